Context: an optimization exercise on an open-source flow, tuned for small area, a short achievable clock period and few clock cycles per item. The choices shown serve that exercise and are no tape-out recipe. Only simulation tests tie the RTL to the original design; equivalence was not proved. Runs are listed by start time; runs that overlapped did not see each other's results, and the first one shown may already differ from the original design. Some runs may be left out. An edit can pass the tests and still lose a function that they never use.

File: flow/constraint.sdc
create_clock -name core_clock -period 9.0 [get_ports {clk}]
set_input_delay 1.8000 -clock core_clock [delete_from_list [all_inputs] [get_ports {clk}]]
set_output_delay 1.8000 -clock core_clock [all_outputs]
set_load 0.01 [all_outputs]
File: flow/config.mk
export PLATFORM = sky130hd
export DESIGN_NAME = compass_heading_hard_iron_cal
export DESIGN_NICKNAME = compass_heading_hard_iron_cal
export VERILOG_FILES = /design/flow/design.v
export SDC_FILE = /design/flow/constraint.sdc
export NUM_CORES = 4
export LEC_CHECK = 0
export CAP_MARGIN = 20
export CORE_MARGIN = 2
export CORE_UTILIZATION = 40
export SLEW_MARGIN = 20
File: flow/run.sh
#!/bin/bash
# synth_recipe.tcl (not shown) runs the flow's synth.tcl, then flattens the netlist and writes it again
# the make line also repeats each setting of config.mk as NAME=value (left out here)
make -C /OpenROAD-flow-scripts/flow DESIGN_CONFIG=/design/flow/config.mk WORK_HOME=/design/flow/orfs CLKGATE_MAP_FILE= SYNTH_SCRIPT=/design/flow/synth_recipe.tcl finish
File: flow/design.v
package chc_pkg;
  localparam int MAG_W = 16;
  localparam int DEG_W = 9;
  localparam int CORDIC_STEPS = 16;
  localparam int ATAN_IDX_W   = 5;
  localparam int STEP_W       = $clog2(CORDIC_STEPS);
  localparam int PRESCALE_SH  = 24;
  localparam int CW           = 43;
  localparam int AW           = 26;
  localparam int DEG_FRAC     = 16;
  localparam logic [1:0] ACT_HEADING    = 2'd0;
  localparam logic [1:0] ACT_CAL_START  = 2'd1;
  localparam logic [1:0] ACT_CAL_SAMPLE = 2'd2;
  localparam logic [1:0] ACT_CAL_END    = 2'd3;
  localparam logic signed [AW-1:0] ACC_P90  = AW'(5898240);
  localparam logic signed [AW-1:0] ACC_N90  = AW'(-5898240);
  localparam logic signed [AW-1:0] ACC_180  = AW'(11796480);
  localparam logic signed [AW-1:0] ACC_360  = AW'(23592960);
  localparam logic [DEG_W-1:0]     DEG_360  = DEG_W'(360);
  typedef enum logic [1:0] {
    OP_HEADING,
    OP_CAL_START,
    OP_CAL_SAMPLE,
    OP_CAL_END
  } op_t;
  typedef struct packed {
    op_t                     op;
    logic signed [MAG_W-1:0] x;
    logic signed [MAG_W-1:0] y;
    logic signed [MAG_W-1:0] z;
  } item_t;
  typedef enum logic [1:0] {
    CD_IDLE,
    CD_ITER,
    CD_FINAL
  } cd_state_t;
  typedef enum logic [1:0] {
    BK_IDLE,
    BK_RUN,
    BK_HOLD
  } bk_state_t;
  function automatic logic signed [AW-1:0] atan_q16(input logic [ATAN_IDX_W-1:0] idx);
    logic signed [AW-1:0] r;
    case (idx)
      5'd0:    r = AW'(2949120);
      5'd1:    r = AW'(1740967);
      5'd2:    r = AW'(919879);
      5'd3:    r = AW'(466945);
      5'd4:    r = AW'(234379);
      5'd5:    r = AW'(117304);
      5'd6:    r = AW'(58666);
      5'd7:    r = AW'(29335);
      5'd8:    r = AW'(14668);
      5'd9:    r = AW'(7334);
      5'd10:   r = AW'(3667);
      5'd11:   r = AW'(1833);
      5'd12:   r = AW'(917);
      5'd13:   r = AW'(458);
      5'd14:   r = AW'(229);
      5'd15:   r = AW'(115);
      5'd16:   r = AW'(57);
      5'd17:   r = AW'(29);
      5'd18:   r = AW'(14);
      5'd19:   r = AW'(7);
      5'd20:   r = AW'(4);
      5'd21:   r = AW'(2);
      5'd22:   r = AW'(1);
      default: r = '0;
    endcase
    atan_q16 = r;
  endfunction
endpackage
import chc_pkg::*;
module chc_front (
  input  logic                    clk,
  input  logic                    rst,
  input  logic                    sample_valid,
  output logic                    sample_ready,
  input  logic [1:0]              action,
  input  logic signed [MAG_W-1:0] mag_x,
  input  logic signed [MAG_W-1:0] mag_y,
  input  logic signed [MAG_W-1:0] mag_z,
  output logic                    q_valid,
  output chc_pkg::item_t                 q_item,
  input  logic                    q_pop
);
  chc_pkg::item_t slot0;
  chc_pkg::item_t slot1;
  logic       wr_ptr;
  logic       rd_ptr;
  logic [1:0] count;
  logic       push;
  chc_pkg::item_t item_in;
  always_comb begin
    case (action)
      ACT_HEADING:    item_in.op = OP_HEADING;
      ACT_CAL_START:  item_in.op = OP_CAL_START;
      ACT_CAL_SAMPLE: item_in.op = OP_CAL_SAMPLE;
      ACT_CAL_END:    item_in.op = OP_CAL_END;
      default:        item_in.op = OP_HEADING;
    endcase
    item_in.x = mag_x;
    item_in.y = mag_y;
    item_in.z = mag_z;
  end
  assign sample_ready = (count != 2'd2);
  assign push         = sample_valid && sample_ready;
  assign q_valid      = (count != 2'd0);
  assign q_item       = rd_ptr ? slot1 : slot0;
  always_ff @(posedge clk) begin
    if (rst) begin
      wr_ptr <= 1'b0;
      rd_ptr <= 1'b0;
      count  <= 2'd0;
    end else begin
      if (push) wr_ptr <= ~wr_ptr;
      if (q_pop) rd_ptr <= ~rd_ptr;
      count <= count + 2'(push) - 2'(q_pop);
    end
  end
  always_ff @(posedge clk) begin
    if (push && !wr_ptr) slot0 <= item_in;
    if (push &&  wr_ptr) slot1 <= item_in;
  end
endmodule
import chc_pkg::*;
module chc_cordic (
  input  logic                    clk,
  input  logic                    rst,
  input  logic                    start,
  input  logic signed [MAG_W-1:0] mag_x,
  input  logic signed [MAG_W-1:0] mag_y,
  output logic                    done,
  output logic [DEG_W-1:0]        heading
);
  chc_pkg::cd_state_t state;
  chc_pkg::cd_state_t state_next;
  logic signed [CW-1:0] x;
  logic signed [CW-1:0] y;
  logic signed [AW-1:0] acc;
  logic [STEP_W-1:0]    step;
  logic                 last_step;
  logic signed [MAG_W:0]  neg_x;
  logic signed [MAG_W:0]  neg_y;
  logic signed [CW-1:0]   xs;
  logic signed [CW-1:0]   ys;
  logic signed [AW-1:0]   ang;
  logic signed [AW-1:0]   acc_adj;
  logic [AW-DEG_FRAC-1:0] deg_wide;
  logic [AW-DEG_FRAC-1:0] deg_fix;
  function automatic logic signed [CW-1:0] prescale(input logic signed [MAG_W:0] v);
    prescale = {{(CW-MAG_W-1-PRESCALE_SH){v[MAG_W]}}, v, {PRESCALE_SH{1'b0}}};
  endfunction
  assign neg_x     = -{mag_x[MAG_W-1], mag_x};
  assign neg_y     = -{mag_y[MAG_W-1], mag_y};
  assign xs        = x >>> step;
  assign ys        = y >>> step;
  assign ang       = chc_pkg::atan_q16(ATAN_IDX_W'(step));
  assign last_step = (step == STEP_W'(CORDIC_STEPS - 1));
  assign acc_adj  = acc[AW-1] ? acc + ACC_360 : acc;
  assign deg_wide = acc_adj[AW-1:DEG_FRAC];
  assign deg_fix  = (deg_wide >= (AW-DEG_FRAC)'(360)) ?
                    deg_wide - (AW-DEG_FRAC)'(360) : deg_wide;
  always_ff @(posedge clk) begin
    if (rst) begin
      state <= CD_IDLE;
    end else begin
      state <= state_next;
    end
  end
  always_comb begin
    state_next = state;
    case (state)
      CD_IDLE: begin
        if (start) state_next = (mag_y == '0) ? CD_FINAL : CD_ITER;
      end
      CD_ITER: begin
        if (last_step) state_next = CD_FINAL;
      end
      CD_FINAL: state_next = CD_IDLE;
      default:  state_next = CD_IDLE;
    endcase
  end
  always_ff @(posedge clk) begin
    if (rst) begin
      done <= 1'b0;
    end else begin
      done <= (state == CD_FINAL);
    end
  end
  always_ff @(posedge clk) begin
    case (state)
      CD_IDLE: begin
        step <= '0;
        if (mag_y == '0) begin
          acc <= mag_x[MAG_W-1] ? ACC_180 : '0;
          x   <= '0;
          y   <= '0;
        end else if (!mag_y[MAG_W-1]) begin
          x   <= prescale({mag_y[MAG_W-1], mag_y});
          y   <= prescale(neg_x);
          acc <= ACC_P90;
        end else begin
          x   <= prescale(neg_y);
          y   <= prescale({mag_x[MAG_W-1], mag_x});
          acc <= ACC_N90;
        end
      end
      CD_ITER: begin
        step <= step + 1'b1;
        if (y > 0) begin
          x   <= x + ys;
          y   <= y - xs;
          acc <= acc + ang;
        end else if (y < 0) begin
          x   <= x - ys;
          y   <= y + xs;
          acc <= acc - ang;
        end
      end
      CD_FINAL: heading <= DEG_W'(deg_fix);
      default: ;
    endcase
  end
endmodule
import chc_pkg::*;
module chc_back (
  input  logic                    clk,
  input  logic                    rst,
  input  logic                    q_valid,
  input  chc_pkg::item_t                 q_item,
  output logic                    q_pop,
  output logic                    cd_start,
  input  logic                    cd_done,
  input  logic [DEG_W-1:0]        cd_heading,
  output logic                    result_valid,
  input  logic                    result_ready,
  output logic [DEG_W-1:0]        heading_deg,
  output logic signed [MAG_W-1:0] offset_x,
  output logic signed [MAG_W-1:0] offset_y,
  output logic signed [MAG_W-1:0] offset_z
);
  chc_pkg::bk_state_t state;
  chc_pkg::bk_state_t state_next;
  logic signed [MAG_W-1:0] axis_max    [3];
  logic signed [MAG_W-1:0] axis_min    [3];
  logic signed [MAG_W-1:0] axis_offset [3];
  logic signed [MAG_W-1:0] samp        [3];
  logic signed [MAG_W-1:0] off_new     [3];
  logic signed [MAG_W:0]   mid_sum     [3];
  logic signed [MAG_W:0]   mid_rnd     [3];
  logic out_free;
  logic cal_fire;
  logic load_cal;
  logic load_head;
  logic result_valid_next;
  assign samp[0]  = q_item.x;
  assign samp[1]  = q_item.y;
  assign samp[2]  = q_item.z;
  assign out_free = !result_valid || result_ready;
  assign cal_fire = load_cal;
  always_comb begin
    for (int k = 0; k < 3; k++) begin
      mid_sum[k] = {axis_max[k][MAG_W-1], axis_max[k]} + {axis_min[k][MAG_W-1], axis_min[k]};
      mid_rnd[k] = (mid_sum[k] + (MAG_W+1)'(mid_sum[k][MAG_W])) >>> 1;
      case (q_item.op)
        OP_CAL_START: off_new[k] = '0;
        OP_CAL_END:   off_new[k] = mid_rnd[k][MAG_W-1:0];
        default:      off_new[k] = axis_offset[k];
      endcase
    end
  end
  always_ff @(posedge clk) begin
    if (rst) begin
      state <= BK_IDLE;
    end else begin
      state <= state_next;
    end
  end
  always_comb begin
    state_next = state;
    q_pop      = 1'b0;
    cd_start   = 1'b0;
    load_cal   = 1'b0;
    load_head  = 1'b0;
    case (state)
      BK_IDLE: begin
        if (q_valid) begin
          if (q_item.op == OP_HEADING) begin
            q_pop      = 1'b1;
            cd_start   = 1'b1;
            state_next = BK_RUN;
          end else if (out_free) begin
            q_pop    = 1'b1;
            load_cal = 1'b1;
          end
        end
      end
      BK_RUN: begin
        if (cd_done) begin
          if (out_free) begin
            load_head  = 1'b1;
            state_next = BK_IDLE;
          end else begin
            state_next = BK_HOLD;
          end
        end
      end
      BK_HOLD: begin
        if (out_free) begin
          load_head  = 1'b1;
          state_next = BK_IDLE;
        end
      end
      default: state_next = BK_IDLE;
    endcase
  end
  always_ff @(posedge clk) begin
    if (rst) begin
      for (int k = 0; k < 3; k++) begin
        axis_max[k]    <= '0;
        axis_min[k]    <= '0;
        axis_offset[k] <= '0;
      end
    end else if (cal_fire) begin
      for (int k = 0; k < 3; k++) begin
        axis_offset[k] <= off_new[k];
        case (q_item.op)
          OP_CAL_START: begin
            axis_max[k] <= samp[k];
            axis_min[k] <= samp[k];
          end
          OP_CAL_SAMPLE: begin
            if (samp[k] > axis_max[k]) axis_max[k] <= samp[k];
            if (samp[k] < axis_min[k]) axis_min[k] <= samp[k];
          end
          default: ;
        endcase
      end
    end
  end
  assign result_valid_next = (load_cal || load_head) ? 1'b1 :
                             (result_ready ? 1'b0 : result_valid);
  always_ff @(posedge clk) begin
    if (rst) begin
      result_valid <= 1'b0;
    end else begin
      result_valid <= result_valid_next;
    end
  end
  always_ff @(posedge clk) begin
    if (load_cal) begin
      heading_deg <= '0;
      offset_x    <= off_new[0];
      offset_y    <= off_new[1];
      offset_z    <= off_new[2];
    end else if (load_head) begin
      heading_deg <= cd_heading;
      offset_x    <= axis_offset[0];
      offset_y    <= axis_offset[1];
      offset_z    <= axis_offset[2];
    end
  end
endmodule
import chc_pkg::*;
module compass_heading_hard_iron_cal (
  input  logic                    clk,
  input  logic                    rst,
  input  logic                    sample_valid,
  output logic                    sample_ready,
  input  logic [1:0]              action,
  input  logic signed [MAG_W-1:0] mag_x,
  input  logic signed [MAG_W-1:0] mag_y,
  input  logic signed [MAG_W-1:0] mag_z,
  output logic                    result_valid,
  input  logic                    result_ready,
  output logic [DEG_W-1:0]        heading_deg,
  output logic signed [MAG_W-1:0] offset_x,
  output logic signed [MAG_W-1:0] offset_y,
  output logic signed [MAG_W-1:0] offset_z
);
  logic             q_valid;
  chc_pkg::item_t   q_item;
  logic             q_pop;
  logic             cd_start;
  logic             cd_done;
  logic [DEG_W-1:0] cd_heading;
  chc_front u_front (
    .clk          (clk),
    .rst          (rst),
    .sample_valid (sample_valid),
    .sample_ready (sample_ready),
    .action       (action),
    .mag_x        (mag_x),
    .mag_y        (mag_y),
    .mag_z        (mag_z),
    .q_valid      (q_valid),
    .q_item       (q_item),
    .q_pop        (q_pop)
  );
  chc_cordic u_cordic (
    .clk     (clk),
    .rst     (rst),
    .start   (cd_start),
    .mag_x   (q_item.x),
    .mag_y   (q_item.y),
    .done    (cd_done),
    .heading (cd_heading)
  );
  chc_back u_back (
    .clk          (clk),
    .rst          (rst),
    .q_valid      (q_valid),
    .q_item       (q_item),
    .q_pop        (q_pop),
    .cd_start     (cd_start),
    .cd_done      (cd_done),
    .cd_heading   (cd_heading),
    .result_valid (result_valid),
    .result_ready (result_ready),
    .heading_deg  (heading_deg),
    .offset_x     (offset_x),
    .offset_y     (offset_y),
    .offset_z     (offset_z)
  );
endmodule
==> reports/qor.yml, run 1 <==
placed_design:
  hpwlAfterDp_um: 75900
  place.gp.congestion: 0.950
  portBuffers: 112
routing:
  viasPerCell: 5.74
  wl_per_cell_um: 19.9
  postRouteAntennaNets: 0
  wirelength_um: 102000
  num_vias: 29200
  wl_met1_um: 44600
  met3WireLength_um: 4270
  wl_met2_um: 49200
  drtPass1Iterations: 6
  drc: 0
  top_layer_used: "met4"
  drt_iter0_drc: 2225
worst_setup_path:
  critical_path_peak_fanout: 44
  cp_top_family: "simple AND/OR/NAND/NOR gates"
  reg2reg_depth: 22
  timing.rr.start: "u_cordic.step[0]$_DFFE_PN_"
  r2r_end: "u_cordic.y[42]$_DFFE_PP_"
  crit_top_cell: "buf_4"
  crit_slowest_cell: "buf_4"
  reg2reg_slack_ns: 2.02
  path_buf_inv: 3
  cp_cell_sequence: "buf_4, buf_4, nor2b_1, a22oi_1, nor2b_1, o32ai_1, nand4_1, nor3b_1, and2_1, a21oi_1, xnor2_1, ha_1, nand4_1, nor4_1, nor3_1, a32oi_1, o41ai_1, buf_4, or3b_2, a31oi_1, xnor2_1, o21ai_0"
  crit_arrival_ns: 7.33
  cp.required_ns: 9.35
  critical_path_class: "flop to flop"
  end_kind: "flop"
  start_kind: "flop"
  crit_path_max_incr_delay_ns: 0.57
clocking:
  cts_resized: 0
  cts_root_buf: "clkbuf_16"
  numCtsBuffers: 55
  cts_tree: "done"
  clk_path_buf_depth: 3
  clk_pin_slew_ns: 0.07
  htree_levels: 2
  cts_sinks: 458
  insertion_delay_ns: 0.66
  post_cts_buffers: 0
  cts_hold_buf: 0
floorplanning:
  dieArea_um2: 91000
  rows: 109
  die_w_um: 302
  core_um2: 88100
  start_util_pct: 40.2
  io_pins: 113
  dieHeight_um: 302
final_layout:
  area_growth_pct: 12.0
  drive_gt1_share_pct: 8.79
  diodes: 0
  final_cell_mix: "nor2_1 (358), nand2_1 (313), ha_1 (276), edfxtp_1 (273), a21oi_1 (223)"
  fill_cells: 8657
  final_common_cell: "nor2_1"
  nNetsFinal: 4216
timing:
  finalHoldViolations: 0
  skew_ns: 0.0341
  tightestPinTransition_ns: 1.13
  final.setup.tns_ns: 0
  relSlewSlack_pct: 23.4
  fin_crit_ns: 6.98
  fin_crit_sh_pct: 77.5
  maxSlewViolCount: 0
  setup_viol: 0
  fmax_mhz: 143
  rsz0062_at_grt: "false"
global_routing:
  antenna_found_initial: 0
  grt-ovfl-total: 0
  grt_pass1_wl_um: 159000
  grt_start_max_net_pins: 84
  grt_pass1_vias: 28000
  grt_usage_pct: 22.0
hold_path:
  hold_class: "flop to flop"
  min_from: "u_back.axis_offset[0][6]$_SDFFE_PP0P_"
  hold_end: "u_back.axis_offset[0][6]$_SDFFE_PP0P_"
  hold_path_depth: 2
synthesis:
  synth-edff-count: 273
  syn_inst: 3836
  ys_seq_area_share_pct: 33.6
  yosys_most_used_dff: "edfxtp_1"
  synthArstFlopShare_pct: 0
  ys_warn_count: 10
  synth.cell_area_um2: 35400
  synth_cell_types: 91
  synth-seq-cells: 458
  avgSynthCellArea_um2: 9.24
  synth_nets: 4172
outcome:
  outcome: "no timing/DRC/antenna violations"
flow_run:
  drv_cap: 0
## metal layers
layer | vias up | track usage [%]
met5 | - | 0
met4 | 0 | 7.41
met3 | 169 | 2.39
met2 | 723 | 38.2
met1 | 14100 | 28.3
li1 | 14200 | -
## flip-flops by register name, summed over array words and instances (netlist names)
signal and count:
u_back.axis_offset 48, u_back.offset_y 16, u_back.result_valid 1, u_front.wr_ptr 1, u_back.offset_x 16, u_back.heading_deg 9, u_cordic.acc 26, u_cordic.state 2
u_cordic.y 43, u_front.slot1 50, u_cordic.ang 22, u_back.state 2, u_cordic.heading 9, u_back.axis_min 48, u_cordic.done 1, u_back.offset_z 16
u_cordic.x 43, u_cordic.step 4, u_front.rd_ptr 1, u_front.count 2, u_back.axis_max 48, u_front.slot0 50
## tightest hold or removal path, stage by stage, from the launching register on
cell and delay [ns]:
dfxtp_1 0.32, nand2_1 0.04, o21ai_0 0.05
## cell usage after synthesis (all sizes together), types with 8 or more instances
cell	n	area, um2
a211o	10	87.6
a211oi	59	443
a21boi	10	75.1
a21o	108	811
a21oi	224	1120
a221oi	11	96.3
a22o	12	105
a22oi	8	60.1
a311oi	8	70.1
a31oi	39	244
and2	31	194
and3	25	156
buf	48	248
clkbuf	122	458
dfxtp	185	3700
edfxtp	273	8200
ha	276	3450
inv	174	653
mux2	82	923
mux2i	157	1570
mux4	74	1670
nand2	316	1190
nand2b	44	275
nand3	77	385
nand3b	8	60.1
nand4	47	294
nor2	360	1350
nor2b	71	444
nor3	76	385
nor3b	13	97.6
nor4	21	131
o2111ai	9	78.8
o211ai	27	203
o21a	43	323
o21ai	224	1120
o21bai	20	150
o22ai	37	231
o311ai	10	87.6
o31ai	35	268
or2	23	144
or3	28	180
or4	8	63.8
xnor2	171	1500
xor2	131	1150
## layout make-up
type                       count  area, um2  share of cell area (%)
multi-input combinational   3032      22300                    56.1
sequential                   458      11900                    30.0
clock buffer                  76       1590                    4.01
timing repair buffer         157       1470                    3.70
tap                         1165       1460                    3.67
inverter                     176        661                    1.66
clock inverter                27        327                   0.823
## stage by stage
stage | setup WS [ns] | hold WS, ns | cells | cell area [um2] | util, %
finish | 2.02 | 0.454 | 5091 | 39700 | 45.0
global route | 1.51 | 0.482 | 5091 | 39700 | 45.0
CTS | 2.18 | 0.457 | 5089 | 39700 | 45.0
detailed placement | 2.20 | 0.442 | 4986 | 37800 | 42.8
global placement | 2.28 | 0.435 | 4986 | 37800 | 42.8
floorplan | 2.01 | 0.425 | 3836 | 35400 | -
## worst max path at each step
| stage | startpoint | endpoint | slack (ns) | cells past startpoint |
|---|---|---|---|---|
| final | u_cordic.step[0]$_DFFE_PN_ | u_cordic.y[42]$_DFFE_PP_ | 2.02 | 22 |
| after global routing | u_cordic.step[0]$_DFFE_PN_ | u_cordic.y[42]$_DFFE_PP_ | 1.51 | 22 |
| after CTS | u_cordic.step[0]$_DFFE_PN_ | u_cordic.y[42]$_DFFE_PP_ | 2.18 | 22 |
| after detailed placement | u_cordic.step[0]$_DFFE_PN_ | u_cordic.y[42]$_DFFE_PP_ | 2.20 | 22 |
| after global placement | u_cordic.step[0]$_DFFE_PN_ | u_cordic.x[41]$_DFFE_PP_ | 2.28 | 20 |
| after floorplan | u_cordic.y[42]$_DFFE_PP_ | u_cordic.acc[0]$_SDFFCE_PN0P_ | 2.01 | 4 |
## cell families after synthesis
kind of cell	share of synthesized area, %
adders and majority gates	10.1
muxes	11.7
xor gates and xnor gates	7.46
and+or+nand+nor	15.9
AOI/OAI and AO/OA	17.3
buffers and inverters	3.86
DFF	33.6
Testbench counts, summed over its fixed seeds: cycles 123,374, items 7,200.
Power of run 1 is not shown: the default activity estimate is doubtful for this run.
==> inputs of run 2 (changes only) <==
==> flow/design.v (replaced) <==
module compass_heading_hard_iron_cal (
  input  logic               clk,
  input  logic               rst,
  input  logic               sample_valid,
  output logic               sample_ready,
  input  logic [1:0]         action,
  input  logic signed [15:0] mag_x,
  input  logic signed [15:0] mag_y,
  input  logic signed [15:0] mag_z,
  output logic               result_valid,
  input  logic               result_ready,
  output logic [8:0]         heading_deg,
  output logic signed [15:0] offset_x,
  output logic signed [15:0] offset_y,
  output logic signed [15:0] offset_z
);
  localparam int CAP = 20;    
  localparam int QN  = 19;     
  localparam int QW  = 5;     
  localparam int CW  = 5;   
  logic              in_v;
  logic [1:0]        in_act;
  logic signed [15:0] in_x, in_y, in_z;
  logic              in_fire;
  assign in_fire = sample_valid && sample_ready;
  always_ff @(posedge clk) begin
    if (rst) in_v <= 1'b0;
    else     in_v <= in_fire;
    in_act <= action;
    in_x   <= mag_x;
    in_y   <= mag_y;
    in_z   <= mag_z;
  end
  logic signed [15:0] mx_x, mx_y, mx_z, mn_x, mn_y, mn_z;
  logic signed [15:0] pe_x, pe_y, pe_z;    
  logic signed [16:0] sum_x, sum_y, sum_z;
  logic signed [16:0] mid_x, mid_y, mid_z;
  logic cal_start, cal_sample, cal_end;
  assign cal_start  = in_v && (in_act == 2'd1);
  assign cal_sample = in_v && (in_act == 2'd2);
  assign cal_end    = in_v && (in_act == 2'd3);
  assign sum_x = {mx_x[15], mx_x} + {mn_x[15], mn_x};
  assign sum_y = {mx_y[15], mx_y} + {mn_y[15], mn_y};
  assign sum_z = {mx_z[15], mx_z} + {mn_z[15], mn_z};
  assign mid_x = (sum_x + {16'd0, sum_x[16]}) >>> 1;
  assign mid_y = (sum_y + {16'd0, sum_y[16]}) >>> 1;
  assign mid_z = (sum_z + {16'd0, sum_z[16]}) >>> 1;
  always_ff @(posedge clk) begin
    if (rst) begin
      mx_x <= '0; mx_y <= '0; mx_z <= '0;
      mn_x <= '0; mn_y <= '0; mn_z <= '0;
      pe_x <= '0; pe_y <= '0; pe_z <= '0;
    end else begin
      if (cal_start || (cal_sample && in_x > mx_x)) mx_x <= in_x;
      if (cal_start || (cal_sample && in_y > mx_y)) mx_y <= in_y;
      if (cal_start || (cal_sample && in_z > mx_z)) mx_z <= in_z;
      if (cal_start || (cal_sample && in_x < mn_x)) mn_x <= in_x;
      if (cal_start || (cal_sample && in_y < mn_y)) mn_y <= in_y;
      if (cal_start || (cal_sample && in_z < mn_z)) mn_z <= in_z;
      if (cal_end) begin
        pe_x <= mid_x[15:0];
        pe_y <= mid_y[15:0];
        pe_z <= mid_z[15:0];
      end
    end
  end
  logic [16:0] s0_x0;
  logic signed [16:0] s0_y0;
  logic [0:0] s0_g1;
  logic [0:0] s0_g2;
  logic [0:0] s0_zr0;
  logic [0:0] s1_r0_neg;
  logic [0:0] s1_r0_p;
  logic signed [42:0] s1_r0_xf;
  logic signed [42:0] s1_r0_yf;
  logic signed [42:0] s1_r0_ys;
  logic [43:0] s1_r0_xt;
  logic [16:0] s1_r0_xn;
  logic signed [42:0] s1_r0_xs;
  logic [43:0] s1_r0_yt;
  logic signed [15:0] s1_r0_yn;
  logic [0:0] s2_r1_neg;
  logic [0:0] s2_r1_zr;
  logic [0:0] s2_r1_p;
  logic signed [42:0] s2_r1_xf;
  logic signed [42:0] s2_r1_yf;
  logic signed [42:0] s2_r1_ys;
  logic [43:0] s2_r1_xt;
  logic [17:0] s2_r1_xn;
  logic signed [42:0] s2_r1_xs;
  logic [43:0] s2_r1_yt;
  logic signed [16:0] s2_r1_yn;
  logic [0:0] s3_r2_neg;
  logic [0:0] s3_r2_zr;
  logic [0:0] s3_r2_p;
  logic signed [42:0] s3_r2_xf;
  logic signed [42:0] s3_r2_yf;
  logic signed [42:0] s3_r2_ys;
  logic [43:0] s3_r2_xt;
  logic [19:0] s3_r2_xn;
  logic signed [42:0] s3_r2_xs;
  logic [43:0] s3_r2_yt;
  logic signed [17:0] s3_r2_yn;
  logic [0:0] s4_r3_neg;
  logic [0:0] s4_r3_zr;
  logic [0:0] s4_r3_p;
  logic signed [42:0] s4_r3_xf;
  logic signed [42:0] s4_r3_yf;
  logic signed [42:0] s4_r3_ys;
  logic [43:0] s4_r3_xt;
  logic [22:0] s4_r3_xn;
  logic signed [42:0] s4_r3_xs;
  logic [43:0] s4_r3_yt;
  logic signed [19:0] s4_r3_yn;
  logic [0:0] s5_r4_neg;
  logic [0:0] s5_r4_zr;
  logic [0:0] s5_r4_p;
  logic signed [42:0] s5_r4_xf;
  logic signed [42:0] s5_r4_yf;
  logic signed [42:0] s5_r4_ys;
  logic [43:0] s5_r4_xt;
  logic [26:0] s5_r4_xn;
  logic signed [42:0] s5_r4_xs;
  logic [43:0] s5_r4_yt;
  logic signed [23:0] s5_r4_yn;
  logic [0:0] s6_r5_neg;
  logic [0:0] s6_r5_zr;
  logic [0:0] s6_r5_p;
  logic signed [42:0] s6_r5_xf;
  logic signed [42:0] s6_r5_yf;
  logic signed [42:0] s6_r5_ys;
  logic [43:0] s6_r5_xt;
  logic [31:0] s6_r5_xn;
  logic signed [42:0] s6_r5_xs;
  logic [43:0] s6_r5_yt;
  logic signed [27:0] s6_r5_yn;
  logic [0:0] s7_r6_neg;
  logic [0:0] s7_r6_zr;
  logic [0:0] s7_r6_p;
  logic signed [42:0] s7_r6_xf;
  logic signed [42:0] s7_r6_yf;
  logic signed [42:0] s7_r6_ys;
  logic [43:0] s7_r6_xt;
  logic [37:0] s7_r6_xn;
  logic signed [42:0] s7_r6_xs;
  logic [43:0] s7_r6_yt;
  logic signed [32:0] s7_r6_yn;
  logic [0:0] s8_r7_neg;
  logic [0:0] s8_r7_zr;
  logic [0:0] s8_r7_p;
  logic signed [42:0] s8_r7_xf;
  logic signed [42:0] s8_r7_yf;
  logic signed [42:0] s8_r7_ys;
  logic [43:0] s8_r7_xt;
  logic [40:0] s8_r7_xn;
  logic signed [42:0] s8_r7_xs;
  logic [43:0] s8_r7_yt;
  logic signed [34:0] s8_r7_yn;
  logic [0:0] s9_r8_neg;
  logic [0:0] s9_r8_p;
  logic signed [42:0] s9_r8_xf;
  logic signed [42:0] s9_r8_yf;
  logic signed [42:0] s9_r8_ys;
  logic [43:0] s9_r8_xt;
  logic [40:0] s9_r8_xn;
  logic signed [42:0] s9_r8_xs;
  logic [43:0] s9_r8_yt;
  logic signed [33:0] s9_r8_yn;
  logic [0:0] s10_r9_neg;
  logic [0:0] s10_r9_p;
  logic signed [42:0] s10_r9_xf;
  logic signed [42:0] s10_r9_yf;
  logic signed [42:0] s10_r9_ys;
  logic [43:0] s10_r9_xt;
  logic [40:0] s10_r9_xn;
  logic signed [42:0] s10_r9_xs;
  logic [43:0] s10_r9_yt;
  logic signed [32:0] s10_r9_yn;
  logic [0:0] s11_r10_neg;
  logic [0:0] s11_r10_zr;
  logic [0:0] s11_r10_p;
  logic signed [42:0] s11_r10_xf;
  logic signed [42:0] s11_r10_yf;
  logic signed [42:0] s11_r10_ys;
  logic [43:0] s11_r10_xt;
  logic [40:0] s11_r10_xn;
  logic signed [42:0] s11_r10_xs;
  logic [43:0] s11_r10_yt;
  logic signed [31:0] s11_r10_yn;
  logic [0:0] s12_r11_neg;
  logic [0:0] s12_r11_p;
  logic signed [42:0] s12_r11_xf;
  logic signed [42:0] s12_r11_yf;
  logic signed [42:0] s12_r11_ys;
  logic [43:0] s12_r11_xt;
  logic [40:0] s12_r11_xn;
  logic signed [42:0] s12_r11_xs;
  logic [43:0] s12_r11_yt;
  logic signed [30:0] s12_r11_yn;
  logic [0:0] s13_r12_neg;
  logic [0:0] s13_r12_p;
  logic signed [42:0] s13_r12_xf;
  logic signed [42:0] s13_r12_yf;
  logic signed [42:0] s13_r12_ys;
  logic [43:0] s13_r12_xt;
  logic [40:0] s13_r12_xn;
  logic signed [42:0] s13_r12_xs;
  logic [43:0] s13_r12_yt;
  logic signed [29:0] s13_r12_yn;
  logic [0:0] s14_r13_neg;
  logic [0:0] s14_r13_zr;
  logic [0:0] s14_r13_p;
  logic signed [42:0] s14_r13_xf;
  logic signed [42:0] s14_r13_yf;
  logic signed [42:0] s14_r13_ys;
  logic [43:0] s14_r13_xt;
  logic [40:0] s14_r13_xn;
  logic signed [42:0] s14_r13_xs;
  logic [43:0] s14_r13_yt;
  logic signed [28:0] s14_r13_yn;
  logic [0:0] s15_r14_neg;
  logic [0:0] s15_r14_zr;
  logic [0:0] s15_r14_p;
  logic signed [42:0] s15_r14_xf;
  logic signed [42:0] s15_r14_yf;
  logic signed [42:0] s15_r14_xs;
  logic [43:0] s15_r14_yt;
  logic signed [27:0] s15_r14_yn;
  logic [0:0] s15_r15_neg;
  logic [0:0] s15_r15_zr;
  logic [0:0] s15_r15_p;
  logic [24:0] s16_kz;
  logic [0:0] s16_c1;
  logic [0:0] s16_c2;
  logic [0:0] s16_c3;
  logic [0:0] s16_c4;
  logic [0:0] s16_c5;
  logic [0:0] s16_c6;
  logic [0:0] s16_c7;
  logic [0:0] s16_c8;
  logic [0:0] s16_c9;
  logic [0:0] s16_c10;
  logic [0:0] s16_c11;
  logic [0:0] s16_c12;
  logic [0:0] s16_c13;
  logic [0:0] s16_c14;
  logic [0:0] s16_c15;
  logic [0:0] s16_c16;
  logic [0:0] s16_c17;
  logic [0:0] s16_c18;
  logic [0:0] s16_c19;
  logic [0:0] s16_c20;
  logic [0:0] s16_c21;
  logic [0:0] s16_c22;
  logic [0:0] s16_c23;
  logic [0:0] s16_c24;
  logic [0:0] s16_c25;
  logic [0:0] s16_c26;
  logic [0:0] s16_c27;
  logic [0:0] s16_c28;
  logic [0:0] s16_c29;
  logic [0:0] s16_c30;
  logic [0:0] s16_c31;
  logic [0:0] s16_c32;
  logic [0:0] s16_c33;
  logic [0:0] s16_c34;
  logic [0:0] s16_c35;
  logic [0:0] s16_c36;
  logic [0:0] s16_c37;
  logic [0:0] s16_c38;
  logic [0:0] s16_c39;
  logic [0:0] s16_c40;
  logic [0:0] s16_c41;
  logic [0:0] s16_c42;
  logic [0:0] s16_c43;
  logic [0:0] s16_c44;
  logic [0:0] s16_c45;
  logic [0:0] s16_c46;
  logic [0:0] s16_c47;
  logic [0:0] s16_c48;
  logic [0:0] s16_c49;
  logic [0:0] s16_c50;
  logic [0:0] s16_c51;
  logic [0:0] s16_c52;
  logic [0:0] s16_c53;
  logic [0:0] s16_c54;
  logic [0:0] s16_c55;
  logic [0:0] s16_c56;
  logic [0:0] s16_c57;
  logic [0:0] s16_c58;
  logic [0:0] s16_c59;
  logic [0:0] s16_c60;
  logic [0:0] s16_c61;
  logic [0:0] s16_c62;
  logic [0:0] s16_c63;
  logic [0:0] s16_c64;
  logic [0:0] s16_c65;
  logic [0:0] s16_c66;
  logic [0:0] s16_c67;
  logic [0:0] s16_c68;
  logic [0:0] s16_c69;
  logic [0:0] s16_c70;
  logic [0:0] s16_c71;
  logic [0:0] s16_c72;
  logic [0:0] s16_c73;
  logic [0:0] s16_c74;
  logic [0:0] s16_c75;
  logic [0:0] s16_c76;
  logic [0:0] s16_c77;
  logic [0:0] s16_c78;
  logic [0:0] s16_c79;
  logic [0:0] s16_c80;
  logic [0:0] s16_c81;
  logic [0:0] s16_c82;
  logic [0:0] s16_c83;
  logic [0:0] s16_c84;
  logic [0:0] s16_c85;
  logic [0:0] s16_c86;
  logic [0:0] s16_c87;
  logic [0:0] s16_c88;
  logic [0:0] s16_c89;
  logic [0:0] s16_c90;
  logic [0:0] s16_c91;
  logic [0:0] s16_c92;
  logic [0:0] s16_c93;
  logic [0:0] s16_c94;
  logic [0:0] s16_c95;
  logic [0:0] s16_c96;
  logic [0:0] s16_c97;
  logic [0:0] s16_c98;
  logic [0:0] s16_c99;
  logic [0:0] s16_c100;
  logic [0:0] s16_c101;
  logic [0:0] s16_c102;
  logic [0:0] s16_c103;
  logic [0:0] s16_c104;
  logic [0:0] s16_c105;
  logic [0:0] s16_c106;
  logic [0:0] s16_c107;
  logic [0:0] s16_c108;
  logic [0:0] s16_c109;
  logic [0:0] s16_c110;
  logic [0:0] s16_c111;
  logic [0:0] s16_c112;
  logic [0:0] s16_c113;
  logic [0:0] s16_c114;
  logic [0:0] s16_c115;
  logic [0:0] s16_c116;
  logic [0:0] s16_c117;
  logic [0:0] s16_c118;
  logic [0:0] s16_c119;
  logic [0:0] s16_c120;
  logic [0:0] s16_c121;
  logic [0:0] s16_c122;
  logic [0:0] s16_c123;
  logic [0:0] s16_c124;
  logic [0:0] s16_c125;
  logic [0:0] s16_c126;
  logic [0:0] s16_c127;
  logic [0:0] s16_c128;
  logic [0:0] s16_c129;
  logic [0:0] s16_c130;
  logic [0:0] s16_c131;
  logic [0:0] s16_c132;
  logic [0:0] s16_c133;
  logic [0:0] s16_c134;
  logic [0:0] s16_c135;
  logic [0:0] s16_c136;
  logic [0:0] s16_c137;
  logic [0:0] s16_c138;
  logic [0:0] s16_c139;
  logic [0:0] s16_c140;
  logic [0:0] s16_c141;
  logic [0:0] s16_c142;
  logic [0:0] s16_c143;
  logic [0:0] s16_c144;
  logic [0:0] s16_c145;
  logic [0:0] s16_c146;
  logic [0:0] s16_c147;
  logic [0:0] s16_c148;
  logic [0:0] s16_c149;
  logic [0:0] s16_c150;
  logic [0:0] s16_c151;
  logic [0:0] s16_c152;
  logic [0:0] s16_c153;
  logic [0:0] s16_c154;
  logic [0:0] s16_c155;
  logic [0:0] s16_c156;
  logic [0:0] s16_c157;
  logic [0:0] s16_c158;
  logic [0:0] s16_c159;
  logic [0:0] s16_c160;
  logic [0:0] s16_c161;
  logic [0:0] s16_c162;
  logic [0:0] s16_c163;
  logic [0:0] s16_c164;
  logic [0:0] s16_c165;
  logic [0:0] s16_c166;
  logic [0:0] s16_c167;
  logic [0:0] s16_c168;
  logic [0:0] s16_c169;
  logic [0:0] s16_c170;
  logic [0:0] s16_c171;
  logic [0:0] s16_c172;
  logic [0:0] s16_c173;
  logic [0:0] s16_c174;
  logic [0:0] s16_c175;
  logic [0:0] s16_c176;
  logic [0:0] s16_c177;
  logic [0:0] s16_c178;
  logic [0:0] s16_c179;
  logic [0:0] s16_c180;
  logic [0:0] s16_c181;
  logic [0:0] s16_c182;
  logic [0:0] s16_c183;
  logic [0:0] s16_c184;
  logic [0:0] s16_c185;
  logic [0:0] s16_c186;
  logic [0:0] s16_c187;
  logic [0:0] s16_c188;
  logic [0:0] s16_c189;
  logic [0:0] s16_c190;
  logic [0:0] s16_c191;
  logic [0:0] s16_c192;
  logic [0:0] s16_c193;
  logic [0:0] s16_c194;
  logic [0:0] s16_c195;
  logic [0:0] s16_c196;
  logic [0:0] s16_c197;
  logic [0:0] s16_c198;
  logic [0:0] s16_c199;
  logic [0:0] s16_c200;
  logic [0:0] s16_c201;
  logic [0:0] s16_c202;
  logic [0:0] s16_c203;
  logic [0:0] s16_c204;
  logic [0:0] s16_c205;
  logic [0:0] s16_c206;
  logic [0:0] s16_c207;
  logic [0:0] s16_c208;
  logic [0:0] s16_c209;
  logic [0:0] s16_c210;
  logic [0:0] s16_c211;
  logic [0:0] s16_c212;
  logic [0:0] s16_c213;
  logic [0:0] s16_c214;
  logic [0:0] s16_c215;
  logic [0:0] s16_c216;
  logic [0:0] s16_c217;
  logic [0:0] s16_c218;
  logic [0:0] s16_c219;
  logic [0:0] s16_c220;
  logic [0:0] s16_c221;
  logic [0:0] s16_c222;
  logic [0:0] s16_c223;
  logic [0:0] s16_c224;
  logic [0:0] s16_c225;
  logic [0:0] s16_c226;
  logic [0:0] s16_c227;
  logic [0:0] s16_c228;
  logic [0:0] s16_c229;
  logic [0:0] s16_c230;
  logic [0:0] s16_c231;
  logic [24:0] s16_ra;
  logic [24:0] s16_rb;
  logic [24:0] s17_a;
  logic [8:0] s17_ah;
  logic [8:0] s17_code;
  assign s0_x0 = mag_y[15] ? -{1'b1, mag_y} : {1'b0, mag_y};
  assign s0_y0 = mag_y[15] ? {mag_x[15], mag_x} : -{mag_x[15], mag_x};
  assign s0_g2 = (mag_y == 16'd0);
  assign s0_g1 = s0_g2 ? mag_x[15] : !mag_y[15];
  assign s0_zr0 = s0_g2 || (mag_x == 16'd0);
  assign s1_r0_neg = p1_Y[16];
  assign s1_r0_p = !p1_zrs0 && !s1_r0_neg;
  assign s1_r0_xf = {2'd0, p1_X, 24'd0};
  assign s1_r0_yf = {{2{p1_Y[16]}}, p1_Y, 24'd0};
  assign s1_r0_ys = s1_r0_yf >>> 0;
  assign s1_r0_xt = {s1_r0_xf, 1'b1} + {s1_r0_ys ^ {43{s1_r0_neg}}, s1_r0_neg};
  assign s1_r0_xn = s1_r0_xt[41:25];
  assign s1_r0_xs = s1_r0_xf >>> 0;
  assign s1_r0_yt = {s1_r0_yf, 1'b1} + {s1_r0_xs ^ {43{!s1_r0_neg}}, !s1_r0_neg};
  assign s1_r0_yn = s1_r0_yt[40:25];
  assign s2_r1_neg = p2_Y[15];
  assign s2_r1_zr = p2_zrs0 || (p2_Y == 16'd0);
  assign s2_r1_p = !s2_r1_zr && !s2_r1_neg;
  assign s2_r1_xf = {2'd0, p2_X, 24'd0};
  assign s2_r1_yf = {{3{p2_Y[15]}}, p2_Y, 24'd0};
  assign s2_r1_ys = s2_r1_yf >>> 1;
  assign s2_r1_xt = {s2_r1_xf, 1'b1} + {s2_r1_ys ^ {43{s2_r1_neg}}, s2_r1_neg};
  assign s2_r1_xn = s2_r1_xt[41:24];
  assign s2_r1_xs = s2_r1_xf >>> 1;
  assign s2_r1_yt = {s2_r1_yf, 1'b1} + {s2_r1_xs ^ {43{!s2_r1_neg}}, !s2_r1_neg};
  assign s2_r1_yn = s2_r1_yt[40:24];
  assign s3_r2_neg = p3_Y[16];
  assign s3_r2_zr = p3_zrs1 || (p3_Y == 17'd0);
  assign s3_r2_p = !s3_r2_zr && !s3_r2_neg;
  assign s3_r2_xf = {2'd0, p3_X, 23'd0};
  assign s3_r2_yf = {{3{p3_Y[16]}}, p3_Y, 23'd0};
  assign s3_r2_ys = s3_r2_yf >>> 2;
  assign s3_r2_xt = {s3_r2_xf, 1'b1} + {s3_r2_ys ^ {43{s3_r2_neg}}, s3_r2_neg};
  assign s3_r2_xn = s3_r2_xt[41:22];
  assign s3_r2_xs = s3_r2_xf >>> 2;
  assign s3_r2_yt = {s3_r2_yf, 1'b1} + {s3_r2_xs ^ {43{!s3_r2_neg}}, !s3_r2_neg};
  assign s3_r2_yn = s3_r2_yt[39:22];
  assign s4_r3_neg = p4_Y[17];
  assign s4_r3_zr = p4_zrs2 || (p4_Y == 18'd0);
  assign s4_r3_p = !s4_r3_zr && !s4_r3_neg;
  assign s4_r3_xf = {2'd0, p4_X, 21'd0};
  assign s4_r3_yf = {{4{p4_Y[17]}}, p4_Y, 21'd0};
  assign s4_r3_ys = s4_r3_yf >>> 3;
  assign s4_r3_xt = {s4_r3_xf, 1'b1} + {s4_r3_ys ^ {43{s4_r3_neg}}, s4_r3_neg};
  assign s4_r3_xn = s4_r3_xt[41:19];
  assign s4_r3_xs = s4_r3_xf >>> 3;
  assign s4_r3_yt = {s4_r3_yf, 1'b1} + {s4_r3_xs ^ {43{!s4_r3_neg}}, !s4_r3_neg};
  assign s4_r3_yn = s4_r3_yt[38:19];
  assign s5_r4_neg = p5_Y[19];
  assign s5_r4_zr = p5_zrs3 || (p5_Y == 20'd0);
  assign s5_r4_p = !s5_r4_zr && !s5_r4_neg;
  assign s5_r4_xf = {2'd0, p5_X, 18'd0};
  assign s5_r4_yf = {{5{p5_Y[19]}}, p5_Y, 18'd0};
  assign s5_r4_ys = s5_r4_yf >>> 4;
  assign s5_r4_xt = {s5_r4_xf, 1'b1} + {s5_r4_ys ^ {43{s5_r4_neg}}, s5_r4_neg};
  assign s5_r4_xn = s5_r4_xt[41:15];
  assign s5_r4_xs = s5_r4_xf >>> 4;
  assign s5_r4_yt = {s5_r4_yf, 1'b1} + {s5_r4_xs ^ {43{!s5_r4_neg}}, !s5_r4_neg};
  assign s5_r4_yn = s5_r4_yt[38:15];
  assign s6_r5_neg = p6_Y[23];
  assign s6_r5_zr = p6_zrs4 || (p6_Y == 24'd0);
  assign s6_r5_p = !s6_r5_zr && !s6_r5_neg;
  assign s6_r5_xf = {2'd0, p6_X, 14'd0};
  assign s6_r5_yf = {{5{p6_Y[23]}}, p6_Y, 14'd0};
  assign s6_r5_ys = s6_r5_yf >>> 5;
  assign s6_r5_xt = {s6_r5_xf, 1'b1} + {s6_r5_ys ^ {43{s6_r5_neg}}, s6_r5_neg};
  assign s6_r5_xn = s6_r5_xt[41:10];
  assign s6_r5_xs = s6_r5_xf >>> 5;
  assign s6_r5_yt = {s6_r5_yf, 1'b1} + {s6_r5_xs ^ {43{!s6_r5_neg}}, !s6_r5_neg};
  assign s6_r5_yn = s6_r5_yt[37:10];
  assign s7_r6_neg = p7_Y[27];
  assign s7_r6_zr = p7_zrs5 || (p7_Y == 28'd0);
  assign s7_r6_p = !s7_r6_zr && !s7_r6_neg;
  assign s7_r6_xf = {2'd0, p7_X, 9'd0};
  assign s7_r6_yf = {{6{p7_Y[27]}}, p7_Y, 9'd0};
  assign s7_r6_ys = s7_r6_yf >>> 6;
  assign s7_r6_xt = {s7_r6_xf, 1'b1} + {s7_r6_ys ^ {43{s7_r6_neg}}, s7_r6_neg};
  assign s7_r6_xn = s7_r6_xt[41:4];
  assign s7_r6_xs = s7_r6_xf >>> 6;
  assign s7_r6_yt = {s7_r6_yf, 1'b1} + {s7_r6_xs ^ {43{!s7_r6_neg}}, !s7_r6_neg};
  assign s7_r6_yn = s7_r6_yt[36:4];
  assign s8_r7_neg = p8_Y[32];
  assign s8_r7_zr = p8_zrs6 || (p8_Y == 33'd0);
  assign s8_r7_p = !s8_r7_zr && !s8_r7_neg;
  assign s8_r7_xf = {2'd0, p8_X, 3'd0};
  assign s8_r7_yf = {{7{p8_Y[32]}}, p8_Y, 3'd0};
  assign s8_r7_ys = s8_r7_yf >>> 7;
  assign s8_r7_xt = {s8_r7_xf, 1'b1} + {s8_r7_ys ^ {43{s8_r7_neg}}, s8_r7_neg};
  assign s8_r7_xn = s8_r7_xt[41:1];
  assign s8_r7_xs = s8_r7_xf >>> 7;
  assign s8_r7_yt = {s8_r7_yf, 1'b1} + {s8_r7_xs ^ {43{!s8_r7_neg}}, !s8_r7_neg};
  assign s8_r7_yn = s8_r7_yt[35:1];
  assign s9_r8_neg = p9_Y[34];
  assign s9_r8_p = !p9_zrs7 && !s9_r8_neg;
  assign s9_r8_xf = {2'd0, p9_X};
  assign s9_r8_yf = {{8{p9_Y[34]}}, p9_Y};
  assign s9_r8_ys = s9_r8_yf >>> 8;
  assign s9_r8_xt = {s9_r8_xf, 1'b1} + {s9_r8_ys ^ {43{s9_r8_neg}}, s9_r8_neg};
  assign s9_r8_xn = s9_r8_xt[41:1];
  assign s9_r8_xs = s9_r8_xf >>> 8;
  assign s9_r8_yt = {s9_r8_yf, 1'b1} + {s9_r8_xs ^ {43{!s9_r8_neg}}, !s9_r8_neg};
  assign s9_r8_yn = s9_r8_yt[34:1];
  assign s10_r9_neg = p10_Y[33];
  assign s10_r9_p = !p10_zrs7 && !s10_r9_neg;
  assign s10_r9_xf = {2'd0, p10_X};
  assign s10_r9_yf = {{9{p10_Y[33]}}, p10_Y};
  assign s10_r9_ys = s10_r9_yf >>> 9;
  assign s10_r9_xt = {s10_r9_xf, 1'b1} + {s10_r9_ys ^ {43{s10_r9_neg}}, s10_r9_neg};
  assign s10_r9_xn = s10_r9_xt[41:1];
  assign s10_r9_xs = s10_r9_xf >>> 9;
  assign s10_r9_yt = {s10_r9_yf, 1'b1} + {s10_r9_xs ^ {43{!s10_r9_neg}}, !s10_r9_neg};
  assign s10_r9_yn = s10_r9_yt[33:1];
  assign s11_r10_neg = p11_Y[32];
  assign s11_r10_zr = p11_zrs7 || (p11_Y == 33'd0);
  assign s11_r10_p = !s11_r10_zr && !s11_r10_neg;
  assign s11_r10_xf = {2'd0, p11_X};
  assign s11_r10_yf = {{10{p11_Y[32]}}, p11_Y};
  assign s11_r10_ys = s11_r10_yf >>> 10;
  assign s11_r10_xt = {s11_r10_xf, 1'b1} + {s11_r10_ys ^ {43{s11_r10_neg}}, s11_r10_neg};
  assign s11_r10_xn = s11_r10_xt[41:1];
  assign s11_r10_xs = s11_r10_xf >>> 10;
  assign s11_r10_yt = {s11_r10_yf, 1'b1} + {s11_r10_xs ^ {43{!s11_r10_neg}}, !s11_r10_neg};
  assign s11_r10_yn = s11_r10_yt[32:1];
  assign s12_r11_neg = p12_Y[31];
  assign s12_r11_p = !p12_zrs10 && !s12_r11_neg;
  assign s12_r11_xf = {2'd0, p12_X};
  assign s12_r11_yf = {{11{p12_Y[31]}}, p12_Y};
  assign s12_r11_ys = s12_r11_yf >>> 11;
  assign s12_r11_xt = {s12_r11_xf, 1'b1} + {s12_r11_ys ^ {43{s12_r11_neg}}, s12_r11_neg};
  assign s12_r11_xn = s12_r11_xt[41:1];
  assign s12_r11_xs = s12_r11_xf >>> 11;
  assign s12_r11_yt = {s12_r11_yf, 1'b1} + {s12_r11_xs ^ {43{!s12_r11_neg}}, !s12_r11_neg};
  assign s12_r11_yn = s12_r11_yt[31:1];
  assign s13_r12_neg = p13_Y[30];
  assign s13_r12_p = !p13_zrs10 && !s13_r12_neg;
  assign s13_r12_xf = {2'd0, p13_X};
  assign s13_r12_yf = {{12{p13_Y[30]}}, p13_Y};
  assign s13_r12_ys = s13_r12_yf >>> 12;
  assign s13_r12_xt = {s13_r12_xf, 1'b1} + {s13_r12_ys ^ {43{s13_r12_neg}}, s13_r12_neg};
  assign s13_r12_xn = s13_r12_xt[41:1];
  assign s13_r12_xs = s13_r12_xf >>> 12;
  assign s13_r12_yt = {s13_r12_yf, 1'b1} + {s13_r12_xs ^ {43{!s13_r12_neg}}, !s13_r12_neg};
  assign s13_r12_yn = s13_r12_yt[30:1];
  assign s14_r13_neg = p14_Y[29];
  assign s14_r13_zr = p14_zrs10 || (p14_Y == 30'd0);
  assign s14_r13_p = !s14_r13_zr && !s14_r13_neg;
  assign s14_r13_xf = {2'd0, p14_X};
  assign s14_r13_yf = {{13{p14_Y[29]}}, p14_Y};
  assign s14_r13_ys = s14_r13_yf >>> 13;
  assign s14_r13_xt = {s14_r13_xf, 1'b1} + {s14_r13_ys ^ {43{s14_r13_neg}}, s14_r13_neg};
  assign s14_r13_xn = s14_r13_xt[41:1];
  assign s14_r13_xs = s14_r13_xf >>> 13;
  assign s14_r13_yt = {s14_r13_yf, 1'b1} + {s14_r13_xs ^ {43{!s14_r13_neg}}, !s14_r13_neg};
  assign s14_r13_yn = s14_r13_yt[29:1];
  assign s15_r14_neg = p15_Y[28];
  assign s15_r14_zr = p15_zrs13 || (p15_Y == 29'd0);
  assign s15_r14_p = !s15_r14_zr && !s15_r14_neg;
  assign s15_r14_xf = {2'd0, p15_X};
  assign s15_r14_yf = {{14{p15_Y[28]}}, p15_Y};
  assign s15_r14_xs = s15_r14_xf >>> 14;
  assign s15_r14_yt = {s15_r14_yf, 1'b1} + {s15_r14_xs ^ {43{!s15_r14_neg}}, !s15_r14_neg};
  assign s15_r14_yn = s15_r14_yt[28:1];
  assign s15_r15_neg = s15_r14_yn[27];
  assign s15_r15_zr = s15_r14_zr || (s15_r14_yn == 28'd0);
  assign s15_r15_p = !s15_r15_zr && !s15_r15_neg;
  assign s16_kz = p16_zrs0 ? 25'd6545816 : (p16_zrs1 ? 25'd3596696 : (p16_zrs2 ? 25'd1855729 : (p16_zrs3 ? 25'd935850 : (p16_zrs4 ? 25'd468905 : (p16_zrs5 ? 25'd234526 : (p16_zrs6 ? 25'd117222 : (p16_zrs7 ? 25'd58556 : (p16_zrs10 ? 25'd7219 : (p16_zrs13 ? 25'd802 : (p16_zrs14 ? 25'd344 : (p16_zrs15 ? 25'd115 : (25'd0))))))))))));
  assign s16_c1 = p16_p1 ^ p16_p2 ^ p16_p3;
  assign s16_c2 = (p16_p1 & p16_p2) | (p16_p1 & p16_p3) | (p16_p2 & p16_p3);
  assign s16_c3 = p16_p4 ^ p16_p7 ^ p16_p10;
  assign s16_c4 = (p16_p4 & p16_p7) | (p16_p4 & p16_p10) | (p16_p7 & p16_p10);
  assign s16_c5 = p16_p11 ^ p16_p12 ^ p16_p14;
  assign s16_c6 = (p16_p11 & p16_p12) | (p16_p11 & p16_p14) | (p16_p12 & p16_p14);
  assign s16_c7 = p16_p1 ^ p16_p2 ^ p16_p4;
  assign s16_c8 = (p16_p1 & p16_p2) | (p16_p1 & p16_p4) | (p16_p2 & p16_p4);
  assign s16_c9 = p16_p6 ^ p16_p7 ^ p16_p9;
  assign s16_c10 = (p16_p6 & p16_p7) | (p16_p6 & p16_p9) | (p16_p7 & p16_p9);
  assign s16_c11 = p16_p10 ^ p16_p13 ^ p16_p15;
  assign s16_c12 = (p16_p10 & p16_p13) | (p16_p10 & p16_p15) | (p16_p13 & p16_p15);
  assign s16_c13 = p16_p1 ^ p16_p2 ^ p16_p7;
  assign s16_c14 = (p16_p1 & p16_p2) | (p16_p1 & p16_p7) | (p16_p2 & p16_p7);
  assign s16_c15 = p16_p8 ^ p16_p9 ^ p16_p12;
  assign s16_c16 = (p16_p8 & p16_p9) | (p16_p8 & p16_p12) | (p16_p9 & p16_p12);
  assign s16_c17 = p16_p14 ^ s16_kz[3] ^ 1'b1;
  assign s16_c18 = (p16_p14 & s16_kz[3]) | (p16_p14 & 1'b1) | (s16_kz[3] & 1'b1);
  assign s16_c19 = p16_p4 ^ p16_p5 ^ p16_p6;
  assign s16_c20 = (p16_p4 & p16_p5) | (p16_p4 & p16_p6) | (p16_p5 & p16_p6);
  assign s16_c21 = p16_p8 ^ p16_p11 ^ p16_p13;
  assign s16_c22 = (p16_p8 & p16_p11) | (p16_p8 & p16_p13) | (p16_p11 & p16_p13);
  assign s16_c23 = p16_p5 ^ p16_p7 ^ p16_p10;
  assign s16_c24 = (p16_p5 & p16_p7) | (p16_p5 & p16_p10) | (p16_p7 & p16_p10);
  assign s16_c25 = p16_p12 ^ p16_p15 ^ s16_kz[5];
  assign s16_c26 = (p16_p12 & p16_p15) | (p16_p12 & s16_kz[5]) | (p16_p15 & s16_kz[5]);
  assign s16_c27 = p16_p1 ^ p16_p5 ^ p16_p6;
  assign s16_c28 = (p16_p1 & p16_p5) | (p16_p1 & p16_p6) | (p16_p5 & p16_p6);
  assign s16_c29 = p16_p9 ^ p16_p11 ^ p16_p14;
  assign s16_c30 = (p16_p9 & p16_p11) | (p16_p9 & p16_p14) | (p16_p11 & p16_p14);
  assign s16_c31 = p16_p15 ^ s16_kz[6] ^ 1'b1;
  assign s16_c32 = (p16_p15 & s16_kz[6]) | (p16_p15 & 1'b1) | (s16_kz[6] & 1'b1);
  assign s16_c33 = p16_p2 ^ p16_p8 ^ p16_p10;
  assign s16_c34 = (p16_p2 & p16_p8) | (p16_p2 & p16_p10) | (p16_p8 & p16_p10);
  assign s16_c35 = p16_p13 ^ p16_p14 ^ p16_p15;
  assign s16_c36 = (p16_p13 & p16_p14) | (p16_p13 & p16_p15) | (p16_p14 & p16_p15);
  assign s16_c37 = p16_p1 ^ p16_p4 ^ p16_p7;
  assign s16_c38 = (p16_p1 & p16_p4) | (p16_p1 & p16_p7) | (p16_p4 & p16_p7);
  assign s16_c39 = p16_p9 ^ p16_p12 ^ p16_p13;
  assign s16_c40 = (p16_p9 & p16_p12) | (p16_p9 & p16_p13) | (p16_p12 & p16_p13);
  assign s16_c41 = p16_p2 ^ p16_p4 ^ p16_p6;
  assign s16_c42 = (p16_p2 & p16_p4) | (p16_p2 & p16_p6) | (p16_p4 & p16_p6);
  assign s16_c43 = p16_p8 ^ p16_p11 ^ p16_p12;
  assign s16_c44 = (p16_p8 & p16_p11) | (p16_p8 & p16_p12) | (p16_p11 & p16_p12);
  assign s16_c45 = p16_p13 ^ s16_kz[9] ^ 1'b1;
  assign s16_c46 = (p16_p13 & s16_kz[9]) | (p16_p13 & 1'b1) | (s16_kz[9] & 1'b1);
  assign s16_c47 = p16_p4 ^ p16_p5 ^ p16_p7;
  assign s16_c48 = (p16_p4 & p16_p5) | (p16_p4 & p16_p7) | (p16_p5 & p16_p7);
  assign s16_c49 = p16_p10 ^ p16_p11 ^ p16_p12;
  assign s16_c50 = (p16_p10 & p16_p11) | (p16_p10 & p16_p12) | (p16_p11 & p16_p12);
  assign s16_c51 = p16_p6 ^ p16_p9 ^ p16_p10;
  assign s16_c52 = (p16_p6 & p16_p9) | (p16_p6 & p16_p10) | (p16_p9 & p16_p10);
  assign s16_c53 = p16_p11 ^ s16_kz[11] ^ 1'b1;
  assign s16_c54 = (p16_p11 & s16_kz[11]) | (p16_p11 & 1'b1) | (s16_kz[11] & 1'b1);
  assign s16_c55 = p16_p2 ^ p16_p5 ^ p16_p8;
  assign s16_c56 = (p16_p2 & p16_p5) | (p16_p2 & p16_p8) | (p16_p5 & p16_p8);
  assign s16_c57 = p16_p9 ^ p16_p10 ^ s16_kz[12];
  assign s16_c58 = (p16_p9 & p16_p10) | (p16_p9 & s16_kz[12]) | (p16_p10 & s16_kz[12]);
  assign s16_c59 = p16_p1 ^ p16_p4 ^ p16_p7;
  assign s16_c60 = (p16_p1 & p16_p4) | (p16_p1 & p16_p7) | (p16_p4 & p16_p7);
  assign s16_c61 = p16_p8 ^ p16_p9 ^ s16_kz[13];
  assign s16_c62 = (p16_p8 & p16_p9) | (p16_p8 & s16_kz[13]) | (p16_p9 & s16_kz[13]);
  assign s16_c63 = p16_p3 ^ p16_p6 ^ p16_p7;
  assign s16_c64 = (p16_p3 & p16_p6) | (p16_p3 & p16_p7) | (p16_p6 & p16_p7);
  assign s16_c65 = p16_p5 ^ p16_p6 ^ p16_p7;
  assign s16_c66 = (p16_p5 & p16_p6) | (p16_p5 & p16_p7) | (p16_p6 & p16_p7);
  assign s16_c67 = p16_p1 ^ p16_p4 ^ p16_p5;
  assign s16_c68 = (p16_p1 & p16_p4) | (p16_p1 & p16_p5) | (p16_p4 & p16_p5);
  assign s16_c69 = p16_g2 ^ p16_p0 ^ p16_p3;
  assign s16_c70 = (p16_g2 & p16_p0) | (p16_g2 & p16_p3) | (p16_p0 & p16_p3);
  assign s16_c71 = p16_p4 ^ p16_p5 ^ s16_kz[17];
  assign s16_c72 = (p16_p4 & p16_p5) | (p16_p4 & s16_kz[17]) | (p16_p5 & s16_kz[17]);
  assign s16_c73 = p16_g1 ^ p16_p1 ^ p16_p2;
  assign s16_c74 = (p16_g1 & p16_p1) | (p16_g1 & p16_p2) | (p16_p1 & p16_p2);
  assign s16_c75 = p16_p3 ^ p16_p4 ^ s16_kz[18];
  assign s16_c76 = (p16_p3 & p16_p4) | (p16_p3 & s16_kz[18]) | (p16_p4 & s16_kz[18]);
  assign s16_c77 = p16_g2 ^ p16_p0 ^ p16_p2;
  assign s16_c78 = (p16_g2 & p16_p0) | (p16_g2 & p16_p2) | (p16_p0 & p16_p2);
  assign s16_c79 = p16_g1 ^ p16_g2 ^ p16_p0;
  assign s16_c80 = (p16_g1 & p16_g2) | (p16_g1 & p16_p0) | (p16_g2 & p16_p0);
  assign s16_c81 = p16_p1 ^ p16_p2 ^ s16_kz[20];
  assign s16_c82 = (p16_p1 & p16_p2) | (p16_p1 & s16_kz[20]) | (p16_p2 & s16_kz[20]);
  assign s16_c83 = p16_g1 ^ p16_p1 ^ s16_kz[21];
  assign s16_c84 = (p16_g1 & p16_p1) | (p16_g1 & s16_kz[21]) | (p16_p1 & s16_kz[21]);
  assign s16_c85 = p16_g2 ^ p16_p0 ^ s16_kz[22];
  assign s16_c86 = (p16_g2 & p16_p0) | (p16_g2 & s16_kz[22]) | (p16_p0 & s16_kz[22]);
  assign s16_c87 = s16_c1 ^ s16_c3 ^ s16_c5;
  assign s16_c88 = (s16_c1 & s16_c3) | (s16_c1 & s16_c5) | (s16_c3 & s16_c5);
  assign s16_c89 = s16_c2 ^ s16_c4 ^ s16_c6;
  assign s16_c90 = (s16_c2 & s16_c4) | (s16_c2 & s16_c6) | (s16_c4 & s16_c6);
  assign s16_c91 = s16_c7 ^ s16_c9 ^ s16_c11;
  assign s16_c92 = (s16_c7 & s16_c9) | (s16_c7 & s16_c11) | (s16_c9 & s16_c11);
  assign s16_c93 = s16_c8 ^ s16_c10 ^ s16_c12;
  assign s16_c94 = (s16_c8 & s16_c10) | (s16_c8 & s16_c12) | (s16_c10 & s16_c12);
  assign s16_c95 = s16_c13 ^ s16_c15 ^ s16_c17;
  assign s16_c96 = (s16_c13 & s16_c15) | (s16_c13 & s16_c17) | (s16_c15 & s16_c17);
  assign s16_c97 = s16_c14 ^ s16_c16 ^ s16_c18;
  assign s16_c98 = (s16_c14 & s16_c16) | (s16_c14 & s16_c18) | (s16_c16 & s16_c18);
  assign s16_c99 = s16_c19 ^ s16_c21 ^ s16_kz[4];
  assign s16_c100 = (s16_c19 & s16_c21) | (s16_c19 & s16_kz[4]) | (s16_c21 & s16_kz[4]);
  assign s16_c101 = s16_c20 ^ s16_c22 ^ s16_c23;
  assign s16_c102 = (s16_c20 & s16_c22) | (s16_c20 & s16_c23) | (s16_c22 & s16_c23);
  assign s16_c103 = s16_c24 ^ s16_c26 ^ s16_c27;
  assign s16_c104 = (s16_c24 & s16_c26) | (s16_c24 & s16_c27) | (s16_c26 & s16_c27);
  assign s16_c105 = s16_c28 ^ s16_c30 ^ s16_c32;
  assign s16_c106 = (s16_c28 & s16_c30) | (s16_c28 & s16_c32) | (s16_c30 & s16_c32);
  assign s16_c107 = s16_c33 ^ s16_c35 ^ s16_kz[7];
  assign s16_c108 = (s16_c33 & s16_c35) | (s16_c33 & s16_kz[7]) | (s16_c35 & s16_kz[7]);
  assign s16_c109 = s16_c34 ^ s16_c36 ^ s16_c37;
  assign s16_c110 = (s16_c34 & s16_c36) | (s16_c34 & s16_c37) | (s16_c36 & s16_c37);
  assign s16_c111 = s16_c39 ^ p16_p14 ^ s16_kz[8];
  assign s16_c112 = (s16_c39 & p16_p14) | (s16_c39 & s16_kz[8]) | (p16_p14 & s16_kz[8]);
  assign s16_c113 = s16_c38 ^ s16_c40 ^ s16_c41;
  assign s16_c114 = (s16_c38 & s16_c40) | (s16_c38 & s16_c41) | (s16_c40 & s16_c41);
  assign s16_c115 = s16_c42 ^ s16_c44 ^ s16_c46;
  assign s16_c116 = (s16_c42 & s16_c44) | (s16_c42 & s16_c46) | (s16_c44 & s16_c46);
  assign s16_c117 = s16_c47 ^ s16_c49 ^ s16_kz[10];
  assign s16_c118 = (s16_c47 & s16_c49) | (s16_c47 & s16_kz[10]) | (s16_c49 & s16_kz[10]);
  assign s16_c119 = s16_c48 ^ s16_c50 ^ s16_c51;
  assign s16_c120 = (s16_c48 & s16_c50) | (s16_c48 & s16_c51) | (s16_c50 & s16_c51);
  assign s16_c121 = s16_c52 ^ s16_c54 ^ s16_c55;
  assign s16_c122 = (s16_c52 & s16_c54) | (s16_c52 & s16_c55) | (s16_c54 & s16_c55);
  assign s16_c123 = s16_c56 ^ s16_c58 ^ s16_c59;
  assign s16_c124 = (s16_c56 & s16_c58) | (s16_c56 & s16_c59) | (s16_c58 & s16_c59);
  assign s16_c125 = s16_c60 ^ s16_c62 ^ s16_c63;
  assign s16_c126 = (s16_c60 & s16_c62) | (s16_c60 & s16_c63) | (s16_c62 & s16_c63);
  assign s16_c127 = s16_c64 ^ s16_c65 ^ s16_kz[15];
  assign s16_c128 = (s16_c64 & s16_c65) | (s16_c64 & s16_kz[15]) | (s16_c65 & s16_kz[15]);
  assign s16_c129 = s16_c66 ^ s16_c67 ^ p16_p6;
  assign s16_c130 = (s16_c66 & s16_c67) | (s16_c66 & p16_p6) | (s16_c67 & p16_p6);
  assign s16_c131 = s16_c68 ^ s16_c69 ^ s16_c71;
  assign s16_c132 = (s16_c68 & s16_c69) | (s16_c68 & s16_c71) | (s16_c69 & s16_c71);
  assign s16_c133 = s16_c70 ^ s16_c72 ^ s16_c73;
  assign s16_c134 = (s16_c70 & s16_c72) | (s16_c70 & s16_c73) | (s16_c72 & s16_c73);
  assign s16_c135 = s16_c74 ^ s16_c76 ^ s16_c77;
  assign s16_c136 = (s16_c74 & s16_c76) | (s16_c74 & s16_c77) | (s16_c76 & s16_c77);
  assign s16_c137 = s16_c78 ^ s16_c79 ^ s16_c81;
  assign s16_c138 = (s16_c78 & s16_c79) | (s16_c78 & s16_c81) | (s16_c79 & s16_c81);
  assign s16_c139 = s16_c80 ^ s16_c82 ^ s16_c83;
  assign s16_c140 = (s16_c80 & s16_c82) | (s16_c80 & s16_c83) | (s16_c82 & s16_c83);
  assign s16_c141 = s16_c84 ^ s16_c85 ^ 1'b1;
  assign s16_c142 = (s16_c84 & s16_c85) | (s16_c84 & 1'b1) | (s16_c85 & 1'b1);
  assign s16_c143 = s16_c86 ^ p16_g1 ^ s16_kz[23];
  assign s16_c144 = (s16_c86 & p16_g1) | (s16_c86 & s16_kz[23]) | (p16_g1 & s16_kz[23]);
  assign s16_c145 = s16_c87 ^ p16_p15 ^ s16_kz[1];
  assign s16_c146 = (s16_c87 & p16_p15) | (s16_c87 & s16_kz[1]) | (p16_p15 & s16_kz[1]);
  assign s16_c147 = s16_c88 ^ s16_c89 ^ s16_c91;
  assign s16_c148 = (s16_c88 & s16_c89) | (s16_c88 & s16_c91) | (s16_c89 & s16_c91);
  assign s16_c149 = s16_c90 ^ s16_c92 ^ s16_c93;
  assign s16_c150 = (s16_c90 & s16_c92) | (s16_c90 & s16_c93) | (s16_c92 & s16_c93);
  assign s16_c151 = s16_c94 ^ s16_c96 ^ s16_c97;
  assign s16_c152 = (s16_c94 & s16_c96) | (s16_c94 & s16_c97) | (s16_c96 & s16_c97);
  assign s16_c153 = s16_c98 ^ s16_c100 ^ s16_c101;
  assign s16_c154 = (s16_c98 & s16_c100) | (s16_c98 & s16_c101) | (s16_c100 & s16_c101);
  assign s16_c155 = s16_c102 ^ s16_c103 ^ s16_c29;
  assign s16_c156 = (s16_c102 & s16_c103) | (s16_c102 & s16_c29) | (s16_c103 & s16_c29);
  assign s16_c157 = s16_c104 ^ s16_c105 ^ s16_c107;
  assign s16_c158 = (s16_c104 & s16_c105) | (s16_c104 & s16_c107) | (s16_c105 & s16_c107);
  assign s16_c159 = s16_c106 ^ s16_c108 ^ s16_c109;
  assign s16_c160 = (s16_c106 & s16_c108) | (s16_c106 & s16_c109) | (s16_c108 & s16_c109);
  assign s16_c161 = s16_c110 ^ s16_c112 ^ s16_c113;
  assign s16_c162 = (s16_c110 & s16_c112) | (s16_c110 & s16_c113) | (s16_c112 & s16_c113);
  assign s16_c163 = s16_c114 ^ s16_c115 ^ s16_c117;
  assign s16_c164 = (s16_c114 & s16_c115) | (s16_c114 & s16_c117) | (s16_c115 & s16_c117);
  assign s16_c165 = s16_c116 ^ s16_c118 ^ s16_c119;
  assign s16_c166 = (s16_c116 & s16_c118) | (s16_c116 & s16_c119) | (s16_c118 & s16_c119);
  assign s16_c167 = s16_c120 ^ s16_c121 ^ s16_c57;
  assign s16_c168 = (s16_c120 & s16_c121) | (s16_c120 & s16_c57) | (s16_c121 & s16_c57);
  assign s16_c169 = s16_c122 ^ s16_c123 ^ s16_c61;
  assign s16_c170 = (s16_c122 & s16_c123) | (s16_c122 & s16_c61) | (s16_c123 & s16_c61);
  assign s16_c171 = s16_c124 ^ s16_c125 ^ p16_p8;
  assign s16_c172 = (s16_c124 & s16_c125) | (s16_c124 & p16_p8) | (s16_c125 & p16_p8);
  assign s16_c173 = s16_c128 ^ s16_c129 ^ s16_kz[16];
  assign s16_c174 = (s16_c128 & s16_c129) | (s16_c128 & s16_kz[16]) | (s16_c129 & s16_kz[16]);
  assign s16_c175 = s16_c130 ^ s16_c131 ^ 1'b1;
  assign s16_c176 = (s16_c130 & s16_c131) | (s16_c130 & 1'b1) | (s16_c131 & 1'b1);
  assign s16_c177 = s16_c132 ^ s16_c133 ^ s16_c75;
  assign s16_c178 = (s16_c132 & s16_c133) | (s16_c132 & s16_c75) | (s16_c133 & s16_c75);
  assign s16_c179 = s16_c134 ^ s16_c135 ^ p16_p3;
  assign s16_c180 = (s16_c134 & s16_c135) | (s16_c134 & p16_p3) | (s16_c135 & p16_p3);
  assign s16_c181 = s16_c144 ^ s16_kz[24] ^ 1'b1;
  assign s16_c182 = s16_c146 ^ s16_c147 ^ s16_kz[2];
  assign s16_c183 = (s16_c146 & s16_c147) | (s16_c146 & s16_kz[2]) | (s16_c147 & s16_kz[2]);
  assign s16_c184 = s16_c148 ^ s16_c149 ^ s16_c95;
  assign s16_c185 = (s16_c148 & s16_c149) | (s16_c148 & s16_c95) | (s16_c149 & s16_c95);
  assign s16_c186 = s16_c150 ^ s16_c151 ^ s16_c99;
  assign s16_c187 = (s16_c150 & s16_c151) | (s16_c150 & s16_c99) | (s16_c151 & s16_c99);
  assign s16_c188 = s16_c152 ^ s16_c153 ^ s16_c25;
  assign s16_c189 = (s16_c152 & s16_c153) | (s16_c152 & s16_c25) | (s16_c153 & s16_c25);
  assign s16_c190 = s16_c154 ^ s16_c155 ^ s16_c31;
  assign s16_c191 = (s16_c154 & s16_c155) | (s16_c154 & s16_c31) | (s16_c155 & s16_c31);
  assign s16_c192 = s16_c158 ^ s16_c159 ^ s16_c111;
  assign s16_c193 = (s16_c158 & s16_c159) | (s16_c158 & s16_c111) | (s16_c159 & s16_c111);
  assign s16_c194 = s16_c160 ^ s16_c161 ^ s16_c43;
  assign s16_c195 = (s16_c160 & s16_c161) | (s16_c160 & s16_c43) | (s16_c161 & s16_c43);
  assign s16_c196 = s16_c162 ^ s16_c163 ^ 1'b1;
  assign s16_c197 = (s16_c162 & s16_c163) | (s16_c162 & 1'b1) | (s16_c163 & 1'b1);
  assign s16_c198 = s16_c164 ^ s16_c165 ^ s16_c53;
  assign s16_c199 = (s16_c164 & s16_c165) | (s16_c164 & s16_c53) | (s16_c165 & s16_c53);
  assign s16_c200 = s16_c166 ^ s16_c167 ^ 1'b1;
  assign s16_c201 = (s16_c166 & s16_c167) | (s16_c166 & 1'b1) | (s16_c167 & 1'b1);
  assign s16_c202 = s16_c170 ^ s16_c171 ^ s16_kz[14];
  assign s16_c203 = (s16_c170 & s16_c171) | (s16_c170 & s16_kz[14]) | (s16_c171 & s16_kz[14]);
  assign s16_c204 = s16_c172 ^ s16_c126 ^ s16_c127;
  assign s16_c205 = (s16_c172 & s16_c126) | (s16_c172 & s16_c127) | (s16_c126 & s16_c127);
  assign s16_c206 = s16_c178 ^ s16_c179 ^ s16_kz[19];
  assign s16_c207 = (s16_c178 & s16_c179) | (s16_c178 & s16_kz[19]) | (s16_c179 & s16_kz[19]);
  assign s16_c208 = s16_c180 ^ s16_c136 ^ s16_c137;
  assign s16_c209 = (s16_c180 & s16_c136) | (s16_c180 & s16_c137) | (s16_c136 & s16_c137);
  assign s16_c210 = s16_c187 ^ s16_c188 ^ 1'b1;
  assign s16_c211 = (s16_c187 & s16_c188) | (s16_c187 & 1'b1) | (s16_c188 & 1'b1);
  assign s16_c212 = s16_c191 ^ s16_c156 ^ s16_c157;
  assign s16_c213 = (s16_c191 & s16_c156) | (s16_c191 & s16_c157) | (s16_c156 & s16_c157);
  assign s16_c214 = s16_c193 ^ s16_c194 ^ s16_c45;
  assign s16_c215 = (s16_c193 & s16_c194) | (s16_c193 & s16_c45) | (s16_c194 & s16_c45);
  assign s16_c216 = s16_c201 ^ s16_c168 ^ s16_c169;
  assign s16_c217 = (s16_c201 & s16_c168) | (s16_c201 & s16_c169) | (s16_c168 & s16_c169);
  assign s16_c218 = s16_c209 ^ s16_c138 ^ s16_c139;
  assign s16_c219 = (s16_c209 & s16_c138) | (s16_c209 & s16_c139) | (s16_c138 & s16_c139);
  assign s16_c220 = s16_c211 ^ s16_c189 ^ s16_c190;
  assign s16_c221 = (s16_c211 & s16_c189) | (s16_c211 & s16_c190) | (s16_c189 & s16_c190);
  assign s16_c222 = s16_c215 ^ s16_c195 ^ s16_c196;
  assign s16_c223 = (s16_c215 & s16_c195) | (s16_c215 & s16_c196) | (s16_c195 & s16_c196);
  assign s16_c224 = s16_c219 ^ s16_c140 ^ s16_c141;
  assign s16_c225 = (s16_c219 & s16_c140) | (s16_c219 & s16_c141) | (s16_c140 & s16_c141);
  assign s16_c226 = s16_c223 ^ s16_c197 ^ s16_c198;
  assign s16_c227 = (s16_c223 & s16_c197) | (s16_c223 & s16_c198) | (s16_c197 & s16_c198);
  assign s16_c228 = s16_c225 ^ s16_c142 ^ s16_c143;
  assign s16_c229 = (s16_c225 & s16_c142) | (s16_c225 & s16_c143) | (s16_c142 & s16_c143);
  assign s16_c230 = s16_c227 ^ s16_c199 ^ s16_c200;
  assign s16_c231 = (s16_c227 & s16_c199) | (s16_c227 & s16_c200) | (s16_c199 & s16_c200);
  assign s16_ra = {s16_c229, s16_c228, s16_c224, s16_c218, s16_c207, s16_c206, s16_c176, s16_c174, s16_c205, s16_c203, s16_c217, s16_c231, s16_c230, s16_c226, s16_c222, s16_c214, s16_c213, s16_c221, s16_c220, s16_c210, s16_c185, s16_c183, s16_c182, s16_c145, s16_kz[0]};
  assign s16_rb = {s16_c181, 1'b0, 1'b0, 1'b0, s16_c208, 1'b0, s16_c177, s16_c175, s16_c173, s16_c204, s16_c202, s16_c216, 1'b0, 1'b0, 1'b0, 1'b0, s16_c192, s16_c212, 1'b0, 1'b0, s16_c186, s16_c184, 1'b0, 1'b0, 1'b0};
  assign s17_a = p17_ra + p17_rb;
  assign s17_ah = s17_a[24:16];
  always_comb begin
    case (p17_tag)
      2'd0:    s17_code = s17_ah + (s17_ah[8] ? 9'd360 : 9'd0);
      2'd1:    s17_code = 9'd510;
      2'd3:    s17_code = 9'd511;
      default: s17_code = 9'd0;
    endcase
  end
  logic [0:0] p1_v;
  logic [1:0] p1_tag;
  logic [16:0] p1_X;
  logic signed [16:0] p1_Y;
  logic [0:0] p1_g1;
  logic [0:0] p1_g2;
  logic [0:0] p1_zrs0;
  logic [0:0] p2_v;
  logic [1:0] p2_tag;
  logic [16:0] p2_X;
  logic signed [15:0] p2_Y;
  logic [0:0] p2_g1;
  logic [0:0] p2_g2;
  logic [0:0] p2_zrs0;
  logic [0:0] p2_p0;
  logic [0:0] p3_v;
  logic [1:0] p3_tag;
  logic [17:0] p3_X;
  logic signed [16:0] p3_Y;
  logic [0:0] p3_g1;
  logic [0:0] p3_g2;
  logic [0:0] p3_zrs0;
  logic [0:0] p3_zrs1;
  logic [0:0] p3_p0;
  logic [0:0] p3_p1;
  logic [0:0] p4_v;
  logic [1:0] p4_tag;
  logic [19:0] p4_X;
  logic signed [17:0] p4_Y;
  logic [0:0] p4_g1;
  logic [0:0] p4_g2;
  logic [0:0] p4_zrs0;
  logic [0:0] p4_zrs1;
  logic [0:0] p4_zrs2;
  logic [0:0] p4_p0;
  logic [0:0] p4_p1;
  logic [0:0] p4_p2;
  logic [0:0] p5_v;
  logic [1:0] p5_tag;
  logic [22:0] p5_X;
  logic signed [19:0] p5_Y;
  logic [0:0] p5_g1;
  logic [0:0] p5_g2;
  logic [0:0] p5_zrs0;
  logic [0:0] p5_zrs1;
  logic [0:0] p5_zrs2;
  logic [0:0] p5_zrs3;
  logic [0:0] p5_p0;
  logic [0:0] p5_p1;
  logic [0:0] p5_p2;
  logic [0:0] p5_p3;
  logic [0:0] p6_v;
  logic [1:0] p6_tag;
  logic [26:0] p6_X;
  logic signed [23:0] p6_Y;
  logic [0:0] p6_g1;
  logic [0:0] p6_g2;
  logic [0:0] p6_zrs0;
  logic [0:0] p6_zrs1;
  logic [0:0] p6_zrs2;
  logic [0:0] p6_zrs3;
  logic [0:0] p6_zrs4;
  logic [0:0] p6_p0;
  logic [0:0] p6_p1;
  logic [0:0] p6_p2;
  logic [0:0] p6_p3;
  logic [0:0] p6_p4;
  logic [0:0] p7_v;
  logic [1:0] p7_tag;
  logic [31:0] p7_X;
  logic signed [27:0] p7_Y;
  logic [0:0] p7_g1;
  logic [0:0] p7_g2;
  logic [0:0] p7_zrs0;
  logic [0:0] p7_zrs1;
  logic [0:0] p7_zrs2;
  logic [0:0] p7_zrs3;
  logic [0:0] p7_zrs4;
  logic [0:0] p7_zrs5;
  logic [0:0] p7_p0;
  logic [0:0] p7_p1;
  logic [0:0] p7_p2;
  logic [0:0] p7_p3;
  logic [0:0] p7_p4;
  logic [0:0] p7_p5;
  logic [0:0] p8_v;
  logic [1:0] p8_tag;
  logic [37:0] p8_X;
  logic signed [32:0] p8_Y;
  logic [0:0] p8_g1;
  logic [0:0] p8_g2;
  logic [0:0] p8_zrs0;
  logic [0:0] p8_zrs1;
  logic [0:0] p8_zrs2;
  logic [0:0] p8_zrs3;
  logic [0:0] p8_zrs4;
  logic [0:0] p8_zrs5;
  logic [0:0] p8_zrs6;
  logic [0:0] p8_p0;
  logic [0:0] p8_p1;
  logic [0:0] p8_p2;
  logic [0:0] p8_p3;
  logic [0:0] p8_p4;
  logic [0:0] p8_p5;
  logic [0:0] p8_p6;
  logic [0:0] p9_v;
  logic [1:0] p9_tag;
  logic [40:0] p9_X;
  logic signed [34:0] p9_Y;
  logic [0:0] p9_g1;
  logic [0:0] p9_g2;
  logic [0:0] p9_zrs0;
  logic [0:0] p9_zrs1;
  logic [0:0] p9_zrs2;
  logic [0:0] p9_zrs3;
  logic [0:0] p9_zrs4;
  logic [0:0] p9_zrs5;
  logic [0:0] p9_zrs6;
  logic [0:0] p9_zrs7;
  logic [0:0] p9_p0;
  logic [0:0] p9_p1;
  logic [0:0] p9_p2;
  logic [0:0] p9_p3;
  logic [0:0] p9_p4;
  logic [0:0] p9_p5;
  logic [0:0] p9_p6;
  logic [0:0] p9_p7;
  logic [0:0] p10_v;
  logic [1:0] p10_tag;
  logic [40:0] p10_X;
  logic signed [33:0] p10_Y;
  logic [0:0] p10_g1;
  logic [0:0] p10_g2;
  logic [0:0] p10_zrs0;
  logic [0:0] p10_zrs1;
  logic [0:0] p10_zrs2;
  logic [0:0] p10_zrs3;
  logic [0:0] p10_zrs4;
  logic [0:0] p10_zrs5;
  logic [0:0] p10_zrs6;
  logic [0:0] p10_zrs7;
  logic [0:0] p10_p0;
  logic [0:0] p10_p1;
  logic [0:0] p10_p2;
  logic [0:0] p10_p3;
  logic [0:0] p10_p4;
  logic [0:0] p10_p5;
  logic [0:0] p10_p6;
  logic [0:0] p10_p7;
  logic [0:0] p10_p8;
  logic [0:0] p11_v;
  logic [1:0] p11_tag;
  logic [40:0] p11_X;
  logic signed [32:0] p11_Y;
  logic [0:0] p11_g1;
  logic [0:0] p11_g2;
  logic [0:0] p11_zrs0;
  logic [0:0] p11_zrs1;
  logic [0:0] p11_zrs2;
  logic [0:0] p11_zrs3;
  logic [0:0] p11_zrs4;
  logic [0:0] p11_zrs5;
  logic [0:0] p11_zrs6;
  logic [0:0] p11_zrs7;
  logic [0:0] p11_p0;
  logic [0:0] p11_p1;
  logic [0:0] p11_p2;
  logic [0:0] p11_p3;
  logic [0:0] p11_p4;
  logic [0:0] p11_p5;
  logic [0:0] p11_p6;
  logic [0:0] p11_p7;
  logic [0:0] p11_p8;
  logic [0:0] p11_p9;
  logic [0:0] p12_v;
  logic [1:0] p12_tag;
  logic [40:0] p12_X;
  logic signed [31:0] p12_Y;
  logic [0:0] p12_g1;
  logic [0:0] p12_g2;
  logic [0:0] p12_zrs0;
  logic [0:0] p12_zrs1;
  logic [0:0] p12_zrs2;
  logic [0:0] p12_zrs3;
  logic [0:0] p12_zrs4;
  logic [0:0] p12_zrs5;
  logic [0:0] p12_zrs6;
  logic [0:0] p12_zrs7;
  logic [0:0] p12_zrs10;
  logic [0:0] p12_p0;
  logic [0:0] p12_p1;
  logic [0:0] p12_p2;
  logic [0:0] p12_p3;
  logic [0:0] p12_p4;
  logic [0:0] p12_p5;
  logic [0:0] p12_p6;
  logic [0:0] p12_p7;
  logic [0:0] p12_p8;
  logic [0:0] p12_p9;
  logic [0:0] p12_p10;
  logic [0:0] p13_v;
  logic [1:0] p13_tag;
  logic [40:0] p13_X;
  logic signed [30:0] p13_Y;
  logic [0:0] p13_g1;
  logic [0:0] p13_g2;
  logic [0:0] p13_zrs0;
  logic [0:0] p13_zrs1;
  logic [0:0] p13_zrs2;
  logic [0:0] p13_zrs3;
  logic [0:0] p13_zrs4;
  logic [0:0] p13_zrs5;
  logic [0:0] p13_zrs6;
  logic [0:0] p13_zrs7;
  logic [0:0] p13_zrs10;
  logic [0:0] p13_p0;
  logic [0:0] p13_p1;
  logic [0:0] p13_p2;
  logic [0:0] p13_p3;
  logic [0:0] p13_p4;
  logic [0:0] p13_p5;
  logic [0:0] p13_p6;
  logic [0:0] p13_p7;
  logic [0:0] p13_p8;
  logic [0:0] p13_p9;
  logic [0:0] p13_p10;
  logic [0:0] p13_p11;
  logic [0:0] p14_v;
  logic [1:0] p14_tag;
  logic [40:0] p14_X;
  logic signed [29:0] p14_Y;
  logic [0:0] p14_g1;
  logic [0:0] p14_g2;
  logic [0:0] p14_zrs0;
  logic [0:0] p14_zrs1;
  logic [0:0] p14_zrs2;
  logic [0:0] p14_zrs3;
  logic [0:0] p14_zrs4;
  logic [0:0] p14_zrs5;
  logic [0:0] p14_zrs6;
  logic [0:0] p14_zrs7;
  logic [0:0] p14_zrs10;
  logic [0:0] p14_p0;
  logic [0:0] p14_p1;
  logic [0:0] p14_p2;
  logic [0:0] p14_p3;
  logic [0:0] p14_p4;
  logic [0:0] p14_p5;
  logic [0:0] p14_p6;
  logic [0:0] p14_p7;
  logic [0:0] p14_p8;
  logic [0:0] p14_p9;
  logic [0:0] p14_p10;
  logic [0:0] p14_p11;
  logic [0:0] p14_p12;
  logic [0:0] p15_v;
  logic [1:0] p15_tag;
  logic [40:0] p15_X;
  logic signed [28:0] p15_Y;
  logic [0:0] p15_g1;
  logic [0:0] p15_g2;
  logic [0:0] p15_zrs0;
  logic [0:0] p15_zrs1;
  logic [0:0] p15_zrs2;
  logic [0:0] p15_zrs3;
  logic [0:0] p15_zrs4;
  logic [0:0] p15_zrs5;
  logic [0:0] p15_zrs6;
  logic [0:0] p15_zrs7;
  logic [0:0] p15_zrs10;
  logic [0:0] p15_zrs13;
  logic [0:0] p15_p0;
  logic [0:0] p15_p1;
  logic [0:0] p15_p2;
  logic [0:0] p15_p3;
  logic [0:0] p15_p4;
  logic [0:0] p15_p5;
  logic [0:0] p15_p6;
  logic [0:0] p15_p7;
  logic [0:0] p15_p8;
  logic [0:0] p15_p9;
  logic [0:0] p15_p10;
  logic [0:0] p15_p11;
  logic [0:0] p15_p12;
  logic [0:0] p15_p13;
  logic [0:0] p16_v;
  logic [1:0] p16_tag;
  logic [0:0] p16_g1;
  logic [0:0] p16_g2;
  logic [0:0] p16_zrs0;
  logic [0:0] p16_zrs1;
  logic [0:0] p16_zrs2;
  logic [0:0] p16_zrs3;
  logic [0:0] p16_zrs4;
  logic [0:0] p16_zrs5;
  logic [0:0] p16_zrs6;
  logic [0:0] p16_zrs7;
  logic [0:0] p16_zrs10;
  logic [0:0] p16_zrs13;
  logic [0:0] p16_zrs14;
  logic [0:0] p16_zrs15;
  logic [0:0] p16_p0;
  logic [0:0] p16_p1;
  logic [0:0] p16_p2;
  logic [0:0] p16_p3;
  logic [0:0] p16_p4;
  logic [0:0] p16_p5;
  logic [0:0] p16_p6;
  logic [0:0] p16_p7;
  logic [0:0] p16_p8;
  logic [0:0] p16_p9;
  logic [0:0] p16_p10;
  logic [0:0] p16_p11;
  logic [0:0] p16_p12;
  logic [0:0] p16_p13;
  logic [0:0] p16_p14;
  logic [0:0] p16_p15;
  logic [0:0] p17_v;
  logic [1:0] p17_tag;
  logic [24:0] p17_ra;
  logic [24:0] p17_rb;
  logic [0:0] p18_v;
  logic [1:0] p18_tag;
  logic [8:0] p18_code;
  always_ff @(posedge clk) begin
    if (rst) p1_v <= 1'b0; else p1_v <= in_fire;
    p1_tag <= action;
    p1_X <= s0_x0;
    p1_Y <= s0_y0;
    p1_g1 <= s0_g1;
    p1_g2 <= s0_g2;
    p1_zrs0 <= s0_zr0;
    if (rst) p2_v <= 1'b0; else p2_v <= p1_v;
    p2_tag <= p1_tag;
    p2_X <= s1_r0_xn;
    p2_Y <= s1_r0_yn;
    p2_g1 <= p1_g1;
    p2_g2 <= p1_g2;
    p2_zrs0 <= p1_zrs0;
    p2_p0 <= s1_r0_p;
    if (rst) p3_v <= 1'b0; else p3_v <= p2_v;
    p3_tag <= p2_tag;
    p3_X <= s2_r1_xn;
    p3_Y <= s2_r1_yn;
    p3_g1 <= p2_g1;
    p3_g2 <= p2_g2;
    p3_zrs0 <= p2_zrs0;
    p3_zrs1 <= s2_r1_zr;
    p3_p0 <= p2_p0;
    p3_p1 <= s2_r1_p;
    if (rst) p4_v <= 1'b0; else p4_v <= p3_v;
    p4_tag <= p3_tag;
    p4_X <= s3_r2_xn;
    p4_Y <= s3_r2_yn;
    p4_g1 <= p3_g1;
    p4_g2 <= p3_g2;
    p4_zrs0 <= p3_zrs0;
    p4_zrs1 <= p3_zrs1;
    p4_zrs2 <= s3_r2_zr;
    p4_p0 <= p3_p0;
    p4_p1 <= p3_p1;
    p4_p2 <= s3_r2_p;
    if (rst) p5_v <= 1'b0; else p5_v <= p4_v;
    p5_tag <= p4_tag;
    p5_X <= s4_r3_xn;
    p5_Y <= s4_r3_yn;
    p5_g1 <= p4_g1;
    p5_g2 <= p4_g2;
    p5_zrs0 <= p4_zrs0;
    p5_zrs1 <= p4_zrs1;
    p5_zrs2 <= p4_zrs2;
    p5_zrs3 <= s4_r3_zr;
    p5_p0 <= p4_p0;
    p5_p1 <= p4_p1;
    p5_p2 <= p4_p2;
    p5_p3 <= s4_r3_p;
    if (rst) p6_v <= 1'b0; else p6_v <= p5_v;
    p6_tag <= p5_tag;
    p6_X <= s5_r4_xn;
    p6_Y <= s5_r4_yn;
    p6_g1 <= p5_g1;
    p6_g2 <= p5_g2;
    p6_zrs0 <= p5_zrs0;
    p6_zrs1 <= p5_zrs1;
    p6_zrs2 <= p5_zrs2;
    p6_zrs3 <= p5_zrs3;
    p6_zrs4 <= s5_r4_zr;
    p6_p0 <= p5_p0;
    p6_p1 <= p5_p1;
    p6_p2 <= p5_p2;
    p6_p3 <= p5_p3;
    p6_p4 <= s5_r4_p;
    if (rst) p7_v <= 1'b0; else p7_v <= p6_v;
    p7_tag <= p6_tag;
    p7_X <= s6_r5_xn;
    p7_Y <= s6_r5_yn;
    p7_g1 <= p6_g1;
    p7_g2 <= p6_g2;
    p7_zrs0 <= p6_zrs0;
    p7_zrs1 <= p6_zrs1;
    p7_zrs2 <= p6_zrs2;
    p7_zrs3 <= p6_zrs3;
    p7_zrs4 <= p6_zrs4;
    p7_zrs5 <= s6_r5_zr;
    p7_p0 <= p6_p0;
    p7_p1 <= p6_p1;
    p7_p2 <= p6_p2;
    p7_p3 <= p6_p3;
    p7_p4 <= p6_p4;
    p7_p5 <= s6_r5_p;
    if (rst) p8_v <= 1'b0; else p8_v <= p7_v;
    p8_tag <= p7_tag;
    p8_X <= s7_r6_xn;
    p8_Y <= s7_r6_yn;
    p8_g1 <= p7_g1;
    p8_g2 <= p7_g2;
    p8_zrs0 <= p7_zrs0;
    p8_zrs1 <= p7_zrs1;
    p8_zrs2 <= p7_zrs2;
    p8_zrs3 <= p7_zrs3;
    p8_zrs4 <= p7_zrs4;
    p8_zrs5 <= p7_zrs5;
    p8_zrs6 <= s7_r6_zr;
    p8_p0 <= p7_p0;
    p8_p1 <= p7_p1;
    p8_p2 <= p7_p2;
    p8_p3 <= p7_p3;
    p8_p4 <= p7_p4;
    p8_p5 <= p7_p5;
    p8_p6 <= s7_r6_p;
    if (rst) p9_v <= 1'b0; else p9_v <= p8_v;
    p9_tag <= p8_tag;
    p9_X <= s8_r7_xn;
    p9_Y <= s8_r7_yn;
    p9_g1 <= p8_g1;
    p9_g2 <= p8_g2;
    p9_zrs0 <= p8_zrs0;
    p9_zrs1 <= p8_zrs1;
    p9_zrs2 <= p8_zrs2;
    p9_zrs3 <= p8_zrs3;
    p9_zrs4 <= p8_zrs4;
    p9_zrs5 <= p8_zrs5;
    p9_zrs6 <= p8_zrs6;
    p9_zrs7 <= s8_r7_zr;
    p9_p0 <= p8_p0;
    p9_p1 <= p8_p1;
    p9_p2 <= p8_p2;
    p9_p3 <= p8_p3;
    p9_p4 <= p8_p4;
    p9_p5 <= p8_p5;
    p9_p6 <= p8_p6;
    p9_p7 <= s8_r7_p;
    if (rst) p10_v <= 1'b0; else p10_v <= p9_v;
    p10_tag <= p9_tag;
    p10_X <= s9_r8_xn;
    p10_Y <= s9_r8_yn;
    p10_g1 <= p9_g1;
    p10_g2 <= p9_g2;
    p10_zrs0 <= p9_zrs0;
    p10_zrs1 <= p9_zrs1;
    p10_zrs2 <= p9_zrs2;
    p10_zrs3 <= p9_zrs3;
    p10_zrs4 <= p9_zrs4;
    p10_zrs5 <= p9_zrs5;
    p10_zrs6 <= p9_zrs6;
    p10_zrs7 <= p9_zrs7;
    p10_p0 <= p9_p0;
    p10_p1 <= p9_p1;
    p10_p2 <= p9_p2;
    p10_p3 <= p9_p3;
    p10_p4 <= p9_p4;
    p10_p5 <= p9_p5;
    p10_p6 <= p9_p6;
    p10_p7 <= p9_p7;
    p10_p8 <= s9_r8_p;
    if (rst) p11_v <= 1'b0; else p11_v <= p10_v;
    p11_tag <= p10_tag;
    p11_X <= s10_r9_xn;
    p11_Y <= s10_r9_yn;
    p11_g1 <= p10_g1;
    p11_g2 <= p10_g2;
    p11_zrs0 <= p10_zrs0;
    p11_zrs1 <= p10_zrs1;
    p11_zrs2 <= p10_zrs2;
    p11_zrs3 <= p10_zrs3;
    p11_zrs4 <= p10_zrs4;
    p11_zrs5 <= p10_zrs5;
    p11_zrs6 <= p10_zrs6;
    p11_zrs7 <= p10_zrs7;
    p11_p0 <= p10_p0;
    p11_p1 <= p10_p1;
    p11_p2 <= p10_p2;
    p11_p3 <= p10_p3;
    p11_p4 <= p10_p4;
    p11_p5 <= p10_p5;
    p11_p6 <= p10_p6;
    p11_p7 <= p10_p7;
    p11_p8 <= p10_p8;
    p11_p9 <= s10_r9_p;
    if (rst) p12_v <= 1'b0; else p12_v <= p11_v;
    p12_tag <= p11_tag;
    p12_X <= s11_r10_xn;
    p12_Y <= s11_r10_yn;
    p12_g1 <= p11_g1;
    p12_g2 <= p11_g2;
    p12_zrs0 <= p11_zrs0;
    p12_zrs1 <= p11_zrs1;
    p12_zrs2 <= p11_zrs2;
    p12_zrs3 <= p11_zrs3;
    p12_zrs4 <= p11_zrs4;
    p12_zrs5 <= p11_zrs5;
    p12_zrs6 <= p11_zrs6;
    p12_zrs7 <= p11_zrs7;
    p12_zrs10 <= s11_r10_zr;
    p12_p0 <= p11_p0;
    p12_p1 <= p11_p1;
    p12_p2 <= p11_p2;
    p12_p3 <= p11_p3;
    p12_p4 <= p11_p4;
    p12_p5 <= p11_p5;
    p12_p6 <= p11_p6;
    p12_p7 <= p11_p7;
    p12_p8 <= p11_p8;
    p12_p9 <= p11_p9;
    p12_p10 <= s11_r10_p;
    if (rst) p13_v <= 1'b0; else p13_v <= p12_v;
    p13_tag <= p12_tag;
    p13_X <= s12_r11_xn;
    p13_Y <= s12_r11_yn;
    p13_g1 <= p12_g1;
    p13_g2 <= p12_g2;
    p13_zrs0 <= p12_zrs0;
    p13_zrs1 <= p12_zrs1;
    p13_zrs2 <= p12_zrs2;
    p13_zrs3 <= p12_zrs3;
    p13_zrs4 <= p12_zrs4;
    p13_zrs5 <= p12_zrs5;
    p13_zrs6 <= p12_zrs6;
    p13_zrs7 <= p12_zrs7;
    p13_zrs10 <= p12_zrs10;
    p13_p0 <= p12_p0;
    p13_p1 <= p12_p1;
    p13_p2 <= p12_p2;
    p13_p3 <= p12_p3;
    p13_p4 <= p12_p4;
    p13_p5 <= p12_p5;
    p13_p6 <= p12_p6;
    p13_p7 <= p12_p7;
    p13_p8 <= p12_p8;
    p13_p9 <= p12_p9;
    p13_p10 <= p12_p10;
    p13_p11 <= s12_r11_p;
    if (rst) p14_v <= 1'b0; else p14_v <= p13_v;
    p14_tag <= p13_tag;
    p14_X <= s13_r12_xn;
    p14_Y <= s13_r12_yn;
    p14_g1 <= p13_g1;
    p14_g2 <= p13_g2;
    p14_zrs0 <= p13_zrs0;
    p14_zrs1 <= p13_zrs1;
    p14_zrs2 <= p13_zrs2;
    p14_zrs3 <= p13_zrs3;
    p14_zrs4 <= p13_zrs4;
    p14_zrs5 <= p13_zrs5;
    p14_zrs6 <= p13_zrs6;
    p14_zrs7 <= p13_zrs7;
    p14_zrs10 <= p13_zrs10;
    p14_p0 <= p13_p0;
    p14_p1 <= p13_p1;
    p14_p2 <= p13_p2;
    p14_p3 <= p13_p3;
    p14_p4 <= p13_p4;
    p14_p5 <= p13_p5;
    p14_p6 <= p13_p6;
    p14_p7 <= p13_p7;
    p14_p8 <= p13_p8;
    p14_p9 <= p13_p9;
    p14_p10 <= p13_p10;
    p14_p11 <= p13_p11;
    p14_p12 <= s13_r12_p;
    if (rst) p15_v <= 1'b0; else p15_v <= p14_v;
    p15_tag <= p14_tag;
    p15_X <= s14_r13_xn;
    p15_Y <= s14_r13_yn;
    p15_g1 <= p14_g1;
    p15_g2 <= p14_g2;
    p15_zrs0 <= p14_zrs0;
    p15_zrs1 <= p14_zrs1;
    p15_zrs2 <= p14_zrs2;
    p15_zrs3 <= p14_zrs3;
    p15_zrs4 <= p14_zrs4;
    p15_zrs5 <= p14_zrs5;
    p15_zrs6 <= p14_zrs6;
    p15_zrs7 <= p14_zrs7;
    p15_zrs10 <= p14_zrs10;
    p15_zrs13 <= s14_r13_zr;
    p15_p0 <= p14_p0;
    p15_p1 <= p14_p1;
    p15_p2 <= p14_p2;
    p15_p3 <= p14_p3;
    p15_p4 <= p14_p4;
    p15_p5 <= p14_p5;
    p15_p6 <= p14_p6;
    p15_p7 <= p14_p7;
    p15_p8 <= p14_p8;
    p15_p9 <= p14_p9;
    p15_p10 <= p14_p10;
    p15_p11 <= p14_p11;
    p15_p12 <= p14_p12;
    p15_p13 <= s14_r13_p;
    if (rst) p16_v <= 1'b0; else p16_v <= p15_v;
    p16_tag <= p15_tag;
    p16_g1 <= p15_g1;
    p16_g2 <= p15_g2;
    p16_zrs0 <= p15_zrs0;
    p16_zrs1 <= p15_zrs1;
    p16_zrs2 <= p15_zrs2;
    p16_zrs3 <= p15_zrs3;
    p16_zrs4 <= p15_zrs4;
    p16_zrs5 <= p15_zrs5;
    p16_zrs6 <= p15_zrs6;
    p16_zrs7 <= p15_zrs7;
    p16_zrs10 <= p15_zrs10;
    p16_zrs13 <= p15_zrs13;
    p16_zrs14 <= s15_r14_zr;
    p16_zrs15 <= s15_r15_zr;
    p16_p0 <= p15_p0;
    p16_p1 <= p15_p1;
    p16_p2 <= p15_p2;
    p16_p3 <= p15_p3;
    p16_p4 <= p15_p4;
    p16_p5 <= p15_p5;
    p16_p6 <= p15_p6;
    p16_p7 <= p15_p7;
    p16_p8 <= p15_p8;
    p16_p9 <= p15_p9;
    p16_p10 <= p15_p10;
    p16_p11 <= p15_p11;
    p16_p12 <= p15_p12;
    p16_p13 <= p15_p13;
    p16_p14 <= s15_r14_p;
    p16_p15 <= s15_r15_p;
    if (rst) p17_v <= 1'b0; else p17_v <= p16_v;
    p17_tag <= p16_tag;
    p17_ra <= s16_ra;
    p17_rb <= s16_rb;
    if (rst) p18_v <= 1'b0; else p18_v <= p17_v;
    p18_tag <= p17_tag;
    p18_code <= s17_code;
  end
  logic [8:0]    q_out;
  logic [8:0]    q_0;
  logic [8:0]    q_1;
  logic [8:0]    q_2;
  logic [8:0]    q_3;
  logic [8:0]    q_4;
  logic [8:0]    q_5;
  logic [8:0]    q_6;
  logic [8:0]    q_7;
  logic [8:0]    q_8;
  logic [8:0]    q_9;
  logic [8:0]    q_10;
  logic [8:0]    q_11;
  logic [8:0]    q_12;
  logic [8:0]    q_13;
  logic [8:0]    q_14;
  logic [8:0]    q_15;
  logic [8:0]    q_16;
  logic [8:0]    q_17;
  logic [8:0]    q_18;
  logic [QW-1:0] q_wr, q_rd;
  logic [QW:0]   q_cnt;
  logic          q_ne;
  logic          out_free;
  logic          src_v;
  logic [8:0]    src;
  logic          take;
  logic          push;
  logic [CW-1:0] ost;
  logic [CW-1:0] end_cnt;
  logic [CW-1:0] end_cnt_next;
  logic          dirty;
  logic          dirty_next;
  logic          end_out;
  assign q_ne     = (q_cnt != '0);
  assign out_free = !result_valid || result_ready;
  assign take     = result_valid && result_ready;
  assign src_v    = q_ne || p18_v;
  assign src      = q_ne ? q_out : p18_code;
  always_comb begin
    case (q_rd)
      QW'(0): q_out = q_0;
      QW'(1): q_out = q_1;
      QW'(2): q_out = q_2;
      QW'(3): q_out = q_3;
      QW'(4): q_out = q_4;
      QW'(5): q_out = q_5;
      QW'(6): q_out = q_6;
      QW'(7): q_out = q_7;
      QW'(8): q_out = q_8;
      QW'(9): q_out = q_9;
      QW'(10): q_out = q_10;
      QW'(11): q_out = q_11;
      QW'(12): q_out = q_12;
      QW'(13): q_out = q_13;
      QW'(14): q_out = q_14;
      QW'(15): q_out = q_15;
      QW'(16): q_out = q_16;
      QW'(17): q_out = q_17;
      QW'(18): q_out = q_18;
      default: q_out = 'x;
    endcase
  end
  assign push     = p18_v && !(out_free && !q_ne);
  assign end_out  = out_free && src_v && (src == 9'd511);
  always_ff @(posedge clk) begin
    if (push && q_wr == QW'(0)) q_0 <= p18_code;
    if (push && q_wr == QW'(1)) q_1 <= p18_code;
    if (push && q_wr == QW'(2)) q_2 <= p18_code;
    if (push && q_wr == QW'(3)) q_3 <= p18_code;
    if (push && q_wr == QW'(4)) q_4 <= p18_code;
    if (push && q_wr == QW'(5)) q_5 <= p18_code;
    if (push && q_wr == QW'(6)) q_6 <= p18_code;
    if (push && q_wr == QW'(7)) q_7 <= p18_code;
    if (push && q_wr == QW'(8)) q_8 <= p18_code;
    if (push && q_wr == QW'(9)) q_9 <= p18_code;
    if (push && q_wr == QW'(10)) q_10 <= p18_code;
    if (push && q_wr == QW'(11)) q_11 <= p18_code;
    if (push && q_wr == QW'(12)) q_12 <= p18_code;
    if (push && q_wr == QW'(13)) q_13 <= p18_code;
    if (push && q_wr == QW'(14)) q_14 <= p18_code;
    if (push && q_wr == QW'(15)) q_15 <= p18_code;
    if (push && q_wr == QW'(16)) q_16 <= p18_code;
    if (push && q_wr == QW'(17)) q_17 <= p18_code;
    if (push && q_wr == QW'(18)) q_18 <= p18_code;
  end
  always_ff @(posedge clk) begin
    if (rst) begin
      q_wr  <= '0;
      q_rd  <= '0;
      q_cnt <= '0;
    end else begin
      if (push) q_wr <= (q_wr == QW'(QN - 1)) ? '0 : q_wr + 1'b1;
      if (out_free && q_ne) q_rd <= (q_rd == QW'(QN - 1)) ? '0 : q_rd + 1'b1;
      q_cnt <= q_cnt + (QW+1)'(push) - (QW+1)'(out_free && q_ne);
    end
  end
  always_ff @(posedge clk) begin
    if (rst) begin
      result_valid <= 1'b0;
      offset_x     <= '0;
      offset_y     <= '0;
      offset_z     <= '0;
    end else if (out_free) begin
      result_valid <= src_v;
      if (src_v && src == 9'd510) begin
        offset_x <= '0;
        offset_y <= '0;
        offset_z <= '0;
      end else if (end_out) begin
        offset_x <= pe_x;
        offset_y <= pe_y;
        offset_z <= pe_z;
      end
    end
  end
  always_ff @(posedge clk) begin
    if (out_free) heading_deg <= (src[8:1] == 8'd255) ? 9'd0 : src;
  end
  logic          end_ld;        
  logic          cap_ok;
  logic          end_nz_next;
  assign end_cnt_next = end_cnt + CW'(cal_end) - CW'(end_ld);
  assign end_nz_next  = (end_cnt_next != '0);
  assign dirty_next   = end_nz_next && (dirty || ((end_cnt != '0) && (cal_start || cal_sample)));
  always_comb begin
    case ({in_fire, take})
      2'b10:   cap_ok = (ost < CW'(CAP - 1));
      2'b01:   cap_ok = (ost < CW'(CAP + 1));
      default: cap_ok = (ost < CW'(CAP));
    endcase
  end
  always_ff @(posedge clk) begin
    if (rst) begin
      ost          <= '0;
      end_cnt      <= '0;
      end_ld       <= 1'b0;
      dirty        <= 1'b0;
      sample_ready <= 1'b0;
    end else begin
      ost          <= ost + CW'(in_fire) - CW'(take);
      end_cnt      <= end_cnt_next;
      end_ld       <= end_out;
      dirty        <= dirty_next;
      sample_ready <= cap_ok &&
                      !(end_nz_next && (dirty_next || (in_fire && (action == 2'd1 || action == 2'd2))));
    end
  end
endmodule
--- a/flow/config.mk
+++ b/flow/config.mk
@@ -9,3 +9,4 @@
 export CORE_MARGIN = 2
-export CORE_UTILIZATION = 40
+export CORE_UTILIZATION = 45
+export SETUP_SLACK_MARGIN = 5
 export SLEW_MARGIN = 20
==> run 2 against run 1 <==
  * Still clean
  * Final area grew to 2.6 times the previous value
  * Register-to-register slack improved by 2.8 ns
  * Clock-buffer cell count up 160
==> reports/qor.yml, run 2 <==
synthesis:
  synth.most_common_cell: "dfxtp_1"
  synthArstFlopShare_pct: 0
  synth.cell_area_um2: 90900
  synth_top_area_share_pct: 32.6
  ys_seq_area_share_pct: 38.6
  synthTopCellsByArea: "dfxtp_1 (33%), ha_1 (12%), xnor2_1 (9.4%), edfxtp_1 (5.9%), xor2_1 (5.5%)"
  synthTopCellsByCount: "dfxtp_1 (1480), xnor2_1 (972), ha_1 (866), nor2_1 (742), a21oi_1 (595)"
  avgSynthCellArea_um2: 9.65
  ys_warn_count: 1
  synth-edff-count: 180
  synth_nets: 10400
  yosysTopAreaCell: "dfxtp_1"
  synth-seq-cells: 1660
  yosys_most_used_dff: "dfxtp_1"
  synth_cell_types: 101
  syn_inst: 9419
timing:
  fin_crit_sh_pct: 46.3
  final.setup.tns_ns: 0
  tightestPinTransition_ns: 1.05
  finalHoldViolations: 0
  whs_ns: 0.305
  setup_viol: 0
  fmax_mhz: 240
  skew_ns: 0.0448
  rsz0062_at_grt: "true"
  maxSlewViolCount: 0
  relSlewSlack_pct: 30.1
  fin_crit_ns: 4.17
worst_setup_path:
  critical_path_peak_fanout: 4
  start_kind: "flop"
  timing.rr.start: "p16_p2$_DFF_P_"
  cp.required_ns: 9.75
  reg2reg_slack_ns: 4.83
  critical_path_class: "flop to flop"
  end_kind: "flop"
  crit_arrival_ns: 4.91
  reg2reg_depth: 10
  r2r_end: "p17_ra[12]$_DFF_P_"
routing:
  wl_met2_um: 118000
  postRouteAntennaNets: 0
  wl_per_cell_um: 19.2
  drc: 0
  wirelength_um: 238000
  viasPerCell: 5.40
  drt_iter0_drc: 3967
  top_layer_used: "met5"
  met3WireLength_um: 8150
  num_vias: 67000
  drtPass1Iterations: 6
  wl_met1_um: 104000
floorplanning:
  start_util_pct: 45.4
  rows: 164
  core_um2: 200000
  dieArea_um2: 206000
  io_pins: 113
  dieHeight_um: 453
  die_w_um: 453
clocking:
  cts_root_buf: "clkbuf_16"
  clk_path_buf_depth: 3
  numCtsBuffers: 177
  htree_levels: 4
  insertion_delay_ns: 0.84
  cts_hold_buf: 0
  cts_tree: "done"
  cts_sinks: 1660
  clk_pin_slew_ns: 0.06
placed_design:
  place.gp.congestion: 0.902
  portBuffers: 112
  hpwlAfterDp_um: 186000
hold_path:
  min_from: "p6_p2$_DFF_P_"
  hold_path_depth: 0
  hold_end: "p7_p2$_DFF_P_"
  hold_class: "flop to flop"
final_layout:
  final_cell_mix: "dfxtp_1 (1439), xnor2_1 (969), ha_1 (852), nor2_1 (736), a21oi_1 (586)"
  drive_gt1_share_pct: 7.48
  nNetsFinal: 10600
  seq_area_um2: 35100
  final_common_cell: "dfxtp_1"
  fill_cells: 18400
  area_growth_pct: 13.0
  multi_input_area_um2: 53800
global_routing:
  grt_usage_pct: 22.6
  antenna_found_initial: 8
  grt_pass1_wl_um: 371000
  grt_pass1_vias: 66300
  grt-ovfl-total: 0
  grt_start_max_net_pins: 133
outcome:
  outcome: "no timing/DRC/antenna violations"
flow_run:
  drv_cap: 0
-- run 2: layer usage --
metal  global-route usage [%]  up-vias
li1                         -    33500
met1                     28.0    31800
met2                     40.8     1297
met3                     2.66      414
met4                     7.12        4
met5                        0        -
-- run 2: how the worst max path moves through the flow --
stage | start | endpoint | depth (start not counted)
finish | p16_p2$_DFF_P_ | p17_ra[12]$_DFF_P_ | 10
global route | p16_zrs4$_DFF_P_ | p17_ra[12]$_DFF_P_ | 12
CTS | p15_Y[28]$_DFF_P_ | p16_zrs15$_DFF_P_ | 14
detailed placement | p15_Y[28]$_DFF_P_ | p16_zrs15$_DFF_P_ | 13
global placement | p15_Y[28]$_DFF_P_ | p16_zrs15$_DFF_P_ | 13
floorplan | p16_zrs4$_DFF_P_ | p17_ra[12]$_DFF_P_ | 13
-- run 2: critical path, stage by stage, from the launching register on --
cell and delay, ns:
dfxtp_4 0.41, inv_6 0.04, fa_1 0.52, inv_1 0.05
fa_1 0.47, fa_1 0.52, fa_1 0.44, fa_2 0.37
fa_2 0.35, fa_2 0.36, fa_2 0.57
-- run 2: layout make-up --
cell class,instances,area share (%)
Sequential cell,1660,34.2
Clock buffer,236,4.93
Tap cell,2656,3.24
Clock inverter,97,1.21
Inverter,478,1.76
Timing Repair Buffer,225,2.26
Multi-Input combinational cell,7057,52.4
Antenna cell,4,0.00975
-- run 2: logic make-up (layout without fill, tap and decap cells) --
group           count (synthesis)  after routing  share of synthesized area, %
simple gates                 2355           2355                          12.9
compound gates               2050           2050                          14.8
flops                        1660           1660                          38.6
xor+xnor                     1538           1538                          14.8
fa+ha+maj                     976            976                          14.3
buf+inv                       702           1036                          3.05
mux                           137            137                          1.53
other cells                     1              5                       0.00413
-- run 2: metrics by stage --
stage / std cells / utilization [%] / instance area (um2) / setup WS, ns
4_1_cts: 12400 / 50.8 / 102000 / 4.86
6_report: 12400 / 51.3 / 103000 / 4.83
3_5_place_dp: 12000 / 47.3 / 94800 / 3.50
5_1_grt: 12400 / 51.3 / 103000 / 4.77
3_3_place_gp: 12000 / 47.3 / 94800 / 3.42
2_1_floorplan: 9419 / - / 90900 / 4.98
-- run 2: what timing repair did --
item                                    in CTS  in global routing
resized for setup                           98                140
endpoints found under the setup margin     317                221
pin swaps                                    6                 24
setup buffers                               22                 41
cloned                                       1                  3
Testbench counts for the RTL of run 2, summed over its fixed seeds: cycles 7,440, items 7,200.
Power of run 2 is not shown: default switching activity piles up to over one toggle a cycle in this logic, so the estimate is an artifact.
==> inputs of run 3 (changes only) <==
==> flow/design.v (replaced) <==
module compass_heading_hard_iron_cal (
  input  logic               clk,
  input  logic               rst,
  input  logic               sample_valid,
  output logic               sample_ready,
  input  logic [1:0]         action,
  input  logic signed [15:0] mag_x,
  input  logic signed [15:0] mag_y,
  input  logic signed [15:0] mag_z,
  output logic               result_valid,
  input  logic               result_ready,
  output logic [8:0]         heading_deg,
  output logic signed [15:0] offset_x,
  output logic signed [15:0] offset_y,
  output logic signed [15:0] offset_z
);
  localparam int CAP = 12;    
  localparam int QN  = 11;     
  localparam int QW  = 4;     
  localparam int CW  = 4;   
  logic              in_v;
  logic [1:0]        in_act;
  logic signed [15:0] in_x, in_y, in_z;
  logic              in_fire;
  assign in_fire = sample_valid && sample_ready;
  always_ff @(posedge clk) begin
    if (rst) in_v <= 1'b0;
    else     in_v <= in_fire;
    in_act <= action;
    in_x   <= mag_x;
    in_y   <= mag_y;
    in_z   <= mag_z;
  end
  logic signed [15:0] mx_x, mx_y, mx_z, mn_x, mn_y, mn_z;
  logic signed [15:0] pe_x, pe_y, pe_z;    
  logic signed [16:0] sum_x, sum_y, sum_z;
  logic signed [16:0] mid_x, mid_y, mid_z;
  logic cal_start, cal_sample, cal_end;
  assign cal_start  = in_v && (in_act == 2'd1);
  assign cal_sample = in_v && (in_act == 2'd2);
  assign cal_end    = in_v && (in_act == 2'd3);
  assign sum_x = {mx_x[15], mx_x} + {mn_x[15], mn_x};
  assign sum_y = {mx_y[15], mx_y} + {mn_y[15], mn_y};
  assign sum_z = {mx_z[15], mx_z} + {mn_z[15], mn_z};
  assign mid_x = (sum_x + {16'd0, sum_x[16]}) >>> 1;
  assign mid_y = (sum_y + {16'd0, sum_y[16]}) >>> 1;
  assign mid_z = (sum_z + {16'd0, sum_z[16]}) >>> 1;
  always_ff @(posedge clk) begin
    if (rst) begin
      mx_x <= '0; mx_y <= '0; mx_z <= '0;
      mn_x <= '0; mn_y <= '0; mn_z <= '0;
      pe_x <= '0; pe_y <= '0; pe_z <= '0;
    end else begin
      if (cal_start || (cal_sample && in_x > mx_x)) mx_x <= in_x;
      if (cal_start || (cal_sample && in_y > mx_y)) mx_y <= in_y;
      if (cal_start || (cal_sample && in_z > mx_z)) mx_z <= in_z;
      if (cal_start || (cal_sample && in_x < mn_x)) mn_x <= in_x;
      if (cal_start || (cal_sample && in_y < mn_y)) mn_y <= in_y;
      if (cal_start || (cal_sample && in_z < mn_z)) mn_z <= in_z;
      if (cal_end) begin
        pe_x <= mid_x[15:0];
        pe_y <= mid_y[15:0];
        pe_z <= mid_z[15:0];
      end
    end
  end
  logic [16:0] s0_x0;
  logic signed [16:0] s0_y0;
  logic [0:0] s0_g1;
  logic [0:0] s0_g2;
  logic [0:0] s0_zr0;
  logic [0:0] s1_r0_neg;
  logic [0:0] s1_r0_p;
  logic signed [42:0] s1_r0_xf;
  logic signed [42:0] s1_r0_yf;
  logic signed [42:0] s1_r0_ys;
  logic [43:0] s1_r0_xt;
  logic [16:0] s1_r0_xn;
  logic signed [42:0] s1_r0_xs;
  logic [43:0] s1_r0_yt;
  logic signed [15:0] s1_r0_yn;
  logic [0:0] s1_r1_neg;
  logic [0:0] s1_r1_zr;
  logic [0:0] s1_r1_p;
  logic signed [42:0] s1_r1_xf;
  logic signed [42:0] s1_r1_yf;
  logic signed [42:0] s1_r1_ys;
  logic [43:0] s1_r1_xt;
  logic [17:0] s1_r1_xn;
  logic signed [42:0] s1_r1_xs;
  logic [43:0] s1_r1_yt;
  logic signed [16:0] s1_r1_yn;
  logic [0:0] s2_r2_neg;
  logic [0:0] s2_r2_zr;
  logic [0:0] s2_r2_p;
  logic signed [42:0] s2_r2_xf;
  logic signed [42:0] s2_r2_yf;
  logic signed [42:0] s2_r2_ys;
  logic [43:0] s2_r2_xt;
  logic [19:0] s2_r2_xn;
  logic signed [42:0] s2_r2_xs;
  logic [43:0] s2_r2_yt;
  logic signed [17:0] s2_r2_yn;
  logic [0:0] s2_r3_neg;
  logic [0:0] s2_r3_zr;
  logic [0:0] s2_r3_p;
  logic signed [42:0] s2_r3_xf;
  logic signed [42:0] s2_r3_yf;
  logic signed [42:0] s2_r3_ys;
  logic [43:0] s2_r3_xt;
  logic [22:0] s2_r3_xn;
  logic signed [42:0] s2_r3_xs;
  logic [43:0] s2_r3_yt;
  logic signed [19:0] s2_r3_yn;
  logic [0:0] s3_r4_neg;
  logic [0:0] s3_r4_zr;
  logic [0:0] s3_r4_p;
  logic signed [42:0] s3_r4_xf;
  logic signed [42:0] s3_r4_yf;
  logic signed [42:0] s3_r4_ys;
  logic [43:0] s3_r4_xt;
  logic [26:0] s3_r4_xn;
  logic signed [42:0] s3_r4_xs;
  logic [43:0] s3_r4_yt;
  logic signed [23:0] s3_r4_yn;
  logic [0:0] s3_r5_neg;
  logic [0:0] s3_r5_zr;
  logic [0:0] s3_r5_p;
  logic signed [42:0] s3_r5_xf;
  logic signed [42:0] s3_r5_yf;
  logic signed [42:0] s3_r5_ys;
  logic [43:0] s3_r5_xt;
  logic [31:0] s3_r5_xn;
  logic signed [42:0] s3_r5_xs;
  logic [43:0] s3_r5_yt;
  logic signed [27:0] s3_r5_yn;
  logic [0:0] s4_r6_neg;
  logic [0:0] s4_r6_zr;
  logic [0:0] s4_r6_p;
  logic signed [42:0] s4_r6_xf;
  logic signed [42:0] s4_r6_yf;
  logic signed [42:0] s4_r6_ys;
  logic [43:0] s4_r6_xt;
  logic [37:0] s4_r6_xn;
  logic signed [42:0] s4_r6_xs;
  logic [43:0] s4_r6_yt;
  logic signed [32:0] s4_r6_yn;
  logic [0:0] s4_r7_neg;
  logic [0:0] s4_r7_zr;
  logic [0:0] s4_r7_p;
  logic signed [42:0] s4_r7_xf;
  logic signed [42:0] s4_r7_yf;
  logic signed [42:0] s4_r7_ys;
  logic [43:0] s4_r7_xt;
  logic [40:0] s4_r7_xn;
  logic signed [42:0] s4_r7_xs;
  logic [43:0] s4_r7_yt;
  logic signed [34:0] s4_r7_yn;
  logic [0:0] s5_r8_neg;
  logic [0:0] s5_r8_p;
  logic signed [42:0] s5_r8_xf;
  logic signed [42:0] s5_r8_yf;
  logic signed [42:0] s5_r8_ys;
  logic [43:0] s5_r8_xt;
  logic [40:0] s5_r8_xn;
  logic signed [42:0] s5_r8_xs;
  logic [43:0] s5_r8_yt;
  logic signed [33:0] s5_r8_yn;
  logic [0:0] s5_r9_neg;
  logic [0:0] s5_r9_p;
  logic signed [42:0] s5_r9_xf;
  logic signed [42:0] s5_r9_yf;
  logic signed [42:0] s5_r9_ys;
  logic [43:0] s5_r9_xt;
  logic [40:0] s5_r9_xn;
  logic signed [42:0] s5_r9_xs;
  logic [43:0] s5_r9_yt;
  logic signed [32:0] s5_r9_yn;
  logic [0:0] s6_r10_neg;
  logic [0:0] s6_r10_zr;
  logic [0:0] s6_r10_p;
  logic signed [42:0] s6_r10_xf;
  logic signed [42:0] s6_r10_yf;
  logic signed [42:0] s6_r10_ys;
  logic [43:0] s6_r10_xt;
  logic [40:0] s6_r10_xn;
  logic signed [42:0] s6_r10_xs;
  logic [43:0] s6_r10_yt;
  logic signed [31:0] s6_r10_yn;
  logic [0:0] s6_r11_neg;
  logic [0:0] s6_r11_p;
  logic signed [42:0] s6_r11_xf;
  logic signed [42:0] s6_r11_yf;
  logic signed [42:0] s6_r11_ys;
  logic [43:0] s6_r11_xt;
  logic [40:0] s6_r11_xn;
  logic signed [42:0] s6_r11_xs;
  logic [43:0] s6_r11_yt;
  logic signed [30:0] s6_r11_yn;
  logic [0:0] s7_r12_neg;
  logic [0:0] s7_r12_p;
  logic signed [42:0] s7_r12_xf;
  logic signed [42:0] s7_r12_yf;
  logic signed [42:0] s7_r12_ys;
  logic [43:0] s7_r12_xt;
  logic [40:0] s7_r12_xn;
  logic signed [42:0] s7_r12_xs;
  logic [43:0] s7_r12_yt;
  logic signed [29:0] s7_r12_yn;
  logic [0:0] s7_r13_neg;
  logic [0:0] s7_r13_zr;
  logic [0:0] s7_r13_p;
  logic signed [42:0] s7_r13_xf;
  logic signed [42:0] s7_r13_yf;
  logic signed [42:0] s7_r13_ys;
  logic [43:0] s7_r13_xt;
  logic [40:0] s7_r13_xn;
  logic signed [42:0] s7_r13_xs;
  logic [43:0] s7_r13_yt;
  logic signed [28:0] s7_r13_yn;
  logic [0:0] s8_r14_neg;
  logic [0:0] s8_r14_zr;
  logic [0:0] s8_r14_p;
  logic signed [42:0] s8_r14_xf;
  logic signed [42:0] s8_r14_yf;
  logic signed [42:0] s8_r14_xs;
  logic [43:0] s8_r14_yt;
  logic signed [27:0] s8_r14_yn;
  logic [0:0] s8_r15_neg;
  logic [0:0] s8_r15_zr;
  logic [0:0] s8_r15_p;
  logic [24:0] s8_kz;
  logic [0:0] s8_c1;
  logic [0:0] s8_c2;
  logic [0:0] s8_c3;
  logic [0:0] s8_c4;
  logic [0:0] s8_c5;
  logic [0:0] s8_c6;
  logic [0:0] s8_c7;
  logic [0:0] s8_c8;
  logic [0:0] s8_c9;
  logic [0:0] s8_c10;
  logic [0:0] s8_c11;
  logic [0:0] s8_c12;
  logic [0:0] s8_c13;
  logic [0:0] s8_c14;
  logic [0:0] s8_c15;
  logic [0:0] s8_c16;
  logic [0:0] s8_c17;
  logic [0:0] s8_c18;
  logic [0:0] s8_c19;
  logic [0:0] s8_c20;
  logic [0:0] s8_c21;
  logic [0:0] s8_c22;
  logic [0:0] s8_c23;
  logic [0:0] s8_c24;
  logic [0:0] s8_c25;
  logic [0:0] s8_c26;
  logic [0:0] s8_c27;
  logic [0:0] s8_c28;
  logic [0:0] s8_c29;
  logic [0:0] s8_c30;
  logic [0:0] s8_c31;
  logic [0:0] s8_c32;
  logic [0:0] s8_c33;
  logic [0:0] s8_c34;
  logic [0:0] s8_c35;
  logic [0:0] s8_c36;
  logic [0:0] s8_c37;
  logic [0:0] s8_c38;
  logic [0:0] s8_c39;
  logic [0:0] s8_c40;
  logic [0:0] s8_c41;
  logic [0:0] s8_c42;
  logic [0:0] s8_c43;
  logic [0:0] s8_c44;
  logic [0:0] s8_c45;
  logic [0:0] s8_c46;
  logic [0:0] s8_c47;
  logic [0:0] s8_c48;
  logic [0:0] s8_c49;
  logic [0:0] s8_c50;
  logic [0:0] s8_c51;
  logic [0:0] s8_c52;
  logic [0:0] s8_c53;
  logic [0:0] s8_c54;
  logic [0:0] s8_c55;
  logic [0:0] s8_c56;
  logic [0:0] s8_c57;
  logic [0:0] s8_c58;
  logic [0:0] s8_c59;
  logic [0:0] s8_c60;
  logic [0:0] s8_c61;
  logic [0:0] s8_c62;
  logic [0:0] s8_c63;
  logic [0:0] s8_c64;
  logic [0:0] s8_c65;
  logic [0:0] s8_c66;
  logic [0:0] s8_c67;
  logic [0:0] s8_c68;
  logic [0:0] s8_c69;
  logic [0:0] s8_c70;
  logic [0:0] s8_c71;
  logic [0:0] s8_c72;
  logic [0:0] s8_c73;
  logic [0:0] s8_c74;
  logic [0:0] s8_c75;
  logic [0:0] s8_c76;
  logic [0:0] s8_c77;
  logic [0:0] s8_c78;
  logic [0:0] s8_c79;
  logic [0:0] s8_c80;
  logic [0:0] s8_c81;
  logic [0:0] s8_c82;
  logic [0:0] s8_c83;
  logic [0:0] s8_c84;
  logic [0:0] s8_c85;
  logic [0:0] s8_c86;
  logic [0:0] s8_c87;
  logic [0:0] s8_c88;
  logic [0:0] s8_c89;
  logic [0:0] s8_c90;
  logic [0:0] s8_c91;
  logic [0:0] s8_c92;
  logic [0:0] s8_c93;
  logic [0:0] s8_c94;
  logic [0:0] s8_c95;
  logic [0:0] s8_c96;
  logic [0:0] s8_c97;
  logic [0:0] s8_c98;
  logic [0:0] s8_c99;
  logic [0:0] s8_c100;
  logic [0:0] s8_c101;
  logic [0:0] s8_c102;
  logic [0:0] s8_c103;
  logic [0:0] s8_c104;
  logic [0:0] s8_c105;
  logic [0:0] s8_c106;
  logic [0:0] s8_c107;
  logic [0:0] s8_c108;
  logic [0:0] s8_c109;
  logic [0:0] s8_c110;
  logic [0:0] s8_c111;
  logic [0:0] s8_c112;
  logic [0:0] s8_c113;
  logic [0:0] s8_c114;
  logic [0:0] s8_c115;
  logic [0:0] s8_c116;
  logic [0:0] s8_c117;
  logic [0:0] s8_c118;
  logic [0:0] s8_c119;
  logic [0:0] s8_c120;
  logic [0:0] s8_c121;
  logic [0:0] s8_c122;
  logic [0:0] s8_c123;
  logic [0:0] s8_c124;
  logic [0:0] s8_c125;
  logic [0:0] s8_c126;
  logic [0:0] s8_c127;
  logic [0:0] s8_c128;
  logic [0:0] s8_c129;
  logic [0:0] s8_c130;
  logic [0:0] s8_c131;
  logic [0:0] s8_c132;
  logic [0:0] s8_c133;
  logic [0:0] s8_c134;
  logic [0:0] s8_c135;
  logic [0:0] s8_c136;
  logic [0:0] s8_c137;
  logic [0:0] s8_c138;
  logic [0:0] s8_c139;
  logic [0:0] s8_c140;
  logic [0:0] s8_c141;
  logic [0:0] s8_c142;
  logic [0:0] s8_c143;
  logic [0:0] s8_c144;
  logic [0:0] s8_c145;
  logic [0:0] s8_c146;
  logic [0:0] s8_c147;
  logic [0:0] s8_c148;
  logic [0:0] s8_c149;
  logic [0:0] s8_c150;
  logic [0:0] s8_c151;
  logic [0:0] s8_c152;
  logic [0:0] s8_c153;
  logic [0:0] s8_c154;
  logic [0:0] s8_c155;
  logic [0:0] s8_c156;
  logic [0:0] s8_c157;
  logic [0:0] s8_c158;
  logic [0:0] s8_c159;
  logic [0:0] s8_c160;
  logic [0:0] s8_c161;
  logic [0:0] s8_c162;
  logic [0:0] s8_c163;
  logic [0:0] s8_c164;
  logic [0:0] s8_c165;
  logic [0:0] s8_c166;
  logic [0:0] s8_c167;
  logic [0:0] s8_c168;
  logic [0:0] s8_c169;
  logic [0:0] s8_c170;
  logic [0:0] s8_c171;
  logic [0:0] s8_c172;
  logic [0:0] s8_c173;
  logic [0:0] s8_c174;
  logic [0:0] s8_c175;
  logic [0:0] s8_c176;
  logic [0:0] s8_c177;
  logic [0:0] s8_c178;
  logic [0:0] s8_c179;
  logic [0:0] s8_c180;
  logic [0:0] s8_c181;
  logic [0:0] s8_c182;
  logic [0:0] s8_c183;
  logic [0:0] s8_c184;
  logic [0:0] s8_c185;
  logic [0:0] s8_c186;
  logic [0:0] s8_c187;
  logic [0:0] s8_c188;
  logic [0:0] s8_c189;
  logic [0:0] s8_c190;
  logic [0:0] s8_c191;
  logic [0:0] s8_c192;
  logic [0:0] s8_c193;
  logic [0:0] s8_c194;
  logic [0:0] s8_c195;
  logic [0:0] s8_c196;
  logic [0:0] s8_c197;
  logic [0:0] s8_c198;
  logic [0:0] s8_c199;
  logic [0:0] s8_c200;
  logic [0:0] s8_c201;
  logic [0:0] s8_c202;
  logic [0:0] s8_c203;
  logic [0:0] s8_c204;
  logic [0:0] s8_c205;
  logic [0:0] s8_c206;
  logic [0:0] s8_c207;
  logic [0:0] s8_c208;
  logic [0:0] s8_c209;
  logic [0:0] s8_c210;
  logic [0:0] s8_c211;
  logic [0:0] s8_c212;
  logic [0:0] s8_c213;
  logic [0:0] s8_c214;
  logic [0:0] s8_c215;
  logic [0:0] s8_c216;
  logic [0:0] s8_c217;
  logic [0:0] s8_c218;
  logic [0:0] s8_c219;
  logic [0:0] s8_c220;
  logic [0:0] s8_c221;
  logic [0:0] s8_c222;
  logic [0:0] s8_c223;
  logic [0:0] s8_c224;
  logic [0:0] s8_c225;
  logic [0:0] s8_c226;
  logic [0:0] s8_c227;
  logic [0:0] s8_c228;
  logic [0:0] s8_c229;
  logic [0:0] s8_c230;
  logic [0:0] s8_c231;
  logic [24:0] s8_ra;
  logic [24:0] s8_rb;
  logic [24:0] s9_a;
  logic [8:0] s9_ah;
  logic [8:0] s9_code;
  assign s0_x0 = mag_y[15] ? -{1'b1, mag_y} : {1'b0, mag_y};
  assign s0_y0 = mag_y[15] ? {mag_x[15], mag_x} : -{mag_x[15], mag_x};
  assign s0_g2 = (mag_y == 16'd0);
  assign s0_g1 = s0_g2 ? mag_x[15] : !mag_y[15];
  assign s0_zr0 = s0_g2 || (mag_x == 16'd0);
  assign s1_r0_neg = p1_Y[16];
  assign s1_r0_p = !p1_zrs0 && !s1_r0_neg;
  assign s1_r0_xf = {2'd0, p1_X, 24'd0};
  assign s1_r0_yf = {{2{p1_Y[16]}}, p1_Y, 24'd0};
  assign s1_r0_ys = s1_r0_yf >>> 0;
  assign s1_r0_xt = {s1_r0_xf, 1'b1} + {s1_r0_ys ^ {43{s1_r0_neg}}, s1_r0_neg};
  assign s1_r0_xn = s1_r0_xt[41:25];
  assign s1_r0_xs = s1_r0_xf >>> 0;
  assign s1_r0_yt = {s1_r0_yf, 1'b1} + {s1_r0_xs ^ {43{!s1_r0_neg}}, !s1_r0_neg};
  assign s1_r0_yn = s1_r0_yt[40:25];
  assign s1_r1_neg = s1_r0_yn[15];
  assign s1_r1_zr = p1_zrs0 || (s1_r0_yn == 16'd0);
  assign s1_r1_p = !s1_r1_zr && !s1_r1_neg;
  assign s1_r1_xf = {2'd0, s1_r0_xn, 24'd0};
  assign s1_r1_yf = {{3{s1_r0_yn[15]}}, s1_r0_yn, 24'd0};
  assign s1_r1_ys = s1_r1_yf >>> 1;
  assign s1_r1_xt = {s1_r1_xf, 1'b1} + {s1_r1_ys ^ {43{s1_r1_neg}}, s1_r1_neg};
  assign s1_r1_xn = s1_r1_xt[41:24];
  assign s1_r1_xs = s1_r1_xf >>> 1;
  assign s1_r1_yt = {s1_r1_yf, 1'b1} + {s1_r1_xs ^ {43{!s1_r1_neg}}, !s1_r1_neg};
  assign s1_r1_yn = s1_r1_yt[40:24];
  assign s2_r2_neg = p2_Y[16];
  assign s2_r2_zr = p2_zrs1 || (p2_Y == 17'd0);
  assign s2_r2_p = !s2_r2_zr && !s2_r2_neg;
  assign s2_r2_xf = {2'd0, p2_X, 23'd0};
  assign s2_r2_yf = {{3{p2_Y[16]}}, p2_Y, 23'd0};
  assign s2_r2_ys = s2_r2_yf >>> 2;
  assign s2_r2_xt = {s2_r2_xf, 1'b1} + {s2_r2_ys ^ {43{s2_r2_neg}}, s2_r2_neg};
  assign s2_r2_xn = s2_r2_xt[41:22];
  assign s2_r2_xs = s2_r2_xf >>> 2;
  assign s2_r2_yt = {s2_r2_yf, 1'b1} + {s2_r2_xs ^ {43{!s2_r2_neg}}, !s2_r2_neg};
  assign s2_r2_yn = s2_r2_yt[39:22];
  assign s2_r3_neg = s2_r2_yn[17];
  assign s2_r3_zr = s2_r2_zr || (s2_r2_yn == 18'd0);
  assign s2_r3_p = !s2_r3_zr && !s2_r3_neg;
  assign s2_r3_xf = {2'd0, s2_r2_xn, 21'd0};
  assign s2_r3_yf = {{4{s2_r2_yn[17]}}, s2_r2_yn, 21'd0};
  assign s2_r3_ys = s2_r3_yf >>> 3;
  assign s2_r3_xt = {s2_r3_xf, 1'b1} + {s2_r3_ys ^ {43{s2_r3_neg}}, s2_r3_neg};
  assign s2_r3_xn = s2_r3_xt[41:19];
  assign s2_r3_xs = s2_r3_xf >>> 3;
  assign s2_r3_yt = {s2_r3_yf, 1'b1} + {s2_r3_xs ^ {43{!s2_r3_neg}}, !s2_r3_neg};
  assign s2_r3_yn = s2_r3_yt[38:19];
  assign s3_r4_neg = p3_Y[19];
  assign s3_r4_zr = p3_zrs3 || (p3_Y == 20'd0);
  assign s3_r4_p = !s3_r4_zr && !s3_r4_neg;
  assign s3_r4_xf = {2'd0, p3_X, 18'd0};
  assign s3_r4_yf = {{5{p3_Y[19]}}, p3_Y, 18'd0};
  assign s3_r4_ys = s3_r4_yf >>> 4;
  assign s3_r4_xt = {s3_r4_xf, 1'b1} + {s3_r4_ys ^ {43{s3_r4_neg}}, s3_r4_neg};
  assign s3_r4_xn = s3_r4_xt[41:15];
  assign s3_r4_xs = s3_r4_xf >>> 4;
  assign s3_r4_yt = {s3_r4_yf, 1'b1} + {s3_r4_xs ^ {43{!s3_r4_neg}}, !s3_r4_neg};
  assign s3_r4_yn = s3_r4_yt[38:15];
  assign s3_r5_neg = s3_r4_yn[23];
  assign s3_r5_zr = s3_r4_zr || (s3_r4_yn == 24'd0);
  assign s3_r5_p = !s3_r5_zr && !s3_r5_neg;
  assign s3_r5_xf = {2'd0, s3_r4_xn, 14'd0};
  assign s3_r5_yf = {{5{s3_r4_yn[23]}}, s3_r4_yn, 14'd0};
  assign s3_r5_ys = s3_r5_yf >>> 5;
  assign s3_r5_xt = {s3_r5_xf, 1'b1} + {s3_r5_ys ^ {43{s3_r5_neg}}, s3_r5_neg};
  assign s3_r5_xn = s3_r5_xt[41:10];
  assign s3_r5_xs = s3_r5_xf >>> 5;
  assign s3_r5_yt = {s3_r5_yf, 1'b1} + {s3_r5_xs ^ {43{!s3_r5_neg}}, !s3_r5_neg};
  assign s3_r5_yn = s3_r5_yt[37:10];
  assign s4_r6_neg = p4_Y[27];
  assign s4_r6_zr = p4_zrs5 || (p4_Y == 28'd0);
  assign s4_r6_p = !s4_r6_zr && !s4_r6_neg;
  assign s4_r6_xf = {2'd0, p4_X, 9'd0};
  assign s4_r6_yf = {{6{p4_Y[27]}}, p4_Y, 9'd0};
  assign s4_r6_ys = s4_r6_yf >>> 6;
  assign s4_r6_xt = {s4_r6_xf, 1'b1} + {s4_r6_ys ^ {43{s4_r6_neg}}, s4_r6_neg};
  assign s4_r6_xn = s4_r6_xt[41:4];
  assign s4_r6_xs = s4_r6_xf >>> 6;
  assign s4_r6_yt = {s4_r6_yf, 1'b1} + {s4_r6_xs ^ {43{!s4_r6_neg}}, !s4_r6_neg};
  assign s4_r6_yn = s4_r6_yt[36:4];
  assign s4_r7_neg = s4_r6_yn[32];
  assign s4_r7_zr = s4_r6_zr || (s4_r6_yn == 33'd0);
  assign s4_r7_p = !s4_r7_zr && !s4_r7_neg;
  assign s4_r7_xf = {2'd0, s4_r6_xn, 3'd0};
  assign s4_r7_yf = {{7{s4_r6_yn[32]}}, s4_r6_yn, 3'd0};
  assign s4_r7_ys = s4_r7_yf >>> 7;
  assign s4_r7_xt = {s4_r7_xf, 1'b1} + {s4_r7_ys ^ {43{s4_r7_neg}}, s4_r7_neg};
  assign s4_r7_xn = s4_r7_xt[41:1];
  assign s4_r7_xs = s4_r7_xf >>> 7;
  assign s4_r7_yt = {s4_r7_yf, 1'b1} + {s4_r7_xs ^ {43{!s4_r7_neg}}, !s4_r7_neg};
  assign s4_r7_yn = s4_r7_yt[35:1];
  assign s5_r8_neg = p5_Y[34];
  assign s5_r8_p = !p5_zrs7 && !s5_r8_neg;
  assign s5_r8_xf = {2'd0, p5_X};
  assign s5_r8_yf = {{8{p5_Y[34]}}, p5_Y};
  assign s5_r8_ys = s5_r8_yf >>> 8;
  assign s5_r8_xt = {s5_r8_xf, 1'b1} + {s5_r8_ys ^ {43{s5_r8_neg}}, s5_r8_neg};
  assign s5_r8_xn = s5_r8_xt[41:1];
  assign s5_r8_xs = s5_r8_xf >>> 8;
  assign s5_r8_yt = {s5_r8_yf, 1'b1} + {s5_r8_xs ^ {43{!s5_r8_neg}}, !s5_r8_neg};
  assign s5_r8_yn = s5_r8_yt[34:1];
  assign s5_r9_neg = s5_r8_yn[33];
  assign s5_r9_p = !p5_zrs7 && !s5_r9_neg;
  assign s5_r9_xf = {2'd0, s5_r8_xn};
  assign s5_r9_yf = {{9{s5_r8_yn[33]}}, s5_r8_yn};
  assign s5_r9_ys = s5_r9_yf >>> 9;
  assign s5_r9_xt = {s5_r9_xf, 1'b1} + {s5_r9_ys ^ {43{s5_r9_neg}}, s5_r9_neg};
  assign s5_r9_xn = s5_r9_xt[41:1];
  assign s5_r9_xs = s5_r9_xf >>> 9;
  assign s5_r9_yt = {s5_r9_yf, 1'b1} + {s5_r9_xs ^ {43{!s5_r9_neg}}, !s5_r9_neg};
  assign s5_r9_yn = s5_r9_yt[33:1];
  assign s6_r10_neg = p6_Y[32];
  assign s6_r10_zr = p6_zrs7 || (p6_Y == 33'd0);
  assign s6_r10_p = !s6_r10_zr && !s6_r10_neg;
  assign s6_r10_xf = {2'd0, p6_X};
  assign s6_r10_yf = {{10{p6_Y[32]}}, p6_Y};
  assign s6_r10_ys = s6_r10_yf >>> 10;
  assign s6_r10_xt = {s6_r10_xf, 1'b1} + {s6_r10_ys ^ {43{s6_r10_neg}}, s6_r10_neg};
  assign s6_r10_xn = s6_r10_xt[41:1];
  assign s6_r10_xs = s6_r10_xf >>> 10;
  assign s6_r10_yt = {s6_r10_yf, 1'b1} + {s6_r10_xs ^ {43{!s6_r10_neg}}, !s6_r10_neg};
  assign s6_r10_yn = s6_r10_yt[32:1];
  assign s6_r11_neg = s6_r10_yn[31];
  assign s6_r11_p = !s6_r10_zr && !s6_r11_neg;
  assign s6_r11_xf = {2'd0, s6_r10_xn};
  assign s6_r11_yf = {{11{s6_r10_yn[31]}}, s6_r10_yn};
  assign s6_r11_ys = s6_r11_yf >>> 11;
  assign s6_r11_xt = {s6_r11_xf, 1'b1} + {s6_r11_ys ^ {43{s6_r11_neg}}, s6_r11_neg};
  assign s6_r11_xn = s6_r11_xt[41:1];
  assign s6_r11_xs = s6_r11_xf >>> 11;
  assign s6_r11_yt = {s6_r11_yf, 1'b1} + {s6_r11_xs ^ {43{!s6_r11_neg}}, !s6_r11_neg};
  assign s6_r11_yn = s6_r11_yt[31:1];
  assign s7_r12_neg = p7_Y[30];
  assign s7_r12_p = !p7_zrs10 && !s7_r12_neg;
  assign s7_r12_xf = {2'd0, p7_X};
  assign s7_r12_yf = {{12{p7_Y[30]}}, p7_Y};
  assign s7_r12_ys = s7_r12_yf >>> 12;
  assign s7_r12_xt = {s7_r12_xf, 1'b1} + {s7_r12_ys ^ {43{s7_r12_neg}}, s7_r12_neg};
  assign s7_r12_xn = s7_r12_xt[41:1];
  assign s7_r12_xs = s7_r12_xf >>> 12;
  assign s7_r12_yt = {s7_r12_yf, 1'b1} + {s7_r12_xs ^ {43{!s7_r12_neg}}, !s7_r12_neg};
  assign s7_r12_yn = s7_r12_yt[30:1];
  assign s7_r13_neg = s7_r12_yn[29];
  assign s7_r13_zr = p7_zrs10 || (s7_r12_yn == 30'd0);
  assign s7_r13_p = !s7_r13_zr && !s7_r13_neg;
  assign s7_r13_xf = {2'd0, s7_r12_xn};
  assign s7_r13_yf = {{13{s7_r12_yn[29]}}, s7_r12_yn};
  assign s7_r13_ys = s7_r13_yf >>> 13;
  assign s7_r13_xt = {s7_r13_xf, 1'b1} + {s7_r13_ys ^ {43{s7_r13_neg}}, s7_r13_neg};
  assign s7_r13_xn = s7_r13_xt[41:1];
  assign s7_r13_xs = s7_r13_xf >>> 13;
  assign s7_r13_yt = {s7_r13_yf, 1'b1} + {s7_r13_xs ^ {43{!s7_r13_neg}}, !s7_r13_neg};
  assign s7_r13_yn = s7_r13_yt[29:1];
  assign s8_r14_neg = p8_Y[28];
  assign s8_r14_zr = p8_zrs13 || (p8_Y == 29'd0);
  assign s8_r14_p = !s8_r14_zr && !s8_r14_neg;
  assign s8_r14_xf = {2'd0, p8_X};
  assign s8_r14_yf = {{14{p8_Y[28]}}, p8_Y};
  assign s8_r14_xs = s8_r14_xf >>> 14;
  assign s8_r14_yt = {s8_r14_yf, 1'b1} + {s8_r14_xs ^ {43{!s8_r14_neg}}, !s8_r14_neg};
  assign s8_r14_yn = s8_r14_yt[28:1];
  assign s8_r15_neg = s8_r14_yn[27];
  assign s8_r15_zr = s8_r14_zr || (s8_r14_yn == 28'd0);
  assign s8_r15_p = !s8_r15_zr && !s8_r15_neg;
  assign s8_kz = p8_zrs0 ? 25'd6545816 : (p8_zrs1 ? 25'd3596696 : (p8_zrs2 ? 25'd1855729 : (p8_zrs3 ? 25'd935850 : (p8_zrs4 ? 25'd468905 : (p8_zrs5 ? 25'd234526 : (p8_zrs6 ? 25'd117222 : (p8_zrs7 ? 25'd58556 : (p8_zrs10 ? 25'd7219 : (p8_zrs13 ? 25'd802 : (s8_r14_zr ? 25'd344 : (s8_r15_zr ? 25'd115 : (25'd0))))))))))));
  assign s8_c1 = p8_p1 ^ p8_p2 ^ p8_p3;
  assign s8_c2 = (p8_p1 & p8_p2) | (p8_p1 & p8_p3) | (p8_p2 & p8_p3);
  assign s8_c3 = p8_p4 ^ p8_p7 ^ p8_p10;
  assign s8_c4 = (p8_p4 & p8_p7) | (p8_p4 & p8_p10) | (p8_p7 & p8_p10);
  assign s8_c5 = p8_p11 ^ p8_p12 ^ s8_r14_p;
  assign s8_c6 = (p8_p11 & p8_p12) | (p8_p11 & s8_r14_p) | (p8_p12 & s8_r14_p);
  assign s8_c7 = p8_p1 ^ p8_p2 ^ p8_p4;
  assign s8_c8 = (p8_p1 & p8_p2) | (p8_p1 & p8_p4) | (p8_p2 & p8_p4);
  assign s8_c9 = p8_p6 ^ p8_p7 ^ p8_p9;
  assign s8_c10 = (p8_p6 & p8_p7) | (p8_p6 & p8_p9) | (p8_p7 & p8_p9);
  assign s8_c11 = p8_p10 ^ p8_p13 ^ s8_r15_p;
  assign s8_c12 = (p8_p10 & p8_p13) | (p8_p10 & s8_r15_p) | (p8_p13 & s8_r15_p);
  assign s8_c13 = p8_p1 ^ p8_p2 ^ p8_p7;
  assign s8_c14 = (p8_p1 & p8_p2) | (p8_p1 & p8_p7) | (p8_p2 & p8_p7);
  assign s8_c15 = p8_p8 ^ p8_p9 ^ p8_p12;
  assign s8_c16 = (p8_p8 & p8_p9) | (p8_p8 & p8_p12) | (p8_p9 & p8_p12);
  assign s8_c17 = s8_r14_p ^ s8_kz[3] ^ 1'b1;
  assign s8_c18 = (s8_r14_p & s8_kz[3]) | (s8_r14_p & 1'b1) | (s8_kz[3] & 1'b1);
  assign s8_c19 = p8_p4 ^ p8_p5 ^ p8_p6;
  assign s8_c20 = (p8_p4 & p8_p5) | (p8_p4 & p8_p6) | (p8_p5 & p8_p6);
  assign s8_c21 = p8_p8 ^ p8_p11 ^ p8_p13;
  assign s8_c22 = (p8_p8 & p8_p11) | (p8_p8 & p8_p13) | (p8_p11 & p8_p13);
  assign s8_c23 = p8_p5 ^ p8_p7 ^ p8_p10;
  assign s8_c24 = (p8_p5 & p8_p7) | (p8_p5 & p8_p10) | (p8_p7 & p8_p10);
  assign s8_c25 = p8_p12 ^ s8_r15_p ^ s8_kz[5];
  assign s8_c26 = (p8_p12 & s8_r15_p) | (p8_p12 & s8_kz[5]) | (s8_r15_p & s8_kz[5]);
  assign s8_c27 = p8_p1 ^ p8_p5 ^ p8_p6;
  assign s8_c28 = (p8_p1 & p8_p5) | (p8_p1 & p8_p6) | (p8_p5 & p8_p6);
  assign s8_c29 = p8_p9 ^ p8_p11 ^ s8_r14_p;
  assign s8_c30 = (p8_p9 & p8_p11) | (p8_p9 & s8_r14_p) | (p8_p11 & s8_r14_p);
  assign s8_c31 = s8_r15_p ^ s8_kz[6] ^ 1'b1;
  assign s8_c32 = (s8_r15_p & s8_kz[6]) | (s8_r15_p & 1'b1) | (s8_kz[6] & 1'b1);
  assign s8_c33 = p8_p2 ^ p8_p8 ^ p8_p10;
  assign s8_c34 = (p8_p2 & p8_p8) | (p8_p2 & p8_p10) | (p8_p8 & p8_p10);
  assign s8_c35 = p8_p13 ^ s8_r14_p ^ s8_r15_p;
  assign s8_c36 = (p8_p13 & s8_r14_p) | (p8_p13 & s8_r15_p) | (s8_r14_p & s8_r15_p);
  assign s8_c37 = p8_p1 ^ p8_p4 ^ p8_p7;
  assign s8_c38 = (p8_p1 & p8_p4) | (p8_p1 & p8_p7) | (p8_p4 & p8_p7);
  assign s8_c39 = p8_p9 ^ p8_p12 ^ p8_p13;
  assign s8_c40 = (p8_p9 & p8_p12) | (p8_p9 & p8_p13) | (p8_p12 & p8_p13);
  assign s8_c41 = p8_p2 ^ p8_p4 ^ p8_p6;
  assign s8_c42 = (p8_p2 & p8_p4) | (p8_p2 & p8_p6) | (p8_p4 & p8_p6);
  assign s8_c43 = p8_p8 ^ p8_p11 ^ p8_p12;
  assign s8_c44 = (p8_p8 & p8_p11) | (p8_p8 & p8_p12) | (p8_p11 & p8_p12);
  assign s8_c45 = p8_p13 ^ s8_kz[9] ^ 1'b1;
  assign s8_c46 = (p8_p13 & s8_kz[9]) | (p8_p13 & 1'b1) | (s8_kz[9] & 1'b1);
  assign s8_c47 = p8_p4 ^ p8_p5 ^ p8_p7;
  assign s8_c48 = (p8_p4 & p8_p5) | (p8_p4 & p8_p7) | (p8_p5 & p8_p7);
  assign s8_c49 = p8_p10 ^ p8_p11 ^ p8_p12;
  assign s8_c50 = (p8_p10 & p8_p11) | (p8_p10 & p8_p12) | (p8_p11 & p8_p12);
  assign s8_c51 = p8_p6 ^ p8_p9 ^ p8_p10;
  assign s8_c52 = (p8_p6 & p8_p9) | (p8_p6 & p8_p10) | (p8_p9 & p8_p10);
  assign s8_c53 = p8_p11 ^ s8_kz[11] ^ 1'b1;
  assign s8_c54 = (p8_p11 & s8_kz[11]) | (p8_p11 & 1'b1) | (s8_kz[11] & 1'b1);
  assign s8_c55 = p8_p2 ^ p8_p5 ^ p8_p8;
  assign s8_c56 = (p8_p2 & p8_p5) | (p8_p2 & p8_p8) | (p8_p5 & p8_p8);
  assign s8_c57 = p8_p9 ^ p8_p10 ^ s8_kz[12];
  assign s8_c58 = (p8_p9 & p8_p10) | (p8_p9 & s8_kz[12]) | (p8_p10 & s8_kz[12]);
  assign s8_c59 = p8_p1 ^ p8_p4 ^ p8_p7;
  assign s8_c60 = (p8_p1 & p8_p4) | (p8_p1 & p8_p7) | (p8_p4 & p8_p7);
  assign s8_c61 = p8_p8 ^ p8_p9 ^ s8_kz[13];
  assign s8_c62 = (p8_p8 & p8_p9) | (p8_p8 & s8_kz[13]) | (p8_p9 & s8_kz[13]);
  assign s8_c63 = p8_p3 ^ p8_p6 ^ p8_p7;
  assign s8_c64 = (p8_p3 & p8_p6) | (p8_p3 & p8_p7) | (p8_p6 & p8_p7);
  assign s8_c65 = p8_p5 ^ p8_p6 ^ p8_p7;
  assign s8_c66 = (p8_p5 & p8_p6) | (p8_p5 & p8_p7) | (p8_p6 & p8_p7);
  assign s8_c67 = p8_p1 ^ p8_p4 ^ p8_p5;
  assign s8_c68 = (p8_p1 & p8_p4) | (p8_p1 & p8_p5) | (p8_p4 & p8_p5);
  assign s8_c69 = p8_g2 ^ p8_p0 ^ p8_p3;
  assign s8_c70 = (p8_g2 & p8_p0) | (p8_g2 & p8_p3) | (p8_p0 & p8_p3);
  assign s8_c71 = p8_p4 ^ p8_p5 ^ s8_kz[17];
  assign s8_c72 = (p8_p4 & p8_p5) | (p8_p4 & s8_kz[17]) | (p8_p5 & s8_kz[17]);
  assign s8_c73 = p8_g1 ^ p8_p1 ^ p8_p2;
  assign s8_c74 = (p8_g1 & p8_p1) | (p8_g1 & p8_p2) | (p8_p1 & p8_p2);
  assign s8_c75 = p8_p3 ^ p8_p4 ^ s8_kz[18];
  assign s8_c76 = (p8_p3 & p8_p4) | (p8_p3 & s8_kz[18]) | (p8_p4 & s8_kz[18]);
  assign s8_c77 = p8_g2 ^ p8_p0 ^ p8_p2;
  assign s8_c78 = (p8_g2 & p8_p0) | (p8_g2 & p8_p2) | (p8_p0 & p8_p2);
  assign s8_c79 = p8_g1 ^ p8_g2 ^ p8_p0;
  assign s8_c80 = (p8_g1 & p8_g2) | (p8_g1 & p8_p0) | (p8_g2 & p8_p0);
  assign s8_c81 = p8_p1 ^ p8_p2 ^ s8_kz[20];
  assign s8_c82 = (p8_p1 & p8_p2) | (p8_p1 & s8_kz[20]) | (p8_p2 & s8_kz[20]);
  assign s8_c83 = p8_g1 ^ p8_p1 ^ s8_kz[21];
  assign s8_c84 = (p8_g1 & p8_p1) | (p8_g1 & s8_kz[21]) | (p8_p1 & s8_kz[21]);
  assign s8_c85 = p8_g2 ^ p8_p0 ^ s8_kz[22];
  assign s8_c86 = (p8_g2 & p8_p0) | (p8_g2 & s8_kz[22]) | (p8_p0 & s8_kz[22]);
  assign s8_c87 = s8_c1 ^ s8_c3 ^ s8_c5;
  assign s8_c88 = (s8_c1 & s8_c3) | (s8_c1 & s8_c5) | (s8_c3 & s8_c5);
  assign s8_c89 = s8_c2 ^ s8_c4 ^ s8_c6;
  assign s8_c90 = (s8_c2 & s8_c4) | (s8_c2 & s8_c6) | (s8_c4 & s8_c6);
  assign s8_c91 = s8_c7 ^ s8_c9 ^ s8_c11;
  assign s8_c92 = (s8_c7 & s8_c9) | (s8_c7 & s8_c11) | (s8_c9 & s8_c11);
  assign s8_c93 = s8_c8 ^ s8_c10 ^ s8_c12;
  assign s8_c94 = (s8_c8 & s8_c10) | (s8_c8 & s8_c12) | (s8_c10 & s8_c12);
  assign s8_c95 = s8_c13 ^ s8_c15 ^ s8_c17;
  assign s8_c96 = (s8_c13 & s8_c15) | (s8_c13 & s8_c17) | (s8_c15 & s8_c17);
  assign s8_c97 = s8_c14 ^ s8_c16 ^ s8_c18;
  assign s8_c98 = (s8_c14 & s8_c16) | (s8_c14 & s8_c18) | (s8_c16 & s8_c18);
  assign s8_c99 = s8_c19 ^ s8_c21 ^ s8_kz[4];
  assign s8_c100 = (s8_c19 & s8_c21) | (s8_c19 & s8_kz[4]) | (s8_c21 & s8_kz[4]);
  assign s8_c101 = s8_c20 ^ s8_c22 ^ s8_c23;
  assign s8_c102 = (s8_c20 & s8_c22) | (s8_c20 & s8_c23) | (s8_c22 & s8_c23);
  assign s8_c103 = s8_c24 ^ s8_c26 ^ s8_c27;
  assign s8_c104 = (s8_c24 & s8_c26) | (s8_c24 & s8_c27) | (s8_c26 & s8_c27);
  assign s8_c105 = s8_c28 ^ s8_c30 ^ s8_c32;
  assign s8_c106 = (s8_c28 & s8_c30) | (s8_c28 & s8_c32) | (s8_c30 & s8_c32);
  assign s8_c107 = s8_c33 ^ s8_c35 ^ s8_kz[7];
  assign s8_c108 = (s8_c33 & s8_c35) | (s8_c33 & s8_kz[7]) | (s8_c35 & s8_kz[7]);
  assign s8_c109 = s8_c34 ^ s8_c36 ^ s8_c37;
  assign s8_c110 = (s8_c34 & s8_c36) | (s8_c34 & s8_c37) | (s8_c36 & s8_c37);
  assign s8_c111 = s8_c39 ^ s8_r14_p ^ s8_kz[8];
  assign s8_c112 = (s8_c39 & s8_r14_p) | (s8_c39 & s8_kz[8]) | (s8_r14_p & s8_kz[8]);
  assign s8_c113 = s8_c38 ^ s8_c40 ^ s8_c41;
  assign s8_c114 = (s8_c38 & s8_c40) | (s8_c38 & s8_c41) | (s8_c40 & s8_c41);
  assign s8_c115 = s8_c42 ^ s8_c44 ^ s8_c46;
  assign s8_c116 = (s8_c42 & s8_c44) | (s8_c42 & s8_c46) | (s8_c44 & s8_c46);
  assign s8_c117 = s8_c47 ^ s8_c49 ^ s8_kz[10];
  assign s8_c118 = (s8_c47 & s8_c49) | (s8_c47 & s8_kz[10]) | (s8_c49 & s8_kz[10]);
  assign s8_c119 = s8_c48 ^ s8_c50 ^ s8_c51;
  assign s8_c120 = (s8_c48 & s8_c50) | (s8_c48 & s8_c51) | (s8_c50 & s8_c51);
  assign s8_c121 = s8_c52 ^ s8_c54 ^ s8_c55;
  assign s8_c122 = (s8_c52 & s8_c54) | (s8_c52 & s8_c55) | (s8_c54 & s8_c55);
  assign s8_c123 = s8_c56 ^ s8_c58 ^ s8_c59;
  assign s8_c124 = (s8_c56 & s8_c58) | (s8_c56 & s8_c59) | (s8_c58 & s8_c59);
  assign s8_c125 = s8_c60 ^ s8_c62 ^ s8_c63;
  assign s8_c126 = (s8_c60 & s8_c62) | (s8_c60 & s8_c63) | (s8_c62 & s8_c63);
  assign s8_c127 = s8_c64 ^ s8_c65 ^ s8_kz[15];
  assign s8_c128 = (s8_c64 & s8_c65) | (s8_c64 & s8_kz[15]) | (s8_c65 & s8_kz[15]);
  assign s8_c129 = s8_c66 ^ s8_c67 ^ p8_p6;
  assign s8_c130 = (s8_c66 & s8_c67) | (s8_c66 & p8_p6) | (s8_c67 & p8_p6);
  assign s8_c131 = s8_c68 ^ s8_c69 ^ s8_c71;
  assign s8_c132 = (s8_c68 & s8_c69) | (s8_c68 & s8_c71) | (s8_c69 & s8_c71);
  assign s8_c133 = s8_c70 ^ s8_c72 ^ s8_c73;
  assign s8_c134 = (s8_c70 & s8_c72) | (s8_c70 & s8_c73) | (s8_c72 & s8_c73);
  assign s8_c135 = s8_c74 ^ s8_c76 ^ s8_c77;
  assign s8_c136 = (s8_c74 & s8_c76) | (s8_c74 & s8_c77) | (s8_c76 & s8_c77);
  assign s8_c137 = s8_c78 ^ s8_c79 ^ s8_c81;
  assign s8_c138 = (s8_c78 & s8_c79) | (s8_c78 & s8_c81) | (s8_c79 & s8_c81);
  assign s8_c139 = s8_c80 ^ s8_c82 ^ s8_c83;
  assign s8_c140 = (s8_c80 & s8_c82) | (s8_c80 & s8_c83) | (s8_c82 & s8_c83);
  assign s8_c141 = s8_c84 ^ s8_c85 ^ 1'b1;
  assign s8_c142 = (s8_c84 & s8_c85) | (s8_c84 & 1'b1) | (s8_c85 & 1'b1);
  assign s8_c143 = s8_c86 ^ p8_g1 ^ s8_kz[23];
  assign s8_c144 = (s8_c86 & p8_g1) | (s8_c86 & s8_kz[23]) | (p8_g1 & s8_kz[23]);
  assign s8_c145 = s8_c87 ^ s8_r15_p ^ s8_kz[1];
  assign s8_c146 = (s8_c87 & s8_r15_p) | (s8_c87 & s8_kz[1]) | (s8_r15_p & s8_kz[1]);
  assign s8_c147 = s8_c88 ^ s8_c89 ^ s8_c91;
  assign s8_c148 = (s8_c88 & s8_c89) | (s8_c88 & s8_c91) | (s8_c89 & s8_c91);
  assign s8_c149 = s8_c90 ^ s8_c92 ^ s8_c93;
  assign s8_c150 = (s8_c90 & s8_c92) | (s8_c90 & s8_c93) | (s8_c92 & s8_c93);
  assign s8_c151 = s8_c94 ^ s8_c96 ^ s8_c97;
  assign s8_c152 = (s8_c94 & s8_c96) | (s8_c94 & s8_c97) | (s8_c96 & s8_c97);
  assign s8_c153 = s8_c98 ^ s8_c100 ^ s8_c101;
  assign s8_c154 = (s8_c98 & s8_c100) | (s8_c98 & s8_c101) | (s8_c100 & s8_c101);
  assign s8_c155 = s8_c102 ^ s8_c103 ^ s8_c29;
  assign s8_c156 = (s8_c102 & s8_c103) | (s8_c102 & s8_c29) | (s8_c103 & s8_c29);
  assign s8_c157 = s8_c104 ^ s8_c105 ^ s8_c107;
  assign s8_c158 = (s8_c104 & s8_c105) | (s8_c104 & s8_c107) | (s8_c105 & s8_c107);
  assign s8_c159 = s8_c106 ^ s8_c108 ^ s8_c109;
  assign s8_c160 = (s8_c106 & s8_c108) | (s8_c106 & s8_c109) | (s8_c108 & s8_c109);
  assign s8_c161 = s8_c110 ^ s8_c112 ^ s8_c113;
  assign s8_c162 = (s8_c110 & s8_c112) | (s8_c110 & s8_c113) | (s8_c112 & s8_c113);
  assign s8_c163 = s8_c114 ^ s8_c115 ^ s8_c117;
  assign s8_c164 = (s8_c114 & s8_c115) | (s8_c114 & s8_c117) | (s8_c115 & s8_c117);
  assign s8_c165 = s8_c116 ^ s8_c118 ^ s8_c119;
  assign s8_c166 = (s8_c116 & s8_c118) | (s8_c116 & s8_c119) | (s8_c118 & s8_c119);
  assign s8_c167 = s8_c120 ^ s8_c121 ^ s8_c57;
  assign s8_c168 = (s8_c120 & s8_c121) | (s8_c120 & s8_c57) | (s8_c121 & s8_c57);
  assign s8_c169 = s8_c122 ^ s8_c123 ^ s8_c61;
  assign s8_c170 = (s8_c122 & s8_c123) | (s8_c122 & s8_c61) | (s8_c123 & s8_c61);
  assign s8_c171 = s8_c124 ^ s8_c125 ^ p8_p8;
  assign s8_c172 = (s8_c124 & s8_c125) | (s8_c124 & p8_p8) | (s8_c125 & p8_p8);
  assign s8_c173 = s8_c128 ^ s8_c129 ^ s8_kz[16];
  assign s8_c174 = (s8_c128 & s8_c129) | (s8_c128 & s8_kz[16]) | (s8_c129 & s8_kz[16]);
  assign s8_c175 = s8_c130 ^ s8_c131 ^ 1'b1;
  assign s8_c176 = (s8_c130 & s8_c131) | (s8_c130 & 1'b1) | (s8_c131 & 1'b1);
  assign s8_c177 = s8_c132 ^ s8_c133 ^ s8_c75;
  assign s8_c178 = (s8_c132 & s8_c133) | (s8_c132 & s8_c75) | (s8_c133 & s8_c75);
  assign s8_c179 = s8_c134 ^ s8_c135 ^ p8_p3;
  assign s8_c180 = (s8_c134 & s8_c135) | (s8_c134 & p8_p3) | (s8_c135 & p8_p3);
  assign s8_c181 = s8_c144 ^ s8_kz[24] ^ 1'b1;
  assign s8_c182 = s8_c146 ^ s8_c147 ^ s8_kz[2];
  assign s8_c183 = (s8_c146 & s8_c147) | (s8_c146 & s8_kz[2]) | (s8_c147 & s8_kz[2]);
  assign s8_c184 = s8_c148 ^ s8_c149 ^ s8_c95;
  assign s8_c185 = (s8_c148 & s8_c149) | (s8_c148 & s8_c95) | (s8_c149 & s8_c95);
  assign s8_c186 = s8_c150 ^ s8_c151 ^ s8_c99;
  assign s8_c187 = (s8_c150 & s8_c151) | (s8_c150 & s8_c99) | (s8_c151 & s8_c99);
  assign s8_c188 = s8_c152 ^ s8_c153 ^ s8_c25;
  assign s8_c189 = (s8_c152 & s8_c153) | (s8_c152 & s8_c25) | (s8_c153 & s8_c25);
  assign s8_c190 = s8_c154 ^ s8_c155 ^ s8_c31;
  assign s8_c191 = (s8_c154 & s8_c155) | (s8_c154 & s8_c31) | (s8_c155 & s8_c31);
  assign s8_c192 = s8_c158 ^ s8_c159 ^ s8_c111;
  assign s8_c193 = (s8_c158 & s8_c159) | (s8_c158 & s8_c111) | (s8_c159 & s8_c111);
  assign s8_c194 = s8_c160 ^ s8_c161 ^ s8_c43;
  assign s8_c195 = (s8_c160 & s8_c161) | (s8_c160 & s8_c43) | (s8_c161 & s8_c43);
  assign s8_c196 = s8_c162 ^ s8_c163 ^ 1'b1;
  assign s8_c197 = (s8_c162 & s8_c163) | (s8_c162 & 1'b1) | (s8_c163 & 1'b1);
  assign s8_c198 = s8_c164 ^ s8_c165 ^ s8_c53;
  assign s8_c199 = (s8_c164 & s8_c165) | (s8_c164 & s8_c53) | (s8_c165 & s8_c53);
  assign s8_c200 = s8_c166 ^ s8_c167 ^ 1'b1;
  assign s8_c201 = (s8_c166 & s8_c167) | (s8_c166 & 1'b1) | (s8_c167 & 1'b1);
  assign s8_c202 = s8_c170 ^ s8_c171 ^ s8_kz[14];
  assign s8_c203 = (s8_c170 & s8_c171) | (s8_c170 & s8_kz[14]) | (s8_c171 & s8_kz[14]);
  assign s8_c204 = s8_c172 ^ s8_c126 ^ s8_c127;
  assign s8_c205 = (s8_c172 & s8_c126) | (s8_c172 & s8_c127) | (s8_c126 & s8_c127);
  assign s8_c206 = s8_c178 ^ s8_c179 ^ s8_kz[19];
  assign s8_c207 = (s8_c178 & s8_c179) | (s8_c178 & s8_kz[19]) | (s8_c179 & s8_kz[19]);
  assign s8_c208 = s8_c180 ^ s8_c136 ^ s8_c137;
  assign s8_c209 = (s8_c180 & s8_c136) | (s8_c180 & s8_c137) | (s8_c136 & s8_c137);
  assign s8_c210 = s8_c187 ^ s8_c188 ^ 1'b1;
  assign s8_c211 = (s8_c187 & s8_c188) | (s8_c187 & 1'b1) | (s8_c188 & 1'b1);
  assign s8_c212 = s8_c191 ^ s8_c156 ^ s8_c157;
  assign s8_c213 = (s8_c191 & s8_c156) | (s8_c191 & s8_c157) | (s8_c156 & s8_c157);
  assign s8_c214 = s8_c193 ^ s8_c194 ^ s8_c45;
  assign s8_c215 = (s8_c193 & s8_c194) | (s8_c193 & s8_c45) | (s8_c194 & s8_c45);
  assign s8_c216 = s8_c201 ^ s8_c168 ^ s8_c169;
  assign s8_c217 = (s8_c201 & s8_c168) | (s8_c201 & s8_c169) | (s8_c168 & s8_c169);
  assign s8_c218 = s8_c209 ^ s8_c138 ^ s8_c139;
  assign s8_c219 = (s8_c209 & s8_c138) | (s8_c209 & s8_c139) | (s8_c138 & s8_c139);
  assign s8_c220 = s8_c211 ^ s8_c189 ^ s8_c190;
  assign s8_c221 = (s8_c211 & s8_c189) | (s8_c211 & s8_c190) | (s8_c189 & s8_c190);
  assign s8_c222 = s8_c215 ^ s8_c195 ^ s8_c196;
  assign s8_c223 = (s8_c215 & s8_c195) | (s8_c215 & s8_c196) | (s8_c195 & s8_c196);
  assign s8_c224 = s8_c219 ^ s8_c140 ^ s8_c141;
  assign s8_c225 = (s8_c219 & s8_c140) | (s8_c219 & s8_c141) | (s8_c140 & s8_c141);
  assign s8_c226 = s8_c223 ^ s8_c197 ^ s8_c198;
  assign s8_c227 = (s8_c223 & s8_c197) | (s8_c223 & s8_c198) | (s8_c197 & s8_c198);
  assign s8_c228 = s8_c225 ^ s8_c142 ^ s8_c143;
  assign s8_c229 = (s8_c225 & s8_c142) | (s8_c225 & s8_c143) | (s8_c142 & s8_c143);
  assign s8_c230 = s8_c227 ^ s8_c199 ^ s8_c200;
  assign s8_c231 = (s8_c227 & s8_c199) | (s8_c227 & s8_c200) | (s8_c199 & s8_c200);
  assign s8_ra = {s8_c229, s8_c228, s8_c224, s8_c218, s8_c207, s8_c206, s8_c176, s8_c174, s8_c205, s8_c203, s8_c217, s8_c231, s8_c230, s8_c226, s8_c222, s8_c214, s8_c213, s8_c221, s8_c220, s8_c210, s8_c185, s8_c183, s8_c182, s8_c145, s8_kz[0]};
  assign s8_rb = {s8_c181, 1'b0, 1'b0, 1'b0, s8_c208, 1'b0, s8_c177, s8_c175, s8_c173, s8_c204, s8_c202, s8_c216, 1'b0, 1'b0, 1'b0, 1'b0, s8_c192, s8_c212, 1'b0, 1'b0, s8_c186, s8_c184, 1'b0, 1'b0, 1'b0};
  assign s9_a = p9_ra + p9_rb;
  assign s9_ah = s9_a[24:16];
  always_comb begin
    case (p9_tag)
      2'd0:    s9_code = s9_ah + (s9_ah[8] ? 9'd360 : 9'd0);
      2'd1:    s9_code = 9'd510;
      2'd3:    s9_code = 9'd511;
      default: s9_code = 9'd0;
    endcase
  end
  logic [0:0] p1_v;
  logic [1:0] p1_tag;
  logic [16:0] p1_X;
  logic signed [16:0] p1_Y;
  logic [0:0] p1_g1;
  logic [0:0] p1_g2;
  logic [0:0] p1_zrs0;
  logic [0:0] p2_v;
  logic [1:0] p2_tag;
  logic [17:0] p2_X;
  logic signed [16:0] p2_Y;
  logic [0:0] p2_g1;
  logic [0:0] p2_g2;
  logic [0:0] p2_zrs0;
  logic [0:0] p2_zrs1;
  logic [0:0] p2_p0;
  logic [0:0] p2_p1;
  logic [0:0] p3_v;
  logic [1:0] p3_tag;
  logic [22:0] p3_X;
  logic signed [19:0] p3_Y;
  logic [0:0] p3_g1;
  logic [0:0] p3_g2;
  logic [0:0] p3_zrs0;
  logic [0:0] p3_zrs1;
  logic [0:0] p3_zrs2;
  logic [0:0] p3_zrs3;
  logic [0:0] p3_p0;
  logic [0:0] p3_p1;
  logic [0:0] p3_p2;
  logic [0:0] p3_p3;
  logic [0:0] p4_v;
  logic [1:0] p4_tag;
  logic [31:0] p4_X;
  logic signed [27:0] p4_Y;
  logic [0:0] p4_g1;
  logic [0:0] p4_g2;
  logic [0:0] p4_zrs0;
  logic [0:0] p4_zrs1;
  logic [0:0] p4_zrs2;
  logic [0:0] p4_zrs3;
  logic [0:0] p4_zrs4;
  logic [0:0] p4_zrs5;
  logic [0:0] p4_p0;
  logic [0:0] p4_p1;
  logic [0:0] p4_p2;
  logic [0:0] p4_p3;
  logic [0:0] p4_p4;
  logic [0:0] p4_p5;
  logic [0:0] p5_v;
  logic [1:0] p5_tag;
  logic [40:0] p5_X;
  logic signed [34:0] p5_Y;
  logic [0:0] p5_g1;
  logic [0:0] p5_g2;
  logic [0:0] p5_zrs0;
  logic [0:0] p5_zrs1;
  logic [0:0] p5_zrs2;
  logic [0:0] p5_zrs3;
  logic [0:0] p5_zrs4;
  logic [0:0] p5_zrs5;
  logic [0:0] p5_zrs6;
  logic [0:0] p5_zrs7;
  logic [0:0] p5_p0;
  logic [0:0] p5_p1;
  logic [0:0] p5_p2;
  logic [0:0] p5_p3;
  logic [0:0] p5_p4;
  logic [0:0] p5_p5;
  logic [0:0] p5_p6;
  logic [0:0] p5_p7;
  logic [0:0] p6_v;
  logic [1:0] p6_tag;
  logic [40:0] p6_X;
  logic signed [32:0] p6_Y;
  logic [0:0] p6_g1;
  logic [0:0] p6_g2;
  logic [0:0] p6_zrs0;
  logic [0:0] p6_zrs1;
  logic [0:0] p6_zrs2;
  logic [0:0] p6_zrs3;
  logic [0:0] p6_zrs4;
  logic [0:0] p6_zrs5;
  logic [0:0] p6_zrs6;
  logic [0:0] p6_zrs7;
  logic [0:0] p6_p0;
  logic [0:0] p6_p1;
  logic [0:0] p6_p2;
  logic [0:0] p6_p3;
  logic [0:0] p6_p4;
  logic [0:0] p6_p5;
  logic [0:0] p6_p6;
  logic [0:0] p6_p7;
  logic [0:0] p6_p8;
  logic [0:0] p6_p9;
  logic [0:0] p7_v;
  logic [1:0] p7_tag;
  logic [40:0] p7_X;
  logic signed [30:0] p7_Y;
  logic [0:0] p7_g1;
  logic [0:0] p7_g2;
  logic [0:0] p7_zrs0;
  logic [0:0] p7_zrs1;
  logic [0:0] p7_zrs2;
  logic [0:0] p7_zrs3;
  logic [0:0] p7_zrs4;
  logic [0:0] p7_zrs5;
  logic [0:0] p7_zrs6;
  logic [0:0] p7_zrs7;
  logic [0:0] p7_zrs10;
  logic [0:0] p7_p0;
  logic [0:0] p7_p1;
  logic [0:0] p7_p2;
  logic [0:0] p7_p3;
  logic [0:0] p7_p4;
  logic [0:0] p7_p5;
  logic [0:0] p7_p6;
  logic [0:0] p7_p7;
  logic [0:0] p7_p8;
  logic [0:0] p7_p9;
  logic [0:0] p7_p10;
  logic [0:0] p7_p11;
  logic [0:0] p8_v;
  logic [1:0] p8_tag;
  logic [40:0] p8_X;
  logic signed [28:0] p8_Y;
  logic [0:0] p8_g1;
  logic [0:0] p8_g2;
  logic [0:0] p8_zrs0;
  logic [0:0] p8_zrs1;
  logic [0:0] p8_zrs2;
  logic [0:0] p8_zrs3;
  logic [0:0] p8_zrs4;
  logic [0:0] p8_zrs5;
  logic [0:0] p8_zrs6;
  logic [0:0] p8_zrs7;
  logic [0:0] p8_zrs10;
  logic [0:0] p8_zrs13;
  logic [0:0] p8_p0;
  logic [0:0] p8_p1;
  logic [0:0] p8_p2;
  logic [0:0] p8_p3;
  logic [0:0] p8_p4;
  logic [0:0] p8_p5;
  logic [0:0] p8_p6;
  logic [0:0] p8_p7;
  logic [0:0] p8_p8;
  logic [0:0] p8_p9;
  logic [0:0] p8_p10;
  logic [0:0] p8_p11;
  logic [0:0] p8_p12;
  logic [0:0] p8_p13;
  logic [0:0] p9_v;
  logic [1:0] p9_tag;
  logic [24:0] p9_ra;
  logic [24:0] p9_rb;
  logic [0:0] p10_v;
  logic [1:0] p10_tag;
  logic [8:0] p10_code;
  always_ff @(posedge clk) begin
    if (rst) p1_v <= 1'b0; else p1_v <= in_fire;
    p1_tag <= action;
    p1_X <= s0_x0;
    p1_Y <= s0_y0;
    p1_g1 <= s0_g1;
    p1_g2 <= s0_g2;
    p1_zrs0 <= s0_zr0;
    if (rst) p2_v <= 1'b0; else p2_v <= p1_v;
    p2_tag <= p1_tag;
    p2_X <= s1_r1_xn;
    p2_Y <= s1_r1_yn;
    p2_g1 <= p1_g1;
    p2_g2 <= p1_g2;
    p2_zrs0 <= p1_zrs0;
    p2_zrs1 <= s1_r1_zr;
    p2_p0 <= s1_r0_p;
    p2_p1 <= s1_r1_p;
    if (rst) p3_v <= 1'b0; else p3_v <= p2_v;
    p3_tag <= p2_tag;
    p3_X <= s2_r3_xn;
    p3_Y <= s2_r3_yn;
    p3_g1 <= p2_g1;
    p3_g2 <= p2_g2;
    p3_zrs0 <= p2_zrs0;
    p3_zrs1 <= p2_zrs1;
    p3_zrs2 <= s2_r2_zr;
    p3_zrs3 <= s2_r3_zr;
    p3_p0 <= p2_p0;
    p3_p1 <= p2_p1;
    p3_p2 <= s2_r2_p;
    p3_p3 <= s2_r3_p;
    if (rst) p4_v <= 1'b0; else p4_v <= p3_v;
    p4_tag <= p3_tag;
    p4_X <= s3_r5_xn;
    p4_Y <= s3_r5_yn;
    p4_g1 <= p3_g1;
    p4_g2 <= p3_g2;
    p4_zrs0 <= p3_zrs0;
    p4_zrs1 <= p3_zrs1;
    p4_zrs2 <= p3_zrs2;
    p4_zrs3 <= p3_zrs3;
    p4_zrs4 <= s3_r4_zr;
    p4_zrs5 <= s3_r5_zr;
    p4_p0 <= p3_p0;
    p4_p1 <= p3_p1;
    p4_p2 <= p3_p2;
    p4_p3 <= p3_p3;
    p4_p4 <= s3_r4_p;
    p4_p5 <= s3_r5_p;
    if (rst) p5_v <= 1'b0; else p5_v <= p4_v;
    p5_tag <= p4_tag;
    p5_X <= s4_r7_xn;
    p5_Y <= s4_r7_yn;
    p5_g1 <= p4_g1;
    p5_g2 <= p4_g2;
    p5_zrs0 <= p4_zrs0;
    p5_zrs1 <= p4_zrs1;
    p5_zrs2 <= p4_zrs2;
    p5_zrs3 <= p4_zrs3;
    p5_zrs4 <= p4_zrs4;
    p5_zrs5 <= p4_zrs5;
    p5_zrs6 <= s4_r6_zr;
    p5_zrs7 <= s4_r7_zr;
    p5_p0 <= p4_p0;
    p5_p1 <= p4_p1;
    p5_p2 <= p4_p2;
    p5_p3 <= p4_p3;
    p5_p4 <= p4_p4;
    p5_p5 <= p4_p5;
    p5_p6 <= s4_r6_p;
    p5_p7 <= s4_r7_p;
    if (rst) p6_v <= 1'b0; else p6_v <= p5_v;
    p6_tag <= p5_tag;
    p6_X <= s5_r9_xn;
    p6_Y <= s5_r9_yn;
    p6_g1 <= p5_g1;
    p6_g2 <= p5_g2;
    p6_zrs0 <= p5_zrs0;
    p6_zrs1 <= p5_zrs1;
    p6_zrs2 <= p5_zrs2;
    p6_zrs3 <= p5_zrs3;
    p6_zrs4 <= p5_zrs4;
    p6_zrs5 <= p5_zrs5;
    p6_zrs6 <= p5_zrs6;
    p6_zrs7 <= p5_zrs7;
    p6_p0 <= p5_p0;
    p6_p1 <= p5_p1;
    p6_p2 <= p5_p2;
    p6_p3 <= p5_p3;
    p6_p4 <= p5_p4;
    p6_p5 <= p5_p5;
    p6_p6 <= p5_p6;
    p6_p7 <= p5_p7;
    p6_p8 <= s5_r8_p;
    p6_p9 <= s5_r9_p;
    if (rst) p7_v <= 1'b0; else p7_v <= p6_v;
    p7_tag <= p6_tag;
    p7_X <= s6_r11_xn;
    p7_Y <= s6_r11_yn;
    p7_g1 <= p6_g1;
    p7_g2 <= p6_g2;
    p7_zrs0 <= p6_zrs0;
    p7_zrs1 <= p6_zrs1;
    p7_zrs2 <= p6_zrs2;
    p7_zrs3 <= p6_zrs3;
    p7_zrs4 <= p6_zrs4;
    p7_zrs5 <= p6_zrs5;
    p7_zrs6 <= p6_zrs6;
    p7_zrs7 <= p6_zrs7;
    p7_zrs10 <= s6_r10_zr;
    p7_p0 <= p6_p0;
    p7_p1 <= p6_p1;
    p7_p2 <= p6_p2;
    p7_p3 <= p6_p3;
    p7_p4 <= p6_p4;
    p7_p5 <= p6_p5;
    p7_p6 <= p6_p6;
    p7_p7 <= p6_p7;
    p7_p8 <= p6_p8;
    p7_p9 <= p6_p9;
    p7_p10 <= s6_r10_p;
    p7_p11 <= s6_r11_p;
    if (rst) p8_v <= 1'b0; else p8_v <= p7_v;
    p8_tag <= p7_tag;
    p8_X <= s7_r13_xn;
    p8_Y <= s7_r13_yn;
    p8_g1 <= p7_g1;
    p8_g2 <= p7_g2;
    p8_zrs0 <= p7_zrs0;
    p8_zrs1 <= p7_zrs1;
    p8_zrs2 <= p7_zrs2;
    p8_zrs3 <= p7_zrs3;
    p8_zrs4 <= p7_zrs4;
    p8_zrs5 <= p7_zrs5;
    p8_zrs6 <= p7_zrs6;
    p8_zrs7 <= p7_zrs7;
    p8_zrs10 <= p7_zrs10;
    p8_zrs13 <= s7_r13_zr;
    p8_p0 <= p7_p0;
    p8_p1 <= p7_p1;
    p8_p2 <= p7_p2;
    p8_p3 <= p7_p3;
    p8_p4 <= p7_p4;
    p8_p5 <= p7_p5;
    p8_p6 <= p7_p6;
    p8_p7 <= p7_p7;
    p8_p8 <= p7_p8;
    p8_p9 <= p7_p9;
    p8_p10 <= p7_p10;
    p8_p11 <= p7_p11;
    p8_p12 <= s7_r12_p;
    p8_p13 <= s7_r13_p;
    if (rst) p9_v <= 1'b0; else p9_v <= p8_v;
    p9_tag <= p8_tag;
    p9_ra <= s8_ra;
    p9_rb <= s8_rb;
    if (rst) p10_v <= 1'b0; else p10_v <= p9_v;
    p10_tag <= p9_tag;
    p10_code <= s9_code;
  end
  logic [8:0]    q_out;
  logic [8:0]    q_0;
  logic [8:0]    q_1;
  logic [8:0]    q_2;
  logic [8:0]    q_3;
  logic [8:0]    q_4;
  logic [8:0]    q_5;
  logic [8:0]    q_6;
  logic [8:0]    q_7;
  logic [8:0]    q_8;
  logic [8:0]    q_9;
  logic [8:0]    q_10;
  logic [QW-1:0] q_wr, q_rd;
  logic [QW:0]   q_cnt;
  logic          q_ne;
  logic          out_free;
  logic          src_v;
  logic [8:0]    src;
  logic          take;
  logic          push;
  logic [CW-1:0] ost;
  logic [CW-1:0] end_cnt;
  logic [CW-1:0] end_cnt_next;
  logic          dirty;
  logic          dirty_next;
  logic          end_out;
  assign q_ne     = (q_cnt != '0);
  assign out_free = !result_valid || result_ready;
  assign take     = result_valid && result_ready;
  assign src_v    = q_ne || p10_v;
  assign src      = q_ne ? q_out : p10_code;
  always_comb begin
    case (q_rd)
      QW'(0): q_out = q_0;
      QW'(1): q_out = q_1;
      QW'(2): q_out = q_2;
      QW'(3): q_out = q_3;
      QW'(4): q_out = q_4;
      QW'(5): q_out = q_5;
      QW'(6): q_out = q_6;
      QW'(7): q_out = q_7;
      QW'(8): q_out = q_8;
      QW'(9): q_out = q_9;
      QW'(10): q_out = q_10;
      default: q_out = 'x;
    endcase
  end
  assign push     = p10_v && !(out_free && !q_ne);
  assign end_out  = out_free && src_v && (src == 9'd511);
  always_ff @(posedge clk) begin
    if (push && q_wr == QW'(0)) q_0 <= p10_code;
    if (push && q_wr == QW'(1)) q_1 <= p10_code;
    if (push && q_wr == QW'(2)) q_2 <= p10_code;
    if (push && q_wr == QW'(3)) q_3 <= p10_code;
    if (push && q_wr == QW'(4)) q_4 <= p10_code;
    if (push && q_wr == QW'(5)) q_5 <= p10_code;
    if (push && q_wr == QW'(6)) q_6 <= p10_code;
    if (push && q_wr == QW'(7)) q_7 <= p10_code;
    if (push && q_wr == QW'(8)) q_8 <= p10_code;
    if (push && q_wr == QW'(9)) q_9 <= p10_code;
    if (push && q_wr == QW'(10)) q_10 <= p10_code;
  end
  always_ff @(posedge clk) begin
    if (rst) begin
      q_wr  <= '0;
      q_rd  <= '0;
      q_cnt <= '0;
    end else begin
      if (push) q_wr <= (q_wr == QW'(QN - 1)) ? '0 : q_wr + 1'b1;
      if (out_free && q_ne) q_rd <= (q_rd == QW'(QN - 1)) ? '0 : q_rd + 1'b1;
      q_cnt <= q_cnt + (QW+1)'(push) - (QW+1)'(out_free && q_ne);
    end
  end
  always_ff @(posedge clk) begin
    if (rst) begin
      result_valid <= 1'b0;
      offset_x     <= '0;
      offset_y     <= '0;
      offset_z     <= '0;
    end else if (out_free) begin
      result_valid <= src_v;
      if (src_v && src == 9'd510) begin
        offset_x <= '0;
        offset_y <= '0;
        offset_z <= '0;
      end else if (end_out) begin
        offset_x <= pe_x;
        offset_y <= pe_y;
        offset_z <= pe_z;
      end
    end
  end
  always_ff @(posedge clk) begin
    if (out_free) heading_deg <= (src[8:1] == 8'd255) ? 9'd0 : src;
  end
  logic          end_ld;        
  logic          cap_ok;
  logic          end_nz_next;
  assign end_cnt_next = end_cnt + CW'(cal_end) - CW'(end_ld);
  assign end_nz_next  = (end_cnt_next != '0);
  assign dirty_next   = end_nz_next && (dirty || ((end_cnt != '0) && (cal_start || cal_sample)));
  always_comb begin
    case ({in_fire, take})
      2'b10:   cap_ok = (ost < CW'(CAP - 1));
      2'b01:   cap_ok = (ost < CW'(CAP + 1));
      default: cap_ok = (ost < CW'(CAP));
    endcase
  end
  always_ff @(posedge clk) begin
    if (rst) begin
      ost          <= '0;
      end_cnt      <= '0;
      end_ld       <= 1'b0;
      dirty        <= 1'b0;
      sample_ready <= 1'b0;
    end else begin
      ost          <= ost + CW'(in_fire) - CW'(take);
      end_cnt      <= end_cnt_next;
      end_ld       <= end_out;
      dirty        <= dirty_next;
      sample_ready <= cap_ok &&
                      !(end_nz_next && (dirty_next || (in_fire && (action == 2'd1 || action == 2'd2))));
    end
  end
endmodule
--- a/flow/config.mk
+++ b/flow/config.mk
@@ -10,3 +10,3 @@
 export CORE_UTILIZATION = 45
-export SETUP_SLACK_MARGIN = 5
+export SETUP_SLACK_MARGIN = 3
 export SLEW_MARGIN = 20
==> run 3 against run 2 <==
  * Flip-flop and latch count shrank 649
  * Largest cell class unchanged
  * Final area shrank 11%
  * Core utilization up 1.6 points
  * Critical endpoint is now p9_ra[12]$_DFF_P_
  * Synthesized cell count fell by 3.8%
  * Register-to-register slack got worse by 2.8 ns
  * Hold slack improved by 0.0095 ns
==> reports/qor.yml, run 3 <==
final_layout:
  nNetsFinal: 10400
  area_growth_pct: 16.9
  final_common_cell: "xnor2_1"
  final_cell_mix: "xnor2_1 (1022), dfxtp_1 (889), ha_1 (787), a21oi_1 (670), nor2_1 (610)"
  seq_area_um2: 21400
  drive_gt1_share_pct: 11.9
  fill_cells: 16100
  multi_input_area_um2: 56800
  largest_registers: "p5_X x41, p6_X x41, p7_X x41"
worst_setup_path:
  critical_path_class: "flop to flop"
  critical_path_peak_fanout: 10
  timing.rr.start: "p8_Y[28]$_DFF_P_"
  crit_top_cell: "fa_2"
  crit_path_max_incr_delay_ns: 0.55
  cp.required_ns: 9.64
  end_kind: "flop"
  reg2reg_depth: 25
  crit_arrival_ns: 7.58
  path_buf_inv: 5
  crit_slowest_cell: "fa_2"
  r2r_end: "p9_ra[12]$_DFF_P_"
  reg2reg_slack_ns: 2.06
  cp_top_family: "adder cells"
  start_kind: "flop"
routing:
  postRouteAntennaNets: 0
  viasPerCell: 5.67
  drt_iter0_drc: 5035
  drc: 0
  num_vias: 66900
  wl_per_cell_um: 20.4
  drtPass1Iterations: 7
  wirelength_um: 241000
synthesis:
  syn_inst: 9064
  synthArstFlopShare_pct: 0
  synth_nets: 10100
  synth_cell_types: 114
  synthTopCellsByArea: "dfxtp_1 (23%), ha_1 (14%), xnor2_1 (12%), xor2_1 (4.9%), a21oi_1 (4.6%)"
  ys_seq_area_share_pct: 27.2
  synth-edff-count: 108
  synthTopCellsByCount: "xnor2_1 (1087), dfxtp_1 (903), ha_1 (849), a21oi_1 (728), nor2_1 (621)"
  synth_top_area_share_pct: 23.1
  yosys_most_used_dff: "dfxtp_1"
  synth.cell_area_um2: 78400
  synth-seq-cells: 1011
  avgSynthCellArea_um2: 8.65
  yosysTopAreaCell: "dfxtp_1"
  ys_warn_count: 1
  synth.most_common_cell: "xnor2_1"
timing:
  setup_viol: 0
  finalHoldViolations: 0
  final.setup.tns_ns: 0
  rsz0062_at_grt: "true"
  relSlewSlack_pct: 23.2
  fin_crit_ns: 6.94
  fin_crit_sh_pct: 77.1
  fmax_mhz: 144
  maxSlewViolCount: 0
  tightestPinTransition_ns: 1.15
  skew_ns: 0.0410
clocking:
  numCtsBuffers: 113
  insertion_delay_ns: 0.77
  cts_sinks: 1011
  clk_pin_slew_ns: 0.07
  clk_path_buf_depth: 3
  cts_tree: "done"
  cts_root_buf: "clkbuf_16"
  htree_levels: 3
  cts_hold_buf: 0
floorplanning:
  start_util_pct: 45.2
  core_um2: 173000
  rows: 153
  die_w_um: 421
  io_pins: 113
  dieHeight_um: 421
  dieArea_um2: 178000
placed_design:
  place.gp.congestion: 0.932
  portBuffers: 112
  hpwlAfterDp_um: 187000
global_routing:
  grt-ovfl-total: 0
  grt_start_max_net_pins: 105
  grt_usage_pct: 25.6
  antenna_found_initial: 5
  grt_pass1_wl_um: 364000
  grt_pass1_vias: 63600
hold_path:
  hold_class: "flop to flop"
  hold_path_depth: 0
  min_from: "p7_p8$_DFF_P_"
  hold_end: "p8_p8$_DFF_P_"
outcome:
  outcome: "no timing/DRC/antenna violations"
flow_run:
  drv_cap: 0
[run 3: final cells by class]
cell class / count / area share (%)
antenna: 1 / 0.00273
clock buffer: 144 / 3.43
clock inverter: 68 / 1.02
inverter: 511 / 2.11
multi-input combinational: 7276 / 62.0
sequential: 1011 / 23.3
tap: 2325 / 3.17
timing repair buffer: 471 / 5.01
[run 3: timing repair]
| action | 4_1_cts | 5_1_grt |
|---|---|---|
| gates cloned | 7 | 8 |
| endpoints found under the setup margin | 244 | 166 |
| setup buffers | 108 | 193 |
| pin swaps | 72 | 223 |
| resized for setup | 183 | 419 |
[run 3: logic make-up after synthesis]
family | synth area share, %
adders and majority gates | 16.3
and+or+nand+nor | 15.0
other | 0.00478
AOI/OAI and AO/OA | 19.5
xor gates and xnor gates | 17.1
buffers and inverters | 3.75
DFF | 27.2
muxes | 1.17
[run 3: worst reg2reg max path, cell delays in order (launching register included)]
cell and delay, ns:
dfxtp_4 0.39, buf_6 0.13, buf_12 0.14, xnor2_2 0.13, ha_1 0.35, a21o_1 0.23
a21oi_2 0.17, o21ai_1 0.09, o41a_1 0.44, o31a_1 0.34, nor4_2 0.28, a311oi_2 0.08
nand4_1 0.18, nor4_4 0.07, buf_4 0.16, nor3b_4 0.26, inv_2 0.08, fa_1 0.49
fa_2 0.38, fa_2 0.55, inv_2 0.04, fa_2 0.35, fa_2 0.34, fa_2 0.34
fa_2 0.35, fa_1 0.47
[run 3: how the worst max path moves through the flow]
stage                      from                end  slack, ns  depth (start not counted)
4_1_cts        p8_Y[28]$_DFF_P_  p9_ra[12]$_DFF_P_       1.94                         25
3_5_place_dp   p8_Y[28]$_DFF_P_  p9_ra[12]$_DFF_P_       0.85                         23
6_report       p8_Y[28]$_DFF_P_  p9_ra[12]$_DFF_P_       2.06                         25
5_1_grt        p8_Y[28]$_DFF_P_  p9_ra[12]$_DFF_P_       1.81                         27
2_1_floorplan  p8_Y[28]$_DFF_P_  p9_ra[12]$_DFF_P_       2.17                         26
3_3_place_gp   p8_Y[28]$_DFF_P_  p9_ra[12]$_DFF_P_       0.78                         23
[run 3: per-layer routing]
layer / global-route usage (%) / wire (um) / up-vias
met5: 0 / 11 / -
met4: 8.11 / 7810 / 2
met3: 3.23 / 12100 / 408
met2: 43.5 / 114000 / 1732
met1: 33.6 / 107000 / 31800
li1: - / - / 32900
[run 3: per-stage QoR]
stage | instances | util, % | hold slack [ns] | cell area, um2 | setup slack [ns]
after floorplan | 9064 | - | 0.310 | 78700 | 2.17
after global placement | 11300 | 47.3 | 0.310 | 82000 | 0.784
after detailed placement | 11300 | 47.3 | 0.312 | 82000 | 0.848
after CTS | 11600 | 50.8 | 0.306 | 88000 | 1.94
after global routing | 11800 | 52.9 | 0.304 | 91700 | 1.81
final | 11800 | 52.9 | 0.314 | 91700 | 2.06
Testbench counts for the RTL of run 3, summed over its fixed seeds: cycles 7,344, items 7,200.
Power of run 3 is left out for the same reason.
## Run 4: large edit since run 3, in outline
flow/design.v: 1322 -> 1604 lines; modules unchanged: 0
  compass_heading_hard_iron_cal: edited, 1322 -> 1604 lines, shown in part
==> module compass_heading_hard_iron_cal, changes in run 4, first 62 of 2292 lines <==
@@ -16,6 +16,6 @@
 );
-  localparam int CAP = 12;    
-  localparam int QN  = 11;     
-  localparam int QW  = 4;     
-  localparam int CW  = 4;   
+  localparam int CAP = 20;    
+  localparam int QN  = 19;     
+  localparam int QW  = 5;     
+  localparam int CW  = 5;   
   logic              in_v;
@@ -81,389 +81,353 @@
   logic signed [15:0] s1_r0_yn;
-  logic [0:0] s1_r1_neg;
-  logic [0:0] s1_r1_zr;
-  logic [0:0] s1_r1_p;
-  logic signed [42:0] s1_r1_xf;
-  logic signed [42:0] s1_r1_yf;
-  logic signed [42:0] s1_r1_ys;
-  logic [43:0] s1_r1_xt;
-  logic [17:0] s1_r1_xn;
-  logic signed [42:0] s1_r1_xs;
-  logic [43:0] s1_r1_yt;
-  logic signed [16:0] s1_r1_yn;
-  logic [0:0] s2_r2_neg;
-  logic [0:0] s2_r2_zr;
-  logic [0:0] s2_r2_p;
-  logic signed [42:0] s2_r2_xf;
-  logic signed [42:0] s2_r2_yf;
-  logic signed [42:0] s2_r2_ys;
-  logic [43:0] s2_r2_xt;
-  logic [19:0] s2_r2_xn;
-  logic signed [42:0] s2_r2_xs;
-  logic [43:0] s2_r2_yt;
-  logic signed [17:0] s2_r2_yn;
-  logic [0:0] s2_r3_neg;
-  logic [0:0] s2_r3_zr;
-  logic [0:0] s2_r3_p;
-  logic signed [42:0] s2_r3_xf;
-  logic signed [42:0] s2_r3_yf;
-  logic signed [42:0] s2_r3_ys;
-  logic [43:0] s2_r3_xt;
-  logic [22:0] s2_r3_xn;
-  logic signed [42:0] s2_r3_xs;
-  logic [43:0] s2_r3_yt;
-  logic signed [19:0] s2_r3_yn;
-  logic [0:0] s3_r4_neg;
-  logic [0:0] s3_r4_zr;
-  logic [0:0] s3_r4_p;
-  logic signed [42:0] s3_r4_xf;
-  logic signed [42:0] s3_r4_yf;
-  logic signed [42:0] s3_r4_ys;
-  logic [43:0] s3_r4_xt;
-  logic [26:0] s3_r4_xn;
-  logic signed [42:0] s3_r4_xs;
-  logic [43:0] s3_r4_yt;
-  logic signed [23:0] s3_r4_yn;
-  logic [0:0] s3_r5_neg;
-  logic [0:0] s3_r5_zr;
-  logic [0:0] s3_r5_p;
-  logic signed [42:0] s3_r5_xf;
-  logic signed [42:0] s3_r5_yf;
--- a/flow/config.mk
+++ b/flow/config.mk
@@ -9,4 +9,4 @@
 export CORE_MARGIN = 2
-export CORE_UTILIZATION = 45
-export SETUP_SLACK_MARGIN = 3
+export CORE_UTILIZATION = 55
+export SETUP_SLACK_MARGIN = 5
 export SLEW_MARGIN = 20
==> run 4 against run 3 <==
  * Clock skew decreased by 0.0021 ns
  * Flip-flop and latch count increased by 661
  * Fmax increased by 79%
  * Core utilization increased by 8.9 points
  * Final cell count increased by 2.0%
  * Non-clock buffer count decreased by 262
  * Critical path type unchanged
  * Highest routed layer unchanged
==> reports/qor.yml, run 4 <==
outcome:
  outcome: "no timing/DRC/antenna violations"
routing:
  wl_per_cell_um: 19.6
  viasPerCell: 5.67
  wirelength_um: 236000
  drt_iter0_drc: 4553
  postRouteAntennaNets: 0
  drtPass1Iterations: 5
  drc: 0
  num_vias: 68400
timing:
  maxSlewViolCount: 0
  fin_crit_sh_pct: 43.1
  fmax_mhz: 258
  setup_ws_ns: 5.12
  final.setup.tns_ns: 0
  fin_crit_ns: 3.88
  skew_ns: 0.0389
  setup_viol: 0
  tightestPinTransition_ns: 1.06
  relSlewSlack_pct: 29.4
  finalHoldViolations: 0
  rsz0062_at_grt: "true"
final_layout:
  final_cell_mix: "dfxtp_1 (1474), xnor2_1 (958), ha_1 (908), nor2_1 (762), a21oi_1 (670)"
  drive_gt1_share_pct: 6.08
  nNetsFinal: 10700
  final_common_cell: "dfxtp_1"
  diodes: 0
  area_growth_pct: 11.8
clocking:
  cts_sinks: 1672
  clk_path_buf_depth: 3
  cts_hold_buf: 0
  cts_root_buf: "clkbuf_16"
  clk_pin_slew_ns: 0.06
  cts_tree: "done"
  insertion_delay_ns: 0.84
  numCtsBuffers: 178
  htree_levels: 4
synthesis:
  syn_inst: 9551
  yosysTopAreaCell: "dfxtp_1"
  yosys_most_used_dff: "dfxtp_1"
  avgSynthCellArea_um2: 9.54
  ys_seq_area_share_pct: 38.7
  synth.most_common_cell: "dfxtp_1"
  ys_warn_count: 1
  synth.cell_area_um2: 91100
  synthArstFlopShare_pct: 0
  synthTopCellsByArea: "dfxtp_1 (33%), ha_1 (13%), xnor2_1 (9.2%), edfxtp_1 (5.9%), xor2_1 (5.6%)"
  synth-edff-count: 180
  synth_nets: 10600
  synth_top_area_share_pct: 32.8
  synth_cell_types: 106
  synthTopCellsByCount: "dfxtp_1 (1492), xnor2_1 (959), ha_1 (914), nor2_1 (765), a21oi_1 (678)"
  synth-seq-cells: 1672
floorplanning:
  start_util_pct: 55.3
  die_w_um: 411
  io_pins: 113
  core_um2: 165000
  dieArea_um2: 169000
  dieHeight_um: 411
  rows: 149
worst_setup_path:
  cp_top_family: "compound AO/OA/AOI/OAI gates"
  critical_path_peak_fanout: 48
  crit_slowest_cell: "dfxtp_1"
  crit_path_max_incr_delay_ns: 0.47
  start_kind: "flop"
  cp.required_ns: 9.68
  end_kind: "flop"
  crit_top_cell: "a221o_1"
  crit_arrival_ns: 4.56
  path_buf_inv: 3
  critical_path_class: "flop to flop"
  cp_cell_sequence: "inv_1, ha_4, and4bb_2, a221o_1, a221o_1, a2111oi_2, a41oi_2, nand4_1, nor4_4, buf_4, o211a_2, buf_12, nand3_1, a21oi_1"
placed_design:
  pre_cts_ws_ns: 3.94
  hpwlAfterDp_um: 183000
  place.gp.congestion: 0.923
  portBuffers: 112
global_routing:
  grt_pass1_vias: 66400
  grt-ovfl-total: 0
  grt_usage_pct: 27.2
  grt_start_max_net_pins: 107
  grt_pass1_wl_um: 365000
  antenna_found_initial: 4
hold_path:
  hold_class: "flop to flop"
flow_run:
  drv_cap: 0
[run 4: changes by cell type after synthesis, sizes merged, moves of 63 or more]
| cell | before | now |
|---|---|---|
| ha | 849 | 914 |
| mux2i | 68 | 131 |
| xor2 | 442 | 582 |
| o21ai | 449 | 375 |
| xnor2 | 1087 | 959 |
| nor2 | 625 | 765 |
| edfxtp | 108 | 180 |
| a21o | 350 | 277 |
| nand3 | 300 | 230 |
| dfxtp | 903 | 1492 |
| inv | 511 | 431 |
[run 4: per-layer routing]
metal / vias up / global-route usage, % / part of all wire (%)
li1: 34000 / - / -
met1: 32300 / 33.9 / 43
met2: 1596 / 47.8 / 49
met3: 408 / 3.62 / 4.3
met4: 2 / 9.90 / 3.5
met5: - / 0 / 0.0047
[run 4: kinds of logic after synthesis]
| logic type | count (synthesis) | synth area share, % |
|---|---|---|
| AOI/OAI and AO/OA | 2153 | 15.4 |
| and+or+nand+nor | 2407 | 12.9 |
| xor gates and xnor gates | 1541 | 14.8 |
| muxes | 146 | 1.67 |
| DFF | 1672 | 38.7 |
| other | 1 | 0.00412 |
| adders and majority gates | 969 | 13.8 |
| buffers and inverters | 662 | 2.81 |
[run 4: path summary, 6_finish.rpt]
kind | start | endpoint | slack [ns] | depth (start not counted)
worst max-delay path | q_rd[1]$_SDFFE_PP0P_ | offset_y[9]$_SDFFE_PP0P_ | 5.12 | 14
worst min-delay path | p6_tag[0]$_DFF_P_ | p7_tag[0]$_DFF_P_ | 0.31 | 0
worst max register to register | q_rd[1]$_SDFFE_PP0P_ | offset_y[9]$_SDFFE_PP0P_ | 5.12 | 14
worst min register to register | p6_tag[0]$_DFF_P_ | p7_tag[0]$_DFF_P_ | 0.31 | 0
[run 4: stage by stage]
step	utilization, %	std cells	hold WS, ns	area [um2]
finish	61.8	12000	0.311	102000
global route	61.8	12000	0.313	102000
CTS	61.2	12000	0.306	101000
detailed placement	57.3	11700	0.312	94400
global placement	57.3	11700	0.310	94400
floorplan	-	9551	0.310	91100
[run 4: repair_timing]
item,4_1_cts,5_1_grt
pin swaps,2,12
resized for setup,56,88
gates cloned,0,5
setup buffers,6,46
endpoints found under the setup margin,246,231
[run 4: cell type report]
| cell class | instances | area (um2) |
|---|---|---|
| multi-input cells | 7217 | 53700 |
| repair buffers | 209 | 2240 |
| flip-flops and latches | 1672 | 35300 |
| inverters | 431 | 1620 |
| clock buffers | 232 | 4950 |
| well taps | 2189 | 2740 |
| fillers | 14100 | 62900 |
| clock inverters | 99 | 1260 |
Testbench counts for the RTL of run 4, summed over its fixed seeds: cycles 7,440, items 7,200.
Power of run 4 is left out for the same reason.
==> inputs of run 5 (changes only) <==
--- a/flow/config.mk
+++ b/flow/config.mk
@@ -9,3 +9,5 @@
 export CORE_MARGIN = 2
-export CORE_UTILIZATION = 55
+export CORE_UTILIZATION = 65
+export CTS_CLUSTER_DIAMETER = 80
+export CTS_CLUSTER_SIZE = 30
 export SETUP_SLACK_MARGIN = 5
==> run 5 against run 4 <==
  * Synthesized cell count is the same
  * Clock-buffer cell count shrank 138
  * Fmax shrank 1.8%
  * Die area shrank 15%
  * Flip-flop and latch count is the same
  * Critical path type unchanged
==> reports/qor.yml, run 5 <==
outcome:
  outcome: "no timing/DRC/antenna violations"
hold_path:
  hold_end: "p8_p4$_DFF_P_"
  min_from: "p7_p4$_DFF_P_"
  hold_class: "flop to flop"
  hold_path_depth: 0
timing:
  setup_viol: 0
  fin_crit_ns: 3.95
  setup_ws_ns: 5.05
  rsz0062_at_grt: "true"
  finalHoldViolations: 0
  maxSlewViolCount: 0
  fmax_mhz: 253
  tightestPinTransition_ns: 1.06
  relSlewSlack_pct: 28.8
  skew_ns: 0.0446
  final.setup.tns_ns: 0
  whs_ns: 0.319
  fin_crit_sh_pct: 43.8
routing:
  wl_per_cell_um: 19.5
  drt_iter0_drc: 4982
  wirelength_um: 225000
  drc: 0
  num_vias: 68500
  drtPass1Iterations: 6
  viasPerCell: 5.93
  postRouteAntennaNets: 0
worst_setup_path:
  cp_cell_sequence: "inv_1, ha_2, and4bb_2, a32o_1, a221oi_1, nand4_1, a211oi_1, a22oi_1, o21ai_1, nor4_4, buf_4, a211oi_1"
  crit_path_max_incr_delay_ns: 0.52
  timing.rr.start: "q_rd[1]$_SDFFE_PP0P_"
  reg2reg_depth: 12
  crit_arrival_ns: 4.41
  path_buf_inv: 2
  r2r_end: "heading_deg[3]$_SDFFCE_PN0P_"
  cp_top_family: "compound AO/OA/AOI/OAI gates"
  critical_path_peak_fanout: 15
  crit_slowest_cell: "a211oi_1"
  start_kind: "flop"
  end_kind: "flop"
  worstSetupStartpoint: "q_rd[1]$_SDFFE_PP0P_"
  crit_top_cell: "a211oi_1"
  cp.required_ns: 9.47
  critical_path_class: "flop to flop"
  reg2reg_slack_ns: 5.05
placed_design:
  portBuffers: 112
  pre_cts_ws_ns: 4.11
  place.gp.congestion: 0.958
  hpwlAfterDp_um: 175000
clocking:
  clk_pin_slew_ns: 0.12
  numCtsBuffers: 90
  htree_levels: 3
  cts_hold_buf: 0
  clk_path_buf_depth: 3
  insertion_delay_ns: 0.77
  cts_sinks: 1672
  cts_root_buf: "clkbuf_16"
  cts_tree: "done"
global_routing:
  grt_start_max_net_pins: 94
  antenna_found_initial: 7
  grt-ovfl-total: 0
  grt_pass1_vias: 65900
  grt_usage_pct: 30.5
  grt_pass1_wl_um: 350000
floorplanning:
  io_pins: 113
  start_util_pct: 65.4
  core_um2: 139000
  rows: 137
  dieHeight_um: 378
  dieArea_um2: 143000
  die_w_um: 378
flow_run:
  drv_cap: 0
final_layout:
  fin_util_pct: 70.5
  final_cell_mix: "dfxtp_1 (1474), xnor2_1 (958), ha_1 (909), nor2_1 (763), a21oi_1 (671)"
  final_common_cell: "dfxtp_1"
  drive_gt1_share_pct: 4.34
  fill_cells: 10700
  nNetsFinal: 10600
  area_growth_pct: 7.80
synthesis:
  synth-edff-count: 180
  synthTopCellsByArea: "dfxtp_1 (33%), ha_1 (13%), xnor2_1 (9.2%), edfxtp_1 (5.9%), xor2_1 (5.6%)"
  synth_top_area_share_pct: 32.8
  yosys_most_used_dff: "dfxtp_1"
  synthArstFlopShare_pct: 0
  ys_warn_count: 1
  synth_cell_types: 106
  synth.cell_area_um2: 91100
  synthTopCellsByCount: "dfxtp_1 (1492), xnor2_1 (959), ha_1 (914), nor2_1 (765), a21oi_1 (678)"
  synth.most_common_cell: "dfxtp_1"
  yosysTopAreaCell: "dfxtp_1"
  synth-seq-cells: 1672
  syn_inst: 9551
  ys_seq_area_share_pct: 38.7
  avgSynthCellArea_um2: 9.54
  synth_nets: 10600
## run 5: cell counts after synthesis
No cell type changed its count.
## run 5: cells by family (layout without fill, tap and decap cells)
group           after synthesis  after routing  share of synthesized area [%]
fa+ha+maj                   969            969                           13.8
buf+inv                     662            783                           2.81
compound gates             2153           2153                           15.4
xor+xnor                   1541           1541                           14.8
other cells                   1              2                        0.00412
mux                         146            146                           1.67
simple gates               2407           2407                           12.9
flops                      1672           1672                           38.7
## run 5: how the worst max path moves through the flow
stage / slack (ns) / cells after the start / end
2_1_floorplan: 5.00 / 16 / q_cnt[4]$_SDFF_PP0_
4_1_cts: 4.89 / 14 / p8_Y[32]$_DFF_P_
3_5_place_dp: 4.11 / 16 / q_cnt[4]$_SDFF_PP0_
5_1_grt: 4.84 / 14 / p8_Y[32]$_DFF_P_
3_3_place_gp: 4.15 / 16 / q_cnt[4]$_SDFF_PP0_
6_report: 5.05 / 12 / heading_deg[3]$_SDFFCE_PN0P_
## run 5: through the flow
stage          cell area, um2  std cells
6_report                98200      11500
5_1_grt                 98200      11500
2_1_floorplan           91100       9551
4_1_cts                 97600      11500
3_3_place_gp            94000      11300
3_5_place_dp            94000      11300
## run 5: final cells by class
class	count	area (um2)	share of cell area (%)
flip-flops and latches	1672	35300	36.0
clock inverters	68	1030	1.05
diodes	1	2.50	0.00255
clock buffers	94	2270	2.31
inverters	431	1620	1.65
well taps	1876	2350	2.39
repair buffers	190	2010	2.04
multi-input cells	7217	53600	54.6
## run 5: routing by layer
layer	up-vias	routed length [um]	GRT usage, %
met5	-	0	0
met4	0	8130	10.5
met3	421	9870	2.61
met2	1799	110000	54.1
met1	32600	96700	38.8
li1	33800	-	-
## run 5: repair_timing
action / 4_1_cts / 5_1_grt
resized for setup: 52 / 68
endpoints found under the setup margin: 253 / 249
cloned: 0 / 2
setup buffers: 8 / 31
pin swaps: 2 / 7
hold endpoints to repair: 0 / 0
Power of run 5 is left out for the same reason.
==> inputs of run 6 (changes only) <==
--- a/flow/design.v
+++ b/flow/design.v
@@ -82,3 +82,4 @@
   logic [0:0] s2_r1_neg;
-  logic [0:0] s2_r1_zr;
+  logic [0:0] s2_r1_zf;
+  logic [0:0] s2_r1_zi;
   logic [0:0] s2_r1_p;
@@ -93,3 +94,4 @@
   logic [0:0] s3_r2_neg;
-  logic [0:0] s3_r2_zr;
+  logic [0:0] s3_r2_zf;
+  logic [1:0] s3_r2_zi;
   logic [0:0] s3_r2_p;
@@ -104,3 +106,4 @@
   logic [0:0] s4_r3_neg;
-  logic [0:0] s4_r3_zr;
+  logic [0:0] s4_r3_zf;
+  logic [1:0] s4_r3_zi;
   logic [0:0] s4_r3_p;
@@ -115,3 +118,4 @@
   logic [0:0] s5_r4_neg;
-  logic [0:0] s5_r4_zr;
+  logic [0:0] s5_r4_zf;
+  logic [2:0] s5_r4_zi;
   logic [0:0] s5_r4_p;
@@ -126,3 +130,4 @@
   logic [0:0] s6_r5_neg;
-  logic [0:0] s6_r5_zr;
+  logic [0:0] s6_r5_zf;
+  logic [2:0] s6_r5_zi;
   logic [0:0] s6_r5_p;
@@ -137,3 +142,4 @@
   logic [0:0] s7_r6_neg;
-  logic [0:0] s7_r6_zr;
+  logic [0:0] s7_r6_zf;
+  logic [2:0] s7_r6_zi;
   logic [0:0] s7_r6_p;
@@ -148,3 +154,4 @@
   logic [0:0] s8_r7_neg;
-  logic [0:0] s8_r7_zr;
+  logic [0:0] s8_r7_zf;
+  logic [2:0] s8_r7_zi;
   logic [0:0] s8_r7_p;
@@ -179,3 +186,4 @@
   logic [0:0] s11_r10_neg;
-  logic [0:0] s11_r10_zr;
+  logic [0:0] s11_r10_zf;
+  logic [3:0] s11_r10_zi;
   logic [0:0] s11_r10_p;
@@ -210,3 +218,4 @@
   logic [0:0] s14_r13_neg;
-  logic [0:0] s14_r13_zr;
+  logic [0:0] s14_r13_zf;
+  logic [3:0] s14_r13_zi;
   logic [0:0] s14_r13_p;
@@ -221,3 +230,4 @@
   logic [0:0] s15_r14_neg;
-  logic [0:0] s15_r14_zr;
+  logic [0:0] s15_r14_zf;
+  logic [3:0] s15_r14_zi;
   logic [0:0] s15_r14_p;
@@ -229,3 +239,4 @@
   logic [0:0] s15_r15_neg;
-  logic [0:0] s15_r15_zr;
+  logic [0:0] s15_r15_zf;
+  logic [3:0] s15_r15_zi;
   logic [0:0] s15_r15_p;
@@ -438,3 +449,3 @@
   assign s1_r0_neg = p1_Y[16];
-  assign s1_r0_p = !p1_zrs0 && !s1_r0_neg;
+  assign s1_r0_p = !p1_zf && !s1_r0_neg;
   assign s1_r0_xf = {2'd0, p1_X, 24'd0};
@@ -448,4 +459,5 @@
   assign s2_r1_neg = p2_Y[15];
-  assign s2_r1_zr = p2_zrs0 || (p2_Y == 16'd0);
-  assign s2_r1_p = !s2_r1_zr && !s2_r1_neg;
+  assign s2_r1_zf = p2_zf || (p2_Y == 16'd0);
+  assign s2_r1_zi = p2_zf ? 1'd0 : 1'd1;
+  assign s2_r1_p = !s2_r1_zf && !s2_r1_neg;
   assign s2_r1_xf = {2'd0, p2_X, 24'd0};
@@ -459,4 +471,5 @@
   assign s3_r2_neg = p3_Y[16];
-  assign s3_r2_zr = p3_zrs1 || (p3_Y == 17'd0);
-  assign s3_r2_p = !s3_r2_zr && !s3_r2_neg;
+  assign s3_r2_zf = p3_zf || (p3_Y == 17'd0);
+  assign s3_r2_zi = p3_zf ? p3_zi : 2'd2;
+  assign s3_r2_p = !s3_r2_zf && !s3_r2_neg;
   assign s3_r2_xf = {2'd0, p3_X, 23'd0};
@@ -470,4 +483,5 @@
   assign s4_r3_neg = p4_Y[17];
-  assign s4_r3_zr = p4_zrs2 || (p4_Y == 18'd0);
-  assign s4_r3_p = !s4_r3_zr && !s4_r3_neg;
+  assign s4_r3_zf = p4_zf || (p4_Y == 18'd0);
+  assign s4_r3_zi = p4_zf ? p4_zi : 2'd3;
+  assign s4_r3_p = !s4_r3_zf && !s4_r3_neg;
   assign s4_r3_xf = {2'd0, p4_X, 21'd0};
@@ -481,4 +495,5 @@
   assign s5_r4_neg = p5_Y[19];
-  assign s5_r4_zr = p5_zrs3 || (p5_Y == 20'd0);
-  assign s5_r4_p = !s5_r4_zr && !s5_r4_neg;
+  assign s5_r4_zf = p5_zf || (p5_Y == 20'd0);
+  assign s5_r4_zi = p5_zf ? p5_zi : 3'd4;
+  assign s5_r4_p = !s5_r4_zf && !s5_r4_neg;
   assign s5_r4_xf = {2'd0, p5_X, 18'd0};
@@ -492,4 +507,5 @@
   assign s6_r5_neg = p6_Y[23];
-  assign s6_r5_zr = p6_zrs4 || (p6_Y == 24'd0);
-  assign s6_r5_p = !s6_r5_zr && !s6_r5_neg;
+  assign s6_r5_zf = p6_zf || (p6_Y == 24'd0);
+  assign s6_r5_zi = p6_zf ? p6_zi : 3'd5;
+  assign s6_r5_p = !s6_r5_zf && !s6_r5_neg;
   assign s6_r5_xf = {2'd0, p6_X, 14'd0};
@@ -503,4 +519,5 @@
   assign s7_r6_neg = p7_Y[27];
-  assign s7_r6_zr = p7_zrs5 || (p7_Y == 28'd0);
-  assign s7_r6_p = !s7_r6_zr && !s7_r6_neg;
+  assign s7_r6_zf = p7_zf || (p7_Y == 28'd0);
+  assign s7_r6_zi = p7_zf ? p7_zi : 3'd6;
+  assign s7_r6_p = !s7_r6_zf && !s7_r6_neg;
   assign s7_r6_xf = {2'd0, p7_X, 9'd0};
@@ -514,4 +531,5 @@
   assign s8_r7_neg = p8_Y[32];
-  assign s8_r7_zr = p8_zrs6 || (p8_Y == 33'd0);
-  assign s8_r7_p = !s8_r7_zr && !s8_r7_neg;
+  assign s8_r7_zf = p8_zf || (p8_Y == 33'd0);
+  assign s8_r7_zi = p8_zf ? p8_zi : 3'd7;
+  assign s8_r7_p = !s8_r7_zf && !s8_r7_neg;
   assign s8_r7_xf = {2'd0, p8_X, 3'd0};
@@ -525,3 +543,3 @@
   assign s9_r8_neg = p9_Y[34];
-  assign s9_r8_p = !p9_zrs7 && !s9_r8_neg;
+  assign s9_r8_p = !p9_zf && !s9_r8_neg;
   assign s9_r8_xf = {2'd0, p9_X};
@@ -535,3 +553,3 @@
   assign s10_r9_neg = p10_Y[33];
-  assign s10_r9_p = !p10_zrs7 && !s10_r9_neg;
+  assign s10_r9_p = !p10_zf && !s10_r9_neg;
   assign s10_r9_xf = {2'd0, p10_X};
@@ -545,4 +563,5 @@
   assign s11_r10_neg = p11_Y[32];
-  assign s11_r10_zr = p11_zrs7 || (p11_Y == 33'd0);
-  assign s11_r10_p = !s11_r10_zr && !s11_r10_neg;
+  assign s11_r10_zf = p11_zf || (p11_Y == 33'd0);
+  assign s11_r10_zi = p11_zf ? p11_zi : 4'd8;
+  assign s11_r10_p = !s11_r10_zf && !s11_r10_neg;
   assign s11_r10_xf = {2'd0, p11_X};
@@ -556,3 +575,3 @@
   assign s12_r11_neg = p12_Y[31];
-  assign s12_r11_p = !p12_zrs10 && !s12_r11_neg;
+  assign s12_r11_p = !p12_zf && !s12_r11_neg;
   assign s12_r11_xf = {2'd0, p12_X};
@@ -566,3 +585,3 @@
   assign s13_r12_neg = p13_Y[30];
-  assign s13_r12_p = !p13_zrs10 && !s13_r12_neg;
+  assign s13_r12_p = !p13_zf && !s13_r12_neg;
   assign s13_r12_xf = {2'd0, p13_X};
@@ -576,4 +595,5 @@
   assign s14_r13_neg = p14_Y[29];
-  assign s14_r13_zr = p14_zrs10 || (p14_Y == 30'd0);
-  assign s14_r13_p = !s14_r13_zr && !s14_r13_neg;
+  assign s14_r13_zf = p14_zf || (p14_Y == 30'd0);
+  assign s14_r13_zi = p14_zf ? p14_zi : 4'd9;
+  assign s14_r13_p = !s14_r13_zf && !s14_r13_neg;
   assign s14_r13_xf = {2'd0, p14_X};
@@ -587,4 +607,5 @@
   assign s15_r14_neg = p15_Y[28];
-  assign s15_r14_zr = p15_zrs13 || (p15_Y == 29'd0);
-  assign s15_r14_p = !s15_r14_zr && !s15_r14_neg;
+  assign s15_r14_zf = p15_zf || (p15_Y == 29'd0);
+  assign s15_r14_zi = p15_zf ? p15_zi : 4'd10;
+  assign s15_r14_p = !s15_r14_zf && !s15_r14_neg;
   assign s15_r14_xf = {2'd0, p15_X};
@@ -595,4 +616,5 @@
   assign s15_r15_neg = s15_r14_yn[27];
-  assign s15_r15_zr = s15_r14_zr || (s15_r14_yn == 28'd0);
-  assign s15_r15_p = !s15_r15_zr && !s15_r15_neg;
+  assign s15_r15_zf = s15_r14_zf || (s15_r14_yn == 28'd0);
+  assign s15_r15_zi = s15_r14_zf ? s15_r14_zi : 4'd11;
+  assign s15_r15_p = !s15_r15_zf && !s15_r15_neg;
   assign s16_kg = (p16_g1 ? (p16_g2 ? 25'd5250664 : 25'd32906856) : (p16_g2 ? 25'd27008616 : 25'd21110376));
@@ -602,3 +624,3 @@
   assign s16_kp12 = (p16_p12 ? (p16_p13 ? (p16_p14 ? (p16_p15 ? 25'd3438 : 25'd3208) : (p16_p15 ? 25'd2980 : 25'd2750)) : (p16_p14 ? (p16_p15 ? 25'd2522 : 25'd2292) : (p16_p15 ? 25'd2064 : 25'd1834))) : (p16_p13 ? (p16_p14 ? (p16_p15 ? 25'd1604 : 25'd1374) : (p16_p15 ? 25'd1146 : 25'd916)) : (p16_p14 ? (p16_p15 ? 25'd688 : 25'd458) : (p16_p15 ? 25'd230 : 25'd0))));
-  assign s16_kz = p16_zrs0 ? 25'd6545816 : (p16_zrs1 ? 25'd3596696 : (p16_zrs2 ? 25'd1855729 : (p16_zrs3 ? 25'd935850 : (p16_zrs4 ? 25'd468905 : (p16_zrs5 ? 25'd234526 : (p16_zrs6 ? 25'd117222 : (p16_zrs7 ? 25'd58556 : (p16_zrs10 ? 25'd7219 : (p16_zrs13 ? 25'd802 : (p16_zrs14 ? 25'd344 : (p16_zrs15 ? 25'd115 : (25'd0))))))))))));
+  assign s16_kz = p16_zf ? ((p16_zi == 4'd0) ? 25'd6545816 : ((p16_zi == 4'd1) ? 25'd3596696 : ((p16_zi == 4'd2) ? 25'd1855729 : ((p16_zi == 4'd3) ? 25'd935850 : ((p16_zi == 4'd4) ? 25'd468905 : ((p16_zi == 4'd5) ? 25'd234526 : ((p16_zi == 4'd6) ? 25'd117222 : ((p16_zi == 4'd7) ? 25'd58556 : ((p16_zi == 4'd8) ? 25'd7219 : ((p16_zi == 4'd9) ? 25'd802 : ((p16_zi == 4'd10) ? 25'd344 : ((p16_zi == 4'd11) ? 25'd115 : (25'd0))))))))))))) : 25'd0;
   assign s16_c1 = s16_kg[0] ^ s16_kp0[0] ^ s16_kp4[0];
@@ -811,3 +833,3 @@
   logic [0:0] p1_g2;
-  logic [0:0] p1_zrs0;
+  logic [0:0] p1_zf;
   logic [0:0] p2_v;
@@ -818,3 +840,3 @@
   logic [0:0] p2_g2;
-  logic [0:0] p2_zrs0;
+  logic [0:0] p2_zf;
   logic [0:0] p2_p0;
@@ -826,6 +848,6 @@
   logic [0:0] p3_g2;
-  logic [0:0] p3_zrs0;
-  logic [0:0] p3_zrs1;
+  logic [0:0] p3_zf;
   logic [0:0] p3_p0;
   logic [0:0] p3_p1;
+  logic [0:0] p3_zi;
   logic [0:0] p4_v;
@@ -836,5 +858,3 @@
   logic [0:0] p4_g2;
-  logic [0:0] p4_zrs0;
-  logic [0:0] p4_zrs1;
-  logic [0:0] p4_zrs2;
+  logic [0:0] p4_zf;
   logic [0:0] p4_p0;
@@ -842,2 +862,3 @@
   logic [0:0] p4_p2;
+  logic [1:0] p4_zi;
   logic [0:0] p5_v;
@@ -848,6 +869,3 @@
   logic [0:0] p5_g2;
-  logic [0:0] p5_zrs0;
-  logic [0:0] p5_zrs1;
-  logic [0:0] p5_zrs2;
-  logic [0:0] p5_zrs3;
+  logic [0:0] p5_zf;
   logic [0:0] p5_p0;
@@ -856,2 +874,3 @@
   logic [0:0] p5_p3;
+  logic [1:0] p5_zi;
   logic [0:0] p6_v;
@@ -862,7 +881,3 @@
   logic [0:0] p6_g2;
-  logic [0:0] p6_zrs0;
-  logic [0:0] p6_zrs1;
-  logic [0:0] p6_zrs2;
-  logic [0:0] p6_zrs3;
-  logic [0:0] p6_zrs4;
+  logic [0:0] p6_zf;
   logic [0:0] p6_p0;
@@ -872,2 +887,3 @@
   logic [0:0] p6_p4;
+  logic [2:0] p6_zi;
   logic [0:0] p7_v;
@@ -878,8 +894,3 @@
   logic [0:0] p7_g2;
-  logic [0:0] p7_zrs0;
-  logic [0:0] p7_zrs1;
-  logic [0:0] p7_zrs2;
-  logic [0:0] p7_zrs3;
-  logic [0:0] p7_zrs4;
-  logic [0:0] p7_zrs5;
+  logic [0:0] p7_zf;
   logic [0:0] p7_p0;
@@ -890,2 +901,3 @@
   logic [0:0] p7_p5;
+  logic [2:0] p7_zi;
   logic [0:0] p8_v;
@@ -896,9 +908,3 @@
   logic [0:0] p8_g2;
-  logic [0:0] p8_zrs0;
-  logic [0:0] p8_zrs1;
-  logic [0:0] p8_zrs2;
-  logic [0:0] p8_zrs3;
-  logic [0:0] p8_zrs4;
-  logic [0:0] p8_zrs5;
-  logic [0:0] p8_zrs6;
+  logic [0:0] p8_zf;
   logic [0:0] p8_p0;
@@ -910,2 +916,3 @@
   logic [0:0] p8_p6;
+  logic [2:0] p8_zi;
   logic [0:0] p9_v;
@@ -916,10 +923,3 @@
   logic [0:0] p9_g2;
-  logic [0:0] p9_zrs0;
-  logic [0:0] p9_zrs1;
-  logic [0:0] p9_zrs2;
-  logic [0:0] p9_zrs3;
-  logic [0:0] p9_zrs4;
-  logic [0:0] p9_zrs5;
-  logic [0:0] p9_zrs6;
-  logic [0:0] p9_zrs7;
+  logic [0:0] p9_zf;
   logic [0:0] p9_p0;
@@ -932,2 +932,3 @@
   logic [0:0] p9_p7;
+  logic [2:0] p9_zi;
   logic [0:0] p10_v;
@@ -938,10 +939,3 @@
   logic [0:0] p10_g2;
-  logic [0:0] p10_zrs0;
-  logic [0:0] p10_zrs1;
-  logic [0:0] p10_zrs2;
-  logic [0:0] p10_zrs3;
-  logic [0:0] p10_zrs4;
-  logic [0:0] p10_zrs5;
-  logic [0:0] p10_zrs6;
-  logic [0:0] p10_zrs7;
+  logic [0:0] p10_zf;
   logic [0:0] p10_p0;
@@ -955,2 +949,3 @@
   logic [0:0] p10_p8;
+  logic [2:0] p10_zi;
   logic [0:0] p11_v;
@@ -961,10 +956,3 @@
   logic [0:0] p11_g2;
-  logic [0:0] p11_zrs0;
-  logic [0:0] p11_zrs1;
-  logic [0:0] p11_zrs2;
-  logic [0:0] p11_zrs3;
-  logic [0:0] p11_zrs4;
-  logic [0:0] p11_zrs5;
-  logic [0:0] p11_zrs6;
-  logic [0:0] p11_zrs7;
+  logic [0:0] p11_zf;
   logic [0:0] p11_p0;
@@ -979,2 +967,3 @@
   logic [0:0] p11_p9;
+  logic [2:0] p11_zi;
   logic [0:0] p12_v;
@@ -985,11 +974,3 @@
   logic [0:0] p12_g2;
-  logic [0:0] p12_zrs0;
-  logic [0:0] p12_zrs1;
-  logic [0:0] p12_zrs2;
-  logic [0:0] p12_zrs3;
-  logic [0:0] p12_zrs4;
-  logic [0:0] p12_zrs5;
-  logic [0:0] p12_zrs6;
-  logic [0:0] p12_zrs7;
-  logic [0:0] p12_zrs10;
+  logic [0:0] p12_zf;
   logic [0:0] p12_p0;
@@ -1005,2 +986,3 @@
   logic [0:0] p12_p10;
+  logic [3:0] p12_zi;
   logic [0:0] p13_v;
@@ -1011,11 +993,3 @@
   logic [0:0] p13_g2;
-  logic [0:0] p13_zrs0;
-  logic [0:0] p13_zrs1;
-  logic [0:0] p13_zrs2;
-  logic [0:0] p13_zrs3;
-  logic [0:0] p13_zrs4;
-  logic [0:0] p13_zrs5;
-  logic [0:0] p13_zrs6;
-  logic [0:0] p13_zrs7;
-  logic [0:0] p13_zrs10;
+  logic [0:0] p13_zf;
   logic [0:0] p13_p0;
@@ -1032,2 +1006,3 @@
   logic [0:0] p13_p11;
+  logic [3:0] p13_zi;
   logic [0:0] p14_v;
@@ -1038,11 +1013,3 @@
   logic [0:0] p14_g2;
-  logic [0:0] p14_zrs0;
-  logic [0:0] p14_zrs1;
-  logic [0:0] p14_zrs2;
-  logic [0:0] p14_zrs3;
-  logic [0:0] p14_zrs4;
-  logic [0:0] p14_zrs5;
-  logic [0:0] p14_zrs6;
-  logic [0:0] p14_zrs7;
-  logic [0:0] p14_zrs10;
+  logic [0:0] p14_zf;
   logic [0:0] p14_p0;
@@ -1060,2 +1027,3 @@
   logic [0:0] p14_p12;
+  logic [3:0] p14_zi;
   logic [0:0] p15_v;
@@ -1066,12 +1034,3 @@
   logic [0:0] p15_g2;
-  logic [0:0] p15_zrs0;
-  logic [0:0] p15_zrs1;
-  logic [0:0] p15_zrs2;
-  logic [0:0] p15_zrs3;
-  logic [0:0] p15_zrs4;
-  logic [0:0] p15_zrs5;
-  logic [0:0] p15_zrs6;
-  logic [0:0] p15_zrs7;
-  logic [0:0] p15_zrs10;
-  logic [0:0] p15_zrs13;
+  logic [0:0] p15_zf;
   logic [0:0] p15_p0;
@@ -1090,2 +1049,3 @@
   logic [0:0] p15_p13;
+  logic [3:0] p15_zi;
   logic [0:0] p16_v;
@@ -1094,14 +1054,3 @@
   logic [0:0] p16_g2;
-  logic [0:0] p16_zrs0;
-  logic [0:0] p16_zrs1;
-  logic [0:0] p16_zrs2;
-  logic [0:0] p16_zrs3;
-  logic [0:0] p16_zrs4;
-  logic [0:0] p16_zrs5;
-  logic [0:0] p16_zrs6;
-  logic [0:0] p16_zrs7;
-  logic [0:0] p16_zrs10;
-  logic [0:0] p16_zrs13;
-  logic [0:0] p16_zrs14;
-  logic [0:0] p16_zrs15;
+  logic [0:0] p16_zf;
   logic [0:0] p16_p0;
@@ -1122,2 +1071,3 @@
   logic [0:0] p16_p15;
+  logic [3:0] p16_zi;
   logic [0:0] p17_v;
@@ -1136,3 +1086,3 @@
     p1_g2 <= s0_g2;
-    p1_zrs0 <= s0_zr0;
+    p1_zf <= s0_zr0;
     if (rst) p2_v <= 1'b0; else p2_v <= p1_v;
@@ -1143,3 +1093,3 @@
     p2_g2 <= p1_g2;
-    p2_zrs0 <= p1_zrs0;
+    p2_zf <= p1_zf;
     p2_p0 <= s1_r0_p;
@@ -1151,6 +1101,6 @@
     p3_g2 <= p2_g2;
-    p3_zrs0 <= p2_zrs0;
-    p3_zrs1 <= s2_r1_zr;
+    p3_zf <= s2_r1_zf;
     p3_p0 <= p2_p0;
     p3_p1 <= s2_r1_p;
+    p3_zi <= s2_r1_zi;
     if (rst) p4_v <= 1'b0; else p4_v <= p3_v;
@@ -1161,5 +1111,3 @@
     p4_g2 <= p3_g2;
-    p4_zrs0 <= p3_zrs0;
-    p4_zrs1 <= p3_zrs1;
-    p4_zrs2 <= s3_r2_zr;
+    p4_zf <= s3_r2_zf;
     p4_p0 <= p3_p0;
@@ -1167,2 +1115,3 @@
     p4_p2 <= s3_r2_p;
+    p4_zi <= s3_r2_zi;
     if (rst) p5_v <= 1'b0; else p5_v <= p4_v;
@@ -1173,6 +1122,3 @@
     p5_g2 <= p4_g2;
-    p5_zrs0 <= p4_zrs0;
-    p5_zrs1 <= p4_zrs1;
-    p5_zrs2 <= p4_zrs2;
-    p5_zrs3 <= s4_r3_zr;
+    p5_zf <= s4_r3_zf;
     p5_p0 <= p4_p0;
@@ -1181,2 +1127,3 @@
     p5_p3 <= s4_r3_p;
+    p5_zi <= s4_r3_zi;
     if (rst) p6_v <= 1'b0; else p6_v <= p5_v;
@@ -1187,7 +1134,3 @@
     p6_g2 <= p5_g2;
-    p6_zrs0 <= p5_zrs0;
-    p6_zrs1 <= p5_zrs1;
-    p6_zrs2 <= p5_zrs2;
-    p6_zrs3 <= p5_zrs3;
-    p6_zrs4 <= s5_r4_zr;
+    p6_zf <= s5_r4_zf;
     p6_p0 <= p5_p0;
@@ -1197,2 +1140,3 @@
     p6_p4 <= s5_r4_p;
+    p6_zi <= s5_r4_zi;
     if (rst) p7_v <= 1'b0; else p7_v <= p6_v;
@@ -1203,8 +1147,3 @@
     p7_g2 <= p6_g2;
-    p7_zrs0 <= p6_zrs0;
-    p7_zrs1 <= p6_zrs1;
-    p7_zrs2 <= p6_zrs2;
-    p7_zrs3 <= p6_zrs3;
-    p7_zrs4 <= p6_zrs4;
-    p7_zrs5 <= s6_r5_zr;
+    p7_zf <= s6_r5_zf;
     p7_p0 <= p6_p0;
@@ -1215,2 +1154,3 @@
     p7_p5 <= s6_r5_p;
+    p7_zi <= s6_r5_zi;
     if (rst) p8_v <= 1'b0; else p8_v <= p7_v;
@@ -1221,9 +1161,3 @@
     p8_g2 <= p7_g2;
-    p8_zrs0 <= p7_zrs0;
-    p8_zrs1 <= p7_zrs1;
-    p8_zrs2 <= p7_zrs2;
-    p8_zrs3 <= p7_zrs3;
-    p8_zrs4 <= p7_zrs4;
-    p8_zrs5 <= p7_zrs5;
-    p8_zrs6 <= s7_r6_zr;
+    p8_zf <= s7_r6_zf;
     p8_p0 <= p7_p0;
@@ -1235,2 +1169,3 @@
     p8_p6 <= s7_r6_p;
+    p8_zi <= s7_r6_zi;
     if (rst) p9_v <= 1'b0; else p9_v <= p8_v;
@@ -1241,10 +1176,3 @@
     p9_g2 <= p8_g2;
-    p9_zrs0 <= p8_zrs0;
-    p9_zrs1 <= p8_zrs1;
-    p9_zrs2 <= p8_zrs2;
-    p9_zrs3 <= p8_zrs3;
-    p9_zrs4 <= p8_zrs4;
-    p9_zrs5 <= p8_zrs5;
-    p9_zrs6 <= p8_zrs6;
-    p9_zrs7 <= s8_r7_zr;
+    p9_zf <= s8_r7_zf;
     p9_p0 <= p8_p0;
@@ -1257,2 +1185,3 @@
     p9_p7 <= s8_r7_p;
+    p9_zi <= s8_r7_zi;
     if (rst) p10_v <= 1'b0; else p10_v <= p9_v;
@@ -1263,10 +1192,3 @@
     p10_g2 <= p9_g2;
-    p10_zrs0 <= p9_zrs0;
-    p10_zrs1 <= p9_zrs1;
-    p10_zrs2 <= p9_zrs2;
-    p10_zrs3 <= p9_zrs3;
-    p10_zrs4 <= p9_zrs4;
-    p10_zrs5 <= p9_zrs5;
-    p10_zrs6 <= p9_zrs6;
-    p10_zrs7 <= p9_zrs7;
+    p10_zf <= p9_zf;
     p10_p0 <= p9_p0;
@@ -1280,2 +1202,3 @@
     p10_p8 <= s9_r8_p;
+    p10_zi <= p9_zi;
     if (rst) p11_v <= 1'b0; else p11_v <= p10_v;
@@ -1286,10 +1209,3 @@
     p11_g2 <= p10_g2;
-    p11_zrs0 <= p10_zrs0;
-    p11_zrs1 <= p10_zrs1;
-    p11_zrs2 <= p10_zrs2;
-    p11_zrs3 <= p10_zrs3;
-    p11_zrs4 <= p10_zrs4;
-    p11_zrs5 <= p10_zrs5;
-    p11_zrs6 <= p10_zrs6;
-    p11_zrs7 <= p10_zrs7;
+    p11_zf <= p10_zf;
     p11_p0 <= p10_p0;
@@ -1304,2 +1220,3 @@
     p11_p9 <= s10_r9_p;
+    p11_zi <= p10_zi;
     if (rst) p12_v <= 1'b0; else p12_v <= p11_v;
@@ -1310,11 +1227,3 @@
     p12_g2 <= p11_g2;
-    p12_zrs0 <= p11_zrs0;
-    p12_zrs1 <= p11_zrs1;
-    p12_zrs2 <= p11_zrs2;
-    p12_zrs3 <= p11_zrs3;
-    p12_zrs4 <= p11_zrs4;
-    p12_zrs5 <= p11_zrs5;
-    p12_zrs6 <= p11_zrs6;
-    p12_zrs7 <= p11_zrs7;
-    p12_zrs10 <= s11_r10_zr;
+    p12_zf <= s11_r10_zf;
     p12_p0 <= p11_p0;
@@ -1330,2 +1239,3 @@
     p12_p10 <= s11_r10_p;
+    p12_zi <= s11_r10_zi;
     if (rst) p13_v <= 1'b0; else p13_v <= p12_v;
@@ -1336,11 +1246,3 @@
     p13_g2 <= p12_g2;
-    p13_zrs0 <= p12_zrs0;
-    p13_zrs1 <= p12_zrs1;
-    p13_zrs2 <= p12_zrs2;
-    p13_zrs3 <= p12_zrs3;
-    p13_zrs4 <= p12_zrs4;
-    p13_zrs5 <= p12_zrs5;
-    p13_zrs6 <= p12_zrs6;
-    p13_zrs7 <= p12_zrs7;
-    p13_zrs10 <= p12_zrs10;
+    p13_zf <= p12_zf;
     p13_p0 <= p12_p0;
@@ -1357,2 +1259,3 @@
     p13_p11 <= s12_r11_p;
+    p13_zi <= p12_zi;
     if (rst) p14_v <= 1'b0; else p14_v <= p13_v;
@@ -1363,11 +1266,3 @@
     p14_g2 <= p13_g2;
-    p14_zrs0 <= p13_zrs0;
-    p14_zrs1 <= p13_zrs1;
-    p14_zrs2 <= p13_zrs2;
-    p14_zrs3 <= p13_zrs3;
-    p14_zrs4 <= p13_zrs4;
-    p14_zrs5 <= p13_zrs5;
-    p14_zrs6 <= p13_zrs6;
-    p14_zrs7 <= p13_zrs7;
-    p14_zrs10 <= p13_zrs10;
+    p14_zf <= p13_zf;
     p14_p0 <= p13_p0;
@@ -1385,2 +1280,3 @@
     p14_p12 <= s13_r12_p;
+    p14_zi <= p13_zi;
     if (rst) p15_v <= 1'b0; else p15_v <= p14_v;
@@ -1391,12 +1287,3 @@
     p15_g2 <= p14_g2;
-    p15_zrs0 <= p14_zrs0;
-    p15_zrs1 <= p14_zrs1;
-    p15_zrs2 <= p14_zrs2;
-    p15_zrs3 <= p14_zrs3;
-    p15_zrs4 <= p14_zrs4;
-    p15_zrs5 <= p14_zrs5;
-    p15_zrs6 <= p14_zrs6;
-    p15_zrs7 <= p14_zrs7;
-    p15_zrs10 <= p14_zrs10;
-    p15_zrs13 <= s14_r13_zr;
+    p15_zf <= s14_r13_zf;
     p15_p0 <= p14_p0;
@@ -1415,2 +1302,3 @@
     p15_p13 <= s14_r13_p;
+    p15_zi <= s14_r13_zi;
     if (rst) p16_v <= 1'b0; else p16_v <= p15_v;
@@ -1419,14 +1307,3 @@
     p16_g2 <= p15_g2;
-    p16_zrs0 <= p15_zrs0;
-    p16_zrs1 <= p15_zrs1;
-    p16_zrs2 <= p15_zrs2;
-    p16_zrs3 <= p15_zrs3;
-    p16_zrs4 <= p15_zrs4;
-    p16_zrs5 <= p15_zrs5;
-    p16_zrs6 <= p15_zrs6;
-    p16_zrs7 <= p15_zrs7;
-    p16_zrs10 <= p15_zrs10;
-    p16_zrs13 <= p15_zrs13;
-    p16_zrs14 <= s15_r14_zr;
-    p16_zrs15 <= s15_r15_zr;
+    p16_zf <= s15_r15_zf;
     p16_p0 <= p15_p0;
@@ -1447,2 +1324,3 @@
     p16_p15 <= s15_r15_p;
+    p16_zi <= s15_r15_zi;
     if (rst) p17_v <= 1'b0; else p17_v <= p16_v;
==> flow/flow/run.sh (new file) <==
#!/bin/bash
set -o pipefail
bash standard.sh SETUP_SLACK_MARGIN=5.7 finish > standard_flow.log 2>&1
==> flow/standard.sh (new file) <==
#!/bin/bash
# synth_recipe.tcl (not shown) runs the flow's synth.tcl, then flattens the netlist and writes it again
# the make line also repeats each setting of config.mk as NAME=value (left out here)
make -C /OpenROAD-flow-scripts/flow DESIGN_CONFIG=/design/flow/config.mk WORK_HOME=/design/flow/orfs CLKGATE_MAP_FILE= SYNTH_SCRIPT=/design/flow/synth_recipe.tcl "${@:-finish}"
--- a/flow/config.mk
+++ b/flow/config.mk
@@ -10,4 +10,4 @@
 export CORE_UTILIZATION = 65
-export CTS_CLUSTER_DIAMETER = 80
-export CTS_CLUSTER_SIZE = 30
+export CTS_CLUSTER_DIAMETER = 70
+export CTS_CLUSTER_SIZE = 25
 export SETUP_SLACK_MARGIN = 5
removed: flow/run.sh
==> run 6 against run 5 <==
  * Still clean on timing, DRC and antenna
  * Sequential share of layout area shrank 4.5 points
  * Clock-buffer cell count grew 25
  * First-iteration DRC count grew 27%
  * Worst setup slack gained 0.15 ns
  * Critical path depth grew 2
  * Fmax grew 4.0%
  * Critical path type unchanged
  * Critical endpoint is now p13_Y[30]$_DFF_P_
==> reports/qor.yml, run 6 <==
outcome:
  outcome: "no timing/DRC/antenna violations"
synthesis:
  yosysTopAreaCell: "dfxtp_1"
  synthArstFlopShare_pct: 0
  synth-edff-count: 180
  synth_cell_types: 120
  synth.cell_area_um2: 90500
  synthTopCellsByArea: "dfxtp_1 (32%), ha_1 (13%), xnor2_1 (9.8%), edfxtp_1 (6.0%), xor2_1 (5.2%)"
  synth-seq-cells: 1630
  ys_warn_count: 1
  ys_seq_area_share_pct: 38.1
  yosys_most_used_dff: "dfxtp_1"
  synth_nets: 10500
  synth.most_common_cell: "dfxtp_1"
  synth_top_area_share_pct: 32.1
  synthTopCellsByCount: "dfxtp_1 (1450), xnor2_1 (1014), ha_1 (922), nor2_1 (728), a21oi_1 (642)"
  avgSynthCellArea_um2: 9.53
  syn_inst: 9495
final_layout:
  final_cell_mix: "dfxtp_1 (1396), xnor2_1 (937), ha_1 (807), nor2_1 (688), xor2_1 (514)"
  fill_cells: 8663
  nNetsFinal: 11200
  diodes: 0
  drive_gt1_share_pct: 18.2
  area_growth_pct: 21.3
  design_area_um2: 110000
  fin_util_pct: 79.6
  final_common_cell: "dfxtp_1"
hold_path:
  hold_class: "flop to flop"
  min_from: "p11_g1$_DFF_P_"
routing:
  drc: 0
  wl_per_cell_um: 21.9
  drt_iter0_drc: 6335
  wirelength_um: 263000
  num_vias: 74400
  drtPass1Iterations: 5
  viasPerCell: 6.19
  postRouteAntennaNets: 0
floorplanning:
  start_util_pct: 65.6
  die_w_um: 377
  dieArea_um2: 142000
  io_pins: 113
  rows: 136
  dieHeight_um: 377
  core_um2: 138000
clocking:
  clk_pin_slew_ns: 0.09
  htree_levels: 3
  clk_path_buf_depth: 3
  numCtsBuffers: 110
  cts_root_buf: "clkbuf_16"
  insertion_delay_ns: 0.78
  cts_hold_buf: 0
  cts_sinks: 1630
  cts_tree: "done"
flow_run:
  drv_cap: 0
timing:
  fin_crit_sh_pct: 42.1
  rsz0062_at_grt: "true"
  setup_ws_ns: 5.21
  fin_crit_ns: 3.79
  skew_ns: 0.0323
  fmax_mhz: 264
  setup_viol: 0
  finalHoldViolations: 0
  tightestPinTransition_ns: 1.36
  relSlewSlack_pct: 8.70
  final.setup.tns_ns: 0
  maxSlewViolCount: 0
global_routing:
  antenna_found_initial: 9
  grt_usage_pct: 33.6
  grt-ovfl-total: 0
  grt_pass1_vias: 69700
  grt_pass1_wl_um: 382000
  grt_start_max_net_pins: 116
placed_design:
  pre_cts_ws_ns: 4.24
  hpwlAfterDp_um: 175000
  place.gp.congestion: 0.964
  place_area_um2: 93600
  portBuffers: 112
worst_setup_path:
  timing.rr.start: "p12_Y[31]$_DFF_P_"
  end_kind: "flop"
  reg2reg_slack_ns: 5.21
  reg2reg_depth: 14
  crit_arrival_ns: 4.45
  critical_path_peak_fanout: 7
  cp-endpoint: "p13_Y[30]$_DFF_P_"
  start_kind: "flop"
  worstSetupStartpoint: "p12_Y[31]$_DFF_P_"
  cp.required_ns: 9.65
  r2r_end: "p13_Y[30]$_DFF_P_"
  critical_path_class: "flop to flop"
run 6: area by class of cell:
type                       instances  area (um2)  share of cell area, %
multi-input combinational       7223       59900                   54.6
timing repair buffer             741        7520                   6.85
tap                             1794        2240                   2.05
inverter                         417        1590                   1.44
clock inverter                    88        1130                   1.03
clock buffer                     119        2830                   2.58
sequential                      1630       34600                   31.5
run 6: critical path: stages, from the launching register on:
cell and delay (ns):
dfxtp_4 0.48, buf_8 0.18, xnor2_2 0.08, ha_1 0.32, o21a_1 0.21, o31ai_4 0.07, a22o_1 0.29, o221ai_4 0.15
a41o_1 0.32, a211oi_2 0.31, o31ai_2 0.11, or4b_4 0.52, a31o_1 0.20, a21oi_2 0.16, xor2_2 0.26
run 6: routing by layer:
metal / wire [um] / global-route usage [%] / share of wire (%)
met1: 106000 / 43.2 / 41
met2: 124000 / 57.3 / 47
met3: 18800 / 5.20 / 7.2
met4: 12800 / 11.8 / 4.9
met5: 46 / 0 / 0.018
run 6: worst min-delay path by stage:
stage	cells after the start	to	slack [ns]
3_3_place_gp	0	p14_p1$_DFF_P_	0.31
5_1_grt	0	p12_g1$_DFF_P_	0.33
2_1_floorplan	0	p10_g1$_DFF_P_	0.31
3_5_place_dp	0	p13_p9$_DFF_P_	0.31
6_report	0	p12_g1$_DFF_P_	0.32
4_1_cts	0	p12_g1$_DFF_P_	0.31
run 6: per-stage QoR:
step / instances / hold WS, ns
global route: 12000 / 0.326
global placement: 11200 / 0.310
CTS: 11700 / 0.313
floorplan: 9495 / 0.310
detailed placement: 11200 / 0.312
finish: 12000 / 0.320
run 6: repair_timing:
action                     CTS  global route
setup buffers              276           277
setup endpoints to repair  732           403
gates resized for setup    698           724
pin swaps                  336           498
cloned                      35            15
run 6: cell families after synthesis:
family	Yosys count	synth area share [%]
mux	146	1.67
compound gates	2113	15.2
xor+xnor	1554	15.0
other cells	1	0.00415
simple gates	2426	13.2
buf+inv	647	2.81
flops	1630	38.1
fa+ha+maj	978	14.0
Testbench counts for the RTL of run 6, summed over its fixed seeds: cycles 7,440, items 7,200.
Power of run 6 is left out for the same reason.
==> inputs of run 7 (changes only) <==
==> flow/run.sh (new file) <==
#!/bin/bash
# synth_recipe.tcl (not shown) runs the flow's synth.tcl, then flattens the netlist and writes it again
# the make line also repeats each setting of config.mk as NAME=value (left out here)
make -C /OpenROAD-flow-scripts/flow DESIGN_CONFIG=/design/flow/config.mk WORK_HOME=/design/flow/orfs CLKGATE_MAP_FILE= SYNTH_SCRIPT=/design/flow/synth_recipe.tcl finish
--- a/flow/config.mk
+++ b/flow/config.mk
@@ -9,3 +9,3 @@
 export CORE_MARGIN = 2
-export CORE_UTILIZATION = 65
+export CORE_UTILIZATION = 60
 export CTS_CLUSTER_DIAMETER = 70
removed: flow/flow/run.sh
removed: flow/standard.sh
==> run 7 against run 6 <==
  * Fmax down 5.0%
  * Hold slack about the same
  * Synthesized area unchanged
  * Register-to-register slack worse by 0.20 ns
  * Final cell count down 2.8%
  * Core utilization down 14 points
  * Critical path depth up 1
  * Via count down 9.2%
  * Largest cell class unchanged
==> reports/qor.yml, run 7 <==
final_layout:
  fill_cells: 12400
  drive_gt1_share_pct: 5.04
  final_common_cell: "dfxtp_1"
  final_cell_mix: "dfxtp_1 (1433), xnor2_1 (1014), ha_1 (919), nor2_1 (727), a21oi_1 (628)"
  nNetsFinal: 10600
  fin_util_pct: 65.8
  diodes: 0
  area_growth_pct: 8.93
placed_design:
  hpwlAfterDp_um: 176000
  portBuffers: 112
  pre_cts_ws_ns: 3.72
  place.gp.congestion: 0.930
worst_setup_path:
  crit_arrival_ns: 4.60
  reg2reg_slack_ns: 5.01
  end_kind: "flop"
  start_kind: "flop"
  critical_path_peak_fanout: 48
  critical_path_class: "flop to flop"
  cp.required_ns: 9.60
clocking:
  cts_sinks: 1630
  htree_levels: 3
  insertion_delay_ns: 0.76
  cts_tree: "done"
  numCtsBuffers: 106
  clk_path_buf_depth: 3
  cts_root_buf: "clkbuf_16"
  clk_pin_slew_ns: 0.09
floorplanning:
  core_um2: 150000
  die_w_um: 392
  dieHeight_um: 392
  rows: 142
  io_pins: 113
  dieArea_um2: 154000
  start_util_pct: 60.4
synthesis:
  avgSynthCellArea_um2: 9.53
  synth_top_area_share_pct: 32.1
  synth_cell_types: 120
  syn_inst: 9495
  yosys_most_used_dff: "dfxtp_1"
  synth.most_common_cell: "dfxtp_1"
  synthArstFlopShare_pct: 0
  synth.cell_area_um2: 90500
  yosysTopAreaCell: "dfxtp_1"
  ys_seq_area_share_pct: 38.1
  synth_nets: 10500
  synth-edff-count: 180
  synth-seq-cells: 1630
  ys_warn_count: 1
  synthTopCellsByArea: "dfxtp_1 (32%), ha_1 (13%), xnor2_1 (9.8%), edfxtp_1 (6.0%), xor2_1 (5.2%)"
  synthTopCellsByCount: "dfxtp_1 (1450), xnor2_1 (1014), ha_1 (922), nor2_1 (728), a21oi_1 (642)"
timing:
  final.setup.tns_ns: 0
  finalHoldViolations: 0
  skew_ns: 0.0321
  fmax_mhz: 250
  rsz0062_at_grt: "false"
  tightestPinTransition_ns: 1.06
  relSlewSlack_pct: 29.4
  fin_crit_ns: 3.99
  fin_crit_sh_pct: 44.4
  setup_viol: 0
  maxSlewViolCount: 0
  setup_ws_ns: 5.01
  whs_ns: 0.320
global_routing:
  grt_pass1_wl_um: 353000
  grt_pass1_vias: 65200
  antenna_found_initial: 13
  grt-ovfl-total: 0
  grt_usage_pct: 28.6
  grt_start_max_net_pins: 97
routing:
  drt_iter0_drc: 4170
  wl_per_cell_um: 19.3
  viasPerCell: 5.79
  wirelength_um: 225000
  drc: 0
  num_vias: 67600
  drtPass1Iterations: 5
  postRouteAntennaNets: 0
hold_path:
  hold_class: "flop to flop"
outcome:
  outcome: "no timing/DRC/antenna violations"
flow_run:
  drv_cap: 0
## run 7: cell types whose count changed in the layout (fill, tap and decap cells not counted), sizes merged, moves of 2 or more
cell | before | now
inv | 467 | 462
nand2 | 508 | 506
clkinvlp | 10 | 4
clkdlybuf4s50 | 51 | 110
clkinv | 24 | 27
bufinv | 4 | 1
clkbuf | 135 | 120
buf | 607 | 88
clkdlybuf4s15 | 8 | 0
dlygate4sd2 | 46 | 0
bufbuf | 13 | 1
## run 7: cell type report
cell class	instances	area [um2]	area share [%]
inverters	417	1570	1.60
repair buffers	206	2200	2.23
well taps	2016	2520	2.56
flip-flops and latches	1630	34500	35.0
clock inverters	77	1030	1.05
multi-input cells	7218	54000	54.8
clock buffers	114	2770	2.81
## run 7: logic make-up (layout without fill, tap and decap cells)
| logic type | Yosys count | count (layout) | synth area share [%] |
|---|---|---|---|
| AO/OA/AOI/OAI | 2113 | 2113 | 15.2 |
| XOR/XNOR | 1554 | 1554 | 15.0 |
| adder cells (fa/ha/maj) | 978 | 978 | 14.0 |
| buffers and inverters | 647 | 814 | 2.81 |
| flip-flops | 1630 | 1630 | 38.1 |
| multiplexers | 146 | 146 | 1.67 |
| other | 1 | 1 | 0.00415 |
| AND/OR/NAND/NOR | 2426 | 2426 | 13.2 |
## run 7: worst paths after layout
kind,to,startpoint,cells after the start
setup reg to reg,offset_x[9]$_SDFFE_PP0P_,q_rd[1]$_SDFFE_PP0P_,15
setup / recovery,offset_x[9]$_SDFFE_PP0P_,q_rd[1]$_SDFFE_PP0P_,15
hold / removal,p15_tag[0]$_DFF_P_,p14_tag[0]$_DFF_P_,0
hold reg to reg,p15_tag[0]$_DFF_P_,p14_tag[0]$_DFF_P_,0
## run 7: metal layers
| metal | up-vias | routed length [um] | GRT usage [%] | part of all wire, % |
|---|---|---|---|---|
| met1 | 32100 | 101000 | 37.6 | 45 |
| met4 | 20 | 7380 | 8.75 | 3.3 |
| li1 | 33700 | - | - | - |
| met5 | - | 125 | 0 | 0.055 |
| met3 | 379 | 10200 | 3.40 | 4.5 |
| met2 | 1452 | 107000 | 49.2 | 47 |
## run 7: through the flow
step                      cells  cell area, um2
after floorplan            9495           90500
after global placement    11400           93500
after detailed placement  11400           93500
after CTS                 11600           97700
after global routing      11700           98500
final                     11700           98500
## run 7: what timing repair did
action / in CTS / in global routing
setup buffers: 11 / 40
resized for setup: 67 / 81
endpoints found under the setup margin: 361 / 164
hold buffers: 0 / 0
pin swaps: 2 / 12
gates cloned: 1 / 3
## run 7: critical path: stages (launching register included)
cell and delay, ns:
dfxtp_1 0.46, inv_1 0.12, ha_1 0.19, buf_4 0.21, nor2b_2 0.20, and2_2 0.26, a221o_1 0.30, a2111oi_1 0.70
a41oi_1 0.27, nand3_1 0.20, nor4_4 0.08, buf_6 0.19, nor3b_4 0.19, buf_12 0.18, nand3_1 0.12, a21oi_1 0.09
Power of run 7 is left out for the same reason.
==> inputs of run 8 (changes only) <==
--- a/flow/design.v
+++ b/flow/design.v
@@ -16,4 +16,4 @@
 );
-  localparam int CAP = 20;    
-  localparam int QN  = 19;     
+  localparam int CAP = 19;    
+  localparam int QN  = 18;     
   localparam int QW  = 5;     
@@ -238,2 +238,200 @@
   logic signed [27:0] s15_r14_yn;
+  logic [24:0] s15_kg;
+  logic [24:0] s15_kp0;
+  logic [24:0] s15_kp4;
+  logic [24:0] s15_kp8;
+  logic [24:0] s15_kp12;
+  logic [24:0] s15_kz;
+  logic [0:0] s15_c1;
+  logic [0:0] s15_c2;
+  logic [0:0] s15_c3;
+  logic [0:0] s15_c4;
+  logic [0:0] s15_c5;
+  logic [0:0] s15_c6;
+  logic [0:0] s15_c7;
+  logic [0:0] s15_c8;
+  logic [0:0] s15_c9;
+  logic [0:0] s15_c10;
+  logic [0:0] s15_c11;
+  logic [0:0] s15_c12;
+  logic [0:0] s15_c13;
+  logic [0:0] s15_c14;
+  logic [0:0] s15_c15;
+  logic [0:0] s15_c16;
+  logic [0:0] s15_c17;
+  logic [0:0] s15_c18;
+  logic [0:0] s15_c19;
+  logic [0:0] s15_c20;
+  logic [0:0] s15_c21;
+  logic [0:0] s15_c22;
+  logic [0:0] s15_c23;
+  logic [0:0] s15_c24;
+  logic [0:0] s15_c25;
+  logic [0:0] s15_c26;
+  logic [0:0] s15_c27;
+  logic [0:0] s15_c28;
+  logic [0:0] s15_c29;
+  logic [0:0] s15_c30;
+  logic [0:0] s15_c31;
+  logic [0:0] s15_c32;
+  logic [0:0] s15_c33;
+  logic [0:0] s15_c34;
+  logic [0:0] s15_c35;
+  logic [0:0] s15_c36;
+  logic [0:0] s15_c37;
+  logic [0:0] s15_c38;
+  logic [0:0] s15_c39;
+  logic [0:0] s15_c40;
+  logic [0:0] s15_c41;
+  logic [0:0] s15_c42;
+  logic [0:0] s15_c43;
+  logic [0:0] s15_c44;
+  logic [0:0] s15_c45;
+  logic [0:0] s15_c46;
+  logic [0:0] s15_c47;
+  logic [0:0] s15_c48;
+  logic [0:0] s15_c49;
+  logic [0:0] s15_c50;
+  logic [0:0] s15_c51;
+  logic [0:0] s15_c52;
+  logic [0:0] s15_c53;
+  logic [0:0] s15_c54;
+  logic [0:0] s15_c55;
+  logic [0:0] s15_c56;
+  logic [0:0] s15_c57;
+  logic [0:0] s15_c58;
+  logic [0:0] s15_c59;
+  logic [0:0] s15_c60;
+  logic [0:0] s15_c61;
+  logic [0:0] s15_c62;
+  logic [0:0] s15_c63;
+  logic [0:0] s15_c64;
+  logic [0:0] s15_c65;
+  logic [0:0] s15_c66;
+  logic [0:0] s15_c67;
+  logic [0:0] s15_c68;
+  logic [0:0] s15_c69;
+  logic [0:0] s15_c70;
+  logic [0:0] s15_c71;
+  logic [0:0] s15_c72;
+  logic [0:0] s15_c73;
+  logic [0:0] s15_c74;
+  logic [0:0] s15_c75;
+  logic [0:0] s15_c76;
+  logic [0:0] s15_c77;
+  logic [0:0] s15_c78;
+  logic [0:0] s15_c79;
+  logic [0:0] s15_c80;
+  logic [0:0] s15_c81;
+  logic [0:0] s15_c82;
+  logic [0:0] s15_c83;
+  logic [0:0] s15_c84;
+  logic [0:0] s15_c85;
+  logic [0:0] s15_c86;
+  logic [0:0] s15_c87;
+  logic [0:0] s15_c88;
+  logic [0:0] s15_c89;
+  logic [0:0] s15_c90;
+  logic [0:0] s15_c91;
+  logic [0:0] s15_c92;
+  logic [0:0] s15_c93;
+  logic [0:0] s15_c94;
+  logic [0:0] s15_c95;
+  logic [0:0] s15_c96;
+  logic [0:0] s15_c97;
+  logic [0:0] s15_c98;
+  logic [0:0] s15_c99;
+  logic [0:0] s15_c100;
+  logic [0:0] s15_c101;
+  logic [0:0] s15_c102;
+  logic [0:0] s15_c103;
+  logic [0:0] s15_c104;
+  logic [0:0] s15_c105;
+  logic [0:0] s15_c106;
+  logic [0:0] s15_c107;
+  logic [0:0] s15_c108;
+  logic [0:0] s15_c109;
+  logic [0:0] s15_c110;
+  logic [0:0] s15_c111;
+  logic [0:0] s15_c112;
+  logic [0:0] s15_c113;
+  logic [0:0] s15_c114;
+  logic [0:0] s15_c115;
+  logic [0:0] s15_c116;
+  logic [0:0] s15_c117;
+  logic [0:0] s15_c118;
+  logic [0:0] s15_c119;
+  logic [0:0] s15_c120;
+  logic [0:0] s15_c121;
+  logic [0:0] s15_c122;
+  logic [0:0] s15_c123;
+  logic [0:0] s15_c124;
+  logic [0:0] s15_c125;
+  logic [0:0] s15_c126;
+  logic [0:0] s15_c127;
+  logic [0:0] s15_c128;
+  logic [0:0] s15_c129;
+  logic [0:0] s15_c130;
+  logic [0:0] s15_c131;
+  logic [0:0] s15_c132;
+  logic [0:0] s15_c133;
+  logic [0:0] s15_c134;
+  logic [0:0] s15_c135;
+  logic [0:0] s15_c136;
+  logic [0:0] s15_c137;
+  logic [0:0] s15_c138;
+  logic [0:0] s15_c139;
+  logic [0:0] s15_c140;
+  logic [0:0] s15_c141;
+  logic [0:0] s15_c142;
+  logic [0:0] s15_c143;
+  logic [0:0] s15_c144;
+  logic [0:0] s15_c145;
+  logic [0:0] s15_c146;
+  logic [0:0] s15_c147;
+  logic [0:0] s15_c148;
+  logic [0:0] s15_c149;
+  logic [0:0] s15_c150;
+  logic [0:0] s15_c151;
+  logic [0:0] s15_c152;
+  logic [0:0] s15_c153;
+  logic [0:0] s15_c154;
+  logic [0:0] s15_c155;
+  logic [0:0] s15_c156;
+  logic [0:0] s15_c157;
+  logic [0:0] s15_c158;
+  logic [0:0] s15_c159;
+  logic [0:0] s15_c160;
+  logic [0:0] s15_c161;
+  logic [0:0] s15_c162;
+  logic [0:0] s15_c163;
+  logic [0:0] s15_c164;
+  logic [0:0] s15_c165;
+  logic [0:0] s15_c166;
+  logic [0:0] s15_c167;
+  logic [0:0] s15_c168;
+  logic [0:0] s15_c169;
+  logic [0:0] s15_c170;
+  logic [0:0] s15_c171;
+  logic [0:0] s15_c172;
+  logic [0:0] s15_c173;
+  logic [0:0] s15_c174;
+  logic [0:0] s15_c175;
+  logic [0:0] s15_c176;
+  logic [0:0] s15_c177;
+  logic [0:0] s15_c178;
+  logic [0:0] s15_c179;
+  logic [0:0] s15_c180;
+  logic [0:0] s15_c181;
+  logic [0:0] s15_c182;
+  logic [0:0] s15_c183;
+  logic [0:0] s15_c184;
+  logic [0:0] s15_c185;
+  logic [0:0] s15_c186;
+  logic [0:0] s15_c187;
+  logic [0:0] s15_c188;
+  logic [0:0] s15_c189;
+  logic [0:0] s15_c190;
+  logic [24:0] s15_ra;
+  logic [24:0] s15_rb;
   logic [0:0] s15_r15_neg;
@@ -242,203 +440,8 @@
   logic [0:0] s15_r15_p;
-  logic [24:0] s16_kg;
-  logic [24:0] s16_kp0;
-  logic [24:0] s16_kp4;
-  logic [24:0] s16_kp8;
-  logic [24:0] s16_kp12;
-  logic [24:0] s16_kz;
-  logic [0:0] s16_c1;
-  logic [0:0] s16_c2;
-  logic [0:0] s16_c3;
-  logic [0:0] s16_c4;
-  logic [0:0] s16_c5;
-  logic [0:0] s16_c6;
-  logic [0:0] s16_c7;
-  logic [0:0] s16_c8;
-  logic [0:0] s16_c9;
-  logic [0:0] s16_c10;
-  logic [0:0] s16_c11;
-  logic [0:0] s16_c12;
-  logic [0:0] s16_c13;
-  logic [0:0] s16_c14;
-  logic [0:0] s16_c15;
-  logic [0:0] s16_c16;
-  logic [0:0] s16_c17;
-  logic [0:0] s16_c18;
-  logic [0:0] s16_c19;
-  logic [0:0] s16_c20;
-  logic [0:0] s16_c21;
-  logic [0:0] s16_c22;
-  logic [0:0] s16_c23;
-  logic [0:0] s16_c24;
-  logic [0:0] s16_c25;
-  logic [0:0] s16_c26;
-  logic [0:0] s16_c27;
-  logic [0:0] s16_c28;
-  logic [0:0] s16_c29;
-  logic [0:0] s16_c30;
-  logic [0:0] s16_c31;
-  logic [0:0] s16_c32;
-  logic [0:0] s16_c33;
-  logic [0:0] s16_c34;
-  logic [0:0] s16_c35;
-  logic [0:0] s16_c36;
-  logic [0:0] s16_c37;
-  logic [0:0] s16_c38;
-  logic [0:0] s16_c39;
-  logic [0:0] s16_c40;
-  logic [0:0] s16_c41;
-  logic [0:0] s16_c42;
-  logic [0:0] s16_c43;
-  logic [0:0] s16_c44;
-  logic [0:0] s16_c45;
-  logic [0:0] s16_c46;
-  logic [0:0] s16_c47;
-  logic [0:0] s16_c48;
-  logic [0:0] s16_c49;
-  logic [0:0] s16_c50;
-  logic [0:0] s16_c51;
-  logic [0:0] s16_c52;
-  logic [0:0] s16_c53;
-  logic [0:0] s16_c54;
-  logic [0:0] s16_c55;
-  logic [0:0] s16_c56;
-  logic [0:0] s16_c57;
-  logic [0:0] s16_c58;
-  logic [0:0] s16_c59;
-  logic [0:0] s16_c60;
-  logic [0:0] s16_c61;
-  logic [0:0] s16_c62;
-  logic [0:0] s16_c63;
-  logic [0:0] s16_c64;
-  logic [0:0] s16_c65;
-  logic [0:0] s16_c66;
-  logic [0:0] s16_c67;
-  logic [0:0] s16_c68;
-  logic [0:0] s16_c69;
-  logic [0:0] s16_c70;
-  logic [0:0] s16_c71;
-  logic [0:0] s16_c72;
-  logic [0:0] s16_c73;
-  logic [0:0] s16_c74;
-  logic [0:0] s16_c75;
-  logic [0:0] s16_c76;
-  logic [0:0] s16_c77;
-  logic [0:0] s16_c78;
-  logic [0:0] s16_c79;
-  logic [0:0] s16_c80;
-  logic [0:0] s16_c81;
-  logic [0:0] s16_c82;
-  logic [0:0] s16_c83;
-  logic [0:0] s16_c84;
-  logic [0:0] s16_c85;
-  logic [0:0] s16_c86;
-  logic [0:0] s16_c87;
-  logic [0:0] s16_c88;
-  logic [0:0] s16_c89;
-  logic [0:0] s16_c90;
-  logic [0:0] s16_c91;
-  logic [0:0] s16_c92;
-  logic [0:0] s16_c93;
-  logic [0:0] s16_c94;
-  logic [0:0] s16_c95;
-  logic [0:0] s16_c96;
-  logic [0:0] s16_c97;
-  logic [0:0] s16_c98;
-  logic [0:0] s16_c99;
-  logic [0:0] s16_c100;
-  logic [0:0] s16_c101;
-  logic [0:0] s16_c102;
-  logic [0:0] s16_c103;
-  logic [0:0] s16_c104;
-  logic [0:0] s16_c105;
-  logic [0:0] s16_c106;
-  logic [0:0] s16_c107;
-  logic [0:0] s16_c108;
-  logic [0:0] s16_c109;
-  logic [0:0] s16_c110;
-  logic [0:0] s16_c111;
-  logic [0:0] s16_c112;
-  logic [0:0] s16_c113;
-  logic [0:0] s16_c114;
-  logic [0:0] s16_c115;
-  logic [0:0] s16_c116;
-  logic [0:0] s16_c117;
-  logic [0:0] s16_c118;
-  logic [0:0] s16_c119;
-  logic [0:0] s16_c120;
-  logic [0:0] s16_c121;
-  logic [0:0] s16_c122;
-  logic [0:0] s16_c123;
-  logic [0:0] s16_c124;
-  logic [0:0] s16_c125;
-  logic [0:0] s16_c126;
-  logic [0:0] s16_c127;
-  logic [0:0] s16_c128;
-  logic [0:0] s16_c129;
-  logic [0:0] s16_c130;
-  logic [0:0] s16_c131;
-  logic [0:0] s16_c132;
-  logic [0:0] s16_c133;
-  logic [0:0] s16_c134;
-  logic [0:0] s16_c135;
-  logic [0:0] s16_c136;
-  logic [0:0] s16_c137;
-  logic [0:0] s16_c138;
-  logic [0:0] s16_c139;
-  logic [0:0] s16_c140;
-  logic [0:0] s16_c141;
-  logic [0:0] s16_c142;
-  logic [0:0] s16_c143;
-  logic [0:0] s16_c144;
-  logic [0:0] s16_c145;
-  logic [0:0] s16_c146;
-  logic [0:0] s16_c147;
-  logic [0:0] s16_c148;
-  logic [0:0] s16_c149;
-  logic [0:0] s16_c150;
-  logic [0:0] s16_c151;
-  logic [0:0] s16_c152;
-  logic [0:0] s16_c153;
-  logic [0:0] s16_c154;
-  logic [0:0] s16_c155;
-  logic [0:0] s16_c156;
-  logic [0:0] s16_c157;
-  logic [0:0] s16_c158;
-  logic [0:0] s16_c159;
-  logic [0:0] s16_c160;
-  logic [0:0] s16_c161;
-  logic [0:0] s16_c162;
-  logic [0:0] s16_c163;
-  logic [0:0] s16_c164;
-  logic [0:0] s16_c165;
-  logic [0:0] s16_c166;
-  logic [0:0] s16_c167;
-  logic [0:0] s16_c168;
-  logic [0:0] s16_c169;
-  logic [0:0] s16_c170;
-  logic [0:0] s16_c171;
-  logic [0:0] s16_c172;
-  logic [0:0] s16_c173;
-  logic [0:0] s16_c174;
-  logic [0:0] s16_c175;
-  logic [0:0] s16_c176;
-  logic [0:0] s16_c177;
-  logic [0:0] s16_c178;
-  logic [0:0] s16_c179;
-  logic [0:0] s16_c180;
-  logic [0:0] s16_c181;
-  logic [0:0] s16_c182;
-  logic [0:0] s16_c183;
-  logic [0:0] s16_c184;
-  logic [0:0] s16_c185;
-  logic [0:0] s16_c186;
-  logic [0:0] s16_c187;
-  logic [0:0] s16_c188;
-  logic [0:0] s16_c189;
-  logic [0:0] s16_c190;
-  logic [24:0] s16_ra;
-  logic [24:0] s16_rb;
-  logic [24:0] s17_a;
-  logic [8:0] s17_ah;
-  logic [8:0] s17_code;
+  logic [24:0] s16_e;
+  logic [24:0] s16_sa;
+  logic [24:0] s16_sb;
+  logic [24:0] s16_a;
+  logic [8:0] s16_ah;
+  logic [8:0] s16_code;
   assign s0_x0 = mag_y[15] ? -{1'b1, mag_y} : {1'b0, mag_y};
@@ -615,2 +618,200 @@
   assign s15_r14_yn = s15_r14_yt[28:1];
+  assign s15_kg = (p15_g1 ? (p15_g2 ? 25'd5250664 : 25'd32906856) : (p15_g2 ? 25'd27008616 : 25'd21110376));
+  assign s15_kp0 = (p15_p0 ? (p15_p1 ? (p15_p2 ? (p15_p3 ? 25'd12153822 : 25'd11219932) : (p15_p3 ? 25'd10314064 : 25'd9380174)) : (p15_p2 ? (p15_p3 ? 25'd8671888 : 25'd7737998) : (p15_p3 ? 25'd6832130 : 25'd5898240))) : (p15_p1 ? (p15_p2 ? (p15_p3 ? 25'd6255582 : 25'd5321692) : (p15_p3 ? 25'd4415824 : 25'd3481934)) : (p15_p2 ? (p15_p3 ? 25'd2773648 : 25'd1839758) : (p15_p3 ? 25'd933890 : 25'd0))));
+  assign s15_kp4 = (p15_p4 ? (p15_p5 ? (p15_p6 ? (p15_p7 ? 25'd879368 : 25'd820698) : (p15_p7 ? 25'd762036 : 25'd703366)) : (p15_p6 ? (p15_p7 ? 25'd644760 : 25'd586090) : (p15_p7 ? 25'd527428 : 25'd468758))) : (p15_p5 ? (p15_p6 ? (p15_p7 ? 25'd410610 : 25'd351940) : (p15_p7 ? 25'd293278 : 25'd234608)) : (p15_p6 ? (p15_p7 ? 25'd176002 : 25'd117332) : (p15_p7 ? 25'd58670 : 25'd0))));
+  assign s15_kp8 = (p15_p8 ? (p15_p9 ? (p15_p10 ? (p15_p11 ? 25'd55004 : 25'd51338) : (p15_p11 ? 25'd47670 : 25'd44004)) : (p15_p10 ? (p15_p11 ? 25'd40336 : 25'd36670) : (p15_p11 ? 25'd33002 : 25'd29336))) : (p15_p9 ? (p15_p10 ? (p15_p11 ? 25'd25668 : 25'd22002) : (p15_p11 ? 25'd18334 : 25'd14668)) : (p15_p10 ? (p15_p11 ? 25'd11000 : 25'd7334) : (p15_p11 ? 25'd3666 : 25'd0))));
+  assign s15_kp12 = (p15_p12 ? (p15_p13 ? (s15_r14_p ? 25'd3208 : 25'd2750) : (s15_r14_p ? 25'd2292 : 25'd1834)) : (p15_p13 ? (s15_r14_p ? 25'd1374 : 25'd916) : (s15_r14_p ? 25'd458 : 25'd0)));
+  assign s15_kz = s15_r14_zf ? ((s15_r14_zi == 4'd0) ? 25'd6545816 : ((s15_r14_zi == 4'd1) ? 25'd3596696 : ((s15_r14_zi == 4'd2) ? 25'd1855729 : ((s15_r14_zi == 4'd3) ? 25'd935850 : ((s15_r14_zi == 4'd4) ? 25'd468905 : ((s15_r14_zi == 4'd5) ? 25'd234526 : ((s15_r14_zi == 4'd6) ? 25'd117222 : ((s15_r14_zi == 4'd7) ? 25'd58556 : ((s15_r14_zi == 4'd8) ? 25'd7219 : ((s15_r14_zi == 4'd9) ? 25'd802 : ((s15_r14_zi == 4'd10) ? 25'd344 : ((s15_r14_zi == 4'd11) ? 25'd115 : (25'd0))))))))))))) : 25'd0;
+  assign s15_c1 = s15_kg[0] ^ s15_kp0[0] ^ s15_kp4[0];
+  assign s15_c2 = (s15_kg[0] & s15_kp0[0]) | (s15_kg[0] & s15_kp4[0]) | (s15_kp0[0] & s15_kp4[0]);
+  assign s15_c3 = s15_kp8[0] ^ s15_kp12[0] ^ s15_kz[0];
+  assign s15_c4 = (s15_kp8[0] & s15_kp12[0]) | (s15_kp8[0] & s15_kz[0]) | (s15_kp12[0] & s15_kz[0]);
+  assign s15_c5 = s15_kg[1] ^ s15_kp0[1] ^ s15_kp4[1];
+  assign s15_c6 = (s15_kg[1] & s15_kp0[1]) | (s15_kg[1] & s15_kp4[1]) | (s15_kp0[1] & s15_kp4[1]);
+  assign s15_c7 = s15_kp8[1] ^ s15_kp12[1] ^ s15_kz[1];
+  assign s15_c8 = (s15_kp8[1] & s15_kp12[1]) | (s15_kp8[1] & s15_kz[1]) | (s15_kp12[1] & s15_kz[1]);
+  assign s15_c9 = s15_kg[2] ^ s15_kp0[2] ^ s15_kp4[2];
+  assign s15_c10 = (s15_kg[2] & s15_kp0[2]) | (s15_kg[2] & s15_kp4[2]) | (s15_kp0[2] & s15_kp4[2]);
+  assign s15_c11 = s15_kp8[2] ^ s15_kp12[2] ^ s15_kz[2];
+  assign s15_c12 = (s15_kp8[2] & s15_kp12[2]) | (s15_kp8[2] & s15_kz[2]) | (s15_kp12[2] & s15_kz[2]);
+  assign s15_c13 = s15_kg[3] ^ s15_kp0[3] ^ s15_kp4[3];
+  assign s15_c14 = (s15_kg[3] & s15_kp0[3]) | (s15_kg[3] & s15_kp4[3]) | (s15_kp0[3] & s15_kp4[3]);
+  assign s15_c15 = s15_kp8[3] ^ s15_kp12[3] ^ s15_kz[3];
+  assign s15_c16 = (s15_kp8[3] & s15_kp12[3]) | (s15_kp8[3] & s15_kz[3]) | (s15_kp12[3] & s15_kz[3]);
+  assign s15_c17 = s15_kg[4] ^ s15_kp0[4] ^ s15_kp4[4];
+  assign s15_c18 = (s15_kg[4] & s15_kp0[4]) | (s15_kg[4] & s15_kp4[4]) | (s15_kp0[4] & s15_kp4[4]);
+  assign s15_c19 = s15_kp8[4] ^ s15_kp12[4] ^ s15_kz[4];
+  assign s15_c20 = (s15_kp8[4] & s15_kp12[4]) | (s15_kp8[4] & s15_kz[4]) | (s15_kp12[4] & s15_kz[4]);
+  assign s15_c21 = s15_kg[5] ^ s15_kp0[5] ^ s15_kp4[5];
+  assign s15_c22 = (s15_kg[5] & s15_kp0[5]) | (s15_kg[5] & s15_kp4[5]) | (s15_kp0[5] & s15_kp4[5]);
+  assign s15_c23 = s15_kp8[5] ^ s15_kp12[5] ^ s15_kz[5];
+  assign s15_c24 = (s15_kp8[5] & s15_kp12[5]) | (s15_kp8[5] & s15_kz[5]) | (s15_kp12[5] & s15_kz[5]);
+  assign s15_c25 = s15_kg[6] ^ s15_kp0[6] ^ s15_kp4[6];
+  assign s15_c26 = (s15_kg[6] & s15_kp0[6]) | (s15_kg[6] & s15_kp4[6]) | (s15_kp0[6] & s15_kp4[6]);
+  assign s15_c27 = s15_kp8[6] ^ s15_kp12[6] ^ s15_kz[6];
+  assign s15_c28 = (s15_kp8[6] & s15_kp12[6]) | (s15_kp8[6] & s15_kz[6]) | (s15_kp12[6] & s15_kz[6]);
+  assign s15_c29 = s15_kg[7] ^ s15_kp0[7] ^ s15_kp4[7];
+  assign s15_c30 = (s15_kg[7] & s15_kp0[7]) | (s15_kg[7] & s15_kp4[7]) | (s15_kp0[7] & s15_kp4[7]);
+  assign s15_c31 = s15_kp8[7] ^ s15_kp12[7] ^ s15_kz[7];
+  assign s15_c32 = (s15_kp8[7] & s15_kp12[7]) | (s15_kp8[7] & s15_kz[7]) | (s15_kp12[7] & s15_kz[7]);
+  assign s15_c33 = s15_kg[8] ^ s15_kp0[8] ^ s15_kp4[8];
+  assign s15_c34 = (s15_kg[8] & s15_kp0[8]) | (s15_kg[8] & s15_kp4[8]) | (s15_kp0[8] & s15_kp4[8]);
+  assign s15_c35 = s15_kp8[8] ^ s15_kp12[8] ^ s15_kz[8];
+  assign s15_c36 = (s15_kp8[8] & s15_kp12[8]) | (s15_kp8[8] & s15_kz[8]) | (s15_kp12[8] & s15_kz[8]);
+  assign s15_c37 = s15_kg[9] ^ s15_kp0[9] ^ s15_kp4[9];
+  assign s15_c38 = (s15_kg[9] & s15_kp0[9]) | (s15_kg[9] & s15_kp4[9]) | (s15_kp0[9] & s15_kp4[9]);
+  assign s15_c39 = s15_kp8[9] ^ s15_kp12[9] ^ s15_kz[9];
+  assign s15_c40 = (s15_kp8[9] & s15_kp12[9]) | (s15_kp8[9] & s15_kz[9]) | (s15_kp12[9] & s15_kz[9]);
+  assign s15_c41 = s15_kg[10] ^ s15_kp0[10] ^ s15_kp4[10];
+  assign s15_c42 = (s15_kg[10] & s15_kp0[10]) | (s15_kg[10] & s15_kp4[10]) | (s15_kp0[10] & s15_kp4[10]);
+  assign s15_c43 = s15_kp8[10] ^ s15_kp12[10] ^ s15_kz[10];
+  assign s15_c44 = (s15_kp8[10] & s15_kp12[10]) | (s15_kp8[10] & s15_kz[10]) | (s15_kp12[10] & s15_kz[10]);
+  assign s15_c45 = s15_kg[11] ^ s15_kp0[11] ^ s15_kp4[11];
+  assign s15_c46 = (s15_kg[11] & s15_kp0[11]) | (s15_kg[11] & s15_kp4[11]) | (s15_kp0[11] & s15_kp4[11]);
+  assign s15_c47 = s15_kp8[11] ^ s15_kp12[11] ^ s15_kz[11];
+  assign s15_c48 = (s15_kp8[11] & s15_kp12[11]) | (s15_kp8[11] & s15_kz[11]) | (s15_kp12[11] & s15_kz[11]);
+  assign s15_c49 = s15_kg[12] ^ s15_kp0[12] ^ s15_kp4[12];
+  assign s15_c50 = (s15_kg[12] & s15_kp0[12]) | (s15_kg[12] & s15_kp4[12]) | (s15_kp0[12] & s15_kp4[12]);
+  assign s15_c51 = s15_kp8[12] ^ s15_kp12[12] ^ s15_kz[12];
+  assign s15_c52 = (s15_kp8[12] & s15_kp12[12]) | (s15_kp8[12] & s15_kz[12]) | (s15_kp12[12] & s15_kz[12]);
+  assign s15_c53 = s15_kg[13] ^ s15_kp0[13] ^ s15_kp4[13];
+  assign s15_c54 = (s15_kg[13] & s15_kp0[13]) | (s15_kg[13] & s15_kp4[13]) | (s15_kp0[13] & s15_kp4[13]);
+  assign s15_c55 = s15_kp8[13] ^ s15_kp12[13] ^ s15_kz[13];
+  assign s15_c56 = (s15_kp8[13] & s15_kp12[13]) | (s15_kp8[13] & s15_kz[13]) | (s15_kp12[13] & s15_kz[13]);
+  assign s15_c57 = s15_kg[14] ^ s15_kp0[14] ^ s15_kp4[14];
+  assign s15_c58 = (s15_kg[14] & s15_kp0[14]) | (s15_kg[14] & s15_kp4[14]) | (s15_kp0[14] & s15_kp4[14]);
+  assign s15_c59 = s15_kp8[14] ^ s15_kp12[14] ^ s15_kz[14];
+  assign s15_c60 = (s15_kp8[14] & s15_kp12[14]) | (s15_kp8[14] & s15_kz[14]) | (s15_kp12[14] & s15_kz[14]);
+  assign s15_c61 = s15_kg[15] ^ s15_kp0[15] ^ s15_kp4[15];
+  assign s15_c62 = (s15_kg[15] & s15_kp0[15]) | (s15_kg[15] & s15_kp4[15]) | (s15_kp0[15] & s15_kp4[15]);
+  assign s15_c63 = s15_kp8[15] ^ s15_kp12[15] ^ s15_kz[15];
+  assign s15_c64 = (s15_kp8[15] & s15_kp12[15]) | (s15_kp8[15] & s15_kz[15]) | (s15_kp12[15] & s15_kz[15]);
+  assign s15_c65 = s15_kg[16] ^ s15_kp0[16] ^ s15_kp4[16];
+  assign s15_c66 = (s15_kg[16] & s15_kp0[16]) | (s15_kg[16] & s15_kp4[16]) | (s15_kp0[16] & s15_kp4[16]);
+  assign s15_c67 = s15_kp8[16] ^ s15_kp12[16] ^ s15_kz[16];
+  assign s15_c68 = (s15_kp8[16] & s15_kp12[16]) | (s15_kp8[16] & s15_kz[16]) | (s15_kp12[16] & s15_kz[16]);
+  assign s15_c69 = s15_kg[17] ^ s15_kp0[17] ^ s15_kp4[17];
+  assign s15_c70 = (s15_kg[17] & s15_kp0[17]) | (s15_kg[17] & s15_kp4[17]) | (s15_kp0[17] & s15_kp4[17]);
+  assign s15_c71 = s15_kp8[17] ^ s15_kp12[17] ^ s15_kz[17];
+  assign s15_c72 = (s15_kp8[17] & s15_kp12[17]) | (s15_kp8[17] & s15_kz[17]) | (s15_kp12[17] & s15_kz[17]);
+  assign s15_c73 = s15_kg[18] ^ s15_kp0[18] ^ s15_kp4[18];
+  assign s15_c74 = (s15_kg[18] & s15_kp0[18]) | (s15_kg[18] & s15_kp4[18]) | (s15_kp0[18] & s15_kp4[18]);
+  assign s15_c75 = s15_kp8[18] ^ s15_kp12[18] ^ s15_kz[18];
+  assign s15_c76 = (s15_kp8[18] & s15_kp12[18]) | (s15_kp8[18] & s15_kz[18]) | (s15_kp12[18] & s15_kz[18]);
+  assign s15_c77 = s15_kg[19] ^ s15_kp0[19] ^ s15_kp4[19];
+  assign s15_c78 = (s15_kg[19] & s15_kp0[19]) | (s15_kg[19] & s15_kp4[19]) | (s15_kp0[19] & s15_kp4[19]);
+  assign s15_c79 = s15_kp8[19] ^ s15_kp12[19] ^ s15_kz[19];
+  assign s15_c80 = (s15_kp8[19] & s15_kp12[19]) | (s15_kp8[19] & s15_kz[19]) | (s15_kp12[19] & s15_kz[19]);
+  assign s15_c81 = s15_kg[20] ^ s15_kp0[20] ^ s15_kp4[20];
+  assign s15_c82 = (s15_kg[20] & s15_kp0[20]) | (s15_kg[20] & s15_kp4[20]) | (s15_kp0[20] & s15_kp4[20]);
+  assign s15_c83 = s15_kp8[20] ^ s15_kp12[20] ^ s15_kz[20];
+  assign s15_c84 = (s15_kp8[20] & s15_kp12[20]) | (s15_kp8[20] & s15_kz[20]) | (s15_kp12[20] & s15_kz[20]);
+  assign s15_c85 = s15_kg[21] ^ s15_kp0[21] ^ s15_kp4[21];
+  assign s15_c86 = (s15_kg[21] & s15_kp0[21]) | (s15_kg[21] & s15_kp4[21]) | (s15_kp0[21] & s15_kp4[21]);
+  assign s15_c87 = s15_kp8[21] ^ s15_kp12[21] ^ s15_kz[21];
+  assign s15_c88 = (s15_kp8[21] & s15_kp12[21]) | (s15_kp8[21] & s15_kz[21]) | (s15_kp12[21] & s15_kz[21]);
+  assign s15_c89 = s15_kg[22] ^ s15_kp0[22] ^ s15_kp4[22];
+  assign s15_c90 = (s15_kg[22] & s15_kp0[22]) | (s15_kg[22] & s15_kp4[22]) | (s15_kp0[22] & s15_kp4[22]);
+  assign s15_c91 = s15_kp8[22] ^ s15_kp12[22] ^ s15_kz[22];
+  assign s15_c92 = (s15_kp8[22] & s15_kp12[22]) | (s15_kp8[22] & s15_kz[22]) | (s15_kp12[22] & s15_kz[22]);
+  assign s15_c93 = s15_kg[23] ^ s15_kp0[23] ^ s15_kp4[23];
+  assign s15_c94 = (s15_kg[23] & s15_kp0[23]) | (s15_kg[23] & s15_kp4[23]) | (s15_kp0[23] & s15_kp4[23]);
+  assign s15_c95 = s15_kp8[23] ^ s15_kp12[23] ^ s15_kz[23];
+  assign s15_c96 = (s15_kp8[23] & s15_kp12[23]) | (s15_kp8[23] & s15_kz[23]) | (s15_kp12[23] & s15_kz[23]);
+  assign s15_c97 = s15_kg[24] ^ s15_kp0[24] ^ s15_kp4[24];
+  assign s15_c98 = s15_kp8[24] ^ s15_kp12[24] ^ s15_kz[24];
+  assign s15_c99 = s15_c2 ^ s15_c4 ^ s15_c5;
+  assign s15_c100 = (s15_c2 & s15_c4) | (s15_c2 & s15_c5) | (s15_c4 & s15_c5);
+  assign s15_c101 = s15_c6 ^ s15_c8 ^ s15_c9;
+  assign s15_c102 = (s15_c6 & s15_c8) | (s15_c6 & s15_c9) | (s15_c8 & s15_c9);
+  assign s15_c103 = s15_c10 ^ s15_c12 ^ s15_c13;
+  assign s15_c104 = (s15_c10 & s15_c12) | (s15_c10 & s15_c13) | (s15_c12 & s15_c13);
+  assign s15_c105 = s15_c14 ^ s15_c16 ^ s15_c17;
+  assign s15_c106 = (s15_c14 & s15_c16) | (s15_c14 & s15_c17) | (s15_c16 & s15_c17);
+  assign s15_c107 = s15_c18 ^ s15_c20 ^ s15_c21;
+  assign s15_c108 = (s15_c18 & s15_c20) | (s15_c18 & s15_c21) | (s15_c20 & s15_c21);
+  assign s15_c109 = s15_c22 ^ s15_c24 ^ s15_c25;
+  assign s15_c110 = (s15_c22 & s15_c24) | (s15_c22 & s15_c25) | (s15_c24 & s15_c25);
+  assign s15_c111 = s15_c26 ^ s15_c28 ^ s15_c29;
+  assign s15_c112 = (s15_c26 & s15_c28) | (s15_c26 & s15_c29) | (s15_c28 & s15_c29);
+  assign s15_c113 = s15_c30 ^ s15_c32 ^ s15_c33;
+  assign s15_c114 = (s15_c30 & s15_c32) | (s15_c30 & s15_c33) | (s15_c32 & s15_c33);
+  assign s15_c115 = s15_c34 ^ s15_c36 ^ s15_c37;
+  assign s15_c116 = (s15_c34 & s15_c36) | (s15_c34 & s15_c37) | (s15_c36 & s15_c37);
+  assign s15_c117 = s15_c38 ^ s15_c40 ^ s15_c41;
+  assign s15_c118 = (s15_c38 & s15_c40) | (s15_c38 & s15_c41) | (s15_c40 & s15_c41);
+  assign s15_c119 = s15_c42 ^ s15_c44 ^ s15_c45;
+  assign s15_c120 = (s15_c42 & s15_c44) | (s15_c42 & s15_c45) | (s15_c44 & s15_c45);
+  assign s15_c121 = s15_c46 ^ s15_c48 ^ s15_c49;
+  assign s15_c122 = (s15_c46 & s15_c48) | (s15_c46 & s15_c49) | (s15_c48 & s15_c49);
+  assign s15_c123 = s15_c50 ^ s15_c52 ^ s15_c53;
+  assign s15_c124 = (s15_c50 & s15_c52) | (s15_c50 & s15_c53) | (s15_c52 & s15_c53);
+  assign s15_c125 = s15_c54 ^ s15_c56 ^ s15_c57;
+  assign s15_c126 = (s15_c54 & s15_c56) | (s15_c54 & s15_c57) | (s15_c56 & s15_c57);
+  assign s15_c127 = s15_c58 ^ s15_c60 ^ s15_c61;
+  assign s15_c128 = (s15_c58 & s15_c60) | (s15_c58 & s15_c61) | (s15_c60 & s15_c61);
+  assign s15_c129 = s15_c62 ^ s15_c64 ^ s15_c65;
+  assign s15_c130 = (s15_c62 & s15_c64) | (s15_c62 & s15_c65) | (s15_c64 & s15_c65);
+  assign s15_c131 = s15_c66 ^ s15_c68 ^ s15_c69;
+  assign s15_c132 = (s15_c66 & s15_c68) | (s15_c66 & s15_c69) | (s15_c68 & s15_c69);
+  assign s15_c133 = s15_c70 ^ s15_c72 ^ s15_c73;
+  assign s15_c134 = (s15_c70 & s15_c72) | (s15_c70 & s15_c73) | (s15_c72 & s15_c73);
+  assign s15_c135 = s15_c74 ^ s15_c76 ^ s15_c77;
+  assign s15_c136 = (s15_c74 & s15_c76) | (s15_c74 & s15_c77) | (s15_c76 & s15_c77);
+  assign s15_c137 = s15_c78 ^ s15_c80 ^ s15_c81;
+  assign s15_c138 = (s15_c78 & s15_c80) | (s15_c78 & s15_c81) | (s15_c80 & s15_c81);
+  assign s15_c139 = s15_c82 ^ s15_c84 ^ s15_c85;
+  assign s15_c140 = (s15_c82 & s15_c84) | (s15_c82 & s15_c85) | (s15_c84 & s15_c85);
+  assign s15_c141 = s15_c86 ^ s15_c88 ^ s15_c89;
+  assign s15_c142 = (s15_c86 & s15_c88) | (s15_c86 & s15_c89) | (s15_c88 & s15_c89);
+  assign s15_c143 = s15_c90 ^ s15_c92 ^ s15_c93;
+  assign s15_c144 = (s15_c90 & s15_c92) | (s15_c90 & s15_c93) | (s15_c92 & s15_c93);
+  assign s15_c145 = s15_c94 ^ s15_c96 ^ s15_c97;
+  assign s15_c146 = s15_c100 ^ s15_c101 ^ s15_c11;
+  assign s15_c147 = (s15_c100 & s15_c101) | (s15_c100 & s15_c11) | (s15_c101 & s15_c11);
+  assign s15_c148 = s15_c102 ^ s15_c103 ^ s15_c15;
+  assign s15_c149 = (s15_c102 & s15_c103) | (s15_c102 & s15_c15) | (s15_c103 & s15_c15);
+  assign s15_c150 = s15_c104 ^ s15_c105 ^ s15_c19;
+  assign s15_c151 = (s15_c104 & s15_c105) | (s15_c104 & s15_c19) | (s15_c105 & s15_c19);
+  assign s15_c152 = s15_c106 ^ s15_c107 ^ s15_c23;
+  assign s15_c153 = (s15_c106 & s15_c107) | (s15_c106 & s15_c23) | (s15_c107 & s15_c23);
+  assign s15_c154 = s15_c108 ^ s15_c109 ^ s15_c27;
+  assign s15_c155 = (s15_c108 & s15_c109) | (s15_c108 & s15_c27) | (s15_c109 & s15_c27);
+  assign s15_c156 = s15_c110 ^ s15_c111 ^ s15_c31;
+  assign s15_c157 = (s15_c110 & s15_c111) | (s15_c110 & s15_c31) | (s15_c111 & s15_c31);
+  assign s15_c158 = s15_c112 ^ s15_c113 ^ s15_c35;
+  assign s15_c159 = (s15_c112 & s15_c113) | (s15_c112 & s15_c35) | (s15_c113 & s15_c35);
+  assign s15_c160 = s15_c114 ^ s15_c115 ^ s15_c39;
+  assign s15_c161 = (s15_c114 & s15_c115) | (s15_c114 & s15_c39) | (s15_c115 & s15_c39);
+  assign s15_c162 = s15_c116 ^ s15_c117 ^ s15_c43;
+  assign s15_c163 = (s15_c116 & s15_c117) | (s15_c116 & s15_c43) | (s15_c117 & s15_c43);
+  assign s15_c164 = s15_c118 ^ s15_c119 ^ s15_c47;
+  assign s15_c165 = (s15_c118 & s15_c119) | (s15_c118 & s15_c47) | (s15_c119 & s15_c47);
+  assign s15_c166 = s15_c120 ^ s15_c121 ^ s15_c51;
+  assign s15_c167 = (s15_c120 & s15_c121) | (s15_c120 & s15_c51) | (s15_c121 & s15_c51);
+  assign s15_c168 = s15_c122 ^ s15_c123 ^ s15_c55;
+  assign s15_c169 = (s15_c122 & s15_c123) | (s15_c122 & s15_c55) | (s15_c123 & s15_c55);
+  assign s15_c170 = s15_c124 ^ s15_c125 ^ s15_c59;
+  assign s15_c171 = (s15_c124 & s15_c125) | (s15_c124 & s15_c59) | (s15_c125 & s15_c59);
+  assign s15_c172 = s15_c126 ^ s15_c127 ^ s15_c63;
+  assign s15_c173 = (s15_c126 & s15_c127) | (s15_c126 & s15_c63) | (s15_c127 & s15_c63);
+  assign s15_c174 = s15_c128 ^ s15_c129 ^ s15_c67;
+  assign s15_c175 = (s15_c128 & s15_c129) | (s15_c128 & s15_c67) | (s15_c129 & s15_c67);
+  assign s15_c176 = s15_c130 ^ s15_c131 ^ s15_c71;
+  assign s15_c177 = (s15_c130 & s15_c131) | (s15_c130 & s15_c71) | (s15_c131 & s15_c71);
+  assign s15_c178 = s15_c132 ^ s15_c133 ^ s15_c75;
+  assign s15_c179 = (s15_c132 & s15_c133) | (s15_c132 & s15_c75) | (s15_c133 & s15_c75);
+  assign s15_c180 = s15_c134 ^ s15_c135 ^ s15_c79;
+  assign s15_c181 = (s15_c134 & s15_c135) | (s15_c134 & s15_c79) | (s15_c135 & s15_c79);
+  assign s15_c182 = s15_c136 ^ s15_c137 ^ s15_c83;
+  assign s15_c183 = (s15_c136 & s15_c137) | (s15_c136 & s15_c83) | (s15_c137 & s15_c83);
+  assign s15_c184 = s15_c138 ^ s15_c139 ^ s15_c87;
+  assign s15_c185 = (s15_c138 & s15_c139) | (s15_c138 & s15_c87) | (s15_c139 & s15_c87);
+  assign s15_c186 = s15_c140 ^ s15_c141 ^ s15_c91;
+  assign s15_c187 = (s15_c140 & s15_c141) | (s15_c140 & s15_c91) | (s15_c141 & s15_c91);
+  assign s15_c188 = s15_c142 ^ s15_c143 ^ s15_c95;
+  assign s15_c189 = (s15_c142 & s15_c143) | (s15_c142 & s15_c95) | (s15_c143 & s15_c95);
+  assign s15_c190 = s15_c144 ^ s15_c145 ^ s15_c98;
+  assign s15_ra = {s15_c189, s15_c187, s15_c185, s15_c183, s15_c181, s15_c179, s15_c177, s15_c175, s15_c173, s15_c171, s15_c169, s15_c167, s15_c165, s15_c163, s15_c161, s15_c159, s15_c157, s15_c155, s15_c153, s15_c151, s15_c149, s15_c147, s15_c146, s15_c99, s15_c1};
+  assign s15_rb = {s15_c190, s15_c188, s15_c186, s15_c184, s15_c182, s15_c180, s15_c178, s15_c176, s15_c174, s15_c172, s15_c170, s15_c168, s15_c166, s15_c164, s15_c162, s15_c160, s15_c158, s15_c156, s15_c154, s15_c152, s15_c150, s15_c148, 1'b0, s15_c7, s15_c3};
   assign s15_r15_neg = s15_r14_yn[27];
@@ -619,208 +820,13 @@
   assign s15_r15_p = !s15_r15_zf && !s15_r15_neg;
-  assign s16_kg = (p16_g1 ? (p16_g2 ? 25'd5250664 : 25'd32906856) : (p16_g2 ? 25'd27008616 : 25'd21110376));
-  assign s16_kp0 = (p16_p0 ? (p16_p1 ? (p16_p2 ? (p16_p3 ? 25'd12153822 : 25'd11219932) : (p16_p3 ? 25'd10314064 : 25'd9380174)) : (p16_p2 ? (p16_p3 ? 25'd8671888 : 25'd7737998) : (p16_p3 ? 25'd6832130 : 25'd5898240))) : (p16_p1 ? (p16_p2 ? (p16_p3 ? 25'd6255582 : 25'd5321692) : (p16_p3 ? 25'd4415824 : 25'd3481934)) : (p16_p2 ? (p16_p3 ? 25'd2773648 : 25'd1839758) : (p16_p3 ? 25'd933890 : 25'd0))));
-  assign s16_kp4 = (p16_p4 ? (p16_p5 ? (p16_p6 ? (p16_p7 ? 25'd879368 : 25'd820698) : (p16_p7 ? 25'd762036 : 25'd703366)) : (p16_p6 ? (p16_p7 ? 25'd644760 : 25'd586090) : (p16_p7 ? 25'd527428 : 25'd468758))) : (p16_p5 ? (p16_p6 ? (p16_p7 ? 25'd410610 : 25'd351940) : (p16_p7 ? 25'd293278 : 25'd234608)) : (p16_p6 ? (p16_p7 ? 25'd176002 : 25'd117332) : (p16_p7 ? 25'd58670 : 25'd0))));
-  assign s16_kp8 = (p16_p8 ? (p16_p9 ? (p16_p10 ? (p16_p11 ? 25'd55004 : 25'd51338) : (p16_p11 ? 25'd47670 : 25'd44004)) : (p16_p10 ? (p16_p11 ? 25'd40336 : 25'd36670) : (p16_p11 ? 25'd33002 : 25'd29336))) : (p16_p9 ? (p16_p10 ? (p16_p11 ? 25'd25668 : 25'd22002) : (p16_p11 ? 25'd18334 : 25'd14668)) : (p16_p10 ? (p16_p11 ? 25'd11000 : 25'd7334) : (p16_p11 ? 25'd3666 : 25'd0))));
-  assign s16_kp12 = (p16_p12 ? (p16_p13 ? (p16_p14 ? (p16_p15 ? 25'd3438 : 25'd3208) : (p16_p15 ? 25'd2980 : 25'd2750)) : (p16_p14 ? (p16_p15 ? 25'd2522 : 25'd2292) : (p16_p15 ? 25'd2064 : 25'd1834))) : (p16_p13 ? (p16_p14 ? (p16_p15 ? 25'd1604 : 25'd1374) : (p16_p15 ? 25'd1146 : 25'd916)) : (p16_p14 ? (p16_p15 ? 25'd688 : 25'd458) : (p16_p15 ? 25'd230 : 25'd0))));
-  assign s16_kz = p16_zf ? ((p16_zi == 4'd0) ? 25'd6545816 : ((p16_zi == 4'd1) ? 25'd3596696 : ((p16_zi == 4'd2) ? 25'd1855729 : ((p16_zi == 4'd3) ? 25'd935850 : ((p16_zi == 4'd4) ? 25'd468905 : ((p16_zi == 4'd5) ? 25'd234526 : ((p16_zi == 4'd6) ? 25'd117222 : ((p16_zi == 4'd7) ? 25'd58556 : ((p16_zi == 4'd8) ? 25'd7219 : ((p16_zi == 4'd9) ? 25'd802 : ((p16_zi == 4'd10) ? 25'd344 : ((p16_zi == 4'd11) ? 25'd115 : (25'd0))))))))))))) : 25'd0;
-  assign s16_c1 = s16_kg[0] ^ s16_kp0[0] ^ s16_kp4[0];
-  assign s16_c2 = (s16_kg[0] & s16_kp0[0]) | (s16_kg[0] & s16_kp4[0]) | (s16_kp0[0] & s16_kp4[0]);
-  assign s16_c3 = s16_kp8[0] ^ s16_kp12[0] ^ s16_kz[0];
-  assign s16_c4 = (s16_kp8[0] & s16_kp12[0]) | (s16_kp8[0] & s16_kz[0]) | (s16_kp12[0] & s16_kz[0]);
-  assign s16_c5 = s16_kg[1] ^ s16_kp0[1] ^ s16_kp4[1];
-  assign s16_c6 = (s16_kg[1] & s16_kp0[1]) | (s16_kg[1] & s16_kp4[1]) | (s16_kp0[1] & s16_kp4[1]);
-  assign s16_c7 = s16_kp8[1] ^ s16_kp12[1] ^ s16_kz[1];
-  assign s16_c8 = (s16_kp8[1] & s16_kp12[1]) | (s16_kp8[1] & s16_kz[1]) | (s16_kp12[1] & s16_kz[1]);
-  assign s16_c9 = s16_kg[2] ^ s16_kp0[2] ^ s16_kp4[2];
-  assign s16_c10 = (s16_kg[2] & s16_kp0[2]) | (s16_kg[2] & s16_kp4[2]) | (s16_kp0[2] & s16_kp4[2]);
-  assign s16_c11 = s16_kp8[2] ^ s16_kp12[2] ^ s16_kz[2];
-  assign s16_c12 = (s16_kp8[2] & s16_kp12[2]) | (s16_kp8[2] & s16_kz[2]) | (s16_kp12[2] & s16_kz[2]);
-  assign s16_c13 = s16_kg[3] ^ s16_kp0[3] ^ s16_kp4[3];
-  assign s16_c14 = (s16_kg[3] & s16_kp0[3]) | (s16_kg[3] & s16_kp4[3]) | (s16_kp0[3] & s16_kp4[3]);
-  assign s16_c15 = s16_kp8[3] ^ s16_kp12[3] ^ s16_kz[3];
-  assign s16_c16 = (s16_kp8[3] & s16_kp12[3]) | (s16_kp8[3] & s16_kz[3]) | (s16_kp12[3] & s16_kz[3]);
-  assign s16_c17 = s16_kg[4] ^ s16_kp0[4] ^ s16_kp4[4];
-  assign s16_c18 = (s16_kg[4] & s16_kp0[4]) | (s16_kg[4] & s16_kp4[4]) | (s16_kp0[4] & s16_kp4[4]);
-  assign s16_c19 = s16_kp8[4] ^ s16_kp12[4] ^ s16_kz[4];
-  assign s16_c20 = (s16_kp8[4] & s16_kp12[4]) | (s16_kp8[4] & s16_kz[4]) | (s16_kp12[4] & s16_kz[4]);
-  assign s16_c21 = s16_kg[5] ^ s16_kp0[5] ^ s16_kp4[5];
-  assign s16_c22 = (s16_kg[5] & s16_kp0[5]) | (s16_kg[5] & s16_kp4[5]) | (s16_kp0[5] & s16_kp4[5]);
-  assign s16_c23 = s16_kp8[5] ^ s16_kp12[5] ^ s16_kz[5];
-  assign s16_c24 = (s16_kp8[5] & s16_kp12[5]) | (s16_kp8[5] & s16_kz[5]) | (s16_kp12[5] & s16_kz[5]);
-  assign s16_c25 = s16_kg[6] ^ s16_kp0[6] ^ s16_kp4[6];
-  assign s16_c26 = (s16_kg[6] & s16_kp0[6]) | (s16_kg[6] & s16_kp4[6]) | (s16_kp0[6] & s16_kp4[6]);
-  assign s16_c27 = s16_kp8[6] ^ s16_kp12[6] ^ s16_kz[6];
-  assign s16_c28 = (s16_kp8[6] & s16_kp12[6]) | (s16_kp8[6] & s16_kz[6]) | (s16_kp12[6] & s16_kz[6]);
-  assign s16_c29 = s16_kg[7] ^ s16_kp0[7] ^ s16_kp4[7];
-  assign s16_c30 = (s16_kg[7] & s16_kp0[7]) | (s16_kg[7] & s16_kp4[7]) | (s16_kp0[7] & s16_kp4[7]);
-  assign s16_c31 = s16_kp8[7] ^ s16_kp12[7] ^ s16_kz[7];
-  assign s16_c32 = (s16_kp8[7] & s16_kp12[7]) | (s16_kp8[7] & s16_kz[7]) | (s16_kp12[7] & s16_kz[7]);
-  assign s16_c33 = s16_kg[8] ^ s16_kp0[8] ^ s16_kp4[8];
-  assign s16_c34 = (s16_kg[8] & s16_kp0[8]) | (s16_kg[8] & s16_kp4[8]) | (s16_kp0[8] & s16_kp4[8]);
-  assign s16_c35 = s16_kp8[8] ^ s16_kp12[8] ^ s16_kz[8];
-  assign s16_c36 = (s16_kp8[8] & s16_kp12[8]) | (s16_kp8[8] & s16_kz[8]) | (s16_kp12[8] & s16_kz[8]);
-  assign s16_c37 = s16_kg[9] ^ s16_kp0[9] ^ s16_kp4[9];
-  assign s16_c38 = (s16_kg[9] & s16_kp0[9]) | (s16_kg[9] & s16_kp4[9]) | (s16_kp0[9] & s16_kp4[9]);
-  assign s16_c39 = s16_kp8[9] ^ s16_kp12[9] ^ s16_kz[9];
-  assign s16_c40 = (s16_kp8[9] & s16_kp12[9]) | (s16_kp8[9] & s16_kz[9]) | (s16_kp12[9] & s16_kz[9]);
-  assign s16_c41 = s16_kg[10] ^ s16_kp0[10] ^ s16_kp4[10];
-  assign s16_c42 = (s16_kg[10] & s16_kp0[10]) | (s16_kg[10] & s16_kp4[10]) | (s16_kp0[10] & s16_kp4[10]);
-  assign s16_c43 = s16_kp8[10] ^ s16_kp12[10] ^ s16_kz[10];
-  assign s16_c44 = (s16_kp8[10] & s16_kp12[10]) | (s16_kp8[10] & s16_kz[10]) | (s16_kp12[10] & s16_kz[10]);
-  assign s16_c45 = s16_kg[11] ^ s16_kp0[11] ^ s16_kp4[11];
-  assign s16_c46 = (s16_kg[11] & s16_kp0[11]) | (s16_kg[11] & s16_kp4[11]) | (s16_kp0[11] & s16_kp4[11]);
-  assign s16_c47 = s16_kp8[11] ^ s16_kp12[11] ^ s16_kz[11];
-  assign s16_c48 = (s16_kp8[11] & s16_kp12[11]) | (s16_kp8[11] & s16_kz[11]) | (s16_kp12[11] & s16_kz[11]);
-  assign s16_c49 = s16_kg[12] ^ s16_kp0[12] ^ s16_kp4[12];
-  assign s16_c50 = (s16_kg[12] & s16_kp0[12]) | (s16_kg[12] & s16_kp4[12]) | (s16_kp0[12] & s16_kp4[12]);
-  assign s16_c51 = s16_kp8[12] ^ s16_kp12[12] ^ s16_kz[12];
-  assign s16_c52 = (s16_kp8[12] & s16_kp12[12]) | (s16_kp8[12] & s16_kz[12]) | (s16_kp12[12] & s16_kz[12]);
-  assign s16_c53 = s16_kg[13] ^ s16_kp0[13] ^ s16_kp4[13];
-  assign s16_c54 = (s16_kg[13] & s16_kp0[13]) | (s16_kg[13] & s16_kp4[13]) | (s16_kp0[13] & s16_kp4[13]);
-  assign s16_c55 = s16_kp8[13] ^ s16_kp12[13] ^ s16_kz[13];
-  assign s16_c56 = (s16_kp8[13] & s16_kp12[13]) | (s16_kp8[13] & s16_kz[13]) | (s16_kp12[13] & s16_kz[13]);
-  assign s16_c57 = s16_kg[14] ^ s16_kp0[14] ^ s16_kp4[14];
-  assign s16_c58 = (s16_kg[14] & s16_kp0[14]) | (s16_kg[14] & s16_kp4[14]) | (s16_kp0[14] & s16_kp4[14]);
-  assign s16_c59 = s16_kp8[14] ^ s16_kp12[14] ^ s16_kz[14];
-  assign s16_c60 = (s16_kp8[14] & s16_kp12[14]) | (s16_kp8[14] & s16_kz[14]) | (s16_kp12[14] & s16_kz[14]);
-  assign s16_c61 = s16_kg[15] ^ s16_kp0[15] ^ s16_kp4[15];
-  assign s16_c62 = (s16_kg[15] & s16_kp0[15]) | (s16_kg[15] & s16_kp4[15]) | (s16_kp0[15] & s16_kp4[15]);
-  assign s16_c63 = s16_kp8[15] ^ s16_kp12[15] ^ s16_kz[15];
-  assign s16_c64 = (s16_kp8[15] & s16_kp12[15]) | (s16_kp8[15] & s16_kz[15]) | (s16_kp12[15] & s16_kz[15]);
-  assign s16_c65 = s16_kg[16] ^ s16_kp0[16] ^ s16_kp4[16];
-  assign s16_c66 = (s16_kg[16] & s16_kp0[16]) | (s16_kg[16] & s16_kp4[16]) | (s16_kp0[16] & s16_kp4[16]);
-  assign s16_c67 = s16_kp8[16] ^ s16_kp12[16] ^ s16_kz[16];
-  assign s16_c68 = (s16_kp8[16] & s16_kp12[16]) | (s16_kp8[16] & s16_kz[16]) | (s16_kp12[16] & s16_kz[16]);
-  assign s16_c69 = s16_kg[17] ^ s16_kp0[17] ^ s16_kp4[17];
-  assign s16_c70 = (s16_kg[17] & s16_kp0[17]) | (s16_kg[17] & s16_kp4[17]) | (s16_kp0[17] & s16_kp4[17]);
-  assign s16_c71 = s16_kp8[17] ^ s16_kp12[17] ^ s16_kz[17];
-  assign s16_c72 = (s16_kp8[17] & s16_kp12[17]) | (s16_kp8[17] & s16_kz[17]) | (s16_kp12[17] & s16_kz[17]);
-  assign s16_c73 = s16_kg[18] ^ s16_kp0[18] ^ s16_kp4[18];
-  assign s16_c74 = (s16_kg[18] & s16_kp0[18]) | (s16_kg[18] & s16_kp4[18]) | (s16_kp0[18] & s16_kp4[18]);
-  assign s16_c75 = s16_kp8[18] ^ s16_kp12[18] ^ s16_kz[18];
-  assign s16_c76 = (s16_kp8[18] & s16_kp12[18]) | (s16_kp8[18] & s16_kz[18]) | (s16_kp12[18] & s16_kz[18]);
-  assign s16_c77 = s16_kg[19] ^ s16_kp0[19] ^ s16_kp4[19];
-  assign s16_c78 = (s16_kg[19] & s16_kp0[19]) | (s16_kg[19] & s16_kp4[19]) | (s16_kp0[19] & s16_kp4[19]);
-  assign s16_c79 = s16_kp8[19] ^ s16_kp12[19] ^ s16_kz[19];
-  assign s16_c80 = (s16_kp8[19] & s16_kp12[19]) | (s16_kp8[19] & s16_kz[19]) | (s16_kp12[19] & s16_kz[19]);
-  assign s16_c81 = s16_kg[20] ^ s16_kp0[20] ^ s16_kp4[20];
-  assign s16_c82 = (s16_kg[20] & s16_kp0[20]) | (s16_kg[20] & s16_kp4[20]) | (s16_kp0[20] & s16_kp4[20]);
-  assign s16_c83 = s16_kp8[20] ^ s16_kp12[20] ^ s16_kz[20];
-  assign s16_c84 = (s16_kp8[20] & s16_kp12[20]) | (s16_kp8[20] & s16_kz[20]) | (s16_kp12[20] & s16_kz[20]);
-  assign s16_c85 = s16_kg[21] ^ s16_kp0[21] ^ s16_kp4[21];
-  assign s16_c86 = (s16_kg[21] & s16_kp0[21]) | (s16_kg[21] & s16_kp4[21]) | (s16_kp0[21] & s16_kp4[21]);
-  assign s16_c87 = s16_kp8[21] ^ s16_kp12[21] ^ s16_kz[21];
-  assign s16_c88 = (s16_kp8[21] & s16_kp12[21]) | (s16_kp8[21] & s16_kz[21]) | (s16_kp12[21] & s16_kz[21]);
-  assign s16_c89 = s16_kg[22] ^ s16_kp0[22] ^ s16_kp4[22];
-  assign s16_c90 = (s16_kg[22] & s16_kp0[22]) | (s16_kg[22] & s16_kp4[22]) | (s16_kp0[22] & s16_kp4[22]);
-  assign s16_c91 = s16_kp8[22] ^ s16_kp12[22] ^ s16_kz[22];
-  assign s16_c92 = (s16_kp8[22] & s16_kp12[22]) | (s16_kp8[22] & s16_kz[22]) | (s16_kp12[22] & s16_kz[22]);
-  assign s16_c93 = s16_kg[23] ^ s16_kp0[23] ^ s16_kp4[23];
-  assign s16_c94 = (s16_kg[23] & s16_kp0[23]) | (s16_kg[23] & s16_kp4[23]) | (s16_kp0[23] & s16_kp4[23]);
-  assign s16_c95 = s16_kp8[23] ^ s16_kp12[23] ^ s16_kz[23];
-  assign s16_c96 = (s16_kp8[23] & s16_kp12[23]) | (s16_kp8[23] & s16_kz[23]) | (s16_kp12[23] & s16_kz[23]);
-  assign s16_c97 = s16_kg[24] ^ s16_kp0[24] ^ s16_kp4[24];
-  assign s16_c98 = s16_kp8[24] ^ s16_kp12[24] ^ s16_kz[24];
-  assign s16_c99 = s16_c2 ^ s16_c4 ^ s16_c5;
-  assign s16_c100 = (s16_c2 & s16_c4) | (s16_c2 & s16_c5) | (s16_c4 & s16_c5);
-  assign s16_c101 = s16_c6 ^ s16_c8 ^ s16_c9;
-  assign s16_c102 = (s16_c6 & s16_c8) | (s16_c6 & s16_c9) | (s16_c8 & s16_c9);
-  assign s16_c103 = s16_c10 ^ s16_c12 ^ s16_c13;
-  assign s16_c104 = (s16_c10 & s16_c12) | (s16_c10 & s16_c13) | (s16_c12 & s16_c13);
-  assign s16_c105 = s16_c14 ^ s16_c16 ^ s16_c17;
-  assign s16_c106 = (s16_c14 & s16_c16) | (s16_c14 & s16_c17) | (s16_c16 & s16_c17);
-  assign s16_c107 = s16_c18 ^ s16_c20 ^ s16_c21;
-  assign s16_c108 = (s16_c18 & s16_c20) | (s16_c18 & s16_c21) | (s16_c20 & s16_c21);
-  assign s16_c109 = s16_c22 ^ s16_c24 ^ s16_c25;
-  assign s16_c110 = (s16_c22 & s16_c24) | (s16_c22 & s16_c25) | (s16_c24 & s16_c25);
-  assign s16_c111 = s16_c26 ^ s16_c28 ^ s16_c29;
-  assign s16_c112 = (s16_c26 & s16_c28) | (s16_c26 & s16_c29) | (s16_c28 & s16_c29);
-  assign s16_c113 = s16_c30 ^ s16_c32 ^ s16_c33;
-  assign s16_c114 = (s16_c30 & s16_c32) | (s16_c30 & s16_c33) | (s16_c32 & s16_c33);
-  assign s16_c115 = s16_c34 ^ s16_c36 ^ s16_c37;
-  assign s16_c116 = (s16_c34 & s16_c36) | (s16_c34 & s16_c37) | (s16_c36 & s16_c37);
-  assign s16_c117 = s16_c38 ^ s16_c40 ^ s16_c41;
-  assign s16_c118 = (s16_c38 & s16_c40) | (s16_c38 & s16_c41) | (s16_c40 & s16_c41);
-  assign s16_c119 = s16_c42 ^ s16_c44 ^ s16_c45;
-  assign s16_c120 = (s16_c42 & s16_c44) | (s16_c42 & s16_c45) | (s16_c44 & s16_c45);
-  assign s16_c121 = s16_c46 ^ s16_c48 ^ s16_c49;
-  assign s16_c122 = (s16_c46 & s16_c48) | (s16_c46 & s16_c49) | (s16_c48 & s16_c49);
-  assign s16_c123 = s16_c50 ^ s16_c52 ^ s16_c53;
-  assign s16_c124 = (s16_c50 & s16_c52) | (s16_c50 & s16_c53) | (s16_c52 & s16_c53);
-  assign s16_c125 = s16_c54 ^ s16_c56 ^ s16_c57;
-  assign s16_c126 = (s16_c54 & s16_c56) | (s16_c54 & s16_c57) | (s16_c56 & s16_c57);
-  assign s16_c127 = s16_c58 ^ s16_c60 ^ s16_c61;
-  assign s16_c128 = (s16_c58 & s16_c60) | (s16_c58 & s16_c61) | (s16_c60 & s16_c61);
-  assign s16_c129 = s16_c62 ^ s16_c64 ^ s16_c65;
-  assign s16_c130 = (s16_c62 & s16_c64) | (s16_c62 & s16_c65) | (s16_c64 & s16_c65);
-  assign s16_c131 = s16_c66 ^ s16_c68 ^ s16_c69;
-  assign s16_c132 = (s16_c66 & s16_c68) | (s16_c66 & s16_c69) | (s16_c68 & s16_c69);
-  assign s16_c133 = s16_c70 ^ s16_c72 ^ s16_c73;
-  assign s16_c134 = (s16_c70 & s16_c72) | (s16_c70 & s16_c73) | (s16_c72 & s16_c73);
-  assign s16_c135 = s16_c74 ^ s16_c76 ^ s16_c77;
-  assign s16_c136 = (s16_c74 & s16_c76) | (s16_c74 & s16_c77) | (s16_c76 & s16_c77);
-  assign s16_c137 = s16_c78 ^ s16_c80 ^ s16_c81;
-  assign s16_c138 = (s16_c78 & s16_c80) | (s16_c78 & s16_c81) | (s16_c80 & s16_c81);
-  assign s16_c139 = s16_c82 ^ s16_c84 ^ s16_c85;
-  assign s16_c140 = (s16_c82 & s16_c84) | (s16_c82 & s16_c85) | (s16_c84 & s16_c85);
-  assign s16_c141 = s16_c86 ^ s16_c88 ^ s16_c89;
-  assign s16_c142 = (s16_c86 & s16_c88) | (s16_c86 & s16_c89) | (s16_c88 & s16_c89);
-  assign s16_c143 = s16_c90 ^ s16_c92 ^ s16_c93;
-  assign s16_c144 = (s16_c90 & s16_c92) | (s16_c90 & s16_c93) | (s16_c92 & s16_c93);
-  assign s16_c145 = s16_c94 ^ s16_c96 ^ s16_c97;
-  assign s16_c146 = s16_c100 ^ s16_c101 ^ s16_c11;
-  assign s16_c147 = (s16_c100 & s16_c101) | (s16_c100 & s16_c11) | (s16_c101 & s16_c11);
-  assign s16_c148 = s16_c102 ^ s16_c103 ^ s16_c15;
-  assign s16_c149 = (s16_c102 & s16_c103) | (s16_c102 & s16_c15) | (s16_c103 & s16_c15);
-  assign s16_c150 = s16_c104 ^ s16_c105 ^ s16_c19;
-  assign s16_c151 = (s16_c104 & s16_c105) | (s16_c104 & s16_c19) | (s16_c105 & s16_c19);
-  assign s16_c152 = s16_c106 ^ s16_c107 ^ s16_c23;
-  assign s16_c153 = (s16_c106 & s16_c107) | (s16_c106 & s16_c23) | (s16_c107 & s16_c23);
-  assign s16_c154 = s16_c108 ^ s16_c109 ^ s16_c27;
-  assign s16_c155 = (s16_c108 & s16_c109) | (s16_c108 & s16_c27) | (s16_c109 & s16_c27);
-  assign s16_c156 = s16_c110 ^ s16_c111 ^ s16_c31;
-  assign s16_c157 = (s16_c110 & s16_c111) | (s16_c110 & s16_c31) | (s16_c111 & s16_c31);
-  assign s16_c158 = s16_c112 ^ s16_c113 ^ s16_c35;
-  assign s16_c159 = (s16_c112 & s16_c113) | (s16_c112 & s16_c35) | (s16_c113 & s16_c35);
-  assign s16_c160 = s16_c114 ^ s16_c115 ^ s16_c39;
-  assign s16_c161 = (s16_c114 & s16_c115) | (s16_c114 & s16_c39) | (s16_c115 & s16_c39);
-  assign s16_c162 = s16_c116 ^ s16_c117 ^ s16_c43;
-  assign s16_c163 = (s16_c116 & s16_c117) | (s16_c116 & s16_c43) | (s16_c117 & s16_c43);
-  assign s16_c164 = s16_c118 ^ s16_c119 ^ s16_c47;
-  assign s16_c165 = (s16_c118 & s16_c119) | (s16_c118 & s16_c47) | (s16_c119 & s16_c47);
-  assign s16_c166 = s16_c120 ^ s16_c121 ^ s16_c51;
-  assign s16_c167 = (s16_c120 & s16_c121) | (s16_c120 & s16_c51) | (s16_c121 & s16_c51);
-  assign s16_c168 = s16_c122 ^ s16_c123 ^ s16_c55;
-  assign s16_c169 = (s16_c122 & s16_c123) | (s16_c122 & s16_c55) | (s16_c123 & s16_c55);
-  assign s16_c170 = s16_c124 ^ s16_c125 ^ s16_c59;
-  assign s16_c171 = (s16_c124 & s16_c125) | (s16_c124 & s16_c59) | (s16_c125 & s16_c59);
-  assign s16_c172 = s16_c126 ^ s16_c127 ^ s16_c63;
-  assign s16_c173 = (s16_c126 & s16_c127) | (s16_c126 & s16_c63) | (s16_c127 & s16_c63);
-  assign s16_c174 = s16_c128 ^ s16_c129 ^ s16_c67;
-  assign s16_c175 = (s16_c128 & s16_c129) | (s16_c128 & s16_c67) | (s16_c129 & s16_c67);
-  assign s16_c176 = s16_c130 ^ s16_c131 ^ s16_c71;
-  assign s16_c177 = (s16_c130 & s16_c131) | (s16_c130 & s16_c71) | (s16_c131 & s16_c71);
-  assign s16_c178 = s16_c132 ^ s16_c133 ^ s16_c75;
-  assign s16_c179 = (s16_c132 & s16_c133) | (s16_c132 & s16_c75) | (s16_c133 & s16_c75);
-  assign s16_c180 = s16_c134 ^ s16_c135 ^ s16_c79;
-  assign s16_c181 = (s16_c134 & s16_c135) | (s16_c134 & s16_c79) | (s16_c135 & s16_c79);
-  assign s16_c182 = s16_c136 ^ s16_c137 ^ s16_c83;
-  assign s16_c183 = (s16_c136 & s16_c137) | (s16_c136 & s16_c83) | (s16_c137 & s16_c83);
-  assign s16_c184 = s16_c138 ^ s16_c139 ^ s16_c87;
-  assign s16_c185 = (s16_c138 & s16_c139) | (s16_c138 & s16_c87) | (s16_c139 & s16_c87);
-  assign s16_c186 = s16_c140 ^ s16_c141 ^ s16_c91;
-  assign s16_c187 = (s16_c140 & s16_c141) | (s16_c140 & s16_c91) | (s16_c141 & s16_c91);
-  assign s16_c188 = s16_c142 ^ s16_c143 ^ s16_c95;
-  assign s16_c189 = (s16_c142 & s16_c143) | (s16_c142 & s16_c95) | (s16_c143 & s16_c95);
-  assign s16_c190 = s16_c144 ^ s16_c145 ^ s16_c98;
-  assign s16_ra = {s16_c189, s16_c187, s16_c185, s16_c183, s16_c181, s16_c179, s16_c177, s16_c175, s16_c173, s16_c171, s16_c169, s16_c167, s16_c165, s16_c163, s16_c161, s16_c159, s16_c157, s16_c155, s16_c153, s16_c151, s16_c149, s16_c147, s16_c146, s16_c99, s16_c1};
-  assign s16_rb = {s16_c190, s16_c188, s16_c186, s16_c184, s16_c182, s16_c180, s16_c178, s16_c176, s16_c174, s16_c172, s16_c170, s16_c168, s16_c166, s16_c164, s16_c162, s16_c160, s16_c158, s16_c156, s16_c154, s16_c152, s16_c150, s16_c148, 1'b0, s16_c7, s16_c3};
-  assign s17_a = p17_ra + p17_rb;
-  assign s17_ah = s17_a[24:16];
+  assign s16_e = p16_p15 ? 25'd230 : ((p16_zf && !p16_zfa) ? 25'd115 : 25'd0);
+  assign s16_sa = p16_ra ^ p16_rb ^ s16_e;
+  assign s16_sb = {((p16_ra & p16_rb) | (p16_ra & s16_e) | (p16_rb & s16_e)), 1'b0};
+  assign s16_a = s16_sa + s16_sb;
+  assign s16_ah = s16_a[24:16];
   always_comb begin
-    case (p17_tag)
-      2'd0:    s17_code = s17_ah + (s17_ah[8] ? 9'd360 : 9'd0);
-      2'd1:    s17_code = 9'd510;
-      2'd3:    s17_code = 9'd511;
-      default: s17_code = 9'd0;
+    case (p16_tag)
+      2'd0:    s16_code = s16_ah + (s16_ah[8] ? 9'd360 : 9'd0);
+      2'd1:    s16_code = 9'd510;
+      2'd3:    s16_code = 9'd511;
+      default: s16_code = 9'd0;
     endcase
@@ -1052,29 +1058,11 @@
   logic [1:0] p16_tag;
-  logic [0:0] p16_g1;
-  logic [0:0] p16_g2;
   logic [0:0] p16_zf;
-  logic [0:0] p16_p0;
-  logic [0:0] p16_p1;
-  logic [0:0] p16_p2;
-  logic [0:0] p16_p3;
-  logic [0:0] p16_p4;
-  logic [0:0] p16_p5;
-  logic [0:0] p16_p6;
-  logic [0:0] p16_p7;
-  logic [0:0] p16_p8;
-  logic [0:0] p16_p9;
-  logic [0:0] p16_p10;
-  logic [0:0] p16_p11;
-  logic [0:0] p16_p12;
-  logic [0:0] p16_p13;
-  logic [0:0] p16_p14;
   logic [0:0] p16_p15;
   logic [3:0] p16_zi;
+  logic [0:0] p16_zfa;
+  logic [24:0] p16_ra;
+  logic [24:0] p16_rb;
   logic [0:0] p17_v;
   logic [1:0] p17_tag;
-  logic [24:0] p17_ra;
-  logic [24:0] p17_rb;
-  logic [0:0] p18_v;
-  logic [1:0] p18_tag;
-  logic [8:0] p18_code;
+  logic [8:0] p17_code;
   always_ff @(posedge clk) begin
@@ -1305,29 +1293,11 @@
     p16_tag <= p15_tag;
-    p16_g1 <= p15_g1;
-    p16_g2 <= p15_g2;
     p16_zf <= s15_r15_zf;
-    p16_p0 <= p15_p0;
-    p16_p1 <= p15_p1;
-    p16_p2 <= p15_p2;
-    p16_p3 <= p15_p3;
-    p16_p4 <= p15_p4;
-    p16_p5 <= p15_p5;
-    p16_p6 <= p15_p6;
-    p16_p7 <= p15_p7;
-    p16_p8 <= p15_p8;
-    p16_p9 <= p15_p9;
-    p16_p10 <= p15_p10;
-    p16_p11 <= p15_p11;
-    p16_p12 <= p15_p12;
-    p16_p13 <= p15_p13;
-    p16_p14 <= s15_r14_p;
     p16_p15 <= s15_r15_p;
     p16_zi <= s15_r15_zi;
+    p16_zfa <= s15_r14_zf;
+    p16_ra <= s15_ra;
+    p16_rb <= s15_rb;
     if (rst) p17_v <= 1'b0; else p17_v <= p16_v;
     p17_tag <= p16_tag;
-    p17_ra <= s16_ra;
-    p17_rb <= s16_rb;
-    if (rst) p18_v <= 1'b0; else p18_v <= p17_v;
-    p18_tag <= p17_tag;
-    p18_code <= s17_code;
+    p17_code <= s16_code;
   end
@@ -1352,3 +1322,2 @@
   logic [8:0]    q_17;
-  logic [8:0]    q_18;
   logic [QW-1:0] q_wr, q_rd;
@@ -1370,4 +1339,4 @@
   assign take     = result_valid && result_ready;
-  assign src_v    = q_ne || p18_v;
-  assign src      = q_ne ? q_out : p18_code;
+  assign src_v    = q_ne || p17_v;
+  assign src      = q_ne ? q_out : p17_code;
   always_comb begin
@@ -1392,3 +1361,2 @@
       QW'(17): q_out = q_17;
-      QW'(18): q_out = q_18;
       default: q_out = 'x;
@@ -1396,24 +1364,23 @@
   end
-  assign push     = p18_v && !(out_free && !q_ne);
+  assign push     = p17_v && !(out_free && !q_ne);
   assign end_out  = out_free && src_v && (src == 9'd511);
   always_ff @(posedge clk) begin
-    if (push && q_wr == QW'(0)) q_0 <= p18_code;
-    if (push && q_wr == QW'(1)) q_1 <= p18_code;
-    if (push && q_wr == QW'(2)) q_2 <= p18_code;
-    if (push && q_wr == QW'(3)) q_3 <= p18_code;
-    if (push && q_wr == QW'(4)) q_4 <= p18_code;
-    if (push && q_wr == QW'(5)) q_5 <= p18_code;
-    if (push && q_wr == QW'(6)) q_6 <= p18_code;
-    if (push && q_wr == QW'(7)) q_7 <= p18_code;
-    if (push && q_wr == QW'(8)) q_8 <= p18_code;
-    if (push && q_wr == QW'(9)) q_9 <= p18_code;
-    if (push && q_wr == QW'(10)) q_10 <= p18_code;
-    if (push && q_wr == QW'(11)) q_11 <= p18_code;
-    if (push && q_wr == QW'(12)) q_12 <= p18_code;
-    if (push && q_wr == QW'(13)) q_13 <= p18_code;
-    if (push && q_wr == QW'(14)) q_14 <= p18_code;
-    if (push && q_wr == QW'(15)) q_15 <= p18_code;
-    if (push && q_wr == QW'(16)) q_16 <= p18_code;
-    if (push && q_wr == QW'(17)) q_17 <= p18_code;
-    if (push && q_wr == QW'(18)) q_18 <= p18_code;
+    if (push && q_wr == QW'(0)) q_0 <= p17_code;
+    if (push && q_wr == QW'(1)) q_1 <= p17_code;
+    if (push && q_wr == QW'(2)) q_2 <= p17_code;
+    if (push && q_wr == QW'(3)) q_3 <= p17_code;
+    if (push && q_wr == QW'(4)) q_4 <= p17_code;
+    if (push && q_wr == QW'(5)) q_5 <= p17_code;
+    if (push && q_wr == QW'(6)) q_6 <= p17_code;
+    if (push && q_wr == QW'(7)) q_7 <= p17_code;
+    if (push && q_wr == QW'(8)) q_8 <= p17_code;
+    if (push && q_wr == QW'(9)) q_9 <= p17_code;
+    if (push && q_wr == QW'(10)) q_10 <= p17_code;
+    if (push && q_wr == QW'(11)) q_11 <= p17_code;
+    if (push && q_wr == QW'(12)) q_12 <= p17_code;
+    if (push && q_wr == QW'(13)) q_13 <= p17_code;
+    if (push && q_wr == QW'(14)) q_14 <= p17_code;
+    if (push && q_wr == QW'(15)) q_15 <= p17_code;
+    if (push && q_wr == QW'(16)) q_16 <= p17_code;
+    if (push && q_wr == QW'(17)) q_17 <= p17_code;
   end
==> run 8 against run 7 <==
  * Still clean
  * Clock-buffer cell count is 10 higher
  * Wire length is 0.76% higher
  * Core utilization hardly changed
  * Critical path type unchanged
==> reports/qor.yml, run 8 <==
final_layout:
  final_cell_mix: "dfxtp_1 (1409), xnor2_1 (976), ha_1 (932), a21oi_1 (653), nor2_1 (649)"
  nNetsFinal: 10700
  stdcell_count: 11700
  multi_input_area_um2: 54300
  seq_area_um2: 33800
  final_common_cell: "dfxtp_1"
  area_growth_pct: 9.10
  drive_gt1_share_pct: 5.01
  fill_cells: 12400
outcome:
  outcome: "no timing/DRC/antenna violations"
floorplanning:
  dieHeight_um: 392
  dieArea_um2: 153000
  die_w_um: 392
  rows: 142
  io_pins: 113
  core_um2: 149000
  start_util_pct: 60.3
routing:
  viasPerCell: 5.79
  postRouteAntennaNets: 0
  drt_iter0_drc: 4474
  drc: 0
  drtPass1Iterations: 5
  wl_per_cell_um: 19.4
  wirelength_um: 227000
  num_vias: 68000
synthesis:
  ys_seq_area_share_pct: 37.4
  yosys_most_used_dff: "dfxtp_1"
  avgSynthCellArea_um2: 9.44
  synth_top_area_share_pct: 31.7
  synth_cell_types: 116
  synth_nets: 10600
  synthTopCellsByArea: "dfxtp_1 (32%), ha_1 (13%), xnor2_1 (9.5%), edfxtp_1 (5.7%), xor2_1 (5.6%)"
  syn_inst: 9549
  synthArstFlopShare_pct: 0
  yosysTopAreaCell: "dfxtp_1"
  synthTopCellsByCount: "dfxtp_1 (1428), xnor2_1 (978), ha_1 (940), a21oi_1 (666), nor2_1 (649)"
  ys_warn_count: 1
  synth-edff-count: 171
  synth.most_common_cell: "dfxtp_1"
  synth-seq-cells: 1599
  synth.cell_area_um2: 90100
worst_setup_path:
  end_kind: "flop"
  r2r_end: "p17_code[7]$_DFF_P_"
  start_kind: "flop"
  critical_path_class: "flop to flop"
  crit_arrival_ns: 4.68
  reg2reg_slack_ns: 4.95
  cp.required_ns: 9.63
  critical_path_peak_fanout: 3
  timing.rr.start: "p16_zf$_DFF_P_"
  reg2reg_depth: 19
global_routing:
  grt_start_max_net_pins: 89
  grt_pass1_vias: 65200
  grt_pass1_wl_um: 355000
  antenna_found_initial: 7
  grt_usage_pct: 28.8
  grt-ovfl-total: 0
timing:
  skew_ns: 0.0228
  setup_viol: 0
  finalHoldViolations: 0
  fin_crit_ns: 4.05
  fin_crit_sh_pct: 45.0
  fmax_mhz: 247
  final.setup.tns_ns: 0
  rsz0062_at_grt: "true"
  maxSlewViolCount: 0
  relSlewSlack_pct: 27.8
  tightestPinTransition_ns: 1.08
hold_path:
  min_from: "p3_g2$_DFF_P_"
  hold_path_depth: 0
  hold_end: "p4_g2$_DFF_P_"
  hold_class: "flop to flop"
placed_design:
  portBuffers: 112
  dp.cells: 11500
  place.gp.congestion: 0.948
  hpwlAfterDp_um: 178000
clocking:
  insertion_delay_ns: 0.75
  numCtsBuffers: 110
  clk_path_buf_depth: 3
  cts_sinks: 1599
  htree_levels: 3
  cts_root_buf: "clkbuf_16"
  clk_pin_slew_ns: 0.09
  cts_tree: "done"
flow_run:
  drv_cap: 0
run 8: cell count changes after synthesis, sizes merged, moves of 20 or more:
| cell | change |
|---|---|
| nor2 | -79 |
| nand2 | +75 |
| o21ai | +65 |
| xnor2 | -36 |
| xor2 | +35 |
| mux2i | -33 |
| a21oi | +30 |
| nand3 | +25 |
| dfxtp | -22 |
| a21o | -21 |
| buf | +21 |
| o21bai | +21 |
| clkbuf | -20 |
run 8: layout make-up:
class                   count  area share, %
diodes                      1        0.00254
clock buffers             124           2.95
clock inverters            81           1.11
inverters                 429           1.64
multi-input cells        7290           55.3
flip-flops and latches   1599           34.3
well taps                2016           2.56
repair buffers            201           2.14
run 8: cells by family after synthesis:
logic type | share of synthesized area, %
muxes | 1.35
other | 0.00416
and+or+nand+nor | 13.3
buffers and inverters | 2.82
DFF | 37.4
AOI/OAI and AO/OA | 15.6
adders and majority gates | 14.4
xor gates and xnor gates | 15.1
run 8: how the worst max path moves through the flow:
stage	start	to	slack, ns	depth (start not counted)
2_1_floorplan	result_ready	q_cnt[4]$_SDFF_PP0_	5.00	16
3_3_place_gp	result_ready	q_cnt[4]$_SDFF_PP0_	3.92	16
3_5_place_dp	result_ready	q_cnt[4]$_SDFF_PP0_	4.01	16
4_1_cts	p16_zf$_DFF_P_	p17_code[7]$_DFF_P_	4.97	19
6_report	p16_zf$_DFF_P_	p17_code[7]$_DFF_P_	4.95	19
5_1_grt	p16_zf$_DFF_P_	p17_code[7]$_DFF_P_	4.79	18
run 8: critical path, stage by stage, from the launching register on:
cell	delay [ns]
dfxtp_2	0.35
or3b_4	0.39
fa_2	0.54
inv_2	0.04
ha_4	0.14
a21o_1	0.15
a31o_4	0.21
a22oi_2	0.21
a31oi_4	0.14
a311oi_4	0.32
nand2b_4	0.21
a21oi_4	0.06
a21oi_2	0.18
xnor2_2	0.10
ha_2	0.23
ha_4	0.16
a21o_1	0.18
a21oi_2	0.12
xnor2_1	0.13
o21ai_1	0.07
run 8: per-stage QoR:
step	utilization, %	area [um2]	setup slack, ns	hold slack (ns)
global route	65.8	98300	4.79	0.326
floorplan	-	90200	5.00	0.310
CTS	65.3	97600	4.97	0.322
detailed placement	62.4	93200	4.01	0.312
finish	65.8	98300	4.95	0.326
global placement	62.4	93200	3.92	0.310
run 8: what timing repair did:
action,in CTS,in global routing
hold endpoints to repair,0,0
setup buffers,8,42
cloned,1,2
setup endpoints to repair,256,169
pin swaps,10,14
gates resized for setup,65,70
hold buffers,0,0
run 8: per-layer routing:
metal  global-route usage [%]  share of wire, %  up-vias
met5                        0             0.024        -
met4                     9.22               3.5        8
met3                     2.99               4.1      414
met2                     49.4                47     1484
met1                     38.1                45    32300
li1                         -                 -    33800
Testbench counts for the RTL of run 8, summed over its fixed seeds: cycles 7,428, items 7,200.
Power of run 8 is left out for the same reason.
==> inputs of run 9 (changes only) <==
--- a/flow/design.v
+++ b/flow/design.v
@@ -20,15 +20,4 @@
   localparam int CW  = 5;   
-  logic              in_v;
-  logic [1:0]        in_act;
-  logic signed [15:0] in_x, in_y, in_z;
   logic              in_fire;
   assign in_fire = sample_valid && sample_ready;
-  always_ff @(posedge clk) begin
-    if (rst) in_v <= 1'b0;
-    else     in_v <= in_fire;
-    in_act <= action;
-    in_x   <= mag_x;
-    in_y   <= mag_y;
-    in_z   <= mag_z;
-  end
   logic signed [15:0] mx_x, mx_y, mx_z, mn_x, mn_y, mn_z;
@@ -38,5 +27,5 @@
   logic cal_start, cal_sample, cal_end;
-  assign cal_start  = in_v && (in_act == 2'd1);
-  assign cal_sample = in_v && (in_act == 2'd2);
-  assign cal_end    = in_v && (in_act == 2'd3);
+  assign cal_start  = in_fire && (action == 2'd1);
+  assign cal_sample = in_fire && (action == 2'd2);
+  assign cal_end    = in_fire && (action == 2'd3);
   assign sum_x = {mx_x[15], mx_x} + {mn_x[15], mn_x};
@@ -53,8 +42,8 @@
     end else begin
-      if (cal_start || (cal_sample && in_x > mx_x)) mx_x <= in_x;
-      if (cal_start || (cal_sample && in_y > mx_y)) mx_y <= in_y;
-      if (cal_start || (cal_sample && in_z > mx_z)) mx_z <= in_z;
-      if (cal_start || (cal_sample && in_x < mn_x)) mn_x <= in_x;
-      if (cal_start || (cal_sample && in_y < mn_y)) mn_y <= in_y;
-      if (cal_start || (cal_sample && in_z < mn_z)) mn_z <= in_z;
+      if (cal_start || (cal_sample && mag_x > mx_x)) mx_x <= mag_x;
+      if (cal_start || (cal_sample && mag_y > mx_y)) mx_y <= mag_y;
+      if (cal_start || (cal_sample && mag_z > mx_z)) mx_z <= mag_z;
+      if (cal_start || (cal_sample && mag_x < mn_x)) mn_x <= mag_x;
+      if (cal_start || (cal_sample && mag_y < mn_y)) mn_y <= mag_y;
+      if (cal_start || (cal_sample && mag_z < mn_z)) mn_z <= mag_z;
       if (cal_end) begin
@@ -1444,4 +1433,3 @@
       dirty        <= dirty_next;
-      sample_ready <= cap_ok &&
-                      !(end_nz_next && (dirty_next || (in_fire && (action == 2'd1 || action == 2'd2))));
+      sample_ready <= cap_ok && !(end_nz_next && dirty_next);
     end
==> run 9 against run 8 <==
  * Flip-flop and latch count is 46 lower
  * Clock-buffer cell count is 9 lower
  * Register-to-register slack worse by 0.28 ns
  * Final cell count is 0.20% lower
  * Core utilization is 0.82 points higher
  * Synthesized area is 0.92% lower
  * Via count is 1.6% higher
  * Clock skew is 0.0057 ns higher
  * First-iteration DRC count is 7.2% higher
  * Wire length is 3.7% higher
  * Hold slack worse by 0.016 ns
  * Synthesized cell count is 0.27% higher
==> reports/qor.yml, run 9 <==
outcome:
  outcome: "no timing/DRC/antenna violations"
synthesis:
  avgSynthCellArea_um2: 9.33
  synth-edff-count: 171
  synth.cell_area_um2: 89300
  synthTopCellsByCount: "dfxtp_1 (1382), xnor2_1 (979), ha_1 (940), a21oi_1 (725), nor2_1 (652)"
  synth_top_area_share_pct: 31.0
  yosys_most_used_dff: "dfxtp_1"
  synthArstFlopShare_pct: 0
  synthTopCellsByArea: "dfxtp_1 (31%), ha_1 (13%), xnor2_1 (9.6%), edfxtp_1 (5.7%), xor2_1 (5.4%)"
  synth.most_common_cell: "dfxtp_1"
  yosysTopAreaCell: "dfxtp_1"
  syn_inst: 9575
  synth_cell_types: 102
  ys_warn_count: 1
  synth_nets: 10600
  ys_seq_area_share_pct: 36.7
  synth-seq-cells: 1553
placed_design:
  hpwlAfterDp_um: 181000
  place.gp.congestion: 0.939
  portBuffers: 112
timing:
  fmax_mhz: 231
  relSlewSlack_pct: 31.7
  tightestPinTransition_ns: 1.03
  final.setup.tns_ns: 0
  setup_viol: 0
  fin_crit_ns: 4.33
  maxSlewViolCount: 0
  rsz0062_at_grt: "true"
  finalHoldViolations: 0
  whs_ns: 0.310
  fin_crit_sh_pct: 48.1
  skew_ns: 0.0285
worst_setup_path:
  critical_path_class: "flop to flop"
  cp.required_ns: 9.63
  crit_slowest_cell: "fa_1"
  cp_cell_sequence: "inv_2, a21oi_4, fa_1, inv_2, ha_4, a21o_1, a211oi_2, o211ai_1, a21o_1, a211o_1, a31o_4, and2_4, o311a_1, nor2_2, xnor2_2, ha_2, ha_4, a21o_1, a21oi_2, xnor2_1, o21ai_1"
  end_kind: "flop"
  critical_path_peak_fanout: 3
  crit_top_cell: "a21o_1"
  crit_arrival_ns: 4.96
  crit_path_max_incr_delay_ns: 0.45
  start_kind: "flop"
floorplanning:
  core_um2: 148000
  start_util_pct: 60.4
  rows: 141
  die_w_um: 390
  dieHeight_um: 390
  io_pins: 113
  dieArea_um2: 152000
final_layout:
  nNetsFinal: 10700
  area_growth_pct: 10.3
  fin_util_pct: 66.6
  final_common_cell: "dfxtp_1"
  drive_gt1_share_pct: 6.48
  fill_cells: 12100
  seq_area_um2: 32900
  multi_input_area_um2: 54800
  final_cell_mix: "dfxtp_1 (1356), xnor2_1 (970), ha_1 (924), a21oi_1 (705), nor2_1 (645)"
flow_run:
  drv_cap: 0
hold_path:
  hold_class: "flop to flop"
global_routing:
  antenna_found_initial: 14
  grt_usage_pct: 30.0
  grt_pass1_wl_um: 366000
  grt-ovfl-total: 0
  grt_pass1_vias: 66700
  grt_start_max_net_pins: 88
routing:
  drtPass1Iterations: 5
  wl_per_cell_um: 20.1
  wirelength_um: 236000
  drt_iter0_drc: 4797
  viasPerCell: 5.89
  drc: 0
  postRouteAntennaNets: 0
  num_vias: 69100
clocking:
  numCtsBuffers: 105
  cts_tree: "done"
  insertion_delay_ns: 0.76
  cts_hold_buf: 0
  cts_sinks: 1553
  htree_levels: 3
  cts_root_buf: "clkbuf_16"
  clk_path_buf_depth: 3
  clk_pin_slew_ns: 0.10
-- run 9: critical path: cells and delay by family, from the launching register on --
family | cells | cell delay [ns]
compound gates | 11 | 2.12
fa+ha+maj | 4 | 1.04
flops | 1 | 0.35
simple gates | 2 | 0.31
xor+xnor | 2 | 0.26
buf+inv | 2 | 0.13
-- run 9: stage by stage --
step / setup WS (ns) / instance area, um2 / cells
2_1_floorplan: 4.96 / 89500 / 9575
3_3_place_gp: 3.43 / 92300 / 11400
3_5_place_dp: 3.44 / 92300 / 11400
4_1_cts: 4.73 / 97300 / 11600
5_1_grt: 4.51 / 98500 / 11700
6_report: 4.67 / 98500 / 11700
-- run 9: final cells by class --
cell class / count / area share (%)
clock buffers: 115 / 2.76
flip-flops and latches: 1553 / 33.4
diodes: 10 / 0.0254
clock inverters: 81 / 1.18
multi-input cells: 7292 / 55.7
inverters: 484 / 1.85
well taps: 1930 / 2.45
repair buffers: 253 / 2.70
-- run 9: worst paths after layout --
path | from | to | slack [ns] | depth (start not counted)
setup / recovery | p16_zfa$_DFF_P_ | p17_code[7]$_DFF_P_ | 4.67 | 21
hold / removal | p4_p2$_DFF_P_ | p5_p2$_DFF_P_ | 0.31 | 0
setup reg to reg | p16_zfa$_DFF_P_ | p17_code[7]$_DFF_P_ | 4.67 | 21
hold reg to reg | p4_p2$_DFF_P_ | p5_p2$_DFF_P_ | 0.31 | 0
-- run 9: metal layers --
layer / up-vias / wire length, um / track usage (%)
met5: - / 11 / 0
met3: 425 / 11000 / 2.99
met4: 2 / 8580 / 10.2
met2: 1693 / 112000 / 51.7
li1: 34100 / - / -
met1: 32800 / 104000 / 39.3
-- run 9: cell families after synthesis --
family | synth area share (%)
AOI/OAI and AO/OA | 16.5
xor gates and xnor gates | 15.0
adders and majority gates | 14.5
buffers and inverters | 3.13
DFF | 36.7
muxes | 0.660
other | 0.00420
and+or+nand+nor | 13.4
-- run 9: timing repair --
item                                    4_1_cts  5_1_grt
endpoints found under the setup margin      384      343
gates resized for setup                     126      142
setup buffers                                41       67
pin swaps                                    30       57
cloned                                        5        1
Testbench counts for the RTL of run 9, summed over its fixed seeds: cycles 7,428, items 7,200.
Power of run 9 is left out for the same reason.
## Run 10: large edit since run 9, in outline
flow/design.v: 1437 -> 1470 lines; modules unchanged: 0
  compass_heading_hard_iron_cal: edited, 1437 -> 1470 lines, shown in part
==> module compass_heading_hard_iron_cal as of run 10, first 43 of 1470 lines <==
module compass_heading_hard_iron_cal (
  input  logic               clk,
  input  logic               rst,
  input  logic               sample_valid,
  output logic               sample_ready,
  input  logic [1:0]         action,
  input  logic signed [15:0] mag_x,
  input  logic signed [15:0] mag_y,
  input  logic signed [15:0] mag_z,
  output logic               result_valid,
  input  logic               result_ready,
  output logic [8:0]         heading_deg,
  output logic signed [15:0] offset_x,
  output logic signed [15:0] offset_y,
  output logic signed [15:0] offset_z
);
  localparam int CAP = 20;    
  localparam int QN  = 19;     
  localparam int QW  = 5;     
  localparam int CW  = 5;   
  logic              in_fire;
  assign in_fire = sample_valid && sample_ready;
  logic signed [15:0] mx_x, mx_y, mx_z, mn_x, mn_y, mn_z;
  logic signed [15:0] pe_x, pe_y, pe_z;    
  logic signed [16:0] sum_x, sum_y, sum_z;
  logic signed [16:0] mid_x, mid_y, mid_z;
  logic cal_start, cal_sample, cal_end;
  assign cal_start  = in_fire && (action == 2'd1);
  assign cal_sample = in_fire && (action == 2'd2);
  assign cal_end    = in_fire && (action == 2'd3);
  assign sum_x = {mx_x[15], mx_x} + {mn_x[15], mn_x};
  assign sum_y = {mx_y[15], mx_y} + {mn_y[15], mn_y};
  assign sum_z = {mx_z[15], mx_z} + {mn_z[15], mn_z};
  assign mid_x = (sum_x + {16'd0, sum_x[16]}) >>> 1;
  assign mid_y = (sum_y + {16'd0, sum_y[16]}) >>> 1;
  assign mid_z = (sum_z + {16'd0, sum_z[16]}) >>> 1;
  always_ff @(posedge clk) begin
    if (rst) begin
      mx_x <= '0; mx_y <= '0; mx_z <= '0;
      mn_x <= '0; mn_y <= '0; mn_z <= '0;
      pe_x <= '0; pe_y <= '0; pe_z <= '0;
    end else begin
      if (cal_start || (cal_sample && mag_x > mx_x)) mx_x <= mag_x;
--- a/flow/config.mk
+++ b/flow/config.mk
@@ -9,3 +9,3 @@
 export CORE_MARGIN = 2
-export CORE_UTILIZATION = 60
+export CORE_UTILIZATION = 65
 export CTS_CLUSTER_DIAMETER = 70
==> run 10 against run 9 <==
  * Largest cell class unchanged
  * First-iteration DRC count up 5.2%
  * Sequential share of layout area rose by 0.70 points
  * Final cell count is 1.7% lower
  * Die area is 6.9% lower
  * Synthesized area grew 0.81%
==> reports/qor.yml, run 10 <==
outcome:
  outcome: "no timing/DRC/antenna violations"
worst_setup_path:
  critical_path_peak_fanout: 7
  start_kind: "flop"
  worstSetupStartpoint: "p15_Y[28]$_DFF_P_"
  end_kind: "flop"
  cp.required_ns: 9.61
  critical_path_class: "flop to flop"
  crit_arrival_ns: 4.57
  timing.rr.start: "p15_Y[28]$_DFF_P_"
clocking:
  cts_root_buf: "clkbuf_16"
  numCtsBuffers: 112
  cts_tree: "done"
  cts_sinks: 1584
  cts_hold_buf: 0
  clk_path_buf_depth: 3
  htree_levels: 3
  clk_pin_slew_ns: 0.09
  insertion_delay_ns: 0.78
placed_design:
  place.gp.congestion: 0.960
  dp.cells: 11200
  portBuffers: 112
  hpwlAfterDp_um: 177000
routing:
  wl_per_cell_um: 20.0
  wirelength_um: 231000
  viasPerCell: 5.98
  drt_iter0_drc: 5048
  postRouteAntennaNets: 0
  num_vias: 68900
  drtPass1Iterations: 7
  drc: 0
floorplanning:
  rows: 136
  io_pins: 113
  dieArea_um2: 142000
  die_w_um: 376
  start_util_pct: 65.5
  core_um2: 137000
  dieHeight_um: 376
timing:
  setup_viol: 0
  fmax_mhz: 253
  skew_ns: 0.0431
  finalHoldViolations: 0
  rsz0062_at_grt: "true"
  whs_ns: 0.314
  maxSlewViolCount: 0
  final.setup.tns_ns: 0
  fin_crit_sh_pct: 44.0
  tightestPinTransition_ns: 1.08
  fin_crit_ns: 3.96
  relSlewSlack_pct: 27.8
final_layout:
  final_cell_mix: "dfxtp_1 (1384), xnor2_1 (965), ha_1 (914), nor2_1 (706), a21oi_1 (630)"
  final_common_cell: "dfxtp_1"
  area_growth_pct: 9.42
  nNetsFinal: 10700
  stdcell_count: 11500
  drive_gt1_share_pct: 5.56
hold_path:
  min_from: "p12_g1$_DFF_P_"
  hold_class: "flop to flop"
synthesis:
  synthTopCellsByArea: "dfxtp_1 (31%), ha_1 (13%), xnor2_1 (9.4%), edfxtp_1 (6.0%), xor2_1 (5.7%)"
  synth.cell_area_um2: 90000
  synth_cell_types: 111
  yosysTopAreaCell: "dfxtp_1"
  synth_top_area_share_pct: 31.2
  ys_seq_area_share_pct: 37.2
  synth-seq-cells: 1584
  synth.most_common_cell: "dfxtp_1"
  synthArstFlopShare_pct: 0
  avgSynthCellArea_um2: 9.43
  synth_nets: 10600
  syn_inst: 9551
  ys_warn_count: 1
  yosys_most_used_dff: "dfxtp_1"
  synthTopCellsByCount: "dfxtp_1 (1404), xnor2_1 (967), ha_1 (922), nor2_1 (711), a21oi_1 (641)"
  synth-edff-count: 180
global_routing:
  grt_pass1_vias: 66300
  grt_start_max_net_pins: 111
  grt-ovfl-total: 0
  antenna_found_initial: 15
  grt_pass1_wl_um: 356000
  grt_usage_pct: 31.3
flow_run:
  drv_cap: 0
## run 10: cell count changes in the layout (fill, tap and decap cells not counted), sizes merged, moves of 75 or more
| cell | change |
|---|---|
| inv | -75 |
| nand2 | +84 |
| mux2i | +84 |
| a21oi | -85 |
| nand3 | -88 |
## run 10: area by class of cell
class | count | area [um2]
clock inverters | 80 | 1170
well taps | 1794 | 2240
repair buffers | 207 | 2220
fillers | 10600 | 39000
multi-input cells | 7308 | 54800
clock buffers | 130 | 2970
inverters | 417 | 1570
flip-flops and latches | 1584 | 33600
diodes | 3 | 7.51
## run 10: critical path: stages (launching register included)
cell,delay (ns)
dfxtp_4,0.41
buf_4,0.19
buf_4,0.14
xnor2_1,0.16
ha_2,0.34
a21o_1,0.21
a31o_2,0.24
a2111oi_2,0.38
a211oi_1,0.09
or4_4,0.57
nor4_4,0.21
o2111ai_2,0.17
nor4_2,0.23
nand4_1,0.14
buf_4,0.19
nor3b_1,0.13
## run 10: through the flow
| step | cell area (um2) | util, % | setup slack (ns) |
|---|---|---|---|
| 3_5_place_dp | 92800 | 67.5 | 3.19 |
| 2_1_floorplan | 90100 | - | 5.00 |
| 3_3_place_gp | 92800 | 67.5 | 3.17 |
| 4_1_cts | 97600 | 71.0 | 5.00 |
| 5_1_grt | 98500 | 71.7 | 4.84 |
| 6_report | 98500 | 71.7 | 5.04 |
## run 10: layer usage
layer / vias up / GRT usage, % / wire length [um]
li1: 33900 / - / -
met1: 32700 / 40.0 / 99400
met2: 1890 / 53.9 / 109000
met3: 462 / 4.18 / 12400
met4: 14 / 11.5 / 9350
met5: - / 0 / 93
## run 10: worst paths after layout
check	endpoint	slack [ns]	depth (start not counted)
worst min register to register	p13_g1$_DFF_P_	0.31	0
worst max register to register	p16_p15$_DFF_P_	5.04	15
worst min-delay path	p13_g1$_DFF_P_	0.31	0
worst max-delay path	p16_p15$_DFF_P_	5.04	15
## run 10: kinds of logic after synthesis
group / share of synthesized area [%]
AOI/OAI and AO/OA: 15.4
xor gates and xnor gates: 15.1
adders and majority gates: 14.0
buffers and inverters: 2.87
DFF: 37.2
muxes: 1.71
other: 0.00416
and+or+nand+nor: 13.6
## run 10: what timing repair did
item,4_1_cts,5_1_grt
setup buffers,24,31
pin swaps,6,16
gates resized for setup,113,125
gates cloned,0,6
endpoints found under the setup margin,504,275
Testbench counts for the RTL of run 10, summed over its fixed seeds: cycles 7,440, items 7,200.
Power of run 10 is left out for the same reason.
==> inputs of run 11 (changes only) <==
--- a/flow/config.mk
+++ b/flow/config.mk
@@ -9,3 +9,3 @@
 export CORE_MARGIN = 2
-export CORE_UTILIZATION = 65
+export CORE_UTILIZATION = 70
 export CTS_CLUSTER_DIAMETER = 70
==> run 11 against run 10 <==
  * Flip-flop and latch count did not move
  * First-iteration DRC count grew 12%
  * Clock skew fell by 0.012 ns
  * Wire length grew 0.28%
  * Global-route usage increased by 2.5 points
  * Fmax up 0.22%
  * Synthesized cell count unchanged
  * Final cell count decreased by 1.1%
  * Largest cell class unchanged
==> reports/qor.yml, run 11 <==
timing:
  finalHoldViolations: 0
  fin_crit_ns: 3.95
  maxSlewViolCount: 0
  whs_ns: 0.322
  final.setup.tns_ns: 0
  setup_viol: 0
  fmax_mhz: 253
  tightestPinTransition_ns: 1.02
  fin_crit_sh_pct: 43.9
  rsz0062_at_grt: "true"
  skew_ns: 0.0312
  relSlewSlack_pct: 31.9
synthesis:
  synth_cell_types: 111
  synth_simple_gate_area_share_pct: 13.6
  synth-xor-area-share_pct: 15.1
  avgSynthCellArea_um2: 9.43
  synth_nets: 10600
  synth_top_area_share_pct: 31.2
  synth.most_common_cell: "dfxtp_1"
  synth.cell_area_um2: 90000
  synthTopCellsByArea: "dfxtp_1 (31%), ha_1 (13%), xnor2_1 (9.4%), edfxtp_1 (6.0%), xor2_1 (5.7%)"
  synth-edff-count: 180
  ys_warn_count: 1
  synth_compound_area_share_pct: 15.4
  ys_seq_area_share_pct: 37.2
  yosysTopAreaCell: "dfxtp_1"
  synth_comb_area_leader: "compound AO/OA/AOI/OAI gates"
  yosys_most_used_dff: "dfxtp_1"
  synthArstFlopShare_pct: 0
  synthTopCellsByCount: "dfxtp_1 (1404), xnor2_1 (967), ha_1 (922), nor2_1 (711), a21oi_1 (641)"
  syn_inst: 9551
  synthAdderAreaFrac_pct: 14.0
  synthMuxAreaShare_pct: 1.71
  synth-seq-cells: 1584
global_routing:
  grt_pass1_vias: 67000
  grt-ovfl-total: 0
  grt_pass1_wl_um: 357000
  grt_start_max_net_pins: 105
  grt_usage_pct: 33.8
  antenna_found_initial: 14
floorplanning:
  die_w_um: 363
  rows: 131
  start_util_pct: 70.5
  core_um2: 128000
  io_pins: 113
  dieArea_um2: 132000
  dieHeight_um: 363
worst_setup_path:
  path_buf_inv: 1
  crit_arrival_ns: 2.15
  cp.required_ns: 7.20
  cp_top_family: "flip-flops"
  cp-endpoint: "result_valid"
  crit_slowest_cell: "dfxtp_1"
  end_kind: "output pin"
  path_depth: 1
  crit_path_max_incr_delay_ns: 0.71
  reg2reg_slack_ns: 5.07
  start_kind: "flop"
  reg2reg_depth: 13
  critical_path_class: "flop to output pin"
  cp_cell_sequence: "clkdlybuf4s50_1"
  r2r_end: "offset_z[5]$_SDFFE_PP0P_"
  worstSetupStartpoint: "result_valid$_SDFFE_PP0P_"
  timing.rr.start: "q_rd[2]$_SDFFE_PP0P_"
  critical_path_peak_fanout: 3
routing:
  viasPerCell: 6.10
  drt_iter0_drc: 5644
  drc: 0
  drtPass1Iterations: 6
  wirelength_um: 231000
  num_vias: 69600
  wl_per_cell_um: 20.3
  postRouteAntennaNets: 0
final_layout:
  drive_gt1_share_pct: 5.62
  area_growth_pct: 9.14
  seq_area_um2: 33600
  design_area_um2: 98300
  final_common_cell: "dfxtp_1"
  nNetsFinal: 10700
  multi_input_area_um2: 54800
  final_cell_mix: "dfxtp_1 (1384), xnor2_1 (963), ha_1 (916), nor2_1 (705), a21oi_1 (626)"
  fill_cells: 8919
outcome:
  outcome: "no timing/DRC/antenna violations"
clocking:
  htree_levels: 3
  clk_path_buf_depth: 3
  clk_pin_slew_ns: 0.09
  cts_root_buf: "clkbuf_16"
  cts_sinks: 1584
  cts_hold_buf: 0
  insertion_delay_ns: 0.76
  numCtsBuffers: 101
  cts_tree: "done"
flow_run:
  drv_cap: 0
placed_design:
  place.gp.congestion: 0.971
  hpwlAfterDp_um: 175000
  place_area_um2: 92600
  portBuffers: 112
hold_path:
  hold_class: "flop to flop"
## run 11: how the worst min path moves through the flow
stage | to | from | cells past startpoint | slack [ns]
after floorplan | p10_g1$_DFF_P_ | p9_g1$_DFF_P_ | 0 | 0.31
after global placement | p16_p1$_DFF_P_ | p15_p1$_DFF_P_ | 0 | 0.31
after detailed placement | p10_g2$_DFF_P_ | p9_g2$_DFF_P_ | 0 | 0.31
after CTS | p3_tag[1]$_DFF_P_ | p2_tag[1]$_DFF_P_ | 0 | 0.32
after global routing | p3_p0$_DFF_P_ | p2_p0$_DFF_P_ | 0 | 0.33
final | p3_tag[1]$_DFF_P_ | p2_tag[1]$_DFF_P_ | 0 | 0.32
## run 11: area by class of cell
cell class,instances,share of cell area (%)
Antenna cell,4,0.0102
Clock buffer,118,2.71
Clock inverter,70,1.09
Inverter,417,1.61
Multi-Input combinational cell,7308,55.7
Sequential cell,1584,34.1
Tap cell,1662,2.12
Timing Repair Buffer,238,2.60
## run 11: what timing repair did
action / in CTS / in global routing
pin swaps: 8 / 17
cloned: 3 / 6
endpoints found under the setup margin: 490 / 347
resized for setup: 117 / 115
setup buffers: 27 / 54
endpoints found under the hold margin: 0 / 0
## run 11: kinds of logic (layout without fill, tap and decap cells)
group           count (synthesis)  after routing
buf+inv                       660            843
simple gates                 2506           2507
compound gates               2124           2124
fa+ha+maj                     978            978
mux                           148            148
flops                        1584           1584
other cells                     1              5
xor+xnor                     1550           1550
## run 11: per-layer routing
| layer | vias up | part of all wire (%) | GRT usage (%) |
|---|---|---|---|
| li1 | 33900 | - | - |
| met1 | 33000 | 41 | 41.4 |
| met4 | 14 | 5.1 | 14.8 |
| met2 | 2093 | 48 | 58.8 |
| met3 | 599 | 5.8 | 4.97 |
| met5 | - | 0.038 | 0 |
## run 11: through the flow
step | utilization, % | worst slack (ns) | instances
CTS | 76.1 | 4.92 | 11300
global placement | 72.5 | 3.25 | 11100
global route | 77.0 | 4.90 | 11400
detailed placement | 72.5 | 3.25 | 11100
finish | 77.0 | 5.05 | 11400
floorplan | - | 5.00 | 9551
Power of run 11 is left out for the same reason.
==> run 12: too many edits to list; what changed since run 11 <==
flow/design.v: 1470 -> 1437 lines; modules unchanged: 0
  compass_heading_hard_iron_cal: edited, 1470 -> 1437 lines, shown in part
==> module compass_heading_hard_iron_cal, changes in run 12, first 74 of 976 lines <==
@@ -16,4 +16,4 @@
 );
-  localparam int CAP = 20;    
-  localparam int QN  = 19;     
+  localparam int CAP = 19;    
+  localparam int QN  = 18;     
   localparam int QW  = 5;     
@@ -227,2 +227,200 @@
   logic signed [27:0] s15_r14_yn;
+  logic [24:0] s15_kg;
+  logic [24:0] s15_kp0;
+  logic [24:0] s15_kp4;
+  logic [24:0] s15_kp8;
+  logic [24:0] s15_kp12;
+  logic [24:0] s15_kz;
+  logic [0:0] s15_c1;
+  logic [0:0] s15_c2;
+  logic [0:0] s15_c3;
+  logic [0:0] s15_c4;
+  logic [0:0] s15_c5;
+  logic [0:0] s15_c6;
+  logic [0:0] s15_c7;
+  logic [0:0] s15_c8;
+  logic [0:0] s15_c9;
+  logic [0:0] s15_c10;
+  logic [0:0] s15_c11;
+  logic [0:0] s15_c12;
+  logic [0:0] s15_c13;
+  logic [0:0] s15_c14;
+  logic [0:0] s15_c15;
+  logic [0:0] s15_c16;
+  logic [0:0] s15_c17;
+  logic [0:0] s15_c18;
+  logic [0:0] s15_c19;
+  logic [0:0] s15_c20;
+  logic [0:0] s15_c21;
+  logic [0:0] s15_c22;
+  logic [0:0] s15_c23;
+  logic [0:0] s15_c24;
+  logic [0:0] s15_c25;
+  logic [0:0] s15_c26;
+  logic [0:0] s15_c27;
+  logic [0:0] s15_c28;
+  logic [0:0] s15_c29;
+  logic [0:0] s15_c30;
+  logic [0:0] s15_c31;
+  logic [0:0] s15_c32;
+  logic [0:0] s15_c33;
+  logic [0:0] s15_c34;
+  logic [0:0] s15_c35;
+  logic [0:0] s15_c36;
+  logic [0:0] s15_c37;
+  logic [0:0] s15_c38;
+  logic [0:0] s15_c39;
+  logic [0:0] s15_c40;
+  logic [0:0] s15_c41;
+  logic [0:0] s15_c42;
+  logic [0:0] s15_c43;
+  logic [0:0] s15_c44;
+  logic [0:0] s15_c45;
+  logic [0:0] s15_c46;
+  logic [0:0] s15_c47;
+  logic [0:0] s15_c48;
+  logic [0:0] s15_c49;
+  logic [0:0] s15_c50;
+  logic [0:0] s15_c51;
+  logic [0:0] s15_c52;
+  logic [0:0] s15_c53;
+  logic [0:0] s15_c54;
+  logic [0:0] s15_c55;
+  logic [0:0] s15_c56;
+  logic [0:0] s15_c57;
+  logic [0:0] s15_c58;
+  logic [0:0] s15_c59;
--- a/flow/config.mk
+++ b/flow/config.mk
@@ -9,5 +9,5 @@
 export CORE_MARGIN = 2
-export CORE_UTILIZATION = 70
-export CTS_CLUSTER_DIAMETER = 70
-export CTS_CLUSTER_SIZE = 25
+export CORE_UTILIZATION = 65
+export CTS_CLUSTER_DIAMETER = 80
+export CTS_CLUSTER_SIZE = 30
 export SETUP_SLACK_MARGIN = 5
==> run 12 against run 11 <==
  * Still clean
  * Sequential share of layout area shrank 0.38 points
  * Wire length up 1.0%
  * Core utilization shrank 6.0 points
  * Critical path depth is 15 higher
  * Final cell count is 0.69% higher
  * Synthesized area fell by 0.58%
  * Flip-flop and latch count fell by 31
  * Synthesized cell count decreased by 0.25%
  * Die area increased by 7.0%
  * Clock-buffer cell count down 28
  * Largest cell class unchanged
  * Highest routed layer is now met4
==> reports/qor.yml, run 12 <==
global_routing:
  antenna_found_initial: 12
  grt_usage_pct: 32.1
  grt_start_max_net_pins: 107
  grt_pass1_vias: 66700
  grt_pass1_wl_um: 363000
  grt-ovfl-total: 0
synthesis:
  synth_cell_types: 107
  ys_warn_count: 1
  synth.most_common_cell: "dfxtp_1"
  synthTopCellsByCount: "dfxtp_1 (1382), xnor2_1 (989), ha_1 (938), a21oi_1 (694), nor2_1 (674)"
  synth.cell_area_um2: 89500
  yosysTopAreaCell: "dfxtp_1"
  syn_inst: 9527
  avgSynthCellArea_um2: 9.40
  yosys_most_used_dff: "dfxtp_1"
  synth_top_area_share_pct: 30.9
  synthArstFlopShare_pct: 0
  synth-edff-count: 171
  synth_nets: 10600
  synth-seq-cells: 1553
  synthTopCellsByArea: "dfxtp_1 (31%), ha_1 (13%), xnor2_1 (9.7%), edfxtp_1 (5.7%), xor2_1 (5.4%)"
  ys_seq_area_share_pct: 36.6
timing:
  tightestPinTransition_ns: 1.06
  final.setup.tns_ns: 0
  relSlewSlack_pct: 28.8
  setup_ws_ns: 5.09
  fin_crit_ns: 3.91
  finalHoldViolations: 0
  skew_ns: 0.0292
  fmax_mhz: 256
  maxSlewViolCount: 0
  fin_crit_sh_pct: 43.5
  whs_ns: 0.325
  rsz0062_at_grt: "true"
  setup_viol: 0
floorplanning:
  dieArea_um2: 141000
  io_pins: 113
  start_util_pct: 65.3
  rows: 136
  dieHeight_um: 375
  die_w_um: 375
  core_um2: 137000
final_layout:
  drive_gt1_share_pct: 5.44
  multi_input_area_um2: 55000
  final_common_cell: "dfxtp_1"
  fill_cells: 10700
  fin_util_pct: 70.9
  area_growth_pct: 8.68
  final_cell_mix: "dfxtp_1 (1364), xnor2_1 (987), ha_1 (929), a21oi_1 (675), nor2_1 (672)"
  nNetsFinal: 10700
  seq_area_um2: 32900
clocking:
  cts_tree: "done"
  numCtsBuffers: 81
  cts_hold_buf: 0
  cts_sinks: 1553
  clk_path_buf_depth: 3
  htree_levels: 3
  insertion_delay_ns: 0.73
  cts_root_buf: "clkbuf_16"
  clk_pin_slew_ns: 0.11
worst_setup_path:
  start_kind: "flop"
  end_kind: "flop"
  critical_path_class: "flop to flop"
  cp.required_ns: 9.65
  crit_arrival_ns: 4.57
  critical_path_peak_fanout: 24
placed_design:
  hpwlAfterDp_um: 179000
  pre_cts_ws_ns: 3.86
  portBuffers: 112
  place.gp.congestion: 0.957
hold_path:
  hold_class: "flop to flop"
flow_run:
  drv_cap: 0
routing:
  postRouteAntennaNets: 0
  num_vias: 69000
  drtPass1Iterations: 6
  drt_iter0_drc: 5384
  viasPerCell: 6.01
  wl_per_cell_um: 20.4
  drc: 0
  wirelength_um: 234000
outcome:
  outcome: "no timing/DRC/antenna violations"
run 12: repair_timing:
item | CTS | global route
setup buffers | 27 | 61
setup endpoints to repair | 343 | 393
gates resized for setup | 86 | 126
gates cloned | 3 | 3
pin swaps | 10 | 32
run 12: worst paths after layout:
check                       startpoint                        end  slack [ns]  depth (start not counted)
setup / recovery  q_rd[0]$_SDFFE_PP0P_  offset_z[14]$_SDFFE_PP0P_        5.09                         16
hold / removal          p11_p6$_DFF_P_             p12_p6$_DFF_P_        0.32                          0
setup reg to reg  q_rd[0]$_SDFFE_PP0P_  offset_z[14]$_SDFFE_PP0P_        5.09                         16
hold reg to reg         p11_p6$_DFF_P_             p12_p6$_DFF_P_        0.32                          0
run 12: stage by stage:
step,cell area [um2],std cells
finish,97300,11500
global route,97300,11500
CTS,96000,11400
detailed placement,92300,11200
global placement,92300,11200
floorplan,89600,9527
run 12: kinds of logic (layout without fill, tap and decap cells):
family                   after synthesis  in the layout  synth area share, %
buffers and inverters                671            815                 2.94
other                                  1             14              0.00419
XOR/XNOR                            1537           1537                 15.0
AO/OA/AOI/OAI                       2179           2179                 15.8
flip-flops                          1553           1553                 36.6
adder cells (fa/ha/maj)              998            998                 14.5
multiplexers                         134            134                 1.54
AND/OR/NAND/NOR                     2454           2456                 13.6
run 12: area by class of cell:
class                      count  share of cell area (%)
multi-input combinational   7305                    56.5
sequential                  1553                    33.8
timing repair buffer         243                    2.74
tap                         1794                    2.31
clock buffer                  90                    2.18
inverter                     425                    1.64
clock inverter                57                   0.836
antenna                       13                  0.0334
run 12: layer usage:
metal	part of all wire, %	track usage (%)
met5	0	0
met4	4.1	12.5
met3	5.1	3.14
met1	43	41.7
met2	47	55.2
run 12: critical path, stage by stage (launching register included):
cell      delay [ns]
dfxtp_2         0.38
ha_4            0.23
and3_1          0.24
ha_4            0.21
a222oi_1        0.42
o211ai_1        0.25
nor4_2          0.46
a21oi_2         0.11
nor3_2          0.27
o21bai_4        0.14
buf_12          0.15
nor4_4          0.19
buf_4           0.19
buf_12          0.15
buf_16          0.18
nand3_1         0.11
a21oi_1         0.18
Testbench counts for the RTL of run 12, summed over its fixed seeds: cycles 7,428, items 7,200.
Power of run 12 is left out for the same reason.
==> inputs of run 13 (changes only) <==
--- a/flow/config.mk
+++ b/flow/config.mk
@@ -10,4 +10,4 @@
 export CORE_UTILIZATION = 65
-export CTS_CLUSTER_DIAMETER = 80
-export CTS_CLUSTER_SIZE = 30
+export CTS_CLUSTER_DIAMETER = 70
+export CTS_CLUSTER_SIZE = 25
 export SETUP_SLACK_MARGIN = 5
==> run 13 against run 12 <==
  * Hold slack got worse by 0.0018 ns
  * Synthesized area did not move
  * Register-to-register slack about the same
  * Fmax grew 0.23%
  * Critical path type unchanged
  * Final area grew 0.77%
  * Final cell count up 0.31%
  * Clock-buffer cell count rose by 28
  * Global-route usage rose by 0.15 points
  * Via count increased by 0.36%
  * Clock skew rose by 0.017 ns
  * First-iteration DRC count down 3.5%
==> reports/qor.yml, run 13 <==
timing:
  rsz0062_at_grt: "true"
  fin_crit_ns: 3.90
  tightestPinTransition_ns: 1.11
  fin_crit_sh_pct: 43.4
  finalHoldViolations: 0
  setup_viol: 0
  maxSlewViolCount: 0
  final.setup.tns_ns: 0
  relSlewSlack_pct: 26.0
  fmax_mhz: 256
  skew_ns: 0.0464
final_layout:
  area_growth_pct: 9.51
  design_area_um2: 98000
  drive_gt1_share_pct: 5.78
  fill_cells: 10600
  fin_util_pct: 71.5
  final_common_cell: "dfxtp_1"
  final_cell_mix: "dfxtp_1 (1365), xnor2_1 (988), ha_1 (928), a21oi_1 (675), nor2_1 (672)"
  nNetsFinal: 10700
global_routing:
  grt-ovfl-total: 0
  grt_usage_pct: 32.3
  grt_start_max_net_pins: 107
  grt_pass1_vias: 67200
  grt_pass1_wl_um: 365000
  antenna_found_initial: 12
synthesis:
  synth_nets: 10600
  synth_cell_types: 107
  yosys_most_used_dff: "dfxtp_1"
  synth.most_common_cell: "dfxtp_1"
  syn_inst: 9527
  synth-seq-cells: 1553
  ys_warn_count: 1
  avgSynthCellArea_um2: 9.40
  ys_seq_area_share_pct: 36.6
  synthArstFlopShare_pct: 0
  yosysTopAreaCell: "dfxtp_1"
  synthTopCellsByCount: "dfxtp_1 (1382), xnor2_1 (989), ha_1 (938), a21oi_1 (694), nor2_1 (674)"
  synth-edff-count: 171
  synthTopCellsByArea: "dfxtp_1 (31%), ha_1 (13%), xnor2_1 (9.7%), edfxtp_1 (5.7%), xor2_1 (5.4%)"
  synth_top_area_share_pct: 30.9
  synth.cell_area_um2: 89500
clocking:
  clk_path_buf_depth: 3
  cts_sinks: 1553
  cts_tree: "done"
  numCtsBuffers: 104
  insertion_delay_ns: 0.76
  clk_pin_slew_ns: 0.09
  cts_hold_buf: 0
  htree_levels: 3
  cts_root_buf: "clkbuf_16"
routing:
  wl_met1_um: 101000
  postRouteAntennaNets: 0
  wl_per_cell_um: 20.4
  viasPerCell: 6.01
  drtPass1Iterations: 8
  top_layer_used: "met4"
  wirelength_um: 235000
  wl_met2_um: 111000
  drc: 0
  met3WireLength_um: 12600
  num_vias: 69200
  drt_iter0_drc: 5198
placed_design:
  place_area_um2: 92300
  portBuffers: 112
  hpwlAfterDp_um: 179000
  place.gp.congestion: 0.957
worst_setup_path:
  crit_path_max_incr_delay_ns: 0.52
  cp_cell_sequence: "inv_1, ha_2, nand2b_2, a21oi_1, nor4_4, buf_4, buf_4, a21oi_1, a31oi_2, o21bai_4, nor4_4, buf_4, buf_12, buf_8, nand3_1, a21oi_1"
  path_buf_inv: 6
  cp.required_ns: 9.58
  critical_path_peak_fanout: 24
  start_kind: "flop"
  crit_arrival_ns: 4.48
  critical_path_class: "flop to flop"
  cp_top_family: "compound AO/OA/AOI/OAI gates"
  crit_slowest_cell: "nor4_4"
  end_kind: "flop"
floorplanning:
  start_util_pct: 65.3
  io_pins: 113
  dieArea_um2: 141000
  rows: 136
  dieHeight_um: 375
  die_w_um: 375
  core_um2: 137000
outcome:
  outcome: "no timing/DRC/antenna violations"
hold_path:
  hold_class: "flop to flop"
flow_run:
  drv_cap: 0
[run 13: cells by family after synthesis]
family          count (synthesis)  share of synthesized area (%)
simple gates                 2454                           13.6
compound gates               2179                           15.8
flops                        1553                           36.6
xor+xnor                     1537                           15.0
fa+ha+maj                     998                           14.5
buf+inv                       671                           2.94
mux                           134                           1.54
other cells                     1                        0.00419
[run 13: final timing paths]
kind	startpoint	to	slack, ns	cells past startpoint
worst max-delay path	q_rd[1]$_SDFFE_PP0P_	offset_x[2]$_SDFFE_PP0P_	5.10	16
worst min-delay path	p7_tag[0]$_DFF_P_	p8_tag[0]$_DFF_P_	0.32	0
worst max register to register	q_rd[1]$_SDFFE_PP0P_	offset_x[2]$_SDFFE_PP0P_	5.10	16
worst min register to register	p7_tag[0]$_DFF_P_	p8_tag[0]$_DFF_P_	0.32	0
[run 13: worst reg2reg max path: cells and delay by family (launching register included)]
family	cells	cell delay (ns)
buf+inv	6	0.96
fa+ha+maj	1	0.32
compound gates	5	1.08
flops	1	0.45
simple gates	4	0.93
[run 13: layout make-up]
class                           instances  area, um2  area share (%)
Clock buffer                          118       2720            2.77
Sequential cell                      1553      32900            33.5
Clock inverter                         71       1090            1.11
Timing Repair Buffer                  238       2530            2.58
Multi-Input combinational cell       7308      55000            56.1
Inverter                              425       1600            1.63
Antenna cell                            9       22.5          0.0230
Tap cell                             1794       2240            2.29
[run 13: routing by layer]
metal / up-vias / GRT usage (%)
li1: 33900 / -
met1: 32900 / 41.8
met2: 1961 / 55.6
met3: 456 / 3.25
met4: 0 / 12.4
met5: - / 0
[run 13: repair_timing]
action,in CTS,in global routing
setup buffers,28,57
pin swaps,9,27
resized for setup,88,123
setup endpoints to repair,341,375
gates cloned,4,4
[run 13: through the flow]
stage               cells  hold slack, ns  worst slack (ns)
finish              11500           0.323              5.10
global route        11500           0.333              4.92
CTS                 11400           0.323              5.00
detailed placement  11200           0.312              3.86
global placement    11200           0.310              3.91
floorplan            9527           0.310              5.00
Power of run 13 is left out for the same reason.
==> inputs of run 14 (changes only) <==
--- a/flow/config.mk
+++ b/flow/config.mk
@@ -7,3 +7,3 @@
 export LEC_CHECK = 0
-export CAP_MARGIN = 20
+export CAP_MARGIN = 0
 export CORE_MARGIN = 2
@@ -13,2 +13,2 @@
 export SETUP_SLACK_MARGIN = 5
-export SLEW_MARGIN = 20
+export SLEW_MARGIN = 0
==> run 14 against run 13 <==
  * Still clean
  * First-iteration DRC count grew 1.1%
  * Global-route usage is essentially flat
  * Die area unchanged
  * Register-to-register slack is essentially flat
  * Fmax shrank 0.18%
==> reports/qor.yml, run 14 <==
outcome:
  outcome: "no timing/DRC/antenna violations"
floorplanning:
  dieArea_um2: 141000
  core_um2: 137000
  start_util_pct: 65.3
  rows: 136
  io_pins: 113
  dieHeight_um: 375
  die_w_um: 375
synthesis:
  yosys_most_used_dff: "dfxtp_1"
  ys_warn_count: 1
  synthTopCellsByCount: "dfxtp_1 (1382), xnor2_1 (989), ha_1 (938), a21oi_1 (694), nor2_1 (674)"
  ys_seq_area_share_pct: 36.6
  synth-seq-cells: 1553
  syn_inst: 9527
  avgSynthCellArea_um2: 9.40
  yosysTopAreaCell: "dfxtp_1"
  synth.most_common_cell: "dfxtp_1"
  synth-edff-count: 171
  synth_nets: 10600
  synth_top_area_share_pct: 30.9
  synth_cell_types: 107
  synthTopCellsByArea: "dfxtp_1 (31%), ha_1 (13%), xnor2_1 (9.7%), edfxtp_1 (5.7%), xor2_1 (5.4%)"
  synthArstFlopShare_pct: 0
  synth.cell_area_um2: 89500
final_layout:
  drive_gt1_share_pct: 5.67
  final_common_cell: "dfxtp_1"
  design_area_um2: 97900
  stdcell_count: 11500
  nNetsFinal: 10700
  final_cell_mix: "dfxtp_1 (1365), xnor2_1 (986), ha_1 (929), nor2_1 (673), a21oi_1 (672)"
  area_growth_pct: 9.35
routing:
  drc: 0
  drtPass1Iterations: 6
  drt_iter0_drc: 5253
  wirelength_um: 234000
  met3WireLength_um: 11400
  wl_per_cell_um: 20.3
  postRouteAntennaNets: 0
  num_vias: 69000
  wl_met1_um: 102000
  top_layer_used: "met4"
  wl_met2_um: 111000
  viasPerCell: 6.00
placed_design:
  portBuffers: 112
  dp.cells: 11200
  hpwlAfterDp_um: 179000
  place_area_um2: 92300
  place.gp.congestion: 0.957
worst_setup_path:
  cp_cell_sequence: "nor4_1, nand4_1, o21bai_4, or2_2, ha_1, a21oi_1, inv_1, fa_1, inv_1, fa_1, fa_1"
  cp.required_ns: 9.62
  crit_path_max_incr_delay_ns: 0.45
  critical_path_peak_fanout: 8
  crit_slowest_cell: "fa_1"
  cp_top_family: "adder cells"
  crit_arrival_ns: 4.53
  critical_path_class: "flop to flop"
  end_kind: "flop"
  timing.rr.start: "p15_Y[22]$_DFF_P_"
  crit_top_cell: "fa_1"
  start_kind: "flop"
  reg2reg_depth: 11
  r2r_end: "p16_rb[5]$_DFF_P_"
  path_buf_inv: 2
  reg2reg_slack_ns: 5.09
timing:
  maxSlewViolCount: 0
  rsz0062_at_grt: "false"
  skew_ns: 0.0384
  fin_crit_ns: 3.91
  whs_ns: 0.321
  fmax_mhz: 256
  relSlewSlack_pct: 26.2
  tightestPinTransition_ns: 1.10
  finalHoldViolations: 0
  final.setup.tns_ns: 0
  setup_viol: 0
  fin_crit_sh_pct: 43.4
hold_path:
  hold_path_depth: 0
  min_from: "p11_p6$_DFF_P_"
  hold_end: "p12_p6$_DFF_P_"
  hold_class: "flop to flop"
clocking:
  numCtsBuffers: 105
  clk_path_buf_depth: 3
  cts_sinks: 1553
  htree_levels: 3
  insertion_delay_ns: 0.76
  clk_pin_slew_ns: 0.09
  cts_tree: "done"
  cts_root_buf: "clkbuf_16"
global_routing:
  grt_pass1_vias: 66900
  antenna_found_initial: 9
  grt_start_max_net_pins: 107
  grt_usage_pct: 32.2
  grt_pass1_wl_um: 365000
  grt-ovfl-total: 0
flow_run:
  drv_cap: 0
run 14: stage by stage:
stage | utilization (%) | worst slack, ns
floorplan | - | 5.00
global placement | 67.3 | 3.91
detailed placement | 67.3 | 3.86
CTS | 70.6 | 5.00
global route | 71.4 | 4.98
finish | 71.4 | 5.09
run 14: kinds of logic after synthesis:
kind of cell | after synthesis | synth area share, %
flops | 1553 | 36.6
simple gates | 2454 | 13.6
compound gates | 2179 | 15.8
buf+inv | 671 | 2.94
xor+xnor | 1537 | 15.0
other cells | 1 | 0.00419
mux | 134 | 1.54
fa+ha+maj | 998 | 14.5
run 14: area by class of cell:
class | instances | area, um2
clock inverters | 72 | 1000
multi-input cells | 7306 | 55000
clock buffers | 122 | 2730
repair buffers | 229 | 2490
diodes | 7 | 17.5
fillers | 10700 | 39300
inverters | 425 | 1600
flip-flops and latches | 1553 | 32900
well taps | 1794 | 2240
run 14: metal layers:
metal / vias to the layer above / track usage (%)
met5: - / 0
met4: 0 / 12.3
met1: 32900 / 41.8
met3: 444 / 3.21
met2: 1870 / 55.5
li1: 33800 / -
run 14: worst max-delay path by stage:
stage / start / endpoint / depth (start not counted)
after floorplan: mag_z[1] / mx_z[10]$_SDFFE_PP0P_ / 13
after global placement: mag_x[1] / mn_x[11]$_SDFFE_PP0P_ / 12
after detailed placement: mag_y[9] / mn_y[3]$_SDFFE_PP0P_ / 13
after CTS: q_rd[0]$_SDFFE_PP0P_ / offset_y[6]$_SDFFE_PP0P_ / 14
after global routing: p9_Y[34]$_DFF_P_ / p10_Y[33]$_DFF_P_ / 14
final: p15_Y[22]$_DFF_P_ / p16_rb[5]$_DFF_P_ / 11
run 14: worst reg2reg max path, delay by kind of cell, from the launching register on:
kind | cells | cell delay [ns]
and+or+nand+nor | 3 | 1.08
AOI/OAI and AO/OA | 2 | 0.65
adders and majority gates | 4 | 1.57
buffers and inverters | 2 | 0.18
DFF | 1 | 0.33
run 14: what timing repair did:
action	4_1_cts	5_1_grt
setup buffers	28	48
gates cloned	4	2
resized for setup	88	126
hold buffers	0	0
pin swaps	9	29
setup endpoints to repair	353	389
Power of run 14 is left out for the same reason.
==> inputs of run 15 (changes only) <==
--- a/flow/config.mk
+++ b/flow/config.mk
@@ -7,8 +7,8 @@
 export LEC_CHECK = 0
-export CAP_MARGIN = 0
+export CAP_MARGIN = 10
 export CORE_MARGIN = 2
-export CORE_UTILIZATION = 65
-export CTS_CLUSTER_DIAMETER = 70
-export CTS_CLUSTER_SIZE = 25
+export CORE_UTILIZATION = 68
+export CTS_CLUSTER_DIAMETER = 75
+export CTS_CLUSTER_SIZE = 27
 export SETUP_SLACK_MARGIN = 5
-export SLEW_MARGIN = 0
+export SLEW_MARGIN = 10
==> run 15 against run 14 <==
  * Register-to-register slack worse by 0.03 ns
  * Critical path depth rose by 4
  * Wire length increased by 0.61%
  * Via count rose by 1.2%
  * Synthesized cell count unchanged
  * Clock-buffer cell count decreased by 16
  * Global-route usage is 1.4 points higher
  * Non-clock buffer count decreased by 1
  * Largest cell class unchanged
==> reports/qor.yml, run 15 <==
routing:
  viasPerCell: 6.09
  wl_per_cell_um: 20.6
  drtPass1Iterations: 5
  postRouteAntennaNets: 0
  drc: 0
  wirelength_um: 236000
  drt_iter0_drc: 5933
  num_vias: 69800
global_routing:
  grt_usage_pct: 33.6
  grt-ovfl-total: 0
  antenna_found_initial: 12
  grt_pass1_vias: 67200
  grt_start_max_net_pins: 110
  grt_pass1_wl_um: 365000
final_layout:
  seq_area_um2: 32800
  drive_gt1_share_pct: 5.58
  fin_util_pct: 74.3
  multi_input_area_um2: 55000
  nNetsFinal: 10700
  area_growth_pct: 8.88
  final_cell_mix: "dfxtp_1 (1364), xnor2_1 (989), ha_1 (929), a21oi_1 (678), nor2_1 (672)"
  final_common_cell: "dfxtp_1"
  fill_cells: 9709
synthesis:
  synth_top_area_share_pct: 30.9
  synth_simple_gate_area_share_pct: 13.6
  ys_seq_area_share_pct: 36.6
  synthArstFlopShare_pct: 0
  synthTopCellsByCount: "dfxtp_1 (1382), xnor2_1 (989), ha_1 (938), a21oi_1 (694), nor2_1 (674)"
  synth_cell_types: 107
  ys_warn_count: 1
  avgSynthCellArea_um2: 9.40
  yosysTopAreaCell: "dfxtp_1"
  synth_nets: 10600
  synthMuxAreaShare_pct: 1.54
  synth.cell_area_um2: 89500
  synthTopCellsByArea: "dfxtp_1 (31%), ha_1 (13%), xnor2_1 (9.7%), edfxtp_1 (5.7%), xor2_1 (5.4%)"
  synth-seq-cells: 1553
  synthAdderAreaFrac_pct: 14.5
  synth_compound_area_share_pct: 15.8
  synth_comb_area_leader: "compound AO/OA/AOI/OAI gates"
  yosys_most_used_dff: "dfxtp_1"
  synth-xor-area-share_pct: 15.0
  syn_inst: 9527
  synth-edff-count: 171
  synth.most_common_cell: "dfxtp_1"
timing:
  final.setup.tns_ns: 0
  fmax_mhz: 254
  skew_ns: 0.0266
  fin_crit_ns: 3.94
  relSlewSlack_pct: 19.9
  setup_viol: 0
  maxSlewViolCount: 0
  tightestPinTransition_ns: 1.20
  rsz0062_at_grt: "true"
  finalHoldViolations: 0
  fin_crit_sh_pct: 43.8
clocking:
  cts_sinks: 1553
  clk_path_buf_depth: 3
  numCtsBuffers: 94
  htree_levels: 3
  clk_pin_slew_ns: 0.10
  cts_tree: "done"
  cts_root_buf: "clkbuf_16"
  insertion_delay_ns: 0.75
floorplanning:
  die_w_um: 367
  rows: 133
  start_util_pct: 68.3
  dieArea_um2: 135000
  core_um2: 131000
  io_pins: 113
  dieHeight_um: 367
worst_setup_path:
  critical_path_peak_fanout: 35
  start_kind: "flop"
  crit_arrival_ns: 4.62
  cp.required_ns: 9.68
  path_buf_inv: 4
  cp_top_family: "compound AO/OA/AOI/OAI gates"
  critical_path_class: "flop to flop"
  cp_cell_sequence: "buf_4, and3_1, ha_4, a221o_1, a221oi_2, nand3_1, a211oi_2, a31oi_4, inv_2, nand4_4, nor4_4, buf_4, buf_8, nand3_1, a21oi_1"
  crit_path_max_incr_delay_ns: 0.37
  end_kind: "flop"
  crit_slowest_cell: "nor4_4"
placed_design:
  portBuffers: 112
  hpwlAfterDp_um: 179000
  place.gp.congestion: 0.973
flow_run:
  drv_cap: 0
hold_path:
  hold_class: "flop to flop"
outcome:
  outcome: "no timing/DRC/antenna violations"
[run 15: cell types whose count changed in the layout (fill, tap and decap cells not counted), sizes merged, moves of 2 or more]
cell           delta
clkinvlp          -2
clkbuf           -16
inv               -8
a21o              +2
dlymetal6s2s      -3
clkdlybuf4s50     +3
clkinv            +6
diode             +6
[run 15: worst paths after layout]
path / start / end / slack [ns] / cells past startpoint
worst max-delay path: q_rd[2]$_SDFFE_PP0P_ / offset_y[3]$_SDFFE_PP0P_ / 5.06 / 15
worst min-delay path: p13_p11$_DFF_P_ / p14_p11$_DFF_P_ / 0.32 / 0
worst max register to register: q_rd[2]$_SDFFE_PP0P_ / offset_y[3]$_SDFFE_PP0P_ / 5.06 / 15
worst min register to register: p13_p11$_DFF_P_ / p14_p11$_DFF_P_ / 0.32 / 0
[run 15: layout make-up]
cell class	instances	share of cell area [%]
antenna	13	0.0334
clock buffer	106	2.54
clock inverter	69	0.991
inverter	425	1.64
multi-input combinational	7310	56.4
sequential	1553	33.7
tap	1755	2.25
timing repair buffer	228	2.47
[run 15: metal layers]
layer  vias to the layer above  share of wire, %  track usage (%)
li1                      33900                 -                -
met1                     33200                42             43.7
met2                      2267                47             56.7
met3                       507               5.8             4.02
met4                         0               4.6             14.0
met5                         -                 0                0
[run 15: what timing repair did]
| action | in CTS | in global routing |
|---|---|---|
| gates resized for setup | 84 | 119 |
| pin swaps | 13 | 28 |
| setup endpoints to repair | 346 | 331 |
| setup buffers | 30 | 43 |
| cloned | 6 | 4 |
| hold buffers | 0 | 0 |
[run 15: cells by family after synthesis]
| kind of cell | after synthesis |
|---|---|
| and+or+nand+nor | 2454 |
| other | 1 |
| buffers and inverters | 671 |
| xor gates and xnor gates | 1537 |
| adders and majority gates | 998 |
| muxes | 134 |
| DFF | 1553 |
| AOI/OAI and AO/OA | 2179 |
[run 15: worst reg2reg max path: cells and delay by family (launching register included)]
kind / cells / cell delay, ns
AOI/OAI and AO/OA: 5 / 1.31
adders and majority gates: 1 / 0.23
buffers and inverters: 4 / 0.92
DFF: 1 / 0.32
and+or+nand+nor: 5 / 1.10
[run 15: stage by stage]
step	instances	worst slack [ns]	hold WS [ns]	cell area [um2]
floorplan	9527	5.00	0.310	89600
global placement	11200	3.93	0.310	92300
detailed placement	11200	3.83	0.312	92300
CTS	11400	5.01	0.312	96500
global route	11500	4.86	0.323	97500
finish	11500	5.06	0.318	97500
Power of run 15 is left out for the same reason.
==> inputs of run 16 (changes only) <==
--- a/flow/design.v
+++ b/flow/design.v
@@ -60,2 +60,3 @@
   logic [0:0] s0_zr0;
+  logic [0:0] s0_cal;
   logic [0:0] s1_r0_neg;
@@ -437,5 +438,6 @@
   assign s0_y0 = mag_y[15] ? {mag_x[15], mag_x} : -{mag_x[15], mag_x};
-  assign s0_g2 = (mag_y == 16'd0);
-  assign s0_g1 = s0_g2 ? mag_x[15] : !mag_y[15];
-  assign s0_zr0 = s0_g2 || (mag_x == 16'd0);
+  assign s0_g2 = (action != 2'd0) ? (action == 2'd2) : (mag_y == 16'd0);
+  assign s0_g1 = (action != 2'd0) ? (action == 2'd1) : ((mag_y == 16'd0) ? mag_x[15] : !mag_y[15]);
+  assign s0_zr0 = (action != 2'd0) || (mag_y == 16'd0) || (mag_x == 16'd0);
+  assign s0_cal = (action != 2'd0);
   assign s1_r0_neg = p1_Y[16];
@@ -814,12 +816,5 @@
   assign s16_ah = s16_a[24:16];
-  always_comb begin
-    case (p16_tag)
-      2'd0:    s16_code = s16_ah;
-      2'd1:    s16_code = 9'd200;
-      2'd3:    s16_code = 9'd201;
-      default: s16_code = 9'd0;
-    endcase
-  end
+  assign s16_code = p16_cal ? (s16_ah[8] ? 9'd201 : (s16_ah[1] ? 9'd200 : 9'd0)) : s16_ah;
   logic [0:0] p1_v;
-  logic [1:0] p1_tag;
+  logic [0:0] p1_cal;
   logic [16:0] p1_X;
@@ -830,3 +825,3 @@
   logic [0:0] p2_v;
-  logic [1:0] p2_tag;
+  logic [0:0] p2_cal;
   logic [16:0] p2_X;
@@ -838,3 +833,3 @@
   logic [0:0] p3_v;
-  logic [1:0] p3_tag;
+  logic [0:0] p3_cal;
   logic [17:0] p3_X;
@@ -848,3 +843,3 @@
   logic [0:0] p4_v;
-  logic [1:0] p4_tag;
+  logic [0:0] p4_cal;
   logic [19:0] p4_X;
@@ -859,3 +854,3 @@
   logic [0:0] p5_v;
-  logic [1:0] p5_tag;
+  logic [0:0] p5_cal;
   logic [22:0] p5_X;
@@ -871,3 +866,3 @@
   logic [0:0] p6_v;
-  logic [1:0] p6_tag;
+  logic [0:0] p6_cal;
   logic [26:0] p6_X;
@@ -884,3 +879,3 @@
   logic [0:0] p7_v;
-  logic [1:0] p7_tag;
+  logic [0:0] p7_cal;
   logic [31:0] p7_X;
@@ -898,3 +893,3 @@
   logic [0:0] p8_v;
-  logic [1:0] p8_tag;
+  logic [0:0] p8_cal;
   logic [37:0] p8_X;
@@ -913,3 +908,3 @@
   logic [0:0] p9_v;
-  logic [1:0] p9_tag;
+  logic [0:0] p9_cal;
   logic [40:0] p9_X;
@@ -929,3 +924,3 @@
   logic [0:0] p10_v;
-  logic [1:0] p10_tag;
+  logic [0:0] p10_cal;
   logic [40:0] p10_X;
@@ -946,3 +941,3 @@
   logic [0:0] p11_v;
-  logic [1:0] p11_tag;
+  logic [0:0] p11_cal;
   logic [40:0] p11_X;
@@ -964,3 +959,3 @@
   logic [0:0] p12_v;
-  logic [1:0] p12_tag;
+  logic [0:0] p12_cal;
   logic [40:0] p12_X;
@@ -983,3 +978,3 @@
   logic [0:0] p13_v;
-  logic [1:0] p13_tag;
+  logic [0:0] p13_cal;
   logic [40:0] p13_X;
@@ -1003,3 +998,3 @@
   logic [0:0] p14_v;
-  logic [1:0] p14_tag;
+  logic [0:0] p14_cal;
   logic [40:0] p14_X;
@@ -1024,3 +1019,3 @@
   logic [0:0] p15_v;
-  logic [1:0] p15_tag;
+  logic [0:0] p15_cal;
   logic [40:0] p15_X;
@@ -1046,3 +1041,3 @@
   logic [0:0] p16_v;
-  logic [1:0] p16_tag;
+  logic [0:0] p16_cal;
   logic [0:0] p16_zf;
@@ -1054,3 +1049,2 @@
   logic [0:0] p17_v;
-  logic [1:0] p17_tag;
   logic [8:0] p17_code;
@@ -1058,3 +1052,3 @@
     if (rst) p1_v <= 1'b0; else p1_v <= in_fire;
-    p1_tag <= action;
+    p1_cal <= s0_cal;
     p1_X <= s0_x0;
@@ -1065,3 +1059,3 @@
     if (rst) p2_v <= 1'b0; else p2_v <= p1_v;
-    p2_tag <= p1_tag;
+    p2_cal <= p1_cal;
     p2_X <= s1_r0_xn;
@@ -1073,3 +1067,3 @@
     if (rst) p3_v <= 1'b0; else p3_v <= p2_v;
-    p3_tag <= p2_tag;
+    p3_cal <= p2_cal;
     p3_X <= s2_r1_xn;
@@ -1083,3 +1077,3 @@
     if (rst) p4_v <= 1'b0; else p4_v <= p3_v;
-    p4_tag <= p3_tag;
+    p4_cal <= p3_cal;
     p4_X <= s3_r2_xn;
@@ -1094,3 +1088,3 @@
     if (rst) p5_v <= 1'b0; else p5_v <= p4_v;
-    p5_tag <= p4_tag;
+    p5_cal <= p4_cal;
     p5_X <= s4_r3_xn;
@@ -1106,3 +1100,3 @@
     if (rst) p6_v <= 1'b0; else p6_v <= p5_v;
-    p6_tag <= p5_tag;
+    p6_cal <= p5_cal;
     p6_X <= s5_r4_xn;
@@ -1119,3 +1113,3 @@
     if (rst) p7_v <= 1'b0; else p7_v <= p6_v;
-    p7_tag <= p6_tag;
+    p7_cal <= p6_cal;
     p7_X <= s6_r5_xn;
@@ -1133,3 +1127,3 @@
     if (rst) p8_v <= 1'b0; else p8_v <= p7_v;
-    p8_tag <= p7_tag;
+    p8_cal <= p7_cal;
     p8_X <= s7_r6_xn;
@@ -1148,3 +1142,3 @@
     if (rst) p9_v <= 1'b0; else p9_v <= p8_v;
-    p9_tag <= p8_tag;
+    p9_cal <= p8_cal;
     p9_X <= s8_r7_xn;
@@ -1164,3 +1158,3 @@
     if (rst) p10_v <= 1'b0; else p10_v <= p9_v;
-    p10_tag <= p9_tag;
+    p10_cal <= p9_cal;
     p10_X <= s9_r8_xn;
@@ -1181,3 +1175,3 @@
     if (rst) p11_v <= 1'b0; else p11_v <= p10_v;
-    p11_tag <= p10_tag;
+    p11_cal <= p10_cal;
     p11_X <= s10_r9_xn;
@@ -1199,3 +1193,3 @@
     if (rst) p12_v <= 1'b0; else p12_v <= p11_v;
-    p12_tag <= p11_tag;
+    p12_cal <= p11_cal;
     p12_X <= s11_r10_xn;
@@ -1218,3 +1212,3 @@
     if (rst) p13_v <= 1'b0; else p13_v <= p12_v;
-    p13_tag <= p12_tag;
+    p13_cal <= p12_cal;
     p13_X <= s12_r11_xn;
@@ -1238,3 +1232,3 @@
     if (rst) p14_v <= 1'b0; else p14_v <= p13_v;
-    p14_tag <= p13_tag;
+    p14_cal <= p13_cal;
     p14_X <= s13_r12_xn;
@@ -1259,3 +1253,3 @@
     if (rst) p15_v <= 1'b0; else p15_v <= p14_v;
-    p15_tag <= p14_tag;
+    p15_cal <= p14_cal;
     p15_X <= s14_r13_xn;
@@ -1281,3 +1275,3 @@
     if (rst) p16_v <= 1'b0; else p16_v <= p15_v;
-    p16_tag <= p15_tag;
+    p16_cal <= p15_cal;
     p16_zf <= s15_r15_zf;
@@ -1289,3 +1283,2 @@
     if (rst) p17_v <= 1'b0; else p17_v <= p16_v;
-    p17_tag <= p16_tag;
     p17_code <= s16_code;
--- a/flow/config.mk
+++ b/flow/config.mk
@@ -7,8 +7,8 @@
 export LEC_CHECK = 0
-export CAP_MARGIN = 10
+export CAP_MARGIN = 20
 export CORE_MARGIN = 2
-export CORE_UTILIZATION = 68
-export CTS_CLUSTER_DIAMETER = 75
-export CTS_CLUSTER_SIZE = 27
+export CORE_UTILIZATION = 65
+export CTS_CLUSTER_DIAMETER = 70
+export CTS_CLUSTER_SIZE = 25
 export SETUP_SLACK_MARGIN = 5
-export SLEW_MARGIN = 10
+export SLEW_MARGIN = 20
==> run 16 against run 15 <==
  * Flip-flop and latch count fell by 16
  * Synthesized cell count fell by 0.73%
  * Still clean
  * Critical endpoint is now p15_Y[28]$_DFF_P_
  * Clock-buffer cell count rose by 2
  * Clock skew rose by 0.023 ns
  * Fmax rose by 0.78%
  * Non-clock buffer count rose by 19
  * Critical path depth did not move
  * Final area rose by 0.41%
  * Worst setup slack improved by 0.030 ns
==> reports/qor.yml, run 16 <==
synthesis:
  synth.cell_area_um2: 89100
  ys_warn_count: 1
  synth_cell_types: 104
  syn_inst: 9457
  synthArstFlopShare_pct: 0
  avgSynthCellArea_um2: 9.42
  synthTopCellsByCount: "dfxtp_1 (1366), xnor2_1 (967), ha_1 (938), nor2_1 (737), a21oi_1 (596)"
  yosys_most_used_dff: "dfxtp_1"
  synth_top_area_share_pct: 30.7
  yosysTopAreaCell: "dfxtp_1"
  ys_seq_area_share_pct: 36.5
  synth_nets: 10500
  synth-edff-count: 171
  synth-seq-cells: 1537
  synthTopCellsByArea: "dfxtp_1 (31%), ha_1 (13%), xnor2_1 (9.5%), edfxtp_1 (5.8%), xor2_1 (5.7%)"
  synth.most_common_cell: "dfxtp_1"
final_layout:
  final_common_cell: "dfxtp_1"
  multi_input_area_um2: 55100
  nNetsFinal: 10600
  drive_gt1_share_pct: 6.10
  fill_cells: 10300
  area_growth_pct: 9.85
  final_cell_mix: "dfxtp_1 (1343), xnor2_1 (962), ha_1 (921), nor2_1 (731), a21oi_1 (582)"
  seq_area_um2: 32500
worst_setup_path:
  critical_path_class: "flop to flop"
  path_buf_inv: 2
  reg2reg_slack_ns: 5.09
  start_kind: "flop"
  reg2reg_depth: 15
  end_kind: "flop"
  cp_cell_sequence: "buf_8, xnor2_1, ha_1, nor2b_1, o21ai_0, a21oi_1, o41ai_4, o31ai_1, buf_4, a221oi_2, o31a_1, o21ai_0, a31o_2, a21oi_1, xor2_1"
  crit_slowest_cell: "dfxtp_4"
  crit_arrival_ns: 4.57
  cp.required_ns: 9.66
  r2r_end: "p15_Y[28]$_DFF_P_"
  worstSetupStartpoint: "p14_Y[29]$_DFF_P_"
  cp_top_family: "compound AO/OA/AOI/OAI gates"
  timing.rr.start: "p14_Y[29]$_DFF_P_"
  crit_path_max_incr_delay_ns: 0.52
  critical_path_peak_fanout: 26
clocking:
  cts_hold_buf: 0
  insertion_delay_ns: 0.77
  clk_path_buf_depth: 3
  clk_pin_slew_ns: 0.09
  cts_tree: "done"
  cts_sinks: 1537
  htree_levels: 3
  cts_root_buf: "clkbuf_16"
  numCtsBuffers: 102
floorplanning:
  start_util_pct: 65.6
  die_w_um: 374
  dieHeight_um: 374
  dieArea_um2: 140000
  io_pins: 113
  core_um2: 136000
  rows: 135
timing:
  tightestPinTransition_ns: 1.09
  relSlewSlack_pct: 27.3
  setup_viol: 0
  fin_crit_ns: 3.91
  finalHoldViolations: 0
  fin_crit_sh_pct: 43.5
  skew_ns: 0.0498
  maxSlewViolCount: 0
  rsz0062_at_grt: "true"
  fmax_mhz: 256
  final.setup.tns_ns: 0
hold_path:
  min_from: "p14_p7$_DFF_P_"
  hold_path_depth: 0
  hold_end: "p15_p7$_DFF_P_"
  hold_class: "flop to flop"
routing:
  wl_per_cell_um: 20.3
  num_vias: 69100
  drc: 0
  postRouteAntennaNets: 0
  drtPass1Iterations: 5
  drt_iter0_drc: 5138
  viasPerCell: 6.03
  wirelength_um: 233000
global_routing:
  grt_pass1_vias: 66500
  grt_start_max_net_pins: 122
  grt_pass1_wl_um: 360000
  grt_usage_pct: 31.9
  antenna_found_initial: 5
  grt-ovfl-total: 0
placed_design:
  hpwlAfterDp_um: 179000
  place.gp.congestion: 0.981
  portBuffers: 112
flow_run:
  drv_cap: 0
outcome:
  outcome: "no timing/DRC/antenna violations"
-- run 16: how the worst max path moves through the flow --
stage / to / slack (ns) / depth (start not counted)
4_1_cts: p15_Y[28]$_DFF_P_ / 4.84 / 15
3_3_place_gp: dirty$_SDFF_PP0_ / 3.50 / 16
5_1_grt: p15_Y[28]$_DFF_P_ / 4.84 / 15
2_1_floorplan: mx_x[10]$_SDFFE_PP0P_ / 5.02 / 14
3_5_place_dp: dirty$_SDFF_PP0_ / 3.54 / 16
6_report: p15_Y[28]$_DFF_P_ / 5.09 / 15
-- run 16: per-layer routing --
metal	vias to the layer above	share of wire, %	global-route usage (%)
met5	-	0.010	0
met1	32700	43	41.0
met3	488	6.0	4.20
met4	4	3.7	12.0
li1	33600	-	-
met2	2197	48	54.5
-- run 16: worst register-to-register path: cells and delay by family, from the launching register on --
kind | cells | cell delay [ns]
AND/OR/NAND/NOR | 1 | 0.14
XOR/XNOR | 2 | 0.37
AO/OA/AOI/OAI | 9 | 2.03
buffers and inverters | 2 | 0.48
flip-flops | 1 | 0.52
adder cells (fa/ha/maj) | 1 | 0.28
-- run 16: area by class of cell --
type,instances,share of cell area [%]
sequential,1537,33.2
timing repair buffer,247,2.73
tap,1781,2.28
clock inverter,81,1.13
antenna,4,0.0102
multi-input combinational,7268,56.3
clock buffer,108,2.66
inverter,429,1.65
-- run 16: logic make-up (layout without fill, tap and decap cells) --
logic type / count (synthesis) / count (layout) / synth area share [%]
xor gates and xnor gates: 1546 / 1546 / 15.2
muxes: 153 / 153 / 1.80
AOI/OAI and AO/OA: 2101 / 2102 / 15.5
and+or+nand+nor: 2468 / 2468 / 13.6
adders and majority gates: 998 / 998 / 14.5
DFF: 1537 / 1537 / 36.5
buffers and inverters: 653 / 865 / 2.86
other: 1 / 5 / 0.00421
-- run 16: metrics by stage --
stage          hold slack (ns)  area [um2]  cells  worst slack (ns)  util, %
6_report                 0.320       97900  11500              5.09     72.1
5_1_grt                  0.323       97900  11500              4.84     72.1
3_5_place_dp             0.312       91900  11200              3.54     67.6
4_1_cts                  0.325       96400  11400              4.84     71.0
3_3_place_gp             0.310       91900  11200              3.50     67.6
2_1_floorplan            0.310       89200   9457              5.02        -
-- run 16: timing repair --
| item | in CTS | in global routing |
|---|---|---|
| gates cloned | 2 | 4 |
| pin swaps | 13 | 33 |
| setup buffers | 23 | 70 |
| endpoints found under the hold margin | 0 | 0 |
| setup endpoints to repair | 346 | 281 |
| resized for setup | 117 | 166 |
Testbench counts for the RTL of run 16, summed over its fixed seeds: cycles 7,428, items 7,200.
Power of run 16 is left out for the same reason.
==> inputs of run 17 (changes only) <==
--- a/flow/config.mk
+++ b/flow/config.mk
@@ -7,3 +7,3 @@
 export LEC_CHECK = 0
-export CAP_MARGIN = 20
+export CAP_MARGIN = 0
 export CORE_MARGIN = 2
@@ -13,2 +13,2 @@
 export SETUP_SLACK_MARGIN = 5
-export SLEW_MARGIN = 20
+export SLEW_MARGIN = 0
==> run 17 against run 16 <==
  * Global-route usage unchanged
  * Via count up 0.11%
  * Synthesized area unchanged
  * Flip-flop and latch count unchanged
  * Core utilization about the same
  * Wire length about the same
==> reports/qor.yml, run 17 <==
floorplanning:
  rows: 135
  start_util_pct: 65.6
  core_um2: 136000
  die_w_um: 374
  dieArea_um2: 140000
  dieHeight_um: 374
  io_pins: 113
routing:
  wirelength_um: 233000
  postRouteAntennaNets: 0
  num_vias: 69100
  wl_per_cell_um: 20.3
  drt_iter0_drc: 5146
  drtPass1Iterations: 6
  drc: 0
  viasPerCell: 6.03
synthesis:
  synth.cell_area_um2: 89100
  yosysTopAreaCell: "dfxtp_1"
  synth_cell_types: 104
  yosys_most_used_dff: "dfxtp_1"
  syn_inst: 9457
  synthArstFlopShare_pct: 0
  avgSynthCellArea_um2: 9.42
  synthTopCellsByArea: "dfxtp_1 (31%), ha_1 (13%), xnor2_1 (9.5%), edfxtp_1 (5.8%), xor2_1 (5.7%)"
  ys_seq_area_share_pct: 36.5
  synth.most_common_cell: "dfxtp_1"
  synth-edff-count: 171
  synth-seq-cells: 1537
  ys_warn_count: 1
  synth_top_area_share_pct: 30.7
  synthTopCellsByCount: "dfxtp_1 (1366), xnor2_1 (967), ha_1 (938), nor2_1 (737), a21oi_1 (596)"
  synth_nets: 10500
timing:
  final.setup.tns_ns: 0
  relSlewSlack_pct: 21.3
  skew_ns: 0.0470
  rsz0062_at_grt: "true"
  fin_crit_sh_pct: 43.5
  finalHoldViolations: 0
  maxSlewViolCount: 0
  tightestPinTransition_ns: 1.18
  setup_viol: 0
  fin_crit_ns: 3.91
  fmax_mhz: 256
clocking:
  htree_levels: 3
  cts_hold_buf: 0
  clk_path_buf_depth: 3
  clk_pin_slew_ns: 0.09
  cts_root_buf: "clkbuf_16"
  numCtsBuffers: 102
  cts_sinks: 1537
  cts_tree: "done"
  insertion_delay_ns: 0.76
global_routing:
  grt_start_max_net_pins: 122
  grt_pass1_wl_um: 360000
  antenna_found_initial: 5
  grt-ovfl-total: 0
  grt_pass1_vias: 66500
  grt_usage_pct: 31.9
final_layout:
  nNetsFinal: 10600
  multi_input_area_um2: 55100
  drive_gt1_share_pct: 6.09
  final_cell_mix: "dfxtp_1 (1343), xnor2_1 (962), ha_1 (921), nor2_1 (732), a21oi_1 (582)"
  fill_cells: 10300
  final_common_cell: "dfxtp_1"
  area_growth_pct: 9.84
  seq_area_um2: 32500
placed_design:
  place.gp.congestion: 0.981
  portBuffers: 112
  hpwlAfterDp_um: 179000
worst_setup_path:
  reg2reg_depth: 15
  end_kind: "flop"
  critical_path_class: "flop to flop"
  critical_path_peak_fanout: 26
  cp.required_ns: 9.66
  crit_arrival_ns: 4.57
  start_kind: "flop"
hold_path:
  hold_path_depth: 0
  hold_class: "flop to flop"
flow_run:
  drv_cap: 0
outcome:
  outcome: "no timing/DRC/antenna violations"
==> run 17: timing repair <==
action,CTS,global route
setup buffers,23,70
pin swaps,13,33
endpoints found under the setup margin,346,281
resized for setup,117,166
cloned,2,4
==> run 17: cells by family after synthesis <==
kind of cell / synth area share, %
flip-flops: 36.5
XOR/XNOR: 15.2
adder cells (fa/ha/maj): 14.5
multiplexers: 1.80
buffers and inverters: 2.86
AO/OA/AOI/OAI: 15.5
other: 0.00421
AND/OR/NAND/NOR: 13.6
==> run 17: layout make-up <==
type                       instances  area share, %
multi-input combinational       7268           56.3
sequential                      1537           33.2
timing repair buffer             247           2.73
clock buffer                     108           2.66
tap                             1781           2.28
inverter                         429           1.65
clock inverter                    81           1.13
antenna                            4         0.0102
==> run 17: stage by stage <==
stage               utilization, %  setup slack [ns]  instances  instance area, um2  hold slack (ns)
floorplan                        -              5.02       9457               89200            0.310
global placement              67.6              3.50      11200               91900            0.310
detailed placement            67.6              3.54      11200               91900            0.312
CTS                           71.0              4.84      11400               96400            0.325
global route                  72.1              4.84      11500               97900            0.323
finish                        72.1              5.09      11500               97900            0.320
==> run 17: final timing paths <==
check / from / to / slack, ns
setup / recovery: p14_Y[29]$_DFF_P_ / p15_Y[28]$_DFF_P_ / 5.09
hold / removal: p14_p7$_DFF_P_ / p15_p7$_DFF_P_ / 0.32
setup reg to reg: p14_Y[29]$_DFF_P_ / p15_Y[28]$_DFF_P_ / 5.09
hold reg to reg: p14_p7$_DFF_P_ / p15_p7$_DFF_P_ / 0.32
==> run 17: layer usage <==
metal / track usage, % / routed length, um
met1: 41.0 / 99200
met2: 54.5 / 111000
met3: 4.20 / 14100
met4: 12.0 / 8570
met5: 0 / 24
==> run 17: critical path, cell delays in order, from the launching register on <==
cell and delay, ns:
dfxtp_4 0.52, buf_8 0.29, xnor2_1 0.16, ha_1 0.28
nor2b_1 0.14, o21ai_0 0.24, a21oi_1 0.21, o41ai_4 0.36
o31ai_1 0.14, buf_4 0.18, a221oi_2 0.35, o31a_1 0.19
o21ai_0 0.13, a31o_2 0.25, a21oi_1 0.16, xor2_1 0.19
Power of run 17 is left out for the same reason.
==> inputs of run 18 (changes only) <==
--- a/flow/config.mk
+++ b/flow/config.mk
@@ -7,8 +7,8 @@
 export LEC_CHECK = 0
-export CAP_MARGIN = 0
+export CAP_MARGIN = 20
 export CORE_MARGIN = 2
 export CORE_UTILIZATION = 65
-export CTS_CLUSTER_DIAMETER = 70
-export CTS_CLUSTER_SIZE = 25
+export CTS_CLUSTER_DIAMETER = 80
+export CTS_CLUSTER_SIZE = 30
 export SETUP_SLACK_MARGIN = 5
-export SLEW_MARGIN = 0
+export SLEW_MARGIN = 20
==> run 18 against run 17 <==
  * Flip-flop and latch count is the same
  * Wire length shrank 0.14%
  * Core utilization shrank 0.60 points
  * Synthesized area is the same
  * Final area shrank 0.83%
  * Clock-buffer cell count shrank 18
  * Hold slack gained 0.0069 ns
  * Clock skew shrank 0.0073 ns
  * Worst setup slack lost 0.015 ns
  * Die area is the same
  * Global-route usage shrank 0.11 points
==> reports/qor.yml, run 18 <==
global_routing:
  antenna_found_initial: 6
  grt_pass1_wl_um: 358000
  grt_usage_pct: 31.8
  grt_use_met3_pct: 3.84
  met2_usage_pct: 54.5
  grt.met1_usage_pct: 41.0
  grt_start_max_net_pins: 122
  grt_pass1_vias: 66200
  grt_busiest_layer: "met2"
  grt-ovfl-total: 0
final_layout:
  seq_area_um2: 32500
  fill_cells: 10500
  multi_input_area_um2: 55000
  drive_gt1_share_pct: 5.57
  area_growth_pct: 8.93
  final_common_cell: "dfxtp_1"
  nNetsFinal: 10600
  final_cell_mix: "dfxtp_1 (1344), xnor2_1 (962), ha_1 (922), nor2_1 (730), a21oi_1 (585)"
clocking:
  htree_levels: 3
  clk_path_buf_depth: 3
  clk_pin_slew_ns: 0.10
  cts_hold_buf: 0
  cts_tree: "done"
  numCtsBuffers: 82
  cts_sinks: 1537
  insertion_delay_ns: 0.75
  cts_root_buf: "clkbuf_16"
placed_design:
  hpwlAfterDp_um: 179000
  portBuffers: 112
  place.gp.congestion: 0.981
synthesis:
  synth-seq-cells: 1537
  synth_compound_area_share_pct: 15.5
  synth_top_area_share_pct: 30.7
  synthMuxAreaShare_pct: 1.80
  synth.cell_area_um2: 89100
  synth.most_common_cell: "dfxtp_1"
  synth-xor-area-share_pct: 15.2
  synth-edff-count: 171
  avgSynthCellArea_um2: 9.42
  syn_inst: 9457
  synth_nets: 10500
  yosysTopAreaCell: "dfxtp_1"
  synthTopCellsByArea: "dfxtp_1 (31%), ha_1 (13%), xnor2_1 (9.5%), edfxtp_1 (5.8%), xor2_1 (5.7%)"
  synthArstFlopShare_pct: 0
  ys_warn_count: 1
  synth_simple_gate_area_share_pct: 13.6
  ys_seq_area_share_pct: 36.5
  yosys_most_used_dff: "dfxtp_1"
  synth_comb_area_leader: "compound AO/OA/AOI/OAI gates"
  synth_cell_types: 104
  synthAdderAreaFrac_pct: 14.5
  synthTopCellsByCount: "dfxtp_1 (1366), xnor2_1 (967), ha_1 (938), nor2_1 (737), a21oi_1 (596)"
worst_setup_path:
  reg2reg_slack_ns: 5.07
  cp-endpoint: "pe_y[15]$_SDFFE_PP0P_"
  reg2reg_depth: 17
  timing.rr.start: "mx_y[0]$_SDFFE_PP0P_"
  end_kind: "flop"
  start_kind: "flop"
  crit_arrival_ns: 4.62
  cp.required_ns: 9.70
  worstSetupStartpoint: "mx_y[0]$_SDFFE_PP0P_"
  critical_path_class: "flop to flop"
  r2r_end: "pe_y[15]$_SDFFE_PP0P_"
  critical_path_peak_fanout: 3
hold_path:
  hold_class: "flop to flop"
  min_from: "p2_p0$_DFF_P_"
floorplanning:
  start_util_pct: 65.6
  die_w_um: 374
  core_um2: 136000
  dieArea_um2: 140000
  io_pins: 113
  dieHeight_um: 374
  rows: 135
timing:
  rsz0062_at_grt: "true"
  fin_crit_sh_pct: 43.6
  relSlewSlack_pct: 27.1
  maxSlewViolCount: 0
  final.setup.tns_ns: 0
  fin_crit_ns: 3.93
  skew_ns: 0.0397
  setup_viol: 0
  fmax_mhz: 255
  finalHoldViolations: 0
  tightestPinTransition_ns: 1.09
routing:
  viasPerCell: 6.04
  wl_per_cell_um: 20.3
  wirelength_um: 232000
  num_vias: 69000
  postRouteAntennaNets: 0
  drt_iter0_drc: 5401
  drc: 0
  drtPass1Iterations: 6
flow_run:
  drv_cap: 0
outcome:
  outcome: "no timing/DRC/antenna violations"
run 18: cell counts after synthesis:
No cell type changed its count.
run 18: cells by family after synthesis:
kind of cell | after synthesis
flip-flops | 1537
adder cells (fa/ha/maj) | 998
AO/OA/AOI/OAI | 2101
multiplexers | 153
other | 1
AND/OR/NAND/NOR | 2468
XOR/XNOR | 1546
buffers and inverters | 653
run 18: final cells by class:
cell class	count	share of cell area [%]
clock inverters	63	0.960
diodes	4	0.0103
multi-input cells	7268	56.6
flip-flops and latches	1537	33.5
well taps	1781	2.30
clock buffers	90	2.16
inverters	429	1.67
repair buffers	243	2.74
run 18: what timing repair did:
item                       in CTS  in global routing
resized for setup             115                153
setup buffers                  27                 61
setup endpoints to repair     340                277
pin swaps                      13                 36
cloned                          2                  5
run 18: metal layers:
metal / share of wire (%) / wire (um) / up-vias
met1: 43 / 99700 / 32900
met4: 3.8 / 8750 / 6
met2: 48 / 110000 / 2060
met3: 5.8 / 13400 / 474
li1: - / - / 33600
met5: 0.013 / 31 / -
run 18: per-stage QoR:
step	hold WS [ns]	util (%)	cell area, um2	setup slack [ns]	std cells
after detailed placement	0.312	67.6	91900	3.54	11200
final	0.327	71.5	97100	5.07	11400
after global placement	0.310	67.6	91900	3.50	11200
after CTS	0.328	70.5	95700	4.82	11300
after floorplan	0.310	-	89200	5.02	9457
after global routing	0.333	71.5	97000	4.84	11400
run 18: worst min-delay path by stage:
stage               cells after the start  slack [ns]         endpoint
finish                                  0        0.33    p3_p0$_DFF_P_
global route                            0        0.33    p2_g2$_DFF_P_
CTS                                     0        0.33    p3_p0$_DFF_P_
detailed placement                      0        0.31   p11_p4$_DFF_P_
global placement                        0        0.31   p12_p5$_DFF_P_
floorplan                               0        0.31  p10_cal$_DFF_P_
run 18: critical path, stage by stage (launching register included):
cell and delay, ns:
dfxtp_2 0.35, ha_2 0.20, fa_2 0.40, a21oi_4 0.18, o21ai_2 0.10, a2111oi_2 0.38
buf_4 0.19, nor4_1 0.07, o21ai_1 0.16, a31o_2 0.21, and2_4 0.15, ha_2 0.18
and3_4 0.20, nand2_2 0.08, nor2_2 0.12, nand4_1 0.26, or4_1 0.55, nand3_1 0.09
Power of run 18 is left out for the same reason.

afterwards: timing with drivers on the ports:
Ports are ideal in the flow. The routed layouts listed here were re-timed in OpenROAD.
Step 1 (the two cells are an assumption about what drives the block):
set clk [get_ports {clk}]
set_driving_cell -lib_cell sky130_fd_sc_hd__clkbuf_16 $clk
set_driving_cell -lib_cell sky130_fd_sc_hd__buf_2 [delete_from_list [all_inputs] $clk]
Step 2 times the ports against the registers' clock, not the clock port: input delays grow and output delays shrink by t, the midpoint of the rising clock arrivals with the driver on.
Three values: ideal, step 1, step 2; two values: the first two.
| run | shift t [ns] | slack for setup (ns) | worst setup path at the end | latest minus earliest clock arrival (ns) |
|---|---|---|---|---|
| run 1 | 0.710 | 2.022 / 2.022 / 2.022 | register to register | 0.036 / 0.035 |
| run 2 | 0.907 | 4.832 / 4.832 / 4.491 | input to register | 0.052 / 0.052 |
| run 3 | 0.847 | 2.058 / 2.058 / 2.058 | register to register | 0.042 / 0.042 |
| run 4 | 0.909 | 5.124 / 5.124 / 4.359 | input to register | 0.041 / 0.041 |
| run 5 | 0.834 | 5.054 / 5.054 / 4.488 | input to register | 0.044 / 0.044 |
| run 6 | 0.841 | 5.208 / 5.208 / 4.944 | input to register | 0.044 / 0.043 |
| run 7 | 0.836 | 5.007 / 5.007 / 4.626 | input to register | 0.038 / 0.038 |
| run 8 | 0.817 | 4.954 / 4.954 / 4.411 | input to register | 0.028 / 0.028 |
| run 9 | 0.817 | 4.671 / 4.671 / 4.265 | input to register | 0.035 / 0.034 |
| run 10 | 0.831 | 5.044 / 5.009 / 4.286 | input to register | 0.050 / 0.050 |
| run 11 | 0.829 | 5.053 / 4.976 / 4.298 | input to register | 0.038 / 0.038 |
| run 12 | 0.797 | 5.088 / 5.088 / 4.385 | input to register | 0.035 / 0.036 |
| run 13 | 0.816 | 5.097 / 5.097 / 4.352 | input to register | 0.049 / 0.050 |
| run 14 | 0.816 | 5.090 / 5.083 / 4.268 | input to register | 0.047 / 0.047 |
| run 15 | 0.817 | 5.058 / 5.058 / 4.250 | input to register | 0.033 / 0.033 |
| run 16 | 0.831 | 5.088 / 5.088 / 4.329 | input to register | 0.060 / 0.060 |
| run 17 | 0.829 | 5.088 / 5.088 / 4.329 | input to register | 0.058 / 0.058 |
| run 18 | 0.810 | 5.074 / 5.074 / 4.362 | input to register | 0.057 / 0.057 |
After both steps every run listed still meets setup and hold. For run 14, which loses most, drivers alone change the setup slack by -0.007 ns; drivers and shift together by -0.822 ns.
